What follows belongs to an exercise in optimizing a design on an open flow for small area, a short achievable clock period and few clock cycles per item; a production flow would make more cautious choices.
RTL that was checked went through simulation tests only; none was proved equivalent to the original.
Runs are listed by start time; runs that overlapped did not see each other's results, and the first one shown may already differ from the original design.
Some runs may be left out. An edit can pass the tests and still lose a function that they never use.
No functional check of the RTL was part of runs 5 to 16, 25 to 34, 38, 39 and 41 to 43.
The clock port is modelled as an ideal driver; clocking choices that lean on that would not hold on a real chip.
Power is estimated from default activity; no workload was simulated.

**flow/constraint.sdc**
```tcl
create_clock -name core_clock -period 5.0 [get_ports {clk}]
set_input_delay 1.0000 -clock core_clock [delete_from_list [all_inputs] [get_ports {clk}]]
set_output_delay 1.0000 -clock core_clock [all_outputs]
set_load 0.01 [all_outputs]
```
**flow/config.mk**
```make
export PLATFORM = sky130hd
export DESIGN_NAME = stop_and_wait_echo_ack_sender_core
export DESIGN_NICKNAME = stop_and_wait_echo_ack_sender_core
export VERILOG_FILES = /design/flow/design.v
export SDC_FILE = /design/flow/constraint.sdc
export NUM_CORES = 4
export LEC_CHECK = 0
export CAP_MARGIN = 20
export CORE_MARGIN = 2
export CORE_UTILIZATION = 40
export SLEW_MARGIN = 20
```
**flow/design.v**
```verilog
package saw_pkg;
  localparam logic [1:0] MODE_RX   = 2'd0;
  localparam logic [1:0] MODE_ENQ  = 2'd1;
  localparam logic [1:0] MODE_TICK = 2'd2;
  localparam logic [1:0] SEND_NONE = 2'd0;
  localparam logic [1:0] SEND_ATOM = 2'd1;
  localparam logic [1:0] SEND_INIT = 2'd2;
  localparam logic CFG_INIT_CHAR  = 1'b0;
  localparam logic CFG_ERROR_CHAR = 1'b1;
  localparam int WORD_W  = 64;
  localparam int COUNT_W = 9;
  localparam logic [2:0] OP_NOP     = 3'd0;
  localparam logic [2:0] OP_RX_INIT = 3'd1;
  localparam logic [2:0] OP_RX_DATA = 3'd2;
  localparam logic [2:0] OP_ENQ     = 3'd3;
  localparam logic [2:0] OP_TICK    = 3'd4;
  typedef logic [2:0] op_kind_t;
  typedef struct packed {
    op_kind_t          kind;
    logic [7:0]        rx_byte;
    logic [WORD_W-1:0] message;
  } op_t;
  typedef struct packed {
    logic [1:0]         send_kind;
    logic [WORD_W-1:0]  atom;
    logic               acked;
    logic               enqueue_accepted;
    logic [COUNT_W-1:0] queue_count;
    logic               link_ready;
  } res_t;
endpackage
module saw_front (
  input  logic            in_valid,
  output logic            in_stall,
  input  logic [1:0]      mode,
  input  logic [7:0]      rx_byte,
  input  logic [63:0]     message,
  input  logic [7:0]      init_char,
  input  logic            fifo_full,
  output logic            push,
  output saw_pkg::op_t    push_op
);
  assign in_stall = fifo_full;
  assign push     = in_valid && !fifo_full;
  saw_pkg::op_kind_t kind;
  always_comb begin
    case (mode)
      saw_pkg::MODE_RX:   kind = (rx_byte == init_char) ? saw_pkg::OP_RX_INIT : saw_pkg::OP_RX_DATA;
      saw_pkg::MODE_ENQ:  kind = saw_pkg::OP_ENQ;
      saw_pkg::MODE_TICK: kind = saw_pkg::OP_TICK;
      default:   kind = saw_pkg::OP_NOP;
    endcase
  end
  assign push_op = {kind, rx_byte, message};
endmodule
module saw_fifo (
  input  logic         clk,
  input  logic         rst,
  input  logic         push,
  input  saw_pkg::op_t push_op,
  output logic         full,
  input  logic         pop,
  output logic         valid,
  output saw_pkg::op_t pop_op
);
  saw_pkg::op_t        entry0;
  saw_pkg::op_t        entry1;
  logic       wr_ptr;
  logic       rd_ptr;
  logic [1:0] count;
  assign full   = (count == 2'd2);
  assign valid  = (count != 2'd0);
  assign pop_op = rd_ptr ? entry1 : entry0;
  always_ff @(posedge clk) begin
    if (rst) begin
      wr_ptr <= 1'b0;
      rd_ptr <= 1'b0;
      count  <= 2'd0;
    end else begin
      if (push) begin
        wr_ptr <= ~wr_ptr;
      end
      if (pop) begin
        rd_ptr <= ~rd_ptr;
      end
      case ({push, pop})
        2'b10:   count <= count + 2'd1;
        2'b01:   count <= count - 2'd1;
        default: count <= count;
      endcase
    end
  end
  always_ff @(posedge clk) begin
    if (push && !wr_ptr) begin
      entry0 <= push_op;
    end
    if (push && wr_ptr) begin
      entry1 <= push_op;
    end
  end
endmodule
module saw_back #(
  parameter int MSG_BYTES   = 8,
  parameter int QUEUE_DEPTH = 8
) (
  input  logic          clk,
  input  logic          rst,
  input  logic [7:0]    error_char,
  input  logic          op_valid,
  input  saw_pkg::op_t  op,
  output logic          pop,
  output logic          out_valid,
  input  logic          out_stall,
  output saw_pkg::res_t out_res
);
  localparam int MSG_W = 8 * MSG_BYTES;
  localparam int RC_W  = $clog2(MSG_BYTES + 1);
  localparam int BI_W  = (MSG_BYTES > 1) ? $clog2(MSG_BYTES) : 1;
  localparam int PTR_W = (QUEUE_DEPTH > 1) ? $clog2(QUEUE_DEPTH) : 1;
  localparam int CNT_W = $clog2(QUEUE_DEPTH + 1);
  localparam int TL_W  = CNT_W + 1;
  function automatic logic [PTR_W-1:0] ptr_inc(input logic [PTR_W-1:0] p);
    ptr_inc = (p == PTR_W'(QUEUE_DEPTH - 1)) ? '0 : p + PTR_W'(1);
  endfunction
  logic [MSG_W-1:0] queue_mem [QUEUE_DEPTH];
  logic [MSG_W-1:0] mem_q;
  logic [MSG_W-1:0] head_data;
  logic [MSG_W-1:0] second_data;
  logic             rd_pend;
  logic [PTR_W-1:0] head_ptr;
  logic [CNT_W-1:0] fill;
  logic [7:0]       reply_buf [MSG_BYTES];
  logic [RC_W-1:0]  reply_count;
  logic             ack_seen;
  logic             link_up;
  logic             go;
  logic [MSG_W-1:0] msg;
  logic [MSG_W-1:0] reply_vec;
  logic             match;
  logic [TL_W-1:0]  tail_sum;
  logic [TL_W-1:0]  tail_wrap;
  logic [PTR_W-1:0] tail_idx;
  logic [PTR_W-1:0] rd_addr;
  logic             rd_issue;
  logic             enq;
  logic             deq;
  logic             buf_we;
  logic             link_up_next;
  logic             ack_seen_next;
  logic [CNT_W-1:0] fill_next;
  logic [PTR_W-1:0] head_ptr_next;
  logic [RC_W-1:0]  reply_count_next;
  saw_pkg::res_t             res;
  assign go  = op_valid && (!out_valid || !out_stall);
  assign pop = go;
  assign msg = op.message[MSG_W-1:0];
  for (genvar j = 0; j < MSG_BYTES; j++) begin : g_reply
    if (j < MSG_BYTES - 1) begin : g_buf
      assign reply_vec[8*j +: 8] = reply_buf[j+1];
    end else begin : g_last
      assign reply_vec[8*j +: 8] = op.rx_byte;
    end
  end
  assign match = (fill != '0) && (reply_buf[0] != error_char) && (reply_vec == head_data);
  assign tail_sum  = TL_W'(head_ptr) + TL_W'(fill);
  assign tail_wrap = (tail_sum >= TL_W'(QUEUE_DEPTH)) ? tail_sum - TL_W'(QUEUE_DEPTH)
                                                      : tail_sum;
  assign tail_idx  = tail_wrap[PTR_W-1:0];
  assign rd_addr   = ptr_inc(ptr_inc(head_ptr));
  assign rd_issue  = go && deq && (fill >= CNT_W'(3));
  always_comb begin
    enq              = 1'b0;
    deq              = 1'b0;
    buf_we           = 1'b0;
    link_up_next     = link_up;
    ack_seen_next    = ack_seen;
    fill_next        = fill;
    head_ptr_next    = head_ptr;
    reply_count_next = reply_count;
    res.send_kind        = saw_pkg::SEND_NONE;
    res.atom             = '0;
    res.acked            = 1'b0;
    res.enqueue_accepted = 1'b0;
    case (op.kind)
      saw_pkg::OP_RX_INIT: begin
        if (!link_up) begin
          link_up_next  = 1'b1;
          ack_seen_next = 1'b1;
        end
        res.send_kind = saw_pkg::SEND_INIT;
      end
      saw_pkg::OP_RX_DATA: begin
        if (link_up) begin
          if (reply_count == RC_W'(MSG_BYTES)) begin
            reply_count_next = '0;
            if (match) begin
              deq           = 1'b1;
              fill_next     = fill - CNT_W'(1);
              head_ptr_next = ptr_inc(head_ptr);
              ack_seen_next = 1'b1;
              res.acked     = 1'b1;
              if (fill != CNT_W'(1)) begin
                res.send_kind = saw_pkg::SEND_ATOM;
                res.atom      = 64'(second_data);
                ack_seen_next = 1'b0;
              end
            end else if (fill != '0) begin
              res.send_kind = saw_pkg::SEND_ATOM;
              res.atom      = 64'(head_data);
              ack_seen_next = 1'b0;
            end
          end else begin
            buf_we           = 1'b1;
            reply_count_next = reply_count + RC_W'(1);
          end
        end
      end
      saw_pkg::OP_ENQ: begin
        if (fill < CNT_W'(QUEUE_DEPTH)) begin
          enq                  = 1'b1;
          fill_next            = fill + CNT_W'(1);
          res.enqueue_accepted = 1'b1;
        end
      end
      saw_pkg::OP_TICK: begin
        if (link_up && ack_seen && (fill != '0)) begin
          res.send_kind = saw_pkg::SEND_ATOM;
          res.atom      = 64'(head_data);
          ack_seen_next = 1'b0;
        end
      end
      default: begin
      end
    endcase
    res.queue_count = 9'(fill_next);
    res.link_ready  = link_up_next;
  end
  always_ff @(posedge clk) begin
    if (rst) begin
      head_ptr    <= '0;
      fill        <= '0;
      reply_count <= '0;
      ack_seen    <= 1'b0;
      link_up     <= 1'b0;
      rd_pend     <= 1'b0;
      out_valid   <= 1'b0;
    end else begin
      rd_pend <= rd_issue;
      if (go) begin
        head_ptr    <= head_ptr_next;
        fill        <= fill_next;
        reply_count <= reply_count_next;
        ack_seen    <= ack_seen_next;
        link_up     <= link_up_next;
        out_valid   <= 1'b1;
      end else if (!out_stall) begin
        out_valid <= 1'b0;
      end
    end
  end
  always_ff @(posedge clk) begin
    if (go) begin
      out_res <= res;
    end
    if (go && enq && (fill == '0)) begin
      head_data <= msg;
    end else if (go && deq) begin
      head_data <= second_data;
    end
    if (go && enq && (fill == CNT_W'(1))) begin
      second_data <= msg;
    end else if (rd_pend) begin
      second_data <= mem_q;
    end
    if (go && buf_we) begin
      reply_buf[reply_count[BI_W-1:0]] <= op.rx_byte;
    end
  end
  always_ff @(posedge clk) begin
    if (go && enq) begin
      queue_mem[tail_idx] <= msg;
    end
    if (rd_issue) begin
      mem_q <= queue_mem[rd_addr];
    end
  end
endmodule
module stop_and_wait_echo_ack_sender_core #(
  parameter int MSG_BYTES   = 8,
  parameter int QUEUE_DEPTH = 8
) (
  input  logic        clk,
  input  logic        rst,
  input  logic        in_valid,
  output logic        in_stall,
  input  logic [1:0]  mode,
  input  logic [7:0]  rx_byte,
  input  logic [63:0] message,
  output logic        out_valid,
  input  logic        out_stall,
  output logic [1:0]  send_kind,
  output logic [63:0] atom,
  output logic        acked,
  output logic        enqueue_accepted,
  output logic [8:0]  queue_count,
  output logic        link_ready,
  input  logic        cfg_write,
  input  logic        cfg_index,
  input  logic [7:0]  cfg_data
);
  logic [7:0] init_char;
  logic [7:0] error_char;
  always_ff @(posedge clk) begin
    if (rst) begin
      init_char  <= 8'd0;
      error_char <= 8'd0;
    end else if (cfg_write) begin
      case (cfg_index)
        saw_pkg::CFG_INIT_CHAR:  init_char  <= cfg_data;
        saw_pkg::CFG_ERROR_CHAR: error_char <= cfg_data;
        default: begin
        end
      endcase
    end
  end
  logic fifo_full;
  logic push;
  saw_pkg::op_t  push_op;
  logic pop;
  logic op_valid;
  saw_pkg::op_t  op;
  saw_pkg::res_t out_res;
  saw_front u_front (
    .in_valid  (in_valid),
    .in_stall  (in_stall),
    .mode      (mode),
    .rx_byte   (rx_byte),
    .message   (message),
    .init_char (init_char),
    .fifo_full (fifo_full),
    .push      (push),
    .push_op   (push_op)
  );
  saw_fifo u_fifo (
    .clk      (clk),
    .rst      (rst),
    .push     (push),
    .push_op  (push_op),
    .full     (fifo_full),
    .pop      (pop),
    .valid    (op_valid),
    .pop_op   (op)
  );
  saw_back #(
    .MSG_BYTES   (MSG_BYTES),
    .QUEUE_DEPTH (QUEUE_DEPTH)
  ) u_back (
    .clk        (clk),
    .rst        (rst),
    .error_char (error_char),
    .op_valid   (op_valid),
    .op         (op),
    .pop        (pop),
    .out_valid  (out_valid),
    .out_stall  (out_stall),
    .out_res    (out_res)
  );
  assign send_kind        = out_res.send_kind;
  assign atom             = out_res.atom;
  assign acked            = out_res.acked;
  assign enqueue_accepted = out_res.enqueue_accepted;
  assign queue_count      = out_res.queue_count;
  assign link_ready       = out_res.link_ready;
endmodule
```
**flow/run.sh**
```bash
#!/bin/bash
# synth_recipe.tcl (not shown) runs the flow's synth.tcl, then flattens the netlist and writes it again
# the make line also repeats each setting of config.mk as NAME=value (left out here)
make -C /OpenROAD-flow-scripts/flow DESIGN_CONFIG=/design/flow/config.mk WORK_HOME=/design/flow/orfs CLKGATE_MAP_FILE= SYNTH_SCRIPT=/design/flow/synth_recipe.tcl finish
```
==> summary.txt, run 1 <==
Mapped Avg Cell Area: 18.6 um^2
Setup tns final: 0 ps
DIE AREA: 101,000 um^2
IO Pins: 168
N_diodes: 0
Placed Instances: 3,510
DRC Markers: 0
Net Switching: 5.55 mW
CTS tree: built
Pre-Repair DR Iteration Count: 7
Data arrival, critical path: 4430 ps
Total of max-cap violations: 0
WP data required: 5340 ps
Number of synthesized flops with an enable pin: 991
Clk slew on worst S/H paths: 60 ps
Fin crit share: 81.6%
Worst hold path type: register to register
Seq/Total Area, Yosys: 77.1%
CTS Root Cell: clkbuf_16
Leading area contributor after synthesis: edfxtp_1
Part of the power in registers: 51.3%
Dpl hpwl: 55.5 mm
Layout Cells excl Fill: 3,701
Global Route Usage Sum: 18.6%
Max IR drop VDD: 0.336 mV
H-tree depth: 3
Fmax: 0.245 GHz
Int Pwr: 15.9 mW
FP Rows: 115
Routed len/inst: 25.5 um
GP Congestion: 0.863
Rel. slew slack: 21.9%
Final setup skew: 39.6 ps
Cell Pwr Density: 463 nW/um^2
CP startpoint kind: register
Top cell type's share of synthesized area: 75.3%
Hold buffers post-CTS: 0
Yosys Warn Count: 4
Vias per cell: 5.39
Clock latency on the worst-skew pair: 690 ps
Sw Ratio: 25.9%
Logic gate share of total power: 13.3%
Detailed-route via count: 19,947
Top_reg_cell synth: edfxtp_1
First-pass GRT wire length: 139 mm
CP Capture Type: register
Total Routed Length: 94.5 mm
Initial antenna violation count: 1
FF+latch count, synth: 1,026
Top post-synthesis cells by area: edfxtp_1, mux4_2, mux2_2
Maximum clock path buffer count: 3
Worst Path Max Fanout: 24
CTS resizes: 0
Core area: 98,100 um^2
Syn Inst Count: 2,121
Die height: 318 um
Largest net degree at the start of global routing: 130
Initial Util: 40.2%
Worst Tran Pin Value: 1160 ps
Final-report hold violation count: 0
# port buffers: 162
Status: finished clean
Post-synth ARST share: 0%
Final min period: 4080 ps
Vias in the first global route: 20,490
Postcts setup bufs: 0
Remaining Overflow, GRT: 0
Share of cells above drive strength 1: 17.4%
Final Net Count: 2,430
Synth Cell Area: 39,500 um^2
Leak: 15.0 nW
Die width: 318 um
Num CTS Buffers: 103
Unrepaired setup endpoints after global routing: false
Synth cell types: 55
Num Clock Sinks: 1,026
Slew Viols, Final: 0
Clock power share: 35.4%
Crit Path Class: register to register
Area delta synth->final: 17.3%
Post-DRT Antenna Nets: 0
Worst hold slack: 496 ps
Total power: 21.5 mW
DRT iter0 DRCs: 2,118
Final Setup Violations: 0
==> layer usage <==
metal | share of wire (%) | vias to the layer above | GRT usage, %
li1 | - | 8734 | -
met1 | 45 | 10377 | 26.9
met2 | 46 | 727 | 28.9
met3 | 6.5 | 109 | 3.19
met4 | 2.5 | 0 | 5.98
met5 | 0 | - | 0
==> final timing paths <==
| check | cells after the start | from | slack [ps] | endpoint |
|---|---|---|---|---|
| hold / removal | 2 | u_back.out_valid | 500 | u_back.out_valid |
| hold reg to reg | 2 | u_back.out_valid | 500 | u_back.out_valid |
| setup reg to reg | 7 | u_fifo.rd_ptr | 920 | u_back.head_data[61] |
| setup / recovery | 7 | u_fifo.rd_ptr | 920 | u_back.head_data[61] |
==> cells by family after synthesis <==
family	share of synthesized area, %
AOI/OAI and AO/OA	3.68
DFF	77.1
other	0.00949
adders and majority gates	0.399
and+or+nand+nor	3.58
xor gates and xnor gates	2.04
buffers and inverters	1.82
muxes	11.3
==> flip-flops by register name, indices dropped and copies added (netlist names), 2 cells and up <==
name,cells
u_back.queue_mem,512
u_fifo.count,2
u_back.mem_q,64
u_back.head_ptr,3
u_back.second_data,64
u_fifo.entry0,75
u_back.reply_buf,64
u_back.fill,4
u_back.reply_count,4
u_back.out_res,73
init_char,8
error_char,8
u_back.head_data,64
u_fifo.entry1,75
==> critical path: stages, from the launching register on <==
cell and delay (ps):
dfxtp_4 480, mux2_2 460, xor2_1 170, nor4_1 480
nand4_2 410, nor4_2 630, or2_2 790, buf_12 300
==> cell type report <==
type / instances / area (um^2)
fill: 8199 / 51800
sequential: 1026 / 30500
multi-input combinational: 923 / 8470
clock buffer: 130 / 2760
timing repair buffer: 201 / 2160
tap: 1287 / 1610
clock inverter: 59 / 574
inverter: 75 / 292
==> Yosys cell counts (all sizes together), types with 2 or more instances <==
master / instances
xor2: 34
nand2b: 3
a211oi: 3
buf: 34
mux2: 73
o21ai: 8
nor2: 171
nand3: 16
nor3: 16
a21oi: 146
nand2: 31
and2: 4
o211ai: 2
mux4: 128
nor3b: 5
a31o: 2
and3: 6
or2: 3
nor4: 15
or3: 5
nor2b: 2
mux2i: 76
clkbuf: 67
ha: 11
nand4: 17
or3b: 2
dfxtp: 35
xnor2: 58
inv: 75
a31oi: 2
or4: 5
a22o: 64
edfxtp: 991
==> metrics by stage <==
step / worst slack (ps) / area, um^2 / utilization (%)
floorplan: -1760 / 39600 / -
global placement: 860 / 42900 / 43.8
detailed placement: 956 / 42900 / 43.8
CTS: 929 / 46300 / 47.2
global route: 724 / 46300 / 47.2
finish: 920 / 46300 / 47.2
==> cells in the final DEF (no fill, tap or decap), drive strengths merged, types with 2 or more instances in the layout <==
cell / netlist / layout
a211oi: 3 / 3
a21oi: 146 / 146
a22o: 64 / 64
a31o: 2 / 2
a31oi: 2 / 2
and2: 4 / 4
and3: 6 / 6
buf: 34 / 39
bufinv: 0 / 9
clkbuf: 67 / 130
clkdlybuf4s50: 0 / 162
clkinv: 0 / 40
clkinvlp: 0 / 5
conb: 1 / 5
dfxtp: 35 / 35
edfxtp: 991 / 991
ha: 11 / 11
inv: 75 / 80
mux2: 73 / 73
mux2i: 76 / 76
mux4: 128 / 128
nand2: 31 / 31
nand2b: 3 / 3
nand3: 16 / 16
nand4: 17 / 17
nor2: 171 / 171
nor2b: 2 / 2
nor3: 16 / 16
nor3b: 5 / 5
nor4: 15 / 15
o211ai: 2 / 2
o21ai: 8 / 8
or2: 3 / 3
or3: 5 / 5
or3b: 2 / 2
or4: 5 / 5
xnor2: 58 / 58
xor2: 34 / 34
==> power groups by stage <==
stage | Clock, mW | Combinational, mW | Sequential, mW
finish | 7.59 | 2.85 | 11.0
global route | 8.06 | 3.10 | 11.1
floorplan | 0 | 1.36 | 11.1
detailed placement | 0 | 2.85 | 11.2
CTS | 7.73 | 2.86 | 11.0
global placement | 0 | 2.75 | 11.2
Testbench counts, summed over its fixed seeds: cycles 5,819, items 5,795.
==> run 2, diff against run 1 <==
==> flow/design.v (replaced) <==
package saw_pkg;
  localparam logic [1:0] MODE_RX   = 2'd0;
  localparam logic [1:0] MODE_ENQ  = 2'd1;
  localparam logic [1:0] MODE_TICK = 2'd2;
  localparam logic [1:0] SEND_NONE = 2'd0;
  localparam logic [1:0] SEND_ATOM = 2'd1;
  localparam logic [1:0] SEND_INIT = 2'd2;
  localparam logic CFG_INIT_CHAR  = 1'b0;
  localparam logic CFG_ERROR_CHAR = 1'b1;
  localparam int WORD_W  = 64;
  localparam int COUNT_W = 9;
  localparam logic [2:0] OP_NOP     = 3'd0;
  localparam logic [2:0] OP_RX_INIT = 3'd1;
  localparam logic [2:0] OP_RX_DATA = 3'd2;
  localparam logic [2:0] OP_ENQ     = 3'd3;
  localparam logic [2:0] OP_TICK    = 3'd4;
  typedef logic [2:0] op_kind_t;
  typedef struct packed {
    op_kind_t          kind;
    logic [7:0]        rx_byte;
    logic [WORD_W-1:0] message;
  } op_t;
  typedef struct packed {
    logic [1:0]         send_kind;
    logic [WORD_W-1:0]  atom;
    logic               acked;
    logic               enqueue_accepted;
    logic [COUNT_W-1:0] queue_count;
    logic               link_ready;
  } res_t;
endpackage
module stop_and_wait_echo_ack_sender_core #(
  parameter int MSG_BYTES   = 8,
  parameter int QUEUE_DEPTH = 8
) (
  input  logic        clk,
  input  logic        rst,
  input  logic        in_valid,
  output logic        in_stall,
  input  logic [1:0]  mode,
  input  logic [7:0]  rx_byte,
  input  logic [63:0] message,
  output logic        out_valid,
  input  logic        out_stall,
  output logic [1:0]  send_kind,
  output logic [63:0] atom,
  output logic        acked,
  output logic        enqueue_accepted,
  output logic [8:0]  queue_count,
  output logic        link_ready,
  input  logic        cfg_write,
  input  logic        cfg_index,
  input  logic [7:0]  cfg_data
);
  logic [7:0] init_char;
  logic [7:0] error_char;
  always_ff @(posedge clk) begin
    if (rst) begin
      init_char  <= 8'd0;
      error_char <= 8'd0;
    end else if (cfg_write) begin
      if (cfg_index) error_char <= cfg_data;
      else           init_char  <= cfg_data;
    end
  end
  logic [63:0] q [8];        
  logic [3:0]  fill;         
  logic        link_up;
  logic        ack_ok;       
  logic        have_lead;    
  logic [2:0]  idx;          
  logic [7:0]  lead;         
  logic        mm;           
  logic [1:0]  o_kind;
  logic        o_acked;
  logic        o_enq;
  logic go;
  assign in_stall = out_valid & out_stall;
  assign go       = in_valid & ~in_stall;
  logic is_rx, is_init, rx_init, rx_data, is_enq, is_tick;
  assign is_rx   = (mode == 2'd0);
  assign is_init = (rx_byte == init_char);
  assign rx_init = is_rx & is_init;
  assign rx_data = is_rx & ~is_init & link_up;
  assign is_enq  = (mode == 2'd1);
  assign is_tick = (mode == 2'd2);
  logic nonempty, last, byte_ne, match, fin, send_fin, send_tick, deq;
  logic [7:0] hbyte;
  assign nonempty  = (fill != 4'd0);
  assign last      = have_lead & (idx == 3'd7);
  assign hbyte     = q[0][8*idx +: 8];
  assign byte_ne   = (rx_byte != hbyte);
  assign match     = nonempty & (lead != error_char) & ~mm & (rx_byte == q[0][63:56]);
  assign fin       = rx_data & last;
  assign send_fin  = match ? (fill > 4'd1) : nonempty;
  assign send_tick = is_tick & link_up & ack_ok & nonempty;
  assign deq       = go & fin & match;
  logic [7:0] ld;
  logic [7:0] hold;
  logic [6:0] st;            
  for (genvar i = 0; i < 8; i++) begin : g_ld
    assign ld[i] = go & is_enq & (fill == 4'(i));
  end
  for (genvar k = 0; k < 7; k++) begin : g_st
    assign st[k] = go & rx_data & have_lead & ~nonempty & (idx == 3'(k));
  end
  for (genvar i = 0; i < 7; i++) begin : g_hold
    assign hold[i] = ~(deq | ld[i]);
  end
  assign hold[7] = ~ld[7];
  logic [6:0] lane_ne;
  logic       mm_enq;
  for (genvar k = 0; k < 7; k++) begin : g_lane
    assign lane_ne[k] = (message[8*k +: 8] != q[7][8*k +: 8]) & (3'(k) < idx);
  end
  assign mm_enq = |lane_ne;
  for (genvar i = 0; i < 7; i++) begin : g_q
    always_ff @(posedge clk) begin
      q[i] <= ({64{deq}} & q[i+1]) | ({64{ld[i]}} & message) | ({64{hold[i]}} & q[i]);
    end
  end
  for (genvar k = 0; k < 8; k++) begin : g_q7
    if (k < 7) begin : g_st_lane
      always_ff @(posedge clk) begin
        q[7][8*k +: 8] <= ({8{ld[7]}} & message[8*k +: 8]) | ({8{st[k]}} & rx_byte)
                        | ({8{hold[7] & ~st[k]}} & q[7][8*k +: 8]);
      end
    end else begin : g_plain_lane
      always_ff @(posedge clk) begin
        q[7][8*k +: 8] <= ({8{ld[7]}} & message[8*k +: 8]) | ({8{hold[7]}} & q[7][8*k +: 8]);
      end
    end
  end
  always_ff @(posedge clk) begin
    if (go & rx_data & ~have_lead) begin
      lead <= rx_byte;
    end
    if (go & rx_data) begin
      if (~have_lead) mm <= 1'b0;
      else            mm <= mm | (nonempty & byte_ne);
    end else if (go & is_enq & ~nonempty) begin
      mm <= mm_enq;
    end
    if (go) begin
      o_kind  <= rx_init ? 2'd2 : ((fin & send_fin) | send_tick) ? 2'd1 : 2'd0;
      o_acked <= fin & match;
      o_enq   <= is_enq & ~fill[3];
    end
  end
  always_ff @(posedge clk) begin
    if (rst) begin
      fill      <= 4'd0;
      link_up   <= 1'b0;
      ack_ok    <= 1'b0;
      have_lead <= 1'b0;
      idx       <= 3'd0;
      out_valid <= 1'b0;
    end else begin
      if (go) begin
        out_valid <= 1'b1;
      end else if (~out_stall) begin
        out_valid <= 1'b0;
      end
      if (deq) begin
        fill <= fill - 4'd1;
      end else if (go & is_enq & ~fill[3]) begin
        fill <= fill + 4'd1;
      end
      if (go & rx_init) begin
        link_up <= 1'b1;
        if (~link_up) ack_ok <= 1'b1;
      end else if (go & fin) begin
        if (send_fin)   ack_ok <= 1'b0;
        else if (match) ack_ok <= 1'b1;
      end else if (go & send_tick) begin
        ack_ok <= 1'b0;
      end
      if (go & rx_data) begin
        have_lead <= ~last;
        if (have_lead) idx <= idx + 3'd1;
      end
    end
  end
  assign send_kind        = o_kind;
  assign atom             = {64{o_kind[0]}} & q[0];
  assign acked            = o_acked;
  assign enqueue_accepted = o_enq;
  assign queue_count      = {5'd0, fill};
  assign link_ready       = link_up;
endmodule
==> run 2 against run 1 <==
Net effect:
- still clean on timing, DRC and antenna
- routed wire length fell by 21%
- clock skew decreased by 13 ps
- via count shrank 7.6%
- flip-flop and latch count shrank 474
- final cell count is 16% lower
- clock-buffer cell count down 42
- die area down 39%
- non-clock buffer count grew 10
- sequential power shrank 54%
- critical endpoint is now q[4][60]
- largest cell class unchanged
- largest power group unchanged
- highest routed layer unchanged
==> summary.txt, run 2 <==
Status: finished clean (unchanged)
Post-synth ARST share: 0% (unchanged)
Clk slew on worst S/H paths: 50 ps (was 60 ps)
Data arrival, critical path: 4390 ps (was 4430 ps)
Max IR drop VDD: 0.267 mV (was 0.336 mV)
CTS tree: built (unchanged)
Hold Crit Start: q[4][62] (was u_back.out_valid)
Yosys Warn Count: 2 (was 4)
Total Routed Length: 74.5 mm (was 94.5 mm)
Logic gate share of total power: 8.0% (was 13.3%)
Placed Instances: 2,983 (was 3,510)
Layout Cells excl Fill: 3,094 (was 3,701)
IO Pins: 168 (unchanged)
Num CTS Buffers: 58 (was 103)
Fill cells: 5,484 (was 8,199)
Fin crit share: 76.7% (was 81.6%)
Final Setup Violations: 0 (unchanged)
Worst hold path type: register to register (unchanged)
GP Congestion: 0.833 (was 0.863)
FP Rows: 89 (was 115)
H-tree depth: 2 (was 3)
Initial Util: 40.3% (was 40.2%)
Share of cells above drive strength 1: 7.89% (was 17.4%)
Fmax: 0.261 GHz (was 0.245 GHz)
Final-report hold violation count: 0 (unchanged)
Global Route Usage Sum: 23.9% (was 18.6%)
DRT iter0 DRCs: 1,506 (was 2,118)
Register area: 11,300 um^2 (was 30,500 um^2)
Commonest non-fill, non-tap cells in the layout: dfxtp_1, a21o_1, a22o_1 (was edfxtp_1, nor2_1, clkdlybuf4s50_1)
Mapped Avg Cell Area: 10.6 um^2 (was 18.6 um^2)
Int Pwr: 7.79 mW (was 15.9 mW)
Final min period: 3830 ps (was 4080 ps)
Part of the power in registers: 48.7% (was 51.3%)
Maximum clock path buffer count: 3 (unchanged)
Number of synthesized flops with an enable pin: 21 (was 991)
Initial antenna violation count: 3 (was 1)
Detailed-route via count: 18,435 (was 19,947)
Hold endpoint: q[4][62] (was u_back.out_valid)
Hold path depth: 1 (was 2)
Vias per cell: 5.96 (was 5.39)
Top cell type's share of synthesized area: 44.8% (was 75.3%)
Num Clock Sinks: 552 (was 1,026)
Most frequent cell after synthesis: dfxtp_1 (was edfxtp_1)
DRC Markers: 0 (unchanged)
Leading area contributor after synthesis: dfxtp_1 (was edfxtp_1)
Seq/Total Area, Yosys: 47.5% (was 77.1%)
Unrepaired setup endpoints after global routing: false (unchanged)
Sw Ratio: 24.4% (was 25.9%)
Postcts setup bufs: 0 (unchanged)
Total of max-cap violations: 0 (unchanged)
Reg with most FFs: q (was u_back.queue_mem)
Dpl hpwl: 46.7 mm (was 55.5 mm)
Clock latency on the worst-skew pair: 630 ps (was 690 ps)
Core area: 58,800 um^2 (was 98,100 um^2)
# port buffers: 162 (unchanged)
Area delta synth->final: 15.9% (was 17.3%)
Leak: 14.0 nW (was 15.0 nW)
Final Net Count: 2,366 (was 2,430)
Worst R2R Path Depth: 9 (was 7)
CP Capture Type: register (unchanged)
FF+latch count, synth: 552 (was 1,026)
CP startpoint kind: input port (was register)
Worst reg2reg endpoint: q[2][33] (was u_back.head_data[61])
Die width: 248 um (was 318 um)
WP data required: 5560 ps (was 5340 ps)
CTS Root Cell: clkbuf_16 (unchanged)
Multi-input gate area in the final layout: 11,000 um^2 (was 8470 um^2)
Final setup skew: 26.6 ps (was 39.6 ps)
Max FFs per register: 504 (was 512)
Hold buffers post-CTS: 0 (unchanged)
Synth Cell Area: 23,700 um^2 (was 39,500 um^2)
Crit Path Class: input port to register (was register to register)
First-pass GRT wire length: 113 mm (was 139 mm)
Pre-Repair DR Iteration Count: 5 (was 7)
Worst Path Max Fanout: 25 (was 24)
Worst r2r src: fill[0] (was u_fifo.rd_ptr)
Synth cell types: 60 (was 55)
Largest net degree at the start of global routing: 188 (was 130)
Syn Inst Count: 2,236 (was 2,121)
Post-DRT Antenna Nets: 0 (unchanged)
Routed len/inst: 24.1 um (was 25.5 um)
Clock power share: 43.4% (was 35.4%)
Top post-synthesis cells by area: dfxtp_1, a22o_1, a21o_1 (was edfxtp_1, mux4_2, mux2_2)
Commonest non-fill, non-tap cell in the layout: dfxtp_1 (was edfxtp_1)
Setup tns final: 0 ps (unchanged)
Net Switching: 2.51 mW (was 5.55 mW)
Cell Pwr Density: 375 nW/um^2 (was 463 nW/um^2)
Most frequent cells after synthesis: dfxtp_1, a21o_1, a22o_1, clkbuf_1, nor2_1 (was edfxtp_1, nor2_1, a21oi_1, mux4_2, mux2i_1)
Final core utilization: 46.8% (was 47.2%)
Slew Viols, Final: 0 (unchanged)
Flop2flop setup slack: 1390 ps (was 920 ps)
Remaining Overflow, GRT: 0 (unchanged)
DIE AREA: 61,300 um^2 (was 101,000 um^2)
Worst Tran Pin Value: 1090 ps (was 1160 ps)
Die height: 248 um (was 318 um)
Vias in the first global route: 18,107 (was 20,490)
Rel. slew slack: 27.1% (was 21.9%)
CTS resizes: 0 (unchanged)
Top_reg_cell synth: dfxtp_1 (was edfxtp_1)
## run 2: cell types whose count changed after synthesis, sizes merged, moves of 71 or more
cell    before  now
nor2       171   81
a21oi      146   16
dfxtp       35  531
a22o        64  432
a21o         0  448
buf         34  132
mux4       128    8
mux2        73    2
edfxtp     991   21
## run 2: cell type report
class,instances,area share (%)
antenna,3,0.0273
clock buffer,88,6.46
clock inverter,20,0.751
inverter,36,0.491
multi-input combinational,1411,40.0
sequential,552,40.9
tap,773,3.52
timing repair buffer,211,7.78
## run 2: worst max-delay path by stage
stage	startpoint	endpoint	slack, ps
2_1_floorplan	in_valid	q[7][32]	2170
3_3_place_gp	rx_byte[3]	q[4][59]	650
3_5_place_dp	rx_byte[1]	q[4][50]	570
4_1_cts	rx_byte[1]	q[4][60]	1200
5_1_grt	rx_byte[1]	q[3][28]	1050
6_report	rx_byte[1]	q[4][60]	1170
## run 2: power groups by stage
stage / combinational [mW] / clock [mW] / sequential, mW
4_1_cts: 0.823 / 4.54 / 5.01
6_report: 0.820 / 4.47 / 5.02
2_1_floorplan: 0.490 / 0 / 4.93
5_1_grt: 0.882 / 4.71 / 5.03
3_3_place_gp: 0.803 / 0 / 5.10
3_5_place_dp: 0.817 / 0 / 5.10
## run 2: layer usage
metal / up-vias / global-route usage, % / share of wire (%)
li1: 8355 / - / -
met4: 0 / 9.69 / 3.5
met1: 9330 / 32.2 / 45
met5: - / 0 / 0
met2: 609 / 38.5 / 46
met3: 141 / 3.53 / 6.1
## run 2: critical path, stage by stage
cell	delay, ps
clkdlybuf4s50_1	770
xor2_1	180
nor4_4	520
a211oi_2	160
and4bb_4	370
nor2_4	810
buf_4	360
a21o_1	150
## run 2: through the flow
| step | total power, mW | worst slack, ps | instance area [um^2] | hold WS (ps) |
|---|---|---|---|---|
| finish | 10.3 | 1170 | 27500 | 449 |
| global route | 10.6 | 1050 | 27500 | 463 |
| CTS | 10.4 | 1200 | 27500 | 452 |
| detailed placement | 5.92 | 568 | 25500 | 439 |
| global placement | 5.90 | 654 | 25500 | 432 |
| floorplan | 5.42 | 2170 | 23700 | 426 |
## run 2: cells by family (layout without fill, tap and decap cells)
logic type	Yosys count	in the layout	synth area share (%)
compound gates	1001	1001	33.9
flops	552	552	47.5
buf+inv	277	355	6.38
simple gates	257	257	5.96
xor+xnor	89	89	3.29
mux	51	51	2.58
fa+ha+maj	8	8	0.422
other cells	1	8	0.0158
Testbench counts for the RTL of run 2, summed over its fixed seeds: cycles 5,803, items 5,795.
==> run 3, diff against run 2 <==
--- a/flow/config.mk
+++ b/flow/config.mk
@@ -7,2 +7,3 @@
 export LEC_CHECK = 0
+export ABC_CLOCK_PERIOD_IN_PS = 2400
 export CAP_MARGIN = 20
@@ -10,2 +11,3 @@
 export CORE_UTILIZATION = 40
+export SETUP_SLACK_MARGIN = 2.6
 export SLEW_MARGIN = 20
==> run 3 against run 2 <==
Net effect:
- largest power group unchanged
- clock-buffer cell count is 10 higher
- sequential share of layout area is 6.8 points lower
- final cell count is 9.0% higher
- register-to-register slack better by 880 ps
- setup slack better by 1000 ps
- final area is 20% higher
- critical endpoint is now q[5][23]
==> summary.txt, run 3 <==
Status: finished clean (unchanged)
Unrepaired setup endpoints after global routing: true (was false)
Final setup skew: 27.7 ps (was 26.6 ps)
Leading area contributor after synthesis: dfxtp_1 (unchanged)
Num Clock Sinks: 552 (unchanged)
Post-DRT Antenna Nets: 0 (unchanged)
Fin crit share: 56.0% (was 76.7%)
Cell Pwr Density: 315 nW/um^2 (was 375 nW/um^2)
Dpl cell area: 25,700 um^2 (was 25,500 um^2)
Worst hold path type: register to register (unchanged)
Detailed-route via count: 20,617 (was 18,435)
Top post-synthesis cells by area: dfxtp_1, a22o_1, a21o_1 (unchanged)
Total power: 10.4 mW (was 10.3 mW)
Slew Viols, Final: 0 (unchanged)
Num CTS Buffers: 58 (unchanged)
Top_reg_cell synth: dfxtp_1 (unchanged)
Core area: 58,800 um^2 (unchanged)
Mapped Avg Cell Area: 10.6 um^2 (unchanged)
Largest net degree at the start of global routing: 65 (was 188)
Post-synth ARST share: 0% (unchanged)
Global Route Usage Sum: 28.1% (was 23.9%)
Pre-CTS WS: 542 ps (was 568 ps)
Top cell type's share of synthesized area: 44.8% (unchanged)
Share of cells above drive strength 1: 23.8% (was 7.89%)
Total of max-cap violations: 0 (unchanged)
Rel. slew slack: 41.3% (was 27.1%)
Hold endpoint: q[1][30] (was q[4][62])
Most frequent cells after synthesis: dfxtp_1, a21o_1, a22o_1, clkbuf_1, nor2_1 (unchanged)
Final Net Count: 2,644 (was 2,366)
Hold Crit Start: q[1][30] (was q[4][62])
DRT iter0 DRCs: 2,132 (was 1,506)
Die width: 248 um (unchanged)
Pre-Repair DR Iteration Count: 5 (unchanged)
Routed len/inst: 27.0 um (was 24.1 um)
Worst Tran Pin Value: 878 ps (was 1090 ps)
Clk slew on worst S/H paths: 60 ps (was 50 ps)
Synth cell types: 60 (unchanged)
First-pass GRT wire length: 129 mm (was 113 mm)
Die height: 248 um (unchanged)
GP Congestion: 0.836 (was 0.833)
Max FFs per register: 504 (unchanged)
Synth Cell Area: 23,700 um^2 (unchanged)
Hold path depth: 1 (unchanged)
Final Setup Violations: 0 (unchanged)
Worst reg2reg endpoint: q[5][23] (was q[2][33])
Commonest non-fill, non-tap cells in the layout: dfxtp_1, a21o_1, a22o_1 (unchanged)
CTS Root Cell: clkbuf_16 (unchanged)
Setup ws final: 2200 ps (was 1170 ps)
Maximum clock path buffer count: 3 (unchanged)
Worst r2r src: init_char[4] (was fill[0])
Postcts setup bufs: 105 (was 0)
Worst Path Max Fanout: 7 (was 25)
Crit Path Class: input port to register (unchanged)
# port buffers: 162 (unchanged)
Placed Instances: 2,994 (was 2,983)
Max IR drop VDD: 0.273 mV (was 0.267 mV)
Yosys Warn Count: 2 (unchanged)
Area delta synth->final: 39.5% (was 15.9%)
Fmax: 0.357 GHz (was 0.261 GHz)
Worst R2R Path Depth: 13 (was 9)
CP Capture Type: register (unchanged)
Vias in the first global route: 19,922 (was 18,107)
Vias per cell: 6.12 (was 5.96)
CTS tree: built (unchanged)
Data arrival, critical path: 3310 ps (was 4390 ps)
Number of synthesized flops with an enable pin: 21 (unchanged)
Hold buffers post-CTS: 0 (unchanged)
Initial Util: 40.3% (unchanged)
DRC Markers: 0 (unchanged)
Layout Cells excl Fill: 3,371 (was 3,094)
IO Pins: 168 (unchanged)
FP Rows: 89 (unchanged)
Seq/Total Area, Yosys: 47.5% (unchanged)
Initial antenna violation count: 7 (was 3)
Setup tns final: 0 ps (unchanged)
CTS resizes: 601 (was 0)
DIE AREA: 61,300 um^2 (unchanged)
WP data required: 5510 ps (was 5560 ps)
Reg with most FFs: q (unchanged)
CP startpoint kind: input port (unchanged)
Fill cells: 4,817 (was 5,484)
Final-report hold violation count: 0 (unchanged)
Flop2flop setup slack: 2270 ps (was 1390 ps)
Dpl hpwl: 44.2 mm (was 46.7 mm)
Clock latency on the worst-skew pair: 630 ps (about the same)
Leak: 16.9 nW (was 14.0 nW)
Final min period: 2800 ps (was 3830 ps)
Final core utilization: 56.3% (was 46.8%)
Worst hold slack: 452 ps (was 449 ps)
Syn Inst Count: 2,236 (unchanged)
Total Routed Length: 91.1 mm (was 74.5 mm)
Commonest non-fill, non-tap cell in the layout: dfxtp_1 (unchanged)
Most frequent cell after synthesis: dfxtp_1 (unchanged)
Remaining Overflow, GRT: 0 (unchanged)
Fin area: 33,100 um^2 (was 27,500 um^2)
H-tree depth: 2 (unchanged)
FF+latch count, synth: 552 (unchanged)
run 3: cell count changes in the layout (fill, tap and decap cells not counted), sizes merged:
| cell | change |
|---|---|
| clkdlybuf4s15 | +22 |
| clkbuf | +30 |
| inv | +1 |
| nor2 | +3 |
| and3 | +1 |
| bufinv | -1 |
| clkdlybuf4s50 | -120 |
| buf | +314 |
| bufbuf | +2 |
| clkinv | -9 |
| dlymetal6s2s | +11 |
| dlygate4sd2 | +23 |
run 3: area by class of cell:
cell class | instances | area [um^2] | area share [%]
diodes | 3 | 7.51 | 0.0227
clock buffers | 98 | 1860 | 5.61
clock inverters | 9 | 123 | 0.371
inverters | 36 | 158 | 0.476
multi-input cells | 1415 | 11500 | 34.7
flip-flops and latches | 552 | 11300 | 34.1
well taps | 773 | 967 | 2.92
repair buffers | 483 | 7200 | 21.8
repair inverters | 2 | 17.5 | 0.0529
run 3: report_power, final:
group	internal [mW]	leakage, nW	switching, mW	total [mW]
registers	4.71	4.52	0.271	4.98
logic	0.500	11.4	0.464	0.964
clock network	2.66	0.971	1.83	4.49
run 3: metal layers:
metal  vias up  wire length, um  share of wire (%)  global-route usage (%)
met1     10297            37100                 41                    35.7
li1       8987                -                  -                       -
met4        10             4980                5.5                    15.4
met5         -               79              0.087                       0
met3       266             7550                8.3                    5.45
met2      1057            41500                 45                    44.9
run 3: worst max-delay path by stage:
stage                     from       end  slack (ps)  cells past startpoint
finish              rx_byte[4]  q[5][23]        2200                     14
global route         o_kind[0]  atom[59]        2160                      5
CTS                  o_kind[0]  atom[23]        2170                      4
detailed placement  rx_byte[1]   q[1][0]         540                      8
global placement    rx_byte[1]  q[1][59]         600                      8
floorplan           rx_byte[0]  q[0][10]        2240                      9
run 3: logic make-up (layout without fill, tap and decap cells):
| family | after synthesis | count (layout) | share of synthesized area (%) |
|---|---|---|---|
| compound gates | 1001 | 1001 | 33.9 |
| flops | 552 | 552 | 47.5 |
| buf+inv | 277 | 628 | 6.38 |
| simple gates | 257 | 261 | 5.96 |
| xor+xnor | 89 | 89 | 3.29 |
| mux | 51 | 51 | 2.58 |
| fa+ha+maj | 8 | 8 | 0.422 |
| other cells | 1 | 8 | 0.0158 |
run 3: worst max-delay path: stages:
cell and delay [ps]:
buf_12 120, xor2_4 150, nor4_4 340, a211oi_2 140
and4bb_4 260, buf_12 140, buf_16 120, buf_6 110
buf_12 130, buf_16 160, buf_12 130, buf_16 130
a22o_1 220, a21o_1 150
==> run 4, diff against run 3 <==
--- a/flow/config.mk
+++ b/flow/config.mk
@@ -7,3 +7,3 @@
 export LEC_CHECK = 0
-export ABC_CLOCK_PERIOD_IN_PS = 2400
+export ABC_AREA = 1
 export CAP_MARGIN = 20
@@ -11,3 +11,2 @@
 export CORE_UTILIZATION = 40
-export SETUP_SLACK_MARGIN = 2.6
 export SLEW_MARGIN = 20
==> run 4 against run 3 <==
Net effect:
- still clean on timing, DRC and antenna
- clock power about the same
- total power is 5.3% higher
- worst hold slack better by 14 ps
- global-route usage decreased by 5.2 points
- register-to-register slack got worse by 740 ps
- core utilization shrank 9.3 points
- area after synthesis grew 2.9%
- die area up 2.9%
- clock-buffer cell count shrank 6
- critical path type unchanged
- critical endpoint is now q[1][34]
- largest cell class is now sequential cells
==> summary.txt, run 4 <==
Status: finished clean (unchanged)
Syn Inst Count: 3,149 (was 2,236)
CTS tree: built (unchanged)
Most frequent cell after synthesis: nand2_1 (was dfxtp_1)
Adder-cell share of the synthesized area: 0.410% (was 0.422%)
Vias per cell: 5.54 (was 6.12)
Yosys Warn Count: 2 (unchanged)
Final Net Count: 3,292 (was 2,644)
Rel. slew slack: 25.6% (was 41.3%)
Global Route Usage Sum: 22.9% (was 28.1%)
CP Cell Sequence: clkdlybuf4s50_1 -> xnor2_1 -> nand2_1 -> nor2_1 -> nand2_2 -> nand3_4 -> nor2_2 -> nand2_8 -> buf_4 -> nand3_1 -> o211ai_1 (was buf_12 -> xor2_4 -> nor4_4 -> a211oi_2 -> and4bb_4 -> buf_12 -> buf_16 -> buf_6 -> buf_12 -> buf_16 -> buf_12 -> buf_16 -> a22o_1 -> a21o_1)
Vias in the first global route: 20,826 (was 19,922)
Cell Pwr Density: 388 nW/um^2 (was 315 nW/um^2)
Seq/Total Area, Yosys: 46.1% (was 47.5%)
FF+latch count, synth: 552 (unchanged)
Final Setup Violations: 0 (unchanged)
Int Pwr: 8.19 mW (was 7.87 mW)
Leading area contributor after synthesis: dfxtp_1 (unchanged)
DRC Markers: 0 (unchanged)
Core area: 60,400 um^2 (was 58,800 um^2)
Buf+Inv Stages, Crit Path: 2 (was 8)
Max FFs per register: 504 (unchanged)
Largest net degree at the start of global routing: 140 (was 65)
DRT iter0 DRCs: 1,723 (was 2,132)
Worst hold slack: 467 ps (was 452 ps)
Maximum clock path buffer count: 3 (unchanged)
Clock latency on the worst-skew pair: 620 ps (was 630 ps)
Final min period: 3910 ps (was 2800 ps)
N_diodes: 0 (was 3)
Post-DRT Antenna Nets: 0 (unchanged)
Logic gate share of total power: 11.5% (was 9.2%)
CP startpoint kind: input port (unchanged)
GP Congestion: 0.842 (was 0.836)
Fmax: 0.255 GHz (was 0.357 GHz)
Die width: 251 um (was 248 um)
Hold buffers post-CTS: 0 (unchanged)
Worst Path Max Fanout: 97 (was 7)
Mapped Avg Cell Area: 7.75 um^2 (was 10.6 um^2)
Top_reg_cell synth: dfxtp_1 (unchanged)
Cell family with most CP delay: buffers and inverters (unchanged)
Crit-path slowest cell: clkdlybuf4s50_1 (was nor4_4)
Part of the power in registers: 47.5% (was 47.7%)
Hold path depth: 2 (was 1)
Data arrival, critical path: 4430 ps (was 3310 ps)
Net Switching: 2.79 mW (was 2.57 mW)
Remaining Overflow, GRT: 0 (unchanged)
Most frequent cells after synthesis: nand2_1, nand3_1, dfxtp_1, o211ai_1, inv_1 (was dfxtp_1, a21o_1, a22o_1, clkbuf_1, nor2_1)
Top cell type's share of synthesized area: 43.5% (was 44.8%)
Initial antenna violation count: 1 (was 7)
Die height: 251 um (was 248 um)
IO Pins: 168 (unchanged)
Pre-Repair DR Iteration Count: 6 (was 5)
Num Clock Sinks: 552 (unchanged)
H-tree depth: 2 (unchanged)
Worst Tran Pin Value: 1110 ps (was 878 ps)
Num CTS Buffers: 59 (was 58)
Max IR drop VDD: 0.273 mV (about the same)
Setup tns final: 0 ps (unchanged)
Unrepaired setup endpoints after global routing: false (was true)
Commonest non-fill, non-tap cell in the layout: nand2_1 (was dfxtp_1)
Max incr delay on CP: 1200 ps (was 340 ps)
Post-synth ARST share: 0% (unchanged)
Clock power share: 41.0% (was 43.0%)
Hold endpoint: q[6][58] (was q[1][30])
Fill cells: 5,924 (was 4,817)
Total Routed Length: 73.9 mm (was 91.1 mm)
Number of synthesized flops with an enable pin: 21 (unchanged)
Total of max-cap violations: 0 (unchanged)
Sw Ratio: 25.4% (was 24.6%)
Worst reg2reg endpoint: mm (was q[5][23])
Detailed-route via count: 22,287 (was 20,617)
==> run 4: changes by cell type after synthesis, moves of 68 or more <==
cell and change:
nand2_1 +659, o211ai_1 +374, a22o_1 -432, and2_1 -68, nor2_1 +81, inv_1 +206
nand3_1 +571, a21o_1 -448
==> run 4: worst register-to-register path, cell delays in order (launching register included) <==
cell     delay, ps
dfxtp_1        880
inv_1          640
buf_4          430
nand2_1        110
nand3_1        200
nand2_1        310
o21ai_0        110
nand2_1         70
nand2_1         70
nor2_1          90
nand2_1        100
nand2_1         70
nand2_1         50
nand2_1         50
nand2_1         50
==> run 4: cells by family (layout without fill, tap and decap cells) <==
| kind of cell | after synthesis | in the layout |
|---|---|---|
| and+or+nand+nor | 1470 | 1470 |
| AOI/OAI and AO/OA | 568 | 568 |
| DFF | 552 | 552 |
| buffers and inverters | 488 | 575 |
| xor gates and xnor gates | 62 | 62 |
| adders and majority gates | 8 | 8 |
| other | 1 | 5 |
==> run 4: metrics by stage <==
stage | utilization [%] | instances | area (um^2) | worst slack, ps | total power [mW]
3_5_place_dp | 43.6 | 3917 | 26300 | 545 | 6.56
2_1_floorplan | - | 3153 | 24400 | 2440 | 6.02
3_3_place_gp | 43.6 | 3917 | 26300 | 542 | 6.51
5_1_grt | 47.0 | 4022 | 28300 | 875 | 11.4
6_report | 47.0 | 4022 | 28300 | 1090 | 11.0
4_1_cts | 47.0 | 4022 | 28300 | 1180 | 11.1
==> run 4: worst max-delay path by stage <==
stage	start	slack [ps]	to	depth (start not counted)
6_report	rx_byte[5]	1090	q[1][34]	11
4_1_cts	rx_byte[5]	1180	q[1][33]	11
3_5_place_dp	rx_byte[5]	550	q[1][33]	11
5_1_grt	rx_byte[5]	870	q[4][32]	11
2_1_floorplan	out_stall	2440	register	8
3_3_place_gp	rx_byte[5]	540	q[1][56]	12
==> run 4: cell type report <==
type	count	area (um^2)	area share [%]
clock buffers	92	1820	6.44
clock inverters	13	169	0.596
inverters	251	942	3.32
multi-input cells	2113	11000	38.7
flip-flops and latches	552	11300	39.7
well taps	782	978	3.45
repair buffers	219	2190	7.72
==> run 4: routing by layer <==
| metal | up-vias | wire (um) | global-route usage [%] |
|---|---|---|---|
| li1 | 10859 | - | - |
| met1 | 10616 | 33600 | 31.5 |
| met2 | 682 | 33600 | 36.9 |
| met3 | 130 | 4360 | 2.83 |
| met4 | 0 | 2380 | 8.32 |
| met5 | - | 0 | 0 |
==> run 4: power groups by stage <==
stage,Combinational (mW),Clock [mW],Sequential (mW)
after global routing,1.42,4.75,5.27
after global placement,1.22,0,5.28
after detailed placement,1.26,0,5.30
after CTS,1.27,4.59,5.21
final,1.27,4.50,5.21
after floorplan,0.794,0,5.22
==> run 5, diff against run 4 <==
--- a/flow/design.v
+++ b/flow/design.v
@@ -73,2 +73,4 @@
   logic        mm;           
+  logic        pend;         
+  logic        a0, a1;       
   logic [1:0]  o_kind;
@@ -87,8 +89,10 @@
   logic nonempty, last, byte_ne, match, fin, send_fin, send_tick, deq;
+  logic [63:0] head;
   logic [7:0] hbyte;
+  assign head      = pend ? q[1] : q[0];
   assign nonempty  = (fill != 4'd0);
   assign last      = have_lead & (idx == 3'd7);
-  assign hbyte     = q[0][8*idx +: 8];
+  assign hbyte     = head[8*idx +: 8];
   assign byte_ne   = (rx_byte != hbyte);
-  assign match     = nonempty & (lead != error_char) & ~mm & (rx_byte == q[0][63:56]);
+  assign match     = nonempty & (lead != error_char) & ~mm & (rx_byte == head[63:56]);
   assign fin       = rx_data & last;
@@ -98,2 +102,3 @@
   logic [7:0] ld;
+  logic [6:0] shf;
   logic [7:0] hold;
@@ -107,3 +112,4 @@
   for (genvar i = 0; i < 7; i++) begin : g_hold
-    assign hold[i] = ~(deq | ld[i]);
+    assign shf[i]  = pend & ~ld[i];
+    assign hold[i] = ~(pend | ld[i]);
   end
@@ -118,3 +124,3 @@
     always_ff @(posedge clk) begin
-      q[i] <= ({64{deq}} & q[i+1]) | ({64{ld[i]}} & message) | ({64{hold[i]}} & q[i]);
+      q[i] <= ({64{shf[i]}} & q[i+1]) | ({64{ld[i]}} & message) | ({64{hold[i]}} & q[i]);
     end
@@ -142,2 +148,9 @@
       mm <= mm_enq;
+    end
+    if (go) begin
+      a0      <= ((fin & send_fin) | send_tick) & ~deq;
+      a1      <= ((fin & send_fin) | send_tick) & deq;
+    end else if (pend) begin
+      a0      <= a0 | a1;
+      a1      <= 1'b0;
     end
@@ -156,4 +169,6 @@
       idx       <= 3'd0;
+      pend      <= 1'b0;
       out_valid <= 1'b0;
     end else begin
+      pend <= deq;
       if (go) begin
@@ -184,3 +199,3 @@
   assign send_kind        = o_kind;
-  assign atom             = {64{o_kind[0]}} & q[0];
+  assign atom             = ({64{a0}} & q[0]) | ({64{a1}} & q[1]);
   assign acked            = o_acked;
--- a/flow/config.mk
+++ b/flow/config.mk
@@ -7,3 +7,2 @@
 export LEC_CHECK = 0
-export ABC_AREA = 1
 export CAP_MARGIN = 20
@@ -11,2 +10,3 @@
 export CORE_UTILIZATION = 40
+export SETUP_SLACK_MARGIN = 2.6
 export SLEW_MARGIN = 20
==> run 5 against run 4 <==
Net effect:
- total power fell by 1.6%
- synthesized cell count fell by 14%
- setup slack improved by 980 ps
- clock-buffer cell count fell by 1
- sequential share of layout area fell by 4.5 points
- first-iteration DRC count rose by 27%
- critical path depth fell by 7
- register-to-register slack improved by 910 ps
- clock skew fell by 3.5 ps
- via count fell by 4.9%
- largest cell class is now multi-input gates
==> summary.txt, run 5 <==
FF+latch count, synth: 555 (was 552)
Total Routed Length: 87.7 mm (was 73.9 mm)
First-pass GRT wire length: 121 mm (was 116 mm)
Number of synthesized flops with an enable pin: 23 (was 21)
Top cell type's share of synthesized area: 43.3% (was 43.5%)
Most frequent cells after synthesis: dfxtp_1, mux2i_1, nor2_1, a21oi_1, nand2_1 (was nand2_1, nand3_1, dfxtp_1, o211ai_1, inv_1)
Fin crit share: 58.7% (was 78.3%)
Sw Ratio: 26.7% (was 25.4%)
Setup ws final: 2070 ps (was 1090 ps)
Buf+Inv Stages, Crit Path: 3 (was 2)
Status: finished clean (unchanged)
Final Net Count: 3,005 (was 3,292)
Logic gate share of total power: 13.6% (was 11.5%)
Syn Inst Count: 2,720 (was 3,149)
Routed len/inst: 23.5 um (was 18.4 um)
Remaining Overflow, GRT: 0 (unchanged)
Int Pwr: 7.92 mW (was 8.19 mW)
Crit Path Class: register to output pin (was input port to register)
Final Setup Violations: 0 (unchanged)
Commonest non-fill, non-tap cell in the layout: dfxtp_1 (was nand2_1)
WP data required: 4000 ps (was 5510 ps)
Largest net degree at the start of global routing: 129 (was 140)
Layout Cells excl Fill: 3,736 (was 4,022)
Mapped Avg Cell Area: 9.04 um^2 (was 7.75 um^2)
Core area: 60,600 um^2 (was 60,400 um^2)
Post-DRT Antenna Nets: 0 (unchanged)
Num CTS Buffers: 59 (unchanged)
Pre-CTS WS: 1120 ps (was 545 ps)
Rel. slew slack: 38.9% (was 25.6%)
Leak: 12.0 nW (was 11.0 nW)
Fmax: 0.341 GHz (was 0.255 GHz)
Net Switching: 2.88 mW (was 2.79 mW)
Area delta synth->final: 31.2% (was 16.1%)
Synth cell types: 57 (was 38)
Share of cells above drive strength 1: 20.0% (was 5.46%)
Commonest non-fill, non-tap cells in the layout: dfxtp_1, mux2i_1, nor2_1 (was nand2_1, nand3_1, dfxtp_1)
CP startpoint kind: register (was input port)
Dpl hpwl: 46.3 mm (was 48.9 mm)
Slew Viols, Final: 0 (unchanged)
Crit. Startpoint: a0 (was rx_byte[5])
Vias in the first global route: 19,428 (was 20,826)
Met3 WL: 7.28 mm (was 4.36 mm)
Unrepaired setup endpoints after global routing: true (was false)
Max FFs per register: 504 (unchanged)
GP Congestion: 0.822 (was 0.842)
CP Cell Sequence: buf_12 -> buf_16 -> a22o_4 -> clkdlybuf4s15_2 (was clkdlybuf4s50_1 -> xnor2_1 -> nand2_1 -> nor2_1 -> nand2_2 -> nand3_4 -> nor2_2 -> nand2_8 -> buf_4 -> nand3_1 -> o211ai_1)
DRT iter0 DRCs: 2,192 (was 1,723)
Vias per cell: 5.67 (was 5.54)
Worst Path Max Fanout: 11 (was 97)
Top_reg_cell synth: dfxtp_1 (unchanged)
Fill cells: 5,336 (was 5,924)
Placed Instances: 3,481 (was 3,917)
Highest metal used: met5 (was met4)
Setup tns final: 0 ps (unchanged)
Cell Pwr Density: 335 nW/um^2 (was 388 nW/um^2)
Seq/Total Area, Yosys: 46.1% (about the same)
Crit-path slowest cell: edfxtp_1 (was clkdlybuf4s50_1)
Final min period: 2930 ps (was 3910 ps)
Post-synth ARST share: 0% (unchanged)
Clock latency on the worst-skew pair: 630 ps (was 620 ps)
Max IR drop VDD: 0.305 mV (was 0.273 mV)
Top post-synthesis cells by area: dfxtp_1, mux2i_1, a21oi_1 (was dfxtp_1, nand3_1, o211ai_1)
Die width: 252 um (was 251 um)
Most frequent cell after synthesis: dfxtp_1 (was nand2_1)
DRC Markers: 0 (unchanged)
Final-report hold violation count: 0 (unchanged)
Initial antenna violation count: 6 (was 1)
IO Pins: 168 (unchanged)
Data arrival, critical path: 1930 ps (was 4430 ps)
Worst r2r src: pend (was idx[0])
Total power: 10.8 mW (was 11.0 mW)
Register area: 11,400 um^2 (was 11,300 um^2)
FP Rows: 90 (unchanged)
Detailed-route via count: 21,198 (was 22,287)
Global Route Usage Sum: 24.8% (was 22.9%)
Total of max-cap violations: 0 (unchanged)
Cell family with most CP delay: buffers and inverters (unchanged)
Die height: 252 um (was 251 um)
Multi-input gate area in the final layout: 13,600 um^2 (was 11,000 um^2)
Reg with most FFs: q (unchanged)
Yosys Warn Count: 2 (unchanged)
Leading area contributor after synthesis: dfxtp_1 (unchanged)
Final setup skew: 20.1 ps (was 23.6 ps)
Worst hold path type: register to register (unchanged)
Worst Tran Pin Value: 914 ps (was 1110 ps)
Synth Cell Area: 24,600 um^2 (was 24,400 um^2)
# port buffers: 162 (unchanged)
Part of the power in registers: 46.6% (was 47.5%)
Metal2 WL: 40.5 mm (was 33.6 mm)
CP Capture Type: output pin (was register)
Pre-Repair DR Iteration Count: 6 (unchanged)
Clock power share: 39.7% (was 41.0%)
H-tree depth: 2 (unchanged)
Num Clock Sinks: 555 (was 552)
Hold buffers post-CTS: 0 (unchanged)
CTS tree: built (unchanged)
Maximum clock path buffer count: 3 (unchanged)
Met1 WL: 36.7 mm (was 33.6 mm)
Max incr delay on CP: 410 ps (was 1200 ps)
DIE AREA: 63,500 um^2 (was 63,000 um^2)
Hold Crit Start: error_char[1]
Clk slew on worst S/H paths: 60 ps (about the same)
Initial Util: 40.6% (was 40.4%)
CTS Root Cell: clkbuf_16 (unchanged)
-- run 5: cell count changes in the layout (fill, tap and decap cells not counted), sizes merged, moves of 64 or more --
cell / change
a21oi: +316
a22o: +64
buf: +194
clkdlybuf4s50: -116
inv: -237
mux2i: +458
nand2: -512
nand3: -568
nor2: +256
o211ai: -376
-- run 5: kinds of logic after synthesis --
logic type	share of synthesized area [%]
flops	46.1
fa+ha+maj	0.407
other cells	0.0152
buf+inv	4.73
simple gates	11.6
mux	18.7
xor+xnor	3.28
compound gates	15.2
-- run 5: area by class of cell --
type                    instances  share of cell area, %
inverters                      11                  0.143
clock buffers                  91                   5.36
repair buffers                383                   13.7
clock inverters                14                  0.403
flip-flops and latches        555                   35.2
diodes                          1                0.00775
well taps                     782                   3.03
multi-input cells            1899                   42.2
-- run 5: routing by layer --
metal  GRT usage (%)  up-vias
li1                -     9868
met1            34.3    10200
met2            39.8      933
met3            3.82      195
met4            8.01        2
met5               0        -
-- run 5: worst paths after layout --
path                    to  slack [ps]  depth (start not counted)
min reg2reg  error_char[1]         470                          2
max                atom[3]        2070                          4
max reg2reg             mm        2440                         11
min          error_char[1]         470                          2
-- run 5: timing repair --
action,CTS,global route
gates cloned,25,19
pin swaps,68,35
resized for setup,588,114
setup endpoints to repair,519,452
setup buffers,78,27
-- run 5: through the flow --
step           cell area, um^2  hold slack, ps  util [%]
5_1_grt                  32300             491      53.3
2_1_floorplan            24800             447         -
4_1_cts                  31400             470      51.8
3_5_place_dp             26900             461      44.4
3_3_place_gp             26900             457      44.4
6_report                 32300             473      53.3
-- run 5: worst min-delay path: cells and delay by family, from the launching register on --
kind,cells,cell delay (ps)
AND/OR/NAND/NOR,1,50
AO/OA/AOI/OAI,1,50
flip-flops,1,320
-- run 5: power by group through the flow --
stage / Clock [mW] / Combinational [mW] / Sequential [mW]
3_5_place_dp: 0 / 1.21 / 5.03
6_report: 4.29 / 1.47 / 5.04
5_1_grt: 4.53 / 1.55 / 5.06
4_1_cts: 4.34 / 1.41 / 5.02
2_1_floorplan: 0 / 0.696 / 4.97
3_3_place_gp: 0 / 1.20 / 5.02
==> run 6, diff against run 5 <==
--- a/flow/config.mk
+++ b/flow/config.mk
@@ -10,3 +10,3 @@
 export CORE_UTILIZATION = 40
-export SETUP_SLACK_MARGIN = 2.6
+export SETUP_SLACK_MARGIN = 2.2
 export SLEW_MARGIN = 20
==> run 6 against run 5 <==
Net effect:
- clock skew decreased by 5.5 ps
- register-to-register slack lost 190 ps
- final area decreased by 5.8%
- sequential share of layout area increased by 2.1 points
- core utilization shrank 3.1 points
- largest power group unchanged
- clock power rose by 5%
- worst hold slack better by 1.3 ps
- first-iteration DRC count is 3.7% lower
- global-route usage is 0.81 points lower
==> summary.txt, run 6 <==
Clk slew on worst S/H paths: 60 ps (about the same)
Total of max-cap violations: 0 (unchanged)
Cell Pwr Density: 356 nW/um^2 (was 335 nW/um^2)
Synth cell types: 57 (unchanged)
Share of cells above drive strength 1: 13.7% (was 20.0%)
Vias per cell: 5.66 (was 5.67)
Initial antenna violation count: 5 (was 6)
DIE AREA: 63,500 um^2 (unchanged)
Routed len/inst: 23.1 um (was 23.5 um)
Top_reg_cell synth: dfxtp_1 (unchanged)
Most frequent cells after synthesis: dfxtp_1, mux2i_1, nor2_1, a21oi_1, nand2_1 (unchanged)
Max FFs per register: 504 (unchanged)
Status: finished clean (unchanged)
CP Capture Type: output pin (unchanged)
Top post-synthesis cells by area: dfxtp_1, mux2i_1, a21oi_1 (unchanged)
WP data required: 4000 ps (about the same)
Remaining Overflow, GRT: 0 (unchanged)
Final min period: 3000 ps (was 2930 ps)
Final setup skew: 14.6 ps (was 20.1 ps)
Maximum clock path buffer count: 3 (unchanged)
Num Clock Sinks: 555 (unchanged)
Commonest non-fill, non-tap cell in the layout: dfxtp_1 (unchanged)
Multi-input gate area in the final layout: 12,700 um^2 (was 13,600 um^2)
Max IR drop VDD: 0.278 mV (was 0.305 mV)
Unrepaired setup endpoints after global routing: true (unchanged)
IO Pins: 168 (unchanged)
Leading area contributor after synthesis: dfxtp_1 (unchanged)
Rel. slew slack: 32.3% (was 38.9%)
Final-report hold violation count: 0 (unchanged)
Num CTS Buffers: 58 (was 59)
First-pass GRT wire length: 117 mm (was 121 mm)
Post-DRT Antenna Nets: 0 (unchanged)
Final core utilization: 50.2% (was 53.3%)
FP Rows: 90 (unchanged)
Pre-Repair DR Iteration Count: 6 (unchanged)
Most frequent cell after synthesis: dfxtp_1 (unchanged)
Initial Util: 40.6% (unchanged)
Mapped Avg Cell Area: 9.04 um^2 (unchanged)
Total Routed Length: 84.3 mm (was 87.7 mm)
Worst hold path type: register to register (unchanged)
Setup tns final: 0 ps (unchanged)
Crit Path Class: register to output pin (unchanged)
Hold path depth: 2 (unchanged)
Synth Cell Area: 24,600 um^2 (unchanged)
Fmax: 0.333 GHz (was 0.341 GHz)
Dpl hpwl: 46.6 mm (was 46.3 mm)
Final Setup Violations: 0 (unchanged)
CTS Root Cell: clkbuf_16 (unchanged)
Die height: 252 um (unchanged)
Fin crit share: 60.1% (was 58.7%)
Fill cells: 5,452 (was 5,336)
Seq/Total Area, Yosys: 46.1% (unchanged)
Syn Inst Count: 2,720 (unchanged)
Worst Path Max Fanout: 9 (was 11)
Final Net Count: 2,923 (was 3,005)
Top cell type's share of synthesized area: 43.3% (unchanged)
Leak: 11.3 nW (was 12.0 nW)
Commonest non-fill, non-tap cells in the layout: dfxtp_1, mux2i_1, nor2_1 (unchanged)
Vias in the first global route: 18,991 (was 19,428)
CP startpoint kind: register (unchanged)
DRC Markers: 0 (unchanged)
GP Congestion: 0.852 (was 0.822)
Data arrival, critical path: 2000 ps (was 1930 ps)
Detailed-route via count: 20,701 (was 21,198)
FF+latch count, synth: 555 (unchanged)
Number of synthesized flops with an enable pin: 23 (unchanged)
Largest net degree at the start of global routing: 129 (unchanged)
Global Route Usage Sum: 24.0% (was 24.8%)
Core area: 60,600 um^2 (unchanged)
Clock latency on the worst-skew pair: 630 ps (about the same)
Slew Viols, Final: 0 (unchanged)
# port buffers: 162 (unchanged)
Area delta synth->final: 23.7% (was 31.2%)
Yosys Warn Count: 2 (unchanged)
Die width: 252 um (unchanged)
Post-synth ARST share: 0% (unchanged)
H-tree depth: 2 (unchanged)
CTS tree: built (unchanged)
Worst Tran Pin Value: 1010 ps (was 914 ps)
DRT iter0 DRCs: 2,111 (was 2,192)
Worst R2R Path Depth: 10 (was 11)
Register area: 11,400 um^2 (about the same)
Reg with most FFs: q (unchanged)
-- run 6: critical path, cell delays in order (launching register included) --
cell	delay (ps)
edfxtp_1	460
buf_8	200
buf_16	170
a22o_4	290
clkdlybuf4s15_2	230
-- run 6: repair_timing --
| action | 4_1_cts | 5_1_grt |
|---|---|---|
| cloned | 13 | 20 |
| hold endpoints to repair | 0 | 0 |
| pin swaps | 53 | 11 |
| gates resized for setup | 350 | 59 |
| setup buffers | 21 | 23 |
| endpoints found under the setup margin | 372 | 483 |
| hold buffers | 0 | 0 |
-- run 6: layout make-up --
cell class | count | share of cell area [%]
clock buffers | 91 | 5.97
multi-input cells | 1905 | 41.7
flip-flops and latches | 555 | 37.3
diodes | 2 | 0.0165
repair buffers | 296 | 11.0
inverters | 11 | 0.152
clock inverters | 17 | 0.629
well taps | 782 | 3.22
-- run 6: logic make-up after synthesis --
family	synth area share, %
and+or+nand+nor	11.6
AOI/OAI and AO/OA	15.2
DFF	46.1
muxes	18.7
buffers and inverters	4.73
xor gates and xnor gates	3.28
adders and majority gates	0.407
other	0.0152
-- run 6: stage by stage --
stage / area (um^2) / power [mW] / cells / hold slack, ps / setup slack, ps
finish: 30400 / 10.8 / 3659 / 474 / 2000
CTS: 29600 / 10.8 / 3614 / 473 / 2010
detailed placement: 26800 / 6.23 / 3472 / 464 / 1080
floorplan: 24600 / 5.66 / 2724 / 447 / 2270
global route: 30400 / 11.2 / 3657 / 498 / 1980
global placement: 26800 / 6.20 / 3472 / 457 / 1130
-- run 6: power by group --
part           leakage, nW  switching (mW)  internal [mW]
clock                0.993            1.85           2.64
combinational         5.79           0.752          0.613
sequential            4.56           0.210           4.75
-- run 6: metal layers --
| layer | wire, um | GRT usage, % | part of all wire, % | up-vias |
|---|---|---|---|---|
| met5 | 14 | 0 | 0.017 | - |
| met4 | 2680 | 8.05 | 3.2 | 2 |
| met3 | 7130 | 3.99 | 8.5 | 177 |
| met2 | 38300 | 38.5 | 45 | 852 |
| met1 | 36300 | 32.8 | 43 | 9961 |
| li1 | - | - | - | 9709 |
-- run 6: path summary, 6_finish.rpt --
check	from	endpoint	slack [ps]
max	a0	atom[40]	2000
min	q[7][47]	q[7][47]	470
max reg2reg	fill[0]	a0	2250
min reg2reg	q[7][47]	q[7][47]	470
==> run 7, diff against run 6 <==
--- a/flow/design.v
+++ b/flow/design.v
@@ -67,2 +67,3 @@
   logic [3:0]  fill;         
+  logic        pend;         
   logic        link_up;
@@ -73,5 +74,4 @@
   logic        mm;           
-  logic        pend;         
-  logic        a0, a1;       
   logic [1:0]  o_kind;
+  logic [63:0] o_atom;
   logic        o_acked;
@@ -81,3 +81,3 @@
   assign go       = in_valid & ~in_stall;
-  logic is_rx, is_init, rx_init, rx_data, is_enq, is_tick;
+  logic is_rx, is_init, rx_init, rx_data, is_enq, is_tick, enq_ok;
   assign is_rx   = (mode == 2'd0);
@@ -88,22 +88,28 @@
   assign is_tick = (mode == 2'd2);
-  logic nonempty, last, byte_ne, match, fin, send_fin, send_tick, deq;
-  logic [63:0] head;
+  assign enq_ok  = is_enq & ~fill[3];
+  logic nonempty, last, byte_ne, match, fin, send, deq;
   logic [7:0] hbyte;
-  assign head      = pend ? q[1] : q[0];
   assign nonempty  = (fill != 4'd0);
   assign last      = have_lead & (idx == 3'd7);
-  assign hbyte     = head[8*idx +: 8];
+  assign hbyte     = q[0][8*idx +: 8];
   assign byte_ne   = (rx_byte != hbyte);
-  assign match     = nonempty & (lead != error_char) & ~mm & (rx_byte == head[63:56]);
+  assign match     = nonempty & (lead != error_char) & ~mm & (rx_byte == q[0][63:56]);
   assign fin       = rx_data & last;
-  assign send_fin  = match ? (fill > 4'd1) : nonempty;
-  assign send_tick = is_tick & link_up & ack_ok & nonempty;
+  assign send      = fin ? (match ? (fill > 4'd1) : nonempty)
+                         : (is_tick & link_up & ack_ok & nonempty);
   assign deq       = go & fin & match;
+  logic       shift;
+  logic [3:0] tail;
   logic [7:0] ld;
-  logic [6:0] shf;
   logic [7:0] hold;
   logic [6:0] st;            
+  assign shift = pend & ~(go & is_enq & (fill != 4'd7));
+  assign tail  = fill + {3'd0, pend & (fill != 4'd7)};
   for (genvar i = 0; i < 8; i++) begin : g_ld
-    assign ld[i] = go & is_enq & (fill == 4'(i));
-  end
+    assign ld[i] = go & enq_ok & (tail == 4'(i));
+  end
+  for (genvar i = 0; i < 7; i++) begin : g_hold
+    assign hold[i] = ~(shift | ld[i]);
+  end
+  assign hold[7] = ~ld[7];
   for (genvar k = 0; k < 7; k++) begin : g_st
@@ -111,7 +117,2 @@
   end
-  for (genvar i = 0; i < 7; i++) begin : g_hold
-    assign shf[i]  = pend & ~ld[i];
-    assign hold[i] = ~(pend | ld[i]);
-  end
-  assign hold[7] = ~ld[7];
   logic [6:0] lane_ne;
@@ -124,3 +125,3 @@
     always_ff @(posedge clk) begin
-      q[i] <= ({64{shf[i]}} & q[i+1]) | ({64{ld[i]}} & message) | ({64{hold[i]}} & q[i]);
+      q[i] <= ({64{shift}} & q[i+1]) | ({64{ld[i]}} & message) | ({64{hold[i]}} & q[i]);
     end
@@ -139,2 +140,8 @@
   end
+  logic sel0, sel1;
+  assign sel1 = go & send & (deq | pend);
+  assign sel0 = go & send & ~(deq | pend);
+  always_ff @(posedge clk) begin
+    o_atom <= ({64{sel0}} & q[0]) | ({64{sel1}} & q[1]) | ({64{~go}} & o_atom);
+  end
   always_ff @(posedge clk) begin
@@ -150,12 +157,5 @@
     if (go) begin
-      a0      <= ((fin & send_fin) | send_tick) & ~deq;
-      a1      <= ((fin & send_fin) | send_tick) & deq;
-    end else if (pend) begin
-      a0      <= a0 | a1;
-      a1      <= 1'b0;
-    end
-    if (go) begin
-      o_kind  <= rx_init ? 2'd2 : ((fin & send_fin) | send_tick) ? 2'd1 : 2'd0;
+      o_kind  <= rx_init ? 2'd2 : send ? 2'd1 : 2'd0;
       o_acked <= fin & match;
-      o_enq   <= is_enq & ~fill[3];
+      o_enq   <= enq_ok;
     end
@@ -165,2 +165,3 @@
       fill      <= 4'd0;
+      pend      <= 1'b0;
       link_up   <= 1'b0;
@@ -169,6 +170,5 @@
       idx       <= 3'd0;
-      pend      <= 1'b0;
       out_valid <= 1'b0;
     end else begin
-      pend <= deq;
+      pend <= deq | (pend & ~shift);
       if (go) begin
@@ -180,3 +180,3 @@
         fill <= fill - 4'd1;
-      end else if (go & is_enq & ~fill[3]) begin
+      end else if (go & enq_ok) begin
         fill <= fill + 4'd1;
@@ -187,5 +187,5 @@
       end else if (go & fin) begin
-        if (send_fin)   ack_ok <= 1'b0;
-        else if (match) ack_ok <= 1'b1;
-      end else if (go & send_tick) begin
+        if (send)        ack_ok <= 1'b0;
+        else if (match)  ack_ok <= 1'b1;
+      end else if (go & send) begin
         ack_ok <= 1'b0;
@@ -199,3 +199,3 @@
   assign send_kind        = o_kind;
-  assign atom             = ({64{a0}} & q[0]) | ({64{a1}} & q[1]);
+  assign atom             = o_atom;
   assign acked            = o_acked;
--- a/flow/config.mk
+++ b/flow/config.mk
@@ -10,3 +10,3 @@
 export CORE_UTILIZATION = 40
-export SETUP_SLACK_MARGIN = 2.2
+export SETUP_SLACK_MARGIN = 2.5
 export SLEW_MARGIN = 20
==> run 7 against run 6 <==
Net effect:
- critical endpoint is now q[1][61]
- global-route usage grew 11 points
- critical path type is now register to register
- core utilization grew 13 points
- highest routed layer unchanged
- worst hold slack lost 34 ps
==> summary.txt, run 7 <==
Pre-Repair DR Iteration Count: 8 (was 6)
Unrepaired setup endpoints after global routing: true (unchanged)
CTS tree: built (unchanged)
Cell Pwr Density: 299 nW/um^2 (was 356 nW/um^2)
WP data required: 5480 ps (was 4000 ps)
Clock power share: 44.4% (was 41.5%)
Initial antenna violation count: 13 (was 5)
Part of the power in registers: 47.3% (was 45.8%)
Hold path depth: 2 (unchanged)
CP Capture Type: register (was output pin)
Reg with most FFs: q (unchanged)
Routed len/inst: 33.2 um (was 23.1 um)
Status: finished clean (unchanged)
Worst r2r src: fill[0] (unchanged)
Fin area: 39,300 um^2 (was 30,400 um^2)
Setup ws final: 1980 ps (was 2000 ps)
Seq/Total Area, Yosys: 49.7% (was 46.1%)
Global Route Usage Sum: 35.4% (was 24.0%)
Final Setup Violations: 0 (unchanged)
Total Routed Length: 134 mm (was 84.3 mm)
DRC Markers: 0 (unchanged)
Rel. slew slack: 37.3% (was 32.3%)
Leading area contributor after synthesis: dfxtp_1 (unchanged)
Worst hold slack: 441 ps (was 474 ps)
Clock latency on the worst-skew pair: 630 ps (about the same)
Dpl hpwl: 51.2 mm (was 46.6 mm)
Worst Path Max Fanout: 8 (was 9)
Max incr delay on CP: 400 ps (was 460 ps)
Die width: 255 um (was 252 um)
Layout Cells excl Fill: 4,047 (was 3,659)
Remaining Overflow, GRT: 0 (unchanged)
Final min period: 3020 ps (was 3000 ps)
Detailed-route via count: 27,058 (was 20,701)
Synth cell types: 75 (was 57)
Net Switching: 3.10 mW (was 2.81 mW)
DRT iter0 DRCs: 4,092 (was 2,111)
Crit-path slowest cell: dfxtp_4 (was edfxtp_1)
Crit Path Class: register to register (was register to output pin)
Yosys Warn Count: 2 (unchanged)
Leak: 16.8 nW (was 11.3 nW)
Hold endpoint: q[6][58] (was q[7][47])
Num CTS Buffers: 66 (was 58)
Worst Tran Pin Value: 938 ps (was 1010 ps)
Sw Ratio: 26.3% (was 26.0%)
Most common cell on crit path: ha_4
Dpl cell area: 27,700 um^2 (was 26,800 um^2)
Logic gate share of total power: 8.3% (was 12.6%)
FP Rows: 92 (was 90)
Most frequent cells after synthesis: nand2_1, dfxtp_1, a22oi_1, clkbuf_1, a221o_1 (was dfxtp_1, mux2i_1, nor2_1, a21oi_1, nand2_1)
Post-synth ARST share: 0% (unchanged)
Initial Util: 40.3% (was 40.6%)
Final setup skew: 35.0 ps (was 14.6 ps)
# port buffers: 162 (unchanged)
Top_reg_cell synth: dfxtp_1 (unchanged)
Final Net Count: 3,236 (was 2,923)
Placed Instances: 3,626 (was 3,472)
Top post-synthesis cells by area: dfxtp_1, a22oi_1, nand2_1 (was dfxtp_1, mux2i_1, a21oi_1)
Setup tns final: 0 ps (unchanged)
Worst R2R Path Depth: 15 (was 10)
CP startpoint kind: register (unchanged)
Hold buffers post-CTS: 0 (unchanged)
Largest registers: q x504, o_atom x64
Syn Inst Count: 2,819 (was 2,720)
Slew Viols, Final: 0 (unchanged)
Clk slew on worst S/H paths: 70 ps (was 60 ps)
Worst hold path type: register to register (unchanged)
Most frequent cell after synthesis: nand2_1 (was dfxtp_1)
Total power: 11.8 mW (was 10.8 mW)
Final core utilization: 62.7% (was 50.2%)
Hold Crit Start: q[6][58] (was q[7][47])
Core area: 62,700 um^2 (was 60,600 um^2)
Max IR drop VDD: 0.239 mV (was 0.278 mV)
Mapped Avg Cell Area: 8.96 um^2 (was 9.04 um^2)
H-tree depth: 3 (was 2)
Synth Cell Area: 25,300 um^2 (was 24,600 um^2)
Pre-CTS WS: 749 ps (was 1080 ps)
CTS Root Cell: clkbuf_16 (unchanged)
Buf+Inv Stages, Crit Path: 5 (was 3)
CP Cell Sequence: ha_4 -> nand3_4 -> and2_4 -> ha_4 -> ha_4 -> a211o_4 -> buf_12 -> buf_6 -> buf_6 -> a21oi_4 -> nor2_4 -> clkbuf_16 -> buf_16 -> nand2_2 -> nand2_1 (was buf_8 -> buf_16 -> a22o_4 -> clkdlybuf4s15_2)
Data arrival, critical path: 3500 ps (was 2000 ps)
Share of cells above drive strength 1: 39.3% (was 13.7%)
Largest net degree at the start of global routing: 104 (was 129)
Commonest non-fill, non-tap cell in the layout: dfxtp_1 (unchanged)
First-pass GRT wire length: 168 mm (was 117 mm)
Top cell type's share of synthesized area: 47.2% (was 43.3%)
IO Pins: 168 (unchanged)
Num Clock Sinks: 617 (was 555)
Commonest non-fill, non-tap cells in the layout: dfxtp_1, nand2_1, a22oi_2 (was dfxtp_1, mux2i_1, nor2_1)
DIE AREA: 65,200 um^2 (was 63,500 um^2)
Total of max-cap violations: 0 (unchanged)
Die height: 255 um (was 252 um)
Vias per cell: 6.69 (was 5.66)
Max FFs per register: 504 (unchanged)
Flop2flop setup slack: 1980 ps (was 2250 ps)
Vias in the first global route: 24,465 (was 18,991)
Number of synthesized flops with an enable pin: 21 (was 23)
Final-report hold violation count: 0 (unchanged)
Maximum clock path buffer count: 3 (unchanged)
Fin crit share: 60.3% (was 60.1%)
Fmax: 0.332 GHz (was 0.333 GHz)
GP Congestion: 0.883 (was 0.852)
Int Pwr: 8.67 mW (was 8.00 mW)
Worst reg2reg endpoint: q[1][61] (was a0)
Post-DRT Antenna Nets: 0 (unchanged)
FF+latch count, synth: 617 (was 555)
Cell family with most CP delay: buffers and inverters (unchanged)
Area delta synth->final: 55.8% (was 23.7%)
==> run 7: changes by cell type in the layout (fill, tap and decap cells not counted), moves of 63 or more <==
cell,previous run,this run
a21oi_1,394,18
a221o_1,0,104
a22oi_1,57,168
a22oi_2,0,296
buf_12,24,87
buf_16,16,108
mux2i_1,450,21
nand2_1,178,535
nand2_2,0,192
nand2_4,3,75
nor2_1,407,18
nor2b_1,1,66
o21ai_0,74,4
==> run 7: cell type report <==
cell class	count	area (um^2)
antenna	12	30.0
clock buffer	101	2050
clock inverter	17	219
fill	4507	23400
inverter	75	304
multi-input combinational	1871	14900
sequential	617	12600
tap	846	1060
timing repair buffer	508	8200
==> run 7: power by group through the flow <==
stage               Clock [mW]  Sequential, mW  Combinational [mW]
CTS                       5.17            5.48               0.778
detailed placement           0            5.56               0.637
finish                    5.23            5.56               0.981
global route              5.39            5.56                1.02
floorplan                    0            5.44               0.404
global placement             0            5.55               0.623
==> run 7: worst min-delay path, delay by kind of cell, from the launching register on <==
kind,cells,cell delay (ps)
AND/OR/NAND/NOR,2,90
flip-flops,1,310
==> run 7: how the worst max path moves through the flow <==
| stage | start | to | slack, ps | cells after the start |
|---|---|---|---|---|
| after floorplan | rx_byte[5] | o_atom[10] | 2180 | 9 |
| after global placement | out_stall | q[6][7] | 780 | 9 |
| after detailed placement | mode[1] | q[0][6] | 750 | 8 |
| after CTS | fill[0] | q[4][12] | 2170 | 15 |
| after global routing | fill[0] | q[0][55] | 1980 | 14 |
| final | fill[0] | q[1][61] | 1980 | 15 |
==> run 7: cells by family (layout without fill, tap and decap cells) <==
family                   count (synthesis)  count (layout)  share of synthesized area (%)
AO/OA/AOI/OAI                          687             687                           20.8
other                                    1              17                         0.0148
AND/OR/NAND/NOR                       1035            1038                           17.8
multiplexers                            43              43                           2.31
adder cells (fa/ha/maj)                  9               9                          0.446
buffers and inverters                  338             701                           5.75
flip-flops                             617             617                           49.7
XOR/XNOR                                89              89                           3.09
==> run 7: what timing repair did <==
item	in CTS	in global routing
cloned	105	19
setup buffers	137	30
resized for setup	774	526
pin swaps	313	298
endpoints found under the setup margin	647	600
==> run 7: routing by layer <==
metal / routed length (um) / track usage [%]
met5: 13 / 0
met1: 45900 / 43.7
met3: 20300 / 11.9
met2: 53300 / 50.4
met4: 14800 / 28.3
==> run 8, diff against run 7 <==
--- a/flow/config.mk
+++ b/flow/config.mk
@@ -10,3 +10,3 @@
 export CORE_UTILIZATION = 40
-export SETUP_SLACK_MARGIN = 2.5
+export SETUP_SLACK_MARGIN = 2.0
 export SLEW_MARGIN = 20
==> run 8 against run 7 <==
Net effect:
- sequential share of layout area up 9.2 points
- flip-flop and latch count unchanged
- via count down 19%
- die area unchanged
- synthesized cell count unchanged
- final area down 22%
- highest routed layer unchanged
==> summary.txt, run 8 <==
Detailed-route via count: 21,984 (was 27,058)
Leak: 13.2 nW (was 16.8 nW)
Die width: 255 um (unchanged)
Largest registers: q x504, o_atom x64 (unchanged)
Cell Pwr Density: 360 nW/um^2 (was 299 nW/um^2)
Clock power share: 44.2% (was 44.4%)
Synth Cell Area: 25,300 um^2 (unchanged)
Synth cell types: 75 (unchanged)
Reg with most FFs: q (unchanged)
Final min period: 3070 ps (was 3020 ps)
Final setup skew: 19.6 ps (was 35.0 ps)
Num CTS Buffers: 66 (unchanged)
Crit Path Class: input port to register (was register to register)
Worst Tran Pin Value: 1100 ps (was 938 ps)
Clock latency on the worst-skew pair: 600 ps (was 630 ps)
Final-report hold violation count: 0 (unchanged)
# port buffers: 162 (unchanged)
Leading area contributor after synthesis: dfxtp_1 (unchanged)
Top post-synthesis cells by area: dfxtp_1, a22oi_1, nand2_1 (unchanged)
Rel. slew slack: 26.3% (was 37.3%)
Unrepaired setup endpoints after global routing: true (unchanged)
Global Route Usage Sum: 26.1% (was 35.4%)
Total Routed Length: 86.7 mm (was 134 mm)
Commonest non-fill, non-tap cells in the layout: nand2_1, dfxtp_1, a22oi_1 (was dfxtp_1, nand2_1, a22oi_2)
Hold path depth: 2 (unchanged)
Setup ws final: 1930 ps (was 1980 ps)
Vias per cell: 5.80 (was 6.69)
DIE AREA: 65,200 um^2 (unchanged)
Most frequent cell after synthesis: nand2_1 (unchanged)
Int Pwr: 8.33 mW (was 8.67 mW)
Hold buffers post-CTS: 0 (unchanged)
Adder-cell share of the synthesized area: 0.446% (unchanged)
Worst hold path type: register to register (unchanged)
Clk slew on worst S/H paths: 60 ps (was 70 ps)
Critical path depth: 8 (was 15)
XOR/XNOR share of the synthesized area: 3.09% (unchanged)
Commonest non-fill, non-tap cell in the layout: nand2_1 (was dfxtp_1)
Share of cells above drive strength 1: 9.58% (was 39.3%)
CTS tree: built (unchanged)
Worst Path Max Fanout: 43 (was 8)
Largest net degree at the start of global routing: 182 (was 104)
H-tree depth: 3 (unchanged)
Crit. Startpoint: rx_byte[6] (was fill[0])
Initial antenna violation count: 3 (was 13)
Routed len/inst: 22.9 um (was 33.2 um)
Dpl hpwl: 52.5 mm (was 51.2 mm)
Most frequent cells after synthesis: nand2_1, dfxtp_1, a22oi_1, clkbuf_1, a221o_1 (unchanged)
Num Clock Sinks: 617 (unchanged)
Area delta synth->final: 20.9% (was 55.8%)
WP data required: 5530 ps (was 5480 ps)
Syn Inst Count: 2,819 (unchanged)
Seq/Total Area, Yosys: 49.7% (unchanged)
Max FFs per register: 504 (unchanged)
Pre-CTS WS: 1030 ps (was 749 ps)
DRC Markers: 0 (unchanged)
GP Congestion: 0.911 (was 0.883)
FP Rows: 92 (unchanged)
Number of synthesized flops with an enable pin: 21 (unchanged)
IO Pins: 168 (unchanged)
Vias in the first global route: 21,075 (was 24,465)
Die height: 255 um (unchanged)
Sw Ratio: 24.3% (was 26.3%)
CP Cell Sequence: clkdlybuf4s15_1 -> xor2_1 -> nor4_4 -> a21oi_4 -> nand4_4 -> nor4b_4 -> buf_8 -> a221o_1 (was ha_4 -> nand3_4 -> and2_4 -> ha_4 -> ha_4 -> a211o_4 -> buf_12 -> buf_6 -> buf_6 -> a21oi_4 -> nor2_4 -> clkbuf_16 -> buf_16 -> nand2_2 -> nand2_1)
Net Switching: 2.67 mW (was 3.10 mW)
Logic gate share of total power: 6.1% (was 8.3%)
Crit-path slowest cell: nor4_4 (was dfxtp_4)
Cell family with most CP delay: simple AND/OR/NAND/NOR gates (was buffers and inverters)
Simple-Gate Fraction of Synth Area: 17.8% (unchanged)
Pre-Repair DR Iteration Count: 8 (unchanged)
FF+latch count, synth: 617 (unchanged)
Total of max-cap violations: 0 (unchanged)
Final Setup Violations: 0 (unchanged)
Initial Util: 40.3% (unchanged)
Slew Viols, Final: 0 (unchanged)
Core area: 62,700 um^2 (unchanged)
Max incr delay on CP: 560 ps (was 400 ps)
Setup tns final: 0 ps (unchanged)
Buf+Inv Stages, Crit Path: 2 (was 5)
Post-DRT Antenna Nets: 0 (unchanged)
Post-synthesis mux area share: 2.31% (unchanged)
Fill cells: 5,810 (was 4,507)
Status: finished clean (unchanged)
Part of the power in registers: 49.7% (was 47.3%)
Top_reg_cell synth: dfxtp_1 (unchanged)
Remaining Overflow, GRT: 0 (unchanged)
CP startpoint kind: input port (was register)
DRT iter0 DRCs: 2,634 (was 4,092)
Worst r2r src: fill[3] (was fill[0])
Fin crit share: 61.4% (was 60.3%)
Top cell type's share of synthesized area: 47.2% (unchanged)
Max IR drop VDD: 0.207 mV (was 0.239 mV)
CTS Root Cell: clkbuf_16 (unchanged)
Compound-gate portion of the synthesized area: 20.8% (unchanged)
Worst R2R Path Depth: 11 (was 15)
Largest family of logic cells by synthesized area: compound AO/OA/AOI/OAI gates (unchanged)
Mapped Avg Cell Area: 8.96 um^2 (unchanged)
Fmax: 0.326 GHz (was 0.332 GHz)
Yosys Warn Count: 2 (unchanged)
Hold Crit Start: q[3][13] (was q[6][58])
Final Net Count: 2,994 (was 3,236)
First-pass GRT wire length: 130 mm (was 168 mm)
Maximum clock path buffer count: 3 (unchanged)
Data arrival, critical path: 3600 ps (was 3500 ps)
CP Capture Type: register (unchanged)
Post-synth ARST share: 0% (unchanged)
run 8: cell count changes in the layout (fill, tap and decap cells not counted), sizes merged, moves of 4 or more:
cell and delta:
clkdlybuf4s50 +116, buf -230, dlymetal6s2s -37, bufinv -4
dlygate4sd2 -59, bufbuf -6, clkbuf -20, diode -10
run 8: cells by family (layout without fill, tap and decap cells):
kind of cell	count (synthesis)	in the layout
simple gates	1035	1039
compound gates	687	689
flops	617	617
buf+inv	338	452
xor+xnor	89	89
mux	43	43
fa+ha+maj	9	9
other cells	1	7
run 8: area by class of cell:
cell class / count / area (um^2) / area share [%]
sequential: 617 / 12600 / 41.2
multi-input combinational: 1874 / 11700 / 38.3
timing repair buffer: 263 / 2770 / 9.07
clock buffer: 107 / 2070 / 6.77
tap: 846 / 1060 / 3.47
inverter: 75 / 284 / 0.930
clock inverter: 7 / 62.6 / 0.205
antenna: 2 / 5.00 / 0.0164
run 8: final timing paths:
kind | to | slack [ps]
max | o_atom[5] | 1930
min | q[3][13] | 440
max reg2reg | q[0][11] | 2020
min reg2reg | q[3][13] | 440
run 8: power by group through the flow:
stage	Clock, mW	Sequential, mW	Combinational, mW
floorplan	0	5.44	0.398
global placement	0	5.57	0.627
detailed placement	0	5.57	0.634
CTS	4.93	5.46	0.651
global route	5.13	5.49	0.728
finish	4.86	5.47	0.667
run 8: worst reg2reg max path, cell delays in order (launching register included):
cell	delay, ps
dfxtp_4	470
inv_2	90
nand3_4	90
and2_4	180
ha_4	160
nand4_1	260
or2_4	410
a2111oi_4	540
nor2_4	200
buf_8	250
nand2_1	170
nand2_1	60
run 8: per-stage QoR:
step	power, mW	hold WS [ps]	instances	util, %	cell area (um^2)
2_1_floorplan	5.83	423	2823	-	25300
3_3_place_gp	6.19	430	3626	43.7	27400
5_1_grt	11.3	453	3790	48.7	30500
4_1_cts	11.0	442	3784	48.3	30300
6_report	11.0	438	3791	48.7	30500
3_5_place_dp	6.21	433	3626	43.7	27400
run 8: what timing repair did:
item,in CTS,in global routing
pin swaps,14,7
setup buffers,34,4
gates resized for setup,69,36
setup endpoints to repair,577,534
cloned,10,1
run 8: layer usage:
metal	routed length (um)	track usage, %
met4	3590	12.5
met2	39400	40.9
met3	6720	4.56
met1	37000	34.8
met5	16	0
==> run 9, diff against run 8 <==
--- a/flow/design.v
+++ b/flow/design.v
@@ -140,7 +140,8 @@
   end
-  logic sel0, sel1;
-  assign sel1 = go & send & (deq | pend);
-  assign sel0 = go & send & ~(deq | pend);
-  always_ff @(posedge clk) begin
-    o_atom <= ({64{sel0}} & q[0]) | ({64{sel1}} & q[1]) | ({64{~go}} & o_atom);
+  logic sel0, sel1, show;
+  assign show = go ? send : o_kind[0];
+  assign sel1 = show & ((go & deq) | pend);
+  assign sel0 = show & ~((go & deq) | pend);
+  always_ff @(posedge clk) begin
+    o_atom <= ({64{sel0}} & q[0]) | ({64{sel1}} & q[1]);
   end
--- a/flow/config.mk
+++ b/flow/config.mk
@@ -10,3 +10,5 @@
 export CORE_UTILIZATION = 40
-export SETUP_SLACK_MARGIN = 2.0
+export CTS_BUF_LIST = sky130_fd_sc_hd__clkbuf_4 sky130_fd_sc_hd__clkbuf_8
+export CTS_CLUSTER_SIZE = 24
+export SETUP_SLACK_MARGIN = 2.2
 export SLEW_MARGIN = 20
==> run 9 against run 8 <==
Net effect:
- sequential share of layout area decreased by 2.7 points
- sequential power rose by 1%
- setup slack improved by 86 ps
- core utilization up 5.6 points
- maximum frequency rose by 2.9%
- synthesized cell count down 1.6%
- register-to-register slack is essentially flat
- critical endpoint is now q[6][31]
- first-iteration DRC count fell by 0.49%
- combinational power is 18% higher
- critical path type is now register to register
- global-route usage rose by 0.75 points
==> summary.txt, run 9 <==
Seq/Total Area, Yosys: 51.8% (was 49.7%)
Share of cells above drive strength 1: 21.2% (was 9.58%)
Largest net degree at the start of global routing: 180 (was 182)
Worst hold slack: 440 ps (was 438 ps)
CP Capture Type: register (unchanged)
Max FFs per register: 504 (unchanged)
Core area: 60,100 um^2 (was 62,700 um^2)
Crit. Startpoint: fill[1] (was rx_byte[6])
Crit Path Class: register to register (was input port to register)
Leak: 14.0 nW (was 13.2 nW)
DIE AREA: 62,600 um^2 (was 65,200 um^2)
GP Congestion: 0.870 (was 0.911)
Largest registers: q x504, o_atom x64 (unchanged)
Crit-path slowest cell: nor2_4 (was nor4_4)
Vias in the first global route: 20,866 (was 21,075)
Hold buffers post-CTS: 0 (unchanged)
Most common cell on crit path: ha_4
Fill cells: 5,289 (was 5,810)
FP Rows: 90 (was 92)
Data arrival, critical path: 3630 ps (was 3600 ps)
Top cell type's share of synthesized area: 49.2% (was 47.2%)
Worst R2R Path Depth: 16 (was 11)
CTS tree: built (unchanged)
Worst r2r src: fill[1] (was fill[3])
Final min period: 2980 ps (was 3070 ps)
# port buffers: 162 (unchanged)
Initial antenna violation count: 2 (was 3)
Cell family with most CP delay: simple AND/OR/NAND/NOR gates (unchanged)
Pre-Repair DR Iteration Count: 8 (unchanged)
Worst Tran Pin Value: 853 ps (was 1100 ps)
Total Routed Length: 95.3 mm (was 86.7 mm)
Final core utilization: 54.3% (was 48.7%)
Final Net Count: 3,113 (was 2,994)
Unrepaired setup endpoints after global routing: true (unchanged)
H-tree depth: 3 (unchanged)
Post-DRT Antenna Nets: 0 (unchanged)
Mapped Avg Cell Area: 8.73 um^2 (was 8.96 um^2)
Commonest non-fill, non-tap cells in the layout: nand2_1, dfxtp_1, a22oi_1 (unchanged)
CP startpoint kind: register (was input port)
Critical path depth: 16 (was 8)
Maximum clock path buffer count: 3 (unchanged)
Clock latency on the worst-skew pair: 730 ps (was 600 ps)
Reg with most FFs: q (unchanged)
DRC Markers: 0 (unchanged)
Final-report hold violation count: 0 (unchanged)
Buf+Inv Stages, Crit Path: 5 (was 2)
Total power: 11.2 mW (was 11.0 mW)
Yosys Warn Count: 2 (unchanged)
Worst reg2reg endpoint: q[6][31] (was q[0][11])
Die height: 250 um (was 255 um)
Slew Viols, Final: 0 (unchanged)
Critical Path End: q[6][31] (was o_atom[5])
CP Cell Sequence: ha_4 -> nand3b_1 -> and2_4 -> ha_4 -> ha_4 -> inv_2 -> mux2_4 -> o22a_4 -> buf_6 -> buf_6 -> nor3_4 -> buf_12 -> nor2_4 -> clkbuf_16 -> nand2_2 -> nand2_1 (was clkdlybuf4s15_1 -> xor2_1 -> nor4_4 -> a21oi_4 -> nand4_4 -> nor4b_4 -> buf_8 -> a221o_1)
Die width: 250 um (was 255 um)
Max IR drop VDD: 0.196 mV (was 0.207 mV)
Flop2flop setup slack: 2020 ps (about the same)
Global Route Usage Sum: 26.8% (was 26.1%)
Num CTS Buffers: 102 (was 66)
Status: finished clean (unchanged)
Cell Pwr Density: 343 nW/um^2 (was 360 nW/um^2)
Leading area contributor after synthesis: dfxtp_1 (unchanged)
Most frequent cell after synthesis: nand2_1 (unchanged)
Max incr delay on CP: 550 ps (was 560 ps)
FF+latch count, synth: 617 (unchanged)
Syn Inst Count: 2,775 (was 2,819)
Final setup skew: 33.2 ps (was 19.6 ps)
Top post-synthesis cells by area: dfxtp_1, nand2_1, a22oi_1 (was dfxtp_1, a22oi_1, nand2_1)
Setup tns final: 0 ps (unchanged)
DRT iter0 DRCs: 2,621 (was 2,634)
Initial Util: 40.3% (about the same)
Remaining Overflow, GRT: 0 (unchanged)
Most frequent cells after synthesis: nand2_1, dfxtp_1, a22oi_1, clkbuf_1, a22o_1 (was nand2_1, dfxtp_1, a22oi_1, clkbuf_1, a221o_1)
Clk slew on worst S/H paths: 70 ps (was 60 ps)
Dpl hpwl: 49.2 mm (was 52.5 mm)
WP data required: 5650 ps (was 5530 ps)
First-pass GRT wire length: 130 mm (about the same)
IO Pins: 168 (unchanged)
Fin crit share: 59.7% (was 61.4%)
Final Setup Violations: 0 (unchanged)
Post-synth ARST share: 0% (unchanged)
Synth Cell Area: 24,200 um^2 (was 25,300 um^2)
Total of max-cap violations: 0 (unchanged)
CTS Root Cell: clkbuf_8 (was clkbuf_16)
Rel. slew slack: 43.0% (was 26.3%)
Routed len/inst: 24.6 um (was 22.9 um)
Fmax: 0.335 GHz (was 0.326 GHz)
Commonest non-fill, non-tap cell in the layout: nand2_1 (unchanged)
Num Clock Sinks: 617 (unchanged)
Top_reg_cell synth: dfxtp_1 (unchanged)
Number of synthesized flops with an enable pin: 21 (unchanged)
Detailed-route via count: 22,696 (was 21,984)
Worst Path Max Fanout: 8 (was 43)
Area delta synth->final: 34.7% (was 20.9%)
Synth cell types: 52 (was 75)
Worst hold path type: register to register (unchanged)
Vias per cell: 5.86 (was 5.80)
run 9: cell count changes after synthesis, sizes merged, moves of 18 or more:
cell   previous run  this run
buf              71        53
nand3            35        11
o21ai            69         8
a221o           104         0
inv              74        10
xnor2            33        58
a22oi           464       504
nor2b            67         2
a22o              0        65
nand2           802      1031
nor2             27        46
and3             46         1
xor2             56        32
run 9: how the worst min path moves through the flow:
stage,startpoint,end,slack (ps),cells after the start
final,q[6][7],q[6][7],440,2
after global routing,q[5][5],q[5][5],450,2
after CTS,q[6][7],q[6][7],440,2
after detailed placement,q[5][7],q[5][7],430,2
after global placement,q[4][1],q[4][1],430,2
after floorplan,q[2][0],q[2][0],420,2
run 9: area by class of cell:
class                      instances  area, um^2  area share, %
inverter                          10        37.5          0.115
clock inverter                    11         150          0.460
timing repair buffer             377        4850           14.9
multi-input combinational       1908       11900           36.6
clock buffer                     166        2090           6.41
antenna                            1        2.50        0.00767
tap                              782         978           3.00
sequential                       617       12600           38.6
run 9: where the power goes:
group,total (mW),internal [mW],switching [mW]
combinational,0.789,0.373,0.416
clock,4.86,2.74,2.12
sequential,5.55,5.22,0.336
run 9: what timing repair did:
item | CTS | global route
endpoints found under the hold margin | 0 | 0
gates cloned | 26 | 31
setup buffers | 66 | 32
gates resized for setup | 191 | 310
pin swaps | 43 | 246
setup endpoints to repair | 585 | 580
run 9: worst register-to-register path, cell delays in order, from the launching register on:
cell,delay [ps]
dfxtp_4,360
ha_4,130
nand3b_1,140
and2_4,200
ha_4,170
ha_4,160
inv_2,70
mux2_4,150
o22a_4,170
buf_6,120
buf_6,90
nor3_4,30
buf_12,140
nor2_4,550
clkbuf_16,330
nand2_2,50
nand2_1,60
run 9: per-stage QoR:
stage	cell area (um^2)	worst slack, ps	cells
after detailed placement	26500	774	3539
after global placement	26500	893	3539
after floorplan	24400	2120	2779
after CTS	30600	2140	3808
final	32600	2020	3872
after global routing	32600	1980	3872
run 9: cell families after synthesis:
| logic type | count (synthesis) | share of synthesized area [%] |
|---|---|---|
| DFF | 617 | 51.8 |
| and+or+nand+nor | 1149 | 18.7 |
| other | 1 | 0.0155 |
| adders and majority gates | 9 | 0.465 |
| xor gates and xnor gates | 90 | 3.25 |
| buffers and inverters | 258 | 4.25 |
| muxes | 35 | 2.28 |
| AOI/OAI and AO/OA | 616 | 19.2 |
run 9: routing by layer:
metal  global-route usage (%)  vias up  wire, um
met5                        0        -         0
met4                     13.2        0      5730
met1                     34.7    11019     38100
met3                     4.57      324      8470
met2                     43.3     1230     43000
li1                         -    10123         -
==> run 10, diff against run 9 <==
==> flow/flow/run.sh (new file) <==
#!/bin/bash
# Standard layout, except that the delay cells (clkdlybuf4s*, dlygate*, dlymetal*)
# are don't-use after synthesis, so port buffers, repair and hold fixing use
# plain buffers. Synthesis is the standard one, unchanged.
set -euo pipefail
cd "$(dirname "$0")/.."
bash standard.sh synth > synth.log 2>&1
DU=$(make -s -C "$FLOW_HOME" DESIGN_CONFIG="$PWD/config.mk" WORK_HOME="$PWD/orfs" print-DONT_USE_CELLS 2>/dev/null | sed -n 's/^DONT_USE_CELLS: //p')
EXTRA=""
for c in clkdlybuf4s15_1 clkdlybuf4s15_2 clkdlybuf4s18_1 clkdlybuf4s18_2 clkdlybuf4s25_1 clkdlybuf4s25_2 \
         clkdlybuf4s50_1 clkdlybuf4s50_2 dlygate4sd1_1 dlygate4sd2_1 dlygate4sd3_1 \
         dlymetal6s2s_1 dlymetal6s4s_1 dlymetal6s6s_1; do
  EXTRA="$EXTRA sky130_fd_sc_hd__$c"
done
bash standard.sh "DONT_USE_CELLS=$DU$EXTRA" finish > layout.log 2>&1
==> flow/standard.sh (new file) <==
#!/bin/bash
# synth_recipe.tcl (not shown) runs the flow's synth.tcl, then flattens the netlist and writes it again
# the make line also repeats each setting of config.mk as NAME=value (left out here)
make -C /OpenROAD-flow-scripts/flow DESIGN_CONFIG=/design/flow/config.mk WORK_HOME=/design/flow/orfs CLKGATE_MAP_FILE= SYNTH_SCRIPT=/design/flow/synth_recipe.tcl "${@:-finish}"
removed: flow/run.sh
==> run 10 against run 9 <==
Net effect:
- critical endpoint is now q[5][0]
- setup slack better by 85 ps
- final area down 8.2%
- total power down 3.2%
- register-to-register slack better by 90 ps
- clock skew down 4.0 ps
- final cell count down 0.93%
- global-route usage up 0.63 points
==> summary.txt, run 10 <==
Initial antenna violation count: 3 (was 2)
Highest metal used: met5 (was met4)
Commonest non-fill, non-tap cell in the layout: nand2_1 (unchanged)
Max FFs per register: 504 (unchanged)
DIE AREA: 62,600 um^2 (unchanged)
Top post-synthesis cells by area: dfxtp_1, nand2_1, a22oi_1 (unchanged)
Initial Util: 40.3% (unchanged)
Post-synth ARST share: 0% (unchanged)
Fin crit share: 58.0% (was 59.7%)
Part of the power in registers: 51.1% (was 49.6%)
Most frequent cells after synthesis: nand2_1, dfxtp_1, a22oi_1, clkbuf_1, a22o_1 (unchanged)
Top cell type's share of synthesized area: 49.2% (unchanged)
CTS Root Cell: clkbuf_8 (unchanged)
Rel. slew slack: 37.2% (was 43.0%)
Pre-Repair DR Iteration Count: 6 (was 8)
Fmax: 0.345 GHz (was 0.335 GHz)
Num CTS Buffers: 101 (was 102)
Routed len/inst: 25.0 um (was 24.6 um)
Logic gate share of total power: 6.0% (was 7.0%)
Syn Inst Count: 2,775 (unchanged)
FP Rows: 90 (unchanged)
Setup ws final: 2100 ps (was 2020 ps)
DRT iter0 DRCs: 2,739 (was 2,621)
Worst Path Max Fanout: 6 (was 8)
GP Congestion: 0.929 (was 0.870)
Num Clock Sinks: 617 (unchanged)
Unrepaired setup endpoints after global routing: true (unchanged)
Final Setup Violations: 0 (unchanged)
Post-DRT Antenna Nets: 0 (unchanged)
Mapped Avg Cell Area: 8.73 um^2 (unchanged)
Vias in the first global route: 20,684 (was 20,866)
Met1 WL: 38.3 mm (was 38.1 mm)
Worst hold path type: register to register (unchanged)
Fill cells: 5,591 (was 5,289)
Setup tns final: 0 ps (unchanged)
Top_reg_cell synth: dfxtp_1 (unchanged)
Area delta synth->final: 23.7% (was 34.7%)
FF+latch count, synth: 617 (unchanged)
Largest registers: q x504, o_atom x64 (unchanged)
Data arrival, critical path: 3470 ps (was 3630 ps)
Number of synthesized flops with an enable pin: 21 (unchanged)
Final min period: 2900 ps (was 2980 ps)
Crit Path Class: register to register (unchanged)
CP Capture Type: register (unchanged)
CP Cell Sequence: ha_4 -> nand3b_1 -> and2_4 -> ha_4 -> a21bo_2 -> mux2_4 -> o22a_4 -> buf_6 -> nor3_4 -> buf_6 -> nor2_4 -> buf_12 -> clkbuf_16 -> nand2_1 -> nand2_1 (was ha_4 -> nand3b_1 -> and2_4 -> ha_4 -> ha_4 -> inv_2 -> mux2_4 -> o22a_4 -> buf_6 -> buf_6 -> nor3_4 -> buf_12 -> nor2_4 -> clkbuf_16 -> nand2_2 -> nand2_1)
Total power: 10.8 mW (was 11.2 mW)
Met3 WL: 9.42 mm (was 8.47 mm)
Yosys Warn Count: 2 (unchanged)
Seq/Total Area, Yosys: 51.8% (unchanged)
Final Net Count: 3,071 (was 3,113)
Max incr delay on CP: 370 ps (was 550 ps)
Worst Tran Pin Value: 940 ps (was 853 ps)
Worst hold slack: 436 ps (was 440 ps)
# port buffers: 162 (unchanged)
Synth Cell Area: 24,200 um^2 (unchanged)
Status: finished clean (unchanged)
Placed Instances: 3,520 (was 3,539)
Final-report hold violation count: 0 (unchanged)
Clock power share: 42.9% (was 43.4%)
Vias per cell: 5.90 (was 5.86)
Dpl hpwl: 48.1 mm (was 49.2 mm)
Synth cell types: 52 (unchanged)
DRC Markers: 0 (unchanged)
Clock latency on the worst-skew pair: 720 ps (was 730 ps)
Leak: 12.9 nW (was 14.0 nW)
Layout Cells excl Fill: 3,836 (was 3,872)
Cell Pwr Density: 362 nW/um^2 (was 343 nW/um^2)
Die width: 250 um (unchanged)
Sw Ratio: 25.6% (about the same)
Share of cells above drive strength 1: 15.5% (was 21.2%)
CTS tree: built (unchanged)
Net Switching: 2.77 mW (was 2.87 mW)
H-tree depth: 3 (unchanged)
Remaining Overflow, GRT: 0 (unchanged)
IO Pins: 168 (unchanged)
Detailed-route via count: 22,631 (was 22,696)
Commonest non-fill, non-tap cells in the layout: nand2_1, dfxtp_1, a22oi_1 (unchanged)
Slew Viols, Final: 0 (unchanged)
Largest net degree at the start of global routing: 171 (was 180)
Pre-CTS WS: 1050 ps (was 774 ps)
Int Pwr: 8.07 mW (was 8.33 mW)
Global Route Usage Sum: 27.4% (was 26.8%)
WP data required: 5570 ps (was 5650 ps)
CP startpoint kind: register (unchanged)
Most frequent cell after synthesis: nand2_1 (unchanged)
Die height: 250 um (unchanged)
Leading area contributor after synthesis: dfxtp_1 (unchanged)
First-pass GRT wire length: 131 mm (was 130 mm)
Metal2 WL: 42.6 mm (was 43.0 mm)
Reg with most FFs: q (unchanged)
Crit-path slowest cell: dfxtp_4 (was nor2_4)
Clk slew on worst S/H paths: 60 ps (was 70 ps)
Total Routed Length: 95.8 mm (was 95.3 mm)
Core area: 60,100 um^2 (unchanged)
Max IR drop VDD: 0.196 mV (about the same)
Final setup skew: 29.3 ps (was 33.2 ps)
Total of max-cap violations: 0 (unchanged)
Maximum clock path buffer count: 3 (unchanged)
run 10: cell counts after synthesis:
Identical to the previous run, type by type.
run 10: final timing paths:
path                 start        to  slack [ps]  depth (start not counted)
setup / recovery   fill[0]   q[5][0]        2100                         15
hold / removal    q[5][17]  q[5][17]         440                          2
setup reg to reg   fill[0]   q[5][0]        2100                         15
hold reg to reg   q[5][17]  q[5][17]         440                          2
run 10: layer usage:
metal	vias up	track usage [%]
met5	-	0
met4	2	13.8
met3	305	5.04
met2	1378	43.2
met1	10911	36.2
li1	10035	-
run 10: per-stage QoR:
stage,util [%],area [um^2]
6_report,49.9,30000
5_1_grt,49.8,30000
2_1_floorplan,-,24400
3_5_place_dp,42.0,25300
3_3_place_gp,42.0,25300
4_1_cts,47.7,28700
run 10: layout make-up:
class	count	area (um^2)	area share, %
clock buffers	165	2030	6.76
inverters	10	40.0	0.134
diodes	2	5.00	0.0167
flip-flops and latches	617	12600	42.0
multi-input cells	1914	11400	38.1
repair buffers	330	2800	9.34
clock inverters	16	119	0.397
well taps	782	978	3.26
run 10: logic make-up after synthesis:
family / count (synthesis) / synth area share, %
DFF: 617 / 51.8
AOI/OAI and AO/OA: 616 / 19.2
buffers and inverters: 258 / 4.25
other: 1 / 0.0155
and+or+nand+nor: 1149 / 18.7
adders and majority gates: 9 / 0.465
muxes: 35 / 2.28
xor gates and xnor gates: 90 / 3.25
run 10: repair_timing:
item	4_1_cts	5_1_grt
pin swaps	24	72
hold buffers	0	0
gates cloned	25	21
endpoints found under the setup margin	578	520
hold endpoints to repair	0	0
resized for setup	104	178
setup buffers	52	35
run 10: critical path: cells and delay by family, from the launching register on:
kind	cells	cell delay, ps
AOI/OAI and AO/OA	2	500
adders and majority gates	2	310
buffers and inverters	4	680
DFF	1	370
muxes	1	270
and+or+nand+nor	6	650
run 10: power by group through the flow:
| stage | Clock, mW | Combinational (mW) | Sequential, mW |
|---|---|---|---|
| 5_1_grt | 4.92 | 0.706 | 5.55 |
| 6_report | 4.65 | 0.646 | 5.55 |
| 3_5_place_dp | 0 | 0.585 | 5.63 |
| 2_1_floorplan | 0 | 0.412 | 5.48 |
| 3_3_place_gp | 0 | 0.568 | 5.63 |
| 4_1_cts | 4.69 | 0.609 | 5.52 |
==> run 11, diff against run 10 <==
--- a/flow/design.v
+++ b/flow/design.v
@@ -67,2 +67,3 @@
   logic [3:0]  fill;         
+  logic [8:0]  fill_oh;      
   logic        pend;         
@@ -88,6 +89,6 @@
   assign is_tick = (mode == 2'd2);
-  assign enq_ok  = is_enq & ~fill[3];
+  assign enq_ok  = is_enq & ~fill_oh[8];
   logic nonempty, last, byte_ne, match, fin, send, deq;
   logic [7:0] hbyte;
-  assign nonempty  = (fill != 4'd0);
+  assign nonempty  = ~fill_oh[0];
   assign last      = have_lead & (idx == 3'd7);
@@ -97,3 +98,3 @@
   assign fin       = rx_data & last;
-  assign send      = fin ? (match ? (fill > 4'd1) : nonempty)
+  assign send      = fin ? (match ? ~(fill_oh[0] | fill_oh[1]) : nonempty)
                          : (is_tick & link_up & ack_ok & nonempty);
@@ -101,3 +102,3 @@
   logic       shift;
-  logic [3:0] tail;
+  logic [7:0] tail;          
   logic [7:0] ld;
@@ -105,6 +106,10 @@
   logic [6:0] st;            
-  assign shift = pend & ~(go & is_enq & (fill != 4'd7));
-  assign tail  = fill + {3'd0, pend & (fill != 4'd7)};
+  assign shift   = pend & ~(go & is_enq & ~fill_oh[7]);
+  assign tail[0] = ~pend & fill_oh[0];
+  for (genvar i = 1; i < 7; i++) begin : g_tail
+    assign tail[i] = pend ? fill_oh[i-1] : fill_oh[i];
+  end
+  assign tail[7] = pend ? (fill_oh[6] | fill_oh[7]) : fill_oh[7];
   for (genvar i = 0; i < 8; i++) begin : g_ld
-    assign ld[i] = go & enq_ok & (tail == 4'(i));
+    assign ld[i] = go & is_enq & tail[i];
   end
@@ -115,3 +120,3 @@
   for (genvar k = 0; k < 7; k++) begin : g_st
-    assign st[k] = go & rx_data & have_lead & ~nonempty & (idx == 3'(k));
+    assign st[k] = go & rx_data & have_lead & fill_oh[0] & (idx == 3'(k));
   end
@@ -154,3 +159,3 @@
       else            mm <= mm | (nonempty & byte_ne);
-    end else if (go & is_enq & ~nonempty) begin
+    end else if (go & is_enq & fill_oh[0]) begin
       mm <= mm_enq;
@@ -166,2 +171,3 @@
       fill      <= 4'd0;
+      fill_oh   <= 9'd1;
       pend      <= 1'b0;
@@ -180,5 +186,7 @@
       if (deq) begin
-        fill <= fill - 4'd1;
+        fill    <= fill - 4'd1;
+        fill_oh <= fill_oh >> 1;
       end else if (go & enq_ok) begin
-        fill <= fill + 4'd1;
+        fill    <= fill + 4'd1;
+        fill_oh <= fill_oh << 1;
       end
==> flow/run.sh (new file) <==
#!/bin/bash
# synth_recipe.tcl (not shown) runs the flow's synth.tcl, then flattens the netlist and writes it again
# the make line also repeats each setting of config.mk as NAME=value (left out here)
make -C /OpenROAD-flow-scripts/flow DESIGN_CONFIG=/design/flow/config.mk WORK_HOME=/design/flow/orfs CLKGATE_MAP_FILE= SYNTH_SCRIPT=/design/flow/synth_recipe.tcl finish
--- a/flow/config.mk
+++ b/flow/config.mk
@@ -9,5 +9,3 @@
 export CORE_MARGIN = 2
-export CORE_UTILIZATION = 40
-export CTS_BUF_LIST = sky130_fd_sc_hd__clkbuf_4 sky130_fd_sc_hd__clkbuf_8
-export CTS_CLUSTER_SIZE = 24
+export CORE_UTILIZATION = 65
 export SETUP_SLACK_MARGIN = 2.2
removed: flow/flow/run.sh
removed: flow/standard.sh
==> run 11 against run 10 <==
Net effect:
- routed wire length is 20% lower
- sequential power grew 5.6%
- flip-flop and latch count up 9
- still clean
- final area barely moved
==> summary.txt, run 11 <==
Commonest non-fill, non-tap cells in the layout: nand2_1, dfxtp_1, a22oi_1 (unchanged)
Unrepaired setup endpoints after global routing: true (unchanged)
Worst R2R Path Depth: 11 (was 15)
Remaining Overflow, GRT: 0 (unchanged)
Placed Instances: 3,280 (was 3,520)
Die width: 201 um (was 250 um)
# port buffers: 162 (unchanged)
Initial Util: 65.6% (was 40.3%)
Post-DRT Antenna Nets: 0 (unchanged)
Setup ws final: 2200 ps (was 2100 ps)
Top cell type's share of synthesized area: 48.0% (was 49.2%)
Worst Tran Pin Value: 975 ps (was 940 ps)
Number of synthesized flops with an enable pin: 21 (unchanged)
Final Net Count: 2,964 (was 3,071)
Total Routed Length: 76.5 mm (was 95.8 mm)
Fill cells: 2,703 (was 5,591)
Fin crit share: 55.9% (was 58.0%)
IO Pins: 168 (unchanged)
Cell Pwr Density: 390 nW/um^2 (was 362 nW/um^2)
Clock latency on the worst-skew pair: 630 ps (was 720 ps)
Slew Viols, Final: 0 (unchanged)
Synth Cell Area: 25,200 um^2 (was 24,200 um^2)
Clk slew on worst S/H paths: 60 ps (about the same)
Layout Cells excl Fill: 3,440 (was 3,836)
Commonest non-fill, non-tap cell in the layout: nand2_1 (unchanged)
Final setup skew: 24.1 ps (was 29.3 ps)
Area delta synth->final: 18.8% (was 23.7%)
Detailed-route via count: 21,674 (was 22,631)
Multi-input gate area in the final layout: 11,700 um^2 (was 11,400 um^2)
Total power: 11.7 mW (was 10.8 mW)
Max IR drop VDD: 0.321 mV (was 0.196 mV)
DRT iter0 DRCs: 2,493 (was 2,739)
Vias per cell: 6.30 (was 5.90)
Initial antenna violation count: 0 (was 3)
Fin area: 30,000 um^2 (about the same)
Post-synth ARST share: 0% (unchanged)
Routed len/inst: 22.2 um (was 25.0 um)
Largest registers: q x504, o_atom x64, fill_oh x9 (was q x504, o_atom x64)
Mapped Avg Cell Area: 8.99 um^2 (was 8.73 um^2)
Most frequent cell after synthesis: nand2_1 (unchanged)
Maximum clock path buffer count: 3 (unchanged)
Data arrival, critical path: 3300 ps (was 3470 ps)
Leak: 13.5 nW (was 12.9 nW)
Seq/Total Area, Yosys: 50.5% (was 51.8%)
N_diodes: 0 (was 2)
Share of cells above drive strength 1: 11.6% (was 15.5%)
Die height: 201 um (was 250 um)
Setup tns final: 0 ps (unchanged)
CP Capture Type: register (unchanged)
Top post-synthesis cells by area: dfxtp_1, nand2_1, a22oi_1 (unchanged)
Reg with most FFs: q (unchanged)
Crit Path Class: input port to register (was register to register)
Yosys Warn Count: 2 (unchanged)
Worst hold path type: register to register (unchanged)
FP Rows: 72 (was 90)
Top_reg_cell synth: dfxtp_1 (unchanged)
CTS Root Cell: clkbuf_16 (was clkbuf_8)
Pre-CTS WS: 1040 ps (was 1050 ps)
Final core utilization: 77.9% (was 49.9%)
Dpl hpwl: 43.5 mm (was 48.1 mm)
Status: finished clean (unchanged)
Leading area contributor after synthesis: dfxtp_1 (unchanged)
Final-report hold violation count: 0 (unchanged)
Final Setup Violations: 0 (unchanged)
Worst hold slack: 442 ps (was 436 ps)
Most frequent cells after synthesis: nand2_1, dfxtp_1, a22oi_1, clkbuf_1, mux2i_1 (was nand2_1, dfxtp_1, a22oi_1, clkbuf_1, a22o_1)
First-pass GRT wire length: 119 mm (was 131 mm)
Max FFs per register: 504 (unchanged)
DIE AREA: 40,400 um^2 (was 62,600 um^2)
Vias in the first global route: 20,824 (was 20,684)
Largest net degree at the start of global routing: 169 (was 171)
WP data required: 5500 ps (was 5570 ps)
CP startpoint kind: input port (was register)
Global Route Usage Sum: 37.3% (was 27.4%)
Synth cell types: 61 (was 52)
Num CTS Buffers: 60 (was 101)
Worst Path Max Fanout: 8 (was 6)
Core area: 38,500 um^2 (was 60,100 um^2)
Final min period: 2800 ps (was 2900 ps)
Dpl cell area: 27,000 um^2 (was 25,300 um^2)
Hold buffers post-CTS: 0 (unchanged)
FF+latch count, synth: 626 (was 617)
Rel. slew slack: 34.9% (was 37.2%)
Pre-Repair DR Iteration Count: 7 (was 6)
DRC Markers: 0 (unchanged)
Total of max-cap violations: 0 (unchanged)
Hold path depth: 2 (unchanged)
Num Clock Sinks: 626 (was 617)
Register area: 12,700 um^2 (was 12,600 um^2)
GP Congestion: 0.876 (was 0.929)
Fmax: 0.358 GHz (was 0.345 GHz)
CTS tree: built (unchanged)
Syn Inst Count: 2,808 (was 2,775)
H-tree depth: 2 (was 3)
## run 11: timing repair
item	in CTS	in global routing
setup endpoints to repair	581	278
pin swaps	21	9
setup buffers	27	9
gates cloned	9	2
gates resized for setup	87	18
## run 11: final cells by class
class                           count  area share [%]
Sequential cell                   626            42.5
Multi-Input combinational cell   1927            39.1
Timing Repair Buffer              247            9.28
Clock buffer                       90            6.03
Tap cell                          518            2.16
Clock inverter                     23           0.835
Inverter                            9           0.113
## run 11: kinds of logic after synthesis
logic type / synth area share [%]
AND/OR/NAND/NOR: 17.8
AO/OA/AOI/OAI: 18.5
flip-flops: 50.5
XOR/XNOR: 3.12
buffers and inverters: 4.68
multiplexers: 5.14
adder cells (fa/ha/maj): 0.248
other: 0.0149
## run 11: critical path, stage by stage
cell             delay [ps]
clkdlybuf4s50_1         510
or4_4                   500
a211oi_4                280
buf_4                   190
a31oi_4                  90
buf_12                  180
buf_12                  140
buf_8                   130
mux2i_2                 190
nor2_2                   70
## run 11: final timing paths
kind / start / endpoint / slack (ps)
min: q[2][40] / q[2][40] / 440
max reg2reg: idx[0] / o_atom[18] / 2400
min reg2reg: q[2][40] / q[2][40] / 440
max: mode[0] / o_atom[18] / 2200
## run 11: layer usage
metal  track usage, %  vias to the layer above  share of wire, %  wire length [um]
met5                0                        -                 0                 0
met4             20.4                        0               5.3              4050
met3             6.23                      232               8.6              6610
met2             59.8                     1173                47             35700
met1             48.2                    10446                39             30200
li1                 -                     9823                 -                 -
## run 11: where the power goes
group	internal, mW	switching [mW]
clock	2.75	1.94
combinational	0.541	0.595
sequential	5.45	0.414
total	8.74	2.95
==> run 12, diff against run 11 <==
==> flow/flow/run.sh (new file) <==
#!/bin/bash
# Standard layout, except that the delay cells (clkdlybuf4s*, dlygate*, dlymetal*)
# are don't-use after synthesis, so port buffers, repair and hold fixing use
# plain buffers. Synthesis is the standard one, unchanged.
set -euo pipefail
cd "$(dirname "$0")/.."
bash standard.sh synth > synth.log 2>&1
DU=$(make -s -C "$FLOW_HOME" DESIGN_CONFIG="$PWD/config.mk" WORK_HOME="$PWD/orfs" print-DONT_USE_CELLS 2>/dev/null | sed -n 's/^DONT_USE_CELLS: //p')
EXTRA=""
for c in clkdlybuf4s15_1 clkdlybuf4s15_2 clkdlybuf4s18_1 clkdlybuf4s18_2 clkdlybuf4s25_1 clkdlybuf4s25_2 \
         clkdlybuf4s50_1 clkdlybuf4s50_2 dlygate4sd1_1 dlygate4sd2_1 dlygate4sd3_1 \
         dlymetal6s2s_1 dlymetal6s4s_1 dlymetal6s6s_1; do
  EXTRA="$EXTRA sky130_fd_sc_hd__$c"
done
bash standard.sh "DONT_USE_CELLS=$DU$EXTRA" finish > layout.log 2>&1
==> flow/standard.sh (new file) <==
#!/bin/bash
# synth_recipe.tcl (not shown) runs the flow's synth.tcl, then flattens the netlist and writes it again
# the make line also repeats each setting of config.mk as NAME=value (left out here)
make -C /OpenROAD-flow-scripts/flow DESIGN_CONFIG=/design/flow/config.mk WORK_HOME=/design/flow/orfs CLKGATE_MAP_FILE= SYNTH_SCRIPT=/design/flow/synth_recipe.tcl "${@:-finish}"
--- a/flow/config.mk
+++ b/flow/config.mk
@@ -9,3 +9,3 @@
 export CORE_MARGIN = 2
-export CORE_UTILIZATION = 65
+export CORE_UTILIZATION = 40
 export SETUP_SLACK_MARGIN = 2.2
removed: flow/run.sh
==> run 12 against run 11 <==
Net effect:
- non-clock buffer count fell by 23
- still clean on timing, DRC and antenna
- first-iteration DRC count fell by 31%
- clock skew fell by 2.3 ps
- critical path type unchanged
==> summary.txt, run 12 <==
Worst r2r src: idx[0] (unchanged)
IO Pins: 168 (unchanged)
Global Route Usage Sum: 24.0% (was 37.3%)
Detailed-route via count: 20,953 (was 21,674)
H-tree depth: 3 (was 2)
Max FFs per register: 504 (unchanged)
CTS tree: built (unchanged)
Commonest non-fill, non-tap cells in the layout: nand2_1, dfxtp_1, a22oi_1 (unchanged)
Seq/Total Area, Yosys: 50.5% (unchanged)
FP Rows: 92 (was 72)
Vias in the first global route: 20,395 (was 20,824)
Max incr delay on CP: 470 ps (was 510 ps)
Crit-path slowest cell: or4_4 (was clkdlybuf4s50_1)
Final min period: 2770 ps (was 2800 ps)
DIE AREA: 65,100 um^2 (was 40,400 um^2)
Syn Inst Count: 2,808 (unchanged)
Final-report hold violation count: 0 (unchanged)
Setup tns final: 0 ps (unchanged)
Total of max-cap violations: 0 (unchanged)
# port buffers: 162 (unchanged)
Compound-gate portion of the synthesized area: 18.5% (unchanged)
Total Routed Length: 79.2 mm (was 76.5 mm)
First-pass GRT wire length: 121 mm (was 119 mm)
Hold buffers post-CTS: 0 (unchanged)
Post-synth ARST share: 0% (unchanged)
Clock latency on the worst-skew pair: 610 ps (was 630 ps)
Post-DRT Antenna Nets: 0 (unchanged)
Share of cells above drive strength 1: 9.32% (was 11.6%)
Simple-Gate Fraction of Synth Area: 17.8% (unchanged)
Pre-Repair DR Iteration Count: 5 (was 7)
Placed Instances: 3,608 (was 3,280)
Number of synthesized flops with an enable pin: 21 (unchanged)
Max IR drop VDD: 0.204 mV (was 0.321 mV)
Crit Path Class: input port to register (unchanged)
Most frequent cell after synthesis: nand2_1 (unchanged)
Crit. Startpoint: in_valid (was mode[0])
DRT iter0 DRCs: 1,714 (was 2,493)
Data arrival, critical path: 3250 ps (was 3300 ps)
Reg with most FFs: q (unchanged)
Final setup skew: 21.8 ps (was 24.1 ps)
Final core utilization: 45.9% (was 77.9%)
Hold Crit Start: q[6][10] (was q[2][40])
Core area: 62,700 um^2 (was 38,500 um^2)
Dpl cell area: 26,300 um^2 (was 27,000 um^2)
Commonest non-fill, non-tap cell in the layout: nand2_1 (unchanged)
Worst Path Max Fanout: 6 (was 8)
Clk slew on worst S/H paths: 60 ps (about the same)
Leading area contributor after synthesis: dfxtp_1 (unchanged)
Synth Cell Area: 25,200 um^2 (unchanged)
Largest family of logic cells by synthesized area: compound AO/OA/AOI/OAI gates (unchanged)
Most frequent cells after synthesis: nand2_1, dfxtp_1, a22oi_1, clkbuf_1, mux2i_1 (unchanged)
N_diodes: 0 (unchanged)
WP data required: 5480 ps (was 5500 ps)
Fmax: 0.361 GHz (was 0.358 GHz)
Top cell type's share of synthesized area: 48.0% (unchanged)
CP Cell Sequence: buf_1 -> a21bo_4 -> or4_4 -> a211oi_4 -> nand3_4 -> xnor2_1 -> ha_1 -> o31ai_1 -> mux2_1 (was clkdlybuf4s50_1 -> or4_4 -> a211oi_4 -> buf_4 -> a31oi_4 -> buf_12 -> buf_12 -> buf_8 -> mux2i_2 -> nor2_2)
Dpl hpwl: 49.4 mm (was 43.5 mm)
Rel. slew slack: 31.7% (was 34.9%)
Area delta synth->final: 14.0% (was 18.8%)
CTS Root Cell: clkbuf_16 (unchanged)
Layout Cells excl Fill: 3,753 (was 3,440)
Vias per cell: 5.58 (was 6.30)
Die height: 255 um (was 201 um)
Num CTS Buffers: 70 (was 60)
Slew Viols, Final: 0 (unchanged)
Final Setup Violations: 0 (unchanged)
Yosys Warn Count: 2 (unchanged)
CP startpoint kind: input port (unchanged)
Num Clock Sinks: 626 (unchanged)
Worst Tran Pin Value: 1020 ps (was 975 ps)
Mapped Avg Cell Area: 8.99 um^2 (unchanged)
Cell Pwr Density: 416 nW/um^2 (was 390 nW/um^2)
Adder-cell share of the synthesized area: 0.248% (unchanged)
Die width: 255 um (was 201 um)
GP Congestion: 0.898 (was 0.876)
Total power: 12.0 mW (was 11.7 mW)
DRC Markers: 0 (unchanged)
Remaining Overflow, GRT: 0 (unchanged)
Fin crit share: 55.4% (was 55.9%)
Post-synthesis mux area share: 5.14% (unchanged)
Maximum clock path buffer count: 3 (unchanged)
Status: finished clean (unchanged)
Worst hold path type: register to register (unchanged)
Final Net Count: 2,951 (was 2,964)
Top_reg_cell synth: dfxtp_1 (unchanged)
CP Capture Type: register (unchanged)
Initial antenna violation count: 2 (was 0)
Synth cell types: 61 (unchanged)
FF+latch count, synth: 626 (unchanged)
Leak: 12.9 nW (was 13.5 nW)
Initial Util: 40.2% (was 65.6%)
Routed len/inst: 21.1 um (was 22.2 um)
Largest net degree at the start of global routing: 189 (was 169)
Top post-synthesis cells by area: dfxtp_1, nand2_1, a22oi_1 (unchanged)
Largest registers: q x504, o_atom x64, fill_oh x9 (unchanged)
Fin area: 28,800 um^2 (was 30,000 um^2)
Unrepaired setup endpoints after global routing: true (unchanged)
XOR/XNOR share of the synthesized area: 3.12% (unchanged)
-- run 12: final cells by class --
class	count	area, um^2
timing repair buffer	224	1090
sequential	626	12800
inverter	9	33.8
tap	846	1060
multi-input combinational	1927	11500
clock buffer	104	2050
fill	6033	34000
clock inverter	17	235
-- run 12: worst max-delay path: cells and delay by family --
kind / cells / cell delay, ps
AOI/OAI and AO/OA: 3 / 860
muxes: 1 / 350
and+or+nand+nor: 2 / 590
buffers and inverters: 1 / 90
adders and majority gates: 1 / 210
xor gates and xnor gates: 1 / 150
-- run 12: per-stage QoR --
| step | hold slack, ps | setup slack [ps] |
|---|---|---|
| floorplan | 423 | 1800 |
| global placement | 430 | 1220 |
| detailed placement | 433 | 1220 |
| CTS | 443 | 2090 |
| global route | 450 | 2160 |
| finish | 441 | 2230 |
-- run 12: logic make-up (layout without fill, tap and decap cells) --
kind of cell | after synthesis | count (layout)
AO/OA/AOI/OAI | 608 | 608
XOR/XNOR | 90 | 90
adder cells (fa/ha/maj) | 5 | 5
buffers and inverters | 263 | 354
flip-flops | 626 | 626
multiplexers | 113 | 113
other | 1 | 5
AND/OR/NAND/NOR | 1102 | 1106
-- run 12: report_power, final --
group,switching (mW),leakage (nW),internal [mW]
sequential,0.433,5.15,5.45
combinational,0.547,6.60,0.404
clock,2.05,1.12,3.10
-- run 12: what timing repair did --
action | 4_1_cts | 5_1_grt
gates cloned | 3 | 1
endpoints found under the setup margin | 226 | 425
pin swaps | 6 | 8
setup buffers | 8 | 12
gates resized for setup | 14 | 7
-- run 12: worst paths after layout --
kind                            cells past startpoint  slack, ps        to
worst max-delay path                                9       2230   fill[2]
worst min-delay path                                2        440  q[6][10]
worst max register to register                      8       2360        mm
worst min register to register                      2        440  q[6][10]
-- run 12: layer usage --
layer  track usage, %  share of wire (%)  vias to the layer above
met3             3.44                5.4                      149
met4             10.3                3.8                        2
li1                 -                  -                     9782
met2             40.6                 48                      664
met1             30.7                 43                    10356
met5                0             0.0088                        -
==> run 13, diff against run 12 <==
--- a/flow/config.mk
+++ b/flow/config.mk
@@ -9,4 +9,4 @@
 export CORE_MARGIN = 2
-export CORE_UTILIZATION = 40
-export SETUP_SLACK_MARGIN = 2.2
+export CORE_UTILIZATION = 65
+export SETUP_SLACK_MARGIN = 2.3
 export SLEW_MARGIN = 20
==> run 13 against run 12 <==
Net effect:
- still clean
- maximum frequency is 1.4% higher
- clock skew is 2.9 ps higher
- routed wire length is 5.7% lower
- clock-buffer cell count is 17 lower
- highest routed layer is now met4
==> summary.txt, run 13 <==
Status: finished clean (unchanged)
Reg with most FFs: q (unchanged)
CP startpoint kind: input port (unchanged)
Vias in the first global route: 19,991 (was 20,395)
Largest net degree at the start of global routing: 174 (was 189)
Final-report hold violation count: 0 (unchanged)
Net Switching: 2.92 mW (was 3.03 mW)
DRC Markers: 0 (unchanged)
H-tree depth: 2 (was 3)
Clock latency on the worst-skew pair: 620 ps (was 610 ps)
Pre-CTS WS: 1350 ps (was 1220 ps)
CTS Root Cell: clkbuf_16 (unchanged)
Sw Ratio: 25.0% (was 25.3%)
Die height: 201 um (was 255 um)
First-pass GRT wire length: 115 mm (was 121 mm)
Max IR drop VDD: 0.312 mV (was 0.204 mV)
Max incr delay on CP: 590 ps (was 470 ps)
Syn Inst Count: 2,808 (unchanged)
Clock power share: 41.4% (was 43.0%)
Global Route Usage Sum: 36.0% (was 24.0%)
Fin crit share: 54.6% (was 55.4%)
GP Congestion: 0.863 (was 0.898)
WP data required: 5550 ps (was 5480 ps)
Number of synthesized flops with an enable pin: 21 (unchanged)
Final setup skew: 24.7 ps (was 21.8 ps)
Most frequent cells after synthesis: nand2_1, dfxtp_1, a22oi_1, clkbuf_1, mux2i_1 (unchanged)
Slew Viols, Final: 0 (unchanged)
Max FFs per register: 504 (unchanged)
Cell Pwr Density: 410 nW/um^2 (was 416 nW/um^2)
Fin area: 28,400 um^2 (was 28,800 um^2)
DRT iter0 DRCs: 2,211 (was 1,714)
Setup ws final: 2270 ps (was 2230 ps)
Leak: 12.9 nW (about the same)
Vias per cell: 6.17 (was 5.58)
Int Pwr: 8.74 mW (was 8.95 mW)
# port buffers: 162 (unchanged)
Routed len/inst: 21.7 um (was 21.1 um)
Total power: 11.7 mW (was 12.0 mW)
Data arrival, critical path: 3280 ps (was 3250 ps)
CP Cell Sequence: buf_1 -> a21bo_4 -> or2_2 -> nor3_2 -> buf_8 -> a22oi_1 -> nand2_1 (was buf_1 -> a21bo_4 -> or4_4 -> a211oi_4 -> nand3_4 -> xnor2_1 -> ha_1 -> o31ai_1 -> mux2_1)
Initial Util: 65.6% (was 40.2%)
Crit-path slowest cell: nor3_2 (was or4_4)
Total of max-cap violations: 0 (unchanged)
Top cell type's share of synthesized area: 48.0% (unchanged)
Remaining Overflow, GRT: 0 (unchanged)
Fill cells: 2,967 (was 6,033)
Post-DRT Antenna Nets: 0 (unchanged)
FP Rows: 72 (was 92)
DIE AREA: 40,400 um^2 (was 65,100 um^2)
Final Setup Violations: 0 (unchanged)
CTS tree: built (unchanged)
Post-synth ARST share: 0% (unchanged)
Total Routed Length: 74.7 mm (was 79.2 mm)
Detailed-route via count: 21,258 (was 20,953)
Worst Path Max Fanout: 64 (was 6)
Most frequent cell after synthesis: nand2_1 (unchanged)
Buf+Inv Stages, Crit Path: 2 (was 1)
Num CTS Buffers: 61 (was 70)
Cell family with most CP delay: simple AND/OR/NAND/NOR gates (was compound AO/OA/AOI/OAI gates)
Mapped Avg Cell Area: 8.99 um^2 (unchanged)
Setup tns final: 0 ps (unchanged)
Pre-Repair DR Iteration Count: 9 (was 5)
Commonest non-fill, non-tap cell in the layout: nand2_1 (unchanged)
Worst hold path type: register to register (unchanged)
Dpl cell area: 25,900 um^2 (was 26,300 um^2)
Worst Tran Pin Value: 1000 ps (was 1020 ps)
Logic gate share of total power: 8.4% (was 7.9%)
Leading area contributor after synthesis: dfxtp_1 (unchanged)
Maximum clock path buffer count: 3 (unchanged)
Commonest non-fill, non-tap cells in the layout: nand2_1, dfxtp_1, a22oi_1 (unchanged)
Top post-synthesis cells by area: dfxtp_1, nand2_1, a22oi_1 (unchanged)
Crit Path Class: input port to register (unchanged)
Final Net Count: 2,965 (was 2,951)
Share of cells above drive strength 1: 10.3% (was 9.32%)
Initial antenna violation count: 3 (was 2)
Part of the power in registers: 50.2% (was 49.1%)
Rel. slew slack: 33.3% (was 31.7%)
Unrepaired setup endpoints after global routing: true (unchanged)
Synth cell types: 61 (unchanged)
Fmax: 0.367 GHz (was 0.361 GHz)
CP Capture Type: register (unchanged)
Final min period: 2730 ps (was 2770 ps)
Hold buffers post-CTS: 0 (unchanged)
Die width: 201 um (was 255 um)
Dpl hpwl: 44.1 mm (was 49.4 mm)
IO Pins: 168 (unchanged)
Yosys Warn Count: 2 (unchanged)
Top_reg_cell synth: dfxtp_1 (unchanged)
Clk slew on worst S/H paths: 70 ps (was 60 ps)
Seq/Total Area, Yosys: 50.5% (unchanged)
Core area: 38,500 um^2 (was 62,700 um^2)
Synth Cell Area: 25,200 um^2 (unchanged)
Area delta synth->final: 12.7% (was 14.0%)
FF+latch count, synth: 626 (unchanged)
Num Clock Sinks: 626 (unchanged)
Largest registers: q x504, o_atom x64, fill_oh x9 (unchanged)
-- run 13: worst paths after layout --
kind,start,endpoint,slack (ps),cells past startpoint
worst max-delay path,in_valid,q[0][59],2270,7
worst min-delay path,q[4][18],q[4][18],440,2
worst max register to register,idx[1],fill[2],2380,9
worst min register to register,q[4][18],q[4][18],440,2
-- run 13: worst min-delay path, cell delays in order, from the launching register on --
cell,delay (ps)
dfxtp_1,310
nand2_1,50
nand2_1,40
-- run 13: kinds of logic after synthesis --
| family | Yosys count | synth area share [%] |
|---|---|---|
| other | 1 | 0.0149 |
| and+or+nand+nor | 1102 | 17.8 |
| DFF | 626 | 50.5 |
| xor gates and xnor gates | 90 | 3.12 |
| buffers and inverters | 263 | 4.68 |
| muxes | 113 | 5.14 |
| AOI/OAI and AO/OA | 608 | 18.5 |
| adders and majority gates | 5 | 0.248 |
-- run 13: power by group through the flow --
stage / Sequential, mW / Clock [mW] / Combinational, mW
2_1_floorplan: 5.81 / 0 / 0.686
3_3_place_gp: 5.93 / 0 / 0.914
3_5_place_dp: 5.94 / 0 / 0.947
4_1_cts: 5.83 / 4.86 / 0.961
5_1_grt: 5.88 / 5.06 / 1.08
6_report: 5.85 / 4.83 / 0.978
-- run 13: area by class of cell --
type                            count  area [um^2]  share of cell area, %
Inverter                            9         33.8                  0.119
Tap cell                          518          648                   2.28
Clock inverter                     27          347                   1.22
Sequential cell                   626        12800                   44.8
Antenna cell                        3         7.51                 0.0264
Timing Repair Buffer              247         1300                   4.56
Multi-Input combinational cell   1927        11600                   40.7
Clock buffer                       87         1780                   6.25
-- run 13: per-stage QoR --
step	util, %	instances	hold slack [ps]
2_1_floorplan	-	2812	423
3_3_place_gp	67.2	3280	429
3_5_place_dp	67.4	3283	433
4_1_cts	73.2	3408	443
5_1_grt	73.9	3443	452
6_report	73.9	3444	441
-- run 13: layer usage --
layer / global-route usage, % / vias up / routed length (um) / part of all wire (%)
li1: - / 9815 / - / -
met1: 47.2 / 10239 / 29900 / 40
met2: 58.1 / 983 / 34500 / 46
met3: 6.10 / 221 / 6760 / 9.0
met4: 17.1 / 0 / 3540 / 4.7
met5: 0 / - / 0 / 0
-- run 13: timing repair --
| action | in CTS | in global routing |
|---|---|---|
| pin swaps | 6 | 8 |
| endpoints found under the hold margin | 0 | 0 |
| cloned | 2 | 2 |
| gates resized for setup | 12 | 20 |
| endpoints found under the setup margin | 528 | 246 |
| setup buffers | 9 | 31 |
==> run 14, diff against run 13 <==
--- a/flow/config.mk
+++ b/flow/config.mk
@@ -9,4 +9,4 @@
 export CORE_MARGIN = 2
-export CORE_UTILIZATION = 65
-export SETUP_SLACK_MARGIN = 2.3
+export CORE_UTILIZATION = 50
+export SETUP_SLACK_MARGIN = 2.45
 export SLEW_MARGIN = 20
==> run 14 against run 13 <==
Net effect:
- critical path depth rose by 5
- sequential share of layout area shrank 1.2 points
- final cell count up 5.3%
- register-to-register slack about the same
- critical path type unchanged
==> summary.txt, run 14 <==
Mapped Avg Cell Area: 8.99 um^2 (unchanged)
Commonest non-fill, non-tap cell in the layout: nand2_1 (unchanged)
Fmax: 0.378 GHz (was 0.367 GHz)
Worst r2r src: idx[1] (unchanged)
Hold endpoint: q[4][46] (was q[4][18])
Layout Cells excl Fill: 3,625 (was 3,444)
Reg with most FFs: q (unchanged)
DRC Markers: 0 (unchanged)
Worst Tran Pin Value: 1060 ps (was 1000 ps)
Hold Crit Start: q[4][46] (was q[4][18])
Buf+Inv Stages, Crit Path: 6 (was 2)
CTS Root Cell: clkbuf_16 (unchanged)
Total of max-cap violations: 0 (unchanged)
Register area: 12,800 um^2 (unchanged)
Hold buffers post-CTS: 0 (unchanged)
Final Net Count: 2,997 (was 2,965)
DRT iter0 DRCs: 2,063 (was 2,211)
# port buffers: 162 (unchanged)
Top_reg_cell synth: dfxtp_1 (unchanged)
Initial antenna violation count: 3 (unchanged)
Largest registers: q x504, o_atom x64, fill_oh x9 (unchanged)
Hold path depth: 2 (unchanged)
Share of cells above drive strength 1: 12.1% (was 10.3%)
Syn Inst Count: 2,808 (unchanged)
Detailed-route via count: 21,279 (was 21,258)
Pre-Repair DR Iteration Count: 6 (was 9)
Slew Viols, Final: 0 (unchanged)
Data arrival, critical path: 3130 ps (was 3280 ps)
Crit-path slowest cell: or4_4 (was nor3_2)
Die height: 229 um (was 201 um)
Synth cell types: 61 (unchanged)
Largest net degree at the start of global routing: 208 (was 174)
Final setup skew: 17.8 ps (was 24.7 ps)
H-tree depth: 3 (was 2)
Area delta synth->final: 15.7% (was 12.7%)
WP data required: 5480 ps (was 5550 ps)
Initial Util: 50.5% (was 65.6%)
Post-DRT Antenna Nets: 0 (unchanged)
Final min period: 2650 ps (was 2730 ps)
Unrepaired setup endpoints after global routing: true (unchanged)
Cell Pwr Density: 410 nW/um^2 (about the same)
Total Routed Length: 80.9 mm (was 74.7 mm)
Status: finished clean (unchanged)
Final Setup Violations: 0 (unchanged)
CTS tree: built (unchanged)
FF+latch count, synth: 626 (unchanged)
Most common cell on crit path: buf_1
FP Rows: 82 (was 72)
CP Capture Type: register (unchanged)
Core area: 50,000 um^2 (was 38,500 um^2)
CP Cell Sequence: buf_1 -> a21bo_4 -> or4_4 -> a211oi_4 -> buf_1 -> buf_6 -> a31oi_4 -> buf_6 -> clkbuf_16 -> buf_1 -> mux2i_1 -> nor2_2 (was buf_1 -> a21bo_4 -> or2_2 -> nor3_2 -> buf_8 -> a22oi_1 -> nand2_1)
Vias in the first global route: 20,593 (was 19,991)
Max incr delay on CP: 450 ps (was 590 ps)
Global Route Usage Sum: 30.3% (was 36.0%)
Worst hold path type: register to register (unchanged)
Num Clock Sinks: 626 (unchanged)
Post-synth ARST share: 0% (unchanged)
Dpl hpwl: 47.4 mm (was 44.1 mm)
Leak: 13.0 nW (was 12.9 nW)
Setup tns final: 0 ps (unchanged)
Fill cells: 4,562 (was 2,967)
Most frequent cells after synthesis: nand2_1, dfxtp_1, a22oi_1, clkbuf_1, mux2i_1 (unchanged)
Leading area contributor after synthesis: dfxtp_1 (unchanged)
Placed Instances: 3,442 (was 3,283)
Top post-synthesis cells by area: dfxtp_1, nand2_1, a22oi_1 (unchanged)
IO Pins: 168 (unchanged)
Max FFs per register: 504 (unchanged)
Worst Path Max Fanout: 6 (was 64)
N_diodes: 0 (was 3)
Worst R2R Path Depth: 12 (was 9)
Yosys Warn Count: 2 (unchanged)
Crit Path Class: input port to register (unchanged)
CP startpoint kind: input port (unchanged)
Cell family with most CP delay: buffers and inverters (was simple AND/OR/NAND/NOR gates)
Vias per cell: 5.87 (was 6.17)
Flop2flop setup slack: 2370 ps (was 2380 ps)
GP Congestion: 0.852 (was 0.863)
Synth Cell Area: 25,200 um^2 (unchanged)
Rel. slew slack: 29.5% (was 33.3%)
Routed len/inst: 22.3 um (was 21.7 um)
Num CTS Buffers: 67 (was 61)
Final-report hold violation count: 0 (unchanged)
Clock latency on the worst-skew pair: 600 ps (was 620 ps)
Die width: 229 um (was 201 um)
Remaining Overflow, GRT: 0 (unchanged)
First-pass GRT wire length: 124 mm (was 115 mm)
Worst reg2reg endpoint: o_atom[40] (was fill[2])
Seq/Total Area, Yosys: 50.5% (unchanged)
Top cell type's share of synthesized area: 48.0% (unchanged)
DIE AREA: 52,300 um^2 (was 40,400 um^2)
Commonest non-fill, non-tap cells in the layout: nand2_1, dfxtp_1, a22oi_1 (unchanged)
Fin crit share: 53.0% (was 54.6%)
Clk slew on worst S/H paths: 60 ps (was 70 ps)
Multi-input gate area in the final layout: 11,700 um^2 (was 11,600 um^2)
Most frequent cell after synthesis: nand2_1 (unchanged)
Maximum clock path buffer count: 3 (unchanged)
Number of synthesized flops with an enable pin: 21 (unchanged)
Max IR drop VDD: 0.284 mV (was 0.312 mV)
run 14: changes by cell type in the layout (fill, tap and decap cells not counted), sizes merged, moves of 3 or more:
cell,previous run,this run
inv,11,8
bufinv,8,4
clkbuf,91,123
clkinv,16,6
diode,3,0
buf,243,259
run 14: worst reg2reg max path: stages, from the launching register on:
cell	delay [ps]
dfxtp_4	520
ha_1	210
ha_1	260
nand2_1	150
a211oi_4	290
buf_1	140
buf_6	110
a31oi_4	90
buf_6	170
clkbuf_16	150
buf_1	120
mux2i_1	260
nor2_2	70
run 14: logic make-up after synthesis:
logic type / synth area share, %
mux: 5.14
flops: 50.5
other cells: 0.0149
simple gates: 17.8
buf+inv: 4.68
compound gates: 18.5
fa+ha+maj: 0.248
xor+xnor: 3.12
run 14: area by class of cell:
type,instances,area share [%]
clock inverters,9,0.497
inverters,9,0.116
multi-input cells,1927,40.2
repair buffers,273,5.37
well taps,672,2.88
clock buffers,109,7.24
flip-flops and latches,626,43.7
run 14: report_power, final:
| group | total [mW] | switching [mW] | internal [mW] |
|---|---|---|---|
| Clock | 5.09 | 2.00 | 3.09 |
| Combinational | 0.976 | 0.545 | 0.432 |
| Sequential | 5.89 | 0.441 | 5.45 |
run 14: layer usage:
metal / track usage [%] / part of all wire [%] / vias to the layer above / wire (um)
met5: 0 / 0 / - / 0
met4: 10.3 / 3.5 / 0 / 2790
met3: 5.15 / 6.6 / 168 / 5380
met2: 49.6 / 47 / 777 / 37800
met1: 40.6 / 43 / 10456 / 35000
li1: - / - / 9878 / -
run 14: how the worst max path moves through the flow:
stage	slack (ps)	depth (start not counted)	start	to
finish	2350	12	in_valid	o_atom[40]
global route	2320	12	in_valid	o_atom[41]
CTS	2170	9	in_valid	fill[2]
detailed placement	1300	8	rx_byte[4]	o_atom[7]
global placement	890	7	in_valid	q[7][44]
floorplan	1800	9	in_valid	fill[2]
run 14: through the flow:
stage	power (mW)	hold slack [ps]	worst slack, ps	util, %	instance area, um^2
2_1_floorplan	6.49	423	1800	-	25400
3_3_place_gp	6.87	430	886	52.2	26100
3_5_place_dp	6.89	433	1300	52.3	26100
4_1_cts	12.0	442	2170	57.4	28700
5_1_grt	12.4	455	2320	58.4	29200
6_report	12.0	439	2350	58.4	29200
run 14: timing repair:
action	in CTS	in global routing
pin swaps	12	5
resized for setup	28	77
setup buffers	25	34
endpoints found under the setup margin	588	516
gates cloned	4	2
==> run 15, diff against run 14 <==
--- a/flow/design.v
+++ b/flow/design.v
@@ -79,2 +79,5 @@
   logic        o_enq;
+  logic [3:0] fill_up, fill_dn;
+  assign fill_up = fill + 4'd1;
+  assign fill_dn = fill - 4'd1;
   logic go;
@@ -186,6 +189,6 @@
       if (deq) begin
-        fill    <= fill - 4'd1;
+        fill    <= fill_dn;
         fill_oh <= fill_oh >> 1;
       end else if (go & enq_ok) begin
-        fill    <= fill + 4'd1;
+        fill    <= fill_up;
         fill_oh <= fill_oh << 1;
--- a/flow/config.mk
+++ b/flow/config.mk
@@ -10,2 +10,4 @@
 export CORE_UTILIZATION = 50
+export CTS_CLUSTER_DIAMETER = 50
+export CTS_CLUSTER_SIZE = 30
 export SETUP_SLACK_MARGIN = 2.45
==> run 15 against run 14 <==
Net effect:
- still clean
- core utilization decreased by 0.15 points
- clock power is 6.1% lower
- area after synthesis unchanged
- highest routed layer unchanged
==> summary.txt, run 15 <==
Status: finished clean (unchanged)
Final setup skew: 32.2 ps (was 17.8 ps)
Routed len/inst: 22.4 um (was 22.3 um)
Top post-synthesis cells by area: dfxtp_1, nand2_1, a22oi_1 (unchanged)
Num CTS Buffers: 57 (was 67)
N_diodes: 0 (unchanged)
Final min period: 2600 ps (was 2650 ps)
Worst Tran Pin Value: 1040 ps (was 1060 ps)
Hold endpoint: q[5][21] (was q[4][46])
Vias per cell: 5.85 (was 5.87)
Slew Viols, Final: 0 (unchanged)
CP startpoint kind: input port (unchanged)
Reg with most FFs: q (unchanged)
Num Clock Sinks: 626 (unchanged)
Cell Pwr Density: 400 nW/um^2 (was 410 nW/um^2)
CP Capture Type: register (unchanged)
Post-DRT Antenna Nets: 0 (unchanged)
Clk slew on worst S/H paths: 70 ps (was 60 ps)
Hold Crit Start: q[5][21] (was q[4][46])
Mapped Avg Cell Area: 8.99 um^2 (unchanged)
Syn Inst Count: 2,808 (unchanged)
Largest registers: q x504, o_atom x64, fill_oh x9 (unchanged)
DRC Markers: 0 (unchanged)
IO Pins: 168 (unchanged)
FF+latch count, synth: 626 (unchanged)
WP data required: 5510 ps (was 5480 ps)
Most frequent cell after synthesis: nand2_1 (unchanged)
Most common cell on crit path: buf_6 (was buf_1)
Fill cells: 4,539 (was 4,562)
Hold path depth: 2 (unchanged)
CTS Root Cell: clkbuf_16 (unchanged)
Final-report hold violation count: 0 (unchanged)
Leading area contributor after synthesis: dfxtp_1 (unchanged)
Max IR drop VDD: 0.306 mV (was 0.284 mV)
Hold buffers post-CTS: 0 (unchanged)
Worst hold path type: register to register (unchanged)
CTS tree: built (unchanged)
First-pass GRT wire length: 123 mm (was 124 mm)
Worst Path Max Fanout: 7 (was 6)
Vias in the first global route: 20,460 (was 20,593)
Share of cells above drive strength 1: 12.3% (was 12.1%)
Worst hold slack: 442 ps (was 439 ps)
Die height: 229 um (unchanged)
Unrepaired setup endpoints after global routing: true (unchanged)
Worst r2r src: idx[2] (was idx[1])
Clock latency on the worst-skew pair: 640 ps (was 600 ps)
Initial Util: 50.5% (unchanged)
H-tree depth: 2 (was 3)
Area delta synth->final: 15.4% (was 15.7%)
GP Congestion: 0.852 (unchanged)
Max incr delay on CP: 450 ps (about the same)
Worst reg2reg endpoint: o_atom[17] (was o_atom[40])
Worst R2R Path Depth: 11 (was 12)
Fin crit share: 52.1% (was 53.0%)
Crit Path Class: input port to register (unchanged)
FP Rows: 82 (unchanged)
Data arrival, critical path: 3120 ps (was 3130 ps)
# port buffers: 162 (unchanged)
Synth Cell Area: 25,200 um^2 (unchanged)
Fmax: 0.384 GHz (was 0.378 GHz)
Total of max-cap violations: 0 (unchanged)
Rel. slew slack: 30.4% (was 29.5%)
Final Net Count: 2,981 (was 2,997)
Layout Cells excl Fill: 3,607 (was 3,625)
Global Route Usage Sum: 30.1% (was 30.3%)
DIE AREA: 52,300 um^2 (unchanged)
Flop2flop setup slack: 2480 ps (was 2370 ps)
Top cell type's share of synthesized area: 48.0% (unchanged)
Crit-path slowest cell: or4_4 (unchanged)
Initial antenna violation count: 3 (unchanged)
CP Cell Sequence: buf_1 -> a21bo_4 -> or4_4 -> a211oi_4 -> buf_2 -> buf_6 -> a31oi_4 -> buf_12 -> buf_6 -> buf_8 -> mux2i_1 -> nor2_2 (was buf_1 -> a21bo_4 -> or4_4 -> a211oi_4 -> buf_1 -> buf_6 -> a31oi_4 -> buf_6 -> clkbuf_16 -> buf_1 -> mux2i_1 -> nor2_2)
Final Setup Violations: 0 (unchanged)
Largest net degree at the start of global routing: 208 (unchanged)
Buf+Inv Stages, Crit Path: 6 (unchanged)
Detailed-route via count: 21,096 (was 21,279)
Setup tns final: 0 ps (unchanged)
Leak: 12.9 nW (was 13.0 nW)
Commonest non-fill, non-tap cells in the layout: nand2_1, dfxtp_1, a22oi_1 (unchanged)
Post-synth ARST share: 0% (unchanged)
Maximum clock path buffer count: 3 (unchanged)
Commonest non-fill, non-tap cell in the layout: nand2_1 (unchanged)
Cell family with most CP delay: buffers and inverters (unchanged)
Yosys Warn Count: 2 (unchanged)
Pre-Repair DR Iteration Count: 6 (unchanged)
Dpl hpwl: 47.4 mm (unchanged)
Top_reg_cell synth: dfxtp_1 (unchanged)
Number of synthesized flops with an enable pin: 21 (unchanged)
Total power: 11.7 mW (was 12.0 mW)
Die width: 229 um (unchanged)
Seq/Total Area, Yosys: 50.5% (unchanged)
Remaining Overflow, GRT: 0 (unchanged)
Max FFs per register: 504 (unchanged)
Synth cell types: 61 (unchanged)
DRT iter0 DRCs: 2,345 (was 2,063)
Total Routed Length: 80.8 mm (was 80.9 mm)
Placed Instances: 3,442 (unchanged)
Core area: 50,000 um^2 (unchanged)
Most frequent cells after synthesis: nand2_1, dfxtp_1, a22oi_1, clkbuf_1, mux2i_1 (unchanged)
run 15: cell count changes in the layout (fill, tap and decap cells not counted), sizes merged:
cell	previous run	this run
bufinv	4	2
clkinv	6	18
inv	8	27
clkinvlp	0	5
buf	259	252
clkbuf	123	78
run 15: stage by stage:
step	utilization, %	instance area, um^2	setup slack, ps
2_1_floorplan	-	25400	1800
5_1_grt	58.3	29100	2370
4_1_cts	57.1	28500	2230
3_5_place_dp	52.3	26100	1300
3_3_place_gp	52.2	26100	886
6_report	58.3	29100	2400
run 15: cell type report:
type / count / area, um^2 / share of cell area (%)
Clock inverter: 43 / 566 / 1.94
Timing Repair Buffer: 267 / 1600 / 5.50
Multi-Input combinational cell: 1927 / 11800 / 40.5
Tap cell: 672 / 841 / 2.89
Sequential cell: 626 / 12800 / 43.8
Clock buffer: 63 / 1520 / 5.23
Inverter: 9 / 33.8 / 0.116
run 15: how the worst max path moves through the flow:
stage	start	to	slack [ps]	depth (start not counted)
floorplan	in_valid	fill[2]	1800	9
global placement	in_valid	q[7][44]	890	7
detailed placement	rx_byte[4]	o_atom[7]	1300	8
CTS	in_valid	fill[2]	2230	9
global route	in_valid	fill[2]	2370	9
finish	in_valid	o_atom[17]	2400	12
run 15: timing repair:
action,4_1_cts,5_1_grt
cloned,4,5
setup endpoints to repair,578,507
endpoints found under the hold margin,0,0
resized for setup,25,107
setup buffers,28,22
pin swaps,11,21
run 15: routing by layer:
metal  routed length [um]  track usage [%]
met3                 5340             3.99
met1                35400             41.2
met4                 2210             10.2
met5                    0                0
met2                37800             49.0
run 15: cells by family (layout without fill, tap and decap cells):
family                     count (synthesis)  count (layout)  share of synthesized area (%)
buffers and inverters                    263             382                           4.68
muxes                                    113             113                           5.14
adders and majority gates                  5               5                          0.248
other                                      1               5                         0.0149
and+or+nand+nor                         1102            1106                           17.8
DFF                                      626             626                           50.5
AOI/OAI and AO/OA                        608             608                           18.5
xor gates and xnor gates                  90              90                           3.12
run 15: worst min-delay path, stage by stage (launching register included):
cell	delay, ps
dfxtp_1	310
nand2_1	50
nand2_1	40
run 15: power breakdown:
part / switching (mW) / internal (mW)
clock network: 2.32 / 2.46
logic: 0.548 / 0.440
registers: 0.449 / 5.44
==> run 16, diff against run 15 <==
--- a/flow/config.mk
+++ b/flow/config.mk
@@ -10,4 +10,4 @@
 export CORE_UTILIZATION = 50
-export CTS_CLUSTER_DIAMETER = 50
-export CTS_CLUSTER_SIZE = 30
+export CTS_CLUSTER_DIAMETER = 70
+export CTS_CLUSTER_SIZE = 24
 export SETUP_SLACK_MARGIN = 2.45
==> run 16 against run 15 <==
Net effect:
- still clean
- combinational power shrank 1%
- first-iteration DRC count shrank 9.9%
- synthesized cell count is the same
- routed wire length shrank 0.50%
- area after synthesis is the same
- sequential power is essentially flat
- final cell count shrank 1.3%
- sequential share of layout area grew 1.5 points
- clock-buffer cell count shrank 19
- largest power group unchanged
==> summary.txt, run 16 <==
Setup tns final: 0 ps (unchanged)
Cell Pwr Density: 360 nW/um^2 (was 400 nW/um^2)
Pre-Repair DR Iteration Count: 6 (unchanged)
Die width: 229 um (unchanged)
Clk slew on worst S/H paths: 80 ps (was 70 ps)
CTS tree: built (unchanged)
Area delta synth->final: 11.6% (was 15.4%)
Fmax: 0.378 GHz (was 0.384 GHz)
Most frequent cell after synthesis: nand2_1 (unchanged)
CP startpoint kind: input port (unchanged)
IO Pins: 168 (unchanged)
Largest net degree at the start of global routing: 208 (unchanged)
Share of cells above drive strength 1: 10.6% (was 12.3%)
DIE AREA: 52,300 um^2 (unchanged)
Worst Tran Pin Value: 1060 ps (was 1040 ps)
Global Route Usage Sum: 29.8% (was 30.1%)
Remaining Overflow, GRT: 0 (unchanged)
Number of synthesized flops with an enable pin: 21 (unchanged)
Most frequent cells after synthesis: nand2_1, dfxtp_1, a22oi_1, clkbuf_1, mux2i_1 (unchanged)
Leak: 12.5 nW (was 12.9 nW)
Final Net Count: 2,960 (was 2,981)
Dpl hpwl: 47.4 mm (unchanged)
Worst hold path type: register to register (unchanged)
Dpl cell area: 26,100 um^2 (unchanged)
Initial antenna violation count: 6 (was 3)
Slew Viols, Final: 0 (unchanged)
Num CTS Buffers: 37 (was 57)
Worst Path Max Fanout: 6 (was 7)
Max IR drop VDD: 0.276 mV (was 0.306 mV)
FF+latch count, synth: 626 (unchanged)
Die height: 229 um (unchanged)
CP Capture Type: register (unchanged)
WP data required: 5460 ps (was 5510 ps)
Maximum clock path buffer count: 3 (unchanged)
Mapped Avg Cell Area: 8.99 um^2 (unchanged)
Top post-synthesis cells by area: dfxtp_1, nand2_1, a22oi_1 (unchanged)
Final core utilization: 56.4% (was 58.3%)
Data arrival, critical path: 3110 ps (was 3120 ps)
Routed len/inst: 22.6 um (was 22.4 um)
Top cell type's share of synthesized area: 48.0% (unchanged)
Commonest non-fill, non-tap cells in the layout: nand2_1, dfxtp_1, a22oi_1 (unchanged)
# port buffers: 162 (unchanged)
Post-DRT Antenna Nets: 0 (unchanged)
Reg with most FFs: q (unchanged)
Vias per cell: 5.84 (was 5.85)
Core area: 50,000 um^2 (unchanged)
Unrepaired setup endpoints after global routing: true (unchanged)
Status: finished clean (unchanged)
Largest registers: q x504, o_atom x64, fill_oh x9 (unchanged)
Total of max-cap violations: 0 (unchanged)
Fin crit share: 52.9% (was 52.1%)
Fill cells: 4,665 (was 4,539)
GP Congestion: 0.852 (unchanged)
Max FFs per register: 504 (unchanged)
Multi-input gate area in the final layout: 11,800 um^2 (about the same)
Final Setup Violations: 0 (unchanged)
Syn Inst Count: 2,808 (unchanged)
Layout Cells excl Fill: 3,560 (was 3,607)
Register area: 12,700 um^2 (was 12,800 um^2)
H-tree depth: 2 (unchanged)
Placed Instances: 3,442 (unchanged)
Final setup skew: 19.5 ps (was 32.2 ps)
Final min period: 2650 ps (was 2600 ps)
Synth cell types: 61 (unchanged)
Crit Path Class: input port to register (unchanged)
FP Rows: 82 (unchanged)
Final-report hold violation count: 0 (unchanged)
Seq/Total Area, Yosys: 50.5% (unchanged)
Post-synth ARST share: 0% (unchanged)
First-pass GRT wire length: 121 mm (was 123 mm)
Synth Cell Area: 25,200 um^2 (unchanged)
CTS Root Cell: clkbuf_16 (unchanged)
Fin area: 28,200 um^2 (was 29,100 um^2)
Total Routed Length: 80.4 mm (was 80.8 mm)
Rel. slew slack: 29.5% (was 30.4%)
Commonest non-fill, non-tap cell in the layout: nand2_1 (unchanged)
Leading area contributor after synthesis: dfxtp_1 (unchanged)
Clock latency on the worst-skew pair: 580 ps (was 640 ps)
Detailed-route via count: 20,792 (was 21,096)
Top_reg_cell synth: dfxtp_1 (unchanged)
Vias in the first global route: 20,134 (was 20,460)
DRC Markers: 0 (unchanged)
Yosys Warn Count: 2 (unchanged)
DRT iter0 DRCs: 2,114 (was 2,345)
Initial Util: 50.5% (unchanged)
Num Clock Sinks: 626 (unchanged)
==> run 16: cells by family (layout without fill, tap and decap cells) <==
family | count (synthesis) | after routing | share of synthesized area (%)
other cells | 1 | 7 | 0.0149
mux | 113 | 113 | 5.14
fa+ha+maj | 5 | 5 | 0.248
simple gates | 1102 | 1106 | 17.8
flops | 626 | 626 | 50.5
xor+xnor | 90 | 90 | 3.12
compound gates | 608 | 608 | 18.5
buf+inv | 263 | 333 | 4.68
==> run 16: metrics by stage <==
step / total power, mW / hold WS (ps) / setup slack, ps
finish: 10.1 / 444 / 2350
global route: 10.5 / 461 / 2300
CTS: 10.1 / 447 / 2330
detailed placement: 6.89 / 433 / 1300
global placement: 6.87 / 430 / 886
floorplan: 6.49 / 423 / 1800
==> run 16: worst max-delay path: stages <==
cell and delay [ps]:
buf_1 90, a21bo_4 260, or4_4 470, a211oi_4 260
nand3_4 120, xnor2_1 150, ha_1 220, o31ai_2 210
mux2_1 340
==> run 16: repair_timing <==
item,in CTS,in global routing
pin swaps,11,17
endpoints found under the setup margin,589,543
cloned,4,5
hold buffers,0,0
setup buffers,29,20
resized for setup,37,104
==> run 16: area by class of cell <==
class,instances,share of cell area [%]
Multi-Input combinational cell,1927,41.7
Clock inverter,14,0.577
Clock buffer,44,3.49
Timing Repair Buffer,266,5.80
Tap cell,672,2.98
Antenna cell,2,0.0178
Inverter,9,0.120
Sequential cell,626,45.3
==> run 16: final timing paths <==
kind	startpoint	endpoint	slack, ps	cells after the start
setup / recovery	in_valid	fill[2]	2350	9
setup reg to reg	idx[2]	fill[2]	2480	8
hold / removal	q[5][60]	q[5][60]	440	2
hold reg to reg	q[5][60]	q[5][60]	440	2
==> run 16: per-layer routing <==
metal  share of wire [%]  up-vias  track usage, %
li1                    -     9772               -
met1                  44    10145            40.2
met2                  46      717            47.8
met3                 7.1      156            4.99
met4                 3.6        2            11.6
met5              0.0087        -               0
==> run 16: power by group <==
part           internal [mW]  total (mW)  leakage [nW]  switching, mW
Combinational          0.432       0.977          6.82          0.544
Clock                   1.47        3.28         0.557           1.80
Sequential              5.44        5.88          5.15          0.442
Total                   7.35        10.1          12.5           2.79
==> run 17, diff against run 16 <==
--- a/flow/design.v
+++ b/flow/design.v
@@ -80,4 +80,8 @@
   logic [3:0] fill_up, fill_dn;
-  assign fill_up = fill + 4'd1;
-  assign fill_dn = fill - 4'd1;
+  assign fill_up = {fill_oh[7], fill_oh[6] | fill_oh[5] | fill_oh[4] | fill_oh[3],
+                    fill_oh[6] | fill_oh[5] | fill_oh[2] | fill_oh[1],
+                    fill_oh[6] | fill_oh[4] | fill_oh[2] | fill_oh[0]};
+  assign fill_dn = {1'b0, fill_oh[8] | fill_oh[7] | fill_oh[6] | fill_oh[5],
+                    fill_oh[8] | fill_oh[7] | fill_oh[4] | fill_oh[3],
+                    fill_oh[8] | fill_oh[6] | fill_oh[4] | fill_oh[2]};
   logic go;
--- a/flow/config.mk
+++ b/flow/config.mk
@@ -10,4 +10,4 @@
 export CORE_UTILIZATION = 50
-export CTS_CLUSTER_DIAMETER = 70
-export CTS_CLUSTER_SIZE = 24
+export CTS_CLUSTER_DIAMETER = 100
+export CTS_CLUSTER_SIZE = 26
 export SETUP_SLACK_MARGIN = 2.45
==> run 17 against run 16 <==
Net effect:
- still clean on timing, DRC and antenna
- sequential power down 3.9%
- worst hold slack better by 2.5 ps
- setup slack better by 110 ps
- total power down 10%
- clock power down 19%
- sequential share of layout area down 0.13 points
- area after synthesis up 2.0%
- core utilization down 1.2 points
- final area up 0.16%
- highest routed layer unchanged
==> summary.txt, run 17 <==
Status: finished clean (unchanged)
Total of max-cap violations: 0 (unchanged)
Routed len/inst: 21.9 um (was 22.6 um)
Adder-cell share of the synthesized area: 0.194% (was 0.248%)
Reg with most FFs: q (unchanged)
Post-DRT Antenna Nets: 0 (unchanged)
Pre-CTS WS: 1210 ps (was 1300 ps)
Clock latency on the worst-skew pair: 620 ps (was 580 ps)
Final core utilization: 55.2% (was 56.4%)
GP Congestion: 0.807 (was 0.852)
Mapped Avg Cell Area: 9.17 um^2 (was 8.99 um^2)
Top post-synthesis cells by area: dfxtp_1, nand2_1, a22oi_1 (unchanged)
Syn Inst Count: 2,806 (was 2,808)
Vias per cell: 5.85 (was 5.84)
WP data required: 5550 ps (was 5460 ps)
Crit Path Class: input port to register (unchanged)
Final min period: 2540 ps (was 2650 ps)
Worst R2R Path Depth: 7 (was 8)
Global Route Usage Sum: 28.4% (was 29.8%)
Compound-gate portion of the synthesized area: 18.0% (was 18.5%)
Detailed-route via count: 20,662 (was 20,792)
Cell Pwr Density: 322 nW/um^2 (was 360 nW/um^2)
Share of cells above drive strength 1: 13.3% (was 10.6%)
Worst reg2reg endpoint: mm (was fill[2])
GR peak layer: met2 (unchanged)
Num Clock Sinks: 625 (was 626)
Worst hold path type: register to register (unchanged)
# port buffers: 162 (unchanged)
Setup ws final: 2460 ps (was 2350 ps)
Placed Instances: 3,450 (was 3,442)
Met2 Track Usage GR: 46.4% (was 47.8%)
Clk slew on worst S/H paths: 100 ps (was 80 ps)
Initial Util: 50.4% (was 50.5%)
Commonest non-fill, non-tap cells in the layout: nand2_1, dfxtp_1, a22oi_1 (unchanged)
Final Setup Violations: 0 (unchanged)
Seq/Total Area, Yosys: 49.4% (was 50.5%)
Most frequent cells after synthesis: nand2_1, dfxtp_1, a22oi_1, mux2i_1, nor2_1 (was nand2_1, dfxtp_1, a22oi_1, clkbuf_1, mux2i_1)
Dpl hpwl: 46.2 mm (was 47.4 mm)
Worst r2r src: idx[0] (was idx[2])
Maximum clock path buffer count: 3 (unchanged)
FP Rows: 83 (was 82)
Fmax: 0.394 GHz (was 0.378 GHz)
Remaining Overflow, GRT: 0 (unchanged)
Fin crit share: 50.7% (was 52.9%)
CTS Root Cell: clkbuf_16 (unchanged)
Largest family of logic cells by synthesized area: compound AO/OA/AOI/OAI gates (unchanged)
Worst hold slack: 446 ps (was 444 ps)
DRT iter0 DRCs: 1,594 (was 2,114)
Worst Tran Pin Value: 1180 ps (was 1060 ps)
Number of synthesized flops with an enable pin: 21 (unchanged)
CP startpoint kind: input port (unchanged)
Total power: 9.09 mW (was 10.1 mW)
Most frequent cell after synthesis: nand2_1 (unchanged)
Setup tns final: 0 ps (unchanged)
Vias in the first global route: 19,961 (was 20,134)
CP Capture Type: register (unchanged)
GR Layer Usage met3: 4.51% (was 4.99%)
Initial antenna violation count: 4 (was 6)
Flop2flop setup slack: 2510 ps (was 2480 ps)
Data arrival, critical path: 3090 ps (was 3110 ps)
GRT met1 Usage: 39.2% (was 40.2%)
Unrepaired setup endpoints after global routing: true (unchanged)
Fill cells: 4,673 (was 4,665)
Yosys Warn Count: 2 (unchanged)
Num CTS Buffers: 28 (was 37)
Simple-Gate Fraction of Synth Area: 17.4% (was 17.8%)
Multi-input gate area in the final layout: 12,500 um^2 (was 11,800 um^2)
Layout Cells excl Fill: 3,529 (was 3,560)
Largest registers: q x504, o_atom x64, fill_oh x9 (unchanged)
Rel. slew slack: 21.4% (was 29.5%)
Final-report hold violation count: 0 (unchanged)
Max FFs per register: 504 (unchanged)
XOR/XNOR share of the synthesized area: 3.03% (was 3.12%)
DIE AREA: 53,300 um^2 (was 52,300 um^2)
Hold buffers post-CTS: 0 (unchanged)
Fin area: 28,200 um^2 (about the same)
Leak: 12.4 nW (was 12.5 nW)
CTS tree: built (unchanged)
Top cell type's share of synthesized area: 47.0% (was 48.0%)
Crit. Startpoint: out_stall (was in_valid)
FF+latch count, synth: 625 (was 626)
Final Net Count: 2,931 (was 2,960)
Die height: 231 um (was 229 um)
H-tree depth: 1 (was 2)
IO Pins: 168 (unchanged)
Post-synth ARST share: 0% (unchanged)
Post-synthesis mux area share: 5.06% (was 5.14%)
Synth Cell Area: 25,700 um^2 (was 25,200 um^2)
Slew Viols, Final: 0 (unchanged)
Max IR drop VDD: 0.300 mV (was 0.276 mV)
DRC Markers: 0 (unchanged)
Synth cell types: 66 (was 61)
Commonest non-fill, non-tap cell in the layout: nand2_1 (unchanged)
First-pass GRT wire length: 119 mm (was 121 mm)
Leading area contributor after synthesis: dfxtp_1 (unchanged)
Area delta synth->final: 9.59% (was 11.6%)
Top_reg_cell synth: dfxtp_1 (unchanged)
Final setup skew: 23.8 ps (was 19.5 ps)
Pre-Repair DR Iteration Count: 5 (was 6)
Dpl cell area: 26,900 um^2 (was 26,100 um^2)
Critical Path End: q[0][19] (was fill[2])
Die width: 231 um (was 229 um)
Largest net degree at the start of global routing: 88 (was 208)
Register area: 12,700 um^2 (about the same)
Core area: 51,100 um^2 (was 50,000 um^2)
Worst Path Max Fanout: 54 (was 6)
Total Routed Length: 77.4 mm (was 80.4 mm)
-- run 17: cell families after synthesis --
group	after synthesis
flops	625
fa+ha+maj	4
xor+xnor	89
simple gates	1099
mux	115
other cells	1
buf+inv	263
compound gates	610
-- run 17: how the worst min path moves through the flow --
| stage | start | end | cells after the start |
|---|---|---|---|
| floorplan | q[2][17] | q[2][17] | 2 |
| global placement | q[5][38] | q[5][38] | 2 |
| detailed placement | q[3][56] | q[3][56] | 2 |
| CTS | q[5][42] | q[5][42] | 2 |
| global route | q[5][41] | q[5][41] | 2 |
| finish | q[5][61] | q[5][61] | 2 |
-- run 17: where the power goes --
group	leakage, nW	switching (mW)	internal, mW
logic	6.89	0.484	0.285
clock network	0.380	1.60	1.07
registers	5.14	0.315	5.34
total	12.4	2.40	6.69
-- run 17: layout make-up --
class / count / area share (%)
diodes: 2 / 0.0177
clock buffers: 34 / 2.64
clock inverters: 4 / 0.111
inverters: 9 / 0.173
multi-input cells: 1928 / 44.1
flip-flops and latches: 625 / 45.1
well taps: 680 / 3.02
repair buffers: 247 / 4.77
-- run 17: critical path, cell delays in order --
cell and delay (ps):
buf_1 70, and2_4 150, nand2b_4 200, clkinv_8 120
nand3b_4 190, buf_1 170, nor3_2 470, buf_12 440
a22oi_1 140, nand2_1 90
-- run 17: repair_timing --
action / CTS / global route
pin swaps: 5 / 3
setup endpoints to repair: 579 / 206
cloned: 7 / 1
gates resized for setup: 41 / 19
setup buffers: 13 / 18
-- run 17: layer usage --
layer,up-vias,wire length (um)
met5,-,35
met4,6,1900
met3,97,4280
met2,540,36200
met1,10308,34900
li1,9711,-
Testbench counts for the RTL of run 17, summed over its fixed seeds: cycles 5,803, items 5,795.
==> run 18, diff against run 17 <==
--- a/flow/config.mk
+++ b/flow/config.mk
@@ -13,2 +13,2 @@
 export SETUP_SLACK_MARGIN = 2.45
-export SLEW_MARGIN = 20
+export SLEW_MARGIN = 50
==> run 18 against run 17 <==
Net effect:
- critical path depth unchanged
- global-route usage decreased by 0.096 points
- sequential power about the same
- final area increased by 0.30%
- die area unchanged
- via count decreased by 0.12%
- final cell count decreased by 0.11%
- clock-buffer cell count increased by 2
- non-clock buffer count unchanged
- first-iteration DRC count increased by 3.5%
==> summary.txt, run 18 <==
Final Net Count: 2,928 (was 2,931)
Top post-synthesis cells by area: dfxtp_1, nand2_1, a22oi_1 (unchanged)
Register area: 12,700 um^2 (about the same)
Synth Cell Area: 25,700 um^2 (unchanged)
Dpl hpwl: 46.6 mm (was 46.2 mm)
Worst hold path type: register to register (unchanged)
Core area: 51,100 um^2 (unchanged)
Largest net degree at the start of global routing: 88 (unchanged)
Commonest non-fill, non-tap cells in the layout: nand2_1, dfxtp_1, a22oi_1 (unchanged)
Max incr delay on CP: 530 ps (was 470 ps)
Worst r2r src: q[0][61] (was idx[0])
H-tree depth: 1 (unchanged)
Detailed-route via count: 20,638 (was 20,662)
Total Routed Length: 76.5 mm (was 77.4 mm)
Multi-input gate area in the final layout: 12,400 um^2 (was 12,500 um^2)
Vias in the first global route: 20,012 (was 19,961)
Top cell type's share of synthesized area: 47.0% (unchanged)
Num CTS Buffers: 28 (unchanged)
Final min period: 2500 ps (was 2540 ps)
Remaining Overflow, GRT: 0 (unchanged)
CP Cell Sequence: buf_1 -> and2_4 -> nand2b_4 -> clkinv_8 -> and3_4 -> o211ai_4 -> buf_8 -> nor3_4 -> nor2_4 -> a21o_1 (was buf_1 -> and2_4 -> nand2b_4 -> clkinv_8 -> nand3b_4 -> buf_1 -> nor3_2 -> buf_12 -> a22oi_1 -> nand2_1)
Initial antenna violation count: 4 (unchanged)
CTS Root Cell: clkbuf_16 (unchanged)
Clk slew on worst S/H paths: 100 ps (about the same)
Mapped Avg Cell Area: 9.17 um^2 (unchanged)
IO Pins: 168 (unchanged)
Leak: 12.5 nW (was 12.4 nW)
Die height: 231 um (unchanged)
Total of max-cap violations: 0 (unchanged)
Total power: 9.11 mW (was 9.09 mW)
CP startpoint kind: input port (unchanged)
DRC Markers: 0 (unchanged)
Max IR drop VDD: 0.293 mV (was 0.300 mV)
CP Capture Type: register (unchanged)
Crit-path slowest cell: nor3_4 (was nor3_2)
Final setup skew: 26.8 ps (was 23.8 ps)
Vias per cell: 5.85 (about the same)
First-pass GRT wire length: 119 mm (about the same)
Initial Util: 50.4% (unchanged)
Synth cell types: 66 (unchanged)
FP Rows: 83 (unchanged)
Most frequent cell after synthesis: nand2_1 (unchanged)
Cell family with most CP delay: simple AND/OR/NAND/NOR gates (unchanged)
Clock latency on the worst-skew pair: 620 ps (about the same)
Post-synth ARST share: 0% (unchanged)
Slew Viols, Final: 0 (unchanged)
Global Route Usage Sum: 28.3% (was 28.4%)
Cell Pwr Density: 322 nW/um^2 (about the same)
DIE AREA: 53,300 um^2 (unchanged)
Fill cells: 4,696 (was 4,673)
Setup tns final: 0 ps (unchanged)
Crit. Startpoint: out_stall (unchanged)
Post-DRT Antenna Nets: 0 (unchanged)
# port buffers: 162 (unchanged)
Max FFs per register: 504 (unchanged)
FF+latch count, synth: 625 (unchanged)
Top_reg_cell synth: dfxtp_1 (unchanged)
GP Congestion: 0.807 (unchanged)
Final Setup Violations: 0 (unchanged)
Pre-Repair DR Iteration Count: 6 (was 5)
Leading area contributor after synthesis: dfxtp_1 (unchanged)
Rel. slew slack: 49.8% (was 21.4%)
Data arrival, critical path: 3010 ps (was 3090 ps)
Syn Inst Count: 2,806 (unchanged)
Commonest non-fill, non-tap cell in the layout: nand2_1 (unchanged)
Status: finished clean (unchanged)
Die width: 231 um (unchanged)
Unrepaired setup endpoints after global routing: false (was true)
Worst Tran Pin Value: 753 ps (was 1180 ps)
Largest registers: q x504, o_atom x64, fill_oh x9 (unchanged)
Routed len/inst: 21.7 um (was 21.9 um)
WP data required: 5520 ps (was 5550 ps)
Number of synthesized flops with an enable pin: 21 (unchanged)
Crit Path Class: input port to register (unchanged)
Buf+Inv Stages, Crit Path: 3 (was 4)
Final-report hold violation count: 0 (unchanged)
Maximum clock path buffer count: 3 (unchanged)
Most frequent cells after synthesis: nand2_1, dfxtp_1, a22oi_1, mux2i_1, nor2_1 (unchanged)
DRT iter0 DRCs: 1,650 (was 1,594)
Reg with most FFs: q (unchanged)
CTS tree: built (unchanged)
Fmax: 0.400 GHz (was 0.394 GHz)
Fin crit share: 50.0% (was 50.7%)
N_diodes: 0 (was 2)
Num Clock Sinks: 625 (unchanged)
Seq/Total Area, Yosys: 49.4% (unchanged)
Yosys Warn Count: 2 (unchanged)
Share of cells above drive strength 1: 13.8% (was 13.3%)
Area delta synth->final: 9.92% (was 9.59%)
Hold Crit Start: q[5][42] (was q[5][61])
Worst Path Max Fanout: 13 (was 54)
==> run 18: cell types whose count changed in the layout (fill, tap and decap cells not counted), sizes merged <==
cell,previous run,this run
nand3b,3,2
diode,2,0
clkbuf,43,45
inv,9,8
nor2,110,109
o21a,4,3
buf,237,236
bufbuf,1,2
clkinvlp,0,1
clkinv,4,3
==> run 18: repair_timing <==
item | in CTS | in global routing
setup buffers | 13 | 9
hold buffers | 0 | 0
setup endpoints to repair | 505 | 89
hold endpoints to repair | 0 | 0
gates resized for setup | 19 | 21
pin swaps | 4 | 1
cloned | 5 | 0
==> run 18: per-stage QoR <==
step / cells / setup WS, ps / util, % / hold slack, ps / area (um^2)
CTS: 3512 / 2460 / 55.1 / 447 / 28100
global placement: 3450 / 1270 / 52.7 / 426 / 26900
finish: 3525 / 2500 / 55.4 / 446 / 28300
global route: 3525 / 2460 / 55.4 / 460 / 28300
floorplan: 2810 / 2380 / - / 416 / 27000
detailed placement: 3455 / 1170 / 53.0 / 433 / 27100
==> run 18: routing by layer <==
metal / GRT usage, % / part of all wire (%) / up-vias
li1: - / - / 9713
met1: 38.9 / 45 / 10286
met2: 47.6 / 48 / 550
met3: 3.62 / 5.4 / 85
met4: 5.97 / 1.9 / 4
met5: 0 / 0.037 / -
==> run 18: worst paths after layout <==
kind | slack [ps] | to | depth (start not counted)
max | 2500 | q[7][49] | 10
min | 450 | q[5][42] | 2
max reg2reg | 2540 | o_atom[55] | 8
min reg2reg | 450 | q[5][42] | 2
==> run 18: worst min-delay path: cells and delay by family, from the launching register on <==
| family | cells | cell delay [ps] |
|---|---|---|
| flip-flops | 1 | 320 |
| AND/OR/NAND/NOR | 2 | 90 |
==> run 18: layout make-up <==
cell class / count / area share, %
Clock buffer: 36 / 2.69
Timing Repair Buffer: 247 / 5.06
Clock inverter: 3 / 0.106
Inverter: 9 / 0.186
Sequential cell: 625 / 45.0
Tap cell: 680 / 3.01
Multi-Input combinational cell: 1925 / 43.9
==> run 18: logic make-up (layout without fill, tap and decap cells) <==
logic type | Yosys count | in the layout | share of synthesized area, %
compound gates | 610 | 613 | 18.0
xor+xnor | 89 | 89 | 3.03
fa+ha+maj | 4 | 4 | 0.194
buf+inv | 263 | 295 | 6.90
flops | 625 | 625 | 49.4
mux | 115 | 115 | 5.06
other cells | 1 | 5 | 0.0146
simple gates | 1099 | 1099 | 17.4
==> run 18: where the power goes <==
| group | total (mW) | leakage, nW | switching (mW) | internal (mW) |
|---|---|---|---|---|
| Combinational | 0.772 | 6.93 | 0.486 | 0.287 |
| Sequential | 5.65 | 5.14 | 0.315 | 5.34 |
| Clock | 2.69 | 0.387 | 1.60 | 1.08 |
==> run 19, diff against run 18 <==
--- a/flow/flow/run.sh
+++ b/flow/flow/run.sh
@@ -1,5 +1,7 @@
 #!/bin/bash
-# Standard layout, except that the delay cells (clkdlybuf4s*, dlygate*, dlymetal*)
-# are don't-use after synthesis, so port buffers, repair and hold fixing use
-# plain buffers. Synthesis is the standard one, unchanged.
+# Standard layout, except that:
+# - the delay cells (clkdlybuf4s*, dlygate*, dlymetal*) are don't-use after
+#   synthesis, so port buffers, repair and hold fixing use plain buffers;
+# - after CTS, an extra setup repair pass (flow/post_cts.tcl) with more passes.
+# Synthesis is the standard one, unchanged.
 set -euo pipefail
@@ -14,2 +16,3 @@
 done
+export POST_CTS_TCL="$PWD/flow/post_cts.tcl"
 bash standard.sh "DONT_USE_CELLS=$DU$EXTRA" finish > layout.log 2>&1
==> flow/flow/post_cts.tcl (new file) <==
# Extra setup repair after CTS: more passes, any footprint.
set m 0
if {[info exists ::env(SETUP_SLACK_MARGIN)]} { set m $::env(SETUP_SLACK_MARGIN) }
estimate_parasitics -placement
repair_timing -setup -setup_margin $m -repair_tns 100 -max_passes 500 -verbose
detailed_placement
check_placement -verbose
--- a/flow/config.mk
+++ b/flow/config.mk
@@ -12,3 +12,3 @@
 export CTS_CLUSTER_SIZE = 26
-export SETUP_SLACK_MARGIN = 2.45
+export SETUP_SLACK_MARGIN = 2.6
 export SLEW_MARGIN = 50
==> run 19 against run 18 <==
Net effect:
- clock power about the same
- clock skew down 1.8 ps
- synthesized cell count unchanged
- critical endpoint is now q[1][18]
- largest cell class unchanged
- largest power group unchanged
==> summary.txt, run 19 <==
Status: finished clean (unchanged)
Max FFs per register: 504 (unchanged)
Initial antenna violation count: 5 (was 4)
Synth cell types: 66 (unchanged)
Die width: 231 um (unchanged)
First-pass GRT wire length: 119 mm (about the same)
Fill cells: 4,778 (was 4,696)
Top cell type's share of synthesized area: 47.0% (unchanged)
Final min period: 2400 ps (was 2500 ps)
Vias per cell: 5.86 (was 5.85)
Final setup skew: 25.0 ps (was 26.8 ps)
Final-report hold violation count: 0 (unchanged)
Crit Path Class: input port to register (unchanged)
Routed len/inst: 22.1 um (was 21.7 um)
Detailed-route via count: 20,632 (was 20,638)
Fin crit share: 48.0% (was 50.0%)
Reg with most FFs: q (unchanged)
CP startpoint kind: input port (unchanged)
Dpl hpwl: 46.9 mm (was 46.6 mm)
Total power: 9.09 mW (was 9.11 mW)
Num Clock Sinks: 625 (unchanged)
Fmax: 0.417 GHz (was 0.400 GHz)
Most frequent cell after synthesis: nand2_1 (unchanged)
Worst Tran Pin Value: 708 ps (was 753 ps)
Largest net degree at the start of global routing: 86 (was 88)
CP Capture Type: register (unchanged)
Pre-Repair DR Iteration Count: 5 (was 6)
FP Rows: 83 (unchanged)
Crit-path slowest cell: clkbuf_16 (was nor3_4)
Buf+Inv Stages, Crit Path: 5 (was 3)
Leak: 12.7 nW (was 12.5 nW)
Initial Util: 50.4% (unchanged)
Top post-synthesis cells by area: dfxtp_1, nand2_1, a22oi_1 (unchanged)
Setup tns final: 0 ps (unchanged)
Vias in the first global route: 19,682 (was 20,012)
Max incr delay on CP: 280 ps (was 530 ps)
Worst hold path type: register to register (unchanged)
Clock latency on the worst-skew pair: 630 ps (was 620 ps)
Unrepaired setup endpoints after global routing: true (was false)
GP Congestion: 0.801 (was 0.807)
Leading area contributor after synthesis: dfxtp_1 (unchanged)
CP Cell Sequence: buf_1 -> and2_4 -> nand2b_4 -> clkinv_8 -> nand3b_4 -> buf_6 -> o21a_4 -> buf_12 -> clkbuf_16 -> a22oi_1 -> nand2_1 (was buf_1 -> and2_4 -> nand2b_4 -> clkinv_8 -> and3_4 -> o211ai_4 -> buf_8 -> nor3_4 -> nor2_4 -> a21o_1)
FF+latch count, synth: 625 (unchanged)
DIE AREA: 53,300 um^2 (unchanged)
DRT iter0 DRCs: 1,824 (was 1,650)
Number of synthesized flops with an enable pin: 21 (unchanged)
Cell Pwr Density: 321 nW/um^2 (was 322 nW/um^2)
Top_reg_cell synth: dfxtp_1 (unchanged)
Synth Cell Area: 25,700 um^2 (unchanged)
Mapped Avg Cell Area: 9.17 um^2 (unchanged)
Cell family with most CP delay: buffers and inverters (was simple AND/OR/NAND/NOR gates)
Worst hold slack: 441 ps (was 446 ps)
IO Pins: 168 (unchanged)
Largest registers: q x504, o_atom x64, fill_oh x9 (unchanged)
Placed Instances: 3,447 (was 3,455)
Most frequent cells after synthesis: nand2_1, dfxtp_1, a22oi_1, mux2i_1, nor2_1 (unchanged)
WP data required: 5510 ps (was 5520 ps)
# port buffers: 162 (unchanged)
Total of max-cap violations: 0 (unchanged)
Max IR drop VDD: 0.299 mV (was 0.293 mV)
Post-synth ARST share: 0% (unchanged)
Data arrival, critical path: 2910 ps (was 3010 ps)
Global Route Usage Sum: 28.7% (was 28.3%)
Core area: 51,100 um^2 (unchanged)
Share of cells above drive strength 1: 13.3% (was 13.8%)
Yosys Warn Count: 2 (unchanged)
Area delta synth->final: 10.2% (was 9.92%)
Seq/Total Area, Yosys: 49.4% (unchanged)
Rel. slew slack: 52.8% (was 49.8%)
Remaining Overflow, GRT: 0 (unchanged)
Commonest non-fill, non-tap cell in the layout: nand2_1 (unchanged)
Total Routed Length: 78.0 mm (was 76.5 mm)
Final Setup Violations: 0 (unchanged)
Worst Path Max Fanout: 59 (was 13)
Commonest non-fill, non-tap cells in the layout: nand2_1, dfxtp_1, a22oi_1 (unchanged)
Slew Viols, Final: 0 (unchanged)
Post-DRT Antenna Nets: 0 (unchanged)
DRC Markers: 0 (unchanged)
Clk slew on worst S/H paths: 100 ps (about the same)
Syn Inst Count: 2,806 (unchanged)
Die height: 231 um (unchanged)
Layout Cells excl Fill: 3,522 (was 3,525)
CTS tree: built (unchanged)
Final Net Count: 2,927 (was 2,928)
Final core utilization: 55.5% (was 55.4%)
run 19: per-layer routing:
metal / share of wire, % / routed length [um] / up-vias / track usage (%)
met3: 6.6 / 5130 / 101 / 4.77
li1: - / - / 9703 / -
met5: 0.067 / 52 / - / 0
met2: 46 / 36200 / 636 / 46.5
met4: 2.6 / 2060 / 8 / 7.74
met1: 44 / 34500 / 10184 / 39.7
run 19: final cells by class:
| type | count | area [um^2] | share of cell area, % |
|---|---|---|---|
| flip-flops and latches | 625 | 12700 | 44.9 |
| multi-input cells | 1926 | 12300 | 43.4 |
| repair buffers | 245 | 1650 | 5.80 |
| well taps | 680 | 851 | 3.00 |
| clock buffers | 34 | 744 | 2.62 |
| inverters | 9 | 48.8 | 0.172 |
| clock inverters | 2 | 32.5 | 0.115 |
| diodes | 1 | 2.50 | 0.00882 |
run 19: worst paths after layout:
| check | start | cells past startpoint | to | slack [ps] |
|---|---|---|---|---|
| setup / recovery | out_stall | 11 | q[1][18] | 2600 |
| hold / removal | q[5][42] | 2 | q[5][42] | 440 |
| setup reg to reg | idx[0] | 8 | o_atom[2] | 2650 |
| hold reg to reg | q[5][42] | 2 | q[5][42] | 440 |
run 19: logic make-up after synthesis:
logic type,after synthesis,share of synthesized area (%)
compound gates,610,18.0
mux,115,5.06
flops,625,49.4
fa+ha+maj,4,0.194
simple gates,1099,17.4
buf+inv,263,6.90
xor+xnor,89,3.03
other cells,1,0.0146
run 19: metrics by stage:
stage                     worst slack [ps]  cell area (um^2)
after floorplan                       2380             26800
after global placement                1220             26700
after detailed placement              1220             27000
after global routing                  2550             28400
final                                 2600             28400
run 19: where the power goes:
part | leakage (nW) | internal [mW] | total, mW | switching, mW
registers | 5.14 | 5.34 | 5.65 | 0.311
logic | 7.14 | 0.296 | 0.771 | 0.475
clock network | 0.377 | 1.07 | 2.67 | 1.61
run 19: tightest hold or removal path, cell delays in order, from the launching register on:
cell and delay, ps:
dfxtp_1 320, nand2_1 50, nand2_1 40
==> run 20, diff against run 19 <==
--- a/flow/flow/run.sh
+++ b/flow/flow/run.sh
@@ -1,7 +1,5 @@
 #!/bin/bash
-# Standard layout, except that:
-# - the delay cells (clkdlybuf4s*, dlygate*, dlymetal*) are don't-use after
-#   synthesis, so port buffers, repair and hold fixing use plain buffers;
-# - after CTS, an extra setup repair pass (flow/post_cts.tcl) with more passes.
-# Synthesis is the standard one, unchanged.
+# Standard layout, except that the delay cells (clkdlybuf4s*, dlygate*, dlymetal*)
+# are don't-use after synthesis, so port buffers, repair and hold fixing use
+# plain buffers. Synthesis is the standard one, unchanged.
 set -euo pipefail
@@ -16,3 +14,2 @@
 done
-export POST_CTS_TCL="$PWD/flow/post_cts.tcl"
 bash standard.sh "DONT_USE_CELLS=$DU$EXTRA" finish > layout.log 2>&1
--- a/flow/config.mk
+++ b/flow/config.mk
@@ -12,3 +12,3 @@
 export CTS_CLUSTER_SIZE = 26
-export SETUP_SLACK_MARGIN = 2.6
+export SETUP_SLACK_MARGIN = 2.9
 export SLEW_MARGIN = 50
removed: flow/flow/post_cts.tcl
==> run 20 against run 19 <==
Net effect:
- setup slack got worse by 94 ps
- flip-flop and latch count did not move
- final cell count rose by 9.3%
- synthesized cell count did not move
- worst hold slack improved by 1.7 ps
- critical endpoint is now mm
==> summary.txt, run 20 <==
Core area: 51,100 um^2 (unchanged)
Top post-synthesis cells by area: dfxtp_1, nand2_1, a22oi_1 (unchanged)
H-tree depth: 1
Pre-Repair DR Iteration Count: 6 (was 5)
Fin crit share: 49.9% (was 48.0%)
Max IR drop VDD: 0.302 mV (was 0.299 mV)
Initial antenna violation count: 11 (was 5)
Worst Tran Pin Value: 816 ps (was 708 ps)
Worst hold slack: 443 ps (was 441 ps)
Dpl hpwl: 47.7 mm (was 46.9 mm)
Worst Path Max Fanout: 9 (was 59)
Largest registers: q x504, o_atom x64, fill_oh x9 (unchanged)
Clock latency on the worst-skew pair: 640 ps (was 630 ps)
Post-synth ARST share: 0% (unchanged)
Clk slew on worst S/H paths: 100 ps (about the same)
First-pass GRT wire length: 136 mm (was 119 mm)
Top_reg_cell synth: dfxtp_1 (unchanged)
Share of cells above drive strength 1: 44.7% (was 13.3%)
FP Rows: 83 (unchanged)
Final-report hold violation count: 0 (unchanged)
Leading area contributor after synthesis: dfxtp_1 (unchanged)
Yosys Warn Count: 2 (unchanged)
DRC Markers: 0 (unchanged)
Max FFs per register: 504 (unchanged)
Most frequent cells after synthesis: nand2_1, dfxtp_1, a22oi_1, mux2i_1, nor2_1 (unchanged)
Worst r2r src: idx[0] (unchanged)
Post-DRT Antenna Nets: 0 (unchanged)
Top cell type's share of synthesized area: 47.0% (unchanged)
Total power: 9.65 mW (was 9.09 mW)
DIE AREA: 53,300 um^2 (unchanged)
Worst reg2reg endpoint: mm (was o_atom[2])
Worst R2R Path Depth: 9 (was 8)
Synth cell types: 66 (unchanged)
Final min period: 2490 ps (was 2400 ps)
Commonest non-fill, non-tap cells in the layout: nand2_1, dfxtp_1, a22oi_2 (was nand2_1, dfxtp_1, a22oi_1)
Vias per cell: 6.76 (was 5.86)
Unrepaired setup endpoints after global routing: true (unchanged)
Detailed-route via count: 26,025 (was 20,632)
Layout Cells excl Fill: 3,850 (was 3,522)
Hold buffers post-CTS: 0
Final Net Count: 3,254 (was 2,927)
CP startpoint kind: input port (unchanged)
Fmax: 0.401 GHz (was 0.417 GHz)
Commonest non-fill, non-tap cell in the layout: nand2_1 (unchanged)
Slew Viols, Final: 0 (unchanged)
# port buffers: 162 (unchanged)
Largest net degree at the start of global routing: 65 (was 86)
Setup tns final: 0 ps (unchanged)
Cell Pwr Density: 256 nW/um^2 (was 321 nW/um^2)
Data arrival, critical path: 2850 ps (was 2910 ps)
Global Route Usage Sum: 33.3% (was 28.7%)
Most frequent cell after synthesis: nand2_1 (unchanged)
Final core utilization: 73.7% (was 55.5%)
Vias in the first global route: 21,385 (was 19,682)
Crit Path Class: input port to register (unchanged)
Area delta synth->final: 46.3% (was 10.2%)
Hold path depth: 2 (unchanged)
Syn Inst Count: 2,806 (unchanged)
Status: finished clean (unchanged)
Rel. slew slack: 45.6% (was 52.8%)
Initial Util: 50.4% (unchanged)
IO Pins: 168 (unchanged)
Leak: 15.8 nW (was 12.7 nW)
Mapped Avg Cell Area: 9.17 um^2 (unchanged)
Final setup skew: 20.9 ps (was 25.0 ps)
Placed Instances: 3,444 (was 3,447)
Total of max-cap violations: 0 (unchanged)
Flop2flop setup slack: 2530 ps (was 2650 ps)
DRT iter0 DRCs: 3,830 (was 1,824)
Maximum clock path buffer count: 3
Total Routed Length: 127 mm (was 78.0 mm)
Seq/Total Area, Yosys: 49.4% (unchanged)
WP data required: 5360 ps (was 5510 ps)
CTS tree: built (unchanged)
Final Setup Violations: 0 (unchanged)
Worst hold path type: register to register (unchanged)
Hold endpoint: q[4][22] (was q[5][42])
Number of synthesized flops with an enable pin: 21 (unchanged)
Remaining Overflow, GRT: 0 (unchanged)
Hold Crit Start: q[4][22] (was q[5][42])
Die height: 231 um (unchanged)
Routed len/inst: 33.0 um (was 22.1 um)
Die width: 231 um (unchanged)
CP Capture Type: register (unchanged)
Synth Cell Area: 25,700 um^2 (unchanged)
GP Congestion: 0.841 (was 0.801)
Num CTS Buffers: 28
Num Clock Sinks: 625 (unchanged)
FF+latch count, synth: 625 (unchanged)
CTS Root Cell: clkbuf_16
Reg with most FFs: q (unchanged)
==> run 20: cell counts after synthesis <==
No cell type changed its count.
==> run 20: power by group <==
part	internal, mW	switching (mW)
clock	1.07	1.68
sequential	5.35	0.440
combinational	0.487	0.631
total	6.90	2.75
==> run 20: worst max path at each step <==
stage | start | to | slack, ps | cells after the start
after floorplan | out_stall | q[7][0] | 2380 | 9
after global placement | rx_byte[5] | o_atom[40] | 1300 | 8
after detailed placement | out_stall | q[4][34] | 1300 | 10
after CTS | out_stall | in_stall | 2680 | 3
after global routing | idx[0] | mm | 2490 | 10
final | message[51] | mm | 2510 | 7
==> run 20: metrics by stage <==
step | setup WS (ps) | area, um^2
global route | 2490 | 37700
global placement | 1300 | 27100
floorplan | 2380 | 27300
CTS | 2680 | 31200
detailed placement | 1300 | 27300
finish | 2510 | 37700
==> run 20: metal layers <==
metal	track usage [%]	vias to the layer above	routed length, um
met2	52.7	2239	51200
met3	4.27	671	19200
li1	-	10466	-
met1	47.5	12631	45400
met5	0	-	240
met4	9.62	18	11100
==> run 20: area by class of cell <==
type	instances	area [um^2]
multi-input combinational	1930	15400
timing repair buffer	568	7730
inverter	9	50.0
clock buffer	34	744
tap	680	851
antenna	1	2.50
clock inverter	3	33.8
fill	3382	13400
sequential	625	12800
==> run 20: cells by family after synthesis <==
group | count (synthesis) | synth area share (%)
compound gates | 610 | 18.0
fa+ha+maj | 4 | 0.194
xor+xnor | 89 | 3.03
buf+inv | 263 | 6.90
flops | 625 | 49.4
other cells | 1 | 0.0146
mux | 115 | 5.06
simple gates | 1099 | 17.4
==> run 20: repair_timing <==
item,4_1_cts,5_1_grt
endpoints found under the setup margin,673,607
pin swaps,45,410
resized for setup,402,983
gates cloned,43,126
setup buffers,114,85
==> run 20: critical path: stages <==
cell and delay (ps):
buf_1 570, xor2_1 220, nor4_1 280, a21oi_1 160, o21ai_0 250, a41o_1 220
o2111ai_1 150
==> run 21, diff against run 20 <==
--- a/flow/config.mk
+++ b/flow/config.mk
@@ -12,3 +12,3 @@
 export CTS_CLUSTER_SIZE = 26
-export SETUP_SLACK_MARGIN = 2.9
+export SETUP_SLACK_MARGIN = 2.75
 export SLEW_MARGIN = 50
==> run 21 against run 20 <==
Net effect:
- clock power hardly changed
- critical endpoint is now in_stall
- first-iteration DRC count fell by 55%
- highest routed layer unchanged
- final cell count shrank 7.1%
- critical path type is now input port to output pin
- largest cell class unchanged
- total power is 3.3% lower
- clock-buffer cell count did not move
- final area decreased by 20%
==> summary.txt, run 21 <==
Status: finished clean (unchanged)
Crit Path Class: input port to output pin (was input port to register)
Global Route Usage Sum: 30.4% (was 33.3%)
Share of cells above drive strength 1: 20.2% (was 44.7%)
Yosys Warn Count: 2 (unchanged)
Leading area contributor after synthesis: dfxtp_1 (unchanged)
Worst hold path type: register to register (unchanged)
Final Net Count: 2,977 (was 3,254)
Routed len/inst: 23.5 um (was 33.0 um)
Post-DRT Antenna Nets: 0 (unchanged)
Rel. slew slack: 48.9% (was 45.6%)
Largest registers: q x504, o_atom x64, fill_oh x9 (unchanged)
Core area: 51,100 um^2 (unchanged)
Most frequent cell after synthesis: nand2_1 (unchanged)
Cell Pwr Density: 308 nW/um^2 (was 256 nW/um^2)
DRT iter0 DRCs: 1,710 (was 3,830)
Flop2flop setup slack: 2720 ps (was 2530 ps)
CP Capture Type: output pin (was register)
CP Cell Sequence: buf_1 -> and2_4 -> buf_6 (was buf_1 -> xor2_1 -> nor4_1 -> a21oi_1 -> o21ai_0 -> a41o_1 -> o2111ai_1)
Vias in the first global route: 20,482 (was 21,385)
Max IR drop VDD: 0.314 mV (was 0.302 mV)
Detailed-route via count: 21,357 (was 26,025)
GP Congestion: 0.787 (was 0.841)
CP startpoint kind: input port (unchanged)
Top post-synthesis cells by area: dfxtp_1, nand2_1, a22oi_1 (unchanged)
Cell family with most CP delay: buffers and inverters (was compound AO/OA/AOI/OAI gates)
First-pass GRT wire length: 126 mm (was 136 mm)
Fmax: 0.431 GHz (was 0.401 GHz)
Worst r2r src: lead[2] (was idx[0])
DRC Markers: 0 (unchanged)
Slew Viols, Final: 0 (unchanged)
Worst R2R Path Depth: 8 (was 9)
Seq/Total Area, Yosys: 49.4% (unchanged)
FF+latch count, synth: 625 (unchanged)
Final Setup Violations: 0 (unchanged)
Num Clock Sinks: 625 (unchanged)
Syn Inst Count: 2,806 (unchanged)
Setup ws final: 2680 ps (was 2510 ps)
Synth cell types: 66 (unchanged)
Setup tns final: 0 ps (unchanged)
Dpl hpwl: 47.3 mm (was 47.7 mm)
Crit-path slowest cell: and2_4 (was buf_1)
Post-synth ARST share: 0% (unchanged)
Reg with most FFs: q (unchanged)
Pre-Repair DR Iteration Count: 6 (unchanged)
Total power: 9.33 mW (was 9.65 mW)
Leak: 13.1 nW (was 15.8 nW)
Die width: 231 um (unchanged)
Pre-CTS WS: 1250 ps (was 1300 ps)
Die height: 231 um (unchanged)
IO Pins: 168 (unchanged)
Synth Cell Area: 25,700 um^2 (unchanged)
Worst Tran Pin Value: 766 ps (was 816 ps)
Unrepaired setup endpoints after global routing: true (unchanged)
Number of synthesized flops with an enable pin: 21 (unchanged)
Initial antenna violation count: 5 (was 11)
Area delta synth->final: 17.6% (was 46.3%)
Maximum clock path buffer count: 3 (unchanged)
Total Routed Length: 83.9 mm (was 127 mm)
Most frequent cells after synthesis: nand2_1, dfxtp_1, a22oi_1, mux2i_1, nor2_1 (unchanged)
Buf+Inv Stages, Crit Path: 2 (was 1)
CTS Root Cell: clkbuf_16 (unchanged)
DIE AREA: 53,300 um^2 (unchanged)
Hold Crit Start: q[5][61] (was q[4][22])
Remaining Overflow, GRT: 0 (unchanged)
Max FFs per register: 504 (unchanged)
Commonest non-fill, non-tap cell in the layout: nand2_1 (unchanged)
Hold buffers post-CTS: 0 (unchanged)
Clk slew on worst S/H paths: 100 ps (about the same)
CTS tree: built (unchanged)
Largest net degree at the start of global routing: 68 (was 65)
WP data required: 4000 ps (was 5360 ps)
Vias per cell: 5.97 (was 6.76)
Initial Util: 50.4% (unchanged)
Multi-input gate area in the final layout: 13,200 um^2 (was 15,400 um^2)
Final setup skew: 10.5 ps (was 20.9 ps)
Register area: 12,700 um^2 (was 12,800 um^2)
Fin crit share: 46.4% (was 49.9%)
Final min period: 2320 ps (was 2490 ps)
Num CTS Buffers: 28 (unchanged)
Clock latency on the worst-skew pair: 610 ps (was 640 ps)
Mapped Avg Cell Area: 9.17 um^2 (unchanged)
Hold path depth: 2 (unchanged)
Top_reg_cell synth: dfxtp_1 (unchanged)
Top cell type's share of synthesized area: 47.0% (unchanged)
Total of max-cap violations: 0 (unchanged)
H-tree depth: 1 (unchanged)
Max incr delay on CP: 140 ps (was 570 ps)
Data arrival, critical path: 1320 ps (was 2850 ps)
# port buffers: 162 (unchanged)
Commonest non-fill, non-tap cells in the layout: nand2_1, dfxtp_1, a22oi_1 (was nand2_1, dfxtp_1, a22oi_2)
Final-report hold violation count: 0 (unchanged)
Final core utilization: 59.2% (was 73.7%)
Hold endpoint: q[5][61] (was q[4][22])
FP Rows: 83 (unchanged)
Fill cells: 4,443 (was 3,382)
Worst Path Max Fanout: 3 (was 9)
Worst reg2reg endpoint: o_atom[57] (was mm)
==> run 21: changes by cell type in the layout (fill, tap and decap cells not counted), moves of 56 or more <==
cell,before,now
nand2_1,638,913
a22oi_2,365,224
buf_6,136,26
dfxtp_1,535,593
clkbuf_16,108,33
a22oi_1,88,229
nand2_4,95,0
dfxtp_2,63,7
nand2_2,182,2
==> run 21: worst reg2reg max path, stage by stage, from the launching register on <==
cell and delay [ps]:
edfxtp_1 420, xor2_1 170, nor4_2 320, nand2_2 140
and4_4 230, o31a_4 440, buf_6 160, buf_12 150
nor2_1 160
==> run 21: worst max path at each step <==
stage | end | cells after the start | start
finish | in_stall | 3 | out_stall
global route | o_atom[53] | 12 | rx_byte[5]
CTS | o_atom[0] | 8 | lead[3]
detailed placement | q[4][46] | 11 | out_stall
global placement | o_atom[47] | 8 | rx_byte[2]
floorplan | q[7][0] | 9 | out_stall
==> run 21: layout make-up <==
class,count,share of cell area (%)
multi-input combinational,1923,43.6
sequential,625,42.1
timing repair buffer,298,8.66
tap,680,2.81
clock buffer,34,2.49
clock inverter,4,0.182
inverter,9,0.169
antenna,2,0.0165
==> run 21: layer usage <==
layer	track usage (%)	share of wire, %	up-vias
met5	0	0.032	-
met4	9.31	3.1	4
met2	48.4	45	725
met1	42.6	45	10660
li1	-	-	9833
met3	4.72	7.0	135
==> run 21: what timing repair did <==
item,CTS,global route
setup buffers,47,13
endpoints found under the setup margin,592,210
gates resized for setup,146,124
pin swaps,35,23
cloned,20,5
==> run 21: report_power, final <==
group	internal (mW)	switching [mW]
Combinational	0.361	0.517
Clock	1.13	1.62
Sequential	5.34	0.367
Total	6.83	2.50
==> run 21: cells by family (layout without fill, tap and decap cells) <==
group	Yosys count	in the layout	synth area share (%)
buffers and inverters	263	345	6.90
and+or+nand+nor	1099	1099	17.4
other	1	7	0.0146
AOI/OAI and AO/OA	610	611	18.0
DFF	625	625	49.4
adders and majority gates	4	4	0.194
muxes	115	115	5.06
xor gates and xnor gates	89	89	3.03
==> run 21: metrics by stage <==
| step | cell area, um^2 | hold WS, ps | cells |
|---|---|---|---|
| 6_report | 30300 | 443 | 3575 |
| 5_1_grt | 30300 | 460 | 3573 |
| 4_1_cts | 29600 | 447 | 3555 |
| 3_5_place_dp | 27400 | 432 | 3450 |
| 3_3_place_gp | 27100 | 427 | 3441 |
| 2_1_floorplan | 27300 | 416 | 2810 |
==> run 22, diff against run 21 <==
--- a/flow/config.mk
+++ b/flow/config.mk
@@ -9,6 +9,6 @@
 export CORE_MARGIN = 2
-export CORE_UTILIZATION = 50
+export CORE_UTILIZATION = 60
 export CTS_CLUSTER_DIAMETER = 100
 export CTS_CLUSTER_SIZE = 26
-export SETUP_SLACK_MARGIN = 2.75
+export SETUP_SLACK_MARGIN = 2.62
 export SLEW_MARGIN = 50
==> run 22 against run 21 <==
Net effect:
- still clean
- clock power down 2%
- maximum frequency shrank 5.7%
- final area decreased by 6.5%
- sequential power is 1% lower
- sequential share of layout area grew 2.9 points
- total power fell by 2.3%
- global-route usage up 2.9 points
- non-clock buffer count down 40
- critical path depth is 4 higher
- largest cell class is now sequential cells
- largest power group unchanged
==> summary.txt, run 22 <==
FF+latch count, synth: 625 (unchanged)
Most frequent cell after synthesis: nand2_1 (unchanged)
Commonest non-fill, non-tap cell in the layout: nand2_1 (unchanged)
WP data required: 5350 ps (was 4000 ps)
First-pass GRT wire length: 116 mm (was 126 mm)
Maximum clock path buffer count: 3 (unchanged)
Remaining Overflow, GRT: 0 (unchanged)
Setup tns final: 0 ps (unchanged)
CTS Root Cell: clkbuf_16 (unchanged)
FP Rows: 75 (was 83)
Number of synthesized flops with an enable pin: 21 (unchanged)
Vias in the first global route: 19,735 (was 20,482)
Reg with most FFs: q (unchanged)
Synth cell types: 66 (unchanged)
Final setup skew: 37.3 ps (was 10.5 ps)
Max IR drop VDD: 0.267 mV (was 0.314 mV)
Worst r2r src: idx[0] (was lead[2])
Unrepaired setup endpoints after global routing: true (unchanged)
Most frequent cells after synthesis: nand2_1, dfxtp_1, a22oi_1, mux2i_1, nor2_1 (unchanged)
Die height: 211 um (was 231 um)
Hold buffers post-CTS: 0 (unchanged)
Final Setup Violations: 0 (unchanged)
Total Routed Length: 76.9 mm (was 83.9 mm)
IO Pins: 168 (unchanged)
Setup ws final: 2540 ps (was 2680 ps)
Crit Path Class: input port to register (was input port to output pin)
Share of cells above drive strength 1: 13.1% (was 20.2%)
Yosys Warn Count: 2 (unchanged)
Total power: 9.12 mW (was 9.33 mW)
Worst Tran Pin Value: 749 ps (was 766 ps)
Vias per cell: 6.23 (was 5.97)
Flop2flop setup slack: 2620 ps (was 2720 ps)
DRT iter0 DRCs: 2,244 (was 1,710)
DRC Markers: 0 (unchanged)
Top post-synthesis cells by area: dfxtp_1, nand2_1, a22oi_1 (unchanged)
Commonest non-fill, non-tap cells in the layout: nand2_1, dfxtp_1, a22oi_1 (unchanged)
Post-DRT Antenna Nets: 0 (unchanged)
Seq/Total Area, Yosys: 49.4% (unchanged)
Syn Inst Count: 2,806 (unchanged)
Synth Cell Area: 25,700 um^2 (unchanged)
Dpl hpwl: 44.3 mm (was 47.3 mm)
Worst R2R Path Depth: 7 (was 8)
GP Congestion: 0.819 (was 0.787)
Top cell type's share of synthesized area: 47.0% (unchanged)
Worst hold path type: register to register (unchanged)
Detailed-route via count: 21,180 (was 21,357)
Hold endpoint: q[3][33] (was q[5][61])
Final-report hold violation count: 0 (unchanged)
Layout Cells excl Fill: 3,398 (was 3,575)
Post-synth ARST share: 0% (unchanged)
Final Net Count: 2,939 (was 2,977)
Global Route Usage Sum: 33.3% (was 30.4%)
Pre-Repair DR Iteration Count: 6 (unchanged)
Total of max-cap violations: 0 (unchanged)
Num Clock Sinks: 625 (unchanged)
Largest net degree at the start of global routing: 104 (was 68)
DIE AREA: 44,600 um^2 (was 53,300 um^2)
CTS tree: built (unchanged)
Rel. slew slack: 49.7% (was 48.9%)
Leak: 12.7 nW (was 13.1 nW)
Slew Viols, Final: 0 (unchanged)
Worst Path Max Fanout: 9 (was 3)
Hold Crit Start: q[3][33] (was q[5][61])
Leading area contributor after synthesis: dfxtp_1 (unchanged)
Clk slew on worst S/H paths: 110 ps (was 100 ps)
Clock latency on the worst-skew pair: 620 ps (was 610 ps)
Worst reg2reg endpoint: mm (was o_atom[57])
Pre-CTS WS: 1350 ps (was 1250 ps)
Max FFs per register: 504 (unchanged)
Worst hold slack: 446 ps (was 443 ps)
H-tree depth: 1 (unchanged)
Area delta synth->final: 9.90% (was 17.6%)
Mapped Avg Cell Area: 9.17 um^2 (unchanged)
Largest registers: q x504, o_atom x64, fill_oh x9 (unchanged)
Data arrival, critical path: 2810 ps (was 1320 ps)
Cell Pwr Density: 322 nW/um^2 (was 308 nW/um^2)
Placed Instances: 3,299 (was 3,450)
CP startpoint kind: input port (unchanged)
# port buffers: 162 (unchanged)
Routed len/inst: 22.6 um (was 23.5 um)
Die width: 211 um (was 231 um)
Initial Util: 61.1% (was 50.4%)
Core area: 42,100 um^2 (was 51,100 um^2)
Final min period: 2460 ps (was 2320 ps)
Status: finished clean (unchanged)
Fmax: 0.407 GHz (was 0.431 GHz)
Num CTS Buffers: 28 (unchanged)
Fin crit share: 49.2% (was 46.4%)
CP Capture Type: register (was output pin)
Initial antenna violation count: 5 (unchanged)
Hold path depth: 2 (unchanged)
Top_reg_cell synth: dfxtp_1 (unchanged)
-- run 22: cell counts after synthesis --
Identical to the previous run, type by type.
-- run 22: routing by layer --
layer,wire [um],vias to the layer above,GRT usage [%],part of all wire (%)
met4,2110,0,9.08,2.7
li1,-,9754,-,-
met3,5860,131,3.64,7.6
met5,0,-,0,0
met2,35100,900,53.5,46
met1,33800,10395,47.7,44
-- run 22: area by class of cell --
type | instances | area [um^2]
sequential | 625 | 12700
tap | 539 | 674
multi-input combinational | 1925 | 12300
antenna | 5 | 12.5
fill | 3492 | 13800
inverter | 9 | 46.3
timing repair buffer | 258 | 1750
clock buffer | 35 | 748
clock inverter | 2 | 60.1
-- run 22: cells by family (layout without fill, tap and decap cells) --
kind of cell	after synthesis	after routing	share of synthesized area (%)
AOI/OAI and AO/OA	610	611	18.0
xor gates and xnor gates	89	89	3.03
adders and majority gates	4	4	0.194
buffers and inverters	263	304	6.90
DFF	625	625	49.4
muxes	115	115	5.06
other	1	10	0.0146
and+or+nand+nor	1099	1101	17.4
-- run 22: worst max-delay path by stage --
stage                     start          to  slack (ps)
finish              message[53]          mm        2540
floorplan             out_stall     q[7][0]        2380
global route        message[53]          mm        2560
global placement     rx_byte[5]  o_atom[26]        1180
detailed placement    out_stall    q[6][20]        1350
CTS                     lead[3]  o_atom[29]        2620
-- run 22: repair_timing --
action	4_1_cts	5_1_grt
gates cloned	5	3
pin swaps	14	8
resized for setup	47	31
endpoints found under the setup margin	599	389
setup buffers	34	12
-- run 22: report_power, final --
part           internal, mW  switching [mW]
clock                  1.12            1.58
combinational         0.295           0.472
sequential             5.34           0.314
-- run 22: per-stage QoR --
step           instance area [um^2]  util (%)
6_report                      28300      67.1
3_5_place_dp                  26700      63.3
5_1_grt                       28300      67.1
4_1_cts                       27900      66.3
2_1_floorplan                 26800         -
3_3_place_gp                  26600      63.0
-- run 22: worst max-delay path: stages --
cell	delay (ps)
buf_2	190
xor2_1	190
nor4_1	490
a21oi_1	200
o21ai_0	330
a41o_1	240
o2111ai_1	160
==> run 23, diff against run 22 <==
--- a/flow/config.mk
+++ b/flow/config.mk
@@ -9,6 +9,6 @@
 export CORE_MARGIN = 2
-export CORE_UTILIZATION = 60
+export CORE_UTILIZATION = 50
 export CTS_CLUSTER_DIAMETER = 100
 export CTS_CLUSTER_SIZE = 26
-export SETUP_SLACK_MARGIN = 2.62
+export SETUP_SLACK_MARGIN = 2.65
 export SLEW_MARGIN = 50
==> run 23 against run 22 <==
Net effect:
- still clean on timing, DRC and antenna
- flip-flop and latch count stayed put
- via count grew 1.4%
- setup slack improved by 9.9 ps
- synthesized cell count did not move
- critical path depth grew 1
- clock-buffer cell count grew 2
- non-clock buffer count is 49 higher
- worst hold slack lost 3.9 ps
- core utilization decreased by 8.9 points
- final area rose by 5.2%
- clock power barely moved
- sequential power barely moved
- critical path type is now register to register
- largest power group unchanged
- highest routed layer is now met5
==> summary.txt, run 23 <==
Status: finished clean (unchanged)
IO Pins: 168 (unchanged)
Logic gate share of total power: 8.8% (was 8.4%)
DRC Markers: 0 (unchanged)
Yosys Warn Count: 2 (unchanged)
Seq/Total Area, Yosys: 49.4% (unchanged)
Placed Instances: 3,454 (was 3,299)
Die height: 231 um (was 211 um)
FF+latch count, synth: 625 (unchanged)
Top post-synthesis cells by area: dfxtp_1, nand2_1, a22oi_1 (unchanged)
Final Net Count: 2,988 (was 2,939)
Cell Pwr Density: 309 nW/um^2 (was 322 nW/um^2)
Max incr delay on CP: 520 ps (was 490 ps)
CTS Root Cell: clkbuf_16 (unchanged)
Fmax: 0.408 GHz (was 0.407 GHz)
H-tree depth: 1 (unchanged)
Largest net degree at the start of global routing: 79 (was 104)
Data arrival, critical path: 2810 ps (about the same)
Hold endpoint: q[5][44] (was q[3][33])
Dpl hpwl: 47.7 mm (was 44.3 mm)
WP data required: 5360 ps (was 5350 ps)
Core area: 51,100 um^2 (was 42,100 um^2)
Buf+Inv Stages, Crit Path: 2 (was 1)
Fin crit share: 49.0% (was 49.2%)
DIE AREA: 53,300 um^2 (was 44,600 um^2)
Global Route Usage Sum: 29.5% (was 33.3%)
Most frequent cell after synthesis: nand2_1 (unchanged)
Max IR drop VDD: 0.230 mV (was 0.267 mV)
Multi-input gate area in the final layout: 12,700 um^2 (was 12,300 um^2)
Initial Util: 50.4% (was 61.1%)
Leak: 13.1 nW (was 12.7 nW)
Routed len/inst: 24.5 um (was 22.6 um)
Mapped Avg Cell Area: 9.17 um^2 (unchanged)
Crit Path Class: register to register (was input port to register)
Most frequent cells after synthesis: nand2_1, dfxtp_1, a22oi_1, mux2i_1, nor2_1 (unchanged)
Maximum clock path buffer count: 3 (unchanged)
FP Rows: 83 (was 75)
Worst R2R Path Depth: 8 (was 7)
Synth Cell Area: 25,700 um^2 (unchanged)
Hold Crit Start: q[5][44] (was q[3][33])
GP Congestion: 0.817 (was 0.819)
Unrepaired setup endpoints after global routing: true (unchanged)
Final setup skew: 34.0 ps (was 37.3 ps)
Reg with most FFs: q (unchanged)
Worst reg2reg endpoint: mm (unchanged)
Int Pwr: 6.73 mW (was 6.75 mW)
Clock latency on the worst-skew pair: 620 ps (about the same)
Net Switching: 2.46 mW (was 2.37 mW)
Top cell type's share of synthesized area: 47.0% (unchanged)
Num Clock Sinks: 625 (unchanged)
Final Setup Violations: 0 (unchanged)
Vias in the first global route: 20,029 (was 19,735)
Detailed-route via count: 21,484 (was 21,180)
Top_reg_cell synth: dfxtp_1 (unchanged)
Syn Inst Count: 2,806 (unchanged)
Rel. slew slack: 49.7% (about the same)
Setup tns final: 0 ps (unchanged)
CP Capture Type: register (unchanged)
Crit-path slowest cell: mux4_2 (was nor4_1)
Clock power share: 29.3% (was 29.6%)
Clk slew on worst S/H paths: 110 ps (about the same)
Register area: 12,700 um^2 (unchanged)
Final-report hold violation count: 0 (unchanged)
Flop2flop setup slack: 2550 ps (was 2620 ps)
Hold buffers post-CTS: 0 (unchanged)
Initial antenna violation count: 3 (was 5)
Total Routed Length: 87.7 mm (was 76.9 mm)
N_diodes: 0 (was 5)
Leading area contributor after synthesis: dfxtp_1 (unchanged)
DRT iter0 DRCs: 2,042 (was 2,244)
Area delta synth->final: 15.6% (was 9.90%)
Hold path depth: 2 (unchanged)
Worst Path Max Fanout: 10 (was 9)
Post-synth ARST share: 0% (unchanged)
Synth cell types: 66 (unchanged)
Worst Tran Pin Value: 755 ps (was 749 ps)
Total power: 9.19 mW (was 9.12 mW)
# port buffers: 162 (unchanged)
Worst r2r src: idx[0] (unchanged)
Worst hold slack: 442 ps (was 446 ps)
CP Cell Sequence: buf_6 -> buf_2 -> mux2i_1 -> mux4_2 -> xor2_1 -> nand4_1 -> o21ai_0 -> o2111ai_1 (was buf_2 -> xor2_1 -> nor4_1 -> a21oi_1 -> o21ai_0 -> a41o_1 -> o2111ai_1)
Slew Viols, Final: 0 (unchanged)
CTS tree: built (unchanged)
Sw Ratio: 26.8% (was 26.0%)
Final core utilization: 58.2% (was 67.1%)
Part of the power in registers: 61.9% (was 62.0%)
Final min period: 2450 ps (was 2460 ps)
Vias per cell: 5.99 (was 6.23)
Layout Cells excl Fill: 3,584 (was 3,398)
Total of max-cap violations: 0 (unchanged)
Die width: 231 um (was 211 um)
Commonest non-fill, non-tap cell in the layout: nand2_1 (unchanged)
Max FFs per register: 504 (unchanged)
Worst hold path type: register to register (unchanged)
Commonest non-fill, non-tap cells in the layout: nand2_1, dfxtp_1, a22oi_1 (unchanged)
Share of cells above drive strength 1: 17.2% (was 13.1%)
Cell family with most CP delay: multiplexers (was compound AO/OA/AOI/OAI gates)
First-pass GRT wire length: 122 mm (was 116 mm)
Remaining Overflow, GRT: 0 (unchanged)
CP startpoint kind: register (was input port)
Post-DRT Antenna Nets: 0 (unchanged)
Pre-Repair DR Iteration Count: 8 (was 6)
Fill cells: 4,582 (was 3,492)
Largest registers: q x504, o_atom x64, fill_oh x9 (unchanged)
Num CTS Buffers: 28 (unchanged)
Number of synthesized flops with an enable pin: 21 (unchanged)
run 23: cell counts after synthesis:
No cell type changed its count.
run 23: power groups by stage:
stage | Combinational [mW] | Clock, mW | Sequential [mW]
floorplan | 0.542 | 0 | 5.65
global placement | 0.733 | 0 | 5.77
detailed placement | 0.756 | 0 | 5.78
CTS | 0.781 | 2.73 | 5.66
global route | 0.897 | 2.90 | 5.71
finish | 0.812 | 2.69 | 5.68
run 23: cell type report:
type,instances,area share [%]
multi-input cells,1925,42.6
flip-flops and latches,625,42.8
well taps,680,2.86
clock inverters,1,0.101
inverters,9,0.156
repair buffers,307,8.94
clock buffers,37,2.54
run 23: worst max path at each step:
stage	start	endpoint	slack, ps	cells past startpoint
after floorplan	out_stall	q[7][0]	2380	9
after global placement	out_stall	q[5][6]	1250	9
after detailed placement	rx_byte[5]	o_atom[17]	1180	8
after CTS	idx[0]	mm	2570	7
after global routing	idx[0]	mm	2480	8
final	idx[0]	mm	2550	8
run 23: cell families (layout without fill, tap and decap cells):
group | count (synthesis) | after routing | share of synthesized area (%)
AND/OR/NAND/NOR | 1099 | 1101 | 17.4
flip-flops | 625 | 625 | 49.4
AO/OA/AOI/OAI | 610 | 611 | 18.0
buffers and inverters | 263 | 354 | 6.90
multiplexers | 115 | 115 | 5.06
XOR/XNOR | 89 | 89 | 3.03
adder cells (fa/ha/maj) | 4 | 4 | 0.194
other | 1 | 5 | 0.0146
run 23: per-stage QoR:
stage | area, um^2 | setup slack (ps)
global route | 29800 | 2480
finish | 29800 | 2550
global placement | 27200 | 1250
detailed placement | 27300 | 1180
floorplan | 27300 | 2380
CTS | 28800 | 2570
run 23: tightest hold or removal path, delay by kind of cell (launching register included):
| family | cells | cell delay, ps |
|---|---|---|
| flops | 1 | 320 |
| simple gates | 2 | 90 |
run 23: metal layers:
metal,share of wire [%],track usage (%)
met2,46,47.3
met4,3.0,8.47
met5,0.027,0
met3,7.9,4.47
met1,43,41.1
run 23: timing repair:
action	in CTS	in global routing
setup buffers	38	24
pin swaps	17	13
setup endpoints to repair	592	523
gates cloned	6	24
gates resized for setup	68	69
==> run 24, diff against run 23 <==
--- a/flow/flow/run.sh
+++ b/flow/flow/run.sh
@@ -1,5 +1,8 @@
 #!/bin/bash
-# Standard layout, except that the delay cells (clkdlybuf4s*, dlygate*, dlymetal*)
-# are don't-use after synthesis, so port buffers, repair and hold fixing use
-# plain buffers. Synthesis is the standard one, unchanged.
+# Standard layout, except that:
+# - the delay cells (clkdlybuf4s*, dlygate*, dlymetal*) are don't-use after
+#   synthesis, so port buffers, repair and hold fixing use plain buffers;
+# - before the post-placement repair_design, a max-fanout limit
+#   (flow/pre_resize.tcl) so that high-fanout nets get buffer trees.
+# Synthesis is the standard one, unchanged.
 set -euo pipefail
@@ -14,2 +17,3 @@
 done
+export PRE_RESIZE_TCL="$PWD/flow/pre_resize.tcl"
 bash standard.sh "DONT_USE_CELLS=$DU$EXTRA" finish > layout.log 2>&1
==> flow/flow/pre_resize.tcl (new file) <==
# Buffer high-fanout nets into balanced trees before timing repair.
set_max_fanout 12 [current_design]
--- a/flow/config.mk
+++ b/flow/config.mk
@@ -12,3 +12,3 @@
 export CTS_CLUSTER_SIZE = 26
-export SETUP_SLACK_MARGIN = 2.65
+export SETUP_SLACK_MARGIN = 2.6
 export SLEW_MARGIN = 50
==> run 24 against run 23 <==
Net effect:
- non-clock buffer count grew 352
- highest routed layer unchanged
- largest power group unchanged
- routed wire length grew 11%
- via count grew 12%
- combinational power grew 24%
- synthesized cell count is the same
- first-iteration DRC count grew 8.5%
- still clean
- global-route usage grew 3.1 points
- die area is the same
==> summary.txt, run 24 <==
Status: finished clean (unchanged)
GR peak layer: met2 (unchanged)
Part of the power in registers: 60.4% (was 61.9%)
Core area: 51,100 um^2 (unchanged)
Seq/Total Area, Yosys: 49.4% (unchanged)
Clk slew on worst S/H paths: 100 ps (was 110 ps)
Final Net Count: 3,337 (was 2,988)
Hold path depth: 2 (unchanged)
Die height: 231 um (unchanged)
CP startpoint kind: input port (was register)
# port buffers: 162 (unchanged)
Slew Viols, Final: 0 (unchanged)
Num CTS Buffers: 28 (unchanged)
Clock power share: 28.9% (was 29.3%)
Commonest non-fill, non-tap cells in the layout: dfxtp_1, nand2_1, a22oi_2 (was nand2_1, dfxtp_1, a22oi_1)
Flop2flop setup slack: 2190 ps (was 2550 ps)
Vias in the first global route: 21,416 (was 20,029)
H-tree depth: 1 (unchanged)
Post-DRT Antenna Nets: 0 (unchanged)
Remaining Overflow, GRT: 0 (unchanged)
Most frequent cells after synthesis: nand2_1, dfxtp_1, a22oi_1, mux2i_1, nor2_1 (unchanged)
Largest net degree at the start of global routing: 28 (was 79)
Synth Cell Area: 25,700 um^2 (unchanged)
Maximum clock path buffer count: 3 (unchanged)
Commonest non-fill, non-tap cell in the layout: dfxtp_1 (was nand2_1)
Worst Tran Pin Value: 796 ps (was 755 ps)
Worst R2R Path Depth: 22 (was 8)
GR Layer Usage met3: 4.95% (was 4.47%)
Yosys Warn Count: 2 (unchanged)
Vias per cell: 6.12 (was 5.99)
Hold Crit Start: q[3][9] (was q[5][44])
Global Route Usage Sum: 32.6% (was 29.5%)
Initial Util: 50.4% (unchanged)
Hold endpoint: q[3][9] (was q[5][44])
Max FFs per register: 504 (unchanged)
FP Rows: 83 (unchanged)
Fill cells: 3,749 (was 4,582)
Num Clock Sinks: 625 (unchanged)
Leading area contributor after synthesis: dfxtp_1 (unchanged)
Fmax: 0.344 GHz (was 0.408 GHz)
Final-report hold violation count: 0 (unchanged)
Most frequent cell after synthesis: nand2_1 (unchanged)
FF+latch count, synth: 625 (unchanged)
Reg with most FFs: q (unchanged)
Final setup skew: 24.2 ps (was 34.0 ps)
Dpl hpwl: 60.6 mm (was 47.7 mm)
Fin crit share: 58.2% (was 49.0%)
Final min period: 2910 ps (was 2450 ps)
Number of synthesized flops with an enable pin: 21 (unchanged)
Worst Path Max Fanout: 2 (was 10)
Area delta synth->final: 39.7% (was 15.6%)
GRT met1 Usage: 43.9% (was 41.1%)
Die width: 231 um (unchanged)
Setup tns final: 0 ps (unchanged)
DRT iter0 DRCs: 2,215 (was 2,042)
Synth cell types: 66 (unchanged)
Initial antenna violation count: 6 (was 3)
Leak: 15.5 nW (was 13.1 nW)
Routed len/inst: 24.8 um (was 24.5 um)
Net Switching: 2.63 mW (was 2.46 mW)
Top_reg_cell synth: dfxtp_1 (unchanged)
Pre-Repair DR Iteration Count: 5 (was 8)
Total of max-cap violations: 0 (unchanged)
Sw Ratio: 27.6% (was 26.8%)
Final Setup Violations: 0 (unchanged)
DIE AREA: 53,300 um^2 (unchanged)
Worst hold path type: register to register (unchanged)
Unrepaired setup endpoints after global routing: true (unchanged)
Worst r2r src: out_valid (was idx[0])
Detailed-route via count: 24,057 (was 21,484)
Int Pwr: 6.89 mW (was 6.73 mW)
Cell Pwr Density: 265 nW/um^2 (was 309 nW/um^2)
GP Congestion: 0.801 (was 0.817)
Total power: 9.52 mW (was 9.19 mW)
Top cell type's share of synthesized area: 47.0% (unchanged)
CP Capture Type: register (unchanged)
Crit Path Class: input port to register (was register to register)
Clock latency on the worst-skew pair: 640 ps (was 620 ps)
Max IR drop VDD: 0.309 mV (was 0.230 mV)
Total Routed Length: 97.7 mm (was 87.7 mm)
Hold buffers post-CTS: 0 (unchanged)
IO Pins: 168 (unchanged)
Top post-synthesis cells by area: dfxtp_1, nand2_1, a22oi_1 (unchanged)
DRC Markers: 0 (unchanged)
First-pass GRT wire length: 133 mm (was 122 mm)
Worst reg2reg endpoint: o_acked (was mm)
Logic gate share of total power: 10.7% (was 8.8%)
Mapped Avg Cell Area: 9.17 um^2 (unchanged)
WP data required: 5350 ps (was 5360 ps)
Rel. slew slack: 46.9% (was 49.7%)
CTS Root Cell: clkbuf_16 (unchanged)
Worst hold slack: 448 ps (was 442 ps)
Data arrival, critical path: 3260 ps (was 2810 ps)
Largest registers: q x504, o_atom x64, fill_oh x9 (unchanged)
Syn Inst Count: 2,806 (unchanged)
CTS tree: built (unchanged)
Met2 Track Usage GR: 52.9% (was 47.3%)
Post-synth ARST share: 0% (unchanged)
Share of cells above drive strength 1: 39.8% (was 17.2%)
==> run 24: worst max path at each step <==
| stage | endpoint | cells after the start | from |
|---|---|---|---|
| floorplan | q[7][0] | 9 | out_stall |
| global placement | q[3][40] | 10 | out_stall |
| detailed placement | q[2][41] | 18 | out_stall |
| CTS | mm | 7 | message[53] |
| global route | o_acked | 23 | out_stall |
| finish | o_acked | 23 | out_stall |
==> run 24: repair_timing <==
| action | in CTS | in global routing |
|---|---|---|
| setup buffers | 111 | 125 |
| endpoints found under the setup margin | 599 | 562 |
| pin swaps | 127 | 356 |
| gates cloned | 14 | 32 |
| resized for setup | 575 | 1058 |
==> run 24: critical path: stages <==
cell      delay (ps)
buf_1             70
and2_4           130
nand2b_4         170
clkinv_8          60
buf_6             90
buf_1             90
buf_1            100
buf_2            110
buf_6             80
buf_1             70
buf_2            110
buf_1             90
buf_1            100
buf_1            110
buf_1             80
buf_2            110
buf_1            110
buf_2            120
buf_1            100
buf_1             90
buf_1             90
buf_1             90
buf_1             90
==> run 24: per-layer routing <==
layer	vias up	part of all wire, %
met4	8	6.1
met1	11964	40
li1	10598	-
met3	321	8.3
met5	-	0.060
met2	1166	46
==> run 24: power groups by stage <==
stage                     Clock (mW)  Combinational, mW  Sequential [mW]
after floorplan                    0              0.537             5.65
after global placement             0              0.730             5.74
after detailed placement           0              0.762             5.76
after CTS                       2.77              0.804             5.65
after global routing            2.95               1.09             5.78
final                           2.75               1.01             5.75
==> run 24: area by class of cell <==
cell class	count	area (um^2)	area share, %
repair buffers	659	6810	18.9
flip-flops and latches	625	12700	35.4
clock buffers	33	741	2.06
inverters	9	48.8	0.136
clock inverters	4	55.1	0.153
multi-input cells	1922	14700	40.9
diodes	1	2.50	0.00696
well taps	680	851	2.37
==> run 24: logic make-up (layout without fill, tap and decap cells) <==
family / count (synthesis) / after routing / share of synthesized area (%)
xor gates and xnor gates: 89 / 89 / 3.03
AOI/OAI and AO/OA: 610 / 610 / 18.0
adders and majority gates: 4 / 4 / 0.194
buffers and inverters: 263 / 705 / 6.90
and+or+nand+nor: 1099 / 1099 / 17.4
DFF: 625 / 625 / 49.4
muxes: 115 / 115 / 5.06
other: 1 / 6 / 0.0146
==> run 24: stage by stage <==
| step | std cells | setup WS, ps | util, % | cell area [um^2] |
|---|---|---|---|---|
| after floorplan | 2810 | 2380 | - | 26800 |
| after global placement | 3437 | 1220 | 52.3 | 26700 |
| after detailed placement | 3611 | -734 | 53.8 | 27500 |
| after CTS | 3773 | 2430 | 60.9 | 31100 |
| after global routing | 3932 | 2030 | 70.4 | 36000 |
| final | 3933 | 2090 | 70.4 | 36000 |
==> run 25, diff against run 24 <==
--- a/flow/design.v
+++ b/flow/design.v
@@ -87,4 +87,4 @@
   logic go;
-  assign in_stall = out_valid & out_stall;
-  assign go       = in_valid & ~in_stall;
+  assign in_stall = out_stall;
+  assign go       = in_valid & ~out_stall;
   logic is_rx, is_init, rx_init, rx_data, is_enq, is_tick, enq_ok;
--- a/flow/flow/run.sh
+++ b/flow/flow/run.sh
@@ -1,8 +1,5 @@
 #!/bin/bash
-# Standard layout, except that:
-# - the delay cells (clkdlybuf4s*, dlygate*, dlymetal*) are don't-use after
-#   synthesis, so port buffers, repair and hold fixing use plain buffers;
-# - before the post-placement repair_design, a max-fanout limit
-#   (flow/pre_resize.tcl) so that high-fanout nets get buffer trees.
-# Synthesis is the standard one, unchanged.
+# Standard layout, except that the delay cells (clkdlybuf4s*, dlygate*, dlymetal*)
+# are don't-use after synthesis, so port buffers, repair and hold fixing use
+# plain buffers. Synthesis is the standard one, unchanged.
 set -euo pipefail
@@ -17,3 +14,2 @@
 done
-export PRE_RESIZE_TCL="$PWD/flow/pre_resize.tcl"
 bash standard.sh "DONT_USE_CELLS=$DU$EXTRA" finish > layout.log 2>&1
--- a/flow/config.mk
+++ b/flow/config.mk
@@ -12,3 +12,3 @@
 export CTS_CLUSTER_SIZE = 26
-export SETUP_SLACK_MARGIN = 2.6
+export SETUP_SLACK_MARGIN = 2.75
 export SLEW_MARGIN = 50
removed: flow/flow/pre_resize.tcl
==> run 25 against run 24 <==
Net effect:
- register-to-register slack improved by 450 ps
- area after synthesis fell by 3.0%
- core utilization down 6.7 points
- flip-flop and latch count stayed put
- global-route usage grew 0.86 points
- worst hold slack got worse by 2.1 ps
- largest cell class unchanged
==> summary.txt, run 25 <==
Initial antenna violation count: 10 (was 6)
GRT met1 Usage: 44.6% (was 43.9%)
Slew Viols, Final: 0 (unchanged)
Initial Util: 50.8% (was 50.4%)
Post-synth ARST share: 0% (unchanged)
Mapped Avg Cell Area: 8.92 um^2 (was 9.17 um^2)
FP Rows: 81 (was 83)
Max FFs per register: 504 (unchanged)
Largest registers: q x504, o_atom x64, fill_oh x9 (unchanged)
Hold path depth: 2 (unchanged)
Final min period: 2360 ps (was 2910 ps)
Cell Pwr Density: 296 nW/um^2 (was 265 nW/um^2)
Layout Cells excl Fill: 3,617 (was 3,933)
Core area: 49,200 um^2 (was 51,100 um^2)
Top_reg_cell synth: dfxtp_1 (unchanged)
Post-DRT Antenna Nets: 0 (unchanged)
Vias per cell: 6.02 (was 6.12)
Number of synthesized flops with an enable pin: 21 (unchanged)
Dpl hpwl: 53.7 mm (was 60.6 mm)
Clock latency on the worst-skew pair: 630 ps (was 640 ps)
Flop2flop setup slack: 2640 ps (was 2190 ps)
Crit Path Class: register to register (was input port to register)
Worst reg2reg endpoint: mm (was o_acked)
Synth cell types: 57 (was 66)
Die width: 228 um (was 231 um)
Reg with most FFs: q (unchanged)
Final Setup Violations: 0 (unchanged)
H-tree depth: 1 (unchanged)
Met2 Track Usage GR: 52.5% (was 52.9%)
Remaining Overflow, GRT: 0 (unchanged)
Adder-cell share of the synthesized area: 0.200% (was 0.194%)
Area delta synth->final: 25.3% (was 39.7%)
Hold endpoint: q[2][63] (was q[3][9])
Final core utilization: 63.7% (was 70.4%)
Share of cells above drive strength 1: 26.1% (was 39.8%)
Syn Inst Count: 2,801 (was 2,806)
Worst R2R Path Depth: 8 (was 22)
DRC Markers: 0 (unchanged)
Hold buffers post-CTS: 0 (unchanged)
Die height: 228 um (was 231 um)
Compound-gate portion of the synthesized area: 18.7% (was 18.0%)
Fmax: 0.424 GHz (was 0.344 GHz)
Placed Instances: 3,449 (was 3,611)
CP Capture Type: register (unchanged)
Most frequent cell after synthesis: nand2_1 (unchanged)
IO Pins: 168 (unchanged)
Final-report hold violation count: 0 (unchanged)
Seq/Total Area, Yosys: 50.9% (was 49.4%)
CP startpoint kind: register (was input port)
Leading area contributor after synthesis: dfxtp_1 (unchanged)
Total Routed Length: 89.2 mm (was 97.7 mm)
Global Route Usage Sum: 33.4% (was 32.6%)
Top cell type's share of synthesized area: 48.4% (was 47.0%)
Post-synthesis mux area share: 5.05% (was 5.06%)
CTS Root Cell: clkbuf_16 (unchanged)
Setup tns final: 0 ps (unchanged)
Fill cells: 4,144 (was 3,749)
Unrepaired setup endpoints after global routing: true (unchanged)
Status: finished clean (unchanged)
Synth Cell Area: 25,000 um^2 (was 25,700 um^2)
Worst Tran Pin Value: 747 ps (was 796 ps)
WP data required: 5360 ps (was 5350 ps)
Rel. slew slack: 50.2% (was 46.9%)
FF+latch count, synth: 625 (unchanged)
Fin crit share: 47.2% (was 58.2%)
CP Cell Sequence: clkbuf_4 -> buf_2 -> mux4_1 -> mux2i_1 -> xor2_1 -> nand4_1 -> o221ai_2 -> o2111ai_1 (was buf_1 -> and2_4 -> nand2b_4 -> clkinv_8 -> buf_6 -> buf_1 -> buf_1 -> buf_2 -> buf_6 -> buf_1 -> buf_2 -> buf_1 -> buf_1 -> buf_1 -> buf_1 -> buf_2 -> buf_1 -> buf_2 -> buf_1 -> buf_1 -> buf_1 -> buf_1 -> buf_1)
Crit-path slowest cell: mux4_1 (was nand2b_4)
DRT iter0 DRCs: 1,703 (was 2,215)
Worst r2r src: idx[0] (was out_valid)
Largest net degree at the start of global routing: 65 (was 28)
Routed len/inst: 24.7 um (was 24.8 um)
[run 25: cell count changes in the layout (fill, tap and decap cells not counted), sizes merged, moves of 4 or more]
cell    previous run  this run
xor2              48        37
bufbuf             0         6
nand2            915       920
mux2i            102        87
mux4              12        16
nor4              18        13
clkbuf            95        57
buf              597       327
xnor2             41        51
[run 25: per-layer routing]
metal	up-vias	wire, um
met2	803	40700
met4	2	3310
li1	9948	-
met3	147	7020
met1	10880	38200
met5	-	13
[run 25: layout make-up]
class	count	area [um^2]	share of cell area, %
Clock buffer	37	766	2.45
Tap cell	664	831	2.65
Multi-Input combinational cell	1922	13800	44.2
Antenna cell	4	10.0	0.0320
Timing Repair Buffer	353	3030	9.68
Clock inverter	3	27.5	0.0879
Inverter	9	48.8	0.156
Sequential cell	625	12800	40.7
[run 25: power by group]
part / total, mW / switching, mW / internal [mW]
logic: 0.851 / 0.504 / 0.347
clock network: 2.72 / 1.64 / 1.09
registers: 5.71 / 0.388 / 5.32
total: 9.28 / 2.53 / 6.75
[run 25: worst max-delay path by stage]
| stage | from | endpoint | slack [ps] | depth (start not counted) |
|---|---|---|---|---|
| after floorplan | rx_byte[1] | q[7][24] | 2350 | 7 |
| after global placement | rx_byte[3] | o_atom[10] | 970 | 8 |
| after detailed placement | rx_byte[3] | o_atom[32] | 1100 | 9 |
| after CTS | idx[0] | mm | 2670 | 7 |
| after global routing | idx[1] | mm | 2550 | 7 |
| final | idx[0] | mm | 2640 | 8 |
[run 25: worst reg2reg max path: stages (launching register included)]
cell and delay [ps]:
dfxtp_4 370, clkbuf_4 180, buf_2 160, mux4_1 560
mux2i_1 180, xor2_1 180, nand4_1 150, o221ai_2 190
o2111ai_1 130
[run 25: logic make-up (layout without fill, tap and decap cells)]
group           after synthesis  after routing
xor+xnor                     88             88
buf+inv                     262            402
simple gates               1100           1102
mux                         103            103
compound gates              618            620
fa+ha+maj                     4              4
flops                       625            625
other cells                   1              9
[run 25: stage by stage]
step / power, mW / hold WS, ps
2_1_floorplan: 6.13 / 423
3_5_place_dp: 6.51 / 433
5_1_grt: 9.59 / 463
4_1_cts: 9.23 / 449
6_report: 9.28 / 446
3_3_place_gp: 6.48 / 434
[run 25: what timing repair did]
| action | 4_1_cts | 5_1_grt |
|---|---|---|
| gates cloned | 20 | 7 |
| endpoints found under the setup margin | 566 | 297 |
| setup buffers | 67 | 29 |
| pin swaps | 27 | 17 |
| gates resized for setup | 186 | 91 |
==> run 26, diff against run 25 <==
--- a/flow/config.mk
+++ b/flow/config.mk
@@ -12,3 +12,3 @@
 export CTS_CLUSTER_SIZE = 26
-export SETUP_SLACK_MARGIN = 2.75
+export SETUP_SLACK_MARGIN = 2.6
 export SLEW_MARGIN = 50
==> run 26 against run 25 <==
Net effect:
- sequential share of layout area rose by 5.2 points
- worst hold slack barely moved
- flip-flop and latch count did not move
- die area did not move
- synthesized cell count did not move
- clock skew rose by 8.4 ps
- area after synthesis did not move
- non-clock buffer count fell by 76
==> summary.txt, run 26 <==
Die width: 228 um (unchanged)
Top_reg_cell synth: dfxtp_1 (unchanged)
WP data required: 5360 ps (about the same)
Largest registers: q x504, o_atom x64, fill_oh x9 (unchanged)
Rel. slew slack: 52.3% (was 50.2%)
Pre-Repair DR Iteration Count: 5 (unchanged)
Area delta synth->final: 11.0% (was 25.3%)
Fin crit share: 49.6% (was 47.2%)
Core area: 49,200 um^2 (unchanged)
Final min period: 2480 ps (was 2360 ps)
IO Pins: 168 (unchanged)
Yosys Warn Count: 2 (unchanged)
Total power: 9.08 mW (was 9.28 mW)
Worst r2r src: idx[1] (was idx[0])
Final-report hold violation count: 0 (unchanged)
Metal2 WL: 34.9 mm (was 40.7 mm)
Seq/Total Area, Yosys: 50.9% (unchanged)
Most frequent cell after synthesis: nand2_1 (unchanged)
DRC Markers: 0 (unchanged)
Clk slew on worst S/H paths: 110 ps (about the same)
Syn Inst Count: 2,801 (unchanged)
CTS tree: built (unchanged)
Initial antenna violation count: 4 (was 10)
Slew Viols, Final: 0 (unchanged)
# port buffers: 162 (unchanged)
Hold endpoint: q[3][54] (was q[2][63])
Global Route Usage Sum: 29.7% (was 33.4%)
Total of max-cap violations: 0 (unchanged)
Worst hold path type: register to register (unchanged)
Crit Path Class: input port to register (was register to register)
Mapped Avg Cell Area: 8.92 um^2 (unchanged)
FF+latch count, synth: 625 (unchanged)
Vias in the first global route: 19,305 (was 20,908)
Leak: 12.6 nW (was 13.3 nW)
Routed len/inst: 22.1 um (was 24.7 um)
Met3 WL: 5.85 mm (was 7.02 mm)
Worst reg2reg endpoint: mm (unchanged)
First-pass GRT wire length: 118 mm (was 130 mm)
CP Capture Type: register (unchanged)
Worst Path Max Fanout: 9 (was 5)
Number of synthesized flops with an enable pin: 21 (unchanged)
Num Clock Sinks: 625 (unchanged)
Fmax: 0.403 GHz (was 0.424 GHz)
Share of cells above drive strength 1: 8.58% (was 26.1%)
Maximum clock path buffer count: 3 (unchanged)
Setup tns final: 0 ps (unchanged)
Highest metal used: met5 (unchanged)
Top post-synthesis cells by area: dfxtp_1, nand2_1, a22oi_1 (unchanged)
Die height: 228 um (unchanged)
Final core utilization: 56.4% (was 63.7%)
Largest net degree at the start of global routing: 105 (was 65)
DRT iter0 DRCs: 1,976 (was 1,703)
Worst Tran Pin Value: 716 ps (was 747 ps)
FP Rows: 81 (unchanged)
Worst R2R Path Depth: 6 (was 8)
Cell Pwr Density: 328 nW/um^2 (was 296 nW/um^2)
Flop2flop setup slack: 2550 ps (was 2640 ps)
Unrepaired setup endpoints after global routing: true (unchanged)
CP startpoint kind: input port (was register)
Final setup skew: 31.0 ps (was 22.6 ps)
Clock latency on the worst-skew pair: 620 ps (was 630 ps)
CTS Root Cell: clkbuf_16 (unchanged)
Remaining Overflow, GRT: 0 (unchanged)
Final Setup Violations: 0 (unchanged)
DIE AREA: 51,800 um^2 (unchanged)
Status: finished clean (unchanged)
H-tree depth: 1 (unchanged)
Post-DRT Antenna Nets: 0 (unchanged)
Crit-path slowest cell: or3_1 (was mux4_1)
Dpl hpwl: 49.8 mm (was 53.7 mm)
Final Net Count: 2,953 (was 3,031)
Vias per cell: 5.85 (was 6.02)
Met1 WL: 34.2 mm (was 38.2 mm)
Max FFs per register: 504 (unchanged)
Hold Crit Start: q[3][54] (was q[2][63])
Hold path depth: 2 (unchanged)
GP Congestion: 0.881 (was 0.853)
Data arrival, critical path: 2840 ps (was 2720 ps)
Synth Cell Area: 25,000 um^2 (unchanged)
Detailed-route via count: 20,678 (was 21,780)
Total Routed Length: 77.9 mm (was 89.2 mm)
Commonest non-fill, non-tap cells in the layout: nand2_1, dfxtp_1, a22oi_1 (was nand2_1, dfxtp_1, a22oi_2)
Most frequent cells after synthesis: nand2_1, dfxtp_1, a22oi_1, clkbuf_1, nor2_1 (unchanged)
CP Cell Sequence: buf_2 -> xor2_1 -> nor4_4 -> nand4_1 -> or3_1 -> nand3_1 -> o2111ai_1 (was clkbuf_4 -> buf_2 -> mux4_1 -> mux2i_1 -> xor2_1 -> nand4_1 -> o221ai_2 -> o2111ai_1)
Max incr delay on CP: 490 ps (was 560 ps)
Initial Util: 50.8% (unchanged)
Leading area contributor after synthesis: dfxtp_1 (unchanged)
Reg with most FFs: q (unchanged)
Synth cell types: 57 (unchanged)
Post-synth ARST share: 0% (unchanged)
Num CTS Buffers: 28 (unchanged)
Top cell type's share of synthesized area: 48.4% (unchanged)
Commonest non-fill, non-tap cell in the layout: nand2_1 (unchanged)
Max IR drop VDD: 0.271 mV (was 0.250 mV)
run 26: cell counts after synthesis:
Identical to the previous run, type by type.
run 26: repair_timing:
action	CTS	global route
setup endpoints to repair	498	255
pin swaps	14	7
hold buffers	0	0
resized for setup	64	43
setup buffers	36	19
gates cloned	3	3
run 26: cells by family (layout without fill, tap and decap cells):
kind of cell	count (synthesis)	in the layout	synth area share, %
AO/OA/AOI/OAI	618	620	18.7
XOR/XNOR	88	88	3.09
adder cells (fa/ha/maj)	4	4	0.200
buffers and inverters	262	321	4.65
flip-flops	625	625	50.9
multiplexers	103	103	5.05
other	1	7	0.0150
AND/OR/NAND/NOR	1100	1100	17.4
run 26: stage by stage:
step | instances | hold slack (ps) | worst slack [ps] | cell area (um^2)
6_report | 3532 | 445 | 2520 | 27700
5_1_grt | 3530 | 455 | 2490 | 27700
4_1_cts | 3508 | 446 | 2520 | 27400
3_5_place_dp | 3434 | 433 | 1280 | 26100
3_3_place_gp | 3425 | 429 | 1140 | 25900
2_1_floorplan | 2805 | 423 | 2350 | 25500
run 26: routing by layer:
| metal | up-vias | track usage, % |
|---|---|---|
| li1 | 9734 | - |
| met1 | 10030 | 41.2 |
| met4 | 2 | 11.3 |
| met2 | 766 | 46.1 |
| met3 | 146 | 5.28 |
| met5 | - | 0.285 |
run 26: worst max-delay path: cells and delay by family:
kind | cells | cell delay [ps]
compound gates | 1 | 140
xor+xnor | 1 | 180
buf+inv | 1 | 170
simple gates | 4 | 1350
run 26: area by class of cell:
type / count / area (um^2)
fillers: 4562 / 21400
flip-flops and latches: 625 / 12700
multi-input cells: 1920 / 11600
repair buffers: 277 / 1720
well taps: 664 / 831
clock buffers: 33 / 741
clock inverters: 2 / 60.1
inverters: 9 / 36.3
diodes: 2 / 5.00
run 26: how the worst max path moves through the flow:
stage	start	end	slack [ps]	depth (start not counted)
4_1_cts	out_stall	o_atom[24]	2520	7
2_1_floorplan	rx_byte[1]	q[7][24]	2350	7
3_5_place_dp	rx_byte[3]	o_atom[24]	1280	10
5_1_grt	message[7]	mm	2490	7
6_report	message[7]	mm	2520	7
3_3_place_gp	rx_byte[3]	o_atom[20]	1140	8
run 26: report_power, final:
part	switching, mW	total (mW)	internal (mW)
registers	0.316	5.63	5.32
clock network	1.59	2.71	1.11
logic	0.447	0.744	0.297
total	2.35	9.08	6.73
==> run 27, diff against run 26 <==
--- a/flow/design.v
+++ b/flow/design.v
@@ -75,2 +75,4 @@
   logic        mm;           
+  logic        chk;          
+  logic        mmx;          
   logic [1:0]  o_kind;
@@ -103,3 +105,3 @@
   assign byte_ne   = (rx_byte != hbyte);
-  assign match     = nonempty & (lead != error_char) & ~mm & (rx_byte == q[0][63:56]);
+  assign match     = nonempty & (lead != error_char) & ~mmx & (rx_byte == q[0][63:56]);
   assign fin       = rx_data & last;
@@ -130,7 +132,6 @@
   logic [6:0] lane_ne;
-  logic       mm_enq;
   for (genvar k = 0; k < 7; k++) begin : g_lane
-    assign lane_ne[k] = (message[8*k +: 8] != q[7][8*k +: 8]) & (3'(k) < idx);
-  end
-  assign mm_enq = |lane_ne;
+    assign lane_ne[k] = (q[0][8*k +: 8] != q[7][8*k +: 8]) & (3'(k) < idx);
+  end
+  assign mmx = mm | (chk & (|lane_ne));
   for (genvar i = 0; i < 7; i++) begin : g_q
@@ -163,7 +164,6 @@
     end
-    if (go & rx_data) begin
-      if (~have_lead) mm <= 1'b0;
-      else            mm <= mm | (nonempty & byte_ne);
-    end else if (go & is_enq & fill_oh[0]) begin
-      mm <= mm_enq;
+    if (go & rx_data & ~have_lead) begin
+      mm <= 1'b0;
+    end else begin
+      mm <= mmx | (go & rx_data & nonempty & byte_ne);
     end
@@ -180,2 +180,3 @@
       pend      <= 1'b0;
+      chk       <= 1'b0;
       link_up   <= 1'b0;
@@ -187,2 +188,3 @@
       pend <= deq | (pend & ~shift);
+      chk  <= go & is_enq & fill_oh[0] & have_lead;
       if (go) begin
--- a/flow/config.mk
+++ b/flow/config.mk
@@ -12,3 +12,3 @@
 export CTS_CLUSTER_SIZE = 26
-export SETUP_SLACK_MARGIN = 2.6
+export SETUP_SLACK_MARGIN = 2.68
 export SLEW_MARGIN = 50
==> run 27 against run 26 <==
Net effect:
- area after synthesis rose by 0.37%
- via count is 4.2% higher
- highest routed layer unchanged
- register-to-register slack lost 380 ps
- still clean on timing, DRC and antenna
==> summary.txt, run 27 <==
DRT iter0 DRCs: 1,931 (was 1,976)
Commonest non-fill, non-tap cell in the layout: nand2_1 (unchanged)
Number of synthesized flops with an enable pin: 20 (was 21)
FP Rows: 82 (was 81)
Crit-path slowest cell: nor4_4 (was or3_1)
Global Route Usage Sum: 30.8% (was 29.7%)
Num CTS Buffers: 28 (unchanged)
Final core utilization: 60.8% (was 56.4%)
Max FFs per register: 504 (unchanged)
Post-synth ARST share: 0% (unchanged)
Final Net Count: 3,020 (was 2,953)
Critical Path End: o_atom[58] (was mm)
Largest registers: q x504, o_atom x64, fill_oh x9 (unchanged)
Reg with most FFs: q (unchanged)
Core area: 49,900 um^2 (was 49,200 um^2)
Cell Pwr Density: 305 nW/um^2 (was 328 nW/um^2)
Rel. slew slack: 52.5% (was 52.3%)
Top_reg_cell synth: dfxtp_1 (unchanged)
Setup tns final: 0 ps (unchanged)
Vias in the first global route: 20,912 (was 19,305)
Pre-Repair DR Iteration Count: 6 (was 5)
Slew Viols, Final: 0 (unchanged)
Met2 Track Usage GR: 49.7% (was 46.1%)
Vias per cell: 5.97 (was 5.85)
Post-DRT Antenna Nets: 0 (unchanged)
IO Pins: 168 (unchanged)
Worst R2R Path Depth: 11 (was 6)
DRC Markers: 0 (unchanged)
CTS Root Cell: clkbuf_16 (unchanged)
Dpl hpwl: 50.5 mm (was 49.8 mm)
GR Layer Usage met3: 5.36% (was 5.28%)
Num Clock Sinks: 626 (was 625)
Cell family with most CP delay: compound AO/OA/AOI/OAI gates (was simple AND/OR/NAND/NOR gates)
Unrepaired setup endpoints after global routing: true (unchanged)
Synth Cell Area: 25,100 um^2 (was 25,000 um^2)
Maximum clock path buffer count: 3 (unchanged)
Total of max-cap violations: 0 (unchanged)
Max IR drop VDD: 0.253 mV (was 0.271 mV)
Detailed-route via count: 21,555 (was 20,678)
Critical path depth: 11 (was 7)
WP data required: 5520 ps (was 5360 ps)
Most frequent cell after synthesis: nand2_1 (unchanged)
Top cell type's share of synthesized area: 48.4% (about the same)
Buf+Inv Stages, Crit Path: 3 (was 1)
Die width: 228 um (about the same)
Max incr delay on CP: 470 ps (was 490 ps)
Remaining Overflow, GRT: 0 (unchanged)
Fin crit share: 56.7% (was 49.6%)
Final setup skew: 26.0 ps (was 31.0 ps)
Worst Tran Pin Value: 712 ps (was 716 ps)
First-pass GRT wire length: 125 mm (was 118 mm)
CP Capture Type: register (unchanged)
Final Setup Violations: 0 (unchanged)
H-tree depth: 1 (unchanged)
GRT met1 Usage: 42.1% (was 41.2%)
Clock latency on the worst-skew pair: 610 ps (was 620 ps)
Total power: 9.25 mW (was 9.08 mW)
Fmax: 0.353 GHz (was 0.403 GHz)
Share of cells above drive strength 1: 21.0% (was 8.58%)
Worst reg2reg endpoint: o_atom[58] (was mm)
CP Cell Sequence: xor2_1 -> nor4_4 -> nand4_1 -> o41ai_2 -> o21ai_2 -> o21ai_4 -> buf_6 -> buf_6 -> buf_16 -> mux2i_2 -> nor2_1 (was buf_2 -> xor2_1 -> nor4_4 -> nand4_1 -> or3_1 -> nand3_1 -> o2111ai_1)
Clk slew on worst S/H paths: 100 ps (was 110 ps)
Final-report hold violation count: 0 (unchanged)
Crit Path Class: register to register (was input port to register)
Top post-synthesis cells by area: dfxtp_1, nand2_1, a22oi_1 (unchanged)
Initial antenna violation count: 3 (was 4)
Seq/Total Area, Yosys: 50.8% (was 50.9%)
Area delta synth->final: 21.0% (was 11.0%)
CTS tree: built (unchanged)
# port buffers: 162 (unchanged)
Crit. Startpoint: q[0][28] (was message[7])
Data arrival, critical path: 3350 ps (was 2840 ps)
Syn Inst Count: 2,850 (was 2,801)
Initial Util: 50.3% (was 50.8%)
Yosys Warn Count: 2 (unchanged)
Largest net degree at the start of global routing: 65 (was 105)
Die height: 228 um (about the same)
Total Routed Length: 83.5 mm (was 77.9 mm)
Hold path depth: 2 (unchanged)
CP startpoint kind: register (was input port)
Worst hold path type: register to register (unchanged)
Most common cell on crit path: buf_6
Flop2flop setup slack: 2170 ps (was 2550 ps)
Commonest non-fill, non-tap cells in the layout: nand2_1, dfxtp_1, a22oi_2 (was nand2_1, dfxtp_1, a22oi_1)
Status: finished clean (unchanged)
Leak: 12.5 nW (was 12.6 nW)
Most frequent cells after synthesis: nand2_1, dfxtp_1, a22oi_1, clkbuf_1, nor2_1 (unchanged)
Mapped Avg Cell Area: 8.80 um^2 (was 8.92 um^2)
Final min period: 2830 ps (was 2480 ps)
Worst r2r src: q[0][28] (was idx[1])
Hold buffers post-CTS: 0 (unchanged)
Worst Path Max Fanout: 8 (was 9)
Leading area contributor after synthesis: dfxtp_1 (unchanged)
GP Congestion: 0.872 (was 0.881)
Routed len/inst: 23.1 um (was 22.1 um)
FF+latch count, synth: 626 (was 625)
DIE AREA: 51,900 um^2 (was 51,800 um^2)
Worst hold slack: 453 ps (was 445 ps)
GR peak layer: met2 (unchanged)
Synth cell types: 60 (was 57)
## run 27: cell count changes after synthesis, sizes merged, moves of 8 or more
cell,before,now
buf,63,91
xnor2,51,17
o22ai,0,16
nand4,14,6
xor2,37,72
mux4,16,0
clkbuf,190,168
mux2i,87,111
nor2,109,127
## run 27: per-stage QoR
| stage | std cells | worst slack (ps) | cell area [um^2] |
|---|---|---|---|
| global route | 3608 | 2080 | 30300 |
| CTS | 3584 | 2280 | 29900 |
| global placement | 3467 | 1060 | 27800 |
| detailed placement | 3485 | 1120 | 28100 |
| floorplan | 2854 | 2180 | 28600 |
| finish | 3609 | 2170 | 30300 |
## run 27: worst reg2reg max path, cell delays in order (launching register included)
cell and delay (ps):
dfxtp_4 360, xor2_1 180, nor4_4 470, nand4_1 230, o41ai_2 280, o21ai_2 210
o21ai_4 280, buf_6 160, buf_6 100, buf_16 170, mux2i_2 220, nor2_1 60
## run 27: where the power goes
group | switching [mW] | leakage (nW) | internal, mW | total [mW]
clock | 1.61 | 0.383 | 1.08 | 2.69
combinational | 0.539 | 7.04 | 0.356 | 0.895
sequential | 0.352 | 5.12 | 5.31 | 5.66
## run 27: cell type report
class                      instances  area [um^2]
timing repair buffer             299         2370
tap                              672          841
sequential                       626        12800
multi-input combinational       1965        13500
inverter                           8         35.0
antenna                            1         2.50
fill                            4380        19500
clock inverter                     1         20.0
clock buffer                      37          766
## run 27: worst min-delay path by stage
stage,from,endpoint,slack [ps]
floorplan,q[2][63],q[2][63],420
global placement,q[6][63],q[6][63],430
detailed placement,q[2][63],q[2][63],440
CTS,q[4][4],q[4][4],450
global route,q[3][27],q[3][27],470
finish,q[4][4],q[4][4],450
## run 27: logic make-up after synthesis
group           share of synthesized area (%)
buf+inv                                  4.74
fa+ha+maj                               0.200
xor+xnor                                 3.11
compound gates                           19.1
other cells                            0.0150
mux                                      4.48
simple gates                             17.6
flops                                    50.8
## run 27: timing repair
action,CTS,global route
setup buffers,50,15
gates resized for setup,95,71
cloned,11,8
setup endpoints to repair,497,428
pin swaps,19,19
endpoints found under the hold margin,0,0
## run 27: layer usage
metal / routed length [um] / share of wire [%] / up-vias
met4: 2450 / 2.9 / 6
met3: 5660 / 6.8 / 152
met1: 36500 / 44 / 10738
li1: - / - / 9948
met5: 38 / 0.046 / -
met2: 38800 / 46 / 711
==> run 28, diff against run 27 <==
--- a/flow/config.mk
+++ b/flow/config.mk
@@ -12,3 +12,3 @@
 export CTS_CLUSTER_SIZE = 26
-export SETUP_SLACK_MARGIN = 2.68
+export SETUP_SLACK_MARGIN = 2.6
 export SLEW_MARGIN = 50
==> run 28 against run 27 <==
Net effect:
- sequential share of layout area up 2.2 points
- maximum frequency up 2.6%
- still clean
- clock skew up 1.1 ps
- register-to-register slack better by 70 ps
- flip-flop and latch count unchanged
- highest routed layer unchanged
- final area down 4.9%
- first-iteration DRC count up 13%
- routed wire length about the same
- die area unchanged
- worst hold slack worse by 6.5 ps
==> summary.txt, run 28 <==
IO Pins: 168 (unchanged)
Worst hold slack: 447 ps (was 453 ps)
DRC Markers: 0 (unchanged)
Final core utilization: 57.8% (was 60.8%)
Reg with most FFs: q (unchanged)
FF+latch count, synth: 626 (unchanged)
Cell Pwr Density: 322 nW/um^2 (was 305 nW/um^2)
Leak: 12.5 nW (about the same)
Num Clock Sinks: 626 (unchanged)
First-pass GRT wire length: 126 mm (was 125 mm)
Crit Path Class: register to register (unchanged)
Status: finished clean (unchanged)
Crit-path slowest cell: dfxtp_4 (was nor4_4)
Final min period: 2760 ps (was 2830 ps)
Seq/Total Area, Yosys: 50.8% (unchanged)
Synth Cell Area: 25,100 um^2 (unchanged)
FP Rows: 82 (unchanged)
Layout Cells excl Fill: 3,613 (was 3,609)
CTS Root Cell: clkbuf_16 (unchanged)
Post-synth ARST share: 0% (unchanged)
H-tree depth: 1 (unchanged)
Data arrival, critical path: 3270 ps (was 3350 ps)
Total of max-cap violations: 0 (unchanged)
Commonest non-fill, non-tap cell in the layout: nand2_1 (unchanged)
Dpl hpwl: 48.4 mm (was 50.5 mm)
Max FFs per register: 504 (unchanged)
Worst hold path type: register to register (unchanged)
Final Setup Violations: 0 (unchanged)
Initial antenna violation count: 2 (was 3)
Top post-synthesis cells by area: dfxtp_1, nand2_1, a22oi_1 (unchanged)
CP Cell Sequence: xor2_1 -> nor4_1 -> buf_2 -> nand4_1 -> o41ai_2 -> o21ai_2 -> buf_2 -> o21ai_2 -> a31o_4 -> buf_12 -> buf_6 -> buf_16 -> nor2_1 (was xor2_1 -> nor4_4 -> nand4_1 -> o41ai_2 -> o21ai_2 -> o21ai_4 -> buf_6 -> buf_6 -> buf_16 -> mux2i_2 -> nor2_1)
GP Congestion: 0.867 (was 0.872)
Die width: 228 um (unchanged)
Clock latency on the worst-skew pair: 620 ps (was 610 ps)
Register area: 12,800 um^2 (about the same)
CP Capture Type: register (unchanged)
Worst Tran Pin Value: 720 ps (was 712 ps)
Rel. slew slack: 52.0% (was 52.5%)
Total Routed Length: 83.5 mm (about the same)
Fill cells: 4,541 (was 4,380)
Maximum clock path buffer count: 3 (unchanged)
Final setup skew: 27.1 ps (was 26.0 ps)
DRT iter0 DRCs: 2,183 (was 1,931)
Cell family with most CP delay: compound AO/OA/AOI/OAI gates (unchanged)
Max incr delay on CP: 360 ps (was 470 ps)
Remaining Overflow, GRT: 0 (unchanged)
Buf+Inv Stages, Crit Path: 5 (was 3)
Clk slew on worst S/H paths: 110 ps (was 100 ps)
CP startpoint kind: register (unchanged)
Final-report hold violation count: 0 (unchanged)
Syn Inst Count: 2,850 (unchanged)
Top_reg_cell synth: dfxtp_1 (unchanged)
Pre-Repair DR Iteration Count: 6 (unchanged)
Yosys Warn Count: 2 (unchanged)
Max IR drop VDD: 0.249 mV (was 0.253 mV)
Commonest non-fill, non-tap cells in the layout: nand2_1, dfxtp_1, a22oi_1 (was nand2_1, dfxtp_1, a22oi_2)
Post-DRT Antenna Nets: 0 (unchanged)
N_diodes: 0 (was 1)
Multi-input gate area in the final layout: 11,900 um^2 (was 13,500 um^2)
Worst R2R Path Depth: 13 (was 11)
CTS tree: built (unchanged)
# port buffers: 162 (unchanged)
Core area: 49,900 um^2 (unchanged)
Critical path depth: 13 (was 11)
Fmax: 0.362 GHz (was 0.353 GHz)
Global Route Usage Sum: 30.8% (about the same)
Die height: 228 um (unchanged)
Fin crit share: 55.2% (was 56.7%)
Number of synthesized flops with an enable pin: 20 (unchanged)
Most frequent cells after synthesis: nand2_1, dfxtp_1, a22oi_1, clkbuf_1, nor2_1 (unchanged)
DIE AREA: 51,900 um^2 (unchanged)
Area delta synth->final: 15.0% (was 21.0%)
Routed len/inst: 23.1 um (about the same)
Leading area contributor after synthesis: dfxtp_1 (unchanged)
Placed Instances: 3,479 (was 3,485)
Detailed-route via count: 21,493 (was 21,555)
Setup tns final: 0 ps (unchanged)
Unrepaired setup endpoints after global routing: true (unchanged)
Slew Viols, Final: 0 (unchanged)
Largest net degree at the start of global routing: 104 (was 65)
WP data required: 5510 ps (was 5520 ps)
Share of cells above drive strength 1: 9.89% (was 21.0%)
Largest registers: q x504, o_atom x64, fill_oh x9 (unchanged)
Top cell type's share of synthesized area: 48.4% (unchanged)
Initial Util: 50.3% (unchanged)
Synth cell types: 60 (unchanged)
Hold path depth: 2 (unchanged)
Num CTS Buffers: 28 (unchanged)
Most frequent cell after synthesis: nand2_1 (unchanged)
Vias in the first global route: 20,448 (was 20,912)
Worst Path Max Fanout: 5 (was 8)
Vias per cell: 5.95 (was 5.97)
Mapped Avg Cell Area: 8.80 um^2 (unchanged)
Final Net Count: 3,025 (was 3,020)
-- run 28: layer usage --
metal | wire length, um | vias to the layer above | global-route usage [%]
met5 | 13 | - | 0
met4 | 3160 | 2 | 10.0
met2 | 39100 | 788 | 51.3
met3 | 5980 | 153 | 4.19
met1 | 35300 | 10595 | 41.5
li1 | - | 9955 | -
-- run 28: cells by family (layout without fill, tap and decap cells) --
logic type | after synthesis | in the layout | synth area share [%]
DFF | 626 | 626 | 50.8
and+or+nand+nor | 1117 | 1120 | 17.6
other | 1 | 5 | 0.0150
muxes | 112 | 112 | 4.48
xor gates and xnor gates | 89 | 89 | 3.11
buffers and inverters | 267 | 351 | 4.74
AOI/OAI and AO/OA | 634 | 634 | 19.1
adders and majority gates | 4 | 4 | 0.200
-- run 28: layout make-up --
cell class                      instances  share of cell area (%)
Clock buffer                           35                    2.60
Clock inverter                          3                   0.104
Inverter                                8                   0.122
Multi-Input combinational cell       1964                    41.3
Sequential cell                       626                    44.3
Tap cell                              672                    2.92
Timing Repair Buffer                  305                    8.68
-- run 28: power by group --
part	leakage [nW]	internal, mW	switching, mW
sequential	5.12	5.31	0.361
combinational	7.00	0.387	0.526
clock	0.380	1.07	1.61
-- run 28: worst paths after layout --
| check | slack (ps) | start | end |
|---|---|---|---|
| worst min register to register | 450 | q[4][28] | q[4][28] |
| worst min-delay path | 450 | q[4][28] | q[4][28] |
| worst max-delay path | 2240 | q[0][12] | o_atom[39] |
| worst max register to register | 2240 | q[0][12] | o_atom[39] |
-- run 28: through the flow --
step	instance area (um^2)	worst slack [ps]	total power [mW]
after floorplan	25600	2180	6.19
after global placement	26000	1330	6.53
after detailed placement	26200	1300	6.55
after CTS	28100	2290	9.25
after global routing	28800	2110	9.61
final	28800	2240	9.27
-- run 28: repair_timing --
| action | 4_1_cts | 5_1_grt |
|---|---|---|
| pin swaps | 30 | 36 |
| setup buffers | 42 | 30 |
| gates cloned | 18 | 5 |
| hold buffers | 0 | 0 |
| endpoints found under the setup margin | 500 | 262 |
| gates resized for setup | 99 | 103 |
-- run 28: worst register-to-register path, stage by stage (launching register included) --
cell     delay (ps)
dfxtp_4         360
xor2_1          160
nor4_1          300
buf_2           210
nand4_1         160
o41ai_2         290
o21ai_2         170
buf_2           170
o21ai_2         170
a31o_4          210
buf_12          160
buf_6           120
buf_16          120
nor2_1           40
==> run 29, diff against run 28 <==
--- a/flow/design.v
+++ b/flow/design.v
@@ -75,4 +75,3 @@
   logic        mm;           
-  logic        chk;          
-  logic        mmx;          
+  logic        mme;          
   logic [1:0]  o_kind;
@@ -105,3 +104,3 @@
   assign byte_ne   = (rx_byte != hbyte);
-  assign match     = nonempty & (lead != error_char) & ~mmx & (rx_byte == q[0][63:56]);
+  assign match     = nonempty & (lead != error_char) & ~mm & ~mme & (rx_byte == q[0][63:56]);
   assign fin       = rx_data & last;
@@ -132,6 +131,7 @@
   logic [6:0] lane_ne;
+  logic       mm_enq;
   for (genvar k = 0; k < 7; k++) begin : g_lane
-    assign lane_ne[k] = (q[0][8*k +: 8] != q[7][8*k +: 8]) & (3'(k) < idx);
-  end
-  assign mmx = mm | (chk & (|lane_ne));
+    assign lane_ne[k] = (message[8*k +: 8] != q[7][8*k +: 8]) & (3'(k) < idx);
+  end
+  assign mm_enq = |lane_ne;
   for (genvar i = 0; i < 7; i++) begin : g_q
@@ -164,6 +164,10 @@
     end
+    if (go & rx_data) begin
+      if (~have_lead) mm <= 1'b0;
+      else            mm <= mm | (nonempty & byte_ne);
+    end
     if (go & rx_data & ~have_lead) begin
-      mm <= 1'b0;
-    end else begin
-      mm <= mmx | (go & rx_data & nonempty & byte_ne);
+      mme <= 1'b0;
+    end else if (go & is_enq & fill_oh[0]) begin
+      mme <= mm_enq;
     end
@@ -180,3 +184,2 @@
       pend      <= 1'b0;
-      chk       <= 1'b0;
       link_up   <= 1'b0;
@@ -188,3 +191,2 @@
       pend <= deq | (pend & ~shift);
-      chk  <= go & is_enq & fill_oh[0] & have_lead;
       if (go) begin
==> run 29 against run 28 <==
Net effect:
- still clean
- flip-flop and latch count unchanged
- global-route usage decreased by 0.36 points
- synthesized cell count decreased by 0.49%
- clock-buffer cell count increased by 1
- core utilization decreased by 0.75 points
- register-to-register slack improved by 230 ps
- via count decreased by 0.49%
- die area decreased by 0.13%
- setup slack improved by 230 ps
- first-iteration DRC count increased by 6.8%
==> summary.txt, run 29 <==
Worst hold path type: register to register (unchanged)
Cell Pwr Density: 318 nW/um^2 (was 322 nW/um^2)
Final-report hold violation count: 0 (unchanged)
Initial antenna violation count: 0 (was 2)
Pre-CTS WS: 1120 ps (was 1300 ps)
Final Net Count: 2,981 (was 3,025)
Final core utilization: 57.1% (was 57.8%)
Initial Util: 50.3% (about the same)
Final setup skew: 22.4 ps (was 27.1 ps)
Final Setup Violations: 0 (unchanged)
Vias per cell: 5.99 (was 5.95)
Setup tns final: 0 ps (unchanged)
FP Rows: 82 (unchanged)
Die height: 228 um (about the same)
Global Route Usage Sum: 30.5% (was 30.8%)
CTS Root Cell: clkbuf_16 (unchanged)
WP data required: 5380 ps (was 5510 ps)
Share of cells above drive strength 1: 9.66% (was 9.89%)
GP Congestion: 0.855 (was 0.867)
Met2 Track Usage GR: 48.5% (was 51.3%)
Dpl hpwl: 48.6 mm (was 48.4 mm)
CP startpoint kind: register (unchanged)
Crit-path slowest cell: dfxtp_4 (unchanged)
Core area: 49,800 um^2 (was 49,900 um^2)
Pre-Repair DR Iteration Count: 6 (unchanged)
CTS tree: built (unchanged)
Largest net degree at the start of global routing: 125 (was 104)
Detailed-route via count: 21,387 (was 21,493)
Total Routed Length: 82.1 mm (was 83.5 mm)
Num CTS Buffers: 28 (unchanged)
Reg with most FFs: q (unchanged)
Total power: 9.04 mW (was 9.27 mW)
Most frequent cells after synthesis: nand2_1, dfxtp_1, a22oi_1, clkbuf_1, mux2i_1 (was nand2_1, dfxtp_1, a22oi_1, clkbuf_1, nor2_1)
Leak: 12.7 nW (was 12.5 nW)
Fmax: 0.396 GHz (was 0.362 GHz)
Commonest non-fill, non-tap cells in the layout: nand2_1, dfxtp_1, a22oi_1 (unchanged)
Most frequent cell after synthesis: nand2_1 (unchanged)
Mapped Avg Cell Area: 8.83 um^2 (was 8.80 um^2)
Area delta synth->final: 13.4% (was 15.0%)
GR Layer Usage met3: 3.84% (was 4.19%)
Setup ws final: 2470 ps (was 2240 ps)
First-pass GRT wire length: 125 mm (was 126 mm)
CP Capture Type: register (unchanged)
Crit Path Class: register to register (unchanged)
DIE AREA: 51,900 um^2 (about the same)
GR peak layer: met2 (unchanged)
Worst Path Max Fanout: 8 (was 5)
Total of max-cap violations: 0 (unchanged)
Layout Cells excl Fill: 3,571 (was 3,613)
Yosys Warn Count: 2 (unchanged)
Unrepaired setup endpoints after global routing: true (unchanged)
Syn Inst Count: 2,836 (was 2,850)
Status: finished clean (unchanged)
IO Pins: 168 (unchanged)
Leading area contributor after synthesis: dfxtp_1 (unchanged)
Vias in the first global route: 20,262 (was 20,448)
Rel. slew slack: 54.7% (was 52.0%)
Remaining Overflow, GRT: 0 (unchanged)
Worst Tran Pin Value: 680 ps (was 720 ps)
Clock latency on the worst-skew pair: 630 ps (was 620 ps)
Number of synthesized flops with an enable pin: 21 (was 20)
Top cell type's share of synthesized area: 48.4% (about the same)
GRT met1 Usage: 42.9% (was 41.5%)
DRC Markers: 0 (unchanged)
Seq/Total Area, Yosys: 50.9% (was 50.8%)
# port buffers: 162 (unchanged)
Synth Cell Area: 25,000 um^2 (was 25,100 um^2)
Clk slew on worst S/H paths: 110 ps (about the same)
Max IR drop VDD: 0.231 mV (was 0.249 mV)
Fin crit share: 50.5% (was 55.2%)
Die width: 228 um (about the same)
Max FFs per register: 504 (unchanged)
Synth cell types: 52 (was 60)
Routed len/inst: 23.0 um (was 23.1 um)
Maximum clock path buffer count: 3 (unchanged)
Commonest non-fill, non-tap cell in the layout: nand2_1 (unchanged)
Max incr delay on CP: 460 ps (was 360 ps)
Top post-synthesis cells by area: dfxtp_1, nand2_1, a22oi_1 (unchanged)
DRT iter0 DRCs: 2,331 (was 2,183)
FF+latch count, synth: 626 (unchanged)
Data arrival, critical path: 2910 ps (was 3270 ps)
Post-DRT Antenna Nets: 0 (unchanged)
Placed Instances: 3,461 (was 3,479)
Num Clock Sinks: 626 (unchanged)
Largest registers: q x504, o_atom x64, fill_oh x9 (unchanged)
Top_reg_cell synth: dfxtp_1 (unchanged)
Slew Viols, Final: 0 (unchanged)
CP Cell Sequence: clkbuf_16 -> buf_2 -> mux2_2 -> o22ai_1 -> a221oi_1 -> xor2_1 -> nor4_4 -> o21ai_1 (was xor2_1 -> nor4_1 -> buf_2 -> nand4_1 -> o41ai_2 -> o21ai_2 -> buf_2 -> o21ai_2 -> a31o_4 -> buf_12 -> buf_6 -> buf_16 -> nor2_1)
H-tree depth: 1 (unchanged)
Post-synth ARST share: 0% (unchanged)
Final min period: 2530 ps (was 2760 ps)
run 29: cell types whose count changed in the layout (fill, tap and decap cells not counted), sizes merged, moves of 5 or more:
cell,previous run,this run
nor2,127,55
nor3,6,69
buf,289,269
mux2i,111,91
xor2,72,58
xnor2,17,29
o22ai,16,5
mux4,0,8
mux2,1,8
clkbuf,47,53
nand4,6,12
a22oi,448,453
run 29: power breakdown:
part           switching, mW  internal [mW]  total, mW
registers              0.268           5.27       5.54
clock network           1.63           1.09       2.72
logic                  0.474          0.308      0.782
run 29: critical path: cells and delay by family, from the launching register on:
kind / cells / cell delay, ps
buf+inv: 2 / 320
xor+xnor: 1 / 200
compound gates: 3 / 520
mux: 1 / 360
flops: 1 / 460
simple gates: 1 / 430
run 29: metal layers:
metal / up-vias / share of wire, %
li1: 9909 / -
met1: 10449 / 45
met2: 894 / 45
met3: 135 / 6.8
met4: 0 / 3.2
met5: - / 0
run 29: kinds of logic after synthesis:
group	synth area share (%)
simple gates	17.8
flops	50.9
compound gates	18.8
buf+inv	4.58
mux	4.72
xor+xnor	3.04
fa+ha+maj	0.200
other cells	0.0150
run 29: per-stage QoR:
stage,hold slack [ps],area [um^2]
detailed placement,433,26100
global placement,429,25900
CTS,449,28000
finish,446,28400
global route,464,28400
floorplan,423,25300
run 29: layout make-up:
cell class              instances  area (um^2)
repair buffers                286         2090
flip-flops and latches        626        12800
fillers                      4518        21400
inverters                       8         32.5
well taps                     672          841
multi-input cells            1939        11900
clock inverters                 3         30.0
clock buffers                  36          762
diodes                          1         2.50
run 29: worst paths after layout:
kind                            startpoint  endpoint  slack [ps]  cells past startpoint
worst max-delay path                idx[0]        mm        2470                      8
worst min-delay path              q[4][42]  q[4][42]         450                      2
worst max register to register      idx[0]        mm        2470                      8
worst min register to register    q[4][42]  q[4][42]         450                      2
run 29: what timing repair did:
item	4_1_cts	5_1_grt
setup buffers	27	29
pin swaps	32	11
hold buffers	0	0
endpoints found under the setup margin	311	335
cloned	10	3
gates resized for setup	134	55
==> run 30, diff against run 29 <==
--- a/flow/config.mk
+++ b/flow/config.mk
@@ -12,3 +12,3 @@
 export CTS_CLUSTER_SIZE = 26
-export SETUP_SLACK_MARGIN = 2.6
+export SETUP_SLACK_MARGIN = 2.68
 export SLEW_MARGIN = 50
==> run 30 against run 29 <==
Net effect:
- final area is 5.4% higher
- die area is the same
- non-clock buffer count down 7
- sequential share of layout area down 2.3 points
- via count decreased by 0.37%
- critical endpoint is now o_atom[43]
- clock power about the same
- setup slack improved by 110 ps
- flip-flop and latch count unchanged
- clock-buffer cell count down 2
- final cell count shrank 0.17%
==> summary.txt, run 30 <==
CTS tree: built (unchanged)
Cell Pwr Density: 303 nW/um^2 (was 318 nW/um^2)
Commonest non-fill, non-tap cell in the layout: nand2_1 (unchanged)
Largest registers: q x504, o_atom x64, fill_oh x9 (unchanged)
Share of cells above drive strength 1: 19.2% (was 9.66%)
Routed len/inst: 23.7 um (was 23.0 um)
Max incr delay on CP: 450 ps (was 460 ps)
Cell family with most CP delay: simple AND/OR/NAND/NOR gates (was compound AO/OA/AOI/OAI gates)
FF+latch count, synth: 626 (unchanged)
DIE AREA: 51,900 um^2 (unchanged)
Final min period: 2410 ps (was 2530 ps)
Placed Instances: 3,466 (was 3,461)
Worst hold slack: 445 ps (was 446 ps)
DRC Markers: 0 (unchanged)
Detailed-route via count: 21,308 (was 21,387)
Layout Cells excl Fill: 3,565 (was 3,571)
Post-DRT Antenna Nets: 0 (unchanged)
CTS Root Cell: clkbuf_16 (unchanged)
Compound-gate portion of the synthesized area: 18.8% (unchanged)
Post-synth ARST share: 0% (unchanged)
Commonest non-fill, non-tap cells in the layout: nand2_1, dfxtp_1, a22oi_2 (was nand2_1, dfxtp_1, a22oi_1)
Vias per cell: 5.98 (was 5.99)
Pre-Repair DR Iteration Count: 7 (was 6)
CP startpoint kind: input port (was register)
Die width: 228 um (unchanged)
Unrepaired setup endpoints after global routing: true (unchanged)
XOR/XNOR share of the synthesized area: 3.04% (unchanged)
Max IR drop VDD: 0.267 mV (was 0.231 mV)
Leak: 12.9 nW (was 12.7 nW)
Top cell type's share of synthesized area: 48.4% (unchanged)
Clock latency on the worst-skew pair: 620 ps (was 630 ps)
Slew Viols, Final: 0 (unchanged)
Status: finished clean (unchanged)
Mapped Avg Cell Area: 8.83 um^2 (unchanged)
Simple-Gate Fraction of Synth Area: 17.8% (unchanged)
Most frequent cells after synthesis: nand2_1, dfxtp_1, a22oi_1, clkbuf_1, mux2i_1 (unchanged)
Setup tns final: 0 ps (unchanged)
Fill cells: 4,415 (was 4,518)
Multi-input gate area in the final layout: 13,200 um^2 (was 11,900 um^2)
Post-synthesis mux area share: 4.72% (unchanged)
GP Congestion: 0.870 (was 0.855)
Fmax: 0.414 GHz (was 0.396 GHz)
Clk slew on worst S/H paths: 100 ps (was 110 ps)
FP Rows: 82 (unchanged)
Dpl cell area: 27,500 um^2 (was 26,100 um^2)
Adder-cell share of the synthesized area: 0.200% (unchanged)
Most frequent cell after synthesis: nand2_1 (unchanged)
Initial Util: 50.3% (unchanged)
Remaining Overflow, GRT: 0 (unchanged)
Core area: 49,800 um^2 (unchanged)
Final Setup Violations: 0 (unchanged)
Number of synthesized flops with an enable pin: 21 (unchanged)
Area delta synth->final: 19.5% (was 13.4%)
Worst Tran Pin Value: 716 ps (was 680 ps)
Leading area contributor after synthesis: dfxtp_1 (unchanged)
Largest net degree at the start of global routing: 65 (was 125)
Final Net Count: 2,974 (was 2,981)
Vias in the first global route: 20,402 (was 20,262)
Synth Cell Area: 25,000 um^2 (unchanged)
Fin crit share: 48.3% (was 50.5%)
Top_reg_cell synth: dfxtp_1 (unchanged)
Crit Path Class: input port to register (was register to register)
CP Cell Sequence: buf_8 -> xor2_2 -> or4_4 -> a211oi_4 -> nand3_2 -> a211oi_4 -> buf_12 -> buf_6 -> buf_16 -> nor3_4 (was clkbuf_16 -> buf_2 -> mux2_2 -> o22ai_1 -> a221oi_1 -> xor2_1 -> nor4_4 -> o21ai_1)
WP data required: 5490 ps (was 5380 ps)
Fin area: 29,900 um^2 (was 28,400 um^2)
Most common cell on crit path: a211oi_4
Worst Path Max Fanout: 8 (unchanged)
CP Capture Type: register (unchanged)
Die height: 228 um (unchanged)
Buf+Inv Stages, Crit Path: 4 (was 2)
H-tree depth: 1 (unchanged)
Total Routed Length: 84.4 mm (was 82.1 mm)
Rel. slew slack: 52.2% (was 54.7%)
Flop2flop setup slack: 2630 ps (was 2470 ps)
Final setup skew: 19.8 ps (was 22.4 ps)
First-pass GRT wire length: 125 mm (about the same)
Maximum clock path buffer count: 3 (unchanged)
Seq/Total Area, Yosys: 50.9% (unchanged)
Synth cell types: 52 (unchanged)
IO Pins: 168 (unchanged)
Yosys Warn Count: 2 (unchanged)
Num Clock Sinks: 626 (unchanged)
Worst hold path type: register to register (unchanged)
Data arrival, critical path: 2900 ps (was 2910 ps)
Top post-synthesis cells by area: dfxtp_1, nand2_1, a22oi_1 (unchanged)
DRT iter0 DRCs: 1,908 (was 2,331)
Crit-path slowest cell: or4_4 (was dfxtp_4)
Dpl hpwl: 51.0 mm (was 48.6 mm)
Global Route Usage Sum: 30.8% (was 30.5%)
Reg with most FFs: q (unchanged)
# port buffers: 162 (unchanged)
Num CTS Buffers: 28 (unchanged)
Largest family of logic cells by synthesized area: compound AO/OA/AOI/OAI gates (unchanged)
Total of max-cap violations: 0 (unchanged)
Final-report hold violation count: 0 (unchanged)
Register area: 12,800 um^2 (about the same)
Max FFs per register: 504 (unchanged)
Syn Inst Count: 2,836 (unchanged)
Initial antenna violation count: 2 (was 0)
run 30: cell types whose count changed in the layout (fill, tap and decap cells not counted), moves of 3 or more:
cell       change
mux2i_2        -4
mux2i_4        +5
bufbuf_16      +3
nor3_2        -21
buf_12         +6
buf_4          +4
clkbuf_16      +6
nor2_4         +3
buf_6         -10
nor3_1        +22
a22oi_1      -265
a22oi_2      +265
clkbuf_2      +14
buf_1         -29
run 30: kinds of logic (layout without fill, tap and decap cells):
kind of cell | count (synthesis) | count (layout)
AOI/OAI and AO/OA | 625 | 625
muxes | 107 | 107
buffers and inverters | 275 | 326
adders and majority gates | 4 | 4
and+or+nand+nor | 1111 | 1111
xor gates and xnor gates | 87 | 87
DFF | 626 | 626
other | 1 | 7
run 30: final cells by class:
class,count,share of cell area (%)
multi-input combinational,1939,44.1
sequential,626,42.6
timing repair buffer,279,7.66
tap,672,2.81
clock buffer,34,2.49
clock inverter,5,0.197
inverter,8,0.109
antenna,2,0.0167
run 30: worst paths after layout:
path              start    endpoint  cells after the start
max          rx_byte[7]  o_atom[43]                     10
min            q[5][49]    q[5][49]                      2
max reg2reg      idx[0]          mm                      9
min reg2reg    q[5][49]    q[5][49]                      2
run 30: routing by layer:
metal | track usage [%] | wire [um]
met1 | 41.3 | 36600
met2 | 49.6 | 39100
met3 | 4.80 | 5020
met4 | 12.6 | 3650
met5 | 0 | 11
run 30: where the power goes:
part	leakage, nW	internal [mW]	switching, mW
Clock	0.386	1.12	1.62
Sequential	5.12	5.27	0.297
Combinational	7.42	0.296	0.465
Total	12.9	6.68	2.38
run 30: through the flow:
step                util, %  worst slack (ps)  total power, mW
floorplan                 -              2070             6.00
global placement       54.7              1150             6.30
detailed placement     55.3              1200             6.33
CTS                    58.4              2570             9.04
global route           60.1              2550             9.37
finish                 60.1              2590             9.07
run 30: timing repair:
item	in CTS	in global routing
endpoints found under the setup margin	587	497
setup buffers	25	13
pin swaps	16	32
resized for setup	94	129
hold buffers	0	0
gates cloned	7	13
run 30: tightest hold or removal path: stages (launching register included):
cell,delay [ps]
dfxtp_1,320
nand2_1,50
nand2_1,40
==> run 31, diff against run 30 <==
--- a/flow/design.v
+++ b/flow/design.v
@@ -77,3 +77,4 @@
   logic [1:0]  o_kind;
-  logic [63:0] o_atom;
+  logic        o_a0;         
+  logic        o_a1;         
   logic        o_acked;
@@ -153,8 +154,8 @@
   end
-  logic sel0, sel1, show;
-  assign show = go ? send : o_kind[0];
-  assign sel1 = show & ((go & deq) | pend);
-  assign sel0 = show & ~((go & deq) | pend);
-  always_ff @(posedge clk) begin
-    o_atom <= ({64{sel0}} & q[0]) | ({64{sel1}} & q[1]);
+  logic show, pend_next;
+  assign show      = go ? send : o_kind[0];
+  assign pend_next = deq | (pend & ~shift);
+  always_ff @(posedge clk) begin
+    o_a0 <= show & ~pend_next;
+    o_a1 <= show & pend_next;
   end
@@ -190,3 +191,3 @@
     end else begin
-      pend <= deq | (pend & ~shift);
+      pend <= pend_next;
       if (go) begin
@@ -219,3 +220,3 @@
   assign send_kind        = o_kind;
-  assign atom             = o_atom;
+  assign atom             = ({64{o_a0}} & q[0]) | ({64{o_a1}} & q[1]);
   assign acked            = o_acked;
--- a/flow/config.mk
+++ b/flow/config.mk
@@ -12,3 +12,3 @@
 export CTS_CLUSTER_SIZE = 26
-export SETUP_SLACK_MARGIN = 2.68
+export SETUP_SLACK_MARGIN = 2.6
 export SLEW_MARGIN = 50
==> run 31 against run 30 <==
Net effect:
- combinational power fell by 9.1%
- die area fell by 5.6%
- sequential share of layout area rose by 0.78 points
- first-iteration DRC count fell by 2.0%
- total power fell by 11%
- clock-buffer cell count fell by 5
- area after synthesis fell by 5.7%
- clock power fell by 14%
- final area fell by 11%
- via count fell by 4.6%
- critical path type is now register to output pin
- critical endpoint is now atom[48]
==> summary.txt, run 31 <==
Core area: 46,600 um^2 (was 49,800 um^2)
DIE AREA: 49,000 um^2 (was 51,900 um^2)
Worst Path Max Fanout: 7 (was 8)
Die width: 221 um (was 228 um)
Rel. slew slack: 55.7% (was 52.2%)
Crit-path slowest cell: dfxtp_4 (was or4_4)
Register area: 11,500 um^2 (was 12,800 um^2)
Total Routed Length: 76.5 mm (was 84.4 mm)
CP startpoint kind: register (was input port)
Slew Viols, Final: 0 (unchanged)
Cell family with most CP delay: buffers and inverters (was simple AND/OR/NAND/NOR gates)
Final Net Count: 2,841 (was 2,974)
Worst reg2reg endpoint: mm (unchanged)
First-pass GRT wire length: 115 mm (was 125 mm)
# port buffers: 162 (unchanged)
WP data required: 4000 ps (was 5490 ps)
CP Capture Type: output pin (was register)
DRT iter0 DRCs: 1,870 (was 1,908)
Hold Crit Start: q[6][60] (was q[5][49])
Setup tns final: 0 ps (unchanged)
Num CTS Buffers: 25 (was 28)
Worst r2r src: idx[0] (unchanged)
Status: finished clean (unchanged)
Worst hold slack: 447 ps (was 445 ps)
Net Switching: 2.10 mW (was 2.38 mW)
Clk slew on worst S/H paths: 110 ps (was 100 ps)
Max incr delay on CP: 420 ps (was 450 ps)
Mapped Avg Cell Area: 8.70 um^2 (was 8.83 um^2)
Most frequent cells after synthesis: nand2_1, dfxtp_1, a22oi_1, buf_2, a22o_1 (was nand2_1, dfxtp_1, a22oi_1, clkbuf_1, mux2i_1)
CTS tree: built (unchanged)
Max FFs per register: 504 (unchanged)
Final Setup Violations: 0 (unchanged)
Unrepaired setup endpoints after global routing: true (unchanged)
Final min period: 2700 ps (was 2410 ps)
CP Cell Sequence: buf_12 -> buf_16 -> a22o_4 -> buf_6 (was buf_8 -> xor2_2 -> or4_4 -> a211oi_4 -> nand3_2 -> a211oi_4 -> buf_12 -> buf_6 -> buf_16 -> nor3_4)
Share of cells above drive strength 1: 10.8% (was 19.2%)
Worst hold path type: register to register (unchanged)
Clock power share: 29.3% (was 30.2%)
Setup ws final: 2300 ps (was 2590 ps)
Global Route Usage Sum: 29.3% (was 30.8%)
Pre-CTS WS: 1300 ps (was 1200 ps)
CTS Root Cell: clkbuf_16 (unchanged)
Die height: 221 um (was 228 um)
Critical path depth: 4 (was 10)
Synth Cell Area: 23,600 um^2 (was 25,000 um^2)
Logic gate share of total power: 8.6% (was 8.4%)
Fill cells: 4,262 (was 4,415)
Leading area contributor after synthesis: dfxtp_1 (unchanged)
Int Pwr: 5.94 mW (was 6.68 mW)
Seq/Total Area, Yosys: 48.7% (was 50.9%)
Largest family of logic cells by synthesized area: compound AO/OA/AOI/OAI gates (unchanged)
Compound-gate portion of the synthesized area: 22.6% (was 18.8%)
Top_reg_cell synth: dfxtp_1 (unchanged)
Fmax: 0.370 GHz (was 0.414 GHz)
Critical Path End: atom[48] (was o_atom[43])
Post-synth ARST share: 0% (unchanged)
Simple-Gate Fraction of Synth Area: 18.1% (was 17.8%)
Vias per cell: 6.05 (was 5.98)
Flop2flop setup slack: 2500 ps (was 2630 ps)
Sw Ratio: 26.1% (was 26.3%)
FF+latch count, synth: 564 (was 626)
Routed len/inst: 22.8 um (was 23.7 um)
Number of synthesized flops with an enable pin: 21 (unchanged)
Detailed-route via count: 20,329 (was 21,308)
H-tree depth: 1 (unchanged)
Yosys Warn Count: 2 (unchanged)
Fin area: 26,500 um^2 (was 29,900 um^2)
Multi-input gate area in the final layout: 11,500 um^2 (was 13,200 um^2)
Largest registers: q x504, fill_oh x9 (was q x504, o_atom x64, fill_oh x9)
Max IR drop VDD: 0.225 mV (was 0.267 mV)
Most frequent cell after synthesis: nand2_1 (unchanged)
Part of the power in registers: 62.1% (was 61.4%)
Dpl hpwl: 43.9 mm (was 51.0 mm)
Commonest non-fill, non-tap cells in the layout: nand2_1, dfxtp_1, a22oi_1 (was nand2_1, dfxtp_1, a22oi_2)
Post-DRT Antenna Nets: 0 (unchanged)
Hold buffers post-CTS: 0 (unchanged)
XOR/XNOR share of the synthesized area: 3.08% (was 3.04%)
Vias in the first global route: 18,981 (was 20,402)
Final-report hold violation count: 0 (unchanged)
Maximum clock path buffer count: 3 (unchanged)
FP Rows: 79 (was 82)
IO Pins: 168 (unchanged)
Top post-synthesis cells by area: dfxtp_1, nand2_1, a22oi_1 (unchanged)
Remaining Overflow, GRT: 0 (unchanged)
Total power: 8.04 mW (was 9.07 mW)
Num Clock Sinks: 564 (was 626)
Top cell type's share of synthesized area: 46.0% (was 48.4%)
Initial Util: 50.7% (was 50.3%)
Syn Inst Count: 2,715 (was 2,836)
Total of max-cap violations: 0 (unchanged)
Synth cell types: 55 (was 52)
Initial antenna violation count: 2 (unchanged)
Buf+Inv Stages, Crit Path: 3 (was 4)
Commonest non-fill, non-tap cell in the layout: nand2_1 (unchanged)
Fin crit share: 54.0% (was 48.3%)
Reg with most FFs: q (unchanged)
GP Congestion: 0.806 (was 0.870)
Pre-Repair DR Iteration Count: 5 (was 7)
Cell Pwr Density: 303 nW/um^2 (about the same)
Crit. Startpoint: o_a1 (was rx_byte[7])
Worst Tran Pin Value: 664 ps (was 716 ps)
Dpl cell area: 24,400 um^2 (was 27,500 um^2)
==> run 31: changes by cell type in the layout (fill, tap and decap cells not counted), sizes merged, moves of 5 or more <==
cell and change:
mux2i -74, a22o +63, dfxtp -62, nor3 -59, xor2 -27, xnor2 +23
clkbuf -14, buf -6, o21a +5
==> run 31: kinds of logic after synthesis <==
group,Yosys count
and+or+nand+nor,1056
AOI/OAI and AO/OA,700
DFF,564
buffers and inverters,270
xor gates and xnor gates,83
muxes,37
adders and majority gates,4
other,1
==> run 31: layer usage <==
metal / GRT usage [%] / share of wire (%) / vias to the layer above
met2: 47.5 / 46 / 771
met1: 41.1 / 44 / 9941
li1: - / - / 9512
met3: 2.92 / 6.5 / 105
met5: 0 / 0 / -
met4: 9.37 / 2.8 / 0
==> run 31: what timing repair did <==
| action | in CTS | in global routing |
|---|---|---|
| setup buffers | 33 | 13 |
| pin swaps | 12 | 31 |
| resized for setup | 116 | 131 |
| gates cloned | 9 | 10 |
| endpoints found under the setup margin | 584 | 447 |
==> run 31: area by class of cell <==
| class | count | area share, % |
|---|---|---|
| sequential | 564 | 43.4 |
| clock inverter | 1 | 0.0330 |
| clock buffer | 29 | 2.41 |
| multi-input combinational | 1889 | 43.2 |
| inverter | 7 | 0.127 |
| tap | 607 | 2.86 |
| timing repair buffer | 262 | 7.93 |
| antenna | 1 | 0.00943 |
==> run 31: power by group through the flow <==
stage,logic [mW],registers [mW],clock network [mW]
2_1_floorplan,0.440,4.96,0
6_report,0.692,4.99,2.36
5_1_grt,0.757,5.01,2.55
3_3_place_gp,0.600,5.08,0
3_5_place_dp,0.615,5.08,0
4_1_cts,0.658,4.98,2.39
==> run 31: metrics by stage <==
stage / cells / utilization, %
after CTS: 3336 / 55.5
after detailed placement: 3264 / 52.4
after global placement: 3260 / 52.1
final: 3360 / 57.0
after global routing: 3360 / 57.0
after floorplan: 2719 / -
==> run 31: worst min-delay path by stage <==
stage | cells after the start | endpoint | slack (ps)
floorplan | 2 | q[2][0] | 420
global placement | 2 | q[5][13] | 430
detailed placement | 2 | q[3][26] | 430
CTS | 2 | q[5][52] | 450
global route | 2 | q[6][45] | 460
finish | 2 | q[6][60] | 450
==> run 31: worst min-delay path, cell delays in order (launching register included) <==
cell and delay, ps:
dfxtp_1 320, nand2_1 50, nand2_1 40
==> run 32, diff against run 31 <==
--- a/flow/design.v
+++ b/flow/design.v
@@ -77,4 +77,3 @@
   logic [1:0]  o_kind;
-  logic        o_a0;         
-  logic        o_a1;         
+  logic [63:0] o_atom;
   logic        o_acked;
@@ -154,8 +153,8 @@
   end
-  logic show, pend_next;
-  assign show      = go ? send : o_kind[0];
-  assign pend_next = deq | (pend & ~shift);
-  always_ff @(posedge clk) begin
-    o_a0 <= show & ~pend_next;
-    o_a1 <= show & pend_next;
+  logic sel0, sel1, show;
+  assign show = go ? send : o_kind[0];
+  assign sel1 = show & ((go & deq) | pend);
+  assign sel0 = show & ~((go & deq) | pend);
+  always_ff @(posedge clk) begin
+    o_atom <= ({64{sel0}} & q[0]) | ({64{sel1}} & q[1]);
   end
@@ -191,3 +190,3 @@
     end else begin
-      pend <= pend_next;
+      pend <= deq | (pend & ~shift);
       if (go) begin
@@ -220,3 +219,3 @@
   assign send_kind        = o_kind;
-  assign atom             = ({64{o_a0}} & q[0]) | ({64{o_a1}} & q[1]);
+  assign atom             = o_atom;
   assign acked            = o_acked;
--- a/flow/config.mk
+++ b/flow/config.mk
@@ -12,3 +12,4 @@
 export CTS_CLUSTER_SIZE = 26
-export SETUP_SLACK_MARGIN = 2.6
+export SETUP_SLACK_MARGIN = 2.68
 export SLEW_MARGIN = 50
+export TNS_END_PERCENT = 5
==> run 32 against run 31 <==
Net effect:
- sequential share of layout area increased by 1.9 points
- maximum frequency up 1.5%
- clock power up 13%
- critical endpoint is now o_atom[12]
- largest cell class unchanged
==> summary.txt, run 32 <==
N_diodes: 0 (was 1)
Hold Crit Start: q[6][57] (was q[6][60])
Max incr delay on CP: 520 ps (was 420 ps)
Placed Instances: 3,465 (was 3,264)
CP startpoint kind: input port (was register)
Most frequent cells after synthesis: nand2_1, dfxtp_1, a22oi_1, clkbuf_1, mux2i_1 (was nand2_1, dfxtp_1, a22oi_1, buf_2, a22o_1)
Worst reg2reg endpoint: o_atom[12] (was mm)
Worst hold path type: register to register (unchanged)
Unrepaired setup endpoints after global routing: true (unchanged)
Post-DRT Antenna Nets: 0 (unchanged)
Total of max-cap violations: 0 (unchanged)
Hold buffers post-CTS: 0 (unchanged)
FP Rows: 82 (was 79)
Most frequent cell after synthesis: nand2_1 (unchanged)
Top cell type's share of synthesized area: 48.4% (was 46.0%)
Crit Path Class: input port to register (was register to output pin)
Final setup skew: 30.3 ps (was 25.8 ps)
Max FFs per register: 504 (unchanged)
Core area: 49,800 um^2 (was 46,600 um^2)
Worst Path Max Fanout: 8 (was 7)
Global Route Usage Sum: 30.2% (was 29.3%)
Final Setup Violations: 0 (unchanged)
CTS Root Cell: clkbuf_16 (unchanged)
Maximum clock path buffer count: 3 (unchanged)
Reg with most FFs: q (unchanged)
Dpl hpwl: 49.4 mm (was 43.9 mm)
Yosys Warn Count: 2 (unchanged)
Routed len/inst: 22.7 um (was 22.8 um)
Total Routed Length: 81.3 mm (was 76.5 mm)
Worst R2R Path Depth: 11 (was 7)
Leak: 12.7 nW (was 11.7 nW)
Post-synthesis mux area share: 4.72% (was 2.06%)
First-pass GRT wire length: 124 mm (was 115 mm)
Share of cells above drive strength 1: 8.48% (was 10.8%)
Die width: 228 um (was 221 um)
IO Pins: 168 (unchanged)
Crit-path slowest cell: or4_4 (was dfxtp_4)
Hold endpoint: q[6][57] (was q[6][60])
DRC Markers: 0 (unchanged)
Commonest non-fill, non-tap cells in the layout: nand2_1, dfxtp_1, a22oi_1 (unchanged)
Max IR drop VDD: 0.231 mV (was 0.225 mV)
Slew Viols, Final: 0 (unchanged)
Leading area contributor after synthesis: dfxtp_1 (unchanged)
Final Net Count: 2,998 (was 2,841)
Vias per cell: 5.95 (was 6.05)
Initial antenna violation count: 3 (was 2)
Pre-Repair DR Iteration Count: 6 (was 5)
Synth Cell Area: 25,000 um^2 (was 23,600 um^2)
Layout Cells excl Fill: 3,585 (was 3,360)
Largest net degree at the start of global routing: 90 (was 114)
Mapped Avg Cell Area: 8.83 um^2 (was 8.70 um^2)
Hold path depth: 2 (unchanged)
Synth cell types: 52 (was 55)
Num CTS Buffers: 28 (was 25)
Largest family of logic cells by synthesized area: compound AO/OA/AOI/OAI gates (unchanged)
GP Congestion: 0.867 (was 0.806)
CP Capture Type: register (was output pin)
Area delta synth->final: 12.4% (was 12.3%)
FF+latch count, synth: 626 (was 564)
Adder-cell share of the synthesized area: 0.200% (was 0.212%)
# port buffers: 162 (unchanged)
Clk slew on worst S/H paths: 100 ps (was 110 ps)
Die height: 228 um (was 221 um)
Worst hold slack: 445 ps (was 447 ps)
Final-report hold violation count: 0 (unchanged)
Fmax: 0.376 GHz (was 0.370 GHz)
Commonest non-fill, non-tap cell in the layout: nand2_1 (unchanged)
Final min period: 2660 ps (was 2700 ps)
Clock latency on the worst-skew pair: 620 ps (was 600 ps)
Num Clock Sinks: 626 (was 564)
Fin crit share: 53.2% (was 54.0%)
Number of synthesized flops with an enable pin: 21 (unchanged)
Seq/Total Area, Yosys: 50.9% (was 48.7%)
Syn Inst Count: 2,836 (was 2,715)
Largest registers: q x504, o_atom x64, fill_oh x9 (was q x504, fill_oh x9)
WP data required: 5470 ps (was 4000 ps)
Worst Tran Pin Value: 739 ps (was 664 ps)
XOR/XNOR share of the synthesized area: 3.04% (was 3.08%)
Top_reg_cell synth: dfxtp_1 (unchanged)
Setup tns final: 0 ps (unchanged)
Final core utilization: 56.5% (was 57.0%)
DIE AREA: 51,900 um^2 (was 49,000 um^2)
Worst r2r src: q[0][58] (was idx[0])
Compound-gate portion of the synthesized area: 18.8% (was 22.6%)
DRT iter0 DRCs: 2,454 (was 1,870)
Simple-Gate Fraction of Synth Area: 17.8% (was 18.1%)
Rel. slew slack: 50.7% (was 55.7%)
Top post-synthesis cells by area: dfxtp_1, nand2_1, a22oi_1 (unchanged)
Cell Pwr Density: 319 nW/um^2 (was 303 nW/um^2)
Initial Util: 50.3% (was 50.7%)
CTS tree: built (unchanged)
Remaining Overflow, GRT: 0 (unchanged)
CP Cell Sequence: buf_8 -> xor2_2 -> or4_4 -> a211oi_4 -> buf_6 -> nand3_4 -> a211oi_4 -> buf_2 -> buf_12 -> buf_6 -> buf_16 -> nor3_1 (was buf_12 -> buf_16 -> a22o_4 -> buf_6)
Vias in the first global route: 20,046 (was 18,981)
Status: finished clean (unchanged)
H-tree depth: 1 (unchanged)
Detailed-route via count: 21,344 (was 20,329)
Post-synth ARST share: 0% (unchanged)
Data arrival, critical path: 3130 ps (was 1700 ps)
Flop2flop setup slack: 2390 ps (was 2500 ps)
-- run 32: cell types whose count changed in the layout (fill, tap and decap cells not counted), sizes merged, moves of 27 or more --
| cell | change |
|---|---|
| dfxtp | +62 |
| a22o | -63 |
| xor2 | +27 |
| nor3 | +59 |
| buf | +64 |
| mux2i | +74 |
-- run 32: logic make-up (layout without fill, tap and decap cells) --
family | count (synthesis) | count (layout)
adders and majority gates | 4 | 4
muxes | 107 | 107
xor gates and xnor gates | 87 | 87
AOI/OAI and AO/OA | 625 | 625
DFF | 626 | 626
and+or+nand+nor | 1111 | 1111
other | 1 | 5
buffers and inverters | 275 | 348
-- run 32: layout make-up --
type / count / area (um^2)
Fill cell: 4509 / 21600
Sequential cell: 626 / 12800
Multi-Input combinational cell: 1939 / 11600
Timing Repair Buffer: 303 / 2110
Tap cell: 672 / 841
Clock buffer: 34 / 744
Clock inverter: 3 / 30.0
Inverter: 8 / 30.0
-- run 32: how the worst max path moves through the flow --
| stage | start | end | depth (start not counted) |
|---|---|---|---|
| 2_1_floorplan | rx_byte[7] | o_atom[10] | 8 |
| 3_3_place_gp | mode[1] | q[5][39] | 8 |
| 3_5_place_dp | rx_byte[0] | o_atom[62] | 8 |
| 4_1_cts | mode[1] | q[4][21] | 11 |
| 5_1_grt | rx_byte[7] | fill[0] | 10 |
| 6_report | rx_byte[7] | o_atom[12] | 12 |
-- run 32: critical path, delay by kind of cell --
kind                   cells  cell delay, ps
XOR/XNOR                   1             170
AND/OR/NAND/NOR            3             670
AO/OA/AOI/OAI              2             470
buffers and inverters      6             810
-- run 32: power by group --
group / switching [mW] / internal [mW] / total, mW
Combinational: 0.439 / 0.297 / 0.735
Clock: 1.60 / 1.07 / 2.67
Sequential: 0.288 / 5.27 / 5.56
-- run 32: per-layer routing --
metal | wire (um) | GRT usage [%] | vias up
li1 | - | - | 9928
met1 | 36200 | 43.0 | 10448
met2 | 36900 | 48.5 | 843
met3 | 5920 | 3.96 | 123
met4 | 2240 | 7.87 | 2
met5 | 13 | 0 | -
-- run 32: what timing repair did --
item / in CTS / in global routing
endpoints found under the setup margin: 572 / 568
gates cloned: 11 / 1
resized for setup: 70 / 48
pin swaps: 11 / 15
setup buffers: 34 / 37
-- run 32: through the flow --
stage / cell area [um^2] / setup slack (ps) / power, mW
after floorplan: 25100 / 2060 / 5.98
after global placement: 25900 / 1320 / 6.27
after detailed placement: 26100 / 1330 / 6.30
after CTS: 27700 / 2440 / 8.96
after global routing: 28100 / 2340 / 9.29
final: 28100 / 2340 / 8.96
==> run 33, diff against run 32 <==
--- a/flow/design.v
+++ b/flow/design.v
@@ -66,3 +66,2 @@
   logic [63:0] q [8];        
-  logic [3:0]  fill;         
   logic [8:0]  fill_oh;      
@@ -76,2 +75,8 @@
   logic        mme;          
+  logic        a_v;
+  logic [1:0]  a_kind;
+  logic        a_acked;
+  logic        a_enq;
+  logic        a_h0;         
+  logic        a_h1;         
   logic [1:0]  o_kind;
@@ -80,12 +85,8 @@
   logic        o_enq;
-  logic [3:0] fill_up, fill_dn;
-  assign fill_up = {fill_oh[7], fill_oh[6] | fill_oh[5] | fill_oh[4] | fill_oh[3],
-                    fill_oh[6] | fill_oh[5] | fill_oh[2] | fill_oh[1],
-                    fill_oh[6] | fill_oh[4] | fill_oh[2] | fill_oh[0]};
-  assign fill_dn = {1'b0, fill_oh[8] | fill_oh[7] | fill_oh[6] | fill_oh[5],
-                    fill_oh[8] | fill_oh[7] | fill_oh[4] | fill_oh[3],
-                    fill_oh[8] | fill_oh[6] | fill_oh[4] | fill_oh[2]};
-  logic go;
+  logic [3:0]  o_count;
+  logic        o_link;
+  logic go, b_adv;
   assign in_stall = out_stall;
   assign go       = in_valid & ~out_stall;
+  assign b_adv    = ~(out_valid & out_stall);
   logic is_rx, is_init, rx_init, rx_data, is_enq, is_tick, enq_ok;
@@ -110,2 +111,3 @@
   logic       shift;
+  logic       pend_next;
   logic [7:0] tail;          
@@ -114,4 +116,5 @@
   logic [6:0] st;            
-  assign shift   = pend & ~(go & is_enq & ~fill_oh[7]);
-  assign tail[0] = ~pend & fill_oh[0];
+  assign shift     = pend & ~(go & is_enq & ~fill_oh[7]);
+  assign pend_next = deq | (pend & ~shift);
+  assign tail[0]   = ~pend & fill_oh[0];
   for (genvar i = 1; i < 7; i++) begin : g_tail
@@ -153,9 +156,2 @@
   end
-  logic sel0, sel1, show;
-  assign show = go ? send : o_kind[0];
-  assign sel1 = show & ((go & deq) | pend);
-  assign sel0 = show & ~((go & deq) | pend);
-  always_ff @(posedge clk) begin
-    o_atom <= ({64{sel0}} & q[0]) | ({64{sel1}} & q[1]);
-  end
   always_ff @(posedge clk) begin
@@ -173,11 +169,5 @@
     end
-    if (go) begin
-      o_kind  <= rx_init ? 2'd2 : send ? 2'd1 : 2'd0;
-      o_acked <= fin & match;
-      o_enq   <= enq_ok;
-    end
-  end
-  always_ff @(posedge clk) begin
-    if (rst) begin
-      fill      <= 4'd0;
+  end
+  always_ff @(posedge clk) begin
+    if (rst) begin
       fill_oh   <= 9'd1;
@@ -188,15 +178,7 @@
       idx       <= 3'd0;
-      out_valid <= 1'b0;
     end else begin
-      pend <= deq | (pend & ~shift);
-      if (go) begin
-        out_valid <= 1'b1;
-      end else if (~out_stall) begin
-        out_valid <= 1'b0;
-      end
+      pend <= pend_next;
       if (deq) begin
-        fill    <= fill_dn;
         fill_oh <= fill_oh >> 1;
       end else if (go & enq_ok) begin
-        fill    <= fill_up;
         fill_oh <= fill_oh << 1;
@@ -218,2 +200,41 @@
   end
+  logic a_show;
+  assign a_show = go ? send : (a_h0 | a_h1);
+  always_ff @(posedge clk) begin
+    if (rst) begin
+      a_v <= 1'b0;
+    end else if (go) begin
+      a_v <= 1'b1;
+    end else if (b_adv) begin
+      a_v <= 1'b0;
+    end
+    if (go) begin
+      a_kind  <= rx_init ? 2'd2 : send ? 2'd1 : 2'd0;
+      a_acked <= fin & match;
+      a_enq   <= enq_ok;
+    end
+    a_h0 <= a_show & ~pend_next;
+    a_h1 <= a_show & pend_next;
+  end
+  logic [3:0] count;
+  assign count = {fill_oh[8],
+                  fill_oh[7] | fill_oh[6] | fill_oh[5] | fill_oh[4],
+                  fill_oh[7] | fill_oh[6] | fill_oh[3] | fill_oh[2],
+                  fill_oh[7] | fill_oh[5] | fill_oh[3] | fill_oh[1]};
+  always_ff @(posedge clk) begin
+    if (rst) begin
+      out_valid <= 1'b0;
+    end else if (b_adv) begin
+      out_valid <= a_v;
+    end
+    if (b_adv) begin
+      o_kind  <= a_kind;
+      o_acked <= a_acked;
+      o_enq   <= a_enq;
+      o_count <= count;
+      o_link  <= link_up;
+    end
+    o_atom <= ({64{b_adv & a_h0}} & q[0]) | ({64{b_adv & a_h1}} & q[1])
+            | ({64{~b_adv}} & o_atom);
+  end
   assign send_kind        = o_kind;
@@ -222,4 +243,4 @@
   assign enqueue_accepted = o_enq;
-  assign queue_count      = {5'd0, fill};
-  assign link_ready       = link_up;
+  assign queue_count      = {5'd0, o_count};
+  assign link_ready       = o_link;
 endmodule
--- a/flow/config.mk
+++ b/flow/config.mk
@@ -12,4 +12,3 @@
 export CTS_CLUSTER_SIZE = 26
-export SETUP_SLACK_MARGIN = 2.68
+export SETUP_SLACK_MARGIN = 2.6
 export SLEW_MARGIN = 50
-export TNS_END_PERCENT = 5
==> run 33 against run 32 <==
Net effect:
- clock skew decreased by 10 ps
- combinational power rose by 5.0%
- worst hold slack lost 16 ps
- largest power group unchanged
- critical path depth is 6 lower
- core utilization fell by 1.7 points
- global-route usage decreased by 0.92 points
- first-iteration DRC count shrank 6.4%
- final area increased by 0.28%
- die area grew 4.2%
- synthesized cell count rose by 3.5%
- final cell count rose by 1.2%
- clock-buffer cell count grew 1
==> summary.txt, run 33 <==
DRT iter0 DRCs: 2,296 (was 2,454)
Post-DRT Antenna Nets: 0 (unchanged)
# port buffers: 162 (unchanged)
Vias per cell: 6.02 (was 5.95)
Final min period: 2480 ps (was 2660 ps)
Die width: 232 um (was 228 um)
Most frequent cells after synthesis: nand2_1, dfxtp_1, a22oi_1, nor2_1, clkbuf_1 (was nand2_1, dfxtp_1, a22oi_1, clkbuf_1, mux2i_1)
Multi-input gate area in the final layout: 12,000 um^2 (was 11,600 um^2)
CTS Root Cell: clkbuf_16 (unchanged)
Most frequent cell after synthesis: nand2_1 (unchanged)
Final-report hold violation count: 0 (unchanged)
Worst Path Max Fanout: 9 (was 8)
Num CTS Buffers: 28 (unchanged)
Commonest non-fill, non-tap cells in the layout: nand2_1, dfxtp_1, a22oi_1 (unchanged)
Setup ws final: 2520 ps (was 2340 ps)
Slew Viols, Final: 0 (unchanged)
DIE AREA: 54,000 um^2 (was 51,900 um^2)
Crit Path Class: input port to register (unchanged)
Share of cells above drive strength 1: 8.82% (was 8.48%)
Global Route Usage Sum: 29.3% (was 30.2%)
Compound-gate portion of the synthesized area: 20.7% (was 18.8%)
Clk slew on worst S/H paths: 120 ps (was 100 ps)
Fin area: 28,200 um^2 (was 28,100 um^2)
Remaining Overflow, GRT: 0 (unchanged)
Fin crit share: 49.6% (was 53.2%)
Fill cells: 4,831 (was 4,509)
GP Congestion: 0.864 (was 0.867)
FP Rows: 83 (was 82)
DRC Markers: 0 (unchanged)
Die height: 232 um (was 228 um)
Cell Pwr Density: 324 nW/um^2 (was 319 nW/um^2)
Rel. slew slack: 48.9% (was 50.7%)
First-pass GRT wire length: 123 mm (was 124 mm)
Register area: 13,000 um^2 (was 12,800 um^2)
Number of synthesized flops with an enable pin: 30 (was 21)
Max IR drop VDD: 0.241 mV (was 0.231 mV)
Setup tns final: 0 ps (unchanged)
Synth Cell Area: 26,100 um^2 (was 25,000 um^2)
Yosys Warn Count: 2 (unchanged)
Core area: 51,400 um^2 (was 49,800 um^2)
Leak: 12.3 nW (was 12.7 nW)
Unrepaired setup endpoints after global routing: true (unchanged)
Worst hold slack: 429 ps (was 445 ps)
Pre-Repair DR Iteration Count: 6 (unchanged)
Leading area contributor after synthesis: dfxtp_1 (unchanged)
Largest family of logic cells by synthesized area: compound AO/OA/AOI/OAI gates (unchanged)
N_diodes: 0 (unchanged)
Final setup skew: 20.4 ps (was 30.3 ps)
Dpl hpwl: 50.8 mm (was 49.4 mm)
Worst Tran Pin Value: 767 ps (was 739 ps)
Placed Instances: 3,557 (was 3,465)
Final core utilization: 54.9% (was 56.5%)
Syn Inst Count: 2,934 (was 2,836)
Status: finished clean (unchanged)
Layout Cells excl Fill: 3,627 (was 3,585)
Total Routed Length: 82.2 mm (was 81.3 mm)
Total power: 9.15 mW (was 8.96 mW)
Commonest non-fill, non-tap cell in the layout: nand2_1 (unchanged)
Post-synthesis mux area share: 1.55% (was 4.72%)
Synth cell types: 62 (was 52)
FF+latch count, synth: 635 (was 626)
Routed len/inst: 22.7 um (about the same)
Hold buffers post-CTS: 0 (unchanged)
Maximum clock path buffer count: 3 (unchanged)
WP data required: 5500 ps (was 5470 ps)
Final Net Count: 3,033 (was 2,998)
Initial Util: 50.8% (was 50.3%)
Post-synth ARST share: 0% (unchanged)
Clock latency on the worst-skew pair: 610 ps (was 620 ps)
Pre-CTS WS: 1480 ps (was 1330 ps)
Top cell type's share of synthesized area: 46.4% (was 48.4%)
Final Setup Violations: 0 (unchanged)
Area delta synth->final: 8.12% (was 12.4%)
CTS tree: built (unchanged)
Detailed-route via count: 21,847 (was 21,344)
Simple-Gate Fraction of Synth Area: 18.3% (was 17.8%)
Vias in the first global route: 20,303 (was 20,046)
Dpl cell area: 26,900 um^2 (was 26,100 um^2)
Worst R2R Path Depth: 8 (was 11)
Flop2flop setup slack: 2690 ps (was 2390 ps)
Max FFs per register: 504 (unchanged)
Largest registers: q x504, o_atom x64, fill_oh x9 (unchanged)
Worst hold path type: register to register (unchanged)
Initial antenna violation count: 4 (was 3)
Fmax: 0.403 GHz (was 0.376 GHz)
Reg with most FFs: q (unchanged)
Largest net degree at the start of global routing: 92 (was 90)
Top_reg_cell synth: dfxtp_1 (unchanged)
Adder-cell share of the synthesized area: 0.192% (was 0.200%)
Hold path depth: 0 (was 2)
Top post-synthesis cells by area: dfxtp_1, a22oi_1, nand2_1 (was dfxtp_1, nand2_1, a22oi_1)
CP Capture Type: register (unchanged)
Seq/Total Area, Yosys: 49.9% (was 50.9%)
Num Clock Sinks: 635 (was 626)
Data arrival, critical path: 2980 ps (was 3130 ps)
IO Pins: 168 (unchanged)
H-tree depth: 1 (unchanged)
XOR/XNOR share of the synthesized area: 2.89% (was 3.04%)
CP startpoint kind: input port (unchanged)
Total of max-cap violations: 0 (unchanged)
Mapped Avg Cell Area: 8.89 um^2 (was 8.83 um^2)
## run 33: worst paths after layout
| path | start | to |
|---|---|---|
| worst max-delay path | message[42] | mme |
| worst min-delay path | a_kind[0] | o_kind[0] |
| worst max register to register | idx[0] | ack_ok |
| worst min register to register | a_kind[0] | o_kind[0] |
## run 33: metal layers
layer / vias up / global-route usage, % / part of all wire [%]
met5: - / 0 / 0.046
met4: 6 / 9.84 / 3.3
met3: 136 / 5.32 / 8.0
met2: 894 / 44.9 / 44
met1: 10617 / 41.5 / 45
li1: 10194 / - / -
## run 33: layout make-up
cell class	count	share of cell area (%)
Tap cell	680	3.02
Timing Repair Buffer	248	5.25
Sequential cell	635	46.2
Multi-Input combinational cell	2019	42.7
Clock inverter	1	0.0577
Clock buffer	35	2.65
Inverter	9	0.146
## run 33: critical path, cell delays in order
cell and delay (ps):
buf_1 460, xor2_1 140, nor4_1 540, a31oi_1 310
nor3_1 380, a211oi_1 140
## run 33: cell families after synthesis
logic type                 Yosys count
other                                1
AOI/OAI and AO/OA                  705
buffers and inverters              285
DFF                                635
and+or+nand+nor                   1178
adders and majority gates            4
xor gates and xnor gates            86
muxes                               40
## run 33: report_power, final
part           total, mW  internal (mW)  switching, mW
Sequential          5.70           5.39          0.308
Combinational      0.772          0.276          0.496
Clock               2.67           1.06           1.61
## run 33: what timing repair did
action	CTS	global route
pin swaps	3	5
gates cloned	1	2
setup endpoints to repair	514	370
setup buffers	8	21
gates resized for setup	31	43
==> run 34, diff against run 33 <==
--- a/flow/config.mk
+++ b/flow/config.mk
@@ -12,3 +12,3 @@
 export CTS_CLUSTER_SIZE = 26
-export SETUP_SLACK_MARGIN = 2.6
+export SETUP_SLACK_MARGIN = 2.72
 export SLEW_MARGIN = 50
==> run 34 against run 33 <==
Net effect:
- still clean
- routed wire length up 14%
- critical path type unchanged
- critical endpoint is now q[6][26]
- flip-flop and latch count unchanged
- sequential power about the same
==> summary.txt, run 34 <==
Worst Path Max Fanout: 13 (was 9)
Post-DRT Antenna Nets: 0 (unchanged)
Net Switching: 2.52 mW (was 2.41 mW)
Synth cell types: 62 (unchanged)
Most frequent cell after synthesis: nand2_1 (unchanged)
Maximum clock path buffer count: 3 (unchanged)
Num Clock Sinks: 635 (unchanged)
Pre-Repair DR Iteration Count: 5 (was 6)
Top cell type's share of synthesized area: 46.4% (unchanged)
Status: finished clean (unchanged)
Area delta synth->final: 21.7% (was 8.12%)
Hold buffers post-CTS: 0 (unchanged)
Top post-synthesis cells by area: dfxtp_1, a22oi_1, nand2_1 (unchanged)
Remaining Overflow, GRT: 0 (unchanged)
Final Setup Violations: 0 (unchanged)
Fmax: 0.434 GHz (was 0.403 GHz)
CP Cell Sequence: clkbuf_2 -> nand2b_4 -> or3_4 -> o21a_4 -> buf_8 -> buf_16 -> nor2_4 -> buf_12 -> clkbuf_16 -> nand2_1 -> nand2_1 (was buf_1 -> xor2_1 -> nor4_1 -> a31oi_1 -> nor3_1 -> a211oi_1)
Dpl hpwl: 54.2 mm (was 50.8 mm)
Post-synth ARST share: 0% (unchanged)
Max incr delay on CP: 370 ps (was 540 ps)
FP Rows: 83 (unchanged)
Synth Cell Area: 26,100 um^2 (unchanged)
FF+latch count, synth: 635 (unchanged)
Final setup skew: 20.1 ps (was 20.4 ps)
Routed len/inst: 25.1 um (was 22.7 um)
Largest registers: q x504, o_atom x64, fill_oh x9 (unchanged)
Buf+Inv Stages, Crit Path: 5 (was 1)
Most common cell on crit path: nand2_1
Global Route Usage Sum: 32.1% (was 29.3%)
Num CTS Buffers: 28 (unchanged)
DIE AREA: 54,000 um^2 (unchanged)
Slew Viols, Final: 0 (unchanged)
Number of synthesized flops with an enable pin: 30 (unchanged)
CP startpoint kind: input port (unchanged)
Clock latency on the worst-skew pair: 630 ps (was 610 ps)
Leak: 13.3 nW (was 12.3 nW)
Fin crit share: 46.0% (was 49.6%)
Data arrival, critical path: 2870 ps (was 2980 ps)
Leading area contributor after synthesis: dfxtp_1 (unchanged)
CTS tree: built (unchanged)
Detailed-route via count: 22,841 (was 21,847)
Logic gate share of total power: 8.8% (was 8.4%)
DRT iter0 DRCs: 2,201 (was 2,296)
Die height: 232 um (unchanged)
H-tree depth: 1 (unchanged)
Total Routed Length: 93.6 mm (was 82.2 mm)
Cell family with most CP delay: buffers and inverters (was simple AND/OR/NAND/NOR gates)
Commonest non-fill, non-tap cells in the layout: nand2_1, dfxtp_1, a22oi_2 (was nand2_1, dfxtp_1, a22oi_1)
DRC Markers: 0 (unchanged)
Seq/Total Area, Yosys: 49.9% (unchanged)
Crit. Startpoint: out_stall (was message[42])
Syn Inst Count: 2,934 (unchanged)
Final Net Count: 3,130 (was 3,033)
Clk slew on worst S/H paths: 110 ps (was 120 ps)
Final-report hold violation count: 0 (unchanged)
Int Pwr: 6.78 mW (was 6.73 mW)
N_diodes: 0 (unchanged)
Worst r2r src: idx[1] (was idx[0])
Largest net degree at the start of global routing: 71 (was 92)
Share of cells above drive strength 1: 23.4% (was 8.82%)
WP data required: 5570 ps (was 5500 ps)
Max IR drop VDD: 0.267 mV (was 0.241 mV)
Cell Pwr Density: 293 nW/um^2 (was 324 nW/um^2)
Crit-path slowest cell: or3_4 (was nor4_1)
Reg with most FFs: q (unchanged)
Final min period: 2300 ps (was 2480 ps)
Crit Path Class: input port to register (unchanged)
Yosys Warn Count: 2 (unchanged)
Setup tns final: 0 ps (unchanged)
Total power: 9.31 mW (was 9.15 mW)
Commonest non-fill, non-tap cell in the layout: nand2_1 (unchanged)
Worst Tran Pin Value: 788 ps (was 767 ps)
Vias per cell: 6.13 (was 6.02)
Top_reg_cell synth: dfxtp_1 (unchanged)
CP Capture Type: register (unchanged)
First-pass GRT wire length: 134 mm (was 123 mm)
Part of the power in registers: 61.6% (was 62.3%)
Mapped Avg Cell Area: 8.89 um^2 (unchanged)
CTS Root Cell: clkbuf_16 (unchanged)
Vias in the first global route: 21,290 (was 20,303)
GP Congestion: 0.859 (was 0.864)
# port buffers: 162 (unchanged)
Rel. slew slack: 47.5% (was 48.9%)
Most frequent cells after synthesis: nand2_1, dfxtp_1, a22oi_1, nor2_1, clkbuf_1 (unchanged)
Worst hold path type: register to register (unchanged)
Sw Ratio: 27.1% (was 26.4%)
Die width: 232 um (unchanged)
Clock power share: 29.6% (was 29.2%)
Initial Util: 50.8% (unchanged)
Core area: 51,400 um^2 (unchanged)
Initial antenna violation count: 2 (was 4)
Hold Crit Start: a_acked (was a_kind[0])
IO Pins: 168 (unchanged)
Unrepaired setup endpoints after global routing: true (unchanged)
Total of max-cap violations: 0 (unchanged)
Max FFs per register: 504 (unchanged)
[run 34: timing repair]
action,4_1_cts,5_1_grt
pin swaps,14,12
endpoints found under the setup margin,528,439
cloned,16,27
setup buffers,53,27
gates resized for setup,85,77
[run 34: routing by layer]
metal	vias up	track usage, %	wire (um)
met5	-	0	24
met4	4	10.9	3960
met3	186	3.69	6810
met2	940	52.7	43300
met1	11307	43.9	39600
li1	10404	-	-
[run 34: cells by family after synthesis]
family | Yosys count | share of synthesized area [%]
muxes | 40 | 1.55
buffers and inverters | 285 | 6.49
and+or+nand+nor | 1178 | 18.3
other | 1 | 0.0144
xor gates and xnor gates | 86 | 2.89
adders and majority gates | 4 | 0.192
DFF | 635 | 49.9
AOI/OAI and AO/OA | 705 | 20.7
[run 34: per-stage QoR]
| step | setup slack, ps | std cells | area, um^2 | hold slack, ps | utilization (%) |
|---|---|---|---|---|---|
| global placement | 1260 | 3552 | 28600 | 405 | 55.6 |
| detailed placement | 1480 | 3565 | 28900 | 405 | 56.2 |
| CTS | 2640 | 3673 | 30700 | 431 | 59.7 |
| global route | 2680 | 3727 | 31800 | 443 | 61.8 |
| finish | 2700 | 3727 | 31800 | 430 | 61.8 |
| floorplan | 2390 | 2938 | 28900 | 400 | - |
[run 34: final cells by class]
type | instances | area [um^2]
inverters | 9 | 40.0
clock buffers | 38 | 781
multi-input cells | 2021 | 13900
flip-flops and latches | 635 | 13000
repair buffers | 343 | 3160
fillers | 4394 | 19600
well taps | 680 | 851
clock inverters | 1 | 11.3
[run 34: worst paths after layout]
path	end	slack (ps)	cells past startpoint
setup / recovery	q[6][26]	2700	11
setup reg to reg	mm	2740	7
hold reg to reg	o_acked	430	0
hold / removal	o_acked	430	0
[run 34: power groups by stage]
stage / Clock, mW / Combinational (mW) / Sequential, mW
2_1_floorplan: 0 / 0.499 / 5.72
3_3_place_gp: 0 / 0.764 / 5.82
3_5_place_dp: 0 / 0.781 / 5.83
4_1_cts: 2.79 / 0.797 / 5.72
5_1_grt: 2.96 / 0.897 / 5.76
6_report: 2.75 / 0.820 / 5.73
[run 34: worst register-to-register path, delay by kind of cell (launching register included)]
family	cells	cell delay, ps
AND/OR/NAND/NOR	1	100
flip-flops	1	440
AO/OA/AOI/OAI	4	960
buffers and inverters	1	210
multiplexers	1	300
==> run 35, diff against run 34 <==
--- a/flow/design.v
+++ b/flow/design.v
@@ -131,3 +131,3 @@
   for (genvar k = 0; k < 7; k++) begin : g_st
-    assign st[k] = go & rx_data & have_lead & fill_oh[0] & (idx == 3'(k));
+    assign st[k] = fill_oh[0] & (idx == 3'(k));
   end
--- a/flow/config.mk
+++ b/flow/config.mk
@@ -12,3 +12,3 @@
 export CTS_CLUSTER_SIZE = 26
-export SETUP_SLACK_MARGIN = 2.72
+export SETUP_SLACK_MARGIN = 2.6
 export SLEW_MARGIN = 50
==> run 35 against run 34 <==
Net effect:
- synthesized cell count grew 0.92%
- clock-buffer cell count shrank 2
- sequential power shrank 0.7%
- critical endpoint is now fill_oh[3]
- highest routed layer unchanged
==> summary.txt, run 35 <==
Status: finished clean (unchanged)
FF+latch count, synth: 635 (unchanged)
Final Setup Violations: 0 (unchanged)
Initial Util: 50.4% (was 50.8%)
Crit Path Class: input port to register (unchanged)
CTS tree: built (unchanged)
Vias in the first global route: 20,321 (was 21,290)
Clk slew on worst S/H paths: 110 ps (about the same)
Final-report hold violation count: 0 (unchanged)
Worst hold slack: 431 ps (was 430 ps)
Unrepaired setup endpoints after global routing: true (unchanged)
Max IR drop VDD: 0.251 mV (was 0.267 mV)
Met1 WL: 34.7 mm (was 39.6 mm)
Flop2flop setup slack: 2700 ps (was 2740 ps)
Final min period: 2420 ps (was 2300 ps)
Slew Viols, Final: 0 (unchanged)
Setup ws final: 2580 ps (was 2700 ps)
IO Pins: 168 (unchanged)
Fin crit share: 48.4% (was 46.0%)
Largest registers: q x504, o_atom x64, fill_oh x9 (unchanged)
DRC Markers: 0 (unchanged)
Max incr delay on CP: 550 ps (was 370 ps)
First-pass GRT wire length: 122 mm (was 134 mm)
Most frequent cells after synthesis: nand2_1, dfxtp_1, a22oi_1, nor2_1, clkbuf_1 (unchanged)
Worst Path Max Fanout: 8 (was 13)
Cell Pwr Density: 332 nW/um^2 (was 293 nW/um^2)
CP startpoint kind: input port (unchanged)
Dpl hpwl: 48.1 mm (was 54.2 mm)
Leading area contributor after synthesis: dfxtp_1 (unchanged)
CP Capture Type: register (unchanged)
Metal2 WL: 37.6 mm (was 43.3 mm)
Remaining Overflow, GRT: 0 (unchanged)
Total power: 9.16 mW (was 9.31 mW)
Data arrival, critical path: 2900 ps (was 2870 ps)
Top_reg_cell synth: dfxtp_1 (unchanged)
Synth Cell Area: 25,800 um^2 (was 26,100 um^2)
Core area: 51,100 um^2 (was 51,400 um^2)
Num CTS Buffers: 28 (unchanged)
WP data required: 5480 ps (was 5570 ps)
Syn Inst Count: 2,961 (was 2,934)
Maximum clock path buffer count: 3 (unchanged)
Most frequent cell after synthesis: nand2_1 (unchanged)
Die height: 231 um (was 232 um)
Vias per cell: 5.97 (was 6.13)
Post-synth ARST share: 0% (unchanged)
Top post-synthesis cells by area: dfxtp_1, nand2_1, a22oi_1 (was dfxtp_1, a22oi_1, nand2_1)
Mapped Avg Cell Area: 8.70 um^2 (was 8.89 um^2)
DRT iter0 DRCs: 2,275 (was 2,201)
Dpl cell area: 26,200 um^2 (was 28,900 um^2)
Total of max-cap violations: 0 (unchanged)
Rel. slew slack: 48.9% (was 47.5%)
Reg with most FFs: q (unchanged)
Setup tns final: 0 ps (unchanged)
# port buffers: 162 (unchanged)
Cell family with most CP delay: simple AND/OR/NAND/NOR gates (was buffers and inverters)
Commonest non-fill, non-tap cell in the layout: nand2_1 (unchanged)
Fill cells: 4,857 (was 4,394)
Area delta synth->final: 6.98% (was 21.7%)
Pre-Repair DR Iteration Count: 6 (was 5)
Largest net degree at the start of global routing: 110 (was 71)
Pre-CTS WS: 1530 ps (was 1480 ps)
Detailed-route via count: 21,784 (was 22,841)
Global Route Usage Sum: 29.2% (was 32.1%)
Die width: 231 um (was 232 um)
Routed len/inst: 21.9 um (was 25.1 um)
Initial antenna violation count: 2 (unchanged)
Post-DRT Antenna Nets: 0 (unchanged)
Final Net Count: 3,053 (was 3,130)
FP Rows: 83 (unchanged)
Highest metal used: met5 (unchanged)
Yosys Warn Count: 2 (unchanged)
Seq/Total Area, Yosys: 50.5% (was 49.9%)
Share of cells above drive strength 1: 5.80% (was 23.4%)
Register area: 13,000 um^2 (about the same)
Max FFs per register: 504 (unchanged)
Top cell type's share of synthesized area: 47.0% (was 46.4%)
Fin area: 27,600 um^2 (was 31,800 um^2)
CTS Root Cell: clkbuf_16 (unchanged)
Hold buffers post-CTS: 0 (unchanged)
Final setup skew: 28.1 ps (was 20.1 ps)
Met3 WL: 5.58 mm (was 6.81 mm)
Number of synthesized flops with an enable pin: 30 (unchanged)
GP Congestion: 0.832 (was 0.859)
Synth cell types: 50 (was 62)
H-tree depth: 1 (unchanged)
Leak: 11.9 nW (was 13.3 nW)
Num Clock Sinks: 635 (unchanged)
Commonest non-fill, non-tap cells in the layout: nand2_1, dfxtp_1, a22oi_1 (was nand2_1, dfxtp_1, a22oi_2)
Fmax: 0.413 GHz (was 0.434 GHz)
Buf+Inv Stages, Crit Path: 1 (was 5)
CP Cell Sequence: buf_1 -> xor2_1 -> nor4_2 -> a211oi_2 -> and4_1 -> a22oi_1 -> a21oi_1 (was clkbuf_2 -> nand2b_4 -> or3_4 -> o21a_4 -> buf_8 -> buf_16 -> nor2_4 -> buf_12 -> clkbuf_16 -> nand2_1 -> nand2_1)
Worst Tran Pin Value: 765 ps (was 788 ps)
DIE AREA: 53,400 um^2 (was 54,000 um^2)
Worst hold path type: register to register (unchanged)
Multi-input gate area in the final layout: 11,400 um^2 (was 13,900 um^2)
Crit-path slowest cell: nor4_2 (was or3_4)
Clock latency on the worst-skew pair: 620 ps (was 630 ps)
Total Routed Length: 80.0 mm (was 93.6 mm)
## run 35: changes by cell type after synthesis, sizes merged, moves of 16 or more
cell and change:
buf -44, nand2 +107, a22oi +49, xor2 +16, a21o -58, a22o -55
clkbuf +39
## run 35: cell families (layout without fill, tap and decap cells)
logic type / Yosys count / after routing / share of synthesized area (%)
adders and majority gates: 4 / 4 / 0.194
xor gates and xnor gates: 87 / 87 / 2.96
muxes: 44 / 44 / 2.14
and+or+nand+nor: 1284 / 1285 / 19.7
other: 1 / 6 / 0.0146
buffers and inverters: 278 / 279 / 6.15
AOI/OAI and AO/OA: 628 / 629 / 18.3
DFF: 635 / 635 / 50.5
## run 35: power breakdown
part | internal (mW) | switching [mW] | total, mW
Sequential | 5.40 | 0.288 | 5.69
Combinational | 0.289 | 0.500 | 0.788
Clock | 1.08 | 1.61 | 2.68
## run 35: repair_timing
action	4_1_cts	5_1_grt
setup buffers	20	0
gates resized for setup	20	30
endpoints found under the setup margin	455	231
cloned	5	3
pin swaps	5	0
## run 35: through the flow
step	cells	utilization [%]
2_1_floorplan	2965	-
3_3_place_gp	3578	51.0
3_5_place_dp	3583	51.3
4_1_cts	3645	53.6
5_1_grt	3649	53.9
6_report	3649	53.9
## run 35: final timing paths
check,start,to,cells after the start
hold reg to reg,a_kind[1],o_kind[1],0
setup / recovery,rx_byte[0],fill_oh[3],7
setup reg to reg,idx[1],fill_oh[3],7
hold / removal,a_kind[1],o_kind[1],0
## run 35: layout make-up
class                           count  area share (%)
Sequential cell                   635            47.3
Multi-Input combinational cell   2054            41.3
Timing Repair Buffer              235            5.40
Tap cell                          680            3.09
Clock buffer                       36            2.76
Inverter                            7           0.104
Clock inverter                      1          0.0590
Antenna cell                        1         0.00908
## run 35: worst reg2reg max path, cell delays in order, from the launching register on
cell and delay [ps]:
dfxtp_4 530, ha_1 210, ha_1 180, nand4_1 190, a211oi_2 360, and4_1 450, a22oi_1 130, a21oi_1 180
## run 35: metal layers
metal	vias up	track usage, %
met5	-	0
met4	2	8.31
met3	110	3.68
met2	845	48.4
met1	10650	40.1
li1	10177	-
Testbench counts for the RTL of run 35, summed over its fixed seeds: cycles 5,819, items 5,795.
==> run 36, diff against run 35 <==
--- a/flow/config.mk
+++ b/flow/config.mk
@@ -12,3 +12,3 @@
 export CTS_CLUSTER_SIZE = 26
-export SETUP_SLACK_MARGIN = 2.6
+export SETUP_SLACK_MARGIN = 2.66
 export SLEW_MARGIN = 50
==> run 36 against run 35 <==
Net effect:
- still clean on timing, DRC and antenna
- area after synthesis did not move
- maximum frequency rose by 2.5%
- setup slack improved by 60 ps
- register-to-register slack improved by 20 ps
- largest cell class unchanged
==> summary.txt, run 36 <==
Data arrival, critical path: 2920 ps (was 2900 ps)
Reg with most FFs: q (unchanged)
Synth Cell Area: 25,800 um^2 (unchanged)
Crit. Startpoint: out_stall (was rx_byte[0])
Global Route Usage Sum: 28.9% (was 29.2%)
Number of synthesized flops with an enable pin: 30 (unchanged)
Die height: 231 um (unchanged)
CP Cell Sequence: buf_1 -> nand2b_4 -> or3_4 -> buf_6 -> buf_2 -> nor2_4 -> clkbuf_16 -> a22oi_1 -> nand2_1 (was buf_1 -> xor2_1 -> nor4_2 -> a211oi_2 -> and4_1 -> a22oi_1 -> a21oi_1)
Hold Crit Start: a_kind[1] (unchanged)
Cell family with most CP delay: simple AND/OR/NAND/NOR gates (unchanged)
Worst Path Max Fanout: 64 (was 8)
Final Net Count: 3,075 (was 3,053)
Vias in the first global route: 20,313 (was 20,321)
Worst hold path type: register to register (unchanged)
Most frequent cell after synthesis: nand2_1 (unchanged)
DIE AREA: 53,400 um^2 (unchanged)
Worst R2R Path Depth: 7 (unchanged)
Max IR drop VDD: 0.304 mV (was 0.251 mV)
Fin crit share: 47.2% (was 48.4%)
Status: finished clean (unchanged)
Maximum clock path buffer count: 3 (unchanged)
Slew Viols, Final: 0 (unchanged)
Crit-path slowest cell: or3_4 (was nor4_2)
Area delta synth->final: 8.15% (was 6.98%)
Mapped Avg Cell Area: 8.70 um^2 (unchanged)
FF+latch count, synth: 635 (unchanged)
First-pass GRT wire length: 121 mm (was 122 mm)
Syn Inst Count: 2,961 (unchanged)
Placed Instances: 3,585 (was 3,583)
Commonest non-fill, non-tap cell in the layout: nand2_1 (unchanged)
DRT iter0 DRCs: 2,362 (was 2,275)
Top_reg_cell synth: dfxtp_1 (unchanged)
Post-synth ARST share: 0% (unchanged)
Most frequent cells after synthesis: nand2_1, dfxtp_1, a22oi_1, nor2_1, clkbuf_1 (unchanged)
Share of cells above drive strength 1: 6.92% (was 5.80%)
DRC Markers: 0 (unchanged)
# port buffers: 162 (unchanged)
Initial Util: 50.4% (unchanged)
Routed len/inst: 22.4 um (was 21.9 um)
FP Rows: 83 (unchanged)
Rel. slew slack: 51.9% (was 48.9%)
Top post-synthesis cells by area: dfxtp_1, nand2_1, a22oi_1 (unchanged)
Final Setup Violations: 0 (unchanged)
Pre-Repair DR Iteration Count: 8 (was 6)
Num CTS Buffers: 28 (unchanged)
XOR/XNOR share of the synthesized area: 2.96% (unchanged)
Largest net degree at the start of global routing: 122 (was 110)
Buf+Inv Stages, Crit Path: 4 (was 1)
Top cell type's share of synthesized area: 47.0% (unchanged)
Logic gate share of total power: 8.7% (was 8.6%)
Clk slew on worst S/H paths: 100 ps (was 110 ps)
Setup tns final: 0 ps (unchanged)
Fin area: 27,900 um^2 (was 27,600 um^2)
Dpl hpwl: 48.0 mm (was 48.1 mm)
Largest registers: q x504, o_atom x64, fill_oh x9 (unchanged)
IO Pins: 168 (unchanged)
Compound-gate portion of the synthesized area: 18.3% (unchanged)
Critical path depth: 9 (was 7)
Post-DRT Antenna Nets: 0 (unchanged)
Yosys Warn Count: 2 (unchanged)
CTS Root Cell: clkbuf_16 (unchanged)
CP startpoint kind: input port (unchanged)
Clock power share: 29.3% (about the same)
Sw Ratio: 26.3% (was 26.1%)
Total of max-cap violations: 0 (unchanged)
Leading area contributor after synthesis: dfxtp_1 (unchanged)
Vias per cell: 5.95 (was 5.97)
Num Clock Sinks: 635 (unchanged)
Worst hold slack: 438 ps (was 431 ps)
Worst r2r src: idx[0] (was idx[1])
Int Pwr: 6.76 mW (was 6.77 mW)
Die width: 231 um (unchanged)
Adder-cell share of the synthesized area: 0.194% (unchanged)
Detailed-route via count: 21,839 (was 21,784)
CP Capture Type: register (unchanged)
Dpl cell area: 26,200 um^2 (about the same)
Remaining Overflow, GRT: 0 (unchanged)
Hold path depth: 0 (unchanged)
Core area: 51,100 um^2 (unchanged)
Clock latency on the worst-skew pair: 620 ps (about the same)
Seq/Total Area, Yosys: 50.5% (unchanged)
Simple-Gate Fraction of Synth Area: 19.7% (unchanged)
Net Switching: 2.41 mW (was 2.39 mW)
Final setup skew: 13.7 ps (was 28.1 ps)
Unrepaired setup endpoints after global routing: true (unchanged)
Fmax: 0.424 GHz (was 0.413 GHz)
GP Congestion: 0.838 (was 0.832)
Max incr delay on CP: 400 ps (was 550 ps)
Layout Cells excl Fill: 3,671 (was 3,649)
Worst Tran Pin Value: 722 ps (was 765 ps)
Part of the power in registers: 62.1% (about the same)
WP data required: 5570 ps (was 5480 ps)
Crit Path Class: input port to register (unchanged)
Synth cell types: 50 (unchanged)
Final-report hold violation count: 0 (unchanged)
H-tree depth: 1 (unchanged)
Cell Pwr Density: 329 nW/um^2 (was 332 nW/um^2)
Max FFs per register: 504 (unchanged)
Initial antenna violation count: 1 (was 2)
Leak: 12.1 nW (was 11.9 nW)
Post-synthesis mux area share: 2.14% (unchanged)
Largest family of logic cells by synthesized area: simple AND/OR/NAND/NOR gates (unchanged)
Final core utilization: 54.5% (was 53.9%)
CTS tree: built (unchanged)
Total Routed Length: 82.1 mm (was 80.0 mm)
Final min period: 2360 ps (was 2420 ps)
Commonest non-fill, non-tap cells in the layout: nand2_1, dfxtp_1, a22oi_1 (unchanged)
## run 36: cell count changes in the layout (fill, tap and decap cells not counted), moves of 5 or more
| cell | previous run | this run |
|---|---|---|
| clkbuf_16 | 32 | 37 |
| clkbuf_2 | 2 | 12 |
| a22oi_2 | 4 | 13 |
| nor2_2 | 10 | 2 |
| buf_1 | 165 | 158 |
| nor2_1 | 152 | 159 |
| buf_6 | 9 | 20 |
| buf_12 | 14 | 8 |
| a22oi_1 | 506 | 497 |
| buf_2 | 19 | 24 |
## run 36: logic make-up after synthesis
logic type | count (synthesis)
other cells | 1
buf+inv | 278
mux | 44
xor+xnor | 87
flops | 635
compound gates | 628
fa+ha+maj | 4
simple gates | 1284
## run 36: per-stage QoR
stage               worst slack [ps]  total power [mW]
detailed placement              1140              6.57
finish                          2640              9.16
global route                    2590              9.48
floorplan                       2340              6.21
CTS                             2600              9.19
global placement                1040              6.54
## run 36: path summary, 6_finish.rpt
kind,to,slack [ps]
worst max-delay path,q[2][6],2640
worst min-delay path,o_kind[1],440
worst max register to register,mm,2720
worst min register to register,o_kind[1],440
## run 36: worst reg2reg max path, delay by kind of cell, from the launching register on
kind | cells | cell delay [ps]
multiplexers | 1 | 460
flip-flops | 1 | 390
AND/OR/NAND/NOR | 1 | 360
AO/OA/AOI/OAI | 2 | 340
buffers and inverters | 2 | 280
XOR/XNOR | 1 | 200
## run 36: metal layers
metal	vias up	global-route usage (%)	wire length [um]
met5	-	0	0
met4	0	8.83	2700
met1	10632	40.1	36300
met2	824	47.4	37400
met3	147	3.05	5690
li1	10236	-	-
## run 36: timing repair
action | 4_1_cts | 5_1_grt
endpoints found under the setup margin | 527 | 286
pin swaps | 9 | 0
setup buffers | 24 | 7
resized for setup | 25 | 66
cloned | 5 | 11
hold buffers | 0 | 0
## run 36: layout make-up
type / instances / area (um^2)
Fill cell: 4826 / 23200
Timing Repair Buffer: 258 / 1780
Inverter: 7 / 28.8
Tap cell: 680 / 851
Sequential cell: 635 / 13000
Multi-Input combinational cell: 2053 / 11400
Antenna cell: 1 / 2.50
Clock inverter: 3 / 21.3
Clock buffer: 34 / 744
## run 36: power groups by stage
stage / Sequential [mW] / Clock [mW] / Combinational, mW
after floorplan: 5.72 / 0 / 0.488
after global placement: 5.78 / 0 / 0.753
after detailed placement: 5.80 / 0 / 0.771
after CTS: 5.68 / 2.73 / 0.782
after global routing: 5.72 / 2.88 / 0.874
final: 5.69 / 2.68 / 0.794
==> run 37, diff against run 36 <==
--- a/flow/config.mk
+++ b/flow/config.mk
@@ -12,3 +12,3 @@
 export CTS_CLUSTER_SIZE = 26
-export SETUP_SLACK_MARGIN = 2.66
+export SETUP_SLACK_MARGIN = 2.72
 export SLEW_MARGIN = 50
==> run 37 against run 36 <==
Net effect:
- still clean on timing, DRC and antenna
- routed wire length is 1.9% higher
- final area up 0.50%
- die area did not move
- area after synthesis stayed put
- critical path type unchanged
- largest cell class unchanged
- largest power group unchanged
==> summary.txt, run 37 <==
Hold endpoint: o_enq (was o_kind[1])
Global Route Usage Sum: 29.1% (was 28.9%)
Detailed-route via count: 22,033 (was 21,839)
Num Clock Sinks: 635 (unchanged)
Yosys Warn Count: 2 (unchanged)
Largest net degree at the start of global routing: 67 (was 122)
Num CTS Buffers: 28 (unchanged)
Crit-path slowest cell: or3_4 (unchanged)
Final setup skew: 33.4 ps (was 13.7 ps)
Fmax: 0.430 GHz (was 0.424 GHz)
Core area: 51,100 um^2 (unchanged)
CTS tree: built (unchanged)
Top post-synthesis cells by area: dfxtp_1, nand2_1, a22oi_1 (unchanged)
Maximum clock path buffer count: 3 (unchanged)
Commonest non-fill, non-tap cell in the layout: nand2_1 (unchanged)
Crit. Startpoint: out_stall (unchanged)
H-tree depth: 1 (unchanged)
Critical path depth: 11 (was 9)
Die width: 231 um (unchanged)
Max FFs per register: 504 (unchanged)
Cell family with most CP delay: simple AND/OR/NAND/NOR gates (unchanged)
Synth cell types: 50 (unchanged)
Clk slew on worst S/H paths: 110 ps (was 100 ps)
Top_reg_cell synth: dfxtp_1 (unchanged)
Unrepaired setup endpoints after global routing: true (unchanged)
Largest registers: q x504, o_atom x64, fill_oh x9 (unchanged)
Die height: 231 um (unchanged)
Crit Path Class: input port to register (unchanged)
CTS Root Cell: clkbuf_16 (unchanged)
FP Rows: 83 (unchanged)
Most common cell on crit path: buf_6
Vias per cell: 5.99 (was 5.95)
Initial Util: 50.4% (unchanged)
Worst hold slack: 430 ps (was 438 ps)
CP Capture Type: register (unchanged)
CP Cell Sequence: buf_6 -> nand2b_4 -> or3_4 -> o21a_4 -> buf_6 -> buf_6 -> nor2_4 -> buf_8 -> buf_12 -> nand2_1 -> nand2_1 (was buf_1 -> nand2b_4 -> or3_4 -> buf_6 -> buf_2 -> nor2_4 -> clkbuf_16 -> a22oi_1 -> nand2_1)
WP data required: 5560 ps (was 5570 ps)
Final min period: 2330 ps (was 2360 ps)
Worst Path Max Fanout: 8 (was 64)
Area delta synth->final: 8.69% (was 8.15%)
Rel. slew slack: 51.0% (was 51.9%)
Top cell type's share of synthesized area: 47.0% (unchanged)
Remaining Overflow, GRT: 0 (unchanged)
# port buffers: 162 (unchanged)
Fin crit share: 46.5% (was 47.2%)
First-pass GRT wire length: 123 mm (was 121 mm)
Post-synth ARST share: 0% (unchanged)
Pre-Repair DR Iteration Count: 9 (was 8)
Buf+Inv Stages, Crit Path: 5 (was 4)
Most frequent cell after synthesis: nand2_1 (unchanged)
Post-DRT Antenna Nets: 0 (unchanged)
Vias in the first global route: 20,587 (was 20,313)
Worst Tran Pin Value: 735 ps (was 722 ps)
Flop2flop setup slack: 2690 ps (was 2720 ps)
Critical Path End: q[3][17] (was q[2][6])
Dpl hpwl: 47.4 mm (was 48.0 mm)
Max IR drop VDD: 0.269 mV (was 0.304 mV)
CP startpoint kind: input port (unchanged)
Data arrival, critical path: 2890 ps (was 2920 ps)
Commonest non-fill, non-tap cells in the layout: nand2_1, dfxtp_1, a22oi_1 (unchanged)
Worst hold path type: register to register (unchanged)
Most frequent cells after synthesis: nand2_1, dfxtp_1, a22oi_1, nor2_1, clkbuf_1 (unchanged)
Status: finished clean (unchanged)
Leading area contributor after synthesis: dfxtp_1 (unchanged)
N_diodes: 0 (was 1)
Total of max-cap violations: 0 (unchanged)
Worst R2R Path Depth: 7 (unchanged)
Setup tns final: 0 ps (unchanged)
Final-report hold violation count: 0 (unchanged)
Initial antenna violation count: 1 (unchanged)
Cell Pwr Density: 328 nW/um^2 (was 329 nW/um^2)
Routed len/inst: 22.7 um (was 22.4 um)
Reg with most FFs: q (unchanged)
FF+latch count, synth: 635 (unchanged)
Seq/Total Area, Yosys: 50.5% (unchanged)
Final Net Count: 3,082 (was 3,075)
Hold Crit Start: a_enq (was a_kind[1])
DIE AREA: 53,400 um^2 (unchanged)
Total Routed Length: 83.6 mm (was 82.1 mm)
Leak: 12.2 nW (was 12.1 nW)
Syn Inst Count: 2,961 (unchanged)
Mapped Avg Cell Area: 8.70 um^2 (unchanged)
IO Pins: 168 (unchanged)
GP Congestion: 0.842 (was 0.838)
Hold buffers post-CTS: 0 (unchanged)
Synth Cell Area: 25,800 um^2 (unchanged)
Share of cells above drive strength 1: 7.34% (was 6.92%)
Max incr delay on CP: 380 ps (was 400 ps)
Final Setup Violations: 0 (unchanged)
Clock latency on the worst-skew pair: 630 ps (was 620 ps)
Worst reg2reg endpoint: mm (unchanged)
DRT iter0 DRCs: 2,608 (was 2,362)
Hold path depth: 0 (unchanged)
Number of synthesized flops with an enable pin: 30 (unchanged)
Worst r2r src: idx[0] (unchanged)
DRC Markers: 0 (unchanged)
Slew Viols, Final: 0 (unchanged)
[run 37: cell types whose count changed in the layout (fill, tap and decap cells not counted), sizes merged]
cell / change
clkinv: -1
clkbuf: +3
diode: -1
buf: +7
inv: -1
nor2: +1
bufbuf: -2
[run 37: through the flow]
stage / worst slack [ps] / instances / instance area [um^2] / power (mW) / utilization (%)
final: 2670 / 3677 / 28000 / 9.19 / 54.8
after global routing: 2640 / 3677 / 28000 / 9.51 / 54.8
after CTS: 2650 / 3651 / 27400 / 9.20 / 53.6
after detailed placement: 1280 / 3583 / 26200 / 6.56 / 51.3
after global placement: 1070 / 3579 / 26100 / 6.53 / 51.0
after floorplan: 2340 / 2965 / 25900 / 6.21 / -
[run 37: area by class of cell]
cell class / instances / area [um^2]
Clock buffer: 36 / 762
Clock inverter: 1 / 16.3
Fill cell: 4811 / 23100
Inverter: 7 / 26.3
Multi-Input combinational cell: 2054 / 11500
Sequential cell: 635 / 13000
Tap cell: 680 / 851
Timing Repair Buffer: 264 / 1870
[run 37: kinds of logic after synthesis]
family / synth area share (%)
compound gates: 18.3
xor+xnor: 2.96
fa+ha+maj: 0.194
buf+inv: 6.15
flops: 50.5
mux: 2.14
other cells: 0.0146
simple gates: 19.7
[run 37: layer usage]
| layer | up-vias | track usage, % | wire (um) | share of wire [%] |
|---|---|---|---|---|
| li1 | 10223 | - | - | - |
| met1 | 10804 | 40.7 | 36600 | 44 |
| met2 | 888 | 48.2 | 39300 | 47 |
| met3 | 118 | 2.37 | 5350 | 6.4 |
| met4 | 0 | 8.31 | 2450 | 2.9 |
| met5 | - | 0 | 0 | 0 |
[run 37: power by group]
| part | switching (mW) | leakage, nW | internal [mW] |
|---|---|---|---|
| Clock | 1.63 | 0.379 | 1.08 |
| Combinational | 0.510 | 6.57 | 0.292 |
| Sequential | 0.275 | 5.23 | 5.40 |
| Total | 2.41 | 12.2 | 6.77 |
[run 37: what timing repair did]
action,in CTS,in global routing
setup endpoints to repair,540,501
resized for setup,40,86
pin swaps,6,9
setup buffers,28,13
gates cloned,3,13
[run 37: worst register-to-register path: stages (launching register included)]
cell and delay [ps]:
dfxtp_4 420, buf_12 140, buf_2 150, mux2i_1 450
a221oi_1 180, xor2_1 180, nor4_2 370, o21ai_0 160
==> run 38, diff against run 37 <==
--- a/flow/design.v
+++ b/flow/design.v
@@ -110,21 +110,14 @@
   assign deq       = go & fin & match;
-  logic       shift;
   logic       pend_next;
-  logic [7:0] tail;          
   logic [7:0] ld;
+  logic [6:0] shf;
   logic [7:0] hold;
   logic [6:0] st;            
-  assign shift     = pend & ~(go & is_enq & ~fill_oh[7]);
-  assign pend_next = deq | (pend & ~shift);
-  assign tail[0]   = ~pend & fill_oh[0];
-  for (genvar i = 1; i < 7; i++) begin : g_tail
-    assign tail[i] = pend ? fill_oh[i-1] : fill_oh[i];
-  end
-  assign tail[7] = pend ? (fill_oh[6] | fill_oh[7]) : fill_oh[7];
-  for (genvar i = 0; i < 8; i++) begin : g_ld
-    assign ld[i] = go & is_enq & tail[i];
-  end
-  for (genvar i = 0; i < 7; i++) begin : g_hold
-    assign hold[i] = ~(shift | ld[i]);
-  end
+  assign pend_next = deq;
+  for (genvar i = 0; i < 7; i++) begin : g_ld
+    assign ld[i]   = |fill_oh[i:0];           
+    assign shf[i]  = ~ld[i] & pend;
+    assign hold[i] = ~ld[i] & ~pend;
+  end
+  assign ld[7]   = |fill_oh[7:1];
   assign hold[7] = ~ld[7];
@@ -141,3 +134,3 @@
     always_ff @(posedge clk) begin
-      q[i] <= ({64{shift}} & q[i+1]) | ({64{ld[i]}} & message) | ({64{hold[i]}} & q[i]);
+      q[i] <= ({64{shf[i]}} & q[i+1]) | ({64{ld[i]}} & message) | ({64{hold[i]}} & q[i]);
     end
--- a/flow/config.mk
+++ b/flow/config.mk
@@ -12,3 +12,3 @@
 export CTS_CLUSTER_SIZE = 26
-export SETUP_SLACK_MARGIN = 2.72
+export SETUP_SLACK_MARGIN = 2.66
 export SLEW_MARGIN = 50
==> run 38 against run 37 <==
Net effect:
- critical endpoint is now mme
- non-clock buffer count down 39
- maximum frequency down 0.93%
- sequential power up 5.6%
- routed wire length down 11%
- total power up 7.3%
- via count down 6.3%
==> summary.txt, run 38 <==
H-tree depth: 1 (unchanged)
Clk slew on worst S/H paths: 110 ps (about the same)
Num Clock Sinks: 635 (unchanged)
Die width: 236 um (was 231 um)
Worst Tran Pin Value: 690 ps (was 735 ps)
Hold buffers post-CTS: 0 (unchanged)
Post-synth ARST share: 0% (unchanged)
Seq/Total Area, Yosys: 48.4% (was 50.5%)
Total of max-cap violations: 0 (unchanged)
Routed len/inst: 20.6 um (was 22.7 um)
First-pass GRT wire length: 115 mm (was 123 mm)
Unrepaired setup endpoints after global routing: true (unchanged)
Share of cells above drive strength 1: 5.10% (was 7.34%)
Top post-synthesis cells by area: dfxtp_1, mux2i_1, nor2_1 (was dfxtp_1, nand2_1, a22oi_1)
Top cell type's share of synthesized area: 45.1% (was 47.0%)
Status: finished clean (unchanged)
Vias per cell: 5.69 (was 5.99)
Largest registers: q x504, o_atom x64, fill_oh x9 (unchanged)
Fin crit share: 47.0% (was 46.5%)
Largest net degree at the start of global routing: 87 (was 67)
CP startpoint kind: input port (unchanged)
Yosys Warn Count: 2 (unchanged)
Max FFs per register: 504 (unchanged)
Final core utilization: 54.7% (was 54.8%)
Post-DRT Antenna Nets: 0 (unchanged)
Max IR drop VDD: 0.265 mV (was 0.269 mV)
WP data required: 5500 ps (was 5560 ps)
GP Congestion: 0.819 (was 0.842)
GRT met1 Usage: 36.7% (was 40.7%)
Remaining Overflow, GRT: 0 (unchanged)
Maximum clock path buffer count: 3 (unchanged)
Area delta synth->final: 7.76% (was 8.69%)
Placed Instances: 3,563 (was 3,583)
Data arrival, critical path: 2850 ps (was 2890 ps)
Total power: 9.86 mW (was 9.19 mW)
Crit Path Class: input port to register (unchanged)
Cell Pwr Density: 341 nW/um^2 (was 328 nW/um^2)
GR Layer Usage met3: 3.03% (was 2.37%)
Setup ws final: 2650 ps (was 2670 ps)
Die height: 236 um (was 231 um)
Core area: 52,900 um^2 (was 51,100 um^2)
Worst Path Max Fanout: 9 (was 8)
Final Setup Violations: 0 (unchanged)
FP Rows: 84 (was 83)
Layout Cells excl Fill: 3,631 (was 3,677)
Reg with most FFs: q (unchanged)
Commonest non-fill, non-tap cells in the layout: dfxtp_1, mux2i_1, nor2_1 (was nand2_1, dfxtp_1, a22oi_1)
Leading area contributor after synthesis: dfxtp_1 (unchanged)
DRT iter0 DRCs: 1,393 (was 2,608)
CP Capture Type: register (unchanged)
Flop2flop setup slack: 2670 ps (was 2690 ps)
Num CTS Buffers: 28 (unchanged)
Initial Util: 50.8% (was 50.4%)
CTS tree: built (unchanged)
Worst hold path type: register to register (unchanged)
DIE AREA: 55,600 um^2 (was 53,400 um^2)
IO Pins: 168 (unchanged)
Mapped Avg Cell Area: 9.13 um^2 (was 8.70 um^2)
CTS Root Cell: clkbuf_16 (unchanged)
Detailed-route via count: 20,649 (was 22,033)
Pre-Repair DR Iteration Count: 5 (was 9)
Met2 Track Usage GR: 42.6% (was 48.2%)
Slew Viols, Final: 0 (unchanged)
FF+latch count, synth: 635 (unchanged)
Total Routed Length: 74.8 mm (was 83.6 mm)
Syn Inst Count: 2,943 (was 2,961)
Leak: 10.7 nW (was 12.2 nW)
Dpl hpwl: 47.8 mm (was 47.4 mm)
Vias in the first global route: 19,022 (was 20,587)
Setup tns final: 0 ps (unchanged)
Synth cell types: 53 (was 50)
Final min period: 2350 ps (was 2330 ps)
Final-report hold violation count: 0 (unchanged)
Fill cells: 4,840 (was 4,811)
Rel. slew slack: 54.0% (was 51.0%)
Final Net Count: 3,021 (was 3,082)
DRC Markers: 0 (unchanged)
Global Route Usage Sum: 26.1% (was 29.1%)
Most frequent cells after synthesis: dfxtp_1, mux2i_1, nor2_1, nand2_1, a21oi_1 (was nand2_1, dfxtp_1, a22oi_1, nor2_1, clkbuf_1)
Clock latency on the worst-skew pair: 630 ps (about the same)
Initial antenna violation count: 4 (was 1)
# port buffers: 162 (unchanged)
Commonest non-fill, non-tap cell in the layout: dfxtp_1 (was nand2_1)
Synth Cell Area: 26,900 um^2 (was 25,800 um^2)
GR peak layer: met2 (unchanged)
Final setup skew: 29.5 ps (was 33.4 ps)
Fmax: 0.426 GHz (was 0.430 GHz)
Number of synthesized flops with an enable pin: 30 (unchanged)
Top_reg_cell synth: dfxtp_1 (unchanged)
Most frequent cell after synthesis: dfxtp_1 (was nand2_1)
Pre-CTS WS: 1880 ps (was 1280 ps)
-- run 38: routing by layer --
metal / share of wire [%] / vias up
li1: - / 10152
met1: 47 / 9903
met2: 46 / 490
met3: 4.3 / 100
met4: 2.6 / 4
met5: 0.036 / -
-- run 38: final cells by class --
class                      count  area (um^2)  area share [%]
timing repair buffer         225         1350            4.65
sequential                   635        13000            45.1
inverter                       7         26.3          0.0908
tap                          688          861            2.97
multi-input combinational   2032        12900            44.5
clock buffer                  38          759            2.62
antenna                        3         7.51          0.0259
clock inverter                 3         21.3          0.0735
-- run 38: timing repair --
item                       4_1_cts  5_1_grt
gates resized for setup         27       22
hold endpoints to repair         0        0
setup endpoints to repair      323      303
gates cloned                     4        0
pin swaps                        7        7
setup buffers                   13        6
-- run 38: worst paths after layout --
check         startpoint         to  cells after the start
min            a_kind[0]  o_kind[0]                      0
min reg2reg    a_kind[0]  o_kind[0]                      0
max          message[22]        mme                      7
max reg2reg   fill_oh[0]   q[6][19]                      9
-- run 38: cell families after synthesis --
family,synth area share (%)
and+or+nand+nor,12.4
DFF,48.4
AOI/OAI and AO/OA,13.3
muxes,18.5
buffers and inverters,4.29
xor gates and xnor gates,2.84
adders and majority gates,0.186
other,0.0140
-- run 38: critical path, stage by stage --
cell	delay, ps
buf_1	400
xnor2_1	180
nand4_1	120
nor2_1	390
nand4_1	290
o31ai_1	340
a311oi_1	130
-- run 38: power by group --
part	leakage, nW	switching [mW]	total, mW	internal (mW)
registers	5.38	0.408	6.00	5.59
logic	4.98	0.675	1.17	0.498
clock network	0.382	1.61	2.69	1.07
total	10.7	2.69	9.86	7.17
-- run 38: through the flow --
stage                     cell area (um^2)  hold WS (ps)
after CTS                            28800           444
final                                28900           449
after detailed placement             27800           422
after floorplan                      27000           400
after global placement               27600           406
after global routing                 28900           463
==> run 39, diff against run 38 <==
--- a/flow/config.mk
+++ b/flow/config.mk
@@ -12,3 +12,3 @@
 export CTS_CLUSTER_SIZE = 26
-export SETUP_SLACK_MARGIN = 2.66
+export SETUP_SLACK_MARGIN = 2.75
 export SLEW_MARGIN = 50
==> run 39 against run 38 <==
Net effect:
- still clean on timing, DRC and antenna
- register-to-register slack improved by 80 ps
- sequential share of layout area fell by 0.37 points
- total power rose by 0.23%
- clock power barely moved
- worst hold slack got worse by 17 ps
- critical endpoint is now link_ready
- largest power group unchanged
==> summary.txt, run 39 <==
Die height: 236 um (unchanged)
Flop2flop setup slack: 2750 ps (was 2670 ps)
Synth cell types: 53 (unchanged)
FF+latch count, synth: 635 (unchanged)
IO Pins: 168 (unchanged)
Post-DRT Antenna Nets: 0 (unchanged)
CP startpoint kind: register (was input port)
Final core utilization: 55.2% (was 54.7%)
CP Cell Sequence: buf_1 (was buf_1 -> xnor2_1 -> nand4_1 -> nor2_1 -> nand4_1 -> o31ai_1 -> a311oi_1)
Final Net Count: 3,040 (was 3,021)
Setup tns final: 0 ps (unchanged)
Number of synthesized flops with an enable pin: 30 (unchanged)
Top post-synthesis cells by area: dfxtp_1, mux2i_1, nor2_1 (unchanged)
Core area: 52,900 um^2 (unchanged)
Detailed-route via count: 20,940 (was 20,649)
CTS tree: built (unchanged)
DIE AREA: 55,600 um^2 (unchanged)
Worst R2R Path Depth: 5 (was 9)
Placed Instances: 3,564 (was 3,563)
Max incr delay on CP: 480 ps (was 400 ps)
Post-synth ARST share: 0% (unchanged)
Hold path depth: 0 (unchanged)
Setup ws final: 2740 ps (was 2650 ps)
Dpl hpwl: 48.7 mm (was 47.8 mm)
Leak: 10.8 nW (was 10.7 nW)
Dpl cell area: 27,800 um^2 (about the same)
Status: finished clean (unchanged)
Unrepaired setup endpoints after global routing: true (unchanged)
Area delta synth->final: 8.70% (was 7.76%)
Commonest non-fill, non-tap cell in the layout: dfxtp_1 (unchanged)
Max FFs per register: 504 (unchanged)
Hold Crit Start: a_enq (was a_kind[0])
DRC Markers: 0 (unchanged)
Pre-CTS WS: 1860 ps (was 1880 ps)
Largest registers: q x504, o_atom x64, fill_oh x9 (unchanged)
Worst Tran Pin Value: 760 ps (was 690 ps)
Total power: 9.88 mW (was 9.86 mW)
N_diodes: 0 (was 3)
Max IR drop VDD: 0.271 mV (was 0.265 mV)
Final min period: 2260 ps (was 2350 ps)
Layout Cells excl Fill: 3,644 (was 3,631)
Buf+Inv Stages, Crit Path: 1 (unchanged)
Global Route Usage Sum: 26.0% (was 26.1%)
Crit-path slowest cell: edfxtp_1 (was buf_1)
Worst Path Max Fanout: 1 (was 9)
Top_reg_cell synth: dfxtp_1 (unchanged)
Total Routed Length: 76.4 mm (was 74.8 mm)
Num CTS Buffers: 28 (unchanged)
Worst hold slack: 431 ps (was 449 ps)
Fill cells: 4,750 (was 4,840)
Most frequent cell after synthesis: dfxtp_1 (unchanged)
GP Congestion: 0.853 (was 0.819)
DRT iter0 DRCs: 1,703 (was 1,393)
Worst r2r src: fill_oh[7] (was fill_oh[0])
Fin area: 29,200 um^2 (was 28,900 um^2)
Commonest non-fill, non-tap cells in the layout: dfxtp_1, mux2i_1, nor2_1 (unchanged)
Reg with most FFs: q (unchanged)
Top cell type's share of synthesized area: 45.1% (unchanged)
Die width: 236 um (unchanged)
Synth Cell Area: 26,900 um^2 (unchanged)
Syn Inst Count: 2,943 (unchanged)
WP data required: 4000 ps (was 5500 ps)
Vias per cell: 5.75 (was 5.69)
Total of max-cap violations: 0 (unchanged)
Worst hold path type: register to register (unchanged)
FP Rows: 84 (unchanged)
Clock latency on the worst-skew pair: 610 ps (was 630 ps)
Mapped Avg Cell Area: 9.13 um^2 (unchanged)
Initial Util: 50.8% (unchanged)
Maximum clock path buffer count: 3 (unchanged)
Fin crit share: 45.2% (was 47.0%)
Cell family with most CP delay: flip-flops (was simple AND/OR/NAND/NOR gates)
Data arrival, critical path: 1260 ps (was 2850 ps)
Final setup skew: 16.1 ps (was 29.5 ps)
# port buffers: 162 (unchanged)
Rel. slew slack: 49.3% (was 54.0%)
Routed len/inst: 21.0 um (was 20.6 um)
First-pass GRT wire length: 115 mm (about the same)
CP Capture Type: output pin (was register)
Final Setup Violations: 0 (unchanged)
Fmax: 0.442 GHz (was 0.426 GHz)
Seq/Total Area, Yosys: 48.4% (unchanged)
Most frequent cells after synthesis: dfxtp_1, mux2i_1, nor2_1, nand2_1, a21oi_1 (unchanged)
Num Clock Sinks: 635 (unchanged)
Largest net degree at the start of global routing: 87 (unchanged)
Hold endpoint: o_enq (was o_kind[0])
Clk slew on worst S/H paths: 110 ps (about the same)
Pre-Repair DR Iteration Count: 5 (unchanged)
Vias in the first global route: 19,274 (was 19,022)
Slew Viols, Final: 0 (unchanged)
Share of cells above drive strength 1: 6.19% (was 5.10%)
Crit Path Class: register to output pin (was input port to register)
Cell Pwr Density: 338 nW/um^2 (was 341 nW/um^2)
Leading area contributor after synthesis: dfxtp_1 (unchanged)
Worst reg2reg endpoint: q[7][13] (was q[6][19])
H-tree depth: 1 (unchanged)
CTS Root Cell: clkbuf_16 (unchanged)
Yosys Warn Count: 2 (unchanged)
Remaining Overflow, GRT: 0 (unchanged)
Initial antenna violation count: 1 (was 4)
Final-report hold violation count: 0 (unchanged)
-- run 39: changes by cell type in the layout (fill, tap and decap cells not counted), moves of 3 or more --
cell and delta:
clkbuf_2 +3, diode_2 -3, buf_2 +6, a22oi_1 -5, buf_4 +6, a22oi_2 +5, nand2_1 -3, clkbuf_16 +5
nand2_2 +3, buf_8 -5
-- run 39: report_power, final --
group          internal (mW)  switching, mW
sequential              5.59          0.408
combinational          0.507          0.691
clock                   1.07           1.62
total                   7.16           2.72
-- run 39: area by class of cell --
class | count | area (um^2) | share of cell area, %
clock buffers | 36 | 752 | 2.58
clock inverters | 2 | 17.5 | 0.0600
inverters | 7 | 32.5 | 0.111
multi-input cells | 2033 | 13000 | 44.4
flip-flops and latches | 635 | 13000 | 44.7
well taps | 688 | 861 | 2.95
repair buffers | 243 | 1530 | 5.24
-- run 39: worst max path at each step --
| stage | endpoint | slack [ps] | start | depth (start not counted) |
|---|---|---|---|---|
| 2_1_floorplan | ack_ok | 2490 | rx_byte[5] | 6 |
| 3_3_place_gp | q[2][2] | 1890 | fill_oh[0] | 5 |
| 3_5_place_dp | ack_ok | 1860 | rx_byte[0] | 6 |
| 4_1_cts | q[6][12] | 2700 | fill_oh[1] | 10 |
| 5_1_grt | q[7][26] | 2700 | fill_oh[7] | 6 |
| 6_report | link_ready | 2740 | o_link | 1 |
-- run 39: metal layers --
layer | track usage, % | vias to the layer above | share of wire [%]
met5 | 0 | - | 0.010
met1 | 36.7 | 10069 | 46
met2 | 42.8 | 583 | 46
li1 | - | 10196 | -
met3 | 2.81 | 90 | 5.7
met4 | 6.35 | 2 | 2.2
-- run 39: logic make-up after synthesis --
kind of cell               share of synthesized area (%)
buffers and inverters                               4.29
adders and majority gates                          0.186
DFF                                                 48.4
other                                             0.0140
xor gates and xnor gates                            2.84
AOI/OAI and AO/OA                                   13.3
and+or+nand+nor                                     12.4
muxes                                               18.5
-- run 39: timing repair --
| action | 4_1_cts | 5_1_grt |
|---|---|---|
| hold endpoints to repair | 0 | 0 |
| gates resized for setup | 35 | 34 |
| hold buffers | 0 | 0 |
| pin swaps | 7 | 14 |
| setup buffers | 15 | 15 |
| setup endpoints to repair | 393 | 248 |
| gates cloned | 4 | 6 |
==> run 40, diff against run 39 <==
--- a/flow/design.v
+++ b/flow/design.v
@@ -111,2 +111,3 @@
   logic       pend_next;
+  logic [8:0] fill_next;
   logic [7:0] ld;
@@ -116,9 +117,19 @@
   assign pend_next = deq;
-  for (genvar i = 0; i < 7; i++) begin : g_ld
-    assign ld[i]   = |fill_oh[i:0];           
-    assign shf[i]  = ~ld[i] & pend;
-    assign hold[i] = ~ld[i] & ~pend;
-  end
-  assign ld[7]   = |fill_oh[7:1];
-  assign hold[7] = ~ld[7];
+  assign fill_next = deq ? (fill_oh >> 1) : (go & enq_ok) ? (fill_oh << 1) : fill_oh;
+  logic [7:0] free_next;     
+  for (genvar i = 0; i < 7; i++) begin : g_free
+    assign free_next[i] = |fill_next[i:0];
+  end
+  assign free_next[7] = |fill_next[7:1];    
+  always_ff @(posedge clk) begin
+    if (rst) begin
+      ld   <= 8'h7f;
+      shf  <= 7'h00;
+      hold <= 8'h80;
+    end else begin
+      ld   <= free_next;
+      shf  <= ~free_next[6:0] & {7{pend_next}};
+      hold <= ~free_next & {1'b1, {7{~pend_next}}};
+    end
+  end
   for (genvar k = 0; k < 7; k++) begin : g_st
@@ -172,8 +183,4 @@
     end else begin
-      pend <= pend_next;
-      if (deq) begin
-        fill_oh <= fill_oh >> 1;
-      end else if (go & enq_ok) begin
-        fill_oh <= fill_oh << 1;
-      end
+      pend    <= pend_next;
+      fill_oh <= fill_next;
       if (go & rx_init) begin
--- a/flow/config.mk
+++ b/flow/config.mk
@@ -12,3 +12,3 @@
 export CTS_CLUSTER_SIZE = 26
-export SETUP_SLACK_MARGIN = 2.75
+export SETUP_SLACK_MARGIN = 2.8
 export SLEW_MARGIN = 50
==> run 40 against run 39 <==
Net effect:
- global-route usage up 4.6 points
- worst hold slack about the same
- final area down 6.3%
- sequential share of layout area up 4.5 points
- clock skew up 17 ps
- largest cell class unchanged
- total power up 1.0%
- core utilization down 0.91 points
- via count up 2.9%
- routed wire length up 11%
- combinational power down 7%
- still clean
==> summary.txt, run 40 <==
Status: finished clean (unchanged)
IO Pins: 168 (unchanged)
GP Congestion: 0.870 (was 0.853)
Pre-Repair DR Iteration Count: 13 (was 5)
Routed len/inst: 26.3 um (was 21.0 um)
Post-synth ARST share: 0% (unchanged)
DRT iter0 DRCs: 4,518 (was 1,703)
Most frequent cell after synthesis: dfxtp_1 (unchanged)
Rel. slew slack: 51.1% (was 49.3%)
Core area: 50,400 um^2 (was 52,900 um^2)
Vias in the first global route: 20,269 (was 19,274)
Setup tns final: 0 ps (unchanged)
Syn Inst Count: 2,607 (was 2,943)
Synth cell types: 63 (was 53)
Area delta synth->final: 6.88% (was 8.70%)
Slew Viols, Final: 0 (unchanged)
Maximum clock path buffer count: 3 (unchanged)
Number of synthesized flops with an enable pin: 22 (was 30)
Commonest non-fill, non-tap cell in the layout: dfxtp_1 (unchanged)
Final setup skew: 33.5 ps (was 16.1 ps)
Num Clock Sinks: 656 (was 635)
CP Capture Type: output pin (unchanged)
CP startpoint kind: input port (was register)
Final min period: 2210 ps (was 2260 ps)
Worst hold path type: register to register (unchanged)
Crit Path Class: input port to output pin (was register to output pin)
Post-DRT Antenna Nets: 0 (unchanged)
Worst Path Max Fanout: 3 (was 1)
Final Net Count: 2,646 (was 3,040)
First-pass GRT wire length: 126 mm (was 115 mm)
CTS tree: built (unchanged)
Data arrival, critical path: 1210 ps (was 1260 ps)
Max incr delay on CP: 110 ps (was 480 ps)
Global Route Usage Sum: 30.7% (was 26.0%)
Commonest non-fill, non-tap cells in the layout: dfxtp_1, inv_1, a222oi_1 (was dfxtp_1, mux2i_1, nor2_1)
Die width: 230 um (was 236 um)
Most frequent cells after synthesis: dfxtp_1, inv_1, a222oi_1, nor2_1, clkbuf_1 (was dfxtp_1, mux2i_1, nor2_1, nand2_1, a21oi_1)
Worst R2R Path Depth: 7 (was 5)
Cell family with most CP delay: buffers and inverters (was flip-flops)
CTS Root Cell: clkbuf_16 (unchanged)
FF+latch count, synth: 656 (was 635)
Reg with most FFs: q (unchanged)
Leading area contributor after synthesis: dfxtp_1 (unchanged)
Critical path depth: 2 (was 1)
Worst Tran Pin Value: 733 ps (was 760 ps)
Seq/Total Area, Yosys: 52.2% (was 48.4%)
Clk slew on worst S/H paths: 100 ps (was 110 ps)
H-tree depth: 1 (unchanged)
Vias per cell: 6.66 (was 5.75)
Hold path depth: 0 (unchanged)
Final Setup Violations: 0 (unchanged)
Detailed-route via count: 21,543 (was 20,940)
Buf+Inv Stages, Crit Path: 2 (was 1)
Clock latency on the worst-skew pair: 620 ps (was 610 ps)
Unrepaired setup endpoints after global routing: true (unchanged)
Synth Cell Area: 25,600 um^2 (was 26,900 um^2)
Fmax: 0.452 GHz (was 0.442 GHz)
Fin crit share: 44.2% (was 45.2%)
Dpl hpwl: 53.4 mm (was 48.7 mm)
Cell Pwr Density: 365 nW/um^2 (was 338 nW/um^2)
Max IR drop VDD: 0.253 mV (was 0.271 mV)
Largest net degree at the start of global routing: 46 (was 87)
Yosys Warn Count: 2 (unchanged)
Final-report hold violation count: 0 (unchanged)
Total power: 9.99 mW (was 9.88 mW)
Top cell type's share of synthesized area: 49.6% (was 45.1%)
FP Rows: 82 (was 84)
Mapped Avg Cell Area: 9.82 um^2 (was 9.13 um^2)
Total Routed Length: 85.1 mm (was 76.4 mm)
DIE AREA: 53,000 um^2 (was 55,600 um^2)
Share of cells above drive strength 1: 9.18% (was 6.19%)
Crit-path slowest cell: buf_6 (was edfxtp_1)
Die height: 230 um (was 236 um)
Top_reg_cell synth: dfxtp_1 (unchanged)
Initial Util: 50.8% (about the same)
Largest registers: q x512, o_atom x64 (was q x504, o_atom x64, fill_oh x9)
WP data required: 4000 ps (about the same)
Fin area: 27,400 um^2 (was 29,200 um^2)
# port buffers: 162 (unchanged)
Total of max-cap violations: 0 (unchanged)
Top post-synthesis cells by area: dfxtp_1, a222oi_1, inv_1 (was dfxtp_1, mux2i_1, nor2_1)
Initial antenna violation count: 9 (was 1)
Max FFs per register: 512 (was 504)
Num CTS Buffers: 29 (was 28)
CP Cell Sequence: buf_8 -> buf_6 (was buf_1)
Leak: 12.9 nW (was 10.8 nW)
Dpl cell area: 26,300 um^2 (was 27,800 um^2)
Remaining Overflow, GRT: 0 (unchanged)
DRC Markers: 0 (unchanged)
## run 40: cell types whose count changed after synthesis, moves of 49 or more
cell	change
nor2_1	-184
mux2i_1	-428
a221o_1	+55
a22oi_1	-49
o21ai_0	-196
nand2_1	-225
a222oi_1	+448
a21oi_1	-257
inv_1	+448
## run 40: cells by family after synthesis
logic type | after synthesis | synth area share [%]
AO/OA/AOI/OAI | 645 | 24.2
multiplexers | 45 | 1.86
other | 1 | 0.0146
XOR/XNOR | 82 | 2.89
AND/OR/NAND/NOR | 414 | 7.20
buffers and inverters | 760 | 11.5
flip-flops | 656 | 52.2
adder cells (fa/ha/maj) | 4 | 0.195
## run 40: routing by layer
| layer | global-route usage (%) | up-vias | wire, um |
|---|---|---|---|
| met5 | 0 | - | 46 |
| met4 | 10.3 | 8 | 3010 |
| met3 | 4.87 | 175 | 8510 |
| met2 | 49.5 | 1224 | 38700 |
| met1 | 41.9 | 10615 | 34900 |
| li1 | - | 9521 | - |
## run 40: power breakdown
| group | switching (mW) | total [mW] | internal [mW] |
|---|---|---|---|
| sequential | 0.435 | 6.15 | 5.71 |
| combinational | 0.612 | 1.12 | 0.506 |
| clock | 1.66 | 2.72 | 1.07 |
| total | 2.70 | 9.99 | 7.28 |
## run 40: repair_timing
action	CTS	global route
hold buffers	0	0
pin swaps	2	0
gates resized for setup	68	44
endpoints found under the setup margin	107	85
setup buffers	6	9
## run 40: final timing paths
check                           startpoint  endpoint  slack, ps
worst min register to register     a_acked   o_acked        430
worst max-delay path             out_stall  in_stall       2790
worst max register to register      idx[1]        mm       2820
worst min-delay path               a_acked   o_acked        430
## run 40: metrics by stage
step | util (%) | cells | hold slack, ps | setup slack, ps
3_3_place_gp | 51.8 | 3176 | 401 | 1710
6_report | 54.3 | 3235 | 431 | 2790
5_1_grt | 54.3 | 3232 | 440 | 2740
4_1_cts | 54.0 | 3221 | 430 | 2620
2_1_floorplan | - | 2611 | 400 | 2520
3_5_place_dp | 52.1 | 3179 | 405 | 1860
## run 40: final cells by class
cell class                      count  area (um^2)
Sequential cell                   656        13500
Tap cell                          672          841
Fill cell                        4519        23000
Multi-Input combinational cell   1195         9510
Clock inverter                      2         23.8
Antenna cell                        4         10.0
Inverter                          454         1710
Clock buffer                       34          744
Timing Repair Buffer              218         1070
Testbench counts for the RTL of run 40, summed over its fixed seeds: cycles 5,819, items 5,795.
==> run 41, diff against run 40 <==
--- a/flow/design.v
+++ b/flow/design.v
@@ -160,15 +160,12 @@
   end
-  always_ff @(posedge clk) begin
-    if (go & rx_data & ~have_lead) begin
+  logic lead_go, body_go, enq0_go;
+  assign lead_go = go & rx_data & ~have_lead;
+  assign body_go = go & rx_data & have_lead;
+  assign enq0_go = go & is_enq & fill_oh[0];
+  always_ff @(posedge clk) begin
+    if (lead_go) begin
       lead <= rx_byte;
     end
-    if (go & rx_data) begin
-      if (~have_lead) mm <= 1'b0;
-      else            mm <= mm | (nonempty & byte_ne);
-    end
-    if (go & rx_data & ~have_lead) begin
-      mme <= 1'b0;
-    end else if (go & is_enq & fill_oh[0]) begin
-      mme <= mm_enq;
-    end
+    mm  <= (mm & ~lead_go) | (body_go & nonempty & byte_ne);
+    mme <= (mme & ~lead_go & ~enq0_go) | (enq0_go & mm_enq);
   end
--- a/flow/config.mk
+++ b/flow/config.mk
@@ -9,6 +9,6 @@
 export CORE_MARGIN = 2
-export CORE_UTILIZATION = 50
+export CORE_UTILIZATION = 45
 export CTS_CLUSTER_DIAMETER = 100
 export CTS_CLUSTER_SIZE = 26
-export SETUP_SLACK_MARGIN = 2.8
+export SETUP_SLACK_MARGIN = 2.85
 export SLEW_MARGIN = 50
==> run 41 against run 40 <==
Net effect:
- clock skew grew 4.1 ps
- clock power is 1% higher
- via count rose by 2.2%
- sequential power grew 1%
- combinational power rose by 8%
- critical path type is now register to register
==> summary.txt, run 41 <==
Yosys Warn Count: 2 (unchanged)
Layout Cells excl Fill: 3,315 (was 3,235)
Maximum clock path buffer count: 3 (unchanged)
Register area: 13,500 um^2 (about the same)
Total Routed Length: 91.5 mm (was 85.1 mm)
Fill cells: 5,162 (was 4,519)
Leak: 13.1 nW (was 12.9 nW)
Commonest non-fill, non-tap cells in the layout: dfxtp_1, inv_1, a222oi_1 (unchanged)
Dpl hpwl: 55.4 mm (was 53.4 mm)
Die height: 242 um (was 230 um)
Data arrival, critical path: 2810 ps (was 1210 ps)
Number of synthesized flops with an enable pin: 21 (was 22)
Seq/Total Area, Yosys: 52.2% (about the same)
CP Capture Type: register (was output pin)
Vias in the first global route: 20,652 (was 20,269)
Synth Cell Area: 25,600 um^2 (about the same)
Die width: 242 um (was 230 um)
# port buffers: 162 (unchanged)
Most frequent cell after synthesis: dfxtp_1 (unchanged)
Fin crit share: 45.5% (was 44.2%)
Reg with most FFs: q (unchanged)
Top_reg_cell synth: dfxtp_1 (unchanged)
Unrepaired setup endpoints after global routing: true (unchanged)
Clk slew on worst S/H paths: 110 ps (was 100 ps)
DIE AREA: 58,700 um^2 (was 53,000 um^2)
Top post-synthesis cells by area: dfxtp_1, a222oi_1, inv_1 (unchanged)
Top cell type's share of synthesized area: 49.7% (was 49.6%)
Num CTS Buffers: 29 (unchanged)
Most frequent cells after synthesis: dfxtp_1, inv_1, a222oi_1, clkbuf_1, nor2_1 (was dfxtp_1, inv_1, a222oi_1, nor2_1, clkbuf_1)
Worst Tran Pin Value: 723 ps (was 733 ps)
GP Congestion: 0.881 (was 0.870)
CTS tree: built (unchanged)
FP Rows: 87 (was 82)
IO Pins: 168 (unchanged)
Initial antenna violation count: 1 (was 9)
Total of max-cap violations: 0 (unchanged)
Final min period: 2270 ps (was 2210 ps)
Detailed-route via count: 22,014 (was 21,543)
Mapped Avg Cell Area: 9.93 um^2 (was 9.82 um^2)
Post-synth ARST share: 0% (unchanged)
Synth cell types: 70 (was 63)
Setup ws final: 2730 ps (was 2790 ps)
DRC Markers: 0 (unchanged)
Dpl cell area: 26,400 um^2 (was 26,300 um^2)
Fin area: 28,100 um^2 (was 27,400 um^2)
Cell Pwr Density: 362 nW/um^2 (was 365 nW/um^2)
Placed Instances: 3,239 (was 3,179)
Final-report hold violation count: 0 (unchanged)
Core area: 56,300 um^2 (was 50,400 um^2)
Rel. slew slack: 51.8% (was 51.1%)
Max IR drop VDD: 0.296 mV (was 0.253 mV)
Share of cells above drive strength 1: 14.3% (was 9.18%)
Crit Path Class: register to register (was input port to output pin)
Max FFs per register: 512 (unchanged)
Final Setup Violations: 0 (unchanged)
Slew Viols, Final: 0 (unchanged)
Setup tns final: 0 ps (unchanged)
Final Net Count: 2,642 (was 2,646)
Worst Path Max Fanout: 4 (was 3)
FF+latch count, synth: 656 (unchanged)
Total power: 10.2 mW (was 9.99 mW)
Pre-Repair DR Iteration Count: 13 (unchanged)
Syn Inst Count: 2,575 (was 2,607)
Commonest non-fill, non-tap cell in the layout: dfxtp_1 (unchanged)
Leading area contributor after synthesis: dfxtp_1 (unchanged)
Worst hold path type: register to register (unchanged)
CTS Root Cell: clkbuf_16 (unchanged)
Routed len/inst: 27.6 um (was 26.3 um)
Fmax: 0.440 GHz (was 0.452 GHz)
Final setup skew: 37.6 ps (was 33.5 ps)
Pre-CTS WS: 1690 ps (was 1860 ps)
Post-DRT Antenna Nets: 0 (unchanged)
Largest net degree at the start of global routing: 64 (was 46)
Largest registers: q x512, o_atom x64 (unchanged)
Vias per cell: 6.64 (was 6.66)
Multi-input gate area in the final layout: 9670 um^2 (was 9510 um^2)
WP data required: 5540 ps (was 4000 ps)
CP startpoint kind: register (was input port)
H-tree depth: 1 (unchanged)
Initial Util: 45.4% (was 50.8%)
DRT iter0 DRCs: 5,088 (was 4,518)
Worst hold slack: 431 ps (about the same)
Hold buffers post-CTS: 0 (unchanged)
Flop2flop setup slack: 2730 ps (was 2820 ps)
Final core utilization: 50.0% (was 54.3%)
Area delta synth->final: 9.98% (was 6.88%)
Status: finished clean (unchanged)
Clock latency on the worst-skew pair: 630 ps (was 620 ps)
Global Route Usage Sum: 29.7% (was 30.7%)
Num Clock Sinks: 656 (unchanged)
Remaining Overflow, GRT: 0 (unchanged)
First-pass GRT wire length: 135 mm (was 126 mm)
-- run 41: cell count changes in the layout (fill, tap and decap cells not counted), moves of 11 or more --
cell,before,now
xor2_1,55,35
a22oi_1,14,1
xnor2_1,22,48
clkbuf_2,25,48
mux4_2,2,16
dfxtp_1,601,559
buf_4,17,28
buf_1,106,65
buf_6,3,25
mux2i_1,41,18
dfxtp_2,8,42
-- run 41: critical path: stages (launching register included) --
cell and delay [ps]:
dfxtp_4 410, buf_1 180, mux4_2 520, mux2i_1 240, xnor2_1 140, nor4_2 370, a211oi_1 120, o22a_1 190
-- run 41: path summary, 6_finish.rpt --
path / endpoint / start / depth (start not counted)
max reg2reg: mm / idx[0] / 7
min: o_kind[0] / a_kind[0] / 0
min reg2reg: o_kind[0] / a_kind[0] / 0
max: mm / idx[0] / 7
-- run 41: per-layer routing --
layer	track usage [%]	vias to the layer above	share of wire (%)
met5	0.572	-	0.046
li1	-	9479	-
met2	46.7	1415	45
met3	4.90	240	11
met4	13.8	2	5.0
met1	39.8	10878	39
-- run 41: cell type report --
type	count	share of cell area (%)
Inverter	460	6.15
Antenna cell	1	0.00890
Clock buffer	35	2.70
Sequential cell	656	48.1
Clock inverter	4	0.120
Multi-Input combinational cell	1164	34.4
Tap cell	756	3.36
Timing Repair Buffer	239	5.19
-- run 41: timing repair --
item / 4_1_cts / 5_1_grt
cloned: 1 / 0
setup buffers: 23 / 11
endpoints found under the setup margin: 165 / 102
pin swaps: 8 / 12
gates resized for setup: 156 / 129
-- run 41: power breakdown --
group / internal (mW) / switching (mW) / leakage [nW] / total (mW)
combinational: 0.563 / 0.643 / 7.16 / 1.21
clock: 1.08 / 1.68 / 0.384 / 2.76
sequential: 5.73 / 0.476 / 5.57 / 6.21
-- run 41: cell families after synthesis --
family	count (synthesis)	synth area share, %
simple gates	389	6.77
fa+ha+maj	4	0.196
compound gates	637	24.0
other cells	1	0.0147
xor+xnor	89	3.05
buf+inv	760	11.5
flops	656	52.2
mux	39	2.33
==> run 42, diff against run 41 <==
--- a/flow/config.mk
+++ b/flow/config.mk
@@ -9,6 +9,6 @@
 export CORE_MARGIN = 2
-export CORE_UTILIZATION = 45
+export CORE_UTILIZATION = 50
 export CTS_CLUSTER_DIAMETER = 100
 export CTS_CLUSTER_SIZE = 26
-export SETUP_SLACK_MARGIN = 2.85
+export SETUP_SLACK_MARGIN = 2.8
 export SLEW_MARGIN = 50
==> run 42 against run 41 <==
Net effect:
- still clean on timing, DRC and antenna
- total power shrank 0.89%
- first-iteration DRC count shrank 5.2%
- die area shrank 9.8%
- clock power shrank 1%
- worst hold slack lost 1.5 ps
- non-clock buffer count shrank 10
- register-to-register slack gained 20 ps
- clock-buffer cell count shrank 3
- area after synthesis is the same
- maximum frequency grew 0.40%
- sequential share of layout area grew 0.70 points
- clock skew shrank 9.7 ps
==> summary.txt, run 42 <==
Status: finished clean (unchanged)
Clock latency on the worst-skew pair: 630 ps (about the same)
Slew Viols, Final: 0 (unchanged)
Core area: 50,300 um^2 (was 56,300 um^2)
FF+latch count, synth: 656 (unchanged)
Max incr delay on CP: 400 ps (was 520 ps)
Most frequent cell after synthesis: dfxtp_1 (unchanged)
Worst R2R Path Depth: 8 (was 7)
CTS tree: built (unchanged)
Fill cells: 4,525 (was 5,162)
Mapped Avg Cell Area: 9.93 um^2 (unchanged)
Vias per cell: 6.72 (was 6.64)
Final-report hold violation count: 0 (unchanged)
Max IR drop VDD: 0.301 mV (was 0.296 mV)
DRC Markers: 0 (unchanged)
IO Pins: 168 (unchanged)
DIE AREA: 53,000 um^2 (was 58,700 um^2)
Fmax: 0.442 GHz (was 0.440 GHz)
Rel. slew slack: 48.6% (was 51.8%)
H-tree depth: 1 (unchanged)
Total power: 10.1 mW (was 10.2 mW)
Synth Cell Area: 25,600 um^2 (unchanged)
# port buffers: 162 (unchanged)
Vias in the first global route: 20,104 (was 20,652)
Commonest non-fill, non-tap cell in the layout: dfxtp_1 (unchanged)
Final Net Count: 2,632 (was 2,642)
Die height: 230 um (was 242 um)
Crit. Startpoint: rx_byte[2] (was idx[0])
Worst hold slack: 430 ps (was 431 ps)
Clk slew on worst S/H paths: 100 ps (was 110 ps)
Number of synthesized flops with an enable pin: 21 (unchanged)
Global Route Usage Sum: 32.4% (was 29.7%)
Most frequent cells after synthesis: dfxtp_1, inv_1, a222oi_1, clkbuf_1, nor2_1 (unchanged)
Cell Pwr Density: 365 nW/um^2 (was 362 nW/um^2)
Data arrival, critical path: 2760 ps (was 2810 ps)
Setup ws final: 2740 ps (was 2730 ps)
Share of cells above drive strength 1: 10.6% (was 14.3%)
Crit-path slowest cell: nor4_4 (was mux4_2)
Pre-CTS WS: 1670 ps (was 1690 ps)
CP Cell Sequence: buf_12 -> xor2_4 -> nor4_4 -> and3_4 -> buf_1 -> a31oi_2 -> nor3_4 -> buf_6 -> o2111ai_1 (was buf_1 -> mux4_2 -> mux2i_1 -> xnor2_1 -> nor4_2 -> a211oi_1 -> o22a_1)
Num CTS Buffers: 29 (unchanged)
Final Setup Violations: 0 (unchanged)
Largest registers: q x512, o_atom x64 (unchanged)
Post-DRT Antenna Nets: 0 (unchanged)
Die width: 230 um (was 242 um)
Worst reg2reg endpoint: ld[6] (was mm)
Synth cell types: 70 (unchanged)
Flop2flop setup slack: 2750 ps (was 2730 ps)
Dpl cell area: 26,300 um^2 (was 26,400 um^2)
FP Rows: 82 (was 87)
Critical Path End: ld[6] (was mm)
CP Capture Type: register (unchanged)
Initial antenna violation count: 4 (was 1)
Max FFs per register: 512 (unchanged)
Pre-Repair DR Iteration Count: 13 (unchanged)
Hold buffers post-CTS: 0 (unchanged)
Leak: 12.9 nW (was 13.1 nW)
Fin area: 27,600 um^2 (was 28,100 um^2)
WP data required: 5490 ps (was 5540 ps)
Crit Path Class: input port to register (was register to register)
Top_reg_cell synth: dfxtp_1 (unchanged)
CTS Root Cell: clkbuf_16 (unchanged)
Seq/Total Area, Yosys: 52.2% (unchanged)
Total Routed Length: 89.5 mm (was 91.5 mm)
Syn Inst Count: 2,575 (unchanged)
Area delta synth->final: 8.10% (was 9.98%)
Maximum clock path buffer count: 3 (unchanged)
Post-synth ARST share: 0% (unchanged)
Detailed-route via count: 21,623 (was 22,014)
First-pass GRT wire length: 132 mm (was 135 mm)
GP Congestion: 0.881 (about the same)
Reg with most FFs: q (unchanged)
Worst Tran Pin Value: 771 ps (was 723 ps)
Largest net degree at the start of global routing: 73 (was 64)
Top post-synthesis cells by area: dfxtp_1, a222oi_1, inv_1 (unchanged)
Fin crit share: 45.3% (was 45.5%)
CP startpoint kind: input port (was register)
Num Clock Sinks: 656 (unchanged)
Final min period: 2260 ps (was 2270 ps)
Worst r2r src: q[0][63] (was idx[0])
DRT iter0 DRCs: 4,821 (was 5,088)
Final setup skew: 27.9 ps (was 37.6 ps)
Total of max-cap violations: 0 (unchanged)
Remaining Overflow, GRT: 0 (unchanged)
Yosys Warn Count: 2 (unchanged)
Worst hold path type: register to register (unchanged)
Worst Path Max Fanout: 6 (was 4)
Top cell type's share of synthesized area: 49.7% (unchanged)
Routed len/inst: 27.8 um (was 27.6 um)
Initial Util: 50.9% (was 45.4%)
Leading area contributor after synthesis: dfxtp_1 (unchanged)
Dpl hpwl: 55.6 mm (was 55.4 mm)
Commonest non-fill, non-tap cells in the layout: dfxtp_1, inv_1, a222oi_1 (unchanged)
Setup tns final: 0 ps (unchanged)
Unrepaired setup endpoints after global routing: true (unchanged)
run 42: through the flow:
stage	utilization, %	instances
after CTS	54.3	3205
after global placement	51.9	3149
after detailed placement	52.3	3154
after global routing	55.0	3219
after floorplan	-	2579
final	55.0	3220
run 42: routing by layer:
| layer | GRT usage (%) | share of wire, % | vias to the layer above |
|---|---|---|---|
| li1 | - | - | 9466 |
| met1 | 45.1 | 40 | 10682 |
| met2 | 51.8 | 45 | 1289 |
| met3 | 4.29 | 11 | 182 |
| met4 | 11.5 | 3.8 | 4 |
| met5 | 0 | 0.038 | - |
run 42: logic make-up after synthesis:
family | Yosys count | share of synthesized area, %
mux | 39 | 2.33
fa+ha+maj | 4 | 0.196
flops | 656 | 52.2
buf+inv | 760 | 11.5
other cells | 1 | 0.0147
compound gates | 637 | 24.0
xor+xnor | 89 | 3.05
simple gates | 389 | 6.77
run 42: power by group:
| group | total (mW) | internal (mW) | switching, mW |
|---|---|---|---|
| logic | 1.17 | 0.536 | 0.630 |
| registers | 6.20 | 5.73 | 0.469 |
| clock network | 2.72 | 1.06 | 1.66 |
| total | 10.1 | 7.32 | 2.76 |
run 42: worst min-delay path by stage:
| stage | start | to | depth (start not counted) |
|---|---|---|---|
| floorplan | a_acked | o_acked | 0 |
| global placement | a_acked | o_acked | 0 |
| detailed placement | a_acked | o_acked | 0 |
| CTS | a_acked | o_acked | 0 |
| global route | a_acked | o_acked | 0 |
| finish | a_acked | o_acked | 0 |
run 42: layout make-up:
cell class	count	area, um^2	area share (%)
multi-input cells	1164	9570	34.6
clock buffers	32	737	2.67
repair buffers	229	1240	4.50
well taps	672	841	3.04
clock inverters	4	31.3	0.113
diodes	3	7.51	0.0272
inverters	460	1730	6.26
flip-flops and latches	656	13500	48.8
run 42: critical path: cells and delay by family:
kind,cells,cell delay (ps)
compound gates,2,250
simple gates,3,940
buf+inv,3,410
xor+xnor,1,150
run 42: repair_timing:
| action | CTS | global route |
|---|---|---|
| endpoints found under the setup margin | 119 | 53 |
| setup buffers | 14 | 11 |
| pin swaps | 6 | 17 |
| resized for setup | 71 | 83 |
| gates cloned | 1 | 1 |
==> run 43, diff against run 42 <==
--- a/flow/config.mk
+++ b/flow/config.mk
@@ -9,3 +9,3 @@
 export CORE_MARGIN = 2
-export CORE_UTILIZATION = 50
+export CORE_UTILIZATION = 40
 export CTS_CLUSTER_DIAMETER = 100
==> run 43 against run 42 <==
Net effect:
- still clean
- sequential power is essentially flat
- core utilization shrank 10 points
- clock-buffer cell count grew 3
- combinational power is essentially flat
- final area grew 2.2%
- non-clock buffer count grew 18
==> summary.txt, run 43 <==
Crit Path Class: input port to register (unchanged)
Number of synthesized flops with an enable pin: 21 (unchanged)
Worst r2r src: q[0][59] (was q[0][63])
GP Congestion: 0.894 (was 0.881)
CTS tree: built (unchanged)
Hold buffers post-CTS: 0 (unchanged)
# port buffers: 162 (unchanged)
Leading area contributor after synthesis: dfxtp_1 (unchanged)
Initial Util: 40.5% (was 50.9%)
Reg with most FFs: q (unchanged)
Commonest non-fill, non-tap cells in the layout: dfxtp_1, inv_1, a222oi_1 (unchanged)
Setup tns final: 0 ps (unchanged)
H-tree depth: 1 (unchanged)
Fin crit share: 45.4% (was 45.3%)
Total power: 10.2 mW (was 10.1 mW)
Most frequent cell after synthesis: dfxtp_1 (unchanged)
Largest net degree at the start of global routing: 48 (was 73)
Global Route Usage Sum: 25.6% (was 32.4%)
Total of max-cap violations: 0 (unchanged)
Multi-input gate area in the final layout: 9780 um^2 (was 9570 um^2)
Routed len/inst: 26.1 um (was 27.8 um)
DIE AREA: 66,000 um^2 (was 53,000 um^2)
Slew Viols, Final: 0 (unchanged)
Worst Path Max Fanout: 4 (was 6)
Num Clock Sinks: 656 (unchanged)
Dpl hpwl: 55.5 mm (was 55.6 mm)
Syn Inst Count: 2,575 (unchanged)
CP Capture Type: register (unchanged)
Yosys Warn Count: 2 (unchanged)
Initial antenna violation count: 5 (was 4)
Unrepaired setup endpoints after global routing: true (unchanged)
Buf+Inv Stages, Crit Path: 2 (was 3)
DRT iter0 DRCs: 4,698 (was 4,821)
Area delta synth->final: 10.5% (was 8.10%)
Fmax: 0.441 GHz (was 0.442 GHz)
Final-report hold violation count: 0 (unchanged)
Flop2flop setup slack: 2760 ps (was 2750 ps)
Maximum clock path buffer count: 3 (unchanged)
Status: finished clean (unchanged)
Most frequent cells after synthesis: dfxtp_1, inv_1, a222oi_1, clkbuf_1, nor2_1 (unchanged)
FF+latch count, synth: 656 (unchanged)
Core area: 63,100 um^2 (was 50,300 um^2)
Clk slew on worst S/H paths: 100 ps (about the same)
First-pass GRT wire length: 132 mm (about the same)
DRC Markers: 0 (unchanged)
Rel. slew slack: 49.8% (was 48.6%)
Crit-path slowest cell: nor4_4 (unchanged)
Fill cells: 5,972 (was 4,525)
Final min period: 2270 ps (was 2260 ps)
IO Pins: 168 (unchanged)
Synth Cell Area: 25,600 um^2 (unchanged)
Remaining Overflow, GRT: 0 (unchanged)
Vias per cell: 6.39 (was 6.72)
Mapped Avg Cell Area: 9.93 um^2 (unchanged)
FP Rows: 92 (was 82)
Register area: 13,500 um^2 (about the same)
Top post-synthesis cells by area: dfxtp_1, a222oi_1, inv_1 (unchanged)
Cell Pwr Density: 360 nW/um^2 (was 365 nW/um^2)
Leak: 12.9 nW (about the same)
Final setup skew: 24.4 ps (was 27.9 ps)
Vias in the first global route: 20,455 (was 20,104)
WP data required: 5530 ps (was 5490 ps)
Commonest non-fill, non-tap cell in the layout: dfxtp_1 (unchanged)
Top_reg_cell synth: dfxtp_1 (unchanged)
Post-DRT Antenna Nets: 0 (unchanged)
Worst R2R Path Depth: 7 (was 8)
Max incr delay on CP: 360 ps (was 400 ps)
Data arrival, critical path: 2800 ps (was 2760 ps)
Hold path depth: 0 (unchanged)
CTS Root Cell: clkbuf_16 (unchanged)
Worst hold slack: 433 ps (was 430 ps)
Num CTS Buffers: 29 (unchanged)
Share of cells above drive strength 1: 10.9% (was 10.6%)
CP startpoint kind: input port (unchanged)
Clock latency on the worst-skew pair: 630 ps (about the same)
Die width: 257 um (was 230 um)
Detailed-route via count: 21,812 (was 21,623)
Post-synth ARST share: 0% (unchanged)
Worst reg2reg endpoint: ack_ok (was ld[6])
Final Setup Violations: 0 (unchanged)
Seq/Total Area, Yosys: 52.2% (unchanged)
Synth cell types: 70 (unchanged)
Hold endpoint: o_enq (was o_acked)
Max FFs per register: 512 (unchanged)
Hold Crit Start: a_enq (was a_acked)
Total Routed Length: 89.0 mm (was 89.5 mm)
Largest registers: q x512, o_atom x64 (unchanged)
CP Cell Sequence: buf_12 -> xor2_4 -> nor4_4 -> and3_4 -> nand4_4 -> o21ai_4 -> clkinvlp_4 -> a221oi_2 (was buf_12 -> xor2_4 -> nor4_4 -> and3_4 -> buf_1 -> a31oi_2 -> nor3_4 -> buf_6 -> o2111ai_1)
Cell family with most CP delay: simple AND/OR/NAND/NOR gates (unchanged)
Worst hold path type: register to register (unchanged)
Top cell type's share of synthesized area: 49.7% (unchanged)
Die height: 257 um (was 230 um)
Pre-Repair DR Iteration Count: 13 (unchanged)
Max IR drop VDD: 0.319 mV (was 0.301 mV)
Worst Tran Pin Value: 754 ps (was 771 ps)
Final Net Count: 2,652 (was 2,632)
-- run 43: worst max path at each step --
stage | startpoint | endpoint | slack (ps) | depth (start not counted)
after global placement | out_stall | o_atom[54] | 1540 | 6
final | rx_byte[2] | ack_ok | 2730 | 8
after CTS | mode[1] | shf[6] | 2750 | 7
after detailed placement | rx_byte[3] | hold[7] | 1710 | 8
after floorplan | out_stall | hold[7] | 2410 | 6
after global routing | rx_byte[1] | ld[6] | 2670 | 9
-- run 43: final cells by class --
cell class / instances / share of cell area [%]
tap: 846 / 3.75
timing repair inverter: 1 / 0.0266
clock buffer: 35 / 2.68
multi-input combinational: 1165 / 34.6
inverter: 460 / 6.14
clock inverter: 3 / 0.182
timing repair buffer: 247 / 4.98
antenna: 2 / 0.0177
sequential: 656 / 47.6
-- run 43: metal layers --
metal	global-route usage, %	wire [um]	vias to the layer above
met5	0	34	-
met4	9.87	3400	6
met3	4.84	9950	184
met2	40.2	39900	1328
met1	34.9	35700	10796
li1	-	-	9498
-- run 43: what timing repair did --
| item | 4_1_cts | 5_1_grt |
|---|---|---|
| setup endpoints to repair | 70 | 119 |
| setup buffers | 36 | 8 |
| pin swaps | 20 | 30 |
| cloned | 2 | 1 |
| gates resized for setup | 90 | 126 |
-- run 43: cell families (layout without fill, tap and decap cells) --
| group | count (synthesis) | count (layout) | share of synthesized area (%) |
|---|---|---|---|
| buffers and inverters | 760 | 746 | 11.5 |
| DFF | 656 | 656 | 52.2 |
| AOI/OAI and AO/OA | 637 | 637 | 24.0 |
| and+or+nand+nor | 389 | 391 | 6.77 |
| xor gates and xnor gates | 89 | 89 | 3.05 |
| muxes | 39 | 39 | 2.33 |
| adders and majority gates | 4 | 4 | 0.196 |
| other | 1 | 7 | 0.0147 |
-- run 43: power by group --
group          total [mW]  switching [mW]  internal, mW  leakage, nW
combinational        1.16           0.621         0.541         6.98
clock                2.81            1.68          1.13        0.395
sequential           6.22           0.488          5.73         5.56
total                10.2            2.78          7.40         12.9
-- run 43: stage by stage --
| step | instance area [um^2] | utilization [%] | setup slack [ps] | instances |
|---|---|---|---|---|
| floorplan | 25700 | - | 2410 | 2579 |
| global placement | 26300 | 41.7 | 1540 | 3324 |
| detailed placement | 26500 | 42.0 | 1710 | 3327 |
| CTS | 27700 | 44.0 | 2750 | 3403 |
| global route | 28300 | 44.8 | 2670 | 3415 |
| finish | 28300 | 44.8 | 2730 | 3415 |
==> run 44, diff against run 43 <==
--- a/flow/design.v
+++ b/flow/design.v
@@ -160,12 +160,15 @@
   end
-  logic lead_go, body_go, enq0_go;
-  assign lead_go = go & rx_data & ~have_lead;
-  assign body_go = go & rx_data & have_lead;
-  assign enq0_go = go & is_enq & fill_oh[0];
-  always_ff @(posedge clk) begin
-    if (lead_go) begin
+  always_ff @(posedge clk) begin
+    if (go & rx_data & ~have_lead) begin
       lead <= rx_byte;
     end
-    mm  <= (mm & ~lead_go) | (body_go & nonempty & byte_ne);
-    mme <= (mme & ~lead_go & ~enq0_go) | (enq0_go & mm_enq);
+    if (go & rx_data) begin
+      if (~have_lead) mm <= 1'b0;
+      else            mm <= mm | (nonempty & byte_ne);
+    end
+    if (go & rx_data & ~have_lead) begin
+      mme <= 1'b0;
+    end else if (go & is_enq & fill_oh[0]) begin
+      mme <= mm_enq;
+    end
   end
--- a/flow/config.mk
+++ b/flow/config.mk
@@ -9,6 +9,6 @@
 export CORE_MARGIN = 2
-export CORE_UTILIZATION = 40
+export CORE_UTILIZATION = 50
 export CTS_CLUSTER_DIAMETER = 100
 export CTS_CLUSTER_SIZE = 26
-export SETUP_SLACK_MARGIN = 2.8
+export SETUP_SLACK_MARGIN = 2.76
 export SLEW_MARGIN = 50
==> run 44 against run 43 <==
Net effect:
- clock skew rose by 6.2 ps
- highest routed layer unchanged
- maximum frequency is 1.9% higher
- clock power is 4% lower
- still clean on timing, DRC and antenna
==> summary.txt, run 44 <==
Post-DRT Antenna Nets: 0 (unchanged)
DRT iter0 DRCs: 4,916 (was 4,698)
# port buffers: 162 (unchanged)
Worst hold slack: 431 ps (was 433 ps)
Max IR drop VDD: 0.225 mV (was 0.319 mV)
Fmax: 0.449 GHz (was 0.441 GHz)
Commonest non-fill, non-tap cell in the layout: dfxtp_1 (unchanged)
Fin area: 27,400 um^2 (was 28,300 um^2)
Number of synthesized flops with an enable pin: 22 (was 21)
CTS tree: built (unchanged)
Largest net degree at the start of global routing: 65 (was 48)
Reg with most FFs: q (unchanged)
Final Setup Violations: 0 (unchanged)
Simple-Gate Fraction of Synth Area: 7.20% (was 6.77%)
Cell Pwr Density: 364 nW/um^2 (was 360 nW/um^2)
Commonest non-fill, non-tap cells in the layout: dfxtp_1, inv_1, a222oi_1 (unchanged)
Top post-synthesis cells by area: dfxtp_1, a222oi_1, inv_1 (unchanged)
Initial antenna violation count: 5 (unchanged)
Setup ws final: 2770 ps (was 2730 ps)
WP data required: 5520 ps (was 5530 ps)
Compound-gate portion of the synthesized area: 24.2% (was 24.0%)
Crit Path Class: input port to register (unchanged)
First-pass GRT wire length: 129 mm (was 132 mm)
XOR/XNOR share of the synthesized area: 2.89% (was 3.05%)
FP Rows: 82 (was 92)
Pre-Repair DR Iteration Count: 15 (was 13)
Final min period: 2230 ps (was 2270 ps)
Clk slew on worst S/H paths: 100 ps (about the same)
CTS Root Cell: clkbuf_16 (unchanged)
Core area: 50,400 um^2 (was 63,100 um^2)
Adder-cell share of the synthesized area: 0.195% (was 0.196%)
Seq/Total Area, Yosys: 52.2% (about the same)
Post-synth ARST share: 0% (unchanged)
Vias per cell: 6.71 (was 6.39)
Post-synthesis mux area share: 1.86% (was 2.33%)
Share of cells above drive strength 1: 8.72% (was 10.9%)
Largest registers: q x512, o_atom x64 (unchanged)
Hold buffers post-CTS: 0 (unchanged)
Initial Util: 50.8% (was 40.5%)
Rel. slew slack: 48.2% (was 49.8%)
H-tree depth: 1 (unchanged)
FF+latch count, synth: 656 (unchanged)
Maximum clock path buffer count: 3 (unchanged)
Global Route Usage Sum: 31.4% (was 25.6%)
Leak: 12.9 nW (about the same)
Routed len/inst: 26.7 um (was 26.1 um)
Worst Tran Pin Value: 778 ps (was 754 ps)
Unrepaired setup endpoints after global routing: true (unchanged)
Num CTS Buffers: 29 (unchanged)
Leading area contributor after synthesis: dfxtp_1 (unchanged)
Syn Inst Count: 2,607 (was 2,575)
Detailed-route via count: 21,686 (was 21,812)
Yosys Warn Count: 2 (unchanged)
Largest family of logic cells by synthesized area: compound AO/OA/AOI/OAI gates (unchanged)
Final setup skew: 30.6 ps (was 24.4 ps)
Die width: 230 um (was 257 um)
DIE AREA: 53,000 um^2 (was 66,000 um^2)
CP startpoint kind: input port (unchanged)
Die height: 230 um (was 257 um)
Slew Viols, Final: 0 (unchanged)
Total power: 9.97 mW (was 10.2 mW)
Worst hold path type: register to register (unchanged)
Fin crit share: 44.6% (was 45.4%)
Final-report hold violation count: 0 (unchanged)
Area delta synth->final: 7.09% (was 10.5%)
Dpl cell area: 26,300 um^2 (was 26,500 um^2)
Top_reg_cell synth: dfxtp_1 (unchanged)
Most frequent cells after synthesis: dfxtp_1, inv_1, a222oi_1, nor2_1, clkbuf_1 (was dfxtp_1, inv_1, a222oi_1, clkbuf_1, nor2_1)
GP Congestion: 0.855 (was 0.894)
IO Pins: 168 (unchanged)
Final Net Count: 2,646 (was 2,652)
Total of max-cap violations: 0 (unchanged)
Setup tns final: 0 ps (unchanged)
Remaining Overflow, GRT: 0 (unchanged)
Pre-CTS WS: 1800 ps (was 1710 ps)
Dpl hpwl: 54.2 mm (was 55.5 mm)
Total Routed Length: 86.5 mm (was 89.0 mm)
Data arrival, critical path: 2750 ps (was 2800 ps)
Clock latency on the worst-skew pair: 620 ps (was 630 ps)
Max FFs per register: 512 (unchanged)
Num Clock Sinks: 656 (unchanged)
Top cell type's share of synthesized area: 49.6% (was 49.7%)
Synth cell types: 63 (was 70)
Worst Path Max Fanout: 9 (was 4)
DRC Markers: 0 (unchanged)
Most frequent cell after synthesis: dfxtp_1 (unchanged)
Status: finished clean (unchanged)
Vias in the first global route: 20,402 (was 20,455)
Synth Cell Area: 25,600 um^2 (about the same)
CP Capture Type: register (unchanged)
Mapped Avg Cell Area: 9.82 um^2 (was 9.93 um^2)
==> run 44: changes by cell type in the layout (fill, tap and decap cells not counted), sizes merged, moves of 5 or more <==
cell	before	now
xnor2	50	25
nand4	13	7
nand2	87	95
a22oi	1	14
buf	215	185
inv	460	455
nand2b	0	5
and3	8	15
nor3	10	17
mux4	16	2
xor2	39	57
mux2i	22	42
==> run 44: path summary, 6_finish.rpt <==
path                             startpoint         to  slack (ps)  cells after the start
worst max-delay path            message[17]        mme        2770                      8
worst min-delay path              a_kind[1]  o_kind[1]         430                      0
worst max register to register       idx[0]         mm        2810                      6
worst min register to register    a_kind[1]  o_kind[1]         430                      0
==> run 44: kinds of logic after synthesis <==
group / Yosys count
AND/OR/NAND/NOR: 414
buffers and inverters: 760
multiplexers: 45
AO/OA/AOI/OAI: 645
adder cells (fa/ha/maj): 4
flip-flops: 656
other: 1
XOR/XNOR: 82
==> run 44: final cells by class <==
class | count | area (um^2)
multi-input combinational | 1195 | 9540
tap | 672 | 841
antenna | 3 | 7.51
inverter | 454 | 1710
sequential | 656 | 13500
timing repair buffer | 218 | 1100
clock inverter | 1 | 20.0
clock buffer | 34 | 744
fill | 4531 | 23000
==> run 44: layer usage <==
layer  wire, um  vias to the layer above  global-route usage (%)  share of wire [%]
li1           -                     9510                       -                  -
met1      33900                    10685                    41.2                 39
met2      40100                     1299                    51.3                 46
met3       9300                      188                    6.35                 11
met4       3130                        4                    11.6                3.6
met5         25                        -                       0              0.029
==> run 44: report_power, final <==
group / internal (mW) / switching, mW
clock network: 1.06 / 1.64
registers: 5.71 / 0.427
logic: 0.506 / 0.620
==> run 44: critical path: stages <==
cell and delay [ps]:
buf_2 190, xor2_1 200, nor4_2 330, nand2_1 200, buf_2 200, a21oi_1 200
o2111ai_1 140, o221a_1 270
==> run 44: what timing repair did <==
item | 4_1_cts | 5_1_grt
setup buffers | 10 | 5
setup endpoints to repair | 86 | 52
resized for setup | 36 | 53
pin swaps | 3 | 1
gates cloned | 0 | 0
==> run 44: through the flow <==
stage | std cells | utilization [%]
after floorplan | 2611 | -
after global placement | 3175 | 51.8
after detailed placement | 3179 | 52.2
after CTS | 3224 | 54.0
after global routing | 3232 | 54.4
final | 3233 | 54.4
Testbench counts for the RTL of run 44, summed over its fixed seeds: cycles 5,819, items 5,795.
==> run 45, diff against run 44 <==
--- a/flow/config.mk
+++ b/flow/config.mk
@@ -12,3 +12,3 @@
 export CTS_CLUSTER_SIZE = 26
-export SETUP_SLACK_MARGIN = 2.76
+export SETUP_SLACK_MARGIN = 2.86
 export SLEW_MARGIN = 50
==> run 45 against run 44 <==
Net effect:
- still clean on timing, DRC and antenna
- via count is 0.46% higher
- core utilization is 0.63 points higher
- total power is 1.3% higher
- worst hold slack better by 1.9 ps
- combinational power hardly changed
- final cell count is 0.59% higher
- clock power is 3% higher
- die area stayed put
- clock skew is 12 ps lower
- critical path depth is 6 lower
- synthesized cell count stayed put
- global-route usage is 0.11 points lower
- critical path type is now input port to output pin
- critical endpoint is now in_stall
- largest cell class unchanged
- largest power group unchanged
==> summary.txt, run 45 <==
Worst hold path type: register to register (unchanged)
Post-DRT Antenna Nets: 0 (unchanged)
Clk slew on worst S/H paths: 110 ps (was 100 ps)
Initial antenna violation count: 8 (was 5)
CP startpoint kind: input port (unchanged)
Layout Cells excl Fill: 3,252 (was 3,233)
Cell family with most CP delay: buffers and inverters (was compound AO/OA/AOI/OAI gates)
FF+latch count, synth: 656 (unchanged)
Leading area contributor after synthesis: dfxtp_1 (unchanged)
Number of synthesized flops with an enable pin: 22 (unchanged)
FP Rows: 82 (unchanged)
Commonest non-fill, non-tap cells in the layout: dfxtp_1, inv_1, a222oi_1 (unchanged)
Routed len/inst: 26.6 um (was 26.7 um)
Top cell type's share of synthesized area: 49.6% (unchanged)
Seq/Total Area, Yosys: 52.2% (unchanged)
Pre-Repair DR Iteration Count: 13 (was 15)
IO Pins: 168 (unchanged)
Clock power share: 27.6% (was 27.1%)
Initial Util: 50.8% (unchanged)
Die width: 230 um (unchanged)
CP Capture Type: output pin (was register)
Largest registers: q x512, o_atom x64 (unchanged)
Share of cells above drive strength 1: 13.2% (was 8.72%)
Worst r2r src: q[0][62] (was idx[0])
Setup tns final: 0 ps (unchanged)
# port buffers: 162 (unchanged)
Clock latency on the worst-skew pair: 620 ps (about the same)
Core area: 50,400 um^2 (unchanged)
Flop2flop setup slack: 2880 ps (was 2810 ps)
Num Clock Sinks: 656 (unchanged)
Leak: 13.2 nW (was 12.9 nW)
Yosys Warn Count: 2 (unchanged)
Hold buffers post-CTS: 0 (unchanged)
Final Setup Violations: 0 (unchanged)
Mapped Avg Cell Area: 9.82 um^2 (unchanged)
Top_reg_cell synth: dfxtp_1 (unchanged)
Most frequent cells after synthesis: dfxtp_1, inv_1, a222oi_1, nor2_1, clkbuf_1 (unchanged)
Critical path depth: 2 (was 8)
Unrepaired setup endpoints after global routing: true (unchanged)
Final min period: 2210 ps (was 2230 ps)
DRT iter0 DRCs: 4,836 (was 4,916)
H-tree depth: 1 (unchanged)
Fin crit share: 44.3% (was 44.6%)
Max IR drop VDD: 0.253 mV (was 0.225 mV)
GP Congestion: 0.873 (was 0.855)
Part of the power in registers: 61.0% (was 61.6%)
Num CTS Buffers: 29 (unchanged)
Worst Path Max Fanout: 3 (was 9)
Worst R2R Path Depth: 6 (unchanged)
Hold path depth: 0 (unchanged)
Placed Instances: 3,178 (was 3,179)
Total power: 10.1 mW (was 9.97 mW)
Vias in the first global route: 20,802 (was 20,402)
Cell Pwr Density: 364 nW/um^2 (about the same)
Final Net Count: 2,661 (was 2,646)
Total of max-cap violations: 0 (unchanged)
Final-report hold violation count: 0 (unchanged)
Synth Cell Area: 25,600 um^2 (unchanged)
Remaining Overflow, GRT: 0 (unchanged)
DIE AREA: 53,000 um^2 (unchanged)
Worst reg2reg endpoint: ld[6] (was mm)
Syn Inst Count: 2,607 (unchanged)
First-pass GRT wire length: 129 mm (about the same)
Top post-synthesis cells by area: dfxtp_1, a222oi_1, inv_1 (unchanged)
Crit-path slowest cell: buf_6 (was nor4_2)
Vias per cell: 6.70 (was 6.71)
Status: finished clean (unchanged)
WP data required: 4000 ps (was 5520 ps)
Largest net degree at the start of global routing: 83 (was 65)
Commonest non-fill, non-tap cell in the layout: dfxtp_1 (unchanged)
Slew Viols, Final: 0 (unchanged)
CTS tree: built (unchanged)
Rel. slew slack: 49.0% (was 48.2%)
Crit. Startpoint: out_stall (was message[17])
CP Cell Sequence: buf_8 -> buf_6 (was buf_2 -> xor2_1 -> nor4_2 -> nand2_1 -> buf_2 -> a21oi_1 -> o2111ai_1 -> o221a_1)
Detailed-route via count: 21,786 (was 21,686)
Int Pwr: 7.38 mW (was 7.28 mW)
Max FFs per register: 512 (unchanged)
Sw Ratio: 26.9% (was 27.0%)
Worst Tran Pin Value: 764 ps (was 778 ps)
Dpl hpwl: 54.0 mm (was 54.2 mm)
Post-synth ARST share: 0% (unchanged)
Logic gate share of total power: 11.4% (was 11.3%)
DRC Markers: 0 (unchanged)
Crit Path Class: input port to output pin (was input port to register)
Synth cell types: 63 (unchanged)
Global Route Usage Sum: 31.3% (was 31.4%)
Reg with most FFs: q (unchanged)
Fmax: 0.452 GHz (was 0.449 GHz)
Data arrival, critical path: 1210 ps (was 2750 ps)
Critical Path End: in_stall (was mme)
CTS Root Cell: clkbuf_16 (unchanged)
Net Switching: 2.72 mW (was 2.69 mW)
Most frequent cell after synthesis: dfxtp_1 (unchanged)
Max incr delay on CP: 110 ps (was 330 ps)
Die height: 230 um (unchanged)
Total Routed Length: 86.6 mm (was 86.5 mm)
Final setup skew: 18.4 ps (was 30.6 ps)
Maximum clock path buffer count: 3 (unchanged)
Buf+Inv Stages, Crit Path: 2 (unchanged)
Area delta synth->final: 8.33% (was 7.09%)
[run 45: cell counts after synthesis]
Identical to the previous run, type by type.
[run 45: layer usage]
layer	wire length [um]	share of wire (%)	global-route usage, %	vias to the layer above
met5	16	0.018	0	-
met4	3070	3.5	11.6	2
met3	9380	11	5.17	179
met2	39400	45	50.5	1342
met1	34700	40	42.3	10703
li1	-	-	-	9560
[run 45: power by group through the flow]
stage / Sequential, mW / Clock (mW) / Combinational (mW)
after floorplan: 6.10 / 0 / 0.820
after global placement: 6.26 / 0 / 1.04
after detailed placement: 6.25 / 0 / 1.09
after CTS: 6.13 / 2.82 / 1.12
after global routing: 6.20 / 3.01 / 1.27
final: 6.16 / 2.79 / 1.15
[run 45: timing repair]
item | CTS | global route
resized for setup | 114 | 109
pin swaps | 5 | 16
setup buffers | 17 | 14
endpoints found under the setup margin | 172 | 95
endpoints found under the hold margin | 0 | 0
[run 45: worst min-delay path by stage]
stage | from | slack (ps) | end
5_1_grt | a_kind[1] | 460 | o_kind[1]
3_3_place_gp | a_kind[1] | 400 | o_kind[1]
6_report | a_kind[1] | 430 | o_kind[1]
4_1_cts | a_kind[1] | 430 | o_kind[1]
3_5_place_dp | a_kind[1] | 410 | o_kind[1]
2_1_floorplan | a_acked | 400 | o_acked
[run 45: through the flow]
step | utilization [%] | hold WS [ps] | worst slack (ps) | area (um^2)
6_report | 55.1 | 433 | 2790 | 27700
5_1_grt | 55.0 | 455 | 2790 | 27700
4_1_cts | 54.3 | 434 | 2790 | 27400
3_5_place_dp | 52.1 | 408 | 1720 | 26300
3_3_place_gp | 51.8 | 404 | 1340 | 26100
2_1_floorplan | - | 400 | 2520 | 25700
[run 45: final cells by class]
| cell class | count | area [um^2] |
|---|---|---|
| multi-input combinational | 1195 | 9590 |
| antenna | 5 | 12.5 |
| inverter | 454 | 1710 |
| clock inverter | 2 | 46.3 |
| timing repair buffer | 233 | 1290 |
| sequential | 656 | 13500 |
| fill | 4522 | 22600 |
| tap | 672 | 841 |
| clock buffer | 35 | 758 |
[run 45: worst reg2reg max path, stage by stage (launching register included)]
cell      delay [ps]
dfxtp_1          490
xnor2_2          150
nand4_1          200
nor4_4           430
and3_4           330
mux2i_4          270
o211ai_1         110
[run 45: cell families after synthesis]
family | Yosys count | share of synthesized area, %
compound gates | 645 | 24.2
xor+xnor | 82 | 2.89
fa+ha+maj | 4 | 0.195
buf+inv | 760 | 11.5
flops | 656 | 52.2
mux | 45 | 1.86
other cells | 1 | 0.0146
simple gates | 414 | 7.20
==> run 46, diff against run 45 <==
--- a/flow/config.mk
+++ b/flow/config.mk
@@ -12,3 +12,3 @@
 export CTS_CLUSTER_SIZE = 26
-export SETUP_SLACK_MARGIN = 2.86
+export SETUP_SLACK_MARGIN = 2.82
 export SLEW_MARGIN = 50
==> run 46 against run 45 <==
Net effect:
- core utilization down 0.45 points
- die area unchanged
- clock skew up 17 ps
- setup slack better by 1.4 ps
- still clean
- critical path type unchanged
- largest cell class unchanged
==> summary.txt, run 46 <==
Status: finished clean (unchanged)
Rel. slew slack: 51.2% (was 49.0%)
H-tree depth: 1 (unchanged)
Commonest non-fill, non-tap cell in the layout: dfxtp_1 (unchanged)
Yosys Warn Count: 2 (unchanged)
Clock power share: 27.2% (was 27.6%)
Die height: 230 um (unchanged)
Top_reg_cell synth: dfxtp_1 (unchanged)
Number of synthesized flops with an enable pin: 22 (unchanged)
Reg with most FFs: q (unchanged)
Worst r2r src: idx[1] (was q[0][62])
Core area: 50,400 um^2 (unchanged)
Most frequent cell after synthesis: dfxtp_1 (unchanged)
Setup tns final: 0 ps (unchanged)
Pre-Repair DR Iteration Count: 11 (was 13)
Final-report hold violation count: 0 (unchanged)
Flop2flop setup slack: 2810 ps (was 2880 ps)
Part of the power in registers: 61.5% (was 61.0%)
First-pass GRT wire length: 127 mm (was 129 mm)
Data arrival, critical path: 1210 ps (about the same)
IO Pins: 168 (unchanged)
Max FFs per register: 512 (unchanged)
Largest net degree at the start of global routing: 46 (was 83)
Seq/Total Area, Yosys: 52.2% (unchanged)
Worst reg2reg endpoint: ld[7] (was ld[6])
Worst R2R Path Depth: 10 (was 6)
Final Net Count: 2,656 (was 2,661)
Synth Cell Area: 25,600 um^2 (unchanged)
Final setup skew: 35.5 ps (was 18.4 ps)
Global Route Usage Sum: 30.7% (was 31.3%)
Pre-CTS WS: 1860 ps (was 1720 ps)
Fin crit share: 44.2% (was 44.3%)
Area delta synth->final: 7.44% (was 8.33%)
Cell family with most CP delay: buffers and inverters (unchanged)
Post-DRT Antenna Nets: 0 (unchanged)
FF+latch count, synth: 656 (unchanged)
Detailed-route via count: 21,582 (was 21,786)
Dpl hpwl: 53.4 mm (was 54.0 mm)
Vias per cell: 6.65 (was 6.70)
Num Clock Sinks: 656 (unchanged)
Cell Pwr Density: 363 nW/um^2 (was 364 nW/um^2)
Mapped Avg Cell Area: 9.82 um^2 (unchanged)
Sw Ratio: 27.1% (was 26.9%)
Routed len/inst: 26.4 um (was 26.6 um)
Initial antenna violation count: 10 (was 8)
GRT met1 Usage: 42.3% (about the same)
Total of max-cap violations: 0 (unchanged)
Hold Crit Start: a_acked (was a_kind[1])
Met2 Track Usage GR: 49.3% (was 50.5%)
Net Switching: 2.71 mW (was 2.72 mW)
Initial Util: 50.8% (unchanged)
Share of cells above drive strength 1: 10.4% (was 13.2%)
Unrepaired setup endpoints after global routing: true (unchanged)
Syn Inst Count: 2,607 (unchanged)
Buf+Inv Stages, Crit Path: 2 (unchanged)
WP data required: 4000 ps (about the same)
Hold endpoint: o_acked (was o_kind[1])
Clock latency on the worst-skew pair: 630 ps (was 620 ps)
FP Rows: 82 (unchanged)
Remaining Overflow, GRT: 0 (unchanged)
CTS tree: built (unchanged)
Top post-synthesis cells by area: dfxtp_1, a222oi_1, inv_1 (unchanged)
GP Congestion: 0.870 (was 0.873)
GR Layer Usage met3: 4.70% (was 5.17%)
Leading area contributor after synthesis: dfxtp_1 (unchanged)
CP Cell Sequence: buf_8 -> buf_6 (unchanged)
Vias in the first global route: 20,259 (was 20,802)
Maximum clock path buffer count: 3 (unchanged)
CTS Root Cell: clkbuf_16 (unchanged)
Synth cell types: 63 (unchanged)
Crit-path slowest cell: buf_6 (unchanged)
Logic gate share of total power: 11.3% (was 11.4%)
CP Capture Type: output pin (unchanged)
Post-synth ARST share: 0% (unchanged)
Fmax: 0.452 GHz (about the same)
Max incr delay on CP: 110 ps (about the same)
Largest registers: q x512, o_atom x64 (unchanged)
# port buffers: 162 (unchanged)
Int Pwr: 7.29 mW (was 7.38 mW)
Hold path depth: 0 (unchanged)
Setup ws final: 2790 ps (about the same)
Clk slew on worst S/H paths: 100 ps (was 110 ps)
Slew Viols, Final: 0 (unchanged)
DRC Markers: 0 (unchanged)
Final min period: 2210 ps (about the same)
Die width: 230 um (unchanged)
Worst Path Max Fanout: 3 (unchanged)
CP startpoint kind: input port (unchanged)
Num CTS Buffers: 29 (unchanged)
Top cell type's share of synthesized area: 49.6% (unchanged)
Leak: 13.0 nW (was 13.2 nW)
Commonest non-fill, non-tap cells in the layout: dfxtp_1, inv_1, a222oi_1 (unchanged)
Most frequent cells after synthesis: dfxtp_1, inv_1, a222oi_1, nor2_1, clkbuf_1 (unchanged)
DRT iter0 DRCs: 4,739 (was 4,836)
DIE AREA: 53,000 um^2 (unchanged)
Final Setup Violations: 0 (unchanged)
Total Routed Length: 85.6 mm (was 86.6 mm)
Worst Tran Pin Value: 733 ps (was 764 ps)
GR peak layer: met2 (unchanged)
Worst hold path type: register to register (unchanged)
Crit Path Class: input port to output pin (unchanged)
Max IR drop VDD: 0.253 mV (about the same)
[run 46: worst max path at each step]
| stage | startpoint | end | slack [ps] | depth (start not counted) |
|---|---|---|---|---|
| after floorplan | rx_byte[4] | ld[6] | 2520 | 8 |
| after global placement | rx_byte[2] | ld[7] | 1710 | 7 |
| after detailed placement | message[38] | mme | 1860 | 6 |
| after CTS | idx[1] | mm | 2620 | 7 |
| after global routing | idx[0] | ld[7] | 2720 | 9 |
| final | out_stall | in_stall | 2790 | 2 |
[run 46: timing repair]
item                                    CTS  global route
resized for setup                        82            64
gates cloned                              0             0
endpoints found under the setup margin  129            68
hold buffers                              0             0
pin swaps                                 2             8
setup buffers                             6            19
[run 46: cells by family (layout without fill, tap and decap cells)]
group	Yosys count	after routing	share of synthesized area [%]
muxes	45	45	1.86
xor gates and xnor gates	82	82	2.89
buffers and inverters	760	718	11.5
AOI/OAI and AO/OA	645	645	24.2
DFF	656	656	52.2
adders and majority gates	4	4	0.195
and+or+nand+nor	414	414	7.20
other	1	10	0.0146
[run 46: routing by layer]
| metal | part of all wire (%) | vias to the layer above |
|---|---|---|
| li1 | - | 9537 |
| met1 | 41 | 10628 |
| met2 | 45 | 1241 |
| met3 | 10 | 170 |
| met4 | 3.4 | 6 |
| met5 | 0.040 | - |
[run 46: cell type report]
cell class                      instances  area (um^2)
Multi-Input combinational cell       1195         9560
Clock buffer                           34          744
Fill cell                            4517        22900
Antenna cell                            5         12.5
Inverter                              454         1710
Clock inverter                          2         23.8
Timing Repair Buffer                  228         1150
Sequential cell                       656        13500
Tap cell                              672          841
[run 46: power by group through the flow]
| stage | clock network (mW) | logic, mW | registers [mW] |
|---|---|---|---|
| 6_report | 2.72 | 1.13 | 6.15 |
| 4_1_cts | 2.75 | 1.10 | 6.13 |
| 5_1_grt | 2.94 | 1.25 | 6.19 |
| 2_1_floorplan | 0 | 0.819 | 6.10 |
| 3_5_place_dp | 0 | 1.08 | 6.25 |
| 3_3_place_gp | 0 | 1.05 | 6.24 |
[run 46: metrics by stage]
| step | utilization (%) | hold WS (ps) | instance area [um^2] | instances | power [mW] |
|---|---|---|---|---|---|
| 6_report | 54.6 | 429 | 27500 | 3246 | 10.0 |
| 5_1_grt | 54.6 | 440 | 27500 | 3242 | 10.4 |
| 4_1_cts | 54.1 | 430 | 27200 | 3221 | 9.99 |
| 3_5_place_dp | 52.1 | 405 | 26300 | 3179 | 7.32 |
| 3_3_place_gp | 51.8 | 401 | 26100 | 3176 | 7.29 |
| 2_1_floorplan | - | 400 | 25700 | 2611 | 6.92 |
==> run 47, diff against run 46 <==
--- a/flow/config.mk
+++ b/flow/config.mk
@@ -9,6 +9,6 @@
 export CORE_MARGIN = 2
-export CORE_UTILIZATION = 50
+export CORE_UTILIZATION = 55
 export CTS_CLUSTER_DIAMETER = 100
 export CTS_CLUSTER_SIZE = 26
-export SETUP_SLACK_MARGIN = 2.82
+export SETUP_SLACK_MARGIN = 2.86
 export SLEW_MARGIN = 50
==> run 47 against run 46 <==
Net effect:
- still clean
- maximum frequency about the same
- flip-flop and latch count is the same
- sequential share of layout area shrank 0.39 points
- area after synthesis unchanged
==> summary.txt, run 47 <==
Status: finished clean (unchanged)
Initial Util: 55.3% (was 50.8%)
CTS tree: built (unchanged)
Num CTS Buffers: 29 (unchanged)
Setup tns final: 0 ps (unchanged)
DRT iter0 DRCs: 4,984 (was 4,739)
Synth Cell Area: 25,600 um^2 (unchanged)
Remaining Overflow, GRT: 0 (unchanged)
Crit Path Class: input port to output pin (unchanged)
Post-synth ARST share: 0% (unchanged)
Worst hold path type: register to register (unchanged)
Top post-synthesis cells by area: dfxtp_1, a222oi_1, inv_1 (unchanged)
Slew Viols, Final: 0 (unchanged)
Seq/Total Area, Yosys: 52.2% (unchanged)
Clock latency on the worst-skew pair: 630 ps (about the same)
Core area: 46,300 um^2 (was 50,400 um^2)
DRC Markers: 0 (unchanged)
Final core utilization: 60.1% (was 54.6%)
Vias per cell: 6.89 (was 6.65)
Data arrival, critical path: 1210 ps (about the same)
CP Capture Type: output pin (unchanged)
Final min period: 2210 ps (about the same)
Max incr delay on CP: 110 ps (about the same)
Fill cells: 3,971 (was 4,517)
GP Congestion: 0.889 (was 0.870)
Critical path depth: 2 (unchanged)
Final-report hold violation count: 0 (unchanged)
Pre-Repair DR Iteration Count: 14 (was 11)
Die height: 220 um (was 230 um)
Max FFs per register: 512 (unchanged)
Final setup skew: 26.6 ps (was 35.5 ps)
Int Pwr: 7.32 mW (was 7.29 mW)
FF+latch count, synth: 656 (unchanged)
WP data required: 4000 ps (about the same)
Hold Crit Start: a_enq (was a_acked)
Top_reg_cell synth: dfxtp_1 (unchanged)
Placed Instances: 3,121 (was 3,179)
IO Pins: 168 (unchanged)
Crit. Startpoint: out_stall (unchanged)
Dpl hpwl: 52.5 mm (was 53.4 mm)
Unrepaired setup endpoints after global routing: true (unchanged)
Sw Ratio: 27.1% (about the same)
Largest net degree at the start of global routing: 48 (was 46)
DIE AREA: 48,300 um^2 (was 53,000 um^2)
FP Rows: 79 (was 82)
Global Route Usage Sum: 34.4% (was 30.7%)
Vias in the first global route: 19,838 (was 20,259)
Cell Pwr Density: 361 nW/um^2 (was 363 nW/um^2)
Synth cell types: 63 (unchanged)
Area delta synth->final: 8.52% (was 7.44%)
Cell family with most CP delay: buffers and inverters (unchanged)
Rel. slew slack: 48.2% (was 51.2%)
# port buffers: 162 (unchanged)
Worst reg2reg endpoint: q[7][38] (was ld[7])
Reg with most FFs: q (unchanged)
Leak: 13.3 nW (was 13.0 nW)
Largest registers: q x512, o_atom x64 (unchanged)
Num Clock Sinks: 656 (unchanged)
H-tree depth: 1 (unchanged)
First-pass GRT wire length: 127 mm (about the same)
Detailed-route via count: 21,953 (was 21,582)
Initial antenna violation count: 2 (was 10)
Layout Cells excl Fill: 3,188 (was 3,246)
Total of max-cap violations: 0 (unchanged)
Number of synthesized flops with an enable pin: 22 (unchanged)
CTS Root Cell: clkbuf_16 (unchanged)
Worst Tran Pin Value: 777 ps (was 733 ps)
Worst Path Max Fanout: 4 (was 3)
Die width: 220 um (was 230 um)
CP startpoint kind: input port (unchanged)
Most frequent cells after synthesis: dfxtp_1, inv_1, a222oi_1, nor2_1, clkbuf_1 (unchanged)
Clk slew on worst S/H paths: 100 ps (about the same)
Worst r2r src: idx[1] (unchanged)
Flop2flop setup slack: 2890 ps (was 2810 ps)
Buf+Inv Stages, Crit Path: 2 (unchanged)
Fin crit share: 44.2% (about the same)
Post-DRT Antenna Nets: 0 (unchanged)
Maximum clock path buffer count: 3 (unchanged)
Leading area contributor after synthesis: dfxtp_1 (unchanged)
Fmax: 0.452 GHz (about the same)
Worst R2R Path Depth: 6 (was 10)
Top cell type's share of synthesized area: 49.6% (unchanged)
Routed len/inst: 27.3 um (was 26.4 um)
Share of cells above drive strength 1: 13.3% (was 10.4%)
Clock power share: 27.2% (about the same)
Commonest non-fill, non-tap cells in the layout: dfxtp_1, inv_1, a222oi_1 (unchanged)
Crit-path slowest cell: buf_6 (unchanged)
Mapped Avg Cell Area: 9.82 um^2 (unchanged)
Syn Inst Count: 2,607 (unchanged)
Logic gate share of total power: 11.5% (was 11.3%)
Max IR drop VDD: 0.291 mV (was 0.253 mV)
Hold path depth: 0 (unchanged)
Yosys Warn Count: 2 (unchanged)
Commonest non-fill, non-tap cell in the layout: dfxtp_1 (unchanged)
CP Cell Sequence: buf_12 -> buf_6 (was buf_8 -> buf_6)
Hold endpoint: o_enq (was o_acked)
Final Net Count: 2,667 (was 2,656)
Most frequent cell after synthesis: dfxtp_1 (unchanged)
Net Switching: 2.72 mW (was 2.71 mW)
Total power: 10.0 mW (about the same)
Part of the power in registers: 61.3% (was 61.5%)
Total Routed Length: 87.0 mm (was 85.6 mm)
N_diodes: 0 (was 5)
Final Setup Violations: 0 (unchanged)
[run 47: cell types whose count changed in the layout (fill, tap and decap cells not counted), moves of 6 or more]
| cell | change |
|---|---|
| dfxtp_2 | +12 |
| dfxtp_1 | -15 |
| buf_12 | +6 |
| buf_6 | +13 |
| clkbuf_2 | +7 |
| buf_1 | -39 |
| buf_2 | +17 |
[run 47: worst max-delay path by stage]
stage,end
finish,in_stall
global route,in_stall
CTS,in_stall
detailed placement,mme
global placement,ld[7]
floorplan,ld[6]
[run 47: stage by stage]
step           hold WS [ps]  area, um^2  setup slack (ps)
3_3_place_gp            407       26100              1760
5_1_grt                 452       27800              2790
4_1_cts                 432       27400              2800
2_1_floorplan           400       25700              2520
6_report                433       27800              2790
3_5_place_dp            406       26300              1970
[run 47: cell families after synthesis]
kind of cell	count (synthesis)	synth area share, %
buf+inv	760	11.5
flops	656	52.2
compound gates	645	24.2
simple gates	414	7.20
xor+xnor	82	2.89
mux	45	1.86
fa+ha+maj	4	0.195
other cells	1	0.0146
[run 47: routing by layer]
metal | share of wire (%) | up-vias | global-route usage, %
li1 | - | 9591 | -
met1 | 39 | 10794 | 46.0
met2 | 46 | 1380 | 56.4
met3 | 11 | 184 | 5.15
met4 | 3.8 | 4 | 13.1
met5 | 0.024 | - | 0
[run 47: area by class of cell]
| type | instances | area [um^2] | area share, % |
|---|---|---|---|
| Clock inverter | 2 | 28.8 | 0.104 |
| Sequential cell | 656 | 13500 | 48.6 |
| Multi-Input combinational cell | 1197 | 9620 | 34.6 |
| Tap cell | 607 | 759 | 2.73 |
| Inverter | 454 | 1710 | 6.14 |
| Timing Repair Buffer | 237 | 1430 | 5.15 |
| Clock buffer | 35 | 748 | 2.69 |
[run 47: power by group through the flow]
stage / clock (mW) / sequential [mW] / combinational (mW)
after detailed placement: 0 / 6.24 / 1.09
after global routing: 2.94 / 6.19 / 1.28
after floorplan: 0 / 6.10 / 0.820
final: 2.73 / 6.15 / 1.16
after CTS: 2.77 / 6.13 / 1.12
after global placement: 0 / 6.26 / 1.03
[run 47: timing repair]
action	4_1_cts	5_1_grt
hold buffers	0	0
gates resized for setup	125	89
setup buffers	11	16
pin swaps	3	8
setup endpoints to repair	115	128
gates cloned	0	2
==> run 48, diff against run 47 <==
--- a/flow/config.mk
+++ b/flow/config.mk
@@ -9,3 +9,4 @@
 export CORE_MARGIN = 2
-export CORE_UTILIZATION = 55
+export CORE_UTILIZATION = 50
+export CTS_BUF_LIST = sky130_fd_sc_hd__clkbuf_8 sky130_fd_sc_hd__clkbuf_16
 export CTS_CLUSTER_DIAMETER = 100
==> run 48 against run 47 <==
Net effect:
- still clean on timing, DRC and antenna
- first-iteration DRC count down 3.6%
- global-route usage down 3.1 points
- non-clock buffer count down 9
- sequential power about the same
- flip-flop and latch count unchanged
- register-to-register slack worse by 30 ps
- total power up 0.48%
- routed wire length down 0.47%
- final area down 0.29%
- critical path type unchanged
==> summary.txt, run 48 <==
Seq/Total Area, Yosys: 52.2% (unchanged)
Worst Tran Pin Value: 790 ps (was 777 ps)
Commonest non-fill, non-tap cells in the layout: dfxtp_1, inv_1, a222oi_1 (unchanged)
Leading area contributor after synthesis: dfxtp_1 (unchanged)
Max incr delay on CP: 110 ps (about the same)
Buf+Inv Stages, Crit Path: 2 (unchanged)
Final min period: 2210 ps (about the same)
First-pass GRT wire length: 129 mm (was 127 mm)
Initial antenna violation count: 9 (was 2)
Max IR drop VDD: 0.252 mV (was 0.291 mV)
FF+latch count, synth: 656 (unchanged)
Crit-path slowest cell: buf_6 (unchanged)
Detailed-route via count: 21,898 (was 21,953)
Clock latency on the worst-skew pair: 620 ps (was 630 ps)
CTS Root Cell: clkbuf_16 (unchanged)
Crit Path Class: input port to output pin (unchanged)
IO Pins: 168 (unchanged)
Top cell type's share of synthesized area: 49.6% (unchanged)
Die height: 230 um (was 220 um)
Placed Instances: 3,178 (was 3,121)
Total Routed Length: 86.6 mm (was 87.0 mm)
Fin area: 27,700 um^2 (was 27,800 um^2)
DRT iter0 DRCs: 4,803 (was 4,984)
Final Setup Violations: 0 (unchanged)
Multi-input gate area in the final layout: 9580 um^2 (was 9620 um^2)
Die width: 230 um (was 220 um)
CP Capture Type: output pin (unchanged)
Core area: 50,400 um^2 (was 46,300 um^2)
CP startpoint kind: input port (unchanged)
Post-DRT Antenna Nets: 0 (unchanged)
Syn Inst Count: 2,607 (unchanged)
DIE AREA: 53,000 um^2 (was 48,300 um^2)
# port buffers: 162 (unchanged)
Num Clock Sinks: 656 (unchanged)
Total of max-cap violations: 0 (unchanged)
Setup tns final: 0 ps (unchanged)
Clk slew on worst S/H paths: 110 ps (was 100 ps)
Maximum clock path buffer count: 3 (unchanged)
Number of synthesized flops with an enable pin: 22 (unchanged)
Top_reg_cell synth: dfxtp_1 (unchanged)
Worst hold path type: register to register (unchanged)
Register area: 13,500 um^2 (about the same)
Rel. slew slack: 47.3% (was 48.2%)
Routed len/inst: 26.7 um (was 27.3 um)
Total power: 10.1 mW (was 10.0 mW)
Yosys Warn Count: 2 (unchanged)
Top post-synthesis cells by area: dfxtp_1, a222oi_1, inv_1 (unchanged)
H-tree depth: 1 (unchanged)
Most frequent cells after synthesis: dfxtp_1, inv_1, a222oi_1, nor2_1, clkbuf_1 (unchanged)
Fmax: 0.452 GHz (about the same)
Final core utilization: 55.0% (was 60.1%)
Fill cells: 4,523 (was 3,971)
Hold buffers post-CTS: 0 (unchanged)
Status: finished clean (unchanged)
Most frequent cell after synthesis: dfxtp_1 (unchanged)
Post-synth ARST share: 0% (unchanged)
Final setup skew: 20.7 ps (was 26.6 ps)
CP Cell Sequence: buf_8 -> buf_6 (was buf_12 -> buf_6)
Worst Path Max Fanout: 3 (was 4)
Remaining Overflow, GRT: 0 (unchanged)
DRC Markers: 0 (unchanged)
Vias per cell: 6.74 (was 6.89)
Synth Cell Area: 25,600 um^2 (unchanged)
Dpl cell area: 26,300 um^2 (about the same)
Final-report hold violation count: 0 (unchanged)
Mapped Avg Cell Area: 9.82 um^2 (unchanged)
Pre-Repair DR Iteration Count: 14 (unchanged)
Max FFs per register: 512 (unchanged)
Slew Viols, Final: 0 (unchanged)
Synth cell types: 63 (unchanged)
Area delta synth->final: 8.20% (was 8.52%)
Largest net degree at the start of global routing: 83 (was 48)
Leak: 13.2 nW (was 13.3 nW)
Dpl hpwl: 54.0 mm (was 52.5 mm)
Fin crit share: 44.3% (was 44.2%)
CTS tree: built (unchanged)
Initial Util: 50.8% (was 55.3%)
Reg with most FFs: q (unchanged)
FP Rows: 82 (was 79)
Cell family with most CP delay: buffers and inverters (unchanged)
WP data required: 4000 ps (about the same)
Global Route Usage Sum: 31.3% (was 34.4%)
Layout Cells excl Fill: 3,249 (was 3,188)
Final Net Count: 2,656 (was 2,667)
Num CTS Buffers: 29 (unchanged)
Largest registers: q x512, o_atom x64 (unchanged)
GP Congestion: 0.873 (was 0.889)
Cell Pwr Density: 364 nW/um^2 (was 361 nW/um^2)
Unrepaired setup endpoints after global routing: true (unchanged)
Data arrival, critical path: 1210 ps (about the same)
Vias in the first global route: 20,792 (was 19,838)
Share of cells above drive strength 1: 13.1% (was 13.3%)
Commonest non-fill, non-tap cell in the layout: dfxtp_1 (unchanged)
run 48: cell types whose count changed in the layout (fill, tap and decap cells not counted), sizes merged:
cell | previous run | this run
diode | 0 | 7
buf | 189 | 177
bufinv | 0 | 1
clkbuf | 83 | 81
and2 | 4 | 3
inv | 456 | 460
nand3 | 13 | 12
run 48: cell type report:
cell class	count	area share, %
sequential	656	48.7
multi-input combinational	1195	34.6
inverter	454	6.18
timing repair buffer	228	4.57
tap	672	3.04
clock buffer	30	2.67
clock inverter	7	0.235
antenna	7	0.0632
run 48: timing repair:
item / in CTS / in global routing
resized for setup: 114 / 107
setup buffers: 17 / 9
cloned: 0 / 0
setup endpoints to repair: 172 / 95
pin swaps: 5 / 16
run 48: path summary, 6_finish.rpt:
kind                            cells past startpoint  slack, ps       from   endpoint
worst max-delay path                                2       2790  out_stall   in_stall
worst min-delay path                                0        430  a_kind[1]  o_kind[1]
worst max register to register                      6       2860   q[0][62]      ld[6]
worst min register to register                      0        430  a_kind[1]  o_kind[1]
run 48: logic make-up (layout without fill, tap and decap cells):
logic type | count (synthesis) | in the layout | share of synthesized area (%)
multiplexers | 45 | 45 | 1.86
buffers and inverters | 760 | 719 | 11.5
XOR/XNOR | 82 | 82 | 2.89
flip-flops | 656 | 656 | 52.2
AND/OR/NAND/NOR | 414 | 414 | 7.20
AO/OA/AOI/OAI | 645 | 645 | 24.2
adder cells (fa/ha/maj) | 4 | 4 | 0.195
other | 1 | 12 | 0.0146
run 48: metrics by stage:
step	hold slack, ps	setup WS [ps]
floorplan	400	2520
global placement	404	1340
detailed placement	408	1720
CTS	434	2790
global route	455	2790
finish	433	2790
run 48: power by group:
group	internal, mW	switching, mW
clock	1.12	1.66
sequential	5.71	0.442
combinational	0.530	0.622
run 48: per-layer routing:
layer	GRT usage, %	up-vias	wire, um
li1	-	9556	-
met1	42.3	10828	34500
met2	50.5	1322	39600
met3	5.17	190	9340
met4	11.6	2	3120
met5	0	-	16
==> run 49, diff against run 48 <==
--- a/flow/config.mk
+++ b/flow/config.mk
@@ -10,3 +10,2 @@
 export CORE_UTILIZATION = 50
-export CTS_BUF_LIST = sky130_fd_sc_hd__clkbuf_8 sky130_fd_sc_hd__clkbuf_16
 export CTS_CLUSTER_DIAMETER = 100
@@ -14,2 +13,2 @@
 export SETUP_SLACK_MARGIN = 2.86
-export SLEW_MARGIN = 50
+export SLEW_MARGIN = 20
==> run 49 against run 48 <==
Net effect:
- total power about the same
- final cell count decreased by 0.18%
- worst hold slack improved by 5.4 ps
- via count decreased by 0.27%
- final area decreased by 0.29%
- still clean
- die area unchanged
- critical path type unchanged
- maximum frequency increased by 0.37%
- sequential share of layout area increased by 0.062 points
- routed wire length about the same
- critical endpoint unchanged
- clock power about the same
==> summary.txt, run 49 <==
Largest family of logic cells by synthesized area: compound AO/OA/AOI/OAI gates (unchanged)
Slew Viols, Final: 0 (unchanged)
Pre-Repair DR Iteration Count: 13 (was 14)
IO Pins: 168 (unchanged)
Int Pwr: 7.36 mW (was 7.37 mW)
DIE AREA: 53,000 um^2 (unchanged)
Commonest non-fill, non-tap cell in the layout: dfxtp_1 (unchanged)
Vias per cell: 6.73 (was 6.74)
Clk slew on worst S/H paths: 110 ps (about the same)
Crit-path slowest cell: buf_6 (unchanged)
Num Clock Sinks: 656 (unchanged)
Max incr delay on CP: 110 ps (about the same)
Synth Cell Area: 25,600 um^2 (unchanged)
Rel. slew slack: 29.0% (was 47.3%)
Worst hold path type: register to register (unchanged)
Part of the power in registers: 61.2% (was 61.0%)
Area delta synth->final: 7.88% (was 8.20%)
CP Cell Sequence: buf_8 -> buf_6 (unchanged)
Adder-cell share of the synthesized area: 0.195% (unchanged)
Sw Ratio: 27.0% (about the same)
Leading area contributor after synthesis: dfxtp_1 (unchanged)
Post-synth ARST share: 0% (unchanged)
Total Routed Length: 86.6 mm (about the same)
GP Congestion: 0.873 (unchanged)
First-pass GRT wire length: 129 mm (about the same)
H-tree depth: 1 (unchanged)
Buf+Inv Stages, Crit Path: 2 (unchanged)
DRT iter0 DRCs: 5,593 (was 4,803)
Multi-input gate area in the final layout: 9590 um^2 (was 9580 um^2)
Maximum clock path buffer count: 3 (unchanged)
Status: finished clean (unchanged)
Final setup skew: 22.2 ps (was 20.7 ps)
Initial antenna violation count: 8 (was 9)
Number of synthesized flops with an enable pin: 22 (unchanged)
Top post-synthesis cells by area: dfxtp_1, a222oi_1, inv_1 (unchanged)
Top cell type's share of synthesized area: 49.6% (unchanged)
Commonest non-fill, non-tap cells in the layout: dfxtp_1, inv_1, a222oi_1 (unchanged)
Most frequent cell after synthesis: dfxtp_1 (unchanged)
FF+latch count, synth: 656 (unchanged)
Worst Path Max Fanout: 2 (was 3)
Worst hold slack: 439 ps (was 433 ps)
Unrepaired setup endpoints after global routing: true (unchanged)
Cell Pwr Density: 365 nW/um^2 (was 364 nW/um^2)
Post-DRT Antenna Nets: 0 (unchanged)
DRC Markers: 0 (unchanged)
Most frequent cells after synthesis: dfxtp_1, inv_1, a222oi_1, nor2_1, clkbuf_1 (unchanged)
Syn Inst Count: 2,607 (unchanged)
Setup tns final: 0 ps (unchanged)
Total power: 10.1 mW (about the same)
Final Net Count: 2,655 (was 2,656)
Fin crit share: 44.1% (was 44.3%)
FP Rows: 82 (unchanged)
Fill cells: 4,497 (was 4,523)
Data arrival, critical path: 1210 ps (about the same)
Synth cell types: 63 (unchanged)
Post-synthesis mux area share: 1.86% (unchanged)
Seq/Total Area, Yosys: 52.2% (unchanged)
Global Route Usage Sum: 31.4% (was 31.3%)
Worst Tran Pin Value: 1070 ps (was 790 ps)
Setup ws final: 2790 ps (about the same)
# port buffers: 162 (unchanged)
Largest net degree at the start of global routing: 83 (unchanged)
Flop2flop setup slack: 2870 ps (was 2860 ps)
Final core utilization: 54.8% (was 55.0%)
Hold buffers post-CTS: 0 (unchanged)
Logic gate share of total power: 11.3% (was 11.4%)
Crit Path Class: input port to output pin (unchanged)
Initial Util: 50.8% (unchanged)
Dpl hpwl: 53.5 mm (was 54.0 mm)
XOR/XNOR share of the synthesized area: 2.89% (unchanged)
Total of max-cap violations: 0 (unchanged)
Remaining Overflow, GRT: 0 (unchanged)
Final Setup Violations: 0 (unchanged)
Routed len/inst: 26.7 um (about the same)
CP startpoint kind: input port (unchanged)
Mapped Avg Cell Area: 9.82 um^2 (unchanged)
Simple-Gate Fraction of Synth Area: 7.20% (unchanged)
CP Capture Type: output pin (unchanged)
Largest registers: q x512, o_atom x64 (unchanged)
Top_reg_cell synth: dfxtp_1 (unchanged)
Die width: 230 um (unchanged)
Pre-CTS WS: 1300 ps (was 1720 ps)
Max FFs per register: 512 (unchanged)
Fmax: 0.453 GHz (was 0.452 GHz)
Compound-gate portion of the synthesized area: 24.2% (unchanged)
Net Switching: 2.72 mW (about the same)
Num CTS Buffers: 29 (unchanged)
Max IR drop VDD: 0.275 mV (was 0.252 mV)
CTS tree: built (unchanged)
Share of cells above drive strength 1: 13.2% (was 13.1%)
Die height: 230 um (unchanged)
WP data required: 4000 ps (about the same)
Yosys Warn Count: 2 (unchanged)
Clock power share: 27.5% (about the same)
Vias in the first global route: 20,626 (was 20,792)
Detailed-route via count: 21,839 (was 21,898)
Leak: 13.2 nW (about the same)
Final min period: 2210 ps (about the same)
Register area: 13,500 um^2 (about the same)
Cell family with most CP delay: buffers and inverters (unchanged)
Reg with most FFs: q (unchanged)
Core area: 50,400 um^2 (unchanged)
Clock latency on the worst-skew pair: 620 ps (about the same)
Final-report hold violation count: 0 (unchanged)
CTS Root Cell: clkbuf_16 (unchanged)
-- run 49: cell counts after synthesis --
Identical to the previous run, type by type.
-- run 49: metrics by stage --
stage,area (um^2),cells
2_1_floorplan,25700,2611
4_1_cts,27300,3229
3_3_place_gp,26100,3175
6_report,27600,3243
5_1_grt,27600,3242
3_5_place_dp,26100,3175
-- run 49: final cells by class --
| type | instances | area share, % |
|---|---|---|
| sequential | 656 | 48.7 |
| multi-input combinational | 1195 | 34.7 |
| inverter | 454 | 6.20 |
| timing repair buffer | 227 | 4.43 |
| tap | 672 | 3.04 |
| clock buffer | 34 | 2.70 |
| clock inverter | 2 | 0.168 |
| antenna | 3 | 0.0272 |
-- run 49: cell families (layout without fill, tap and decap cells) --
| group | count (synthesis) | in the layout |
|---|---|---|
| and+or+nand+nor | 414 | 414 |
| other | 1 | 8 |
| adders and majority gates | 4 | 4 |
| muxes | 45 | 45 |
| DFF | 656 | 656 |
| xor gates and xnor gates | 82 | 82 |
| AOI/OAI and AO/OA | 645 | 645 |
| buffers and inverters | 760 | 717 |
-- run 49: path summary, 6_finish.rpt --
check,start,cells after the start,end
worst max-delay path,out_stall,2,in_stall
worst min register to register,a_kind[1],0,o_kind[1]
worst max register to register,idx[1],8,mm
worst min-delay path,a_kind[1],0,o_kind[1]
-- run 49: timing repair --
| item | CTS | global route |
|---|---|---|
| setup endpoints to repair | 391 | 231 |
| cloned | 0 | 0 |
| hold endpoints to repair | 0 | 0 |
| pin swaps | 7 | 15 |
| setup buffers | 18 | 10 |
| gates resized for setup | 136 | 119 |
-- run 49: per-layer routing --
layer / routed length, um / GRT usage [%] / vias to the layer above
met5: 30 / 0 / -
met4: 2890 / 11.1 / 4
met3: 9870 / 4.82 / 185
met2: 39200 / 50.0 / 1391
met1: 34600 / 43.4 / 10712
li1: - / - / 9547
-- run 49: power by group through the flow --
stage               Sequential (mW)  Clock (mW)  Combinational, mW
floorplan                      6.10           0              0.820
global placement               6.26           0               1.04
detailed placement             6.27           0               1.08
CTS                            6.15        2.81               1.11
global route                   6.21        2.99               1.26
finish                         6.17        2.77               1.14

-- separate check: timing with driven ports --
Ports are ideal in the flow. The routed layouts listed here were re-timed in OpenROAD.
Step 1 (the two cells are an assumption about what drives the block):
set clk [get_ports {clk}]
set_driving_cell -lib_cell sky130_fd_sc_hd__clkbuf_16 $clk
set_driving_cell -lib_cell sky130_fd_sc_hd__buf_2 [delete_from_list [all_inputs] $clk]
Step 2 moves the port delays by t, midway between the first and last clock arrival at a register: inputs arrive t later, outputs are due t later. That takes back most of the time a late clock gives input paths.
a / b / c = no drivers / after step 1 / after step 2; a / b = the first two.
| run | t (ns) | setup WS [ns] | worst hold slack (ns) | worst register clock-pin slew, ns |
|---|---|---|---|---|
| run 1 | 0.734 | 0.920 / 0.920 / 0.920 | 0.496 / 0.496 / 0.496 | 0.07 / 0.07 |
| run 2 | 0.673 | 1.166 / 1.186 / 0.513 | 0.449 / 0.449 / 0.449 | 0.07 / 0.07 |
| run 3 | 0.681 | 2.201 / 2.149 / 1.531 | 0.452 / 0.452 / 0.452 | 0.07 / 0.07 |
| run 4 | 0.675 | 1.085 / 1.119 / 0.445 | 0.467 / 0.467 / 0.467 | 0.06 / 0.06 |
| run 5 | 0.679 | 2.066 / 2.006 / 1.823 | 0.473 / 0.473 / 0.473 | 0.06 / 0.06 |
| run 6 | 0.677 | 1.996 / 1.944 / 1.568 | 0.474 / 0.474 / 0.474 | 0.07 / 0.07 |
| run 7 | 0.680 | 1.984 / 1.984 / 1.432 | 0.441 / 0.441 / 0.441 | 0.07 / 0.07 |
| run 8 | 0.659 | 1.930 / 1.970 / 1.311 | 0.438 / 0.438 / 0.438 | 0.07 / 0.07 |
| run 9 | 0.776 | 2.016 / 2.016 / 1.377 | 0.440 / 0.440 / 0.440 | 0.07 / 0.07 |
| run 10 | 0.757 | 2.102 / 2.102 / 1.527 | 0.436 / 0.436 / 0.436 | 0.07 / 0.07 |
| run 11 | 0.676 | 2.205 / 2.237 / 1.560 | 0.442 / 0.442 / 0.442 | 0.07 / 0.07 |
| run 12 | 0.662 | 2.232 / 2.268 / 1.606 | 0.441 / 0.441 / 0.441 | 0.06 / 0.06 |
| run 13 | 0.670 | 2.272 / 2.303 / 1.633 | 0.441 / 0.441 / 0.441 | 0.07 / 0.07 |
| run 14 | 0.658 | 2.352 / 2.373 / 1.735 | 0.439 / 0.439 / 0.439 | 0.06 / 0.06 |
| run 15 | 0.684 | 2.396 / 2.434 / 1.750 | 0.442 / 0.442 / 0.442 | 0.10 / 0.10 |
| run 16 | 0.635 | 2.354 / 2.394 / 1.759 | 0.444 / 0.444 / 0.444 | 0.10 / 0.10 |
| run 17 | 0.666 | 2.463 / 2.504 / 1.838 | 0.446 / 0.446 / 0.446 | 0.11 / 0.11 |
| run 18 | 0.671 | 2.502 / 2.537 / 1.875 | 0.446 / 0.446 / 0.446 | 0.11 / 0.11 |
| run 19 | 0.677 | 2.600 / 2.611 / 1.968 | 0.441 / 0.441 / 0.441 | 0.11 / 0.11 |
| run 20 | 0.691 | 2.506 / 2.427 / 1.737 | 0.443 / 0.443 / 0.443 | 0.12 / 0.12 |
| run 21 | 0.668 | 2.681 / 2.662 / 2.093 | 0.443 / 0.443 / 0.443 | 0.11 / 0.11 |
| run 22 | 0.661 | 2.540 / 2.578 / 1.918 | 0.446 / 0.446 / 0.446 | 0.11 / 0.11 |
| run 23 | 0.666 | 2.550 / 2.541 / 1.875 | 0.442 / 0.442 / 0.442 | 0.11 / 0.11 |
| run 24 | 0.688 | 2.091 / 2.133 / 1.445 | 0.448 / 0.448 / 0.448 | 0.11 / 0.11 |
| run 25 | 0.680 | 2.642 / 2.642 / 2.016 | 0.446 / 0.446 / 0.446 | 0.11 / 0.11 |
| run 26 | 0.666 | 2.518 / 2.539 / 1.873 | 0.445 / 0.445 / 0.445 | 0.11 / 0.11 |
| run 27 | 0.672 | 2.167 / 2.167 / 1.720 | 0.453 / 0.453 / 0.453 | 0.11 / 0.11 |
| run 28 | 0.669 | 2.240 / 2.240 / 1.778 | 0.447 / 0.447 / 0.447 | 0.11 / 0.11 |
| run 29 | 0.675 | 2.473 / 2.473 / 1.833 | 0.446 / 0.446 / 0.446 | 0.11 / 0.11 |
| run 30 | 0.678 | 2.585 / 2.607 / 1.928 | 0.445 / 0.445 / 0.445 | 0.11 / 0.11 |
| run 31 | 0.642 | 2.298 / 2.239 / 2.009 | 0.447 / 0.447 / 0.447 | 0.11 / 0.11 |
| run 32 | 0.661 | 2.339 / 2.355 / 1.693 | 0.445 / 0.445 / 0.445 | 0.11 / 0.11 |
| run 33 | 0.669 | 2.520 / 2.546 / 1.877 | 0.429 / 0.429 / 0.429 | 0.12 / 0.12 |
| run 34 | 0.687 | 2.698 / 2.716 / 2.054 | 0.430 / 0.430 / 0.430 | 0.11 / 0.11 |
| run 35 | 0.669 | 2.581 / 2.619 / 1.950 | 0.431 / 0.431 / 0.431 | 0.11 / 0.11 |
| run 36 | 0.678 | 2.641 / 2.663 / 2.002 | 0.438 / 0.438 / 0.438 | 0.11 / 0.11 |
| run 37 | 0.674 | 2.674 / 2.693 / 2.025 | 0.430 / 0.430 / 0.430 | 0.11 / 0.11 |
| run 38 | 0.669 | 2.652 / 2.662 / 2.018 | 0.449 / 0.449 / 0.449 | 0.11 / 0.11 |
| run 39 | 0.668 | 2.739 / 2.677 / 2.122 | 0.431 / 0.431 / 0.431 | 0.11 / 0.11 |
| run 40 | 0.666 | 2.788 / 2.747 / 2.117 | 0.431 / 0.431 / 0.431 | 0.11 / 0.11 |
| run 41 | 0.680 | 2.727 / 2.727 / 2.120 | 0.431 / 0.431 / 0.431 | 0.11 / 0.11 |
| run 42 | 0.675 | 2.736 / 2.745 / 2.073 | 0.430 / 0.430 / 0.430 | 0.11 / 0.11 |
| run 43 | 0.673 | 2.730 / 2.715 / 2.056 | 0.433 / 0.433 / 0.433 | 0.11 / 0.11 |
| run 44 | 0.669 | 2.772 / 2.746 / 2.144 | 0.431 / 0.431 / 0.431 | 0.11 / 0.11 |
| run 45 | 0.672 | 2.787 / 2.748 / 2.217 | 0.433 / 0.433 / 0.433 | 0.11 / 0.11 |
| run 46 | 0.666 | 2.788 / 2.747 / 2.120 | 0.429 / 0.429 / 0.429 | 0.11 / 0.11 |
| run 47 | 0.677 | 2.788 / 2.742 / 2.212 | 0.433 / 0.433 / 0.433 | 0.11 / 0.11 |
| run 48 | 0.673 | 2.786 / 2.748 / 2.214 | 0.433 / 0.433 / 0.433 | 0.11 / 0.11 |
| run 49 | 0.672 | 2.794 / 2.754 / 2.230 | 0.439 / 0.439 / 0.439 | 0.11 / 0.11 |
After both steps every run listed still meets setup and hold. The setup slack of run 20, which loses most, moves by -0.079 ns with the drivers and by -0.769 ns with both steps.
